What follows belongs to an exercise in optimizing a design on an open flow for small area, a short achievable clock period and few clock cycles; a production flow would make more cautious choices.
Where RTL was checked, it was by simulation tests only, not by an equivalence proof against the original.
Order is by start time. A run may have started before the one above it ended, and the first run may already hold edits.
The series may have gaps, and a smaller design here may also do less where the tests do not look.
Only the layout flow was run in runs 14, 15, 19, 21, 23, 24, 26 to 29 and 31 to 36; the RTL was not checked for function there.
No driver is modelled on the clock port, so clocking that relies on it looks cheaper here than on a real chip.

==> design.v <==
package mul_accel_pkg;
  typedef logic [31:0] word_t;
  typedef logic [31:0] addr_t;
  typedef logic [15:0] operand_t;
  typedef logic [3:0]  shift_t;
  typedef enum logic [2:0] {IDLE, RD_A, WT_A, RD_B, WT_B, FEED, DRAIN, WR_C} stream_state_e;
  localparam addr_t CsrShift  = 32'd0;
  localparam addr_t CsrCommit = 32'd1;
  localparam addr_t CsrCount  = 32'd2;
  localparam addr_t CsrBaseA  = 32'd0;
  localparam addr_t CsrBaseB  = 32'd1;
  localparam addr_t CsrBaseC  = 32'd2;
  localparam addr_t CsrLength = 32'd3;
  localparam addr_t CsrStart  = 32'd4;
  localparam addr_t CsrStatus = 32'd5;
endpackage
module mul_accel_top #(
  parameter int unsigned StreamerCsrNum = 6
) (
  input  logic  clk_i,
  input  logic  rst_n_i,
  input  mul_accel_pkg::addr_t csr_req_addr_i,
  input  mul_accel_pkg::word_t csr_req_data_i,
  input  logic  csr_req_write_i,
  input  logic  csr_req_valid_i,
  output logic  csr_req_ready_o,
  output mul_accel_pkg::word_t csr_rsp_data_o,
  output logic  csr_rsp_valid_o,
  input  logic  csr_rsp_ready_i,
  output mul_accel_pkg::addr_t tcdm_addr_o,
  output mul_accel_pkg::word_t tcdm_wdata_o,
  output logic  tcdm_write_o,
  output logic  tcdm_req_o,
  input  logic  tcdm_gnt_i,
  input  mul_accel_pkg::word_t tcdm_rdata_i,
  input  logic  tcdm_rvalid_i
);
  logic [31:0] base_a_q, base_b_q, base_c_q, len_q, count_q;
  logic [3:0]  shift_q, cshift_q;
  logic        rsp_valid_q;
  logic [2:0]  rsel_q;
  logic        st_a_q, st_b_q, st_c_q, st_t_q;
  logic        first_q, last_q;
  logic [31:0] idx_q;
  logic [31:0] addr_q;
  logic        ga_q, gb_q, s1_q, s2_q, cv_q;
  logic [15:0] a_q, b_q;
  logic [31:0] c_q;
  logic busy;
  assign busy = st_a_q | st_b_q | st_c_q | st_t_q;
  logic       req_fire, wr, hi_zero;
  logic [3:0] a4;
  logic       start;
  assign req_fire = csr_req_valid_i & ~rsp_valid_q;
  assign wr       = req_fire & csr_req_write_i;
  assign hi_zero  = csr_req_addr_i[31:4] == '0;
  assign a4       = csr_req_addr_i[3:0];
  assign start    = wr & hi_zero & (a4 == 4'd4) & ~busy & (len_q != '0);
  logic [2:0] rsel_d;
  always_comb begin
    rsel_d = 3'd0;
    if (!csr_req_write_i && hi_zero) begin
      case (a4)
        4'd0: rsel_d = 3'd1;
        4'd1: rsel_d = 3'd2;
        4'd2: rsel_d = 3'd3;
        4'd3: rsel_d = 3'd4;
        4'd5: rsel_d = busy ? 3'd7 : 3'd0;
        4'd6: rsel_d = 3'd6;
        4'd8: rsel_d = 3'd5;
        default: rsel_d = 3'd0;
      endcase
    end
  end
  always_ff @(posedge clk_i or negedge rst_n_i) begin
    if (!rst_n_i) begin
      rsp_valid_q <= 1'b0;
    end else if (req_fire) begin
      rsp_valid_q <= 1'b1;
    end else if (csr_rsp_ready_i) begin
      rsp_valid_q <= 1'b0;
    end
  end
  always_ff @(posedge clk_i) begin
    if (req_fire) rsel_q <= rsel_d;
  end
  always_comb begin
    case (rsel_q)
      3'd1:    csr_rsp_data_o = base_a_q;
      3'd2:    csr_rsp_data_o = base_b_q;
      3'd3:    csr_rsp_data_o = base_c_q;
      3'd4:    csr_rsp_data_o = len_q;
      3'd5:    csr_rsp_data_o = count_q;
      3'd6:    csr_rsp_data_o = {28'd0, shift_q};
      3'd7:    csr_rsp_data_o = 32'd1;
      default: csr_rsp_data_o = 32'd0;
    endcase
  end
  assign csr_req_ready_o = ~rsp_valid_q;
  assign csr_rsp_valid_o = rsp_valid_q;
  always_ff @(posedge clk_i or negedge rst_n_i) begin
    if (!rst_n_i) begin
      base_a_q <= '0;
      base_b_q <= '0;
      base_c_q <= '0;
      len_q    <= '0;
      count_q  <= '0;
      shift_q  <= '0;
      cshift_q <= '0;
    end else begin
      if (wr && hi_zero && !busy) begin
        if (a4 == 4'd0) base_a_q <= csr_req_data_i;
        if (a4 == 4'd1) base_b_q <= csr_req_data_i;
        if (a4 == 4'd2) base_c_q <= csr_req_data_i;
        if (a4 == 4'd3) len_q    <= csr_req_data_i;
        if (a4 == 4'd7) cshift_q <= shift_q;
      end
      if (wr && hi_zero && a4 == 4'd6) shift_q <= csr_req_data_i[3:0];
      if (start) count_q <= count_q + len_q;
    end
  end
  logic gnt_a, gnt_b, gnt_c, adv_c, done;
  assign gnt_a = st_a_q & tcdm_gnt_i;
  assign gnt_b = st_b_q & tcdm_gnt_i;
  assign gnt_c = (st_c_q | st_t_q) & cv_q & tcdm_gnt_i;
  assign adv_c = st_c_q & (first_q | (cv_q & tcdm_gnt_i));
  assign done  = st_t_q & cv_q & tcdm_gnt_i;
  function automatic logic sum_eq(input logic [31:0] x, input logic [31:0] y, input logic [31:0] k);
    logic ok;
    logic c;
    ok = 1'b1;
    c  = 1'b0;
    for (int i = 0; i < 32; i++) begin
      ok = ok & ((x[i] ^ y[i] ^ k[i]) == c);
      c  = (x[i] & y[i]) | ((x[i] ^ y[i]) & ~k[i]);
    end
    sum_eq = ok;
  endfunction
  logic [31:0] nbase;
  logic        ncin;
  logic [32:0] nsum;
  always_comb begin
    if (st_a_q) begin
      nbase = base_b_q;  ncin = 1'b1;
    end else if (st_b_q || (st_c_q && last_q)) begin
      nbase = base_c_q;  ncin = 1'b0;
    end else begin
      nbase = base_a_q;  ncin = 1'b1;
    end
  end
  assign nsum = {nbase, ncin} + {idx_q, 1'b1};
  always_ff @(posedge clk_i or negedge rst_n_i) begin
    if (!rst_n_i) begin
      st_a_q  <= 1'b0;
      st_b_q  <= 1'b0;
      st_c_q  <= 1'b0;
      st_t_q  <= 1'b0;
      first_q <= 1'b0;
      last_q  <= 1'b0;
      idx_q   <= '1;
      ga_q    <= 1'b0;
      gb_q    <= 1'b0;
      s1_q    <= 1'b0;
      s2_q    <= 1'b0;
      cv_q    <= 1'b0;
    end else begin
      ga_q <= gnt_a;
      gb_q <= gnt_b;
      if (start) begin
        st_a_q  <= 1'b1;
        first_q <= 1'b1;
      end
      if (gnt_a) begin
        st_a_q <= 1'b0;
        st_b_q <= 1'b1;
      end
      if (gnt_b) begin
        st_b_q <= 1'b0;
        st_c_q <= 1'b1;
        idx_q  <= idx_q + 32'd1;
        last_q <= sum_eq(idx_q, 32'd2, len_q);
      end
      if (adv_c) begin
        st_c_q  <= 1'b0;
        first_q <= 1'b0;
        if (last_q) st_t_q <= 1'b1;
        else        st_a_q <= 1'b1;
      end
      if (done) begin
        st_t_q <= 1'b0;
        idx_q  <= '1;
      end
      if (gb_q) s1_q <= 1'b1;
      else if (!cv_q) s1_q <= 1'b0;
      s2_q <= s1_q & ~cv_q;
      if (s2_q) cv_q <= 1'b1;
      else if (gnt_c) cv_q <= 1'b0;
    end
  end
  always_ff @(posedge clk_i) begin
    if (start | gnt_a | gnt_b | adv_c) addr_q <= nsum[32:1];
  end
  assign tcdm_req_o   = st_a_q | st_b_q | ((st_c_q | st_t_q) & cv_q);
  assign tcdm_write_o = st_c_q | st_t_q;
  assign tcdm_addr_o  = addr_q;
  logic        s1_fire;
  logic [7:0]  dig;
  logic [15:0] addend;
  logic [23:0] msum;
  assign s1_fire = s1_q & ~cv_q;
  assign dig     = s2_q ? b_q[15:8] : b_q[7:0];
  assign addend  = s2_q ? c_q[23:8] : 16'd0;
  assign msum    = a_q * dig + addend;
  always_ff @(posedge clk_i) begin
    if (ga_q) a_q <= tcdm_rdata_i[15:0];
    if (gb_q) b_q <= tcdm_rdata_i[15:0];
    if (s1_fire) c_q[23:0] <= msum;
    if (s2_q) c_q[31:8] <= msum;
  end
  assign tcdm_wdata_o = c_q >> cshift_q;
endmodule
==> run.sh <==
#!/bin/bash
# synth_recipe.tcl (not shown) runs the flow's synth.tcl, then flattens the netlist and writes it again
# the make line also repeats each setting of config.mk as NAME=value (left out here)
make -C /OpenROAD-flow-scripts/flow DESIGN_CONFIG=/design/flow/config.mk WORK_HOME=/design/flow/orfs CLKGATE_MAP_FILE= SYNTH_SCRIPT=/design/flow/synth_recipe.tcl finish
==> config.mk <==
export PLATFORM = sky130hd
export DESIGN_NAME = mul_accel_top
export DESIGN_NICKNAME = mul_accel_top
export VERILOG_FILES = /design/flow/design.v
export SDC_FILE = /design/flow/constraint.sdc
export NUM_CORES = 4
export LEC_CHECK = 0
export CAP_MARGIN = 20
export CORE_MARGIN = 8
export CORE_UTILIZATION = 40
export PLACE_DENSITY = 0.6
export SLEW_MARGIN = 20
==> constraint.sdc <==
create_clock -name core_clock -period 8.0 [get_ports {clk_i}]
set_input_delay 1.6000 -clock core_clock [delete_from_list [all_inputs] [get_ports {clk_i}]]
set_output_delay 1.6000 -clock core_clock [all_outputs]
set_load 0.01 [all_outputs]
==> summary.txt, run 1 <==
Synth Flop Type=dfrtp_1; clk sink count=between 300 and 400; H-tree Lvls=2; largest net degree at the start of global routing=between 100 and 150; Ys Warns=1; CP Data Required Time=between 8 and 9 ns; CP max stage cell=dfrtp_2; CTS tree=done; flop-to-flop setup slack=approximately 2.1 ns; root buffer cell=clkbuf_16; TNS Setup=0 ns; layout cell share with drive strength beyond 1=0.07980; syn_area_per_cell=10.15 µm²; vias in the first global route=approximately 19000; CTS clk-pin slew, worst paths=approximately 0.060 ns; CP Data Arrival Time=6.19 ns; endpoint type of the worst setup path=flop; RSZ-0062 raised after global routing=false; DP Worst Slack=2.137 ns; placed instance count=3155; CTS buffer count=37; postcts setup bufs=0; hold-critical path depth=1; worst-path maximum fanout=16; FF-to-FF path depth=19; 1st-iter DRT viols=about 1100; non-filler cells, final=about 3200; final hold viol count=0; # rows=88; Clock Latency Late Sink=roughly 0.57 ns; Seq/Total Area, Yosys=0.3598; relative slew slack=0.2520; hold endpoint=s1_q; Die W=256.4 µm; ys async rst share=0.6817; post_cts resized=0; reg2reg start=s2_q; DR WL/cell=about 21 µm; first-pass GRT wire length=about 110 mm; crit path kind=flop to flop; Startpoint Class=flop; Post-DP HPWL=a little under 50 mm; Post-CTS Hold Buffers=0; Initial Util=0.4023; Post-synth EDFFs=99; worst slew pin tran=about 1.1 ns; Fmax=between 150 and 200 MHz; Final WS setup=about 2.1 ns; Ports=203; via count=roughly 18000; Nets=2772; Pre-antenna DRT Iters=5; Final ANT Viol Nets=0; GRT overflow=0; total die area=~66000 µm²; Port Buffers=approximately 190; GRT Util Overall=0.2012; Final Cycle Share=0.7350; Mapped Cells=around 2300; Slew Limit Fails=0; Die Ht=~260 µm; Hold Path Class=flop to flop; Mapped Nets=between 2000 and 3000; synthesis-stage register bit count=311; Routed WL=approximately 67 mm; Max clock buf depth=3; max incr delay on CP=around 0.64 ns; Area Overhead vs Synth=16.92%; DRC violations left=0; Reg-to-Reg End=c_q[22]; Placer Congestion=~0.89; Synth Cell Area=roughly 23000 µm²; worst hold slack=around 0.47 ns; Via density=5.594; Tmin final=between 5 and 6 ns; endpoints failing setup=0; hold path startpoint=s1_q; max cap viols=0; status=no timing/DRC/antenna violations; synth unique cells=just over 80; cells along the critical path=mux2_2, nand2_1, fa_1, fa_1, inv_1, ha_1, inv_1, fa_1, inv_1, ha_1, a211o_1, a21oi_1, o21ai_1, a21oi_1, o211ai_1, o311ai_0, o21ai_1, xor2_1, mux2_2; antenna violations before repair=3; Clock Skew=~0.025 ns; Core Area=around 57000 µm²
-- cells in the mapped netlist (all sizes together), types with 52 or more instances --
cell type | instances | area (µm²)
a21oi | 104 | 520.5
clkbuf | 73 | 274.0
dfrtp | 180 | 4504
edfxtp | 99 | 2973
fa | 102 | 2042
ha | 138 | 1727
inv | 157 | 589.3
mux2 | 164 | 1847
mux2i | 100 | 1001
nand2 | 282 | 1059
nor2 | 71 | 266.5
nor2b | 60 | 375.4
o21ai | 153 | 769.5
xnor2 | 67 | 586.8
xor2 | 52 | 455.4
-- cell type report --
cell class | instances | area [µm²]
inverter | 157 | 589.3
tap | 765 | 957.2
clock inverter | 13 | 171.4
antenna | 1 | 2.502
multi-input combinational | 1715 | 13890
timing repair buffer | 207 | 2022
fill | 5411 | 30440
clock buffer | 53 | 1077
sequential | 311 | 8322
-- flip-flops by register name (all words and copies together) (netlist names), 3 cells and up --
name	flops
len_q	32
base_c_q	32
idx_q	32
c_q	32
base_b_q	32
cshift_q	4
b_q	16
count_q	32
base_a_q	32
addr_q	32
a_q	16
rsel_q	3
shift_q	4
-- worst max path at each step --
stage                     startpoint  endpoint  slack (ns)  cells after the start
final                           s2_q   c_q[22]        2.12                     19
after global routing            s2_q   c_q[22]        1.78                     19
after CTS                       s2_q   c_q[22]        2.15                     19
after detailed placement        s2_q   c_q[22]        2.14                     19
after global placement          s2_q   c_q[22]        2.21                     19
after floorplan                 s2_q   c_q[22]        2.11                     20
-- logic make-up after synthesis --
group	count (synthesis)	share of synthesized area
buf+inv	252	0.04097
mux	282	0.1407
simple gates	629	0.1310
xor+xnor	119	0.04508
compound gates	445	0.1195
fa+ha+maj	240	0.1630
flops	311	0.3598
-- metrics by stage --
step | cell area, µm² | util
global route | 27030 | 0.4703
global placement | 25770 | 0.4484
floorplan | 23120 | -
detailed placement | 25780 | 0.4486
finish | 27030 | 0.4704
CTS | 27030 | 0.4703
-- cell usage in the layout, fill, tap and decap left out, types with 71 or more instances in the layout --
master           count
inv_1              155
nand2_1            280
clkdlybuf4s50_1    184
o21ai_0            110
ha_1               138
mux2_1             125
a21oi_1            103
edfxtp_1            99
nor2_1              71
mux2i_1            100
dfrtp_1            177
fa_1               102
-- critical path, delay by kind of cell (launching register included) --
| family | cells | cell delay, ns |
|---|---|---|
| XOR/XNOR | 1 | 0.19 |
| multiplexers | 2 | 0.81 |
| AO/OA/AOI/OAI | 7 | 1.55 |
| flip-flops | 1 | 0.64 |
| buffers and inverters | 3 | 0.15 |
| AND/OR/NAND/NOR | 1 | 0.15 |
| adder cells (fa/ha/maj) | 5 | 2.11 |
-- per-layer routing --
layer  vias up  part of all wire  track usage
met1      9053              0.45       0.2716
met5         -           0.00040            0
li1       8398                 -            -
met3        81             0.055      0.03467
met4         4             0.021      0.04965
met2       488              0.47       0.3339
Testbench counts, summed over its fixed seeds: cycles 11,462.
Power of run 1 is not shown: the default activity estimate is doubtful for this run.
==> run 2, diff against run 1 <==
--- a/config.mk
+++ b/config.mk
@@ -6,4 +6,5 @@
 export NUM_CORES = 4
 export LEC_CHECK = 0
+export ABC_AREA = 1
 export CAP_MARGIN = 20
 export CORE_MARGIN = 8
==> run 2 against run 1 <==
Effect of this change:
- core utilization fell by 0.45 points
- global-route usage up 2.8 points
- final cell count is 36% higher
- critical endpoint is now c_q[15]
- highest routed layer is now met4
==> summary.txt, run 2 <==
CTS buffer count=39 (was 37); top-area cell type share of the netlist area=0.1811 (was 0.1948); Placer Congestion=0.9590 (was 0.8855); crit path kind=flop to flop (unchanged); TNS Setup=0 ns (unchanged); CTS clk-pin slew, worst paths=0.06 ns (about the same); layout cell share with drive strength beyond 1=0.04213 (was 0.07980); top post-synthesis cells by area=dfrtp_1 (18%), nand2_1 (14%), edfxtp_1 (12%) (was dfrtp_1 (19%), edfxtp_1 (13%), fa_1 (8.8%)); H-tree Lvls=2 (unchanged); GRT overflow=0 (unchanged); postcts setup bufs=0 (unchanged); root buffer cell=clkbuf_16 (unchanged); antenna violations before repair=1 (was 3); most frequent cells in the layout=nand2_1 (955), inv_1 (498), nor2_1 (269), o21ai_0 (217), nand3_1 (192) (was nand2_1 (280), clkdlybuf4s50_1 (184), dfrtp_1 (177), inv_1 (155), ha_1 (138)); Hold Path Class=flop to flop (unchanged); 1st-iter DRT viols=1959 (was 1139); worst slew pin tran=1.180 ns (was 1.106 ns); Final Cycle Share=0.7663 (was 0.7350); Port Buffers=185 (unchanged); worst-path maximum fanout=16 (unchanged); DRC violations left=0 (unchanged); hold-critical path depth=2 (was 1); GRT Util Overall=0.2292 (was 0.2012); Synth area leader=dfrtp_1 (unchanged); top post-synthesis cells by count=nand2_1 (955), inv_1 (498), nor2_1 (269) (was nand2_1 (282), dfrtp_1 (180), inv_1 (155)); Post-synth EDFFs=99 (unchanged); Startpoint Class=flop (unchanged); total die area=70410 µm² (was 65750 µm²); CP Data Arrival Time=6.45 ns (was 6.19 ns); Final ANT Viol Nets=0 (unchanged); Ys Warns=1 (unchanged); clk sink count=311 (unchanged); Reg-to-Reg End=c_q[15] (was c_q[22]); Initial Util=0.4038 (was 0.4023); reg2reg start=s2_q (unchanged); Mapped Cells=3369 (was 2278); Clock Latency Late Sink=0.58 ns (was 0.57 ns); most common cell after layout, fill and taps aside=nand2_1 (unchanged); via count=22810 (was 18020); hold endpoint=base_b_q[15] (was s1_q); Core Area=61600 µm² (was 57480 µm²); Die Ht=265.4 µm (was 256.4 µm); max incr delay on CP=0.78 ns (was 0.64 ns); CP max stage cell=dfrtp_1 (was dfrtp_2); crit-path most repeated cell=nand2_1; CTS tree=done (unchanged); Pre-antenna DRT Iters=5 (unchanged); first-pass GRT wire length=127.8 mm (was 107.1 mm); synth unique cells=54 (was 83); Routed WL=81.55 mm (was 66.83 mm); Max clock buf depth=3 (unchanged); Placed Area=27360 µm² (was 25780 µm²); Finished Cell Area=28700 µm² (was 27030 µm²); Fmax=163.1 MHz (was 170.1 MHz); Worst Path Buf+Inv=3 (unchanged); Synth Flop Type=dfrtp_1 (unchanged); flop-to-flop setup slack=1.87 ns (was 2.12 ns); largest net degree at the start of global routing=86 (was 118); hold path startpoint=base_b_q[15] (was s1_q); most frequent cell after synthesis=nand2_1 (unchanged); CP Data Required Time=8.32 ns (was 8.31 ns); cells along the critical path=inv_1, or2_2, nand2_1, inv_1, nand2_1, fa_1, fa_1, inv_1, fa_1, fa_1, ha_1, a21oi_1, o21ai_0, o21bai_1, nand2_1, nand2_1, nand2_1, nand3_1, nand2_1 (was mux2_2, nand2_1, fa_1, fa_1, inv_1, ha_1, inv_1, fa_1, inv_1, ha_1, a211o_1, a21oi_1, o21ai_1, a21oi_1, o211ai_1, o311ai_0, o21ai_1, xor2_1, mux2_2); status=no timing/DRC/antenna violations (unchanged); ys async rst share=0.6817 (unchanged); post_cts resized=0 (unchanged); vias in the first global route=21930 (was 18570); Post-CTS Hold Buffers=0 (unchanged); endpoint type of the worst setup path=flop (unchanged); DR WL/cell=18.64 µm (was 20.74 µm); # rows=91 (was 88); syn_area_per_cell=7.382 µm² (was 10.15 µm²); max cap viols=0 (unchanged); Clock Skew=0.03063 ns (was 0.02512 ns); synthesis-stage register bit count=311 (unchanged); final hold viol count=0 (unchanged); Die W=265.4 µm (was 256.4 µm); Synth Cell Area=24870 µm² (was 23120 µm²); Nets=3850 (was 2772); Ports=203 (unchanged); Top Family by Delay on Critical Path=adder cells (unchanged); Seq/Total Area, Yosys=0.3344 (was 0.3598); RSZ-0062 raised after global routing=false (unchanged); Slew Limit Fails=0 (unchanged); utilization after layout=0.4659 (was 0.4704); Tmin final=6.130 ns (was 5.880 ns); relative slew slack=0.2106 (was 0.2520); FF-to-FF path depth=19 (unchanged); Post-DP HPWL=63.26 mm (was 49.52 mm); Area Overhead vs Synth=15.38% (was 16.92%); Mapped Nets=3712 (was 2621); Via density=5.215 (was 5.594); endpoints failing setup=0 (unchanged)
## run 2: changes by cell type in the layout (fill, tap and decap cells not counted), sizes merged, moves of 27 or more
cell,delta
o21ai,+196
xnor2,-49
nor2,+203
inv,+345
nor2b,-60
mux2i,-95
mux2,-164
nand4,+28
nand2,+678
nand3,+156
a21o,-27
## run 2: worst max-delay path by stage
stage | start | end | slack, ns | cells after the start
6_report | s2_q | c_q[15] | 1.87 | 19
3_5_place_dp | s2_q | c_q[15] | 1.95 | 19
5_1_grt | s2_q | c_q[15] | 1.46 | 19
4_1_cts | s2_q | c_q[15] | 1.92 | 20
2_1_floorplan | s2_q | c_q[22] | 2.98 | 19
3_3_place_gp | s2_q | c_q[19] | 1.96 | 17
## run 2: cell type report
type	count	area [µm²]
fill	6280	32900
multi-input combinational	2447	14100
sequential	311	8318
timing repair buffer	203	1992
inverter	505	1896
clock buffer	49	1075
tap	837	1047
clock inverter	22	264.0
antenna	1	2.502
## run 2: kinds of logic (layout without fill, tap and decap cells)
logic type               after synthesis  after routing  synth area share
flip-flops                           311            311            0.3344
multiplexers                           5              5          0.002012
adder cells (fa/ha/maj)              240            240            0.1515
AO/OA/AOI/OAI                        563            563            0.1247
XOR/XNOR                              73             73           0.02571
other                                  0              1                 0
AND/OR/NAND/NOR                     1566           1566            0.2628
buffers and inverters                611            779           0.09890
## run 2: stage by stage
step | setup slack [ns] | hold WS, ns | cells
final | 1.870 | 0.4897 | 4375
after global routing | 1.461 | 0.5212 | 4375
after CTS | 1.923 | 0.4919 | 4374
after detailed placement | 1.954 | 0.4781 | 4303
after global placement | 1.957 | 0.4726 | 4303
after floorplan | 2.984 | 0.4588 | 3369
## run 2: worst register-to-register path: cells and delay by family, from the launching register on
family                     cells  cell delay, ns
DFF                            1            0.78
buffers and inverters          3            0.73
AOI/OAI and AO/OA              3            0.78
adders and majority gates      5            2.36
and+or+nand+nor                8            1.25
## run 2: per-layer routing
metal  vias to the layer above  part of all wire  GRT usage
li1                      11200                 -          -
met5                         -                 0          0
met3                       104             0.061    0.03223
met2                       702              0.47     0.3885
met4                         0             0.023    0.05634
met1                     10810              0.44     0.3073
Power of run 2 is not shown: the default activity estimate is doubtful for this run.
==> run 3, diff against run 2 <==
--- a/config.mk
+++ b/config.mk
@@ -6,8 +6,8 @@
 export NUM_CORES = 4
 export LEC_CHECK = 0
-export ABC_AREA = 1
 export CAP_MARGIN = 20
 export CORE_MARGIN = 8
 export CORE_UTILIZATION = 40
 export PLACE_DENSITY = 0.6
+export SETUP_SLACK_MARGIN = 3.5
 export SLEW_MARGIN = 20
==> run 3 against run 2 <==
Effect of this change:
- still clean on timing, DRC and antenna
- setup slack better by 0.92 ns
- die area decreased by 6.6%
- flip-flop and latch count unchanged
- critical path depth unchanged
- first-iteration DRC count down 30%
- sequential share of layout area increased by 0.29 points
- design area is 0.86% lower
- final cell count fell by 24%
- largest cell class unchanged
==> summary.txt, run 3 <==
final hold viol count=0 (unchanged); most frequent cells in the layout=nand2_1 (270), clkdlybuf4s50_1 (184), dfrtp_1 (176), inv_1 (146), mux2_1 (125) (was nand2_1 (955), inv_1 (498), nor2_1 (269), o21ai_0 (217), nand3_1 (192)); Max clock buf depth=3 (unchanged); Via density=5.648 (was 5.215); TNS Setup=0 ns (unchanged); Die Ht=256.4 µm (was 265.4 µm); top post-synthesis cells by area=dfrtp_1 (19%), edfxtp_1 (13%), fa_1 (8.8%) (was dfrtp_1 (18%), nand2_1 (14%), edfxtp_1 (12%)); Post-DP HPWL=50.62 mm (was 63.26 mm); Area Overhead vs Synth=23.05% (was 15.38%); Seq/Total Area, Yosys=0.3598 (was 0.3344); Ports=203 (unchanged); DRC violations left=0 (unchanged); Startpoint Class=flop (unchanged); vias in the first global route=18900 (was 21930); M1 WL=31.74 mm (was 36.13 mm); synthesis-stage register bit count=311 (unchanged); top post-synthesis cells by count=nand2_1 (282), dfrtp_1 (180), inv_1 (155) (was nand2_1 (955), inv_1 (498), nor2_1 (269)); worst slew pin tran=1.018 ns (was 1.180 ns); Clock Skew=0.02311 ns (was 0.03063 ns); Core Area=57480 µm² (was 61600 µm²); antenna violations before repair=3 (was 1); Nets=2850 (was 3850); max cap viols=0 (unchanged); total die area=65750 µm² (was 70410 µm²); via count=18670 (was 22810); Mapped Cells=2278 (was 3369); Slew Limit Fails=0 (unchanged); largest net degree at the start of global routing=74 (was 86); Placer Congestion=0.8931 (was 0.9590); Port Buffers=185 (unchanged); relative slew slack=0.3215 (was 0.2106); CP Data Arrival Time=5.53 ns (was 6.45 ns); endpoints failing setup=0 (unchanged); endpoint type of the worst setup path=flop (unchanged); worst-path maximum fanout=8 (was 16); crit path kind=flop to flop (unchanged); clk sink count=311 (unchanged); worst hold slack=0.4812 ns (was 0.4897 ns); Post-CTS Hold Buffers=0 (unchanged); first-pass GRT wire length=109.2 mm (was 127.8 mm); CTS clk-pin slew, worst paths=0.07 ns (was 0.06 ns); Initial Util=0.4023 (was 0.4038); Tmin final=5.214 ns (was 6.130 ns); Fmax=191.8 MHz (was 163.1 MHz); CTS tree=done (unchanged); routed wl met2=32.86 mm (was 38.57 mm); placed instance count=3153 (was 4303); 1st-iter DRT viols=1368 (was 1959); Mapped Nets=2621 (was 3712); Final ANT Viol Nets=0 (unchanged); Synth Flop Type=dfrtp_1 (unchanged); status=no timing/DRC/antenna violations (unchanged); Ys Warns=1 (unchanged); Routed WL=70.36 mm (was 81.55 mm); top sig layer=met5 (was met4); Hold Path Class=flop to flop (unchanged); Post-synth EDFFs=99 (unchanged); H-tree Lvls=2 (unchanged); Synth Cell Area=23120 µm² (was 24870 µm²); top-area cell type share of the netlist area=0.1948 (was 0.1811); most frequent cell after synthesis=nand2_1 (unchanged); Synth area leader=dfrtp_1 (unchanged); syn_area_per_cell=10.15 µm² (was 7.382 µm²); CTS buffer count=39 (unchanged); utilization after layout=0.4950 (was 0.4659); Die W=256.4 µm (was 265.4 µm); Final Cycle Share=0.6517 (was 0.7663); Pre-antenna DRT Iters=7 (was 5); CP Data Required Time=8.32 ns (about the same); Clock Latency Late Sink=0.58 ns (about the same); GRT overflow=0 (unchanged); root buffer cell=clkbuf_16 (unchanged); DR WL/cell=21.29 µm (was 18.64 µm); most common cell after layout, fill and taps aside=nand2_1 (unchanged); layout cell share with drive strength beyond 1=0.1450 (was 0.04213); GRT Util Overall=0.2071 (was 0.2292); RSZ-0062 raised after global routing=true (was false); non-filler cells, final=3305 (was 4375); # rows=88 (was 91); WL met3=4.181 mm (was 5.010 mm); ys async rst share=0.6817 (unchanged); synth unique cells=83 (was 54)
## run 3: through the flow
step | area [µm²] | setup WS, ns
detailed placement | 25910 | 2.085
global route | 28450 | 2.660
global placement | 25910 | 2.141
finish | 28450 | 2.786
CTS | 27790 | 2.779
floorplan | 23360 | 2.987
## run 3: cell type report
class | instances | area [µm²]
fillers | 5216 | 29020
multi-input cells | 1718 | 14550
flip-flops and latches | 311 | 8328
repair buffers | 279 | 2770
clock buffers | 47 | 1006
well taps | 765 | 957.2
inverters | 157 | 598.1
clock inverters | 25 | 230.2
repair inverters | 1 | 7.507
diodes | 2 | 5.005
## run 3: worst max-delay path: stages (launching register included)
cell	delay, ns
dfrtp_4	0.51
buf_12	0.16
mux2_4	0.24
buf_12	0.13
buf_12	0.11
nand2_1	0.07
fa_1	0.55
inv_1	0.05
fa_1	0.52
fa_1	0.45
fa_1	0.54
ha_4	0.32
nand3_1	0.13
inv_1	0.08
nand3_1	0.10
o211ai_1	0.24
o311ai_2	0.15
buf_4	0.16
xnor2_2	0.15
mux2_2	0.27
## run 3: final timing paths
path	startpoint	endpoint	depth (start not counted)	slack [ns]
worst min register to register	s1_q	s1_q	1	0.48
worst max-delay path	s2_q	c_q[20]	19	2.79
worst max register to register	s2_q	c_q[20]	19	2.79
max in group asynchronous	rst_n_i	cshift_q[0]	2	5.46
min in group asynchronous	rst_n_i	base_b_q[15]	1	0.95
worst min-delay path	s1_q	s1_q	1	0.48
## run 3: repair_timing
item,4_1_cts,5_1_grt
gates resized for setup,59,82
endpoints found under the setup margin,263,66
pin swaps,22,40
setup buffers,40,34
gates cloned,2,2
## run 3: cell families (layout without fill, tap and decap cells)
kind of cell,count (synthesis),after routing,synth area share
adder cells (fa/ha/maj),240,240,0.1630
multiplexers,282,284,0.1407
other,0,2,0
buffers and inverters,252,509,0.04097
XOR/XNOR,119,119,0.04508
AND/OR/NAND/NOR,629,629,0.1310
flip-flops,311,311,0.3598
AO/OA/AOI/OAI,445,446,0.1195
## run 3: routing by layer
metal,vias up,GRT usage
met5,-,0
met4,2,0.05263
met3,103,0.04027
met2,524,0.3370
met1,9455,0.2819
li1,8583,-
Power of run 3 is not shown: the default activity estimate is doubtful for this run.
==> run 4, diff against run 3 <==
--- a/design.v
+++ b/design.v
@@ -39,5 +39,5 @@
   logic [3:0]  shift_q, cshift_q;
   logic        rsp_valid_q;
-  logic [2:0]  rsel_q;
+  logic [6:0]  rsel_q;
   logic        st_a_q, st_b_q, st_c_q, st_t_q;
   logic        first_q, last_q;
@@ -57,20 +57,9 @@
   assign a4       = csr_req_addr_i[3:0];
   assign start    = wr & hi_zero & (a4 == 4'd4) & ~busy & (len_q != '0);
-  logic [2:0] rsel_d;
-  always_comb begin
-    rsel_d = 3'd0;
-    if (!csr_req_write_i && hi_zero) begin
-      case (a4)
-        4'd0: rsel_d = 3'd1;
-        4'd1: rsel_d = 3'd2;
-        4'd2: rsel_d = 3'd3;
-        4'd3: rsel_d = 3'd4;
-        4'd5: rsel_d = busy ? 3'd7 : 3'd0;
-        4'd6: rsel_d = 3'd6;
-        4'd8: rsel_d = 3'd5;
-        default: rsel_d = 3'd0;
-      endcase
-    end
-  end
+  logic [6:0] rsel_d;
+  logic       rd;
+  assign rd = ~csr_req_write_i & hi_zero;
+  assign rsel_d = {rd & (a4 == 4'd5) & busy, rd & (a4 == 4'd6), rd & (a4 == 4'd8),
+                   rd & (a4 == 4'd3), rd & (a4 == 4'd2), rd & (a4 == 4'd1), rd & (a4 == 4'd0)};
   always_ff @(posedge clk_i or negedge rst_n_i) begin
     if (!rst_n_i) begin
@@ -85,16 +74,8 @@
     if (req_fire) rsel_q <= rsel_d;
   end
-  always_comb begin
-    case (rsel_q)
-      3'd1:    csr_rsp_data_o = base_a_q;
-      3'd2:    csr_rsp_data_o = base_b_q;
-      3'd3:    csr_rsp_data_o = base_c_q;
-      3'd4:    csr_rsp_data_o = len_q;
-      3'd5:    csr_rsp_data_o = count_q;
-      3'd6:    csr_rsp_data_o = {28'd0, shift_q};
-      3'd7:    csr_rsp_data_o = 32'd1;
-      default: csr_rsp_data_o = 32'd0;
-    endcase
-  end
+  assign csr_rsp_data_o = ({32{rsel_q[0]}} & base_a_q) | ({32{rsel_q[1]}} & base_b_q) |
+                          ({32{rsel_q[2]}} & base_c_q) | ({32{rsel_q[3]}} & len_q) |
+                          ({32{rsel_q[4]}} & count_q) | ({32{rsel_q[5]}} & {28'd0, shift_q}) |
+                          {31'd0, rsel_q[6]};
   assign csr_req_ready_o = ~rsp_valid_q;
   assign csr_rsp_valid_o = rsp_valid_q;
@@ -105,5 +86,4 @@
       base_c_q <= '0;
       len_q    <= '0;
-      count_q  <= '0;
       shift_q  <= '0;
       cshift_q <= '0;
@@ -117,5 +97,4 @@
       end
       if (wr && hi_zero && a4 == 4'd6) shift_q <= csr_req_data_i[3:0];
-      if (start) count_q <= count_q + len_q;
     end
   end
@@ -123,7 +102,26 @@
   assign gnt_a = st_a_q & tcdm_gnt_i;
   assign gnt_b = st_b_q & tcdm_gnt_i;
-  assign gnt_c = (st_c_q | st_t_q) & cv_q & tcdm_gnt_i;
-  assign adv_c = st_c_q & (first_q | (cv_q & tcdm_gnt_i));
-  assign done  = st_t_q & cv_q & tcdm_gnt_i;
+  assign gnt_c = req_c & tcdm_gnt_i;
+  assign adv_c = st_c_q & (first_q | gnt_c);
+  assign done  = st_t_q & gnt_c;
+  logic cnt_pend, cnt_hold, creq_q, dfr_q, req_c;
+  assign cnt_pend = rsp_valid_q & rsel_q[4];
+  assign cnt_hold = cnt_pend | dfr_q;
+  assign req_c    = (st_c_q | st_t_q) & cv_q & (creq_q | ~cnt_hold);
+  always_ff @(posedge clk_i or negedge rst_n_i) begin
+    if (!rst_n_i) begin
+      count_q <= '0;
+      creq_q  <= 1'b0;
+      dfr_q   <= 1'b0;
+    end else begin
+      creq_q <= req_c & ~tcdm_gnt_i;
+      if (!cnt_pend && (gnt_c || dfr_q)) begin
+        count_q <= count_q + 32'd1;
+        dfr_q   <= 1'b0;
+      end else if (gnt_c) begin
+        dfr_q   <= 1'b1;
+      end
+    end
+  end
   function automatic logic sum_eq(input logic [31:0] x, input logic [31:0] y, input logic [31:0] k);
     logic ok;
@@ -201,5 +199,5 @@
     if (start | gnt_a | gnt_b | adv_c) addr_q <= nsum[32:1];
   end
-  assign tcdm_req_o   = st_a_q | st_b_q | ((st_c_q | st_t_q) & cv_q);
+  assign tcdm_req_o   = st_a_q | st_b_q | req_c;
   assign tcdm_write_o = st_c_q | st_t_q;
   assign tcdm_addr_o  = addr_q;
@@ -209,12 +207,13 @@
   logic [23:0] msum;
   assign s1_fire = s1_q & ~cv_q;
-  assign dig     = s2_q ? b_q[15:8] : b_q[7:0];
-  assign addend  = s2_q ? c_q[23:8] : 16'd0;
+  assign dig     = b_q[7:0];
+  assign addend  = s2_q ? c_q[31:16] : 16'd0;
   assign msum    = a_q * dig + addend;
   always_ff @(posedge clk_i) begin
     if (ga_q) a_q <= tcdm_rdata_i[15:0];
     if (gb_q) b_q <= tcdm_rdata_i[15:0];
-    if (s1_fire) c_q[23:0] <= msum;
-    if (s2_q) c_q[31:8] <= msum;
+    else if (s1_fire) b_q[7:0] <= b_q[15:8];
+    if (s1_fire | s2_q) c_q[31:8] <= msum;
+    if (s2_q) c_q[7:0] <= c_q[15:8];
   end
   assign tcdm_wdata_o = c_q >> cshift_q;
--- a/config.mk
+++ b/config.mk
@@ -10,4 +10,4 @@
 export CORE_UTILIZATION = 40
 export PLACE_DENSITY = 0.6
-export SETUP_SLACK_MARGIN = 3.5
+export SETUP_SLACK_MARGIN = 0
 export SLEW_MARGIN = 20
==> run 4 against run 3 <==
Effect of this change:
- register-to-register slack worse by 0.36 ns
- design area down 12%
- clock skew up 0.010 ns
- count of clock-buffer cells in the layout up 9
- setup slack worse by 0.36 ns
- critical path type unchanged
- largest cell class unchanged
==> summary.txt, run 4 <==
status=no timing/DRC/antenna violations (unchanged); DR WL/cell=20.58 µm (was 21.29 µm); synth unique cells=65 (was 83); Ys Warns=1 (unchanged); largest net degree at the start of global routing=109 (was 74); Placer Congestion=0.8637 (was 0.8931); final hold viol count=0 (unchanged); Nets=2423 (was 2850); layout cell share with drive strength beyond 1=0.1384 (was 0.1450); via count=15460 (was 18670); Clock Skew=0.03324 ns (was 0.02311 ns); postcts setup bufs=0 (was 40); DRC violations left=0 (unchanged); FF-to-FF path depth=18 (was 19); Mapped Nets=2262 (was 2621); Crit. Startpoint=b_q[1] (was s2_q); Port Buffers=185 (unchanged); Synth Cell Area=21140 µm² (was 23120 µm²); M1 WL=26.86 mm (was 31.74 mm); CP Data Required Time=8.31 ns (was 8.32 ns); RSZ-0062 raised after global routing=false (was true); worst-path maximum fanout=16 (was 8); synthesis-stage register bit count=317 (was 311); Mapped Cells=1950 (was 2278); Tmin final=5.570 ns (was 5.214 ns); WL met3=3.920 mm (was 4.181 mm); FF+latch area=8489 µm² (was 8328 µm²); GRT overflow=0 (unchanged); top sig layer=met4 (was met5); worst slew pin tran=0.9687 ns (was 1.018 ns); Final Cycle Share=0.6962 (was 0.6517); CTS buffer count=37 (was 39); crit path kind=flop to flop (unchanged); flop-to-flop setup slack=2.43 ns (was 2.79 ns); syn_area_per_cell=10.84 µm² (was 10.15 µm²); Via density=5.464 (was 5.648); most common cell after layout, fill and taps aside=nand2_1 (unchanged); Fmax=179.5 MHz (was 191.8 MHz); Area Overhead vs Synth=18.05% (was 23.05%); TNS Setup=0 ns (unchanged); Final WS setup=2.430 ns (was 2.786 ns); CTS tree=done (unchanged); crit path to=c_q[31] (was c_q[20]); Pre-antenna DRT Iters=6 (was 7); routed wl met2=26.20 mm (was 32.86 mm); root buffer cell=clkbuf_16 (unchanged); Layout fillers=4814 (was 5216); GRT Util Overall=0.1906 (was 0.2071); most frequent cell after synthesis=nand2_1 (unchanged); Initial Util=0.4031 (was 0.4023); multi-input logic area=11810 µm² (was 14550 µm²); Ports=203 (unchanged); Post-CTS Hold Buffers=0 (unchanged); Core Area=52450 µm² (was 57480 µm²); Final ANT Viol Nets=0 (unchanged); Startpoint Class=flop (unchanged); first-pass GRT wire length=90.58 mm (was 109.2 mm); Synth Flop Type=dfrtp_1 (unchanged); Clock Latency Late Sink=0.59 ns (was 0.58 ns); Die W=245.9 µm (was 256.4 µm); reg2reg start=b_q[1] (was s2_q); 1st-iter DRT viols=1305 (was 1368); post_cts resized=0 (was 59); max cap viols=0 (unchanged); CP Data Arrival Time=5.88 ns (was 5.53 ns); antenna violations before repair=3 (unchanged); Routed WL=58.25 mm (was 70.36 mm); ys async rst share=0.6751 (was 0.6817); Die Ht=245.9 µm (was 256.4 µm); vias in the first global route=15700 (was 18900); relative slew slack=0.3474 (was 0.3215); endpoints failing setup=0 (unchanged); Hold Path Class=flop to flop (unchanged); Reg-to-Reg End=c_q[31] (was c_q[20]); Max clock buf depth=3 (unchanged); top-area cell type share of the netlist area=0.2154 (was 0.1948); clk sink count=317 (was 311); H-tree Lvls=2 (unchanged); top post-synthesis cells by area=dfrtp_1 (22%), edfxtp_1 (15%), fa_1 (9.6%) (was dfrtp_1 (19%), edfxtp_1 (13%), fa_1 (8.8%)); total die area=60470 µm² (was 65750 µm²); Slew Limit Fails=0 (unchanged); most frequent cells in the layout=nand2_1 (258), clkdlybuf4s50_1 (184), dfrtp_1 (181), mux2_2 (149), inv_1 (143) (was nand2_1 (270), clkdlybuf4s50_1 (184), dfrtp_1 (176), inv_1 (146), mux2_1 (125)); DP Worst Slack=2.521 ns (was 2.085 ns); Post-DP HPWL=43.12 mm (was 50.62 mm); Post-synth EDFFs=103 (was 99); Seq/Total Area, Yosys=0.4015 (was 0.3598); Synth area leader=dfrtp_1 (unchanged); endpoint type of the worst setup path=flop (unchanged); CTS clk-pin slew, worst paths=0.06 ns (was 0.07 ns); # rows=84 (was 88); top post-synthesis cells by count=nand2_1 (258), dfrtp_1 (182), mux2_2 (149) (was nand2_1 (282), dfrtp_1 (180), inv_1 (155))
-- run 4: cell types whose count changed after synthesis, moves of 19 or more --
| cell | previous run | this run |
|---|---|---|
| a21oi_1 | 104 | 63 |
| nor2b_1 | 60 | 10 |
| a222oi_1 | 0 | 29 |
| mux2_1 | 125 | 0 |
| mux2_2 | 39 | 149 |
| nand2_1 | 282 | 258 |
| and2_1 | 18 | 57 |
| ha_1 | 138 | 108 |
| o21ai_0 | 110 | 76 |
| nor2_1 | 71 | 52 |
| o22ai_1 | 32 | 5 |
| mux2i_1 | 100 | 63 |
| o21ai_1 | 42 | 2 |
-- run 4: critical path, stage by stage (launching register included) --
cell      delay (ns)
edfxtp_1        0.73
nand2_1         0.17
fa_1            0.57
inv_1           0.05
fa_1            0.46
ha_1            0.29
inv_1           0.05
fa_1            0.53
inv_1           0.05
ha_1            0.33
nor2b_1         0.15
o21ai_1         0.14
a21boi_0        0.12
o21ai_0         0.26
a21oi_1         0.16
a31oi_1         0.51
o21ai_0         0.25
o41a_1          0.37
xnor2_1         0.13
-- run 4: worst min path at each step --
stage / endpoint / slack, ns / cells past startpoint / from
6_report: count_q[31] / 0.48 / 1 / count_q[31]
5_1_grt: count_q[31] / 0.49 / 1 / count_q[31]
4_1_cts: count_q[31] / 0.48 / 1 / count_q[31]
3_3_place_gp: cv_q / 0.46 / 1 / s2_q
3_5_place_dp: count_q[31] / 0.47 / 1 / count_q[31]
2_1_floorplan: count_q[31] / 0.44 / 1 / count_q[31]
-- run 4: through the flow --
| step | utilization | hold WS (ns) | area, µm² | std cells |
|---|---|---|---|---|
| finish | 0.4759 | 0.4773 | 24960 | 2830 |
| detailed placement | 0.4519 | 0.4681 | 23700 | 2760 |
| CTS | 0.4757 | 0.4758 | 24950 | 2827 |
| global placement | 0.4519 | 0.4611 | 23700 | 2760 |
| global route | 0.4759 | 0.4895 | 24960 | 2830 |
| floorplan | - | 0.4406 | 21140 | 1950 |
-- run 4: logic make-up (layout without fill, tap and decap cells) --
group,count (synthesis),count (layout),share of synthesized area
simple gates,539,539,0.1210
flops,317,317,0.4015
compound gates,295,295,0.09368
mux,230,230,0.1284
buf+inv,227,416,0.04089
fa+ha+maj,209,209,0.1595
xor+xnor,133,133,0.05510
other cells,0,3,0
-- run 4: layer usage --
| metal | up-vias | global-route usage |
|---|---|---|
| met3 | 66 | 0.04105 |
| met2 | 470 | 0.2915 |
| met5 | - | 0 |
| met4 | 0 | 0.05331 |
| li1 | 7176 | - |
| met1 | 7750 | 0.2705 |
-- run 4: area by class of cell --
type	count	share of cell area
Antenna cell	3	0.0003008
Clock buffer	56	0.04467
Clock inverter	11	0.005364
Inverter	145	0.02181
Multi-Input combinational cell	1406	0.4732
Sequential cell	317	0.3401
Tap cell	688	0.03449
Timing Repair Buffer	204	0.08006
Testbench counts for the RTL of run 4, summed over its fixed seeds: cycles 11,462.
Power of run 4 is not shown: the default activity estimate is doubtful for this run.
==> run 5, diff against run 4 <==
--- a/config.mk
+++ b/config.mk
@@ -10,4 +10,4 @@
 export CORE_UTILIZATION = 40
 export PLACE_DENSITY = 0.6
-export SETUP_SLACK_MARGIN = 0
+export SETUP_SLACK_MARGIN = 4
 export SLEW_MARGIN = 20
==> run 5 against run 4 <==
Effect of this change:
- via count is 5.7% higher
- highest routed layer unchanged
- register-to-register slack better by 0.92 ns
- synthesized cell count unchanged
- still clean on timing, DRC and antenna
- wire length increased by 6.7%
==> summary.txt, run 5 <==
clk sink count=317 (unchanged); root buffer cell=clkbuf_16 (unchanged); top-area cell type share of the netlist area=0.2154 (unchanged); Synth Cell Area=21140 µm² (unchanged); top post-synthesis cells by count=nand2_1 (258), dfrtp_1 (182), mux2_2 (149) (unchanged); post-synthesis adder-cell area fraction=0.1595 (unchanged); Nets=2550 (was 2423); Simple-Gate Fraction of Synth Area=0.1210 (unchanged); FF-to-FF path depth=16 (was 18); status=no timing/DRC/antenna violations (unchanged); via count=16340 (was 15460); Final ANT Viol Nets=0 (unchanged); total die area=60470 µm² (unchanged); reg2reg start=a_q[5] (was b_q[1]); final hold viol count=0 (unchanged); Synth area leader=dfrtp_1 (unchanged); # rows=84 (unchanged); Post-synth EDFFs=103 (unchanged); ys async rst share=0.6751 (unchanged); DP Worst Slack=2.947 ns (was 2.521 ns); worst-path maximum fanout=8 (was 16); Post-DP HPWL=43.53 mm (was 43.12 mm); antenna violations before repair=4 (was 3); XOR/XNOR Fraction of Synth Area=0.05510 (unchanged); Clock Latency Late Sink=0.57 ns (was 0.59 ns); Hold Path Class=flop to flop (unchanged); CP Data Required Time=8.30 ns (was 8.31 ns); most common cell after layout, fill and taps aside=nand2_1 (unchanged); Die W=245.9 µm (unchanged); Routed WL=62.17 mm (was 58.25 mm); Mapped Cells=1950 (unchanged); Fmax=215.0 MHz (was 179.5 MHz); CTS tree=done (unchanged); GRT overflow=0 (unchanged); Post-CTS Hold Buffers=0 (unchanged); crit path kind=flop to flop (unchanged); Ys Warns=1 (unchanged); Via density=5.527 (was 5.464); top post-synthesis cells by area=dfrtp_1 (22%), edfxtp_1 (15%), fa_1 (9.6%) (unchanged); Final Cycle Share=0.5813 (was 0.6962); Layout fillers=4648 (was 4814); crit path to=c_q[24] (was c_q[31]); vias in the first global route=16620 (was 15700); Core Area=52450 µm² (unchanged); Crit. Startpoint=a_q[5] (was b_q[1]); worst slew pin tran=0.8795 ns (was 0.9687 ns); Max clock buf depth=3 (unchanged); Area Overhead vs Synth=27.09% (was 18.05%); TNS Setup=0 ns (unchanged); syn_area_per_cell=10.84 µm² (unchanged); CTS buffer count=39 (was 37); endpoints failing setup=0 (unchanged); synth unique cells=65 (unchanged); Seq/Total Area, Yosys=0.4015 (unchanged); Mapped Nets=2262 (unchanged); RSZ-0062 raised after global routing=true (was false); synthesis-stage register bit count=317 (unchanged); flop-to-flop setup slack=3.35 ns (was 2.43 ns); endpoint type of the worst setup path=flop (unchanged); CP Data Arrival Time=4.95 ns (was 5.88 ns); Synth Flop Type=dfrtp_1 (unchanged); largest net degree at the start of global routing=82 (was 109); mux share of post-synthesis cell area=0.1284 (unchanged); Ports=203 (unchanged); Placer Congestion=0.8795 (was 0.8637); largest family of logic cells by synthesized area=adder cells (unchanged); placed instance count=2759 (was 2760); H-tree Lvls=2 (unchanged); Reg-to-Reg End=c_q[24] (was c_q[31]); Final WS setup=3.350 ns (was 2.430 ns); layout cell share with drive strength beyond 1=0.2517 (was 0.1384); first-pass GRT wire length=96.03 mm (was 90.58 mm); Initial Util=0.4031 (unchanged); Compound-Gate Fraction of Synth Area=0.09368 (unchanged); Port Buffers=185 (unchanged); CTS clk-pin slew, worst paths=0.06 ns (about the same); Startpoint Class=flop (unchanged); DR WL/cell=21.03 µm (was 20.58 µm); max cap viols=0 (unchanged); relative slew slack=0.4137 (was 0.3474); GRT Util Overall=0.2021 (was 0.1906); Slew Limit Fails=0 (unchanged); most frequent cell after synthesis=nand2_1 (unchanged); non-filler cells, final=2957 (was 2830); Pre-antenna DRT Iters=7 (was 6); 1st-iter DRT viols=1333 (was 1305); Clock Skew=0.01564 ns (was 0.03324 ns); most frequent cells in the layout=nand2_1 (240), dfrtp_1 (177), mux2_2 (148), inv_1 (135), clkdlybuf4s50_1 (133) (was nand2_1 (258), clkdlybuf4s50_1 (184), dfrtp_1 (181), mux2_2 (149), inv_1 (143)); DRC violations left=0 (unchanged); Tmin final=4.650 ns (was 5.570 ns); Die Ht=245.9 µm (unchanged)
[run 5: cell counts after synthesis]
No cell type changed its count.
[run 5: cell families after synthesis]
group,Yosys count
buffers and inverters,227
AOI/OAI and AO/OA,295
and+or+nand+nor,539
DFF,317
xor gates and xnor gates,133
muxes,230
adders and majority gates,209
[run 5: worst max-delay path, stage by stage (launching register included)]
cell and delay (ns):
edfxtp_1 0.57, buf_4 0.18, nand2_1 0.06, fa_1 0.45, fa_1 0.49, inv_1 0.05, fa_1 0.45, fa_1 0.52
ha_4 0.31, nand4b_1 0.13, a21boi_2 0.20, o21ai_2 0.08, o21ai_2 0.22, a31oi_4 0.14, o21bai_1 0.24, a31oi_1 0.13
xnor2_1 0.15
[run 5: how the worst min path moves through the flow]
stage	start	end	slack (ns)	depth (start not counted)
final	count_q[31]	count_q[31]	0.48	1
after floorplan	count_q[31]	count_q[31]	0.44	1
after global placement	s1_q	s1_q	0.46	1
after CTS	count_q[31]	count_q[31]	0.48	1
after global routing	count_q[31]	count_q[31]	0.49	1
after detailed placement	count_q[31]	count_q[31]	0.47	1
[run 5: cell type report]
cell class / instances / area [µm²] / share of cell area
inverter: 145 / 555.5 / 0.02067
sequential: 317 / 8502 / 0.3164
tap: 688 / 860.8 / 0.03204
multi-input combinational: 1406 / 12400 / 0.4614
clock inverter: 13 / 161.4 / 0.006007
antenna: 4 / 10.01 / 0.0003725
clock buffer: 55 / 1107 / 0.04121
timing repair inverter: 1 / 7.507 / 0.0002794
timing repair buffer: 328 / 3269 / 0.1217
[run 5: per-layer routing]
metal  global-route usage  vias up  part of all wire
met3              0.04702      111             0.070
met5                    0        -                 0
li1                     -     7465                 -
met4              0.06777        0             0.028
met1               0.2760     8244              0.45
met2               0.3139      524              0.45
[run 5: through the flow]
step	instance area, µm²	hold slack (ns)	util
CTS	26240	0.4811	0.5003
finish	26870	0.4832	0.5124
global placement	23800	0.4635	0.4538
global route	26870	0.4921	0.5124
detailed placement	23800	0.4738	0.4538
floorplan	21310	0.4406	-
[run 5: repair_timing]
| item | in CTS | in global routing |
|---|---|---|
| setup buffers | 94 | 27 |
| resized for setup | 194 | 141 |
| setup endpoints to repair | 103 | 107 |
| gates cloned | 4 | 1 |
| pin swaps | 45 | 54 |
Power of run 5 is not shown: the default activity estimate is doubtful for this run.
==> run 6, diff against run 5 <==
--- a/config.mk
+++ b/config.mk
@@ -10,4 +10,4 @@
 export CORE_UTILIZATION = 40
 export PLACE_DENSITY = 0.6
-export SETUP_SLACK_MARGIN = 4
+export SETUP_SLACK_MARGIN = 5
 export SLEW_MARGIN = 20
==> run 6 against run 5 <==
Effect of this change:
- synthesized area unchanged
- count of clock-buffer cells in the layout shrank 1
- setup slack better by 0.034 ns
- non-clock buffer count up 126
- synthesized cell count is the same
- critical path depth is 1 higher
- critical path type unchanged
- design area is 8.9% higher
==> summary.txt, run 6 <==
synth unique cells=65 (unchanged); RSZ-0062 raised after global routing=true (unchanged); max incr delay on CP=0.55 ns (was 0.57 ns); syn_area_per_cell=10.84 µm² (unchanged); final hold viol count=0 (unchanged); Ys Warns=1 (unchanged); Reg-to-Reg End=c_q[28] (was c_q[24]); utilization after layout=0.5579 (was 0.5124); top post-synthesis cells by area=dfrtp_1 (22%), edfxtp_1 (15%), fa_1 (9.6%) (unchanged); Mapped Cells=1950 (unchanged); Die Ht=245.9 µm (unchanged); Clock Latency Late Sink=0.59 ns (was 0.57 ns); antenna violations before repair=4 (unchanged); top-area cell type share of the netlist area=0.2154 (unchanged); Synth Cell Area=21140 µm² (unchanged); CTS clk-pin slew, worst paths=0.06 ns (about the same); status=no timing/DRC/antenna violations (unchanged); top post-synthesis cells by count=nand2_1 (258), dfrtp_1 (182), mux2_2 (149) (unchanged); Crit. Startpoint=b_q[7] (was a_q[5]); worst hold slack=0.4802 ns (was 0.4832 ns); Core Area=52450 µm² (unchanged); most frequent cell after synthesis=nand2_1 (unchanged); CP Data Arrival Time=4.93 ns (was 4.95 ns); crit path kind=flop to flop (unchanged); Via density=5.504 (was 5.527); DR WL/cell=22.04 µm (was 21.03 µm); cells along the critical path=buf_6, nand2_1, fa_1, fa_1, inv_1, fa_1, fa_1, ha_4, nand4b_1, a21boi_2, o21ai_2, o21ai_2, a31oi_4, buf_6, o21ai_4, a21boi_2, xnor2_1 (was buf_4, nand2_1, fa_1, fa_1, inv_1, fa_1, fa_1, ha_4, nand4b_1, a21boi_2, o21ai_2, o21ai_2, a31oi_4, o21bai_1, a31oi_1, xnor2_1); endpoint type of the worst setup path=flop (unchanged); most frequent cells in the layout=nand2_1 (232), dfrtp_1 (175), mux2_2 (149), buf_4 (142), inv_1 (128) (was nand2_1 (240), dfrtp_1 (177), mux2_2 (148), inv_1 (135), clkdlybuf4s50_1 (133)); Placed Area=24030 µm² (was 23800 µm²); 1st-iter DRT viols=1409 (was 1333); crit-path most repeated cell=fa_1 (unchanged); CP Data Required Time=8.32 ns (was 8.30 ns); GR Util met2=0.3402 (was 0.3139); synthesis-stage register bit count=317 (unchanged); H-tree Lvls=2 (unchanged); relative slew slack=0.3302 (was 0.4137); Seq/Total Area, Yosys=0.4015 (unchanged); CTS buffer count=39 (unchanged); GR Util met3=0.04659 (was 0.04702); GR met1 Demand/Resource=0.2982 (was 0.2760); Routed WL=68.20 mm (was 62.17 mm); Tmin final=4.616 ns (was 4.650 ns); Mapped Nets=2262 (unchanged); Post-synth EDFFs=103 (unchanged); Fmax=216.6 MHz (was 215.0 MHz); reg2reg start=b_q[7] (was a_q[5]); Synth area leader=dfrtp_1 (unchanged); TNS Setup=0 ns (unchanged); Worst Path Buf+Inv=3 (was 2); Stages on worst setup path=17 (was 16); ys async rst share=0.6751 (unchanged); max cap viols=0 (unchanged); # rows=84 (unchanged); crit path to=c_q[28] (was c_q[24]); Startpoint Class=flop (unchanged); GRT Max-Usage Layer=met2 (unchanged); Final Cycle Share=0.5770 (was 0.5813); Hold Path Class=flop to flop (unchanged); Placer Congestion=0.8740 (was 0.8795); Finished Cell Area=29260 µm² (was 26870 µm²); worst slew pin tran=0.9980 ns (was 0.8795 ns); Initial Util=0.4031 (unchanged); Pre-antenna DRT Iters=8 (was 7); DRC violations left=0 (unchanged); CP max stage cell=fa_1 (was edfxtp_1); CTS tree=done (unchanged); flop-to-flop setup slack=3.38 ns (was 3.35 ns); Area Overhead vs Synth=38.39% (was 27.09%); FF-to-FF path depth=17 (was 16); endpoints failing setup=0 (unchanged); vias in the first global route=17510 (was 16620); Synth Flop Type=dfrtp_1 (unchanged); via count=17030 (was 16340); Clock Skew=0.02908 ns (was 0.01564 ns); Top Family by Delay on Critical Path=adder cells (unchanged); Final ANT Viol Nets=0 (unchanged); worst-path maximum fanout=4 (was 8); largest net degree at the start of global routing=85 (was 82); Max clock buf depth=3 (unchanged); Port Buffers=185 (unchanged); Nets=2684 (was 2550); first-pass GRT wire length=102.4 mm (was 96.03 mm); clk sink count=317 (unchanged); total die area=60470 µm² (unchanged); GRT overflow=0 (unchanged); layout cell share with drive strength beyond 1=0.3851 (was 0.2517); Slew Limit Fails=0 (unchanged); GRT Util Overall=0.2170 (was 0.2021); Post-DP HPWL=43.60 mm (was 43.53 mm); root buffer cell=clkbuf_16 (unchanged); Ports=203 (unchanged); Die W=245.9 µm (unchanged); most common cell after layout, fill and taps aside=nand2_1 (unchanged)
[run 6: cell counts after synthesis]
No cell type changed its count.
[run 6: worst min-delay path by stage]
stage                   to   startpoint  slack (ns)  cells past startpoint
6_report              s1_q         s1_q        0.48                      1
3_5_place_dp          s1_q         s1_q        0.47                      1
2_1_floorplan  count_q[31]  count_q[31]        0.44                      1
3_3_place_gp          s1_q         s1_q        0.46                      1
5_1_grt               s1_q         s1_q        0.49                      1
4_1_cts        count_q[31]  count_q[31]        0.48                      1
[run 6: area by class of cell]
class	instances	area, µm²
Antenna cell	4	10.01
Clock buffer	54	1062
Clock inverter	17	186.4
Fill cell	4276	23190
Inverter	145	563.0
Multi-Input combinational cell	1413	13700
Sequential cell	317	8507
Tap cell	688	860.8
Timing Repair Buffer	454	4360
Timing Repair inverter	2	13.76
[run 6: metrics by stage]
step	worst slack, ns	instances
after floorplan	3.550	1950
after global placement	2.925	2755
after detailed placement	2.862	2755
after CTS	3.423	3031
after global routing	3.209	3093
final	3.384	3094
[run 6: worst register-to-register path, delay by kind of cell, from the launching register on]
family                     cells  cell delay (ns)
xor gates and xnor gates       1             0.13
DFF                            1             0.39
buffers and inverters          3             0.35
and+or+nand+nor                2             0.23
adders and majority gates      5             2.38
AOI/OAI and AO/OA              6             0.90
[run 6: cells by family after synthesis]
family | share of synthesized area
AO/OA/AOI/OAI | 0.09368
XOR/XNOR | 0.05510
flip-flops | 0.4015
buffers and inverters | 0.04089
multiplexers | 0.1284
AND/OR/NAND/NOR | 0.1210
adder cells (fa/ha/maj) | 0.1595
[run 6: per-layer routing]
metal	vias up	routed length (µm)
met1	8623	29980
met3	115	4758
met2	545	31400
met4	0	2061
met5	-	0
li1	7745	-
[run 6: what timing repair did]
item | CTS | global route
endpoints found under the setup margin | 360 | 288
pin swaps | 211 | 134
setup buffers | 189 | 58
resized for setup | 687 | 224
hold buffers | 0 | 0
gates cloned | 16 | 1
Power of run 6 is not shown: the default activity estimate is doubtful for this run.
==> run 7, diff against run 6 <==
--- a/config.mk
+++ b/config.mk
@@ -9,5 +9,6 @@
 export CORE_MARGIN = 8
 export CORE_UTILIZATION = 40
+export CTS_BUF_LIST = sky130_fd_sc_hd__clkbuf_8
 export PLACE_DENSITY = 0.6
-export SETUP_SLACK_MARGIN = 5
+export SETUP_SLACK_MARGIN = 4
 export SLEW_MARGIN = 20
==> run 7 against run 6 <==
Effect of this change:
- still clean
- sequential share of layout area is 2.5 points higher
- critical path depth decreased by 2
- design area shrank 7.9%
- register-to-register slack got worse by 0.03 ns
==> summary.txt, run 7 <==
CTS tree=done (unchanged); ys async rst share=0.6751 (unchanged); DR WL/cell=21.04 µm (was 22.04 µm); via count=16410 (was 17030); Synth Flop Type=dfrtp_1 (unchanged); Ys Warns=1 (unchanged); relative slew slack=0.4174 (was 0.3302); Placer Congestion=0.8795 (was 0.8740); post-synthesis adder-cell area fraction=0.1595 (unchanged); Clock Skew=0.05916 ns (was 0.02908 ns); layout cell share with drive strength beyond 1=0.2636 (was 0.3851); CP Data Required Time=8.38 ns (was 8.32 ns); most frequent cells in the layout=nand2_1 (238), dfrtp_1 (175), inv_1 (156), mux2_2 (149), clkdlybuf4s50_1 (129) (was nand2_1 (232), dfrtp_1 (175), mux2_2 (149), buf_4 (142), inv_1 (128)); Post-CTS Hold Buffers=0 (unchanged); Clock Latency Late Sink=0.69 ns (was 0.59 ns); DRC violations left=0 (unchanged); DP Worst Slack=2.947 ns (was 2.862 ns); Layout fillers=4641 (was 4276); Final Cycle Share=0.5804 (was 0.5770); endpoint type of the worst setup path=flop (unchanged); non-filler cells, final=3000 (was 3094); RSZ-0062 raised after global routing=true (unchanged); Slew Limit Fails=0 (unchanged); worst slew pin tran=0.8739 ns (was 0.9980 ns); Synth Cell Area=21140 µm² (unchanged); Die Ht=245.9 µm (unchanged); antenna violations before repair=2 (was 4); GRT overflow=0 (unchanged); Final WS setup=3.357 ns (was 3.384 ns); top-area cell type share of the netlist area=0.2154 (unchanged); 1st-iter DRT viols=1416 (was 1409); Mapped Cells=1950 (unchanged); root buffer cell=clkbuf_8 (was clkbuf_16); Ports=203 (unchanged); vias in the first global route=16770 (was 17510); Compound-Gate Fraction of Synth Area=0.09368 (unchanged); XOR/XNOR Fraction of Synth Area=0.05510 (unchanged); Mapped Nets=2262 (unchanged); syn_area_per_cell=10.84 µm² (unchanged); most common cell after layout, fill and taps aside=nand2_1 (unchanged); Initial Util=0.4031 (unchanged); Max clock buf depth=3 (unchanged); flop-to-flop setup slack=3.36 ns (was 3.38 ns); Die W=245.9 µm (unchanged); synthesis-stage register bit count=317 (unchanged); crit path kind=flop to flop (unchanged); total die area=60470 µm² (unchanged); H-tree Lvls=2 (unchanged); clk sink count=317 (unchanged); Synth area leader=dfrtp_1 (unchanged); worst-path maximum fanout=8 (was 4); top post-synthesis cells by area=dfrtp_1 (22%), edfxtp_1 (15%), fa_1 (9.6%) (unchanged); status=no timing/DRC/antenna violations (unchanged); placed instance count=2759 (was 2755); CP Data Arrival Time=5.02 ns (was 4.93 ns); largest net degree at the start of global routing=82 (was 85); max cap viols=0 (unchanged); # rows=84 (unchanged); Nets=2576 (was 2684); synth unique cells=65 (unchanged); Post-synth EDFFs=103 (unchanged); Port Buffers=185 (unchanged); Simple-Gate Fraction of Synth Area=0.1210 (unchanged); Pre-antenna DRT Iters=6 (was 8); Startpoint Class=flop (unchanged); Hold Path Class=flop to flop (unchanged); TNS Setup=0 ns (unchanged); CTS clk-pin slew, worst paths=0.06 ns (about the same); most frequent cell after synthesis=nand2_1 (unchanged); first-pass GRT wire length=96.01 mm (was 102.4 mm); Via density=5.471 (was 5.504); Core Area=52450 µm² (unchanged); mux share of post-synthesis cell area=0.1284 (unchanged); Seq/Total Area, Yosys=0.4015 (unchanged); largest family of logic cells by synthesized area=adder cells (unchanged); top post-synthesis cells by count=nand2_1 (258), dfrtp_1 (182), mux2_2 (149) (unchanged); Fmax=215.4 MHz (was 216.6 MHz); final hold viol count=0 (unchanged); Area Overhead vs Synth=27.43% (was 38.39%); GRT Util Overall=0.2020 (was 0.2170); Post-DP HPWL=43.53 mm (was 43.60 mm); endpoints failing setup=0 (unchanged); CTS buffer count=55 (was 39); Final ANT Viol Nets=0 (unchanged); Tmin final=4.643 ns (was 4.616 ns); Routed WL=63.12 mm (was 68.20 mm)
run 7: cell count changes in the layout (fill, tap and decap cells not counted), sizes merged:
cell,delta
buf,-166
nand2b,-3
clkdlybuf4s15,-7
diode,-2
bufinv,+2
inv,+22
dlymetal6s2s,+9
dlygate4sd2,-23
nand3,-4
clkdlybuf4s50,+77
bufbuf,+1
run 7: kinds of logic (layout without fill, tap and decap cells):
kind of cell / count (synthesis) / after routing
AND/OR/NAND/NOR: 539 / 539
flip-flops: 317 / 317
AO/OA/AOI/OAI: 295 / 295
multiplexers: 230 / 230
buffers and inverters: 227 / 587
adder cells (fa/ha/maj): 209 / 209
XOR/XNOR: 133 / 133
other: 0 / 2
run 7: metal layers:
metal / GRT usage / up-vias / wire (µm)
li1: - / 7521 / -
met1: 0.2769 / 8278 / 28100
met2: 0.3099 / 509 / 28860
met3: 0.05115 / 106 / 4407
met4: 0.06672 / 0 / 1761
met5: 0 / - / 0
run 7: metrics by stage:
stage	hold WS [ns]	area, µm²	util
after floorplan	0.4406	21310	-
after global placement	0.4635	23800	0.4538
after detailed placement	0.4738	23800	0.4538
after CTS	0.4810	26100	0.4976
after global routing	0.4918	26940	0.5137
final	0.4851	26940	0.5137
run 7: layout make-up:
cell class | count | area [µm²] | area share
Tap cell | 688 | 860.8 | 0.03195
Sequential cell | 317 | 8504 | 0.3157
Antenna cell | 2 | 5.005 | 0.0001858
Multi-Input combinational cell | 1406 | 12460 | 0.4625
Inverter | 145 | 560.5 | 0.02081
Timing Repair Buffer | 337 | 3397 | 0.1261
Timing Repair inverter | 2 | 16.27 | 0.0006037
Clock buffer | 62 | 853.3 | 0.03167
Clock inverter | 41 | 285.3 | 0.01059
run 7: critical path, stage by stage (launching register included):
cell	delay, ns
edfxtp_1	0.50
buf_6	0.19
nand2_1	0.07
fa_1	0.51
inv_1	0.05
fa_1	0.50
fa_1	0.44
fa_1	0.57
ha_4	0.22
or2_4	0.25
a21oi_2	0.17
a21oi_4	0.06
a31oi_4	0.27
o21ai_2	0.10
o41a_1	0.32
xnor2_1	0.13
run 7: timing repair:
| action | in CTS | in global routing |
|---|---|---|
| gates resized for setup | 240 | 153 |
| hold endpoints to repair | 0 | 0 |
| pin swaps | 52 | 56 |
| gates cloned | 7 | 1 |
| setup buffers | 87 | 41 |
| setup endpoints to repair | 109 | 107 |
run 7: final timing paths:
kind / startpoint / to / depth (start not counted)
setup reg to reg: b_q[0] / c_q[31] / 15
setup / recovery: b_q[0] / c_q[31] / 15
min in group asynchronous: rst_n_i / base_b_q[22] / 1
hold reg to reg: s1_q / s1_q / 1
hold / removal: s1_q / s1_q / 1
max in group asynchronous: rst_n_i / cshift_q[2] / 2
Power of run 7 is not shown: the default activity estimate is doubtful for this run.
==> run 8, diff against run 7 <==
--- a/config.mk
+++ b/config.mk
@@ -9,5 +9,5 @@
 export CORE_MARGIN = 8
 export CORE_UTILIZATION = 40
-export CTS_BUF_LIST = sky130_fd_sc_hd__clkbuf_8
+export CTS_BUF_LIST = sky130_fd_sc_hd__clkbuf_4
 export PLACE_DENSITY = 0.6
 export SETUP_SLACK_MARGIN = 4
==> run 8 against run 7 <==
Effect of this change:
- count of clock-buffer cells in the layout up 65
- die area unchanged
- still clean on timing, DRC and antenna
- critical path depth up 2
- non-clock buffer count is 5 lower
- setup slack worse by 0.028 ns
==> summary.txt, run 8 <==
Pre-antenna DRT Iters=6 (unchanged); GRT Max-Usage Layer=met2 (unchanged); Clock Latency Late Sink=0.88 ns (was 0.69 ns); Seq/Total Area, Yosys=0.4015 (unchanged); Synth Cell Area=21140 µm² (unchanged); Ys Warns=1 (unchanged); Hold Path Class=flop to flop (unchanged); Ports=203 (unchanged); root buffer cell=clkbuf_4 (was clkbuf_8); endpoint type of the worst setup path=flop (unchanged); GRT overflow=0 (unchanged); Fmax=214.1 MHz (was 215.4 MHz); GR met1 Demand/Resource=0.2772 (was 0.2769); Reg-to-Reg End=c_q[24] (was c_q[31]); Area Overhead vs Synth=26.77% (was 27.43%); max incr delay on CP=0.54 ns (was 0.57 ns); Layout fillers=4674 (was 4641); worst slew pin tran=0.8552 ns (was 0.8739 ns); first-pass GRT wire length=96.52 mm (was 96.01 mm); Clock Skew=0.1022 ns (was 0.05916 ns); via count=16680 (was 16410); Routed WL=63.69 mm (was 63.12 mm); TNS Setup=0 ns (unchanged); Final WS setup=3.329 ns (was 3.357 ns); FF-to-FF path depth=17 (was 15); Post-synth EDFFs=103 (unchanged); endpoints failing setup=0 (unchanged); Post-DP HPWL=43.53 mm (unchanged); worst-path maximum fanout=7 (was 8); most frequent cell after synthesis=nand2_1 (unchanged); Synth Flop Type=dfrtp_1 (unchanged); antenna violations before repair=3 (was 2); hold endpoint=s1_q (unchanged); largest net degree at the start of global routing=82 (unchanged); total die area=60470 µm² (unchanged); 1st-iter DRT viols=1450 (was 1416); flop-to-flop setup slack=3.33 ns (was 3.36 ns); Core Area=52450 µm² (unchanged); RSZ-0062 raised after global routing=true (unchanged); Die Ht=245.9 µm (unchanged); Nets=2604 (was 2576); CTS clk-pin slew, worst paths=0.07 ns (was 0.06 ns); GRT Util Overall=0.2046 (was 0.2020); top post-synthesis cells by count=nand2_1 (258), dfrtp_1 (182), mux2_2 (149) (unchanged); top post-synthesis cells by area=dfrtp_1 (22%), edfxtp_1 (15%), fa_1 (9.6%) (unchanged); hold-critical path depth=1 (unchanged); Startpoint Class=flop (unchanged); final hold viol count=0 (unchanged); layout cell share with drive strength beyond 1=0.2966 (was 0.2636); Synth area leader=dfrtp_1 (unchanged); vias in the first global route=16990 (was 16770); crit path kind=flop to flop (unchanged); Placer Congestion=0.8795 (unchanged); Post-CTS Hold Buffers=0 (unchanged); CTS tree=done (unchanged); top-area cell type share of the netlist area=0.2154 (unchanged); cells along the critical path=buf_6, nand2_2, fa_1, fa_1, fa_1, fa_1, inv_2, ha_4, a21o_1, a21oi_2, a21boi_2, o21ai_2, o21ai_2, a31oi_4, o21bai_1, a31oi_1, xnor2_1 (was buf_6, nand2_1, fa_1, inv_1, fa_1, fa_1, fa_1, ha_4, or2_4, a21oi_2, a21oi_4, a31oi_4, o21ai_2, o41a_1, xnor2_1); Final ANT Viol Nets=0 (unchanged); hold path startpoint=s1_q (unchanged); Mapped Cells=1950 (unchanged); Top Family by Delay on Critical Path=adder cells (unchanged); DRC violations left=0 (unchanged); synthesis-stage register bit count=317 (unchanged); clk sink count=317 (unchanged); CP max stage cell=dfrtp_4 (was fa_1); CP Data Arrival Time=5.23 ns (was 5.02 ns); Mapped Nets=2262 (unchanged); max cap viols=0 (unchanged); crit-path most repeated cell=fa_1 (unchanged); multi-input logic area=12480 µm² (was 12460 µm²); DR WL/cell=20.89 µm (was 21.04 µm); most frequent cells in the layout=nand2_1 (244), dfrtp_1 (177), mux2_2 (148), inv_1 (133), clkbuf_4 (127) (was nand2_1 (238), dfrtp_1 (175), inv_1 (156), mux2_2 (149), clkdlybuf4s50_1 (129)); Port Buffers=185 (unchanged); CP Data Required Time=8.56 ns (was 8.38 ns); GR Util met3=0.05289 (was 0.05115); synth unique cells=65 (unchanged); H-tree Lvls=3 (was 2); DP Worst Slack=2.947 ns (unchanged); Via density=5.472 (was 5.471); reg2reg start=s2_q (was b_q[0]); CTS buffer count=89 (was 55); relative slew slack=0.4299 (was 0.4174); syn_area_per_cell=10.84 µm² (unchanged); Tmin final=4.671 ns (was 4.643 ns); Initial Util=0.4031 (unchanged); # rows=84 (unchanged); Die W=245.9 µm (unchanged); most common cell after layout, fill and taps aside=nand2_1 (unchanged); Final Cycle Share=0.5839 (was 0.5804); ys async rst share=0.6751 (unchanged); Max clock buf depth=3 (unchanged); Worst Path Buf+Inv=2 (unchanged); GR Util met2=0.3138 (was 0.3099); FF+latch area=8502 µm² (was 8504 µm²); Slew Limit Fails=0 (unchanged); status=no timing/DRC/antenna violations (unchanged)
-- run 8: cell types whose count changed in the layout (fill, tap and decap cells not counted), sizes merged --
cell	before	now
clkbuf	64	151
bufbuf	1	2
buf	180	182
inv	169	148
clkinv	13	24
clkdlybuf4s15	2	4
dlymetal6s2s	11	0
bufinv	3	0
dlygate4sd2	12	1
clkdlybuf4s50	129	119
diode	2	4
-- run 8: logic make-up (layout without fill, tap and decap cells) --
kind of cell             count (synthesis)  after routing  share of synthesized area
buffers and inverters                  227            634                    0.04089
XOR/XNOR                               133            133                    0.05510
flip-flops                             317            317                     0.4015
adder cells (fa/ha/maj)                209            209                     0.1595
AO/OA/AOI/OAI                          295            295                    0.09368
other                                    0              4                          0
multiplexers                           230            230                     0.1284
AND/OR/NAND/NOR                        539            539                     0.1210
-- run 8: metrics by stage --
step                      instance area (µm²)  utilization  hold slack (ns)  instances
after CTS                               26160       0.4987           0.4821       3011
after global placement                  23800       0.4538           0.4635       2759
after global routing                    26800       0.5111           0.4930       3049
after detailed placement                23800       0.4538           0.4738       2759
after floorplan                         21310            -           0.4406       1950
final                                   26800       0.5111           0.4833       3049
-- run 8: per-layer routing --
metal	wire, µm	vias up
met2	29070	576
met1	28220	8352
li1	-	7638
met4	1660	2
met5	45	-
met3	4693	115
-- run 8: what timing repair did --
item,CTS,global route
cloned,10,1
pin swaps,78,89
resized for setup,289,183
endpoints found under the setup margin,104,113
setup buffers,86,33
-- run 8: worst max-delay path by stage --
stage,from,end,slack (ns),cells past startpoint
2_1_floorplan,s2_q,c_q[31],3.55,17
3_3_place_gp,b_q[1],c_q[31],2.95,20
3_5_place_dp,b_q[1],c_q[24],2.95,18
4_1_cts,a_q[5],c_q[31],3.40,18
5_1_grt,a_q[3],c_q[31],3.19,14
6_report,s2_q,c_q[24],3.33,17
-- run 8: layout make-up --
| cell class | count | share of cell area |
|---|---|---|
| repair buffers | 332 | 0.1218 |
| clock buffers | 127 | 0.03557 |
| multi-input cells | 1406 | 0.4656 |
| well taps | 688 | 0.03212 |
| inverters | 145 | 0.02143 |
| diodes | 4 | 0.0003734 |
| repair inverters | 1 | 0.0002801 |
| flip-flops and latches | 317 | 0.3172 |
| clock inverters | 29 | 0.005602 |
Power of run 8 is not shown: the default activity estimate is doubtful for this run.
==> run 9, diff against run 8 <==
==> flow/run.sh (new file) <==
#!/bin/bash
set -euo pipefail
bash standard.sh "BUFFER_PORTS_ARGS=-buffer_cell sky130_fd_sc_hd__buf_1" finish > flow_make.log 2>&1
==> standard.sh (new file) <==
#!/bin/bash
# synth_recipe.tcl (not shown) runs the flow's synth.tcl, then flattens the netlist and writes it again
# the make line also repeats each setting of config.mk as NAME=value (left out here)
make -C /OpenROAD-flow-scripts/flow DESIGN_CONFIG=/design/flow/config.mk WORK_HOME=/design/flow/orfs CLKGATE_MAP_FILE= SYNTH_SCRIPT=/design/flow/synth_recipe.tcl "${@:-finish}"
--- a/config.mk
+++ b/config.mk
@@ -9,5 +9,7 @@
 export CORE_MARGIN = 8
 export CORE_UTILIZATION = 40
-export CTS_BUF_LIST = sky130_fd_sc_hd__clkbuf_4
+export CTS_BUF_LIST = sky130_fd_sc_hd__clkbuf_16
+export CTS_CLUSTER_DIAMETER = 100
+export CTS_CLUSTER_SIZE = 20
 export PLACE_DENSITY = 0.6
 export SETUP_SLACK_MARGIN = 4
removed: run.sh
==> run 9 against run 8 <==
Effect of this change:
- maximum frequency grew 2.2%
- count of clock-buffer cells in the layout shrank 107
- flip-flop and latch count is the same
- critical path depth shrank 2
- largest cell class unchanged
- clock skew shrank 0.074 ns
- global-route usage shrank 1.2 points
- still clean on timing, DRC and antenna
- synthesized area is the same
==> summary.txt, run 9 <==
status=no timing/DRC/antenna violations (unchanged); max cap viols=0 (unchanged); Layout fillers=4854 (was 4674); relative slew slack=0.3591 (was 0.4299); top post-synthesis cells by area=dfrtp_1 (22%), edfxtp_1 (15%), fa_1 (9.6%) (unchanged); Synth area leader=dfrtp_1 (unchanged); Die W=245.9 µm (unchanged); most frequent cells in the layout=nand2_1 (249), buf_1 (183), dfrtp_1 (177), mux2_2 (149), inv_1 (145) (was nand2_1 (244), dfrtp_1 (177), mux2_2 (148), inv_1 (133), clkbuf_4 (127)); Initial Util=0.4031 (unchanged); ys async rst share=0.6751 (unchanged); DR WL/cell=20.65 µm (was 20.89 µm); Nets=2496 (was 2604); Tmin final=4.573 ns (was 4.671 ns); CP Data Required Time=8.29 ns (was 8.56 ns); root buffer cell=clkbuf_16 (was clkbuf_4); layout cell share with drive strength beyond 1=0.2043 (was 0.2966); H-tree Lvls=1 (was 3); FF+latch area=8499 µm² (was 8502 µm²); synthesis-stage register bit count=317 (unchanged); final hold viol count=0 (unchanged); Seq/Total Area, Yosys=0.4015 (unchanged); CTS clk-pin slew, worst paths=0.09 ns (was 0.07 ns); most frequent cell after synthesis=nand2_1 (unchanged); clk sink count=317 (unchanged); Hold Path Class=flop to flop (unchanged); first-pass GRT wire length=92.79 mm (was 96.52 mm); RSZ-0062 raised after global routing=true (unchanged); synth unique cells=65 (unchanged); flop-to-flop setup slack=3.43 ns (was 3.33 ns); # rows=84 (unchanged); Port Buffers=185 (unchanged); CP Data Arrival Time=4.87 ns (was 5.23 ns); Synth Cell Area=21140 µm² (unchanged); Ys Warns=1 (unchanged); worst slew pin tran=0.9513 ns (was 0.8552 ns); top-area cell type share of the netlist area=0.2154 (unchanged); Post-synth EDFFs=103 (unchanged); antenna violations before repair=8 (was 3); top post-synthesis cells by count=nand2_1 (258), dfrtp_1 (182), mux2_2 (149) (unchanged); Synth Flop Type=dfrtp_1 (unchanged); Core Area=52450 µm² (unchanged); GRT Util Overall=0.1925 (was 0.2046); syn_area_per_cell=10.84 µm² (unchanged); largest net degree at the start of global routing=196 (was 82); Post-DP HPWL=42.63 mm (was 43.53 mm); worst-path maximum fanout=6 (was 7); endpoint type of the worst setup path=flop (unchanged); DRC violations left=0 (unchanged); 1st-iter DRT viols=1295 (was 1450); vias in the first global route=16220 (was 16990); Routed WL=59.69 mm (was 63.69 mm); total die area=60470 µm² (unchanged); Via density=5.499 (was 5.472); GRT overflow=0 (unchanged); crit path kind=flop to flop (unchanged); Startpoint Class=flop (unchanged); Die Ht=245.9 µm (unchanged); Clock Skew=0.02797 ns (was 0.1022 ns); Slew Limit Fails=0 (unchanged); most common cell after layout, fill and taps aside=nand2_1 (unchanged); Clock Latency Late Sink=0.55 ns (was 0.88 ns); Final ANT Viol Nets=0 (unchanged); via count=15890 (was 16680); Placer Congestion=0.8942 (was 0.8795); endpoints failing setup=0 (unchanged); multi-input logic area=12250 µm² (was 12480 µm²); Mapped Cells=1950 (unchanged); TNS Setup=0 ns (unchanged); Area Overhead vs Synth=15.81% (was 26.77%); Post-CTS Hold Buffers=0 (unchanged); Ports=203 (unchanged); Pre-antenna DRT Iters=6 (unchanged); CTS tree=done (unchanged); CTS buffer count=20 (was 89); Max clock buf depth=3 (unchanged); Fmax=218.7 MHz (was 214.1 MHz); Mapped Nets=2262 (unchanged); Final Cycle Share=0.5716 (was 0.5839)
## run 9: cell counts after synthesis
Identical to the previous run, type by type.
## run 9: area by class of cell
class	instances	area share
Multi-Input combinational cell	1406	0.5005
Sequential cell	317	0.3471
Timing Repair Buffer	293	0.07011
Tap cell	688	0.03516
Inverter	145	0.02248
Clock buffer	20	0.02044
Clock inverter	16	0.003475
Antenna cell	4	0.0004088
Timing Repair inverter	1	0.0003066
## run 9: final timing paths
check | from | to | cells after the start
min reg2reg | count_q[31] | count_q[31] | 1
min in group asynchronous | rst_n_i | idx_q[23] | 1
max | a_q[4] | c_q[31] | 15
max in group asynchronous | rst_n_i | cshift_q[2] | 3
min | count_q[31] | count_q[31] | 1
max reg2reg | a_q[4] | c_q[31] | 15
## run 9: what timing repair did
item,4_1_cts,5_1_grt
hold endpoints to repair,0,0
endpoints found under the setup margin,69,75
setup buffers,69,16
gates cloned,4,2
pin swaps,35,26
resized for setup,69,64
## run 9: kinds of logic (layout without fill, tap and decap cells)
| group | count (synthesis) | after routing | synth area share |
|---|---|---|---|
| and+or+nand+nor | 539 | 539 | 0.1210 |
| AOI/OAI and AO/OA | 295 | 295 | 0.09368 |
| buffers and inverters | 227 | 475 | 0.04089 |
| muxes | 230 | 230 | 0.1284 |
| other | 0 | 4 | 0 |
| DFF | 317 | 317 | 0.4015 |
| adders and majority gates | 209 | 209 | 0.1595 |
| xor gates and xnor gates | 133 | 133 | 0.05510 |
## run 9: metrics by stage
| step | setup slack, ns | cells | hold WS [ns] | area (µm²) | util |
|---|---|---|---|---|---|
| 2_1_floorplan | 3.549 | 1950 | 0.4406 | 21310 | - |
| 3_3_place_gp | 2.976 | 2758 | 0.4644 | 22650 | 0.4318 |
| 3_5_place_dp | 2.942 | 2758 | 0.4657 | 22650 | 0.4318 |
| 4_1_cts | 3.434 | 2867 | 0.4767 | 24050 | 0.4586 |
| 5_1_grt | 3.270 | 2888 | 0.4968 | 24480 | 0.4668 |
| 6_report | 3.427 | 2890 | 0.4854 | 24480 | 0.4669 |
## run 9: routing by layer
metal,share of wire,track usage,vias to the layer above
met4,0.021,0.05000,8
met3,0.063,0.02834,76
li1,-,-,7359
met5,0.00095,0,-
met1,0.46,0.2768,7975
met2,0.45,0.3019,473
## run 9: critical path: stages, from the launching register on
cell	delay, ns
edfxtp_1	0.57
buf_6	0.16
nand2_1	0.06
fa_1	0.48
inv_1	0.05
fa_1	0.49
fa_1	0.56
fa_1	0.45
ha_4	0.25
or2_4	0.26
a21oi_4	0.12
a21oi_2	0.06
a31oi_4	0.26
o21ai_2	0.09
o41a_1	0.33
xnor2_1	0.13
Power of run 9 is not shown: the default activity estimate is doubtful for this run.
==> run 10, diff against run 9 <==
--- a/config.mk
+++ b/config.mk
@@ -9,7 +9,7 @@
 export CORE_MARGIN = 8
 export CORE_UTILIZATION = 40
-export CTS_BUF_LIST = sky130_fd_sc_hd__clkbuf_16
-export CTS_CLUSTER_DIAMETER = 100
-export CTS_CLUSTER_SIZE = 20
+export CTS_BUF_LIST = sky130_fd_sc_hd__clkbuf_8
+export CTS_CLUSTER_DIAMETER = 80
+export CTS_CLUSTER_SIZE = 14
 export PLACE_DENSITY = 0.6
 export SETUP_SLACK_MARGIN = 4
==> run 10 against run 9 <==
Effect of this change:
- still clean on timing, DRC and antenna
- flip-flop and latch count stayed put
- maximum frequency is 0.76% lower
- design area is 2.7% higher
- global-route usage is 0.27 points higher
- non-clock buffer count is 22 higher
- core utilization is 1.3 points higher
- register-to-register slack worse by 0.04 ns
- critical path type unchanged
==> summary.txt, run 10 <==
root buffer cell=clkbuf_8 (was clkbuf_16); H-tree Lvls=1 (unchanged); max cap viols=0 (unchanged); Mapped Cells=1950 (unchanged); worst slew pin tran=0.8874 ns (was 0.9513 ns); Placer Congestion=0.8942 (unchanged); total die area=60470 µm² (unchanged); Post-synth EDFFs=103 (unchanged); synthesis-stage register bit count=317 (unchanged); TNS Setup=0 ns (unchanged); GR Util met2=0.3054 (was 0.3019); worst-path maximum fanout=6 (unchanged); Area Overhead vs Synth=18.96% (was 15.81%); most common cell after layout, fill and taps aside=nand2_1 (unchanged); DRC violations left=0 (unchanged); Via density=5.474 (was 5.499); largest family of logic cells by synthesized area=adder cells (unchanged); DR WL/cell=20.89 µm (was 20.65 µm); ys async rst share=0.6751 (unchanged); top-area cell type share of the netlist area=0.2154 (unchanged); GR met1 Demand/Resource=0.2806 (was 0.2768); clk sink count=317 (unchanged); Seq/Total Area, Yosys=0.4015 (unchanged); placed instance count=2758 (unchanged); GRT Util Overall=0.1953 (was 0.1925); status=no timing/DRC/antenna violations (unchanged); Compound-Gate Fraction of Synth Area=0.09368 (unchanged); Simple-Gate Fraction of Synth Area=0.1210 (unchanged); final hold viol count=0 (unchanged); Hold Path Class=flop to flop (unchanged); RSZ-0062 raised after global routing=true (unchanged); Initial Util=0.4031 (unchanged); Max clock buf depth=3 (unchanged); CP Data Arrival Time=4.98 ns (was 4.87 ns); top post-synthesis cells by count=nand2_1 (258), dfrtp_1 (182), mux2_2 (149) (unchanged); Synth area leader=dfrtp_1 (unchanged); Final ANT Viol Nets=0 (unchanged); Die Ht=245.9 µm (unchanged); Nets=2528 (was 2496); Mapped Nets=2262 (unchanged); Startpoint Class=flop (unchanged); largest net degree at the start of global routing=196 (unchanged); XOR/XNOR Fraction of Synth Area=0.05510 (unchanged); Pre-antenna DRT Iters=6 (unchanged); Core Area=52450 µm² (unchanged); CTS clk-pin slew, worst paths=0.09 ns (about the same); CTS buffer count=30 (was 20); synth unique cells=65 (unchanged); most frequent cell after synthesis=nand2_1 (unchanged); Tmin final=4.608 ns (was 4.573 ns); CTS tree=done (unchanged); vias in the first global route=16430 (was 16220); GRT Max-Usage Layer=met2 (unchanged); 1st-iter DRT viols=1261 (was 1295); antenna violations before repair=9 (was 8); Layout fillers=4773 (was 4854); top post-synthesis cells by area=dfrtp_1 (22%), edfxtp_1 (15%), fa_1 (9.6%) (unchanged); first-pass GRT wire length=94.14 mm (was 92.79 mm); non-filler cells, final=2933 (was 2890); Routed WL=61.29 mm (was 59.69 mm); mux share of post-synthesis cell area=0.1284 (unchanged); endpoint type of the worst setup path=flop (unchanged); GR Util met3=0.02856 (was 0.02834); post-synthesis adder-cell area fraction=0.1595 (unchanged); Post-DP HPWL=42.63 mm (unchanged); layout cell share with drive strength beyond 1=0.2464 (was 0.2043); endpoints failing setup=0 (unchanged); Port Buffers=185 (unchanged); Final Cycle Share=0.5760 (was 0.5716); Clock Skew=0.07683 ns (was 0.02797 ns); Die W=245.9 µm (unchanged); Ports=203 (unchanged); most frequent cells in the layout=nand2_1 (241), dfrtp_1 (176), buf_1 (158), inv_1 (152), mux2_2 (149) (was nand2_1 (249), buf_1 (183), dfrtp_1 (177), mux2_2 (149), inv_1 (145)); Ys Warns=1 (unchanged); crit path kind=flop to flop (unchanged); Fmax=217.0 MHz (was 218.7 MHz); via count=16060 (was 15890); Synth Cell Area=21140 µm² (unchanged); Synth Flop Type=dfrtp_1 (unchanged); CP Data Required Time=8.37 ns (was 8.29 ns); relative slew slack=0.4021 (was 0.3591); # rows=84 (unchanged); Slew Limit Fails=0 (unchanged); Post-CTS Hold Buffers=0 (unchanged); Clock Latency Late Sink=0.69 ns (was 0.55 ns); syn_area_per_cell=10.84 µm² (unchanged); GRT overflow=0 (unchanged)
run 10: timing repair:
action | 4_1_cts | 5_1_grt
gates resized for setup | 148 | 103
cloned | 6 | 3
setup buffers | 89 | 15
setup endpoints to repair | 69 | 49
pin swaps | 87 | 36
run 10: kinds of logic after synthesis:
group,Yosys count
simple gates,539
flops,317
compound gates,295
mux,230
buf+inv,227
fa+ha+maj,209
xor+xnor,133
run 10: cell type report:
type | instances | area, µm² | area share
sequential | 317 | 8501 | 0.3380
timing repair inverter | 1 | 7.507 | 0.0002985
antenna | 5 | 12.51 | 0.0004975
tap | 688 | 860.8 | 0.03423
clock buffer | 30 | 412.9 | 0.01642
timing repair buffer | 315 | 2132 | 0.08477
clock inverter | 26 | 205.2 | 0.008158
inverter | 145 | 550.5 | 0.02189
multi-input combinational | 1406 | 12470 | 0.4958
run 10: through the flow:
stage | utilization | setup WS [ns] | instance area (µm²) | hold WS [ns]
2_1_floorplan | - | 3.549 | 21310 | 0.4406
3_3_place_gp | 0.4318 | 2.976 | 22650 | 0.4644
3_5_place_dp | 0.4318 | 2.942 | 22650 | 0.4657
4_1_cts | 0.4684 | 3.390 | 24570 | 0.4669
5_1_grt | 0.4795 | 3.220 | 25150 | 0.4940
6_report | 0.4796 | 3.392 | 25150 | 0.4878
run 10: path summary, 6_finish.rpt:
check / from / to / slack, ns / cells past startpoint
min in group asynchronous: rst_n_i / idx_q[22] / 1.04 / 1
hold / removal: count_q[31] / count_q[31] / 0.49 / 1
max in group asynchronous: rst_n_i / cshift_q[2] / 5.75 / 3
setup / recovery: b_q[7] / c_q[31] / 3.39 / 14
setup reg to reg: b_q[7] / c_q[31] / 3.39 / 14
hold reg to reg: count_q[31] / count_q[31] / 0.49 / 1
run 10: layer usage:
| layer | up-vias | routed length (µm) |
|---|---|---|
| li1 | 7413 | - |
| met1 | 8053 | 27930 |
| met2 | 491 | 27860 |
| met3 | 91 | 3963 |
| met4 | 8 | 1474 |
| met5 | - | 53 |
run 10: critical path, cell delays in order, from the launching register on:
cell      delay [ns]
edfxtp_1        0.35
buf_4           0.16
buf_4           0.13
nand2_1         0.07
fa_1            0.57
inv_1           0.06
fa_1            0.52
fa_1            0.52
fa_1            0.49
ha_1            0.41
a21o_1          0.27
a31oi_4         0.25
o21ai_2         0.09
o41a_1          0.33
xnor2_1         0.13
Power of run 10 is not shown: the default activity estimate is doubtful for this run.
==> run 11, diff against run 10 <==
--- a/config.mk
+++ b/config.mk
@@ -9,7 +9,4 @@
 export CORE_MARGIN = 8
 export CORE_UTILIZATION = 40
-export CTS_BUF_LIST = sky130_fd_sc_hd__clkbuf_8
-export CTS_CLUSTER_DIAMETER = 80
-export CTS_CLUSTER_SIZE = 14
 export PLACE_DENSITY = 0.6
 export SETUP_SLACK_MARGIN = 4
==> run 11 against run 10 <==
Effect of this change:
- register-to-register slack hardly changed
- die area stayed put
- sequential share of layout area is 0.39 points lower
- critical path type unchanged
- count of clock-buffer cells in the layout is 26 higher
- critical path depth stayed put
==> summary.txt, run 11 <==
crit path to=c_q[31] (unchanged); Post-synth EDFFs=103 (unchanged); vias in the first global route=16340 (was 16430); Via density=5.453 (was 5.474); final hold viol count=0 (unchanged); CTS tree=done (unchanged); Post-CTS Hold Buffers=0 (unchanged); layout cell share with drive strength beyond 1=0.2226 (was 0.2464); top post-synthesis cells by area=dfrtp_1 (22%), edfxtp_1 (15%), fa_1 (9.6%) (unchanged); Final ANT Viol Nets=0 (unchanged); most common cell after layout, fill and taps aside=nand2_1 (unchanged); TNS Setup=0 ns (unchanged); Post-DP HPWL=42.63 mm (unchanged); Die Ht=245.9 µm (unchanged); antenna violations before repair=8 (was 9); Startpoint Class=flop (unchanged); first-pass GRT wire length=93.56 mm (was 94.14 mm); RSZ-0062 raised after global routing=true (unchanged); GR Util met3=0.04018 (was 0.02856); Mapped Cells=1950 (unchanged); syn_area_per_cell=10.84 µm² (unchanged); crit path kind=flop to flop (unchanged); Max clock buf depth=3 (unchanged); endpoints failing setup=0 (unchanged); flop-to-flop setup slack=3.40 ns (was 3.39 ns); total die area=60470 µm² (unchanged); Clock Skew=0.02971 ns (was 0.07683 ns); Finished Cell Area=25440 µm² (was 25150 µm²); Initial Util=0.4031 (unchanged); most frequent cell after synthesis=nand2_1 (unchanged); 1st-iter DRT viols=1299 (was 1261); Crit. Startpoint=a_q[5] (was b_q[7]); CP Data Required Time=8.30 ns (was 8.37 ns); Area Overhead vs Synth=20.33% (was 18.96%); GRT Max-Usage Layer=met2 (unchanged); Reg-to-Reg End=c_q[31] (unchanged); Hold Path Class=flop to flop (unchanged); Placed Area=22650 µm² (unchanged); ys async rst share=0.6751 (unchanged); most frequent cells in the layout=nand2_1 (246), buf_1 (177), dfrtp_1 (176), mux2_2 (147), inv_1 (135) (was nand2_1 (241), dfrtp_1 (176), buf_1 (158), inv_1 (152), mux2_2 (149)); Nets=2523 (was 2528); Slew Limit Fails=0 (unchanged); top post-synthesis cells by count=nand2_1 (258), dfrtp_1 (182), mux2_2 (149) (unchanged); root buffer cell=clkbuf_16 (was clkbuf_8); Pre-antenna DRT Iters=8 (was 6); Placer Congestion=0.8942 (unchanged); Seq/Total Area, Yosys=0.4015 (unchanged); CTS buffer count=39 (was 30); Ports=203 (unchanged); synthesis-stage register bit count=317 (unchanged); reg2reg start=a_q[5] (was b_q[7]); Routed WL=60.38 mm (was 61.29 mm); FF-to-FF path depth=14 (unchanged); Clock Latency Late Sink=0.58 ns (was 0.69 ns); synth unique cells=65 (unchanged); Ys Warns=1 (unchanged); Final Cycle Share=0.5750 (was 0.5760); GR met1 Demand/Resource=0.2750 (was 0.2806); largest net degree at the start of global routing=196 (unchanged); via count=16000 (was 16060); GR Util met2=0.2998 (was 0.3054); GRT overflow=0 (unchanged); # rows=84 (unchanged); Core Area=52450 µm² (unchanged); top-area cell type share of the netlist area=0.2154 (unchanged); Synth Flop Type=dfrtp_1 (unchanged); Port Buffers=185 (unchanged); clk sink count=317 (unchanged); GRT Util Overall=0.1948 (was 0.1953); Synth Cell Area=21140 µm² (unchanged); CTS clk-pin slew, worst paths=0.06 ns (was 0.09 ns); CP Data Arrival Time=4.90 ns (was 4.98 ns); H-tree Lvls=2 (was 1); worst-path maximum fanout=7 (was 6); Die W=245.9 µm (unchanged); worst slew pin tran=0.9224 ns (was 0.8874 ns); Mapped Nets=2262 (unchanged); DRC violations left=0 (unchanged); Tmin final=4.600 ns (was 4.608 ns); relative slew slack=0.3786 (was 0.4021); max cap viols=0 (unchanged); Fmax=217.4 MHz (was 217.0 MHz); endpoint type of the worst setup path=flop (unchanged); DR WL/cell=20.58 µm (was 20.89 µm); Synth area leader=dfrtp_1 (unchanged); status=no timing/DRC/antenna violations (unchanged)
run 11: final cells by class:
| cell class | count | area [µm²] |
|---|---|---|
| Sequential cell | 317 | 8501 |
| Fill cell | 4765 | 27000 |
| Inverter | 145 | 550.5 |
| Multi-Input combinational cell | 1406 | 12320 |
| Antenna cell | 4 | 10.01 |
| Timing Repair Buffer | 301 | 1851 |
| Clock inverter | 16 | 224.0 |
| Tap cell | 688 | 860.8 |
| Clock buffer | 56 | 1121 |
| Timing Repair inverter | 1 | 7.507 |
run 11: worst max-delay path, stage by stage (launching register included):
cell,delay (ns)
edfxtp_1,0.54
buf_4,0.18
buf_4,0.10
nand2_1,0.07
fa_1,0.51
inv_1,0.05
fa_1,0.47
fa_1,0.50
fa_1,0.55
ha_2,0.32
a21o_1,0.25
a31oi_4,0.25
o21ai_2,0.09
o41a_1,0.33
xnor2_1,0.13
run 11: what timing repair did:
item | 4_1_cts | 5_1_grt
pin swaps | 35 | 37
resized for setup | 65 | 96
gates cloned | 4 | 4
setup buffers | 62 | 29
endpoints found under the setup margin | 69 | 77
run 11: cells by family (layout without fill, tap and decap cells):
| family | Yosys count | in the layout | share of synthesized area |
|---|---|---|---|
| AND/OR/NAND/NOR | 539 | 539 | 0.1210 |
| XOR/XNOR | 133 | 133 | 0.05510 |
| other | 0 | 4 | 0 |
| flip-flops | 317 | 317 | 0.4015 |
| AO/OA/AOI/OAI | 295 | 295 | 0.09368 |
| multiplexers | 230 | 230 | 0.1284 |
| adder cells (fa/ha/maj) | 209 | 209 | 0.1595 |
| buffers and inverters | 227 | 519 | 0.04089 |
run 11: routing by layer:
metal / wire, µm / part of all wire
met5: 55 / 0.00091
met3: 4209 / 0.070
met2: 27300 / 0.45
met1: 27390 / 0.45
met4: 1434 / 0.024
run 11: how the worst min path moves through the flow:
stage / start / endpoint / slack [ns] / cells after the start
finish: s1_q / s1_q / 0.48 / 1
global route: s1_q / s1_q / 0.49 / 1
CTS: count_q[31] / count_q[31] / 0.47 / 1
detailed placement: count_q[31] / count_q[31] / 0.47 / 1
global placement: s1_q / s1_q / 0.46 / 1
floorplan: count_q[31] / count_q[31] / 0.44 / 1
run 11: per-stage QoR:
step / instances / worst slack, ns / utilization / hold slack, ns
floorplan: 1950 / 3.549 / - / 0.4406
global placement: 2758 / 2.976 / 0.4318 / 0.4644
detailed placement: 2758 / 2.942 / 0.4318 / 0.4657
CTS: 2896 / 3.425 / 0.4714 / 0.4728
global route: 2932 / 3.191 / 0.4850 / 0.4912
finish: 2934 / 3.400 / 0.4851 / 0.4821
Power of run 11 is not shown: the default activity estimate is doubtful for this run.
==> run 12, diff against run 11 <==
--- a/config.mk
+++ b/config.mk
@@ -9,4 +9,7 @@
 export CORE_MARGIN = 8
 export CORE_UTILIZATION = 40
+export CTS_BUF_LIST = sky130_fd_sc_hd__clkbuf_16
+export CTS_CLUSTER_DIAMETER = 150
+export CTS_CLUSTER_SIZE = 30
 export PLACE_DENSITY = 0.6
 export SETUP_SLACK_MARGIN = 4
==> run 12 against run 11 <==
Effect of this change:
- critical path depth is 3 higher
- first-iteration DRC count is 3.2% lower
- setup slack worse by 0.023 ns
- critical path type unchanged
- critical endpoint is now c_q[26]
==> summary.txt, run 12 <==
status=no timing/DRC/antenna violations (unchanged); synth unique cells=65 (unchanged); Fmax=216.3 MHz (was 217.4 MHz); crit path kind=flop to flop (unchanged); Core Area=52450 µm² (unchanged); Synth Cell Area=21140 µm² (unchanged); Final WS setup=3.377 ns (was 3.400 ns); syn_area_per_cell=10.84 µm² (unchanged); CP Data Arrival Time=4.92 ns (was 4.90 ns); Final ANT Viol Nets=0 (unchanged); GR Util met3=0.02617 (was 0.04018); CTS tree=done (unchanged); CTS buffer count=14 (was 39); RSZ-0062 raised after global routing=true (unchanged); cells along the critical path=buf_4, nand2_1, fa_1, fa_1, inv_2, fa_1, fa_1, ha_4, buf_4, a21oi_4, a21boi_2, o21ai_2, o21ai_2, a31oi_4, o21ai_2, a21oi_2, xnor2_2 (was buf_4, buf_4, nand2_1, fa_1, inv_1, fa_1, fa_1, fa_1, ha_2, a21o_1, a31oi_4, o21ai_2, o41a_1, xnor2_1); max cap viols=0 (unchanged); Worst Path Buf+Inv=3 (unchanged); layout cell share with drive strength beyond 1=0.2033 (was 0.2226); Startpoint Class=flop (unchanged); most frequent cells in the layout=nand2_1 (249), buf_1 (180), dfrtp_1 (175), mux2_2 (149), inv_1 (138) (was nand2_1 (246), buf_1 (177), dfrtp_1 (176), mux2_2 (147), inv_1 (135)); Placer Congestion=0.8942 (unchanged); Max clock buf depth=3 (unchanged); Stages on worst setup path=17 (was 14); crit-path most repeated cell=fa_1 (unchanged); root buffer cell=clkbuf_16 (unchanged); Simple-Gate Fraction of Synth Area=0.1210 (unchanged); non-filler cells, final=2871 (was 2934); Ys Warns=1 (unchanged); CP max stage cell=edfxtp_1 (was fa_1); GRT Max-Usage Layer=met2 (unchanged); most frequent cell after synthesis=nand2_1 (unchanged); DRC violations left=0 (unchanged); TNS Setup=0 ns (unchanged); Routed WL=59.35 mm (was 60.38 mm); top post-synthesis cells by count=nand2_1 (258), dfrtp_1 (182), mux2_2 (149) (unchanged); GRT overflow=0 (unchanged); Pre-antenna DRT Iters=8 (unchanged); H-tree Lvls=1 (was 2); Slew Limit Fails=0 (unchanged); worst-path maximum fanout=6 (was 7); clk sink count=317 (unchanged); ys async rst share=0.6751 (unchanged); Ports=203 (unchanged); Port Buffers=185 (unchanged); top post-synthesis cells by area=dfrtp_1 (22%), edfxtp_1 (15%), fa_1 (9.6%) (unchanged); FF-to-FF path depth=17 (was 14); Via density=5.493 (was 5.453); GR Util met2=0.2989 (was 0.2998); utilization after layout=0.4632 (was 0.4851); CTS clk-pin slew, worst paths=0.12 ns (was 0.06 ns); Die Ht=245.9 µm (unchanged); Clock Skew=0.02638 ns (was 0.02971 ns); hold-critical path depth=1 (unchanged); Synth Flop Type=dfrtp_1 (unchanged); Die W=245.9 µm (unchanged); XOR/XNOR Fraction of Synth Area=0.05510 (unchanged); final hold viol count=0 (unchanged); total die area=60470 µm² (unchanged); Nets=2483 (was 2523); endpoint type of the worst setup path=flop (unchanged); Post-synth EDFFs=103 (unchanged); mux share of post-synthesis cell area=0.1284 (unchanged); top-area cell type share of the netlist area=0.2154 (unchanged); DR WL/cell=20.67 µm (was 20.58 µm); placed instance count=2758 (unchanged); vias in the first global route=15950 (was 16340); Post-CTS Hold Buffers=0 (unchanged); Compound-Gate Fraction of Synth Area=0.09368 (unchanged); Tmin final=4.623 ns (was 4.600 ns); # rows=84 (unchanged); Seq/Total Area, Yosys=0.4015 (unchanged); Area Overhead vs Synth=14.90% (was 20.33%); first-pass GRT wire length=91.88 mm (was 93.56 mm); most common cell after layout, fill and taps aside=nand2_1 (unchanged); DP Worst Slack=2.942 ns (unchanged); synthesis-stage register bit count=317 (unchanged); Hold Path Class=flop to flop (unchanged); Mapped Cells=1950 (unchanged); GRT Util Overall=0.1901 (was 0.1948); GR met1 Demand/Resource=0.2765 (was 0.2750); largest family of logic cells by synthesized area=adder cells (unchanged); relative slew slack=0.3989 (was 0.3786); post-synthesis adder-cell area fraction=0.1595 (unchanged); worst slew pin tran=0.8994 ns (was 0.9224 ns); via count=15770 (was 16000); largest net degree at the start of global routing=196 (unchanged); Mapped Nets=2262 (unchanged); Top Family by Delay on Critical Path=adder cells (unchanged); Post-DP HPWL=42.63 mm (unchanged); max incr delay on CP=0.54 ns (was 0.55 ns); Synth area leader=dfrtp_1 (unchanged); 1st-iter DRT viols=1258 (was 1299); antenna violations before repair=8 (unchanged); endpoints failing setup=0 (unchanged); Final Cycle Share=0.5779 (was 0.5750); CP Data Required Time=8.29 ns (was 8.30 ns); Clock Latency Late Sink=0.53 ns (was 0.58 ns); Initial Util=0.4031 (unchanged)
-- run 12: cell counts after synthesis --
Identical to the previous run, type by type.
-- run 12: logic make-up after synthesis --
logic type                 after synthesis
buffers and inverters                  227
adders and majority gates              209
and+or+nand+nor                        539
xor gates and xnor gates               133
muxes                                  230
AOI/OAI and AO/OA                      295
DFF                                    317
-- run 12: through the flow --
stage	hold slack (ns)	cell area, µm²
after global placement	0.4644	22650
after global routing	0.5026	24290
after floorplan	0.4406	21310
after CTS	0.4818	23700
after detailed placement	0.4657	22650
final	0.4850	24290
-- run 12: area by class of cell --
| class | count | area [µm²] |
|---|---|---|
| Antenna cell | 4 | 10.01 |
| Clock buffer | 15 | 375.4 |
| Clock inverter | 9 | 41.29 |
| Fill cell | 4904 | 28150 |
| Inverter | 145 | 550.5 |
| Multi-Input combinational cell | 1406 | 12270 |
| Sequential cell | 317 | 8499 |
| Tap cell | 688 | 860.8 |
| Timing Repair Buffer | 286 | 1675 |
| Timing Repair inverter | 1 | 7.507 |
-- run 12: final timing paths --
check | to | slack [ns] | from
setup / recovery | c_q[26] | 3.38 | a_q[3]
hold / removal | count_q[31] | 0.48 | count_q[31]
setup reg to reg | c_q[26] | 3.38 | a_q[3]
hold reg to reg | count_q[31] | 0.48 | count_q[31]
max in group asynchronous | s2_q | 5.65 | rst_n_i
min in group asynchronous | idx_q[23] | 1.20 | rst_n_i
-- run 12: what timing repair did --
item	in CTS	in global routing
pin swaps	42	52
cloned	3	2
gates resized for setup	62	79
endpoints found under the setup margin	69	72
setup buffers	53	26
hold endpoints to repair	0	0
-- run 12: layer usage --
metal | share of wire | routed length [µm] | up-vias
met2 | 0.46 | 27250 | 459
li1 | - | - | 7300
met5 | 0.00093 | 55 | -
met4 | 0.019 | 1140 | 8
met1 | 0.46 | 27270 | 7935
met3 | 0.061 | 3625 | 68
Power of run 12 is not shown: the default activity estimate is doubtful for this run.
==> run 13, diff against run 12 <==
--- a/config.mk
+++ b/config.mk
@@ -10,7 +10,7 @@
 export CORE_UTILIZATION = 40
 export CTS_BUF_LIST = sky130_fd_sc_hd__clkbuf_16
-export CTS_CLUSTER_DIAMETER = 150
-export CTS_CLUSTER_SIZE = 30
+export CTS_CLUSTER_DIAMETER = 100
+export CTS_CLUSTER_SIZE = 20
 export PLACE_DENSITY = 0.6
-export SETUP_SLACK_MARGIN = 4
+export SETUP_SLACK_MARGIN = 3.4
 export SLEW_MARGIN = 20
==> run 13 against run 12 <==
Effect of this change:
- setup slack lost 0.060 ns
- global-route usage is essentially flat
- non-clock buffer count shrank 18
- critical path type unchanged
- flip-flop and latch count is the same
- die area is the same
- hold slack lost 0.0020 ns
- critical endpoint is now c_q[28]
==> summary.txt, run 13 <==
root buffer cell=clkbuf_16 (unchanged); antenna violations before repair=9 (was 8); Final Cycle Share=0.5854 (was 0.5779); Mapped Nets=2262 (unchanged); # rows=84 (unchanged); Nets=2471 (was 2483); most frequent cells in the layout=nand2_1 (253), buf_1 (184), dfrtp_1 (179), mux2_2 (149), inv_1 (141) (was nand2_1 (249), buf_1 (180), dfrtp_1 (175), mux2_2 (149), inv_1 (138)); most frequent cell after synthesis=nand2_1 (unchanged); Final ANT Viol Nets=0 (unchanged); CP Data Required Time=8.30 ns (was 8.29 ns); CP Data Arrival Time=4.98 ns (was 4.92 ns); Initial Util=0.4031 (unchanged); WL met3=3.484 mm (was 3.625 mm); mux share of post-synthesis cell area=0.1284 (unchanged); GRT Util Overall=0.1902 (was 0.1901); worst slew pin tran=0.9798 ns (was 0.8994 ns); Synth area leader=dfrtp_1 (unchanged); total die area=60470 µm² (unchanged); DRC violations left=0 (unchanged); syn_area_per_cell=10.84 µm² (unchanged); Synth Flop Type=dfrtp_1 (unchanged); XOR/XNOR Fraction of Synth Area=0.05510 (unchanged); CTS tree=done (unchanged); CTS clk-pin slew, worst paths=0.09 ns (was 0.12 ns); Port Buffers=185 (unchanged); Compound-Gate Fraction of Synth Area=0.09368 (unchanged); crit path kind=flop to flop (unchanged); Ports=203 (unchanged); layout cell share with drive strength beyond 1=0.1813 (was 0.2033); Startpoint Class=flop (unchanged); Placer Congestion=0.9175 (was 0.8942); CTS buffer count=20 (was 14); Mapped Cells=1950 (unchanged); Clock Skew=0.02867 ns (was 0.02638 ns); Area Overhead vs Synth=13.46% (was 14.90%); reg2reg start=b_q[1] (was a_q[3]); endpoint type of the worst setup path=flop (unchanged); Post-synth EDFFs=103 (unchanged); Fmax=213.5 MHz (was 216.3 MHz); Pre-antenna DRT Iters=8 (unchanged); Die W=245.9 µm (unchanged); synthesis-stage register bit count=317 (unchanged); top post-synthesis cells by area=dfrtp_1 (22%), edfxtp_1 (15%), fa_1 (9.6%) (unchanged); via count=15770 (about the same); vias in the first global route=16180 (was 15950); relative slew slack=0.3399 (was 0.3989); hold path startpoint=count_q[31] (unchanged); DR WL/cell=20.55 µm (was 20.67 µm); synth unique cells=65 (unchanged); top sig layer=met5 (unchanged); Synth Cell Area=21140 µm² (unchanged); post-synthesis adder-cell area fraction=0.1595 (unchanged); FF-to-FF path depth=19 (was 17); GRT overflow=0 (unchanged); ys async rst share=0.6751 (unchanged); first-pass GRT wire length=91.53 mm (was 91.88 mm); Max clock buf depth=3 (unchanged); top post-synthesis cells by count=nand2_1 (258), dfrtp_1 (182), mux2_2 (149) (unchanged); most common cell after layout, fill and taps aside=nand2_1 (unchanged); endpoints failing setup=0 (unchanged); final hold viol count=0 (unchanged); Slew Limit Fails=0 (unchanged); max cap viols=0 (unchanged); hold-critical path depth=1 (unchanged); TNS Setup=0 ns (unchanged); Routed WL=58.81 mm (was 59.35 mm); RSZ-0062 raised after global routing=true (unchanged); worst-path maximum fanout=4 (was 6); flop-to-flop setup slack=3.32 ns (was 3.38 ns); Seq/Total Area, Yosys=0.4015 (unchanged); H-tree Lvls=1 (unchanged); Post-CTS Hold Buffers=0 (unchanged); 1st-iter DRT viols=1148 (was 1258); top-area cell type share of the netlist area=0.2154 (unchanged); Clock Latency Late Sink=0.56 ns (was 0.53 ns); M1 WL=27.08 mm (was 27.27 mm); routed wl met2=26.58 mm (was 27.25 mm); status=no timing/DRC/antenna violations (unchanged); Tmin final=4.683 ns (was 4.623 ns); Simple-Gate Fraction of Synth Area=0.1210 (unchanged); largest family of logic cells by synthesized area=adder cells (unchanged); largest net degree at the start of global routing=151 (was 196); Via density=5.509 (was 5.493); Die Ht=245.9 µm (unchanged); Core Area=52450 µm² (unchanged); Reg-to-Reg End=c_q[28] (was c_q[26]); hold endpoint=count_q[31] (unchanged); Hold Path Class=flop to flop (unchanged); Ys Warns=1 (unchanged); Post-DP HPWL=42.61 mm (was 42.63 mm); clk sink count=317 (unchanged)
run 13: cell families after synthesis:
family	after synthesis
AOI/OAI and AO/OA	295
xor gates and xnor gates	133
muxes	230
adders and majority gates	209
buffers and inverters	227
and+or+nand+nor	539
DFF	317
run 13: layout make-up:
class / count / area [µm²]
Fill cell: 4885 / 28460
Multi-Input combinational cell: 1406 / 12090
Sequential cell: 317 / 8494
Timing Repair Buffer: 268 / 1383
Tap cell: 688 / 860.8
Inverter: 145 / 548.0
Clock buffer: 21 / 525.5
Clock inverter: 10 / 65.06
Antenna cell: 6 / 15.01
Timing Repair inverter: 1 / 5.005
run 13: metrics by stage:
stage	cells	area, µm²	util	hold slack, ns	worst slack (ns)
detailed placement	2758	22580	0.4305	0.4664	2.741
global route	2860	23980	0.4573	0.5005	3.132
CTS	2842	23760	0.4530	0.4794	3.342
finish	2862	23990	0.4574	0.4830	3.317
floorplan	1950	21210	-	0.4406	3.401
global placement	2758	22580	0.4305	0.4643	2.840
run 13: what timing repair did:
item,4_1_cts,5_1_grt
pin swaps,58,32
setup endpoints to repair,13,28
gates cloned,0,1
gates resized for setup,53,34
setup buffers,53,13
run 13: how the worst max path moves through the flow:
stage               startpoint       to  cells past startpoint
floorplan                 s2_q  c_q[31]                     16
global placement        b_q[1]  c_q[31]                     18
detailed placement      b_q[1]  c_q[31]                     18
CTS                     b_q[3]  c_q[31]                     14
global route            b_q[1]  c_q[28]                     19
finish                  b_q[1]  c_q[28]                     19
run 13: per-layer routing:
layer,track usage,up-vias
met5,0,-
met2,0.2984,441
met4,0.05749,6
li1,-,7273
met3,0.03193,93
met1,0.2675,7955
run 13: worst max-delay path, stage by stage (launching register included):
cell	delay, ns
edfxtp_1	0.47
buf_4	0.18
buf_4	0.13
nand2_2	0.05
fa_1	0.43
fa_1	0.52
fa_1	0.43
fa_1	0.51
inv_2	0.05
ha_4	0.23
a21o_1	0.19
a21oi_2	0.19
a21boi_2	0.10
o21ai_2	0.16
o21ai_2	0.09
a31oi_2	0.23
buf_4	0.18
o21ai_4	0.06
a21boi_2	0.16
xnor2_1	0.09
Power of run 13 is not shown: the default activity estimate is doubtful for this run.
==> run 14, diff against run 13 <==
--- a/design.v
+++ b/design.v
@@ -45,5 +45,5 @@
   logic [31:0] addr_q;
   logic        ga_q, gb_q, s1_q, s2_q, cv_q;
-  logic [15:0] a_q, b_q;
+  logic [15:0] a_q;
   logic [31:0] c_q;
   logic busy;
@@ -203,15 +203,39 @@
   assign tcdm_addr_o  = addr_q;
   logic        s1_fire;
-  logic [7:0]  dig;
+  logic [7:0]  bhi_q;
+  logic [3:0]  one_q, two_q, neg_q;
+  logic        top_q;
+  logic [7:0]  nbyte;
   logic [15:0] addend;
   logic [23:0] msum;
   assign s1_fire = s1_q & ~cv_q;
-  assign dig     = b_q[7:0];
+  assign nbyte   = gb_q ? tcdm_rdata_i[7:0] : bhi_q;
   assign addend  = s2_q ? c_q[31:16] : 16'd0;
-  assign msum    = a_q * dig + addend;
+  always_comb begin
+    logic [23:0] acc;
+    logic [16:0] sel;
+    logic [23:0] row;
+    acc = {8'd0, addend};
+    for (int i = 0; i < 4; i++) begin
+      sel = ({17{one_q[i]}} & {1'b0, a_q}) | ({17{two_q[i]}} & {a_q, 1'b0});
+      row = {{7{neg_q[i]}}, sel ^ {17{neg_q[i]}}};
+      acc = acc + (row << (2 * i)) + (24'(neg_q[i]) << (2 * i));
+    end
+    acc = acc + ({8'd0, {16{top_q}} & a_q} << 8);
+    msum = acc;
+  end
   always_ff @(posedge clk_i) begin
     if (ga_q) a_q <= tcdm_rdata_i[15:0];
-    if (gb_q) b_q <= tcdm_rdata_i[15:0];
-    else if (s1_fire) b_q[7:0] <= b_q[15:8];
+    if (gb_q) bhi_q <= tcdm_rdata_i[15:8];
+    if (gb_q | s1_fire) begin
+      for (int i = 0; i < 4; i++) begin
+        logic lo;
+        lo = (i == 0) ? 1'b0 : nbyte[2*i-1];
+        neg_q[i] <= nbyte[2*i+1];
+        one_q[i] <= nbyte[2*i] ^ lo;
+        two_q[i] <= (nbyte[2*i+1] & ~nbyte[2*i] & ~lo) | (~nbyte[2*i+1] & nbyte[2*i] & lo);
+      end
+      top_q <= nbyte[7];
+    end
     if (s1_fire | s2_q) c_q[31:8] <= msum;
     if (s2_q) c_q[7:0] <= c_q[15:8];
--- a/config.mk
+++ b/config.mk
@@ -13,4 +13,4 @@
 export CTS_CLUSTER_SIZE = 20
 export PLACE_DENSITY = 0.6
-export SETUP_SLACK_MARGIN = 3.4
+export SETUP_SLACK_MARGIN = 4
 export SLEW_MARGIN = 20
==> run 14 against run 13 <==
Effect of this change:
- largest cell class unchanged
- clock skew grew 0.0061 ns
- global-route usage up 0.40 points
- count of clock-buffer cells in the layout grew 1
- critical path depth decreased by 3
- still clean
==> summary.txt, run 14 <==
status=no timing/DRC/antenna violations (unchanged); top-area cell type share of the netlist area=0.2142 (was 0.2154); Fmax=210.6 MHz (was 213.5 MHz); root buffer cell=clkbuf_16 (unchanged); worst slew pin tran=1.023 ns (was 0.9798 ns); Clock Skew=0.03474 ns (was 0.02867 ns); Nets=2435 (was 2471); GRT overflow=0 (unchanged); Ports=203 (unchanged); Final ANT Viol Nets=0 (unchanged); Synth Cell Area=21270 µm² (was 21140 µm²); DR WL/cell=20.97 µm (was 20.55 µm); GRT Util Overall=0.1941 (was 0.1902); Placer Congestion=0.8628 (was 0.9175); Core Area=52550 µm² (was 52450 µm²); Die W=246.6 µm (was 245.9 µm); via count=15940 (was 15770); syn_area_per_cell=10.89 µm² (was 10.84 µm²); flop-to-flop setup slack=3.25 ns (was 3.32 ns); RSZ-0062 raised after global routing=true (unchanged); utilization after layout=0.4673 (was 0.4574); clk sink count=321 (was 317); Clock Latency Late Sink=0.57 ns (was 0.56 ns); CP Data Required Time=8.30 ns (about the same); TNS Setup=0 ns (unchanged); FF-to-FF path depth=16 (was 19); top post-synthesis cells by count=nand2_1 (195), dfrtp_1 (182), xnor2_1 (135) (was nand2_1 (258), dfrtp_1 (182), mux2_2 (149)); Slew Limit Fails=0 (unchanged); Post-DP HPWL=43.23 mm (was 42.61 mm); ys async rst share=0.6667 (was 0.6751); Synth Flop Type=dfrtp_1 (unchanged); Ys Warns=1 (unchanged); Synth area leader=dfrtp_1 (unchanged); largest net degree at the start of global routing=73 (was 151); # rows=84 (unchanged); relative slew slack=0.3165 (was 0.3399); CTS tree=done (unchanged); layout cell share with drive strength beyond 1=0.1886 (was 0.1813); Area Overhead vs Synth=15.47% (was 13.46%); 1st-iter DRT viols=1317 (was 1148); final hold viol count=0 (unchanged); first-pass GRT wire length=93.84 mm (was 91.53 mm); vias in the first global route=16240 (was 16180); reg2reg start=a_q[4] (was b_q[1]); worst-path maximum fanout=4 (unchanged); most common cell after layout, fill and taps aside=nand2_1 (unchanged); Tmin final=4.749 ns (was 4.683 ns); max cap viols=0 (unchanged); Pre-antenna DRT Iters=6 (was 8); H-tree Lvls=1 (unchanged); CP Data Arrival Time=5.05 ns (was 4.98 ns); worst hold slack=0.4958 ns (was 0.4830 ns); CTS buffer count=21 (was 20); Die Ht=246.6 µm (was 245.9 µm); synthesis-stage register bit count=321 (was 317); DRC violations left=0 (unchanged); Seq/Total Area, Yosys=0.4048 (was 0.4015); crit path to=c_q[30] (was c_q[28]); Post-synth EDFFs=107 (was 103); Max clock buf depth=3 (unchanged); antenna violations before repair=8 (was 9); Routed WL=60.23 mm (was 58.81 mm); Via density=5.551 (was 5.509); endpoints failing setup=0 (unchanged); crit path kind=flop to flop (unchanged); most frequent cell after synthesis=nand2_1 (unchanged); Mapped Cells=1953 (was 1950); top post-synthesis cells by area=dfrtp_1 (21%), edfxtp_1 (15%), fa_1 (6.3%) (was dfrtp_1 (22%), edfxtp_1 (15%), fa_1 (9.6%)); Crit. Startpoint=a_q[4] (was b_q[1]); non-filler cells, final=2872 (was 2862); Reg-to-Reg End=c_q[30] (was c_q[28]); Initial Util=0.4047 (was 0.4031); Final Cycle Share=0.5936 (was 0.5854); Port Buffers=185 (unchanged); most frequent cells in the layout=nand2_1 (195), buf_1 (182), dfrtp_1 (177), xnor2_1 (133), mux2_2 (112) (was nand2_1 (253), buf_1 (184), dfrtp_1 (179), mux2_2 (149), inv_1 (141)); endpoint type of the worst setup path=flop (unchanged); Startpoint Class=flop (unchanged); synth unique cells=73 (was 65); placed instance count=2741 (was 2758); CTS clk-pin slew, worst paths=0.09 ns (about the same); total die area=60800 µm² (was 60470 µm²); Hold Path Class=flop to flop (unchanged); Mapped Nets=2224 (was 2262)
run 14: timing repair:
action                                  in CTS  in global routing
hold buffers                                 0                  0
setup buffers                               68                 17
pin swaps                                   14                  8
gates cloned                                 3                  0
gates resized for setup                     60                 53
endpoints found under the setup margin      62                 40
run 14: per-layer routing:
| layer | vias to the layer above | routed length (µm) | track usage |
|---|---|---|---|
| met2 | 490 | 27650 | 0.3130 |
| met3 | 72 | 3943 | 0.02881 |
| met1 | 7925 | 27520 | 0.2743 |
| met5 | - | 25 | 0 |
| li1 | 7451 | - | - |
| met4 | 4 | 1093 | 0.04295 |
run 14: through the flow:
stage	instance area, µm²	setup WS [ns]
finish	24550	3.251
global route	24540	3.079
CTS	24230	3.266
detailed placement	22720	2.849
global placement	22720	2.869
floorplan	21560	3.497
run 14: final cells by class:
type                    count  area [µm²]
repair buffers            296        1763
clock buffers              22       550.5
clock inverters            16       93.84
flip-flops and latches    321        8620
inverters                 105       407.9
well taps                 688       860.8
fillers                  4851       28000
multi-input cells        1418       12240
repair inverters            1       7.507
diodes                      5       12.51
run 14: how the worst min path moves through the flow:
stage | depth (start not counted) | startpoint | to | slack [ns]
final | 1 | count_q[31] | count_q[31] | 0.50
after detailed placement | 0 | c_q[13] | c_q[5] | 0.47
after CTS | 0 | c_q[13] | c_q[5] | 0.49
after global placement | 1 | s1_q | s1_q | 0.47
after floorplan | 0 | c_q[8] | c_q[0] | 0.44
after global routing | 1 | count_q[13] | count_q[13] | 0.51
run 14: critical path, stage by stage, from the launching register on:
cell      delay, ns
edfxtp_1       0.51
buf_6          0.18
a22oi_1        0.18
xnor2_1        0.16
fa_1           0.45
fa_1           0.47
fa_1           0.61
ha_4           0.22
o21ai_1        0.07
nand2b_1       0.10
and3_4         0.19
a21oi_4        0.21
o22ai_4        0.12
o31a_1         0.27
or3_4          0.34
a311o_1        0.28
xor2_1         0.14
run 14: cells by family (layout without fill, tap and decap cells):
logic type,count (synthesis),after routing,synth area share
adder cells (fa/ha/maj),168,168,0.1225
multiplexers,230,230,0.1272
AO/OA/AOI/OAI,349,349,0.1154
other,0,5,0
buffers and inverters,214,440,0.03848
XOR/XNOR,209,209,0.08608
AND/OR/NAND/NOR,462,462,0.1055
flip-flops,321,321,0.4048
Power of run 14 is not shown: the default activity estimate is doubtful for this run.
--- run 15: outline of the changes from run 14 ---
design.v: 244 -> 762 lines; modules unchanged: 0
  mul_step: new, 513 lines, shown in part
  mul_accel_top: edited, 228 -> 233 lines
==> module mul_step as of run 15, first 9 of 513 lines <==
module mul_step (
  input  logic [15:0] a,
  input  logic [3:0]  one,
  input  logic [3:0]  two,
  input  logic [3:0]  neg,
  input  logic        top,
  input  logic [15:0] addend,
  output logic [23:0] msum
);
==> module mul_accel_top, changes in run 15 <==
@@ -55,4 +55,13 @@
     end
   end
+  always_ff @(posedge clk_i or negedge rst_n_i) begin
+    if (!rst_n_i) begin
+      cpend_q <= 1'b0;
+    end else if (req_fire) begin
+      cpend_q <= rsel_d[4];
+    end else if (csr_rsp_ready_i) begin
+      cpend_q <= 1'b0;
+    end
+  end
   always_ff @(posedge clk_i) begin
     if (req_fire) rsel_q <= rsel_d;
@@ -89,6 +98,6 @@
   assign adv_c = st_c_q & (first_q | gnt_c);
   assign done  = st_t_q & gnt_c;
-  logic cnt_pend, cnt_hold, creq_q, dfr_q, req_c;
-  assign cnt_pend = rsp_valid_q & rsel_q[4];
+  logic cnt_pend, cnt_hold, creq_q, dfr_q, req_c, cpend_q;
+  assign cnt_pend = cpend_q;
   assign cnt_hold = cnt_pend | dfr_q;
   assign req_c    = (st_c_q | st_t_q) & cv_q & (creq_q | ~cnt_hold);
@@ -196,17 +205,13 @@
   assign nbyte   = gb_q ? tcdm_rdata_i[7:0] : bhi_q;
   assign addend  = s2_q ? c_q[31:16] : 16'd0;
-  always_comb begin
-    logic [23:0] acc;
-    logic [16:0] sel;
-    logic [23:0] row;
-    acc = {8'd0, addend};
-    for (int i = 0; i < 4; i++) begin
-      sel = ({17{one_q[i]}} & {1'b0, a_q}) | ({17{two_q[i]}} & {a_q, 1'b0});
-      row = {{7{neg_q[i]}}, sel ^ {17{neg_q[i]}}};
-      acc = acc + (row << (2 * i)) + (24'(neg_q[i]) << (2 * i));
-    end
-    acc = acc + ({8'd0, {16{top_q}} & a_q} << 8);
-    msum = acc;
-  end
+  mul_step i_mul_step (
+    .a      ( a_q    ),
+    .one    ( one_q  ),
+    .two    ( two_q  ),
+    .neg    ( neg_q  ),
+    .top    ( top_q  ),
+    .addend ( addend ),
+    .msum   ( msum   )
+  );
   always_ff @(posedge clk_i) begin
     if (ga_q) a_q <= tcdm_rdata_i[15:0];
==> run 15 against run 14 <==
Effect of this change:
- synthesized cell count rose by 10%
- global-route usage hardly changed
- hold slack hardly changed
- maximum frequency is 1.1% higher
==> summary.txt, run 15 <==
CP Data Arrival Time=4.97 ns (was 5.05 ns); max incr delay on CP=0.54 ns (was 0.61 ns); 1st-iter DRT viols=1475 (was 1317); status=no timing/DRC/antenna violations (unchanged); Slew Limit Fails=0 (unchanged); Core Area=54030 µm² (was 52550 µm²); top post-synthesis cells by area=dfrtp_1 (21%), edfxtp_1 (15%), fa_1 (5.9%) (was dfrtp_1 (21%), edfxtp_1 (15%), fa_1 (6.3%)); Pre-antenna DRT Iters=8 (was 6); H-tree Lvls=1 (unchanged); Final ANT Viol Nets=0 (unchanged); Placer Congestion=0.8742 (was 0.8628); first-pass GRT wire length=98.61 mm (was 93.84 mm); top sig layer=met5 (unchanged); multi-input logic area=12740 µm² (was 12240 µm²); Hold Path Class=flop to flop (unchanged); largest family of logic cells by synthesized area=compound AO/OA/AOI/OAI gates (was multiplexers); Worst Path Buf+Inv=2 (was 1); worst-path maximum fanout=7 (was 4); Placed Area=23450 µm² (was 22720 µm²); Stages on worst setup path=15 (was 16); Layout fillers=5070 (was 4851); largest net degree at the start of global routing=82 (was 73); synth unique cells=73 (unchanged); Mapped Nets=2423 (was 2224); crit path to=c_q[28] (was c_q[30]); GRT Util Overall=0.1944 (was 0.1941); CP Data Required Time=8.28 ns (was 8.30 ns); via count=17420 (was 15940); mux share of post-synthesis cell area=0.1087 (was 0.1272); Clock Latency Late Sink=0.56 ns (was 0.57 ns); Startpoint Class=flop (unchanged); Die W=250.0 µm (was 246.6 µm); post-synthesis adder-cell area fraction=0.1177 (was 0.1225); WL met3=4.329 mm (was 3.943 mm); non-filler cells, final=3036 (was 2872); Final Cycle Share=0.5870 (was 0.5936); CTS buffer count=21 (unchanged); Mapped Cells=2153 (was 1953); Crit. Startpoint=two_q[0] (was a_q[4]); Initial Util=0.4053 (was 0.4047); cells along the critical path=a22oi_2, xnor2_2, fa_1, inv_1, fa_1, fa_1, inv_1, ha_4, a2111oi_4, nor3_2, a221oi_2, a21oi_2, a31oi_4, nor3_2, or3b_1 (was buf_6, a22oi_1, xnor2_1, fa_1, fa_1, fa_1, ha_4, o21ai_1, nand2b_1, and3_4, a21oi_4, o22ai_4, o31a_1, or3_4, a311o_1, xor2_1); antenna violations before repair=2 (was 8); Top Family by Delay on Critical Path=adder cells (unchanged); Synth Flop Type=dfrtp_1 (unchanged); hold-critical path depth=1 (unchanged); Finished Cell Area=25080 µm² (was 24550 µm²); top-area cell type share of the netlist area=0.2091 (was 0.2142); Nets=2595 (was 2435); Tmin final=4.696 ns (was 4.749 ns); FF-to-FF path depth=15 (was 16); layout cell share with drive strength beyond 1=0.1650 (was 0.1886); Synth area leader=dfrtp_1 (unchanged); reg2reg start=two_q[0] (was a_q[4]); Area Overhead vs Synth=14.54% (was 15.47%); Simple-Gate Fraction of Synth Area=0.1167 (was 0.1055); root buffer cell=clkbuf_16 (unchanged); Die Ht=250.0 µm (was 246.6 µm); DR WL/cell=20.91 µm (was 20.97 µm); crit-path most repeated cell=fa_1 (unchanged); RSZ-0062 raised after global routing=true (unchanged); most frequent cells in the layout=nand2_1 (222), inv_1 (181), dfrtp_1 (180), buf_1 (173), xnor2_1 (127) (was nand2_1 (195), buf_1 (182), dfrtp_1 (177), xnor2_1 (133), mux2_2 (112)); most frequent cell after synthesis=nand2_1 (unchanged); clk sink count=322 (was 321); Synth Cell Area=21900 µm² (was 21270 µm²); Routed WL=63.49 mm (was 60.23 mm); Max clock buf depth=3 (unchanged); Fmax=212.9 MHz (was 210.6 MHz); synthesis-stage register bit count=322 (was 321); routed wl met2=29.20 mm (was 27.65 mm); Reg-to-Reg End=c_q[28] (was c_q[30]); endpoints failing setup=0 (unchanged); most common cell after layout, fill and taps aside=nand2_1 (unchanged); worst slew pin tran=0.9924 ns (was 1.023 ns); DRC violations left=0 (unchanged); max cap viols=0 (unchanged); placed instance count=2941 (was 2741); Ports=203 (unchanged); GRT overflow=0 (unchanged); Port Buffers=185 (unchanged); Post-DP HPWL=46.23 mm (was 43.23 mm); XOR/XNOR Fraction of Synth Area=0.07759 (was 0.08608); Seq/Total Area, Yosys=0.3942 (was 0.4048); flop-to-flop setup slack=3.30 ns (was 3.25 ns); CTS clk-pin slew, worst paths=0.09 ns (about the same); M1 WL=29.12 mm (was 27.52 mm); TNS Setup=0 ns (unchanged); Clock Skew=0.04289 ns (was 0.03474 ns); final hold viol count=0 (unchanged); endpoint type of the worst setup path=flop (unchanged); FF+latch area=8637 µm² (was 8620 µm²); Post-synth EDFFs=107 (unchanged); vias in the first global route=17170 (was 16240); Compound-Gate Fraction of Synth Area=0.1346 (was 0.1154); syn_area_per_cell=10.17 µm² (was 10.89 µm²); Ys Warns=1 (unchanged); CP max stage cell=fa_1 (unchanged); final antenna diode count=0 (was 5); relative slew slack=0.3368 (was 0.3165); CTS tree=done (unchanged); Via density=5.736 (was 5.551); # rows=85 (was 84); Post-CTS Hold Buffers=0 (unchanged); crit path kind=flop to flop (unchanged); ys async rst share=0.6677 (was 0.6667); top post-synthesis cells by count=nand2_1 (222), dfrtp_1 (183), inv_1 (174) (was nand2_1 (195), dfrtp_1 (182), xnor2_1 (135)); total die area=62490 µm² (was 60800 µm²)
-- run 15: area by class of cell --
cell class | count | share of cell area
clock inverter | 16 | 0.003691
timing repair buffer | 265 | 0.06065
tap | 696 | 0.03472
timing repair inverter | 1 | 0.0002993
multi-input combinational | 1539 | 0.5079
inverter | 175 | 0.02644
clock buffer | 22 | 0.02195
sequential | 322 | 0.3443
-- run 15: metal layers --
layer | up-vias | GRT usage
met3 | 54 | 0.03014
met5 | - | 0
met4 | 4 | 0.02993
li1 | 8046 | -
met2 | 587 | 0.3135
met1 | 8725 | 0.2787
-- run 15: how the worst min path moves through the flow --
| stage | startpoint | end | slack (ns) |
|---|---|---|---|
| 2_1_floorplan | c_q[8] | c_q[0] | 0.44 |
| 3_3_place_gp | s1_q | s1_q | 0.47 |
| 3_5_place_dp | s1_q | s1_q | 0.47 |
| 4_1_cts | c_q[13] | c_q[5] | 0.49 |
| 5_1_grt | first_q | first_q | 0.51 |
| 6_report | s1_q | s1_q | 0.50 |
-- run 15: logic make-up (layout without fill, tap and decap cells) --
family	count (synthesis)	after routing
AO/OA/AOI/OAI	444	444
XOR/XNOR	194	194
adder cells (fa/ha/maj)	167	167
buffers and inverters	292	479
flip-flops	322	322
multiplexers	201	201
AND/OR/NAND/NOR	533	533
-- run 15: worst reg2reg max path: stages (launching register included) --
cell	delay, ns
edfxtp_1	0.52
a22oi_2	0.29
xnor2_2	0.11
fa_1	0.54
inv_1	0.05
fa_1	0.48
fa_1	0.53
inv_1	0.06
ha_4	0.26
a2111oi_4	0.36
nor3_2	0.08
a221oi_2	0.33
a21oi_2	0.13
a31oi_4	0.29
nor3_2	0.06
or3b_1	0.36
-- run 15: per-stage QoR --
step / hold slack (ns) / util / worst slack (ns)
final: 0.4960 / 0.4643 / 3.304
after global routing: 0.5075 / 0.4643 / 3.091
after CTS: 0.4851 / 0.4563 / 3.290
after detailed placement: 0.4748 / 0.4340 / 2.943
after global placement: 0.4650 / 0.4340 / 3.018
after floorplan: 0.4432 / - / 3.551
-- run 15: what timing repair did --
action                     in CTS  in global routing
setup endpoints to repair      57                 45
gates cloned                    3                  3
setup buffers                  37                 14
pin swaps                       8                 21
gates resized for setup        47                 89
Power of run 15 is not shown: the default activity estimate is doubtful for this run.
==> run 16, diff against run 15 <==
==> design.v (replaced) <==
package mul_accel_pkg;
  typedef logic [31:0] word_t;
  typedef logic [31:0] addr_t;
  typedef logic [15:0] operand_t;
  typedef logic [3:0]  shift_t;
  typedef enum logic [2:0] {IDLE, RD_A, WT_A, RD_B, WT_B, FEED, DRAIN, WR_C} stream_state_e;
  localparam addr_t CsrShift  = 32'd0;
  localparam addr_t CsrCommit = 32'd1;
  localparam addr_t CsrCount  = 32'd2;
  localparam addr_t CsrBaseA  = 32'd0;
  localparam addr_t CsrBaseB  = 32'd1;
  localparam addr_t CsrBaseC  = 32'd2;
  localparam addr_t CsrLength = 32'd3;
  localparam addr_t CsrStart  = 32'd4;
  localparam addr_t CsrStatus = 32'd5;
endpackage
module mul_accel_top #(
  parameter int unsigned StreamerCsrNum = 6
) (
  input  logic  clk_i,
  input  logic  rst_n_i,
  input  mul_accel_pkg::addr_t csr_req_addr_i,
  input  mul_accel_pkg::word_t csr_req_data_i,
  input  logic  csr_req_write_i,
  input  logic  csr_req_valid_i,
  output logic  csr_req_ready_o,
  output mul_accel_pkg::word_t csr_rsp_data_o,
  output logic  csr_rsp_valid_o,
  input  logic  csr_rsp_ready_i,
  output mul_accel_pkg::addr_t tcdm_addr_o,
  output mul_accel_pkg::word_t tcdm_wdata_o,
  output logic  tcdm_write_o,
  output logic  tcdm_req_o,
  input  logic  tcdm_gnt_i,
  input  mul_accel_pkg::word_t tcdm_rdata_i,
  input  logic  tcdm_rvalid_i
);
  logic [31:0] base_a_q, base_b_q, base_c_q, len_q, count_q;
  logic [3:0]  shift_q, cshift_q;
  logic        rsp_valid_q;
  logic [6:0]  rsel_q;
  logic        st_a_q, st_b_q, st_c_q, st_t_q;
  logic        first_q, last_q;
  logic [31:0] idx_q;
  logic [31:0] addr_q;
  logic        ga_q, gb_q, s1_q, s2_q, cv_q;
  logic [15:0] a_q;
  logic [31:0] c_q;
  logic busy;
  assign busy = st_a_q | st_b_q | st_c_q | st_t_q;
  logic       req_fire, wr, hi_zero;
  logic [3:0] a4;
  logic       start;
  assign req_fire = csr_req_valid_i & ~rsp_valid_q;
  assign wr       = req_fire & csr_req_write_i;
  assign hi_zero  = csr_req_addr_i[31:4] == '0;
  assign a4       = csr_req_addr_i[3:0];
  assign start    = wr & hi_zero & (a4 == 4'd4) & ~busy & (len_q != '0);
  logic [6:0] rsel_d;
  logic       rd;
  assign rd = ~csr_req_write_i & hi_zero;
  assign rsel_d = {rd & (a4 == 4'd5) & busy, rd & (a4 == 4'd6), rd & (a4 == 4'd8),
                   rd & (a4 == 4'd3), rd & (a4 == 4'd2), rd & (a4 == 4'd1), rd & (a4 == 4'd0)};
  always_ff @(posedge clk_i or negedge rst_n_i) begin
    if (!rst_n_i) begin
      rsp_valid_q <= 1'b0;
    end else if (req_fire) begin
      rsp_valid_q <= 1'b1;
    end else if (csr_rsp_ready_i) begin
      rsp_valid_q <= 1'b0;
    end
  end
  always_ff @(posedge clk_i or negedge rst_n_i) begin
    if (!rst_n_i) begin
      cpend_q <= 1'b0;
    end else if (req_fire) begin
      cpend_q <= rsel_d[4];
    end else if (csr_rsp_ready_i) begin
      cpend_q <= 1'b0;
    end
  end
  always_ff @(posedge clk_i) begin
    if (req_fire) rsel_q <= rsel_d;
  end
  assign csr_rsp_data_o = ({32{rsel_q[0]}} & base_a_q) | ({32{rsel_q[1]}} & base_b_q) |
                          ({32{rsel_q[2]}} & base_c_q) | ({32{rsel_q[3]}} & len_q) |
                          ({32{rsel_q[4]}} & count_q) | ({32{rsel_q[5]}} & {28'd0, shift_q}) |
                          {31'd0, rsel_q[6]};
  assign csr_req_ready_o = ~rsp_valid_q;
  assign csr_rsp_valid_o = rsp_valid_q;
  always_ff @(posedge clk_i or negedge rst_n_i) begin
    if (!rst_n_i) begin
      base_a_q <= '0;
      base_b_q <= '0;
      base_c_q <= '0;
      len_q    <= '0;
      shift_q  <= '0;
      cshift_q <= '0;
    end else begin
      if (wr && hi_zero && !busy) begin
        if (a4 == 4'd0) base_a_q <= csr_req_data_i;
        if (a4 == 4'd1) base_b_q <= csr_req_data_i;
        if (a4 == 4'd2) base_c_q <= csr_req_data_i;
        if (a4 == 4'd3) len_q    <= csr_req_data_i;
        if (a4 == 4'd7) cshift_q <= shift_q;
      end
      if (wr && hi_zero && a4 == 4'd6) shift_q <= csr_req_data_i[3:0];
    end
  end
  logic gnt_a, gnt_b, gnt_c, adv_c, done;
  assign gnt_a = st_a_q & tcdm_gnt_i;
  assign gnt_b = st_b_q & tcdm_gnt_i;
  assign gnt_c = req_c & tcdm_gnt_i;
  assign adv_c = st_c_q & (first_q | gnt_c);
  assign done  = st_t_q & gnt_c;
  logic cnt_pend, cnt_hold, creq_q, dfr_q, req_c, cpend_q;
  assign cnt_pend = cpend_q;
  assign cnt_hold = cnt_pend | dfr_q;
  assign req_c    = (st_c_q | st_t_q) & cv_q & (creq_q | ~cnt_hold);
  always_ff @(posedge clk_i or negedge rst_n_i) begin
    if (!rst_n_i) begin
      count_q <= '0;
      creq_q  <= 1'b0;
      dfr_q   <= 1'b0;
    end else begin
      creq_q <= req_c & ~tcdm_gnt_i;
      if (!cnt_pend && (gnt_c || dfr_q)) begin
        count_q <= count_q + 32'd1;
        dfr_q   <= 1'b0;
      end else if (gnt_c) begin
        dfr_q   <= 1'b1;
      end
    end
  end
  function automatic logic sum_eq(input logic [31:0] x, input logic [31:0] y, input logic [31:0] k);
    logic ok;
    logic c;
    ok = 1'b1;
    c  = 1'b0;
    for (int i = 0; i < 32; i++) begin
      ok = ok & ((x[i] ^ y[i] ^ k[i]) == c);
      c  = (x[i] & y[i]) | ((x[i] ^ y[i]) & ~k[i]);
    end
    sum_eq = ok;
  endfunction
  logic [31:0] nbase;
  logic        ncin;
  logic [32:0] nsum;
  always_comb begin
    if (st_a_q) begin
      nbase = base_b_q;  ncin = 1'b1;
    end else if (st_b_q || (st_c_q && last_q)) begin
      nbase = base_c_q;  ncin = 1'b0;
    end else begin
      nbase = base_a_q;  ncin = 1'b1;
    end
  end
  assign nsum = {nbase, ncin} + {idx_q, 1'b1};
  always_ff @(posedge clk_i or negedge rst_n_i) begin
    if (!rst_n_i) begin
      st_a_q  <= 1'b0;
      st_b_q  <= 1'b0;
      st_c_q  <= 1'b0;
      st_t_q  <= 1'b0;
      first_q <= 1'b0;
      last_q  <= 1'b0;
      idx_q   <= '1;
      ga_q    <= 1'b0;
      gb_q    <= 1'b0;
      s1_q    <= 1'b0;
      s2_q    <= 1'b0;
      cv_q    <= 1'b0;
    end else begin
      ga_q <= gnt_a;
      gb_q <= gnt_b;
      if (start) begin
        st_a_q  <= 1'b1;
        first_q <= 1'b1;
      end
      if (gnt_a) begin
        st_a_q <= 1'b0;
        st_b_q <= 1'b1;
      end
      if (gnt_b) begin
        st_b_q <= 1'b0;
        st_c_q <= 1'b1;
        idx_q  <= idx_q + 32'd1;
        last_q <= sum_eq(idx_q, 32'd2, len_q);
      end
      if (adv_c) begin
        st_c_q  <= 1'b0;
        first_q <= 1'b0;
        if (last_q) st_t_q <= 1'b1;
        else        st_a_q <= 1'b1;
      end
      if (done) begin
        st_t_q <= 1'b0;
        idx_q  <= '1;
      end
      if (gb_q) s1_q <= 1'b1;
      else if (!cv_q) s1_q <= 1'b0;
      s2_q <= s1_q & ~cv_q;
      if (s2_q) cv_q <= 1'b1;
      else if (gnt_c) cv_q <= 1'b0;
    end
  end
  always_ff @(posedge clk_i) begin
    if (start | gnt_a | gnt_b | adv_c) addr_q <= nsum[32:1];
  end
  assign tcdm_req_o   = st_a_q | st_b_q | req_c;
  assign tcdm_write_o = st_c_q | st_t_q;
  assign tcdm_addr_o  = addr_q;
  logic        s1_fire;
  logic [7:0]  bhi_q;
  logic [3:0]  one_q, two_q, neg_q;
  logic        top_q;
  logic [7:0]  nbyte;
  logic [15:0] addend;
  logic [23:0] msum;
  assign s1_fire = s1_q & ~cv_q;
  assign nbyte   = gb_q ? tcdm_rdata_i[7:0] : bhi_q;
  assign addend  = s2_q ? c_q[31:16] : 16'd0;
  always_comb begin
    logic [23:0] acc;
    logic [16:0] sel;
    logic [23:0] row;
    acc = {8'd0, addend};
    for (int i = 0; i < 4; i++) begin
      sel = ({17{one_q[i]}} & {1'b0, a_q}) | ({17{two_q[i]}} & {a_q, 1'b0});
      row = {{7{neg_q[i]}}, sel ^ {17{neg_q[i]}}};
      acc = acc + (row << (2 * i)) + (24'(neg_q[i]) << (2 * i));
    end
    acc = acc + ({8'd0, {16{top_q}} & a_q} << 8);
    msum = acc;
  end
  always_ff @(posedge clk_i) begin
    if (ga_q) a_q <= tcdm_rdata_i[15:0];
    if (gb_q) bhi_q <= tcdm_rdata_i[15:8];
    if (gb_q | s1_fire) begin
      for (int i = 0; i < 4; i++) begin
        logic lo;
        lo = (i == 0) ? 1'b0 : nbyte[2*i-1];
        neg_q[i] <= nbyte[2*i+1];
        one_q[i] <= nbyte[2*i] ^ lo;
        two_q[i] <= (nbyte[2*i+1] & ~nbyte[2*i] & ~lo) | (~nbyte[2*i+1] & nbyte[2*i] & lo);
      end
      top_q <= nbyte[7];
    end
    if (s1_fire | s2_q) c_q[31:8] <= msum;
    if (s2_q) c_q[7:0] <= c_q[15:8];
  end
  assign tcdm_wdata_o = c_q >> cshift_q;
endmodule
==> run 16 against run 15 <==
Effect of this change:
- clock skew up 0.0024 ns
- count of clock-buffer cells in the layout did not move
- final cell count down 2.0%
- design area up 0.50%
- wire length decreased by 0.46%
- die area is 0.48% lower
- register-to-register slack improved by 0.38 ns
- via count decreased by 3.6%
- synthesized area is 0.51% lower
- flip-flop and latch count did not move
- global-route usage rose by 0.33 points
- maximum frequency rose by 8.7%
- critical path type unchanged
==> summary.txt, run 16 <==
status=no timing/DRC/antenna violations (unchanged); syn_area_per_cell=10.55 µm² (was 10.17 µm²); max incr delay on CP=0.55 ns (was 0.54 ns); DRC violations left=0 (unchanged); first-pass GRT wire length=99.20 mm (was 98.61 mm); root buffer cell=clkbuf_16 (unchanged); mux share of post-synthesis cell area=0.1251 (was 0.1087); Slew Limit Fails=0 (unchanged); synthesis-stage register bit count=322 (unchanged); Tmin final=4.321 ns (was 4.696 ns); Pre-antenna DRT Iters=5 (was 8); Synth area leader=dfrtp_1 (unchanged); Simple-Gate Fraction of Synth Area=0.1097 (was 0.1167); Fmax=231.4 MHz (was 212.9 MHz); Area Overhead vs Synth=15.70% (was 14.54%); Mapped Nets=2336 (was 2423); Ys Warns=1 (unchanged); top post-synthesis cells by area=dfrtp_1 (21%), edfxtp_1 (15%), mux2_2 (7.3%) (was dfrtp_1 (21%), edfxtp_1 (15%), fa_1 (5.9%)); endpoints failing setup=0 (unchanged); ys async rst share=0.6677 (unchanged); Core Area=53810 µm² (was 54030 µm²); CP Data Required Time=8.31 ns (was 8.28 ns); top post-synthesis cells by count=nand2_1 (203), dfrtp_1 (183), xnor2_1 (162) (was nand2_1 (222), dfrtp_1 (183), inv_1 (174)); GRT Util Overall=0.1977 (was 0.1944); Synth Flop Type=dfrtp_1 (unchanged); Post-synth EDFFs=107 (unchanged); most common cell after layout, fill and taps aside=nand2_1 (unchanged); DP Worst Slack=3.333 ns (was 2.943 ns); most frequent cells in the layout=nand2_1 (203), dfrtp_1 (178), buf_1 (172), xnor2_1 (159), inv_1 (148) (was nand2_1 (222), inv_1 (181), dfrtp_1 (180), buf_1 (173), xnor2_1 (127)); Final WS setup=3.679 ns (was 3.304 ns); Routed WL=63.20 mm (was 63.49 mm); top-area cell type share of the netlist area=0.2102 (was 0.2091); Max clock buf depth=3 (unchanged); vias in the first global route=16940 (was 17170); final hold viol count=0 (unchanged); XOR/XNOR Fraction of Synth Area=0.08321 (was 0.07759); Die W=249.4 µm (was 250.0 µm); worst-path maximum fanout=6 (was 7); relative slew slack=0.2746 (was 0.3368); Placer Congestion=0.8873 (was 0.8742); Clock Latency Late Sink=0.57 ns (was 0.56 ns); antenna violations before repair=6 (was 2); CTS buffer count=21 (unchanged); worst slew pin tran=1.085 ns (was 0.9924 ns); endpoint type of the worst setup path=flop (unchanged); RSZ-0062 raised after global routing=true (unchanged); Nets=2530 (was 2595); Final Cycle Share=0.5401 (was 0.5870); Initial Util=0.4049 (was 0.4053); max cap viols=0 (unchanged); crit path kind=flop to flop (unchanged); DR WL/cell=21.24 µm (was 20.91 µm); clk sink count=322 (unchanged); H-tree Lvls=1 (unchanged); total die area=62200 µm² (was 62490 µm²); GRT overflow=0 (unchanged); largest family of logic cells by synthesized area=multiplexers (was compound AO/OA/AOI/OAI gates); Startpoint Class=flop (unchanged); Mapped Cells=2065 (was 2153); TNS Setup=0 ns (unchanged); CTS clk-pin slew, worst paths=0.09 ns (about the same); synth unique cells=64 (was 73); largest net degree at the start of global routing=174 (was 82); post-synthesis adder-cell area fraction=0.1196 (was 0.1177); Seq/Total Area, Yosys=0.3962 (was 0.3942); CTS tree=done (unchanged); Compound-Gate Fraction of Synth Area=0.1206 (was 0.1346); Hold Path Class=flop to flop (unchanged); Via density=5.645 (was 5.736); Synth Cell Area=21790 µm² (was 21900 µm²); Die Ht=249.4 µm (was 250.0 µm); Post-DP HPWL=45.34 mm (was 46.23 mm); Final ANT Viol Nets=0 (unchanged); # rows=85 (unchanged); CP max stage cell=edfxtp_1 (was fa_1); most frequent cell after synthesis=nand2_1 (unchanged); CP Data Arrival Time=4.63 ns (was 4.97 ns); via count=16800 (was 17420); layout cell share with drive strength beyond 1=0.2014 (was 0.1650); Ports=203 (unchanged); cells along the critical path=buf_6, a22oi_2, xnor2_1, fa_1, inv_2, fa_1, fa_1, inv_2, ha_4, a21o_1, a21oi_2, nor2b_2, o211ai_1, nand3b_1, mux2i_1, and4_1 (was a22oi_2, xnor2_2, fa_1, inv_1, fa_1, fa_1, inv_1, ha_4, a2111oi_4, nor3_2, a221oi_2, a21oi_2, a31oi_4, nor3_2, or3b_1); 1st-iter DRT viols=1375 (was 1475); crit-path most repeated cell=fa_1 (unchanged); Clock Skew=0.04527 ns (was 0.04289 ns); Post-CTS Hold Buffers=0 (unchanged); Port Buffers=185 (unchanged)
-- run 16: cell types whose count changed after synthesis, moves of 14 or more --
cell	delta
o21ai_0	-55
nand3_1	-24
xnor2_1	+27
inv_1	-30
mux2_2	+31
xor2_1	-14
nand2_1	-19
-- run 16: final cells by class --
cell class	count	area (µm²)
diodes	5	12.51
clock buffers	22	550.5
clock inverters	16	87.58
fillers	5002	28600
inverters	145	558.0
multi-input cells	1484	12780
flip-flops and latches	322	8640
well taps	696	870.8
repair buffers	284	1698
repair inverters	1	7.507
-- run 16: kinds of logic (layout without fill, tap and decap cells) --
logic type               Yosys count  in the layout
XOR/XNOR                         207            207
flip-flops                       322            322
other                              0              5
multiplexers                     232            232
buffers and inverters            259            468
adder cells (fa/ha/maj)          168            168
AO/OA/AOI/OAI                    384            384
AND/OR/NAND/NOR                  493            493
-- run 16: routing by layer --
metal | wire length [µm] | vias up | global-route usage
li1 | - | 7790 | -
met4 | 1238 | 6 | 0.04984
met5 | 41 | - | 0
met1 | 29420 | 8388 | 0.2846
met3 | 3684 | 75 | 0.02764
met2 | 28810 | 536 | 0.3109
-- run 16: critical path: cells and delay by family, from the launching register on --
kind / cells / cell delay [ns]
AND/OR/NAND/NOR: 3 / 0.45
XOR/XNOR: 1 / 0.11
AO/OA/AOI/OAI: 4 / 0.79
adder cells (fa/ha/maj): 4 / 1.74
multiplexers: 1 / 0.16
flip-flops: 1 / 0.55
buffers and inverters: 3 / 0.30
-- run 16: per-stage QoR --
stage	hold slack (ns)	cell area, µm²	cells	util
floorplan	0.4432	22030	2065	-
global placement	0.4631	23210	2853	0.4313
detailed placement	0.4771	23210	2853	0.4313
CTS	0.4948	24760	2954	0.4602
global route	0.5135	25200	2972	0.4683
finish	0.4899	25210	2975	0.4684
-- run 16: path summary, 6_finish.rpt --
check	startpoint	to	slack, ns	cells after the start
worst max-delay path	one_q[2]	c_q[31]	3.68	16
worst min-delay path	count_q[31]	count_q[31]	0.49	1
worst max register to register	one_q[2]	c_q[31]	3.68	16
max in group asynchronous	rst_n_i	cshift_q[0]	5.40	2
min in group asynchronous	rst_n_i	base_b_q[19]	1.06	1
worst min register to register	count_q[31]	count_q[31]	0.49	1
-- run 16: timing repair --
item,CTS,global route
gates cloned,3,1
resized for setup,92,90
endpoints found under the setup margin,63,49
pin swaps,18,19
hold endpoints to repair,0,0
setup buffers,60,15
Testbench counts for the RTL of run 16, summed over its fixed seeds: cycles 11,462.
Power of run 16 is not shown: the default activity estimate is doubtful for this run.
==> run 17, diff against run 16 <==
--- a/config.mk
+++ b/config.mk
@@ -13,4 +13,4 @@
 export CTS_CLUSTER_SIZE = 20
 export PLACE_DENSITY = 0.6
-export SETUP_SLACK_MARGIN = 4
+export SETUP_SLACK_MARGIN = 3.6
 export SLEW_MARGIN = 20
==> run 17 against run 16 <==
Effect of this change:
- first-iteration DRC count decreased by 12%
- die area unchanged
- final cell count decreased by 0.77%
- via count decreased by 1.2%
- synthesized area unchanged
- non-clock buffer count decreased by 20
- setup slack got worse by 0.048 ns
- still clean on timing, DRC and antenna
- sequential share of layout area increased by 0.89 points
==> summary.txt, run 17 <==
syn_area_per_cell=10.55 µm² (unchanged); layout cell share with drive strength beyond 1=0.1686 (was 0.2014); Max clock buf depth=3 (unchanged); Pre-antenna DRT Iters=8 (was 5); 1st-iter DRT viols=1205 (was 1375); relative slew slack=0.2018 (was 0.2746); total die area=62200 µm² (unchanged); DR WL/cell=20.86 µm (was 21.24 µm); TNS Setup=0 ns (unchanged); cells along the critical path=buf_6, a22oi_2, xnor2_2, fa_1, inv_2, fa_1, inv_2, ha_4, ha_4, fa_2, a21o_1, nand4_1, a21oi_2, o2111ai_2, nand3b_1, mux2i_1, and4_1 (was buf_6, a22oi_2, xnor2_1, fa_1, inv_2, fa_1, fa_1, inv_2, ha_4, a21o_1, a21oi_2, nor2b_2, o211ai_1, nand3b_1, mux2i_1, and4_1); H-tree Lvls=1 (unchanged); via count=16600 (was 16800); Hold Path Class=flop to flop (unchanged); top-area cell type share of the netlist area=0.2102 (unchanged); Placer Congestion=0.8424 (was 0.8873); worst-path maximum fanout=6 (unchanged); Worst Path Buf+Inv=3 (unchanged); CTS clk-pin slew, worst paths=0.09 ns (about the same); Synth Cell Area=21790 µm² (unchanged); most frequent cells in the layout=nand2_1 (203), buf_1 (184), dfrtp_1 (180), xnor2_1 (156), inv_1 (148) (was nand2_1 (203), dfrtp_1 (178), buf_1 (172), xnor2_1 (159), inv_1 (148)); GRT overflow=0 (unchanged); max incr delay on CP=0.54 ns (was 0.55 ns); CTS tree=done (unchanged); Post-DP HPWL=44.93 mm (was 45.34 mm); max cap viols=0 (unchanged); Tmin final=4.369 ns (was 4.321 ns); first-pass GRT wire length=96.27 mm (was 99.20 mm); Synth area leader=dfrtp_1 (unchanged); vias in the first global route=16580 (was 16940); Area Overhead vs Synth=12.73% (was 15.70%); Core Area=53810 µm² (unchanged); Mapped Cells=2065 (unchanged); DRC violations left=0 (unchanged); GRT Util Overall=0.1914 (was 0.1977); top post-synthesis cells by count=nand2_1 (203), dfrtp_1 (183), xnor2_1 (162) (unchanged); crit path kind=flop to flop (unchanged); endpoints failing setup=0 (unchanged); worst slew pin tran=1.197 ns (was 1.085 ns); Port Buffers=185 (unchanged); Die Ht=249.4 µm (unchanged); Clock Skew=0.02025 ns (was 0.04527 ns); CP Data Required Time=8.31 ns (about the same); hold-critical path depth=1 (unchanged); Nets=2510 (was 2530); top post-synthesis cells by area=dfrtp_1 (21%), edfxtp_1 (15%), mux2_2 (7.3%) (unchanged); most common cell after layout, fill and taps aside=nand2_1 (unchanged); Startpoint Class=flop (unchanged); Stages on worst setup path=17 (was 16); antenna violations before repair=6 (unchanged); Fmax=228.9 MHz (was 231.4 MHz); # rows=85 (unchanged); Synth Flop Type=dfrtp_1 (unchanged); final hold viol count=0 (unchanged); RSZ-0062 raised after global routing=true (unchanged); largest net degree at the start of global routing=175 (was 174); Top Family by Delay on Critical Path=adder cells (unchanged); Clock Latency Late Sink=0.55 ns (was 0.57 ns); Mapped Nets=2336 (unchanged); Final Cycle Share=0.5461 (was 0.5401); Layout fillers=5098 (was 5002); CP max stage cell=edfxtp_1 (unchanged); ys async rst share=0.6677 (unchanged); Slew Limit Fails=0 (unchanged); clk sink count=322 (unchanged); Ports=203 (unchanged); Routed WL=61.58 mm (was 63.20 mm); CTS buffer count=21 (unchanged); FF+latch area=8637 µm² (was 8640 µm²); synthesis-stage register bit count=322 (unchanged); status=no timing/DRC/antenna violations (unchanged); Post-synth EDFFs=107 (unchanged); root buffer cell=clkbuf_16 (unchanged); synth unique cells=64 (unchanged); endpoint type of the worst setup path=flop (unchanged); Die W=249.4 µm (unchanged); Final ANT Viol Nets=0 (unchanged); most frequent cell after synthesis=nand2_1 (unchanged); Ys Warns=1 (unchanged); FF-to-FF path depth=17 (was 16); CP Data Arrival Time=4.68 ns (was 4.63 ns); Via density=5.622 (was 5.645); multi-input logic area=12500 µm² (was 12780 µm²); Seq/Total Area, Yosys=0.3962 (unchanged); Initial Util=0.4049 (unchanged)
run 17: cell counts after synthesis:
No cell type changed its count.
run 17: routing by layer:
metal,global-route usage,vias to the layer above,part of all wire,wire length (µm)
met1,0.2706,8331,0.47,28780
met5,0,-,0.00084,52
met4,0.03847,8,0.017,1043
met2,0.3127,435,0.46,28520
met3,0.02515,68,0.052,3190
li1,-,7755,-,-
run 17: cells by family after synthesis:
| family | Yosys count | synth area share |
|---|---|---|
| compound gates | 384 | 0.1206 |
| xor+xnor | 207 | 0.08321 |
| fa+ha+maj | 168 | 0.1196 |
| buf+inv | 259 | 0.04560 |
| flops | 322 | 0.3962 |
| mux | 232 | 0.1251 |
| simple gates | 493 | 0.1097 |
run 17: layout make-up:
cell class / instances / area share
tap: 696 / 0.03545
clock buffer: 21 / 0.02139
inverter: 145 / 0.02262
antenna: 2 / 0.0002038
sequential: 322 / 0.3516
clock inverter: 17 / 0.003719
multi-input combinational: 1484 / 0.5091
timing repair inverter: 1 / 0.0003056
timing repair buffer: 264 / 0.05558
run 17: metrics by stage:
stage / cell area, µm² / setup WS [ns] / std cells / hold WS [ns] / utilization
finish: 24560 / 3.631 / 2952 / 0.4925 / 0.4564
global route: 24560 / 3.466 / 2950 / 0.5061 / 0.4563
CTS: 24030 / 3.599 / 2922 / 0.4928 / 0.4466
detailed placement: 23100 / 3.128 / 2853 / 0.4656 / 0.4293
global placement: 23100 / 3.156 / 2853 / 0.4629 / 0.4293
floorplan: 21830 / 3.624 / 2065 / 0.4432 / -
run 17: timing repair:
action                     4_1_cts  5_1_grt
setup buffers                   30       28
pin swaps                        7       38
resized for setup               25       71
setup endpoints to repair       42       17
gates cloned                     1        0
hold buffers                     0        0
hold endpoints to repair         0        0
run 17: path summary, 6_finish.rpt:
path	endpoint	slack [ns]	startpoint
setup / recovery	c_q[31]	3.63	one_q[0]
setup reg to reg	c_q[31]	3.63	one_q[0]
hold / removal	count_q[31]	0.49	count_q[31]
hold reg to reg	count_q[31]	0.49	count_q[31]
max in group asynchronous	s2_q	5.33	rst_n_i
min in group asynchronous	base_b_q[19]	1.07	rst_n_i
Power of run 17 is not shown: the default activity estimate is doubtful for this run.
==> run 18, diff against run 17 <==
--- a/config.mk
+++ b/config.mk
@@ -8,9 +8,9 @@
 export CAP_MARGIN = 20
 export CORE_MARGIN = 8
-export CORE_UTILIZATION = 40
+export CORE_UTILIZATION = 60
 export CTS_BUF_LIST = sky130_fd_sc_hd__clkbuf_16
 export CTS_CLUSTER_DIAMETER = 100
 export CTS_CLUSTER_SIZE = 20
-export PLACE_DENSITY = 0.6
-export SETUP_SLACK_MARGIN = 3.6
+export PLACE_DENSITY = 0.75
+export SETUP_SLACK_MARGIN = 3.8
 export SLEW_MARGIN = 20
==> run 18 against run 17 <==
Effect of this change:
- non-clock buffer count is 6 higher
- critical path depth shrank 3
- die area decreased by 31%
- final cell count shrank 7.5%
- global-route usage up 8.1 points
- hold slack better by 0.0029 ns
- wire length is 3.8% lower
- maximum frequency is 0.38% higher
- sequential share of layout area is 0.35 points higher
- synthesized cell count did not move
==> summary.txt, run 18 <==
Slew Limit Fails=0 (unchanged); CP Data Arrival Time=4.76 ns (was 4.68 ns); Core Area=36170 µm² (was 53810 µm²); Die Ht=206.6 µm (was 249.4 µm); synthesis-stage register bit count=322 (unchanged); 1st-iter DRT viols=1937 (was 1205); largest net degree at the start of global routing=187 (was 175); GRT overflow=0 (unchanged); root buffer cell=clkbuf_16 (unchanged); Port Buffers=185 (unchanged); Post-DP HPWL=42.65 mm (was 44.93 mm); max incr delay on CP=0.51 ns (was 0.54 ns); most frequent cells in the layout=nand2_1 (202), buf_1 (184), dfrtp_1 (180), xnor2_1 (159), inv_1 (153) (was nand2_1 (203), buf_1 (184), dfrtp_1 (180), xnor2_1 (156), inv_1 (148)); Startpoint Class=flop (unchanged); Ports=203 (unchanged); Max clock buf depth=3 (unchanged); relative slew slack=0.2591 (was 0.2018); Post-CTS Hold Buffers=0 (unchanged); worst slew pin tran=1.111 ns (was 1.197 ns); CTS tree=done (unchanged); Fmax=229.8 MHz (was 228.9 MHz); Mapped Cells=2065 (unchanged); CTS buffer count=20 (was 21); Pre-antenna DRT Iters=6 (was 8); DR WL/cell=21.70 µm (was 20.86 µm); top post-synthesis cells by count=nand2_1 (203), dfrtp_1 (183), xnor2_1 (162) (unchanged); top-area cell type share of the netlist area=0.2102 (unchanged); Routed WL=59.23 mm (was 61.58 mm); via count=16980 (was 16600); Clock Skew=0.02429 ns (was 0.02025 ns); top post-synthesis cells by area=dfrtp_1 (21%), edfxtp_1 (15%), mux2_2 (7.3%) (unchanged); Tmin final=4.352 ns (was 4.369 ns); crit-path most repeated cell=fa_1; max cap viols=0 (unchanged); Nets=2515 (was 2510); RSZ-0062 raised after global routing=true (unchanged); endpoint type of the worst setup path=flop (unchanged); Ys Warns=1 (unchanged); total die area=42670 µm² (was 62200 µm²); most common cell after layout, fill and taps aside=nand2_1 (unchanged); CTS clk-pin slew, worst paths=0.09 ns (about the same); Synth Cell Area=21790 µm² (unchanged); Mapped Nets=2336 (unchanged); # rows=70 (was 85); GRT Util Overall=0.2727 (was 0.1914); CP max stage cell=fa_1 (was edfxtp_1); cells along the critical path=buf_6, buf_4, a22oi_1, xnor2_1, fa_1, inv_1, fa_1, fa_1, ha_1, a2111oi_1, a21o_1, o31ai_4, or4_1, nand3_1 (was buf_6, a22oi_2, xnor2_2, fa_1, inv_2, fa_1, inv_2, ha_4, ha_4, fa_2, a21o_1, nand4_1, a21oi_2, o2111ai_2, nand3b_1, mux2i_1, and4_1); flop-to-flop setup slack=3.65 ns (was 3.63 ns); Clock Latency Late Sink=0.55 ns (about the same); worst-path maximum fanout=10 (was 6); syn_area_per_cell=10.55 µm² (unchanged); clk sink count=322 (unchanged); Via density=6.219 (was 5.622); status=no timing/DRC/antenna violations (unchanged); layout cell share with drive strength beyond 1=0.1643 (was 0.1686); vias in the first global route=16790 (was 16580); final hold viol count=0 (unchanged); CP Data Required Time=8.40 ns (was 8.31 ns); Post-synth EDFFs=107 (unchanged); most frequent cell after synthesis=nand2_1 (unchanged); DRC violations left=0 (unchanged); ys async rst share=0.6677 (unchanged); antenna violations before repair=6 (unchanged); Final Cycle Share=0.5440 (was 0.5461); Hold Path Class=flop to flop (unchanged); Seq/Total Area, Yosys=0.3962 (unchanged); endpoints failing setup=0 (unchanged); synth unique cells=64 (unchanged); first-pass GRT wire length=90.96 mm (was 96.27 mm); Die W=206.6 µm (was 249.4 µm); TNS Setup=0 ns (unchanged); Initial Util=0.6024 (was 0.4049); Synth area leader=dfrtp_1 (unchanged); crit path kind=flop to flop (unchanged); H-tree Lvls=1 (unchanged); Synth Flop Type=dfrtp_1 (unchanged); Final ANT Viol Nets=0 (unchanged); Area Overhead vs Synth=11.62% (was 12.73%); Layout fillers=2735 (was 5098); worst hold slack=0.4953 ns (was 0.4925 ns); Placer Congestion=0.8911 (was 0.8424)
==> run 18: changes by cell type in the layout (fill, tap and decap cells not counted), moves of 3 or more <==
cell	before	now
ha_1	88	94
buf_12	2	7
buf_4	65	70
ha_2	6	1
inv_1	148	153
buf_6	11	7
inv_2	6	2
xnor2_1	156	159
xnor2_2	6	3
==> run 18: metrics by stage <==
| stage | instance area, µm² | std cells | utilization | worst slack, ns |
|---|---|---|---|---|
| after floorplan | 21930 | 2065 | - | 3.808 |
| after global placement | 22830 | 2621 | 0.6311 | 2.841 |
| after detailed placement | 22830 | 2621 | 0.6311 | 2.844 |
| after CTS | 23950 | 2702 | 0.6621 | 3.660 |
| after global routing | 24320 | 2730 | 0.6723 | 3.482 |
| final | 24320 | 2730 | 0.6723 | 3.648 |
==> run 18: what timing repair did <==
item                                    CTS  global route
gates resized for setup                  30            45
setup buffers                            44            24
endpoints found under the setup margin   59            32
cloned                                    1             0
endpoints found under the hold margin     0             0
pin swaps                                 4            17
==> run 18: path summary, 6_finish.rpt <==
path,startpoint,endpoint,cells after the start
setup / recovery,one_q[1],c_q[28],14
min in group asynchronous,rst_n_i,idx_q[27],1
hold reg to reg,c_q[8],c_q[0],0
max in group asynchronous,rst_n_i,st_a_q,2
hold / removal,c_q[8],c_q[0],0
setup reg to reg,one_q[1],c_q[28],14
==> run 18: metal layers <==
layer,track usage,vias up,part of all wire
met5,0,-,0.00042
met4,0.08918,4,0.030
met3,0.06149,112,0.097
met2,0.4162,769,0.44
met1,0.3829,8341,0.43
li1,-,7751,-
==> run 18: cells by family (layout without fill, tap and decap cells) <==
family,after synthesis,after routing,synth area share
simple gates,493,493,0.1097
compound gates,384,384,0.1206
flops,322,322,0.3962
buf+inv,259,452,0.04560
mux,232,232,0.1251
xor+xnor,207,207,0.08321
fa+ha+maj,168,168,0.1196
other cells,0,4,0
==> run 18: final cells by class <==
type | instances | area, µm² | share of cell area
Clock buffer | 20 | 500.5 | 0.02058
Multi-Input combinational cell | 1484 | 12490 | 0.5134
Timing Repair inverter | 1 | 7.507 | 0.0003087
Timing Repair Buffer | 270 | 1456 | 0.05989
Antenna cell | 4 | 10.01 | 0.0004116
Inverter | 145 | 550.5 | 0.02264
Tap cell | 468 | 585.6 | 0.02408
Sequential cell | 322 | 8637 | 0.3551
Clock inverter | 16 | 86.33 | 0.003550
==> run 18: critical path: cells and delay by family, from the launching register on <==
kind | cells | cell delay, ns
adders and majority gates | 4 | 1.90
AOI/OAI and AO/OA | 4 | 0.93
and+or+nand+nor | 2 | 0.51
DFF | 1 | 0.39
buffers and inverters | 3 | 0.37
xor gates and xnor gates | 1 | 0.12
Power of run 18 is not shown: the default activity estimate is doubtful for this run.
==> run 19, diff against run 18 <==
--- a/design.v
+++ b/design.v
@@ -165,5 +165,4 @@
       first_q <= 1'b0;
       last_q  <= 1'b0;
-      idx_q   <= '1;
       ga_q    <= 1'b0;
       gb_q    <= 1'b0;
@@ -185,5 +184,4 @@
         st_b_q <= 1'b0;
         st_c_q <= 1'b1;
-        idx_q  <= idx_q + 32'd1;
         last_q <= sum_eq(idx_q, 32'd2, len_q);
       end
@@ -196,5 +194,4 @@
       if (done) begin
         st_t_q <= 1'b0;
-        idx_q  <= '1;
       end
       if (gb_q) s1_q <= 1'b1;
@@ -204,4 +201,8 @@
       else if (gnt_c) cv_q <= 1'b0;
     end
+  end
+  always_ff @(posedge clk_i) begin
+    if (!busy) idx_q <= '1;
+    else if (gnt_b) idx_q <= idx_q + 32'd1;
   end
   always_ff @(posedge clk_i) begin
@@ -234,17 +235,25 @@
     msum = acc;
   end
-  always_ff @(posedge clk_i) begin
-    if (ga_q) a_q <= tcdm_rdata_i[15:0];
+  logic [3:0] one_d, two_d, neg_d;
+  logic       ld_enc;
+  always_comb begin
+    for (int i = 0; i < 4; i++) begin
+      logic lo;
+      lo = (i == 0) ? 1'b0 : nbyte[2*i-1];
+      neg_d[i] = nbyte[2*i+1];
+      one_d[i] = nbyte[2*i] ^ lo;
+      two_d[i] = (nbyte[2*i+1] & ~nbyte[2*i] & ~lo) | (~nbyte[2*i+1] & nbyte[2*i] & lo);
+    end
+  end
+  assign ld_enc = gb_q | s1_fire;
+  always_ff @(posedge clk_i) begin
+    a_q   <= ({16{ga_q}} & tcdm_rdata_i[15:0]) | ({16{~ga_q}} & a_q);
+    one_q <= ({4{ld_enc}} & one_d) | ({4{~ld_enc}} & one_q);
+    two_q <= ({4{ld_enc}} & two_d) | ({4{~ld_enc}} & two_q);
+    neg_q <= ({4{ld_enc}} & neg_d) | ({4{~ld_enc}} & neg_q);
+    top_q <= (ld_enc & nbyte[7]) | (~ld_enc & top_q);
+  end
+  always_ff @(posedge clk_i) begin
     if (gb_q) bhi_q <= tcdm_rdata_i[15:8];
-    if (gb_q | s1_fire) begin
-      for (int i = 0; i < 4; i++) begin
-        logic lo;
-        lo = (i == 0) ? 1'b0 : nbyte[2*i-1];
-        neg_q[i] <= nbyte[2*i+1];
-        one_q[i] <= nbyte[2*i] ^ lo;
-        two_q[i] <= (nbyte[2*i+1] & ~nbyte[2*i] & ~lo) | (~nbyte[2*i+1] & nbyte[2*i] & lo);
-      end
-      top_q <= nbyte[7];
-    end
     if (s1_fire | s2_q) c_q[31:8] <= msum;
     if (s2_q) c_q[7:0] <= c_q[15:8];
--- a/config.mk
+++ b/config.mk
@@ -8,9 +8,9 @@
 export CAP_MARGIN = 20
 export CORE_MARGIN = 8
-export CORE_UTILIZATION = 60
+export CORE_UTILIZATION = 40
 export CTS_BUF_LIST = sky130_fd_sc_hd__clkbuf_16
 export CTS_CLUSTER_DIAMETER = 100
 export CTS_CLUSTER_SIZE = 20
-export PLACE_DENSITY = 0.75
+export PLACE_DENSITY = 0.6
 export SETUP_SLACK_MARGIN = 3.8
 export SLEW_MARGIN = 20
==> run 19 against run 18 <==
Effect of this change:
- via count fell by 5.3%
- die area rose by 42%
- maximum frequency is 2.7% lower
- critical path type unchanged
==> summary.txt, run 19 <==
Placed Area=22600 µm² (was 22830 µm²); vias in the first global route=15910 (was 16790); synthesis-stage register bit count=322 (unchanged); endpoints failing setup=0 (unchanged); final hold viol count=0 (unchanged); Pre-antenna DRT Iters=8 (was 6); DR WL/cell=20.91 µm (was 21.70 µm); crit path kind=flop to flop (unchanged); synth unique cells=79 (was 64); top post-synthesis cells by count=nand2_1 (188), dfrtp_1 (183), xnor2_1 (141) (was nand2_1 (203), dfrtp_1 (183), xnor2_1 (162)); via count=16080 (was 16980); layout cell share with drive strength beyond 1=0.1706 (was 0.1643); Clock Latency Late Sink=0.56 ns (was 0.55 ns); RSZ-0062 raised after global routing=true (unchanged); CP Data Required Time=8.30 ns (was 8.40 ns); 1st-iter DRT viols=1270 (was 1937); worst slew pin tran=0.8765 ns (was 1.111 ns); Area Overhead vs Synth=14.33% (was 11.62%); most frequent cells in the layout=nand2_1 (186), buf_1 (185), dfrtp_1 (180), xnor2_1 (140), mux2_2 (140) (was nand2_1 (202), buf_1 (184), dfrtp_1 (180), xnor2_1 (159), inv_1 (153)); top post-synthesis cells by area=dfrtp_1 (22%), edfxtp_1 (15%), mux2_2 (7.4%) (was dfrtp_1 (21%), edfxtp_1 (15%), mux2_2 (7.3%)); Slew Limit Fails=0 (unchanged); Post-DP HPWL=43.07 mm (was 42.65 mm); Tmin final=4.474 ns (was 4.352 ns); status=no timing/DRC/antenna violations (unchanged); Hold Path Class=flop to flop (unchanged); GRT overflow=0 (unchanged); Finished Cell Area=24210 µm² (was 24320 µm²); max cap viols=0 (unchanged); H-tree Lvls=1 (unchanged); ys async rst share=0.5683 (was 0.6677); Die W=246.1 µm (was 206.6 µm); most frequent cell after synthesis=nand2_1 (unchanged); Via density=5.611 (was 6.219); # rows=84 (was 70); CTS tree=done (unchanged); Seq/Total Area, Yosys=0.3983 (was 0.3962); endpoint type of the worst setup path=flop (unchanged); Die Ht=246.1 µm (was 206.6 µm); total die area=60560 µm² (was 42670 µm²); Synth area leader=dfrtp_1 (unchanged); syn_area_per_cell=10.75 µm² (was 10.55 µm²); Post-synth EDFFs=107 (unchanged); Max clock buf depth=3 (unchanged); largest net degree at the start of global routing=184 (was 187); Nets=2431 (was 2515); Ys Warns=1 (unchanged); Mapped Cells=1969 (was 2065); DRC violations left=0 (unchanged); CP Data Arrival Time=4.77 ns (was 4.76 ns); CTS buffer count=21 (was 20); GRT Util Overall=0.1895 (was 0.2727); utilization after layout=0.4616 (was 0.6723); Synth Cell Area=21180 µm² (was 21790 µm²); antenna violations before repair=6 (unchanged); Final ANT Viol Nets=0 (unchanged); root buffer cell=clkbuf_16 (unchanged); Port Buffers=185 (unchanged); top-area cell type share of the netlist area=0.2163 (was 0.2102); worst hold slack=0.4865 ns (was 0.4953 ns); Clock Skew=0.03605 ns (was 0.02429 ns); clk sink count=322 (unchanged); Routed WL=59.94 mm (was 59.23 mm); Placer Congestion=0.8543 (was 0.8911); relative slew slack=0.4157 (was 0.2591); Final Cycle Share=0.5593 (was 0.5440); Synth Flop Type=dfrtp_1 (unchanged); Core Area=52450 µm² (was 36170 µm²); first-pass GRT wire length=91.62 mm (was 90.96 mm); Startpoint Class=flop (unchanged); Fmax=223.5 MHz (was 229.8 MHz); Initial Util=0.4038 (was 0.6024); Ports=203 (unchanged); TNS Setup=0 ns (unchanged); most common cell after layout, fill and taps aside=nand2_1 (unchanged); Mapped Nets=2240 (was 2336); worst-path maximum fanout=5 (was 10); Layout fillers=4875 (was 2735); CTS clk-pin slew, worst paths=0.09 ns (about the same)
## run 19: layer usage
metal	share of wire	vias up	track usage
met5	0.00060	-	0
met2	0.47	473	0.3093
met3	0.066	64	0.03097
li1	-	7487	-
met4	0.015	6	0.03449
met1	0.45	8052	0.2654
## run 19: kinds of logic after synthesis
logic type      synth area share
fa+ha+maj                 0.1230
flops                     0.3983
mux                       0.1277
compound gates            0.1143
xor+xnor                 0.08479
simple gates              0.1132
buf+inv                  0.03870
## run 19: worst max-delay path, stage by stage (launching register included)
cell,delay (ns)
edfxtp_1,0.41
buf_6,0.16
a22oi_2,0.18
xnor2_1,0.10
fa_1,0.53
inv_2,0.05
fa_2,0.55
inv_1,0.04
ha_2,0.19
ha_4,0.16
fa_2,0.38
a21o_1,0.20
a21boi_2,0.19
o21ai_2,0.11
a31o_4,0.29
a2111oi_4,0.32
o31ai_1,0.10
a21oi_1,0.17
xnor2_1,0.09
## run 19: path summary, 6_finish.rpt
kind                              start           end  slack (ns)  cells after the start
worst min-delay path            c_q[12]        c_q[4]        0.49                      0
worst max register to register     flop       c_q[29]        3.53                     18
worst max-delay path               flop       c_q[29]        3.53                     18
max in group asynchronous       rst_n_i   base_b_q[6]        6.04                      3
min in group asynchronous       rst_n_i  base_b_q[29]        1.07                      2
worst min register to register  c_q[12]        c_q[4]        0.49                      0
## run 19: area by class of cell
class / instances / area (µm²) / area share
Multi-Input combinational cell: 1433 / 12310 / 0.5084
Clock inverter: 16 / 93.84 / 0.003876
Sequential cell: 322 / 8442 / 0.3487
Timing Repair inverter: 1 / 7.507 / 0.0003101
Antenna cell: 3 / 7.507 / 0.0003101
Tap cell: 688 / 860.8 / 0.03556
Timing Repair Buffer: 276 / 1536 / 0.06347
Inverter: 105 / 401.6 / 0.01659
Clock buffer: 22 / 550.5 / 0.02274
## run 19: repair_timing
item	in CTS	in global routing
pin swaps	1	37
endpoints found under the setup margin	56	27
resized for setup	25	69
hold buffers	0	0
setup buffers	40	27
cloned	1	2
## run 19: through the flow
step,cells,worst slack [ns]
global route,2864,3.392
finish,2866,3.526
global placement,2754,2.981
floorplan,1969,3.721
CTS,2833,3.476
detailed placement,2754,2.988
Power of run 19 is not shown: the default activity estimate is doubtful for this run.
==> run 20, diff against run 19 <==
--- a/design.v
+++ b/design.v
@@ -165,4 +165,5 @@
       first_q <= 1'b0;
       last_q  <= 1'b0;
+      idx_q   <= '1;
       ga_q    <= 1'b0;
       gb_q    <= 1'b0;
@@ -184,4 +185,5 @@
         st_b_q <= 1'b0;
         st_c_q <= 1'b1;
+        idx_q  <= idx_q + 32'd1;
         last_q <= sum_eq(idx_q, 32'd2, len_q);
       end
@@ -194,4 +196,5 @@
       if (done) begin
         st_t_q <= 1'b0;
+        idx_q  <= '1;
       end
       if (gb_q) s1_q <= 1'b1;
@@ -201,8 +204,4 @@
       else if (gnt_c) cv_q <= 1'b0;
     end
-  end
-  always_ff @(posedge clk_i) begin
-    if (!busy) idx_q <= '1;
-    else if (gnt_b) idx_q <= idx_q + 32'd1;
   end
   always_ff @(posedge clk_i) begin
@@ -235,25 +234,17 @@
     msum = acc;
   end
-  logic [3:0] one_d, two_d, neg_d;
-  logic       ld_enc;
-  always_comb begin
-    for (int i = 0; i < 4; i++) begin
-      logic lo;
-      lo = (i == 0) ? 1'b0 : nbyte[2*i-1];
-      neg_d[i] = nbyte[2*i+1];
-      one_d[i] = nbyte[2*i] ^ lo;
-      two_d[i] = (nbyte[2*i+1] & ~nbyte[2*i] & ~lo) | (~nbyte[2*i+1] & nbyte[2*i] & lo);
-    end
-  end
-  assign ld_enc = gb_q | s1_fire;
   always_ff @(posedge clk_i) begin
-    a_q   <= ({16{ga_q}} & tcdm_rdata_i[15:0]) | ({16{~ga_q}} & a_q);
-    one_q <= ({4{ld_enc}} & one_d) | ({4{~ld_enc}} & one_q);
-    two_q <= ({4{ld_enc}} & two_d) | ({4{~ld_enc}} & two_q);
-    neg_q <= ({4{ld_enc}} & neg_d) | ({4{~ld_enc}} & neg_q);
-    top_q <= (ld_enc & nbyte[7]) | (~ld_enc & top_q);
-  end
-  always_ff @(posedge clk_i) begin
+    if (ga_q) a_q <= tcdm_rdata_i[15:0];
     if (gb_q) bhi_q <= tcdm_rdata_i[15:8];
+    if (gb_q | s1_fire) begin
+      for (int i = 0; i < 4; i++) begin
+        logic lo;
+        lo = (i == 0) ? 1'b0 : nbyte[2*i-1];
+        neg_q[i] <= nbyte[2*i+1];
+        one_q[i] <= nbyte[2*i] ^ lo;
+        two_q[i] <= (nbyte[2*i+1] & ~nbyte[2*i] & ~lo) | (~nbyte[2*i+1] & nbyte[2*i] & lo);
+      end
+      top_q <= nbyte[7];
+    end
     if (s1_fire | s2_q) c_q[31:8] <= msum;
     if (s2_q) c_q[7:0] <= c_q[15:8];
==> run 20 against run 19 <==
Effect of this change:
- maximum frequency rose by 4.4%
- sequential share of layout area fell by 0.19 points
- core utilization rose by 0.13 points
- register-to-register slack improved by 0.19 ns
- count of clock-buffer cells in the layout rose by 2
- synthesized cell count rose by 4.9%
- global-route usage rose by 0.18 points
- setup slack improved by 0.19 ns
==> summary.txt, run 20 <==
status=no timing/DRC/antenna violations (unchanged); via count=16900 (was 16080); GR Util met3=0.03835 (was 0.03097); 1st-iter DRT viols=1454 (was 1270); layout cell share with drive strength beyond 1=0.1793 (was 0.1706); final hold viol count=0 (unchanged); CP max stage cell=edfxtp_1 (was fa_2); most common cell after layout, fill and taps aside=nand2_1 (unchanged); first-pass GRT wire length=96.22 mm (was 91.62 mm); Max clock buf depth=3 (unchanged); GRT overflow=0 (unchanged); FF-to-FF path depth=17 (was 18); endpoints failing setup=0 (unchanged); GR met1 Demand/Resource=0.2614 (was 0.2654); CP Data Required Time=8.32 ns (was 8.30 ns); GRT Util Overall=0.1912 (was 0.1895); max cap viols=0 (unchanged); syn_area_per_cell=10.55 µm² (was 10.75 µm²); Slew Limit Fails=0 (unchanged); synth unique cells=64 (was 79); most frequent cell after synthesis=nand2_1 (unchanged); Post-CTS Hold Buffers=0 (unchanged); CTS buffer count=22 (was 21); Final ANT Viol Nets=0 (unchanged); Startpoint Class=flop (unchanged); Layout fillers=5013 (was 4875); Synth Flop Type=dfrtp_1 (unchanged); Initial Util=0.4049 (was 0.4038); Fmax=233.3 MHz (was 223.5 MHz); GR Util met2=0.3043 (was 0.3093); crit path kind=flop to flop (unchanged); top post-synthesis cells by count=nand2_1 (203), dfrtp_1 (183), xnor2_1 (162) (was nand2_1 (188), dfrtp_1 (183), xnor2_1 (141)); Mapped Nets=2336 (was 2240); cells along the critical path=buf_4, a22oi_2, xnor2_1, fa_1, inv_1, fa_1, inv_1, ha_1, ha_1, fa_2, a21o_1, nand4_1, a21oi_2, o2111ai_2, nand3b_1, mux2i_1, and4_1 (was buf_6, a22oi_2, xnor2_1, fa_1, inv_2, fa_2, inv_1, ha_2, ha_4, fa_2, a21o_1, a21boi_2, o21ai_2, a31o_4, a2111oi_4, o31ai_1, a21oi_1, xnor2_1); Hold Path Class=flop to flop (unchanged); top-area cell type share of the netlist area=0.2102 (was 0.2163); DR WL/cell=20.81 µm (was 20.91 µm); Ys Warns=1 (unchanged); flop-to-flop setup slack=3.71 ns (was 3.53 ns); endpoint type of the worst setup path=flop (unchanged); ys async rst share=0.6677 (was 0.5683); reg2reg start=a_q[1]; crit path to=c_q[31] (was c_q[29]); Via density=5.691 (was 5.611); # rows=85 (was 84); Pre-antenna DRT Iters=5 (was 8); worst-path maximum fanout=7 (was 5); largest net degree at the start of global routing=169 (was 184); Nets=2531 (was 2431); Ports=203 (unchanged); Crit. Startpoint=a_q[1]; Port Buffers=185 (unchanged); Clock Skew=0.02444 ns (was 0.03605 ns); Core Area=53810 µm² (was 52450 µm²); Post-synth EDFFs=107 (unchanged); GRT Max-Usage Layer=met2 (unchanged); max incr delay on CP=0.53 ns (was 0.55 ns); Clock Latency Late Sink=0.56 ns (about the same); synthesis-stage register bit count=322 (unchanged); RSZ-0062 raised after global routing=true (unchanged); vias in the first global route=16850 (was 15910); root buffer cell=clkbuf_16 (unchanged); Synth area leader=dfrtp_1 (unchanged); worst slew pin tran=1.015 ns (was 0.8765 ns); total die area=62200 µm² (was 60560 µm²); relative slew slack=0.3165 (was 0.4157); DRC violations left=0 (unchanged); antenna violations before repair=8 (was 6); top post-synthesis cells by area=dfrtp_1 (21%), edfxtp_1 (15%), mux2_2 (7.3%) (was dfrtp_1 (22%), edfxtp_1 (15%), mux2_2 (7.4%)); Tmin final=4.286 ns (was 4.474 ns); Stages on worst setup path=17 (was 18); Post-DP HPWL=44.78 mm (was 43.07 mm); Die Ht=249.4 µm (was 246.1 µm); clk sink count=322 (unchanged); hold-critical path depth=1 (was 0); Final Cycle Share=0.5358 (was 0.5593); Seq/Total Area, Yosys=0.3962 (was 0.3983); Area Overhead vs Synth=14.33% (about the same); CTS tree=done (unchanged); most frequent cells in the layout=nand2_1 (203), buf_1 (184), dfrtp_1 (180), xnor2_1 (158), mux2_2 (142) (was nand2_1 (186), buf_1 (185), dfrtp_1 (180), xnor2_1 (140), mux2_2 (140)); TNS Setup=0 ns (unchanged); Worst Path Buf+Inv=3 (unchanged); Synth Cell Area=21790 µm² (was 21180 µm²); Reg-to-Reg End=c_q[31] (was c_q[29]); H-tree Lvls=1 (unchanged); Top Family by Delay on Critical Path=adder cells (unchanged); Placer Congestion=0.8917 (was 0.8543); CP Data Arrival Time=4.60 ns (was 4.77 ns); CTS clk-pin slew, worst paths=0.08 ns (was 0.09 ns); Mapped Cells=2065 (was 1969); Routed WL=61.82 mm (was 59.94 mm); Die W=249.4 µm (was 246.1 µm)
run 20: kinds of logic (layout without fill, tap and decap cells):
kind of cell,count (synthesis),count (layout),share of synthesized area
buf+inv,259,464,0.04560
flops,322,322,0.3962
xor+xnor,207,207,0.08321
other cells,0,4,0
compound gates,384,384,0.1206
mux,232,232,0.1251
fa+ha+maj,168,168,0.1196
simple gates,493,493,0.1097
run 20: metal layers:
layer,up-vias,wire (µm)
met4,8,1834
li1,7806,-
met5,-,58
met2,552,27950
met3,111,4461
met1,8424,27510
run 20: cell type report:
class	count	area [µm²]	area share
Clock inverter	10	88.84	0.003566
Sequential cell	322	8640	0.3468
Timing Repair inverter	1	7.507	0.0003014
Inverter	145	551.8	0.02215
Clock buffer	24	600.6	0.02411
Antenna cell	4	10.01	0.0004018
Tap cell	696	870.8	0.03496
Timing Repair Buffer	284	1580	0.06344
Multi-Input combinational cell	1484	12560	0.5042
run 20: what timing repair did:
action	CTS	global route
cloned	1	0
setup endpoints to repair	58	30
pin swaps	5	26
gates resized for setup	24	71
setup buffers	53	27
run 20: per-stage QoR:
stage          setup WS (ns)  hold WS (ns)  cell area, µm²    util  cells
3_5_place_dp           2.811        0.4700           23120  0.4297   2850
2_1_floorplan          3.808        0.4432           21930       -   2065
5_1_grt                3.551        0.5070           24910  0.4628   2968
6_report               3.714        0.4884           24910  0.4629   2970
4_1_cts                3.669        0.4860           24370  0.4529   2938
3_3_place_gp           2.840        0.4622           23120  0.4297   2850
run 20: how the worst min path moves through the flow:
| stage | startpoint | to | slack [ns] |
|---|---|---|---|
| after global routing | c_q[8] | c_q[0] | 0.51 |
| final | count_q[31] | count_q[31] | 0.49 |
| after floorplan | c_q[8] | c_q[0] | 0.44 |
| after CTS | count_q[31] | count_q[31] | 0.49 |
| after global placement | s1_q | s1_q | 0.46 |
| after detailed placement | s1_q | s1_q | 0.47 |
Testbench counts for the RTL of run 20, summed over its fixed seeds: cycles 11,462.
Power of run 20 is not shown: the default activity estimate is doubtful for this run.
==> run 21, diff against run 20 <==
--- a/design.v
+++ b/design.v
@@ -37,5 +37,6 @@
 );
   logic [31:0] base_a_q, base_b_q, base_c_q, len_q, count_q;
-  logic [3:0]  shift_q, cshift_q;
+  logic [3:0]  shift_q;
+  logic [3:0]  shl_q, shh_q;
   logic        rsp_valid_q;
   logic [6:0]  rsel_q;
@@ -96,5 +97,6 @@
       len_q    <= '0;
       shift_q  <= '0;
-      cshift_q <= '0;
+      shl_q    <= 4'b0001;
+      shh_q    <= 4'b0001;
     end else begin
       if (wr && hi_zero && !busy) begin
@@ -103,5 +105,8 @@
         if (a4 == 4'd2) base_c_q <= csr_req_data_i;
         if (a4 == 4'd3) len_q    <= csr_req_data_i;
-        if (a4 == 4'd7) cshift_q <= shift_q;
+        if (a4 == 4'd7) begin
+          shl_q <= 4'b0001 << shift_q[1:0];
+          shh_q <= 4'b0001 << shift_q[3:2];
+        end
       end
       if (wr && hi_zero && a4 == 4'd6) shift_q <= csr_req_data_i[3:0];
@@ -165,5 +170,4 @@
       first_q <= 1'b0;
       last_q  <= 1'b0;
-      idx_q   <= '1;
       ga_q    <= 1'b0;
       gb_q    <= 1'b0;
@@ -185,5 +189,4 @@
         st_b_q <= 1'b0;
         st_c_q <= 1'b1;
-        idx_q  <= idx_q + 32'd1;
         last_q <= sum_eq(idx_q, 32'd2, len_q);
       end
@@ -196,5 +199,4 @@
       if (done) begin
         st_t_q <= 1'b0;
-        idx_q  <= '1;
       end
       if (gb_q) s1_q <= 1'b1;
@@ -204,4 +206,8 @@
       else if (gnt_c) cv_q <= 1'b0;
     end
+  end
+  always_ff @(posedge clk_i) begin
+    if (!busy) idx_q <= '1;
+    else if (gnt_b) idx_q <= idx_q + 32'd1;
   end
   always_ff @(posedge clk_i) begin
@@ -234,20 +240,42 @@
     msum = acc;
   end
+  logic [3:0] one_d, two_d, neg_d;
+  logic       ld_enc;
+  always_comb begin
+    for (int i = 0; i < 4; i++) begin
+      logic lo;
+      lo = (i == 0) ? 1'b0 : nbyte[2*i-1];
+      neg_d[i] = nbyte[2*i+1];
+      one_d[i] = nbyte[2*i] ^ lo;
+      two_d[i] = (nbyte[2*i+1] & ~nbyte[2*i] & ~lo) | (~nbyte[2*i+1] & nbyte[2*i] & lo);
+    end
+  end
+  assign ld_enc = gb_q | s1_fire;
   always_ff @(posedge clk_i) begin
     if (ga_q) a_q <= tcdm_rdata_i[15:0];
+    if (ld_enc) begin
+      one_q <= one_d;
+      two_q <= two_d;
+      neg_q <= neg_d;
+      top_q <= nbyte[7];
+    end
+  end
+  always_ff @(posedge clk_i) begin
     if (gb_q) bhi_q <= tcdm_rdata_i[15:8];
-    if (gb_q | s1_fire) begin
-      for (int i = 0; i < 4; i++) begin
-        logic lo;
-        lo = (i == 0) ? 1'b0 : nbyte[2*i-1];
-        neg_q[i] <= nbyte[2*i+1];
-        one_q[i] <= nbyte[2*i] ^ lo;
-        two_q[i] <= (nbyte[2*i+1] & ~nbyte[2*i] & ~lo) | (~nbyte[2*i+1] & nbyte[2*i] & lo);
-      end
-      top_q <= nbyte[7];
-    end
     if (s1_fire | s2_q) c_q[31:8] <= msum;
     if (s2_q) c_q[7:0] <= c_q[15:8];
   end
-  assign tcdm_wdata_o = c_q >> cshift_q;
+  logic [31:0] shl_c;
+  always_comb begin
+    for (int i = 0; i < 32; i++) begin
+      shl_c[i] = 1'b0;
+      tcdm_wdata_o[i] = 1'b0;
+    end
+    for (int i = 0; i < 32; i++)
+      for (int k = 0; k < 4; k++)
+        if (i + k < 32) shl_c[i] = shl_c[i] | (shl_q[k] & c_q[i+k]);
+    for (int i = 0; i < 32; i++)
+      for (int k = 0; k < 4; k++)
+        if (i + 4 * k < 32) tcdm_wdata_o[i] = tcdm_wdata_o[i] | (shh_q[k] & shl_c[i+4*k]);
+  end
 endmodule
==> run 21 against run 20 <==
Effect of this change:
- sequential share of layout area is 0.29 points higher
- via count is 1.2% higher
- core utilization is 0.71 points lower
- hold slack worse by 0.0045 ns
- maximum frequency is 1.1% lower
- final cell count is 0.57% lower
- synthesized cell count is 0.82% higher
- critical path depth is 2 lower
- clock skew is 0.0050 ns higher
- flip-flop and latch count is 4 higher
- first-iteration DRC count is 3.0% higher
- design area is 1.9% lower
- critical endpoint is now c_q[29]
- largest cell class unchanged
==> summary.txt, run 21 <==
max cap viols=0 (unchanged); Max clock buf depth=3 (unchanged); Synth Cell Area=21630 µm² (was 21790 µm²); via count=17110 (was 16900); Placed Area=22880 µm² (was 23120 µm²); Synth Flop Type=dfrtp_1 (unchanged); Nets=2510 (was 2531); Area Overhead vs Synth=12.94% (was 14.33%); top post-synthesis cells by area=dfrtp_1 (21%), edfxtp_1 (15%), a22oi_1 (6.8%) (was dfrtp_1 (21%), edfxtp_1 (15%), mux2_2 (7.3%)); top-area cell type share of the netlist area=0.2140 (was 0.2102); Finished Cell Area=24430 µm² (was 24910 µm²); Post-synth EDFFs=107 (unchanged); H-tree Lvls=1 (unchanged); total die area=61770 µm² (was 62200 µm²); CTS clk-pin slew, worst paths=0.10 ns (was 0.08 ns); DRC violations left=0 (unchanged); Core Area=53600 µm² (was 53810 µm²); hold-critical path depth=1 (unchanged); most frequent cell after synthesis=nand2_1 (unchanged); GRT Max-Usage Layer=met2 (unchanged); Die Ht=248.5 µm (was 249.4 µm); reg2reg start=a_q[7] (was a_q[1]); endpoints failing setup=0 (unchanged); DR WL/cell=21.35 µm (was 20.81 µm); worst-path maximum fanout=6 (was 7); 1st-iter DRT viols=1498 (was 1454); most common cell after layout, fill and taps aside=nand2_1 (unchanged); first-pass GRT wire length=98.79 mm (was 96.22 mm); Initial Util=0.4035 (was 0.4049); Mapped Cells=2082 (was 2065); Fmax=230.8 MHz (was 233.3 MHz); Reg-to-Reg End=c_q[29] (was c_q[31]); hold path startpoint=s1_q (was count_q[31]); TNS Setup=0 ns (unchanged); GR Util met2=0.3399 (was 0.3043); endpoint type of the worst setup path=flop (unchanged); GRT overflow=0 (unchanged); Worst Path Buf+Inv=2 (was 3); Die W=248.5 µm (was 249.4 µm); Post-DP HPWL=45.45 mm (was 44.78 mm); relative slew slack=0.3305 (was 0.3165); CTS buffer count=21 (was 22); Final Cycle Share=0.5415 (was 0.5358); Tmin final=4.332 ns (was 4.286 ns); Startpoint Class=flop (unchanged); synth unique cells=69 (was 64); CTS tree=done (unchanged); Slew Limit Fails=0 (unchanged); layout cell share with drive strength beyond 1=0.1434 (was 0.1793); antenna violations before repair=6 (was 8); GR Util met3=0.02576 (was 0.03835); CP max stage cell=fa_1 (was edfxtp_1); Hold Path Class=flop to flop (unchanged); Placer Congestion=0.8886 (was 0.8917); syn_area_per_cell=10.39 µm² (was 10.55 µm²); synthesis-stage register bit count=326 (was 322); final hold viol count=0 (unchanged); Port Buffers=185 (unchanged); Synth area leader=dfrtp_1 (unchanged); Seq/Total Area, Yosys=0.3946 (was 0.3962); CP Data Required Time=8.43 ns (was 8.32 ns); crit path kind=flop to flop (unchanged); Routed WL=63.03 mm (was 61.82 mm); crit-path most repeated cell=fa_1; Ports=203 (unchanged); most frequent cells in the layout=nand2_1 (231), buf_1 (184), a22oi_1 (182), dfrtp_1 (181), xnor2_1 (139) (was nand2_1 (203), buf_1 (184), dfrtp_1 (180), xnor2_1 (158), mux2_2 (142)); Layout fillers=5091 (was 5013); cells along the critical path=buf_4, a22oi_2, xnor2_1, fa_1, inv_1, fa_1, fa_1, ha_4, and3_1, a221oi_4, o21ai_2, a31oi_4, o21ai_4, or4_4, nand3_2 (was buf_4, a22oi_2, xnor2_1, fa_1, inv_1, fa_1, inv_1, ha_1, ha_1, fa_2, a21o_1, nand4_1, a21oi_2, o2111ai_2, nand3b_1, mux2i_1, and4_1); Pre-antenna DRT Iters=8 (was 5); flop-to-flop setup slack=3.67 ns (was 3.71 ns); Mapped Nets=2353 (was 2336); Clock Latency Late Sink=0.56 ns (about the same); # rows=85 (unchanged); root buffer cell=clkbuf_16 (unchanged); largest net degree at the start of global routing=72 (was 169); worst slew pin tran=0.9938 ns (was 1.015 ns); ys async rst share=0.5736 (was 0.6677); Via density=5.793 (was 5.691); Final ANT Viol Nets=0 (unchanged); GRT Util Overall=0.1957 (was 0.1912); hold endpoint=s1_q (was count_q[31]); Top Family by Delay on Critical Path=adder cells (unchanged); max incr delay on CP=0.54 ns (was 0.53 ns); CP Data Arrival Time=4.76 ns (was 4.60 ns); top post-synthesis cells by count=nand2_1 (231), a22oi_1 (197), dfrtp_1 (185) (was nand2_1 (203), dfrtp_1 (183), xnor2_1 (162)); Clock Skew=0.02944 ns (was 0.02444 ns); FF-to-FF path depth=15 (was 17); RSZ-0062 raised after global routing=true (unchanged); Post-CTS Hold Buffers=0 (unchanged); status=no timing/DRC/antenna violations (unchanged); vias in the first global route=17140 (was 16850); GR met1 Demand/Resource=0.2497 (was 0.2614); Ys Warns=1 (unchanged); clk sink count=326 (was 322)
## run 21: changes by cell type after synthesis, sizes merged, moves of 28 or more
| cell | delta |
|---|---|
| mux2i | -28 |
| a22oi | +99 |
| dfxtp | +32 |
| inv | -41 |
| nand2 | +28 |
| dfstp | -30 |
## run 21: worst max-delay path by stage
stage	from	end	slack (ns)	cells after the start
floorplan	two_q[0]	c_q[29]	3.81	18
global placement	neg_q[0]	c_q[28]	3.11	13
detailed placement	neg_q[0]	c_q[28]	3.05	13
CTS	one_q[3]	c_q[29]	3.64	14
global route	a_q[7]	c_q[28]	3.52	14
finish	a_q[7]	c_q[29]	3.67	15
## run 21: what timing repair did
action | CTS | global route
setup endpoints to repair | 22 | 22
resized for setup | 44 | 29
setup buffers | 53 | 13
pin swaps | 15 | 27
## run 21: layer usage
| layer | up-vias | wire length [µm] |
|---|---|---|
| met2 | 542 | 30640 |
| li1 | 7869 | - |
| met3 | 93 | 3392 |
| met4 | 4 | 1996 |
| met1 | 8598 | 26980 |
| met5 | - | 27 |
## run 21: cells by family (layout without fill, tap and decap cells)
family          after synthesis  after routing  synth area share
buf+inv                     240            411           0.04477
fa+ha+maj                   168            168            0.1204
mux                         178            178           0.09538
compound gates              460            460            0.1483
xor+xnor                    202            202           0.08179
flops                       326            326            0.3946
other cells                   0              4                 0
simple gates                508            508            0.1148
## run 21: layout make-up
cell class                 count  area (µm²)  share of cell area
clock inverter                15       86.33            0.003534
tap                          696       870.8             0.03565
clock buffer                  22       550.5             0.02254
multi-input combinational   1516       12550              0.5138
sequential                   326        8543              0.3497
timing repair buffer         268        1411             0.05777
antenna                        4       10.01           0.0004097
inverter                     106       405.4             0.01659
## run 21: per-stage QoR
| stage | util | instances | worst slack, ns | hold WS, ns |
|---|---|---|---|---|
| 2_1_floorplan | - | 2082 | 3.805 | 0.4463 |
| 3_3_place_gp | 0.4263 | 2844 | 3.110 | 0.4607 |
| 3_5_place_dp | 0.4268 | 2845 | 3.052 | 0.4676 |
| 4_1_cts | 0.4509 | 2935 | 3.638 | 0.4883 |
| 5_1_grt | 0.4557 | 2951 | 3.522 | 0.5048 |
| 6_report | 0.4558 | 2953 | 3.668 | 0.4839 |
Power of run 21 is not shown: the default activity estimate is doubtful for this run.
==> run 22, diff against run 21 <==
--- a/design.v
+++ b/design.v
@@ -15,4 +15,165 @@
   localparam addr_t CsrStatus = 32'd5;
 endpackage
+module mul_step (
+  input  logic [15:0] a,
+  input  logic [17:0] t,
+  input  logic [2:0]  sel1,
+  input  logic [2:0]  sel2,
+  input  logic [2:0]  sel3,
+  input  logic [2:0]  sel4,
+  input  logic [1:0]  neg,
+  input  logic [15:0] addend,
+  output logic [23:0] msum
+);
+  logic w1, w2, w3, w4, w5, w6, w7, w8, w9, w10, w11, w12, w13, w14, w15, w16, w17, w18, w19, w20, w21, w22, w23, w24, w25, w26, w27, w28, w29, w30, w31, w32, w33, w34, w35, w36, w37, w38, w39, w40, w41, w42, w43, w44, w45, w46, w47, w48, w49, w50, w51, w52, w53, w54, w55, w56, w57, w58, w59, w60, w61, w62, w63, w64, w65, w66, w67, w68, w69, w70, w71, w72, w73, w74, w75, w76, w77, w78, w79, w80, w81, w82, w83, w84, w85, w86, w87, w88, w89, w90, w91, w92, w93, w94, w95, w96, w97, w98, w99, w100, w101, w102, w103, w104, w105, w106, w107, w108, w109, w110, w111, w112, w113, w114, w115, w116, w117, w118, w119, w120, w121, w122, w123, w124, w125, w126, w127, w128, w129, w130, w131, w132, w133, w134, w135, w136, w137, w138, w139, w140, w141, w142, w143, w144;
+  logic [23:0] ra, rb;
+  assign w1 = ((sel1[0] & a[0]) | (sel3[0] & t[0])) ^ neg[0];
+  assign w2 = ((sel1[0] & a[1]) | (sel2[0] & a[0]) | (sel3[0] & t[1])) ^ neg[0];
+  assign w3 = ((sel1[0] & a[2]) | (sel2[0] & a[1]) | (sel3[0] & t[2]) | (sel4[0] & a[0])) ^ neg[0];
+  assign w4 = ((sel1[0] & a[3]) | (sel2[0] & a[2]) | (sel3[0] & t[3]) | (sel4[0] & a[1])) ^ neg[0];
+  assign w5 = ((sel1[0] & a[4]) | (sel2[0] & a[3]) | (sel3[0] & t[4]) | (sel4[0] & a[2])) ^ neg[0];
+  assign w6 = ((sel1[0] & a[5]) | (sel2[0] & a[4]) | (sel3[0] & t[5]) | (sel4[0] & a[3])) ^ neg[0];
+  assign w7 = ((sel1[0] & a[6]) | (sel2[0] & a[5]) | (sel3[0] & t[6]) | (sel4[0] & a[4])) ^ neg[0];
+  assign w8 = ((sel1[0] & a[7]) | (sel2[0] & a[6]) | (sel3[0] & t[7]) | (sel4[0] & a[5])) ^ neg[0];
+  assign w9 = ((sel1[0] & a[8]) | (sel2[0] & a[7]) | (sel3[0] & t[8]) | (sel4[0] & a[6])) ^ neg[0];
+  assign w10 = ((sel1[0] & a[9]) | (sel2[0] & a[8]) | (sel3[0] & t[9]) | (sel4[0] & a[7])) ^ neg[0];
+  assign w11 = ((sel1[0] & a[10]) | (sel2[0] & a[9]) | (sel3[0] & t[10]) | (sel4[0] & a[8])) ^ neg[0];
+  assign w12 = ((sel1[0] & a[11]) | (sel2[0] & a[10]) | (sel3[0] & t[11]) | (sel4[0] & a[9])) ^ neg[0];
+  assign w13 = ((sel1[0] & a[12]) | (sel2[0] & a[11]) | (sel3[0] & t[12]) | (sel4[0] & a[10])) ^ neg[0];
+  assign w14 = ((sel1[0] & a[13]) | (sel2[0] & a[12]) | (sel3[0] & t[13]) | (sel4[0] & a[11])) ^ neg[0];
+  assign w15 = ((sel1[0] & a[14]) | (sel2[0] & a[13]) | (sel3[0] & t[14]) | (sel4[0] & a[12])) ^ neg[0];
+  assign w16 = ((sel1[0] & a[15]) | (sel2[0] & a[14]) | (sel3[0] & t[15]) | (sel4[0] & a[13])) ^ neg[0];
+  assign w17 = ((sel2[0] & a[15]) | (sel3[0] & t[16]) | (sel4[0] & a[14])) ^ neg[0];
+  assign w18 = ((sel3[0] & t[17]) | (sel4[0] & a[15])) ^ neg[0];
+  assign w19 = ((sel1[1] & a[0]) | (sel3[1] & t[0])) ^ neg[1];
+  assign w20 = ((sel1[1] & a[1]) | (sel2[1] & a[0]) | (sel3[1] & t[1])) ^ neg[1];
+  assign w21 = ((sel1[1] & a[2]) | (sel2[1] & a[1]) | (sel3[1] & t[2]) | (sel4[1] & a[0])) ^ neg[1];
+  assign w22 = ((sel1[1] & a[3]) | (sel2[1] & a[2]) | (sel3[1] & t[3]) | (sel4[1] & a[1])) ^ neg[1];
+  assign w23 = ((sel1[1] & a[4]) | (sel2[1] & a[3]) | (sel3[1] & t[4]) | (sel4[1] & a[2])) ^ neg[1];
+  assign w24 = ((sel1[1] & a[5]) | (sel2[1] & a[4]) | (sel3[1] & t[5]) | (sel4[1] & a[3])) ^ neg[1];
+  assign w25 = ((sel1[1] & a[6]) | (sel2[1] & a[5]) | (sel3[1] & t[6]) | (sel4[1] & a[4])) ^ neg[1];
+  assign w26 = ((sel1[1] & a[7]) | (sel2[1] & a[6]) | (sel3[1] & t[7]) | (sel4[1] & a[5])) ^ neg[1];
+  assign w27 = ((sel1[1] & a[8]) | (sel2[1] & a[7]) | (sel3[1] & t[8]) | (sel4[1] & a[6])) ^ neg[1];
+  assign w28 = ((sel1[1] & a[9]) | (sel2[1] & a[8]) | (sel3[1] & t[9]) | (sel4[1] & a[7])) ^ neg[1];
+  assign w29 = ((sel1[1] & a[10]) | (sel2[1] & a[9]) | (sel3[1] & t[10]) | (sel4[1] & a[8])) ^ neg[1];
+  assign w30 = ((sel1[1] & a[11]) | (sel2[1] & a[10]) | (sel3[1] & t[11]) | (sel4[1] & a[9])) ^ neg[1];
+  assign w31 = ((sel1[1] & a[12]) | (sel2[1] & a[11]) | (sel3[1] & t[12]) | (sel4[1] & a[10])) ^ neg[1];
+  assign w32 = ((sel1[1] & a[13]) | (sel2[1] & a[12]) | (sel3[1] & t[13]) | (sel4[1] & a[11])) ^ neg[1];
+  assign w33 = ((sel1[1] & a[14]) | (sel2[1] & a[13]) | (sel3[1] & t[14]) | (sel4[1] & a[12])) ^ neg[1];
+  assign w34 = ((sel1[1] & a[15]) | (sel2[1] & a[14]) | (sel3[1] & t[15]) | (sel4[1] & a[13])) ^ neg[1];
+  assign w35 = ((sel2[1] & a[15]) | (sel3[1] & t[16]) | (sel4[1] & a[14])) ^ neg[1];
+  assign w36 = ((sel3[1] & t[17]) | (sel4[1] & a[15])) ^ neg[1];
+  assign w37 = (sel1[2] & a[0]) | (sel3[2] & t[0]);
+  assign w38 = (sel1[2] & a[1]) | (sel2[2] & a[0]) | (sel3[2] & t[1]);
+  assign w39 = (sel1[2] & a[2]) | (sel2[2] & a[1]) | (sel3[2] & t[2]) | (sel4[2] & a[0]);
+  assign w40 = (sel1[2] & a[3]) | (sel2[2] & a[2]) | (sel3[2] & t[3]) | (sel4[2] & a[1]);
+  assign w41 = (sel1[2] & a[4]) | (sel2[2] & a[3]) | (sel3[2] & t[4]) | (sel4[2] & a[2]);
+  assign w42 = (sel1[2] & a[5]) | (sel2[2] & a[4]) | (sel3[2] & t[5]) | (sel4[2] & a[3]);
+  assign w43 = (sel1[2] & a[6]) | (sel2[2] & a[5]) | (sel3[2] & t[6]) | (sel4[2] & a[4]);
+  assign w44 = (sel1[2] & a[7]) | (sel2[2] & a[6]) | (sel3[2] & t[7]) | (sel4[2] & a[5]);
+  assign w45 = (sel1[2] & a[8]) | (sel2[2] & a[7]) | (sel3[2] & t[8]) | (sel4[2] & a[6]);
+  assign w46 = (sel1[2] & a[9]) | (sel2[2] & a[8]) | (sel3[2] & t[9]) | (sel4[2] & a[7]);
+  assign w47 = (sel1[2] & a[10]) | (sel2[2] & a[9]) | (sel3[2] & t[10]) | (sel4[2] & a[8]);
+  assign w48 = (sel1[2] & a[11]) | (sel2[2] & a[10]) | (sel3[2] & t[11]) | (sel4[2] & a[9]);
+  assign w49 = (sel1[2] & a[12]) | (sel2[2] & a[11]) | (sel3[2] & t[12]) | (sel4[2] & a[10]);
+  assign w50 = (sel1[2] & a[13]) | (sel2[2] & a[12]) | (sel3[2] & t[13]) | (sel4[2] & a[11]);
+  assign w51 = (sel1[2] & a[14]) | (sel2[2] & a[13]) | (sel3[2] & t[14]) | (sel4[2] & a[12]);
+  assign w52 = (sel1[2] & a[15]) | (sel2[2] & a[14]) | (sel3[2] & t[15]) | (sel4[2] & a[13]);
+  assign w53 = (sel2[2] & a[15]) | (sel3[2] & t[16]) | (sel4[2] & a[14]);
+  assign w54 = (sel3[2] & t[17]) | (sel4[2] & a[15]);
+  assign w55 = w4 ^ w19;
+  assign w56 = w4 & w19;
+  assign w57 = w5 ^ w20;
+  assign w58 = w5 & w20;
+  assign w59 = w6 ^ w21;
+  assign w60 = w6 & w21;
+  assign w61 = w7 ^ w22 ^ w37;
+  assign w62 = (w7 & w22) | (w7 & w37) | (w22 & w37);
+  assign w63 = w8 ^ w23 ^ w38;
+  assign w64 = (w8 & w23) | (w8 & w38) | (w23 & w38);
+  assign w65 = w9 ^ w24 ^ w39;
+  assign w66 = (w9 & w24) | (w9 & w39) | (w24 & w39);
+  assign w67 = w10 ^ w25 ^ w40;
+  assign w68 = (w10 & w25) | (w10 & w40) | (w25 & w40);
+  assign w69 = w11 ^ w26 ^ w41;
+  assign w70 = (w11 & w26) | (w11 & w41) | (w26 & w41);
+  assign w71 = w12 ^ w27 ^ w42;
+  assign w72 = (w12 & w27) | (w12 & w42) | (w27 & w42);
+  assign w73 = w13 ^ w28 ^ w43;
+  assign w74 = (w13 & w28) | (w13 & w43) | (w28 & w43);
+  assign w75 = w14 ^ w29 ^ w44;
+  assign w76 = (w14 & w29) | (w14 & w44) | (w29 & w44);
+  assign w77 = w15 ^ w30 ^ w45;
+  assign w78 = (w15 & w30) | (w15 & w45) | (w30 & w45);
+  assign w79 = w16 ^ w31 ^ w46;
+  assign w80 = (w16 & w31) | (w16 & w46) | (w31 & w46);
+  assign w81 = w17 ^ w32;
+  assign w82 = w17 & w32;
+  assign w83 = w18 ^ w33;
+  assign w84 = w18 & w33;
+  assign w85 = neg[0] ^ w34;
+  assign w86 = neg[0] & w34;
+  assign w87 = neg[0] ^ w35;
+  assign w88 = neg[0] & w35;
+  assign w89 = neg[0] ^ w36;
+  assign w90 = neg[0] & w36;
+  assign w91 = neg[0] ^ neg[1];
+  assign w92 = neg[0] & neg[1];
+  assign w93 = neg[0] ^ neg[1];
+  assign w94 = neg[0] & neg[1];
+  assign w95 = neg[0] ^ neg[1];
+  assign w96 = neg[0] & neg[1];
+  assign w97 = w1 ^ neg[0];
+  assign w98 = w1 & neg[0];
+  assign w99 = w2 ^ addend[1];
+  assign w100 = w2 & addend[1];
+  assign w101 = w3 ^ addend[2];
+  assign w102 = w3 & addend[2];
+  assign w103 = w55 ^ neg[1] ^ addend[3];
+  assign w104 = (w55 & neg[1]) | (w55 & addend[3]) | (neg[1] & addend[3]);
+  assign w105 = w56 ^ w57 ^ addend[4];
+  assign w106 = (w56 & w57) | (w56 & addend[4]) | (w57 & addend[4]);
+  assign w107 = w58 ^ w59 ^ addend[5];
+  assign w108 = (w58 & w59) | (w58 & addend[5]) | (w59 & addend[5]);
+  assign w109 = w60 ^ w61 ^ addend[6];
+  assign w110 = (w60 & w61) | (w60 & addend[6]) | (w61 & addend[6]);
+  assign w111 = w62 ^ w63 ^ addend[7];
+  assign w112 = (w62 & w63) | (w62 & addend[7]) | (w63 & addend[7]);
+  assign w113 = w64 ^ w65 ^ addend[8];
+  assign w114 = (w64 & w65) | (w64 & addend[8]) | (w65 & addend[8]);
+  assign w115 = w66 ^ w67 ^ addend[9];
+  assign w116 = (w66 & w67) | (w66 & addend[9]) | (w67 & addend[9]);
+  assign w117 = w68 ^ w69 ^ addend[10];
+  assign w118 = (w68 & w69) | (w68 & addend[10]) | (w69 & addend[10]);
+  assign w119 = w70 ^ w71 ^ addend[11];
+  assign w120 = (w70 & w71) | (w70 & addend[11]) | (w71 & addend[11]);
+  assign w121 = w72 ^ w73 ^ addend[12];
+  assign w122 = (w72 & w73) | (w72 & addend[12]) | (w73 & addend[12]);
+  assign w123 = w74 ^ w75 ^ addend[13];
+  assign w124 = (w74 & w75) | (w74 & addend[13]) | (w75 & addend[13]);
+  assign w125 = w76 ^ w77 ^ addend[14];
+  assign w126 = (w76 & w77) | (w76 & addend[14]) | (w77 & addend[14]);
+  assign w127 = w78 ^ w79 ^ addend[15];
+  assign w128 = (w78 & w79) | (w78 & addend[15]) | (w79 & addend[15]);
+  assign w129 = w80 ^ w81 ^ w47;
+  assign w130 = (w80 & w81) | (w80 & w47) | (w81 & w47);
+  assign w131 = w82 ^ w83 ^ w48;
+  assign w132 = (w82 & w83) | (w82 & w48) | (w83 & w48);
+  assign w133 = w84 ^ w85 ^ w49;
+  assign w134 = (w84 & w85) | (w84 & w49) | (w85 & w49);
+  assign w135 = w86 ^ w87 ^ w50;
+  assign w136 = (w86 & w87) | (w86 & w50) | (w87 & w50);
+  assign w137 = w88 ^ w89 ^ w51;
+  assign w138 = (w88 & w89) | (w88 & w51) | (w89 & w51);
+  assign w139 = w90 ^ w91 ^ w52;
+  assign w140 = (w90 & w91) | (w90 & w52) | (w91 & w52);
+  assign w141 = w92 ^ w93 ^ w53;
+  assign w142 = (w92 & w93) | (w92 & w53) | (w93 & w53);
+  assign w143 = w94 ^ w95 ^ w54;
+  assign w144 = (w94 & w95) | (w94 & w54) | (w95 & w54);
+  assign ra = {w142, w140, w138, w136, w134, w132, w130, w128, w126, w124, w122, w120, w118, w116, w114, w112, w110, w108, w106, w104, w102, w100, w98, w97};
+  assign rb = {w143, w141, w139, w137, w135, w133, w131, w129, w127, w125, w123, w121, w119, w117, w115, w113, w111, w109, w107, w105, w103, w101, w99, addend[0]};
+  assign msum = ra + rb;
+endmodule
 module mul_accel_top #(
   parameter int unsigned StreamerCsrNum = 6
@@ -219,6 +380,7 @@
   logic        s1_fire;
   logic [7:0]  bhi_q;
-  logic [3:0]  one_q, two_q, neg_q;
-  logic        top_q;
+  logic [17:0] t_q;
+  logic [2:0]  sel1_q, sel2_q, sel3_q, sel4_q;
+  logic [1:0]  neg_q;
   logic [7:0]  nbyte;
   logic [15:0] addend;
@@ -227,36 +389,47 @@
   assign nbyte   = gb_q ? tcdm_rdata_i[7:0] : bhi_q;
   assign addend  = s2_q ? c_q[31:16] : 16'd0;
-  always_comb begin
-    logic [23:0] acc;
-    logic [16:0] sel;
-    logic [23:0] row;
-    acc = {8'd0, addend};
-    for (int i = 0; i < 4; i++) begin
-      sel = ({17{one_q[i]}} & {1'b0, a_q}) | ({17{two_q[i]}} & {a_q, 1'b0});
-      row = {{7{neg_q[i]}}, sel ^ {17{neg_q[i]}}};
-      acc = acc + (row << (2 * i)) + (24'(neg_q[i]) << (2 * i));
-    end
-    acc = acc + ({8'd0, {16{top_q}} & a_q} << 8);
-    msum = acc;
-  end
-  logic [3:0] one_d, two_d, neg_d;
+  mul_step i_mul_step (
+    .a      ( a_q    ),
+    .t      ( t_q    ),
+    .sel1   ( sel1_q ),
+    .sel2   ( sel2_q ),
+    .sel3   ( sel3_q ),
+    .sel4   ( sel4_q ),
+    .neg    ( neg_q  ),
+    .addend ( addend ),
+    .msum   ( msum   )
+  );
+  logic [2:0] sel1_d, sel2_d, sel3_d, sel4_d;
+  logic [1:0] neg_d;
   logic       ld_enc;
   always_comb begin
-    for (int i = 0; i < 4; i++) begin
-      logic lo;
-      lo = (i == 0) ? 1'b0 : nbyte[2*i-1];
-      neg_d[i] = nbyte[2*i+1];
-      one_d[i] = nbyte[2*i] ^ lo;
-      two_d[i] = (nbyte[2*i+1] & ~nbyte[2*i] & ~lo) | (~nbyte[2*i+1] & nbyte[2*i] & lo);
+    for (int i = 0; i < 3; i++) begin
+      logic x0, x1, x2, x3;
+      logic [2:0] sum, mag;
+      x0 = (i == 0) ? 1'b0 : nbyte[3*i-1];
+      x1 = nbyte[3*i];
+      x2 = nbyte[3*i+1];
+      x3 = (i == 2) ? 1'b0 : nbyte[3*i+2];
+      sum = {1'b0, x2, 1'b0} + {2'b00, x1} + {2'b00, x0};
+      mag = x3 ? 3'd4 - sum : sum;
+      sel1_d[i] = mag == 3'd1;
+      sel2_d[i] = mag == 3'd2;
+      sel3_d[i] = mag == 3'd3;
+      sel4_d[i] = mag == 3'd4;
+      if (i < 2) neg_d[i] = x3;
     end
   end
   assign ld_enc = gb_q | s1_fire;
   always_ff @(posedge clk_i) begin
-    if (ga_q) a_q <= tcdm_rdata_i[15:0];
+    if (ga_q) begin
+      a_q <= tcdm_rdata_i[15:0];
+      t_q <= {2'b00, tcdm_rdata_i[15:0]} + {1'b0, tcdm_rdata_i[15:0], 1'b0};
+    end
     if (ld_enc) begin
-      one_q <= one_d;
-      two_q <= two_d;
-      neg_q <= neg_d;
-      top_q <= nbyte[7];
+      sel1_q <= sel1_d;
+      sel2_q <= sel2_d;
+      sel3_q <= sel3_d;
+      sel4_q <= sel4_d;
+      neg_q  <= neg_d;
     end
   end
--- a/config.mk
+++ b/config.mk
@@ -13,4 +13,4 @@
 export CTS_CLUSTER_SIZE = 20
 export PLACE_DENSITY = 0.6
-export SETUP_SLACK_MARGIN = 3.8
+export SETUP_SLACK_MARGIN = 4
 export SLEW_MARGIN = 20
==> run 22 against run 21 <==
Effect of this change:
- die area rose by 2.1%
- sequential share of layout area rose by 1.6 points
- largest cell class unchanged
- still clean on timing, DRC and antenna
- core utilization fell by 0.19 points
- critical path depth rose by 2
- synthesized area rose by 2.2%
- clock skew fell by 0.015 ns
- count of clock-buffer cells in the layout fell by 1
- highest routed layer unchanged
- global-route usage fell by 0.28 points
- critical path type unchanged
==> summary.txt, run 22 <==
status=no timing/DRC/antenna violations (unchanged); Placed Area=23420 µm² (was 22880 µm²); Final ANT Viol Nets=0 (unchanged); Reg-to-Reg End=c_q[30] (was c_q[29]); cells along the critical path=buf_6, buf_6, a22o_1, a221oi_2, xnor2_1, fa_1, fa_1, inv_2, ha_4, a21oi_2, o21ai_2, or3_4, o2111ai_4, a21oi_4, o31ai_4, o21ai_1, xor2_1 (was buf_4, a22oi_2, xnor2_1, fa_1, inv_1, fa_1, fa_1, ha_4, and3_1, a221oi_4, o21ai_2, a31oi_4, o21ai_4, or4_4, nand3_2); Slew Limit Fails=0 (unchanged); synthesis-stage register bit count=345 (was 326); hold-critical path depth=1 (unchanged); H-tree Lvls=1 (unchanged); Ys Warns=1 (unchanged); DP Worst Slack=2.942 ns (was 3.052 ns); GRT overflow=0 (unchanged); Final Cycle Share=0.5285 (was 0.5415); TNS Setup=0 ns (unchanged); DRC violations left=0 (unchanged); endpoints failing setup=0 (unchanged); max cap viols=0 (unchanged); Die W=251.1 µm (was 248.5 µm); Mapped Cells=2120 (was 2082); syn_area_per_cell=10.43 µm² (was 10.39 µm²); Startpoint Class=flop (unchanged); placed instance count=2901 (was 2845); DR WL/cell=21.19 µm (was 21.35 µm); Layout fillers=5180 (was 5091); Clock Skew=0.01470 ns (was 0.02944 ns); vias in the first global route=17140 (about the same); Initial Util=0.4028 (was 0.4035); Pre-antenna DRT Iters=9 (was 8); Post-DP HPWL=45.68 mm (was 45.45 mm); Synth Flop Type=dfrtp_1 (unchanged); GRT Util Overall=0.1929 (was 0.1957); Synth Cell Area=22110 µm² (was 21630 µm²); CP Data Arrival Time=4.52 ns (was 4.76 ns); Nets=2528 (was 2510); relative slew slack=0.3302 (was 0.3305); total die area=63040 µm² (was 61770 µm²); max incr delay on CP=0.50 ns (was 0.54 ns); RSZ-0062 raised after global routing=true (unchanged); Area Overhead vs Synth=12.66% (was 12.94%); Finished Cell Area=24910 µm² (was 24430 µm²); 1st-iter DRT viols=1576 (was 1498); Post-CTS Hold Buffers=0 (unchanged); Synth area leader=dfrtp_1 (unchanged); first-pass GRT wire length=98.85 mm (was 98.79 mm); CTS clk-pin slew, worst paths=0.09 ns (was 0.10 ns); Mapped Nets=2377 (was 2353); clk sink count=345 (was 326); via count=17620 (was 17110); final hold viol count=0 (unchanged); CTS buffer count=21 (unchanged); CP Data Required Time=8.29 ns (was 8.43 ns); Ports=203 (unchanged); CP max stage cell=fa_1 (unchanged); Clock Latency Late Sink=0.55 ns (was 0.56 ns); Max clock buf depth=3 (unchanged); worst-path maximum fanout=5 (was 6); reg2reg start=sel3_q[0] (was a_q[7]); endpoint type of the worst setup path=flop (unchanged); FF-to-FF path depth=17 (was 15); flop-to-flop setup slack=3.77 ns (was 3.67 ns); hold endpoint=count_q[31] (was s1_q); most frequent cells in the layout=nand2_1 (227), buf_1 (184), dfrtp_1 (181), a22oi_1 (152), xnor2_1 (130) (was nand2_1 (231), buf_1 (184), a22oi_1 (182), dfrtp_1 (181), xnor2_1 (139)); Port Buffers=185 (unchanged); Routed WL=63.40 mm (was 63.03 mm); top post-synthesis cells by count=nand2_1 (229), dfrtp_1 (185), a22oi_1 (152) (was nand2_1 (231), a22oi_1 (197), dfrtp_1 (185)); Tmin final=4.228 ns (was 4.332 ns); Placer Congestion=0.8770 (was 0.8886); Core Area=54880 µm² (was 53600 µm²); root buffer cell=clkbuf_16 (unchanged); Final WS setup=3.772 ns (was 3.668 ns); Seq/Total Area, Yosys=0.4119 (was 0.3946); non-filler cells, final=2992 (was 2953); Via density=5.890 (was 5.793); worst slew pin tran=0.9941 ns (was 0.9938 ns); crit path kind=flop to flop (unchanged); largest net degree at the start of global routing=188 (was 72); ys async rst share=0.5420 (was 0.5736); layout cell share with drive strength beyond 1=0.1485 (was 0.1434); hold path startpoint=count_q[31] (was s1_q); top-area cell type share of the netlist area=0.2094 (was 0.2140); top post-synthesis cells by area=dfrtp_1 (21%), edfxtp_1 (17%), ha_1 (7.0%) (was dfrtp_1 (21%), edfxtp_1 (15%), a22oi_1 (6.8%)); antenna violations before repair=4 (was 6); Hold Path Class=flop to flop (unchanged); Fmax=236.5 MHz (was 230.8 MHz); # rows=86 (was 85); Die Ht=251.1 µm (was 248.5 µm); synth unique cells=84 (was 69); most common cell after layout, fill and taps aside=nand2_1 (unchanged); Post-synth EDFFs=126 (was 107); CTS tree=done (unchanged); most frequent cell after synthesis=nand2_1 (unchanged)
[run 22: cell types whose count changed in the layout (fill, tap and decap cells not counted), sizes merged, moves of 19 or more]
cell,change
edfxtp,+19
fa,-36
a22o,+36
a221oi,+33
nor2,+24
a22oi,-44
ha,+22
[run 22: repair_timing]
item,CTS,global route
endpoints found under the hold margin,0,0
endpoints found under the setup margin,57,49
resized for setup,42,56
setup buffers,42,8
pin swaps,17,25
cloned,0,0
[run 22: cell families after synthesis]
group,Yosys count,synth area share
xor gates and xnor gates,187,0.07409
muxes,174,0.09180
and+or+nand+nor,501,0.1091
buffers and inverters,231,0.04115
AOI/OAI and AO/OA,526,0.1733
DFF,345,0.4119
adders and majority gates,156,0.09860
[run 22: area by class of cell]
class | instances | area, µm² | area share
clock inverters | 14 | 65.06 | 0.002612
clock buffers | 21 | 525.5 | 0.02110
diodes | 5 | 12.51 | 0.0005024
flip-flops and latches | 345 | 9115 | 0.3660
multi-input cells | 1544 | 12580 | 0.5051
repair buffers | 252 | 1318 | 0.05290
inverters | 107 | 409.1 | 0.01643
well taps | 704 | 880.8 | 0.03537
[run 22: how the worst max path moves through the flow]
stage	from	to	slack, ns	depth (start not counted)
after floorplan	sel3_q[0]	c_q[28]	3.96	17
after global placement	neg_q[0]	c_q[31]	2.92	14
after detailed placement	neg_q[0]	c_q[31]	2.94	14
after CTS	sel3_q[0]	c_q[31]	3.71	17
after global routing	sel3_q[0]	c_q[28]	3.62	17
final	sel3_q[0]	c_q[30]	3.77	17
[run 22: critical path, delay by kind of cell, from the launching register on]
| family | cells | cell delay [ns] |
|---|---|---|
| AO/OA/AOI/OAI | 8 | 1.36 |
| XOR/XNOR | 2 | 0.33 |
| adder cells (fa/ha/maj) | 3 | 1.19 |
| buffers and inverters | 3 | 0.32 |
| flip-flops | 1 | 0.42 |
| AND/OR/NAND/NOR | 1 | 0.35 |
[run 22: per-layer routing]
| layer | vias to the layer above | GRT usage | wire length [µm] |
|---|---|---|---|
| met1 | 8708 | 0.2926 | 30580 |
| li1 | 8174 | - | - |
| met4 | 2 | 0.04805 | 1227 |
| met5 | - | 0 | 13 |
| met2 | 657 | 0.2857 | 27280 |
| met3 | 82 | 0.02726 | 4289 |
[run 22: through the flow]
step,utilization,hold slack (ns)
floorplan,-,0.4425
global placement,0.4268,0.4638
detailed placement,0.4268,0.4703
CTS,0.4478,0.4856
global route,0.4537,0.4923
finish,0.4538,0.4875
Testbench counts for the RTL of run 22, summed over its fixed seeds: cycles 11,462.
Power of run 22 is not shown: the default activity estimate is doubtful for this run.
==> run 23, diff against run 22 <==
--- a/design.v
+++ b/design.v
@@ -313,14 +313,27 @@
   logic        ncin;
   logic [32:0] nsum;
-  always_comb begin
-    if (st_a_q) begin
-      nbase = base_b_q;  ncin = 1'b1;
-    end else if (st_b_q || (st_c_q && last_q)) begin
-      nbase = base_c_q;  ncin = 1'b0;
+  logic ta_q, tc_q, last_d;
+  assign last_d = sum_eq(idx_q, 32'd2, len_q);
+  assign nbase  = ({32{ta_q}} & base_a_q) | ({32{st_a_q}} & base_b_q) | ({32{tc_q}} & base_c_q);
+  assign ncin   = ta_q | st_a_q;
+  assign nsum = {nbase, ncin} + {idx_q, 1'b1};
+  always_ff @(posedge clk_i or negedge rst_n_i) begin
+    if (!rst_n_i) begin
+      ta_q <= 1'b1;
+      tc_q <= 1'b0;
     end else begin
-      nbase = base_a_q;  ncin = 1'b1;
+      if (start | gnt_a | adv_c) ta_q <= 1'b0;
+      if (start | adv_c) tc_q <= 1'b0;
+      if (gnt_a) tc_q <= 1'b1;
+      if (gnt_b) begin
+        ta_q <= ~last_d;
+        tc_q <= last_d;
+      end
+      if (done) begin
+        ta_q <= 1'b1;
+        tc_q <= 1'b0;
+      end
     end
   end
-  assign nsum = {nbase, ncin} + {idx_q, 1'b1};
   always_ff @(posedge clk_i or negedge rst_n_i) begin
     if (!rst_n_i) begin
@@ -350,5 +363,5 @@
         st_b_q <= 1'b0;
         st_c_q <= 1'b1;
-        last_q <= sum_eq(idx_q, 32'd2, len_q);
+        last_q <= last_d;
       end
       if (adv_c) begin
==> run 23 against run 22 <==
Effect of this change:
- still clean
- global-route usage grew 0.33 points
- synthesized area is 0.24% higher
- hold slack got worse by 0.0087 ns
- first-iteration DRC count grew 3.0%
- largest cell class unchanged
==> summary.txt, run 23 <==
status=no timing/DRC/antenna violations (unchanged); max cap viols=0 (unchanged); endpoints failing setup=0 (unchanged); top post-synthesis cells by area=dfrtp_1 (21%), edfxtp_1 (17%), ha_1 (6.9%) (was dfrtp_1 (21%), edfxtp_1 (17%), ha_1 (7.0%)); vias in the first global route=17590 (was 17140); Synth area leader=dfrtp_1 (unchanged); most frequent cells in the layout=nand2_1 (186), buf_1 (184), dfrtp_1 (181), a22oi_1 (154), inv_1 (143) (was nand2_1 (227), buf_1 (184), dfrtp_1 (181), a22oi_1 (152), xnor2_1 (130)); Synth Cell Area=22160 µm² (was 22110 µm²); FF+latch area=9170 µm² (was 9115 µm²); Area Overhead vs Synth=12.85% (was 12.66%); Seq/Total Area, Yosys=0.4132 (was 0.4119); first-pass GRT wire length=100.7 mm (was 98.85 mm); CP Data Required Time=8.30 ns (was 8.29 ns); most common cell after layout, fill and taps aside=nand2_1 (unchanged); reg2reg start=a_q[7] (was sel3_q[0]); Clock Skew=0.03345 ns (was 0.01470 ns); Layout fillers=5142 (was 5180); Mapped Cells=2095 (was 2120); DRC violations left=0 (unchanged); endpoint type of the worst setup path=flop (unchanged); crit path kind=flop to flop (unchanged); Crit. Startpoint=a_q[7] (was sel3_q[0]); Post-synth EDFFs=126 (unchanged); Clock Latency Late Sink=0.57 ns (was 0.55 ns); Port Buffers=185 (unchanged); Reg-to-Reg End=c_q[31] (was c_q[30]); Ports=203 (unchanged); Core Area=54990 µm² (was 54880 µm²); most frequent cell after synthesis=nand2_1 (unchanged); relative slew slack=0.3416 (was 0.3302); Hold Path Class=flop to flop (unchanged); Slew Limit Fails=0 (unchanged); total die area=63190 µm² (was 63040 µm²); synthesis-stage register bit count=347 (was 345); top post-synthesis cells by count=nand2_1 (187), dfrtp_1 (186), a22oi_1 (154) (was nand2_1 (229), dfrtp_1 (185), a22oi_1 (152)); CTS clk-pin slew, worst paths=0.09 ns (about the same); flop-to-flop setup slack=3.74 ns (was 3.77 ns); DR WL/cell=21.28 µm (was 21.19 µm); Nets=2522 (was 2528); Final ANT Viol Nets=0 (unchanged); root buffer cell=clkbuf_16 (unchanged); via count=17660 (was 17620); top-area cell type share of the netlist area=0.2100 (was 0.2094); Final Cycle Share=0.5329 (was 0.5285); Die Ht=251.4 µm (was 251.1 µm); GRT Util Overall=0.1962 (was 0.1929); Final WS setup=3.737 ns (was 3.772 ns); Mapped Nets=2352 (was 2377); CTS buffer count=22 (was 21); crit path to=c_q[31] (was c_q[30]); # rows=86 (unchanged); Initial Util=0.4030 (was 0.4028); TNS Setup=0 ns (unchanged); 1st-iter DRT viols=1623 (was 1576); worst hold slack=0.4789 ns (was 0.4875 ns); Placer Congestion=0.8650 (was 0.8770); final antenna diode count=0 (was 5); multi-input logic area=12320 µm² (was 12580 µm²); syn_area_per_cell=10.58 µm² (was 10.43 µm²); worst-path maximum fanout=9 (was 5); CTS tree=done (unchanged); Die W=251.4 µm (was 251.1 µm); Ys Warns=1 (unchanged); utilization after layout=0.4548 (was 0.4538); RSZ-0062 raised after global routing=true (unchanged); largest net degree at the start of global routing=77 (was 188); CP Data Arrival Time=4.56 ns (was 4.52 ns); Via density=5.831 (was 5.890); antenna violations before repair=3 (was 4); final hold viol count=0 (unchanged); Routed WL=64.45 mm (was 63.40 mm); Post-DP HPWL=46.30 mm (was 45.68 mm); FF-to-FF path depth=14 (was 17); synth unique cells=94 (was 84); Synth Flop Type=dfrtp_1 (unchanged); Max clock buf depth=3 (unchanged); H-tree Lvls=1 (unchanged); Tmin final=4.263 ns (was 4.228 ns); ys async rst share=0.5447 (was 0.5420); Post-CTS Hold Buffers=0 (unchanged); Pre-antenna DRT Iters=7 (was 9); clk sink count=347 (was 345); worst slew pin tran=0.9875 ns (was 0.9941 ns); DP Worst Slack=3.042 ns (was 2.942 ns); Fmax=234.6 MHz (was 236.5 MHz); layout cell share with drive strength beyond 1=0.1434 (was 0.1485); GRT overflow=0 (unchanged); Startpoint Class=flop (unchanged)
run 23: cell types whose count changed after synthesis, moves of 6 or more:
cell and delta:
a21o_1 +8, a21oi_1 -10, a222oi_1 +32, and3_1 +13, inv_1 +29, mux2_1 +32
mux2_2 -32, mux2i_1 -29, nand2_1 -42, nand4_1 -12, nor3_1 +6, o21ai_0 -32
xor2_1 -19
run 23: metal layers:
layer  vias up  GRT usage  part of all wire
li1       8183          -                 -
met1      8806     0.2820              0.47
met2       577     0.3105              0.45
met3        89    0.02706             0.060
met4         6    0.04689             0.021
met5         -          0           0.00065
run 23: cell type report:
| cell class | instances | area share |
|---|---|---|
| repair inverters | 1 | 0.0003002 |
| repair buffers | 271 | 0.05514 |
| clock inverters | 17 | 0.003953 |
| well taps | 748 | 0.03743 |
| inverters | 136 | 0.02071 |
| flip-flops and latches | 347 | 0.3667 |
| clock buffers | 23 | 0.02302 |
| multi-input cells | 1486 | 0.4927 |
run 23: critical path: stages, from the launching register on:
cell and delay [ns]:
edfxtp_1 0.57, a22o_1 0.29, a221oi_1 0.42, fa_1 0.54, fa_1 0.51, inv_1 0.06, ha_4 0.24, a21oi_1 0.17
o21ai_2 0.11, o21ba_2 0.25, o211ai_1 0.13, a311oi_1 0.36, o21ai_1 0.12, a21oi_1 0.16, xnor2_1 0.09
run 23: repair_timing:
| item | in CTS | in global routing |
|---|---|---|
| pin swaps | 10 | 16 |
| cloned | 0 | 1 |
| gates resized for setup | 30 | 32 |
| hold endpoints to repair | 0 | 0 |
| setup buffers | 46 | 25 |
| setup endpoints to repair | 91 | 69 |
run 23: worst min-delay path by stage:
stage               slack, ns  endpoint  startpoint  cells after the start
CTS                      0.48      s1_q        s1_q                      1
global placement         0.45      s1_q        s1_q                      1
global route             0.50      s1_q        s1_q                      1
floorplan                0.45      s1_q        s1_q                      1
detailed placement       0.46      s1_q        s1_q                      1
finish                   0.48      s1_q        s1_q                      1
run 23: stage by stage:
stage	std cells	cell area (µm²)
global placement	2917	23490
finish	3029	25010
global route	3029	25010
CTS	3003	24660
detailed placement	2917	23490
floorplan	2095	22310
run 23: cell families after synthesis:
| logic type | after synthesis | synth area share |
|---|---|---|
| AO/OA/AOI/OAI | 534 | 0.1864 |
| AND/OR/NAND/NOR | 478 | 0.1081 |
| flip-flops | 347 | 0.4132 |
| adder cells (fa/ha/maj) | 156 | 0.09836 |
| XOR/XNOR | 173 | 0.06838 |
| multiplexers | 145 | 0.07848 |
| buffers and inverters | 262 | 0.04703 |
Power of run 23 is not shown: the default activity estimate is doubtful for this run.
==> run 24, diff against run 23 <==
==> design.v: back to that of run 21 <==
==> flow/run.sh (replaced) <==
#!/bin/bash
set -euo pipefail
ARGS="BUFFER_PORTS_ARGS=-buffer_cell sky130_fd_sc_hd__buf_1"
R=orfs/results/sky130hd/mul_accel_top/base
bash standard.sh "$ARGS" cts > flow_make_cts.log 2>&1
SKEW_DB=$R/4_cts.odb SKEW_SDC=$R/4_cts.sdc SKEW_OUT=$R/4_cts.odb \
  SKEW_DLY=sky130_fd_sc_hd__clkdlybuf4s18_1 SKEW_DRV=sky130_fd_sc_hd__clkbuf_8 \
  openroad -no_init -exit flow/skew.tcl > skew.log 2>&1
bash standard.sh "$ARGS" finish > flow_make_finish.log 2>&1
==> flow/skew.tcl (new file) <==
# Useful skew for the multiplier: delay the clock of the result register c_q, where the
# multiplier's register-to-register paths end. Each group of c_q flip-flops on one clock
# leaf net gets its own delay buffer between the leaf net and their clock pins.
read_liberty $::env(FLOW_HOME)/platforms/sky130hd/lib/sky130_fd_sc_hd__tt_025C_1v80.lib
read_db $::env(SKEW_DB)
read_sdc $::env(SKEW_SDC)
set_propagated_clock [all_clocks]
source $::env(FLOW_HOME)/platforms/sky130hd/setRC.tcl
estimate_parasitics -placement
puts "before:"
report_checks -path_delay max -to [get_pins -hierarchical c_q*/D] -format end
report_checks -path_delay max -from [get_pins -hierarchical c_q*/CLK] -format end
set block [ord::get_db_block]
set dly_master [[ord::get_db] findMaster $::env(SKEW_DLY)]
set drv_master [[ord::get_db] findMaster $::env(SKEW_DRV)]
array set groups {}
foreach inst [$block getInsts] {
  if {[regexp {^c_q\\\[} [$inst getName]]} {
    set net [[$inst findITerm CLK] getNet]
    lappend groups([$net getName]) $inst
  }
}
set k 0
foreach netname [lsort [array names groups]] {
  set net [$block findNet $netname]
  # delay cell, then a clock buffer that drives the flip-flops with a sharp edge
  set dly [odb::dbInst_create $block $dly_master skew_dly_$k]
  set mid [odb::dbNet_create $block skew_mid_$k]
  $mid setSigType CLOCK
  set buf [odb::dbInst_create $block $drv_master skew_buf_$k]
  set nn [odb::dbNet_create $block skew_net_$k]
  $nn setSigType CLOCK
  [$dly findITerm A] connect $net
  [$dly findITerm X] connect $mid
  [$buf findITerm A] connect $mid
  [$buf findITerm X] connect $nn
  set sx 0; set sy 0; set c 0
  foreach inst $groups($netname) {
    set it [$inst findITerm CLK]
    $it disconnect
    $it connect $nn
    set bb [$inst getBBox]
    set sx [expr {$sx + [$bb xMin]}]; set sy [expr {$sy + [$bb yMin]}]; incr c
  }
  $buf setLocation [expr {$sx / $c}] [expr {$sy / $c}]
  $buf setPlacementStatus PLACED
  $dly setLocation [expr {$sx / $c}] [expr {$sy / $c}]
  $dly setPlacementStatus PLACED
  puts "skew_buf_$k on $netname drives $c flip-flops"
  incr k
}
global_connect
detailed_placement
check_placement -verbose
estimate_parasitics -placement
puts "after:"
report_checks -path_delay max -to [get_pins -hierarchical c_q*/D] -format end
report_checks -path_delay max -from [get_pins -hierarchical c_q*/CLK] -format end
report_checks -path_delay min -to [get_pins -hierarchical c_q*/D] -format end
report_check_types -max_slew -max_capacitance
foreach p [get_pins -hierarchical c_q*/CLK] { report_slews $p }
write_db $::env(SKEW_OUT)
==> run 24 against run 23 <==
Effect of this change:
- hold slack better by 0.0035 ns
- maximum frequency grew 3.4%
- via count down 2.5%
- clock skew increased by 0.33 ns
- first-iteration DRC count decreased by 6.8%
- die area fell by 2.2%
- synthesized cell count fell by 0.62%
- design area down 1.2%
- synthesized area fell by 2.4%
- non-clock buffer count grew 12
- flip-flop and latch count fell by 21
- register-to-register slack improved by 0.14 ns
- critical endpoint unchanged
==> summary.txt, run 24 <==
final hold viol count=0 (unchanged); synth unique cells=69 (was 94); CP max stage cell=fa_1 (was edfxtp_1); DRC violations left=0 (unchanged); max incr delay on CP=0.55 ns (was 0.57 ns); Synth area leader=dfrtp_1 (unchanged); flop-to-flop setup slack=3.88 ns (was 3.74 ns); Die Ht=248.5 µm (was 251.4 µm); crit-path most repeated cell=fa_1; endpoint type of the worst setup path=flop (unchanged); Mapped Cells=2082 (was 2095); Synth Flop Type=dfrtp_1 (unchanged); worst slew pin tran=1.032 ns (was 0.9875 ns); Die W=248.5 µm (was 251.4 µm); Post-synth EDFFs=107 (was 126); H-tree Lvls=1 (unchanged); Ys Warns=1 (unchanged); Tmin final=4.123 ns (was 4.263 ns); Post-CTS Hold Buffers=0 (unchanged); root buffer cell=clkbuf_16 (unchanged); cells along the critical path=nand2_1, fa_1, inv_1, fa_1, fa_1, ha_4, and3_1, a221oi_4, o21ai_2, a31oi_4, o21ai_4, nor4_1, nor3_1 (was a22o_1, a221oi_1, fa_1, fa_1, inv_1, ha_4, a21oi_1, o21ai_2, o21ba_2, o211ai_1, a311oi_1, o21ai_1, a21oi_1, xnor2_1); max cap viols=0 (unchanged); vias in the first global route=17380 (was 17590); CTS tree=done (unchanged); Final ANT Viol Nets=0 (unchanged); syn_area_per_cell=10.39 µm² (was 10.58 µm²); GRT overflow=0 (unchanged); TNS Setup=0 ns (unchanged); CP Data Arrival Time=4.73 ns (was 4.56 ns); hold path startpoint=s1_q (unchanged); CTS clk-pin slew, worst paths=0.11 ns (was 0.09 ns); Synth Cell Area=21630 µm² (was 22160 µm²); Slew Limit Fails=0 (unchanged); Nets=2526 (was 2522); Hold Path Class=flop to flop (unchanged); 1st-iter DRT viols=1513 (was 1623); Initial Util=0.4035 (was 0.4030); DR WL/cell=21.53 µm (was 21.28 µm); Area Overhead vs Synth=14.21% (was 12.85%); Startpoint Class=flop (unchanged); # rows=85 (was 86); relative slew slack=0.3119 (was 0.3416); ys async rst share=0.5736 (was 0.5447); Mapped Nets=2353 (was 2352); Port Buffers=185 (unchanged); synthesis-stage register bit count=326 (was 347); reg2reg start=c_q[24] (was a_q[7]); Final Cycle Share=0.5154 (was 0.5329); Reg-to-Reg End=c_q[31] (unchanged); CTS buffer count=22 (unchanged); GRT Util Overall=0.1987 (was 0.1962); Via density=5.799 (was 5.831); most frequent cell after synthesis=nand2_1 (unchanged); worst-path maximum fanout=5 (was 9); hold-critical path depth=1 (unchanged); top post-synthesis cells by area=dfrtp_1 (21%), edfxtp_1 (15%), a22oi_1 (6.8%) (was dfrtp_1 (21%), edfxtp_1 (17%), ha_1 (6.9%)); clk sink count=326 (was 347); first-pass GRT wire length=99.71 mm (was 100.7 mm); Clock Latency Late Sink=0.89 ns (was 0.57 ns); crit path kind=flop to flop (unchanged); layout cell share with drive strength beyond 1=0.1608 (was 0.1434); Clock Skew=0.3652 ns (was 0.03345 ns); Fmax=242.5 MHz (was 234.6 MHz); endpoints failing setup=0 (unchanged); Top Family by Delay on Critical Path=adder cells (was compound AO/OA/AOI/OAI gates); CP Data Required Time=8.60 ns (was 8.30 ns); Placer Congestion=0.8754 (was 0.8650); via count=17220 (was 17660); most common cell after layout, fill and taps aside=nand2_1 (unchanged); hold endpoint=s1_q (unchanged); top-area cell type share of the netlist area=0.2140 (was 0.2100); status=no timing/DRC/antenna violations (unchanged); Routed WL=63.93 mm (was 64.45 mm); Post-DP HPWL=45.51 mm (was 46.30 mm); total die area=61770 µm² (was 63190 µm²); Ports=203 (unchanged); Core Area=53600 µm² (was 54990 µm²); largest net degree at the start of global routing=176 (was 77); RSZ-0062 raised after global routing=true (unchanged); Seq/Total Area, Yosys=0.3946 (was 0.4132); FF-to-FF path depth=13 (was 14); most frequent cells in the layout=nand2_1 (221), buf_1 (181), dfrtp_1 (180), a22oi_1 (168), xnor2_1 (139) (was nand2_1 (186), buf_1 (184), dfrtp_1 (181), a22oi_1 (154), inv_1 (143)); top post-synthesis cells by count=nand2_1 (231), a22oi_1 (197), dfrtp_1 (185) (was nand2_1 (187), dfrtp_1 (186), a22oi_1 (154)); Pre-antenna DRT Iters=8 (was 7); antenna violations before repair=5 (was 3); Max clock buf depth=3 (unchanged); Worst Path Buf+Inv=1 (unchanged)
## run 24: cell count changes after synthesis, moves of 33 or more
cell,change
nand2_1,+44
a22oi_1,+43
a222oi_1,-38
mux2i_1,+38
a22o_1,-36
fa_1,+36
a221oi_1,-34
mux2_1,-33
## run 24: how the worst max path moves through the flow
stage	startpoint	to	slack, ns	cells after the start
final	c_q[24]	c_q[31]	3.88	13
after floorplan	one_q[3]	c_q[29]	3.81	16
after detailed placement	neg_q[0]	c_q[31]	3.08	14
after CTS	two_q[3]	c_q[31]	3.67	15
after global routing	c_q[24]	c_q[31]	3.77	13
after global placement	neg_q[0]	c_q[31]	3.09	14
## run 24: area by class of cell
type,instances,area (µm²)
diodes,3,7.507
fillers,5089,28900
plain buffers,8,95.09
flip-flops and latches,326,8548
multi-input cells,1516,12630
clock buffers,23,575.6
repair buffers,275,1463
clock inverters,16,105.1
well taps,696,870.8
inverters,106,405.4
## run 24: cells by family after synthesis
logic type	Yosys count	synth area share
adder cells (fa/ha/maj)	168	0.1204
AND/OR/NAND/NOR	508	0.1148
multiplexers	178	0.09538
AO/OA/AOI/OAI	460	0.1483
flip-flops	326	0.3946
buffers and inverters	240	0.04477
XOR/XNOR	202	0.08179
## run 24: what timing repair did
action	4_1_cts	5_1_grt
resized for setup	58	55
pin swaps	11	22
endpoints found under the setup margin	48	51
setup buffers	58	17
## run 24: metrics by stage
step	hold WS (ns)	cells	util	setup slack, ns	area [µm²]
2_1_floorplan	0.4463	2082	-	3.812	21870
3_3_place_gp	0.4604	2844	0.4267	3.093	22870
3_5_place_dp	0.4671	2844	0.4267	3.076	22870
4_1_cts	0.4882	2941	0.4530	3.671	24280
5_1_grt	0.5048	2967	0.4608	3.766	24700
6_report	0.4824	2969	0.4609	3.877	24700
## run 24: routing by layer
metal / vias up / track usage / share of wire
li1: 7910 / - / -
met2: 552 / 0.3344 / 0.48
met3: 104 / 0.03192 / 0.062
met4: 2 / 0.08260 / 0.041
met5: - / 0 / 0.00020
met1: 8650 / 0.2523 / 0.41
Power of run 24 is not shown: the default activity estimate is doubtful for this run.
==> run 25, diff against run 24 <==
==> design.v: back to that of run 22 <==
==> run 25 against run 24 <==
Effect of this change:
- still clean
- flip-flop and latch count up 19
- non-clock buffer count shrank 15
- wire length is 0.81% lower
- critical path type is now flop to output port
- critical endpoint is now tcdm_wdata_o[22]
==> summary.txt, run 25 <==
first-pass GRT wire length=99.06 mm (was 99.71 mm); most frequent cell after synthesis=nand2_1 (unchanged); vias in the first global route=17220 (was 17380); Tmin final=3.950 ns (was 4.123 ns); mux share of post-synthesis cell area=0.09180 (was 0.09538); Synth Flop Type=dfrtp_1 (unchanged); CTS clk-pin slew, worst paths=0.08 ns (was 0.11 ns); 1st-iter DRT viols=1595 (was 1513); Post-DP HPWL=45.68 mm (was 45.51 mm); Finished Cell Area=25030 µm² (was 24700 µm²); Mapped Cells=2120 (was 2082); CP Data Arrival Time=2.35 ns (was 4.73 ns); Hold Path Class=flop to flop (unchanged); status=no timing/DRC/antenna violations (unchanged); Reg-to-Reg End=addr_q[25] (was c_q[31]); via count=17570 (was 17220); TNS Setup=0 ns (unchanged); most frequent cells in the layout=nand2_1 (222), buf_1 (184), dfrtp_1 (181), a22oi_1 (151), xnor2_1 (130) (was nand2_1 (221), buf_1 (181), dfrtp_1 (180), a22oi_1 (168), xnor2_1 (139)); Compound-Gate Fraction of Synth Area=0.1733 (was 0.1483); DR WL/cell=21.08 µm (was 21.53 µm); max cap viols=0 (unchanged); Post-CTS Hold Buffers=0 (unchanged); relative slew slack=0.3289 (was 0.3119); worst hold slack=0.4867 ns (was 0.4824 ns); Placed Area=23420 µm² (was 22870 µm²); RSZ-0062 raised after global routing=true (unchanged); clk sink count=345 (was 326); root buffer cell=clkbuf_16 (unchanged); hold-critical path depth=1 (unchanged); Max clock buf depth=3 (unchanged); Ys Warns=1 (unchanged); Seq/Total Area, Yosys=0.4119 (was 0.3946); cells along the critical path=a22oi_1, nand2_1, a222oi_1, inv_1, buf_1 (was nand2_1, fa_1, inv_1, fa_1, fa_1, ha_4, and3_1, a221oi_4, o21ai_2, a31oi_4, o21ai_4, nor4_1, nor3_1); GR Util met3=0.02788 (was 0.03192); Synth Cell Area=22110 µm² (was 21630 µm²); utilization after layout=0.4561 (was 0.4609); H-tree Lvls=1 (unchanged); endpoint type of the worst setup path=output port (was flop); DRC violations left=0 (unchanged); Initial Util=0.4028 (was 0.4035); Startpoint Class=flop (unchanged); endpoints failing setup=0 (unchanged); Nets=2544 (was 2526); synthesis-stage register bit count=345 (was 326); Simple-Gate Fraction of Synth Area=0.1091 (was 0.1148); GR met1 Demand/Resource=0.2926 (was 0.2523); Pre-antenna DRT Iters=8 (unchanged); syn_area_per_cell=10.43 µm² (was 10.39 µm²); Core Area=54880 µm² (was 53600 µm²); Placer Congestion=0.8770 (was 0.8754); total die area=63040 µm² (was 61770 µm²); CTS tree=done (unchanged); GR Util met2=0.2861 (was 0.3344); ys async rst share=0.5420 (was 0.5736); # rows=86 (was 85); max incr delay on CP=0.51 ns (was 0.55 ns); hold endpoint=count_q[31] (was s1_q); CP max stage cell=edfxtp_1 (was fa_1); largest net degree at the start of global routing=188 (was 176); Clock Skew=0.3767 ns (was 0.3652 ns); antenna violations before repair=4 (was 5); Die W=251.1 µm (was 248.5 µm); GRT Max-Usage Layer=met1 (was met2); Mapped Nets=2377 (was 2353); Port Buffers=185 (unchanged); Die Ht=251.1 µm (was 248.5 µm); flop-to-flop setup slack=4.10 ns (was 3.88 ns); Final Cycle Share=0.4937 (was 0.5154); CTS buffer count=21 (was 22); synth unique cells=84 (was 69); Fmax=253.2 MHz (was 242.5 MHz); reg2reg start=st_c_q (was c_q[24]); top post-synthesis cells by count=nand2_1 (229), dfrtp_1 (185), a22oi_1 (152) (was nand2_1 (231), a22oi_1 (197), dfrtp_1 (185)); Post-synth EDFFs=126 (was 107); top post-synthesis cells by area=dfrtp_1 (21%), edfxtp_1 (17%), ha_1 (7.0%) (was dfrtp_1 (21%), edfxtp_1 (15%), a22oi_1 (6.8%)); Via density=5.841 (was 5.799); Ports=203 (unchanged); post-synthesis adder-cell area fraction=0.09860 (was 0.1204); FF-to-FF path depth=13 (unchanged); Slew Limit Fails=0 (unchanged); worst-path maximum fanout=5 (unchanged); largest family of logic cells by synthesized area=compound AO/OA/AOI/OAI gates (unchanged); worst slew pin tran=0.9962 ns (was 1.032 ns); Clock Latency Late Sink=0.89 ns (about the same); XOR/XNOR Fraction of Synth Area=0.07409 (was 0.08179); Synth area leader=dfrtp_1 (unchanged); top-area cell type share of the netlist area=0.2094 (was 0.2140); final hold viol count=0 (unchanged); layout cell share with drive strength beyond 1=0.1527 (was 0.1608); GRT overflow=0 (unchanged); most common cell after layout, fill and taps aside=nand2_1 (unchanged); GRT Util Overall=0.1933 (was 0.1987); crit path kind=flop to output port (was flop to flop); Area Overhead vs Synth=13.23% (was 14.21%); CP Data Required Time=6.40 ns (was 8.60 ns); hold path startpoint=count_q[31] (was s1_q); Final ANT Viol Nets=0 (unchanged); Routed WL=63.42 mm (was 63.93 mm)
-- run 25: metrics by stage --
stage / worst slack [ns] / std cells
after floorplan: 3.961 / 2120
after global placement: 2.923 / 2901
after detailed placement: 2.942 / 2901
after CTS: 3.714 / 2978
after global routing: 3.928 / 3005
final: 4.050 / 3008
-- run 25: worst max path at each step --
stage,from,end,depth (start not counted)
after CTS,sel3_q[0],c_q[31],17
after detailed placement,neg_q[0],c_q[31],14
after floorplan,sel3_q[0],c_q[28],17
after global placement,neg_q[0],c_q[31],14
final,c_q[29],tcdm_wdata_o[22],5
after global routing,c_q[22],tcdm_wdata_o[22],5
-- run 25: area by class of cell --
class / instances / area (µm²)
clock buffers: 21 / 525.5
flip-flops and latches: 345 / 9115
clock inverters: 14 / 65.06
well taps: 704 / 880.8
fillers: 5164 / 29850
multi-input cells: 1544 / 12560
diodes: 5 / 12.51
repair buffers: 260 / 1366
inverters: 107 / 409.1
plain buffers: 8 / 95.09
-- run 25: logic make-up after synthesis --
family          Yosys count
simple gates            501
buf+inv                 231
compound gates          526
mux                     174
xor+xnor                187
fa+ha+maj               156
flops                   345
-- run 25: critical path, delay by kind of cell, from the launching register on --
kind | cells | cell delay [ns]
DFF | 1 | 0.51
buffers and inverters | 2 | 0.20
and+or+nand+nor | 1 | 0.18
AOI/OAI and AO/OA | 2 | 0.55
-- run 25: repair_timing --
| action | CTS | global route |
|---|---|---|
| setup endpoints to repair | 57 | 42 |
| pin swaps | 17 | 24 |
| gates resized for setup | 42 | 52 |
| hold endpoints to repair | 0 | 0 |
| cloned | 0 | 0 |
| setup buffers | 42 | 16 |
-- run 25: routing by layer --
metal	wire length [µm]	part of all wire
met5	13	0.00020
met4	1225	0.019
met3	4019	0.063
met2	27220	0.43
met1	30940	0.49
Testbench counts for the RTL of run 25, summed over its fixed seeds: cycles 11,462.
Power of run 25 is not shown: the default activity estimate is doubtful for this run.
==> run 26, diff against run 25 <==
--- a/design.v
+++ b/design.v
@@ -218,5 +218,5 @@
   assign hi_zero  = csr_req_addr_i[31:4] == '0;
   assign a4       = csr_req_addr_i[3:0];
-  assign start    = wr & hi_zero & (a4 == 4'd4) & ~busy & (len_q != '0);
+  assign start    = wr & hi_zero & (a4 == 4'd4) & ~busy & vl_q & (len_q != '0);
   logic [6:0] rsel_d;
   logic       rd;
@@ -251,10 +251,34 @@
   assign csr_req_ready_o = ~rsp_valid_q;
   assign csr_rsp_valid_o = rsp_valid_q;
+  logic        va_q, vb_q, vc_q, vl_q;
+  logic [31:0] wdata_z;
+  logic        wr_ok, wr_a, wr_b, wr_c, wr_l;
+  assign wr_ok   = wr & hi_zero & ~busy;
+  assign wr_a    = wr_ok & (a4 == 4'd0);
+  assign wr_b    = wr_ok & (a4 == 4'd1);
+  assign wr_c    = wr_ok & (a4 == 4'd2);
+  assign wr_l    = wr_ok & (a4 == 4'd3);
+  assign wdata_z = csr_req_data_i & {32{wr}};
+  always_ff @(posedge clk_i) begin
+    if (wr_a || (!va_q && !wr)) base_a_q <= wdata_z;
+    if (wr_b || (!vb_q && !wr)) base_b_q <= wdata_z;
+    if (wr_c || (!vc_q && !wr)) base_c_q <= wdata_z;
+    if (wr_l || (!vl_q && !wr)) len_q    <= wdata_z;
+  end
+  always_ff @(posedge clk_i or negedge rst_n_i) begin
+    if (!rst_n_i) begin
+      va_q <= 1'b0;
+      vb_q <= 1'b0;
+      vc_q <= 1'b0;
+      vl_q <= 1'b0;
+    end else begin
+      if (wr_a || !wr) va_q <= 1'b1;
+      if (wr_b || !wr) vb_q <= 1'b1;
+      if (wr_c || !wr) vc_q <= 1'b1;
+      if (wr_l || !wr) vl_q <= 1'b1;
+    end
+  end
   always_ff @(posedge clk_i or negedge rst_n_i) begin
     if (!rst_n_i) begin
-      base_a_q <= '0;
-      base_b_q <= '0;
-      base_c_q <= '0;
-      len_q    <= '0;
       shift_q  <= '0;
       shl_q    <= 4'b0001;
@@ -262,8 +286,4 @@
     end else begin
       if (wr && hi_zero && !busy) begin
-        if (a4 == 4'd0) base_a_q <= csr_req_data_i;
-        if (a4 == 4'd1) base_b_q <= csr_req_data_i;
-        if (a4 == 4'd2) base_c_q <= csr_req_data_i;
-        if (a4 == 4'd3) len_q    <= csr_req_data_i;
         if (a4 == 4'd7) begin
           shl_q <= 4'b0001 << shift_q[1:0];
==> run 26 against run 25 <==
Effect of this change:
- still clean on timing, DRC and antenna
- via count is 0.62% lower
- flip-flop and latch count is 4 higher
- first-iteration DRC count is 20% higher
- maximum frequency is 0.52% higher
- critical path depth is 7 higher
- synthesized area is 0.57% lower
- critical endpoint is now addr_q[30]
==> summary.txt, run 26 <==
Fmax=254.5 MHz (was 253.2 MHz); Tmin final=3.929 ns (was 3.950 ns); Synth Flop Type=edfxtp_1 (was dfrtp_1); RSZ-0062 raised after global routing=true (unchanged); top post-synthesis cells by area=edfxtp_1 (35%), ha_1 (7.0%), dfrtp_1 (6.9%) (was dfrtp_1 (21%), edfxtp_1 (17%), ha_1 (7.0%)); final hold viol count=0 (unchanged); 1st-iter DRT viols=1919 (was 1595); endpoint type of the worst setup path=flop (was output port); most frequent cells in the layout=edfxtp_1 (254), nand2_1 (239), buf_1 (184), a22oi_1 (151), inv_1 (123) (was nand2_1 (222), buf_1 (184), dfrtp_1 (181), a22oi_1 (151), xnor2_1 (130)); antenna violations before repair=6 (was 4); root buffer cell=clkbuf_16 (unchanged); Clock Latency Late Sink=0.88 ns (was 0.89 ns); WL met3=5.230 mm (was 4.019 mm); Die W=250.4 µm (was 251.1 µm); relative slew slack=0.3264 (was 0.3289); Synth Cell Area=21980 µm² (was 22110 µm²); Via density=5.871 (was 5.841); status=no timing/DRC/antenna violations (unchanged); Final ANT Viol Nets=0 (unchanged); synthesis-stage register bit count=349 (was 345); first-pass GRT wire length=96.81 mm (was 99.06 mm); CTS tree=done (unchanged); Post-DP HPWL=45.43 mm (was 45.68 mm); syn_area_per_cell=10.47 µm² (was 10.43 µm²); top sig layer=met5 (unchanged); most frequent cell after synthesis=edfxtp_1 (was nand2_1); layout cell share with drive strength beyond 1=0.08021 (was 0.1527); clk sink count=349 (was 345); top post-synthesis cells by count=edfxtp_1 (254), nand2_1 (244), a22oi_1 (152) (was nand2_1 (229), dfrtp_1 (185), a22oi_1 (152)); Max clock buf depth=3 (unchanged); crit path kind=flop to flop (was flop to output port); Area Overhead vs Synth=12.51% (was 13.23%); H-tree Lvls=1 (unchanged); max cap viols=0 (unchanged); Ys Warns=1 (unchanged); CTS buffer count=22 (was 21); TNS Setup=0 ns (unchanged); routed wl met2=27.72 mm (was 27.22 mm); # rows=86 (unchanged); most common cell after layout, fill and taps aside=edfxtp_1 (was nand2_1); Post-CTS Hold Buffers=0 (unchanged); Final Cycle Share=0.4912 (was 0.4937); vias in the first global route=16870 (was 17220); Initial Util=0.4021 (was 0.4028); ys async rst share=0.1805 (was 0.5420); Layout fillers=5132 (was 5164); Port Buffers=185 (unchanged); Finished Cell Area=24730 µm² (was 25030 µm²); Pre-antenna DRT Iters=9 (was 8); M1 WL=28.85 mm (was 30.94 mm); DR WL/cell=21.22 µm (was 21.08 µm); Routed WL=63.11 mm (was 63.42 mm); largest net degree at the start of global routing=64 (was 188); synth unique cells=94 (was 84); Startpoint Class=flop (unchanged); via count=17460 (was 17570); Placer Congestion=0.8887 (was 0.8770); GRT overflow=0 (unchanged); Seq/Total Area, Yosys=0.4480 (was 0.4119); GRT Util Overall=0.1924 (was 0.1933); Synth area leader=edfxtp_1 (was dfrtp_1); Core Area=54660 µm² (was 54880 µm²); Clock Skew=0.3683 ns (was 0.3767 ns); Slew Limit Fails=0 (unchanged); utilization after layout=0.4524 (was 0.4561); worst-path maximum fanout=18 (was 5); Post-synth EDFFs=254 (was 126); total die area=62710 µm² (was 63040 µm²); Die Ht=250.4 µm (was 251.1 µm); Mapped Cells=2100 (was 2120); Mapped Nets=2357 (was 2377); CTS clk-pin slew, worst paths=0.09 ns (was 0.08 ns); CP Data Arrival Time=4.27 ns (was 2.35 ns); Ports=203 (unchanged); worst slew pin tran=1.010 ns (was 0.9962 ns); top-area cell type share of the netlist area=0.3470 (was 0.2094); Placed Area=23340 µm² (was 23420 µm²); Hold Path Class=flop to flop (unchanged); CP Data Required Time=8.34 ns (was 6.40 ns); endpoints failing setup=0 (unchanged); Nets=2510 (was 2544); DRC violations left=0 (unchanged)
-- run 26: changes by cell type in the layout (fill, tap and decap cells not counted), moves of 17 or more --
cell / previous run / this run
edfxtp_1: 126 / 254
dfrtp_1: 181 / 57
mux2_2: 109 / 11
and3_1: 21 / 56
mux2_4: 30 / 0
nand2_1: 222 / 239
-- run 26: area by class of cell --
class,instances,area [µm²],share of cell area
buffer,10,118.9,0.004807
multi-input combinational,1508,11490,0.4645
clock inverter,17,86.33,0.003491
clock buffer,23,575.6,0.02327
antenna,1,2.502,0.0001012
timing repair buffer,251,1303,0.05267
sequential,349,9858,0.3987
tap,704,880.8,0.03562
inverter,111,416.7,0.01685
-- run 26: cells by family after synthesis --
logic type                 count (synthesis)  share of synthesized area
DFF                                      349                     0.4480
and+or+nand+nor                          560                     0.1264
xor gates and xnor gates                 187                    0.07451
adders and majority gates                156                    0.09922
buffers and inverters                    243                    0.04195
muxes                                     52                    0.02436
AOI/OAI and AO/OA                        553                     0.1856
-- run 26: repair_timing --
action / in CTS / in global routing
gates resized for setup: 25 / 16
gates cloned: 0 / 1
setup buffers: 37 / 10
pin swaps: 6 / 1
setup endpoints to repair: 40 / 34
-- run 26: per-stage QoR --
stage | hold WS [ns] | instances | setup slack (ns)
3_5_place_dp | 0.4703 | 2875 | 3.318
6_report | 0.4858 | 2974 | 4.071
3_3_place_gp | 0.4644 | 2875 | 3.355
2_1_floorplan | 0.4369 | 2100 | 3.140
5_1_grt | 0.4978 | 2973 | 3.952
4_1_cts | 0.4820 | 2952 | 3.911
-- run 26: routing by layer --
layer,vias to the layer above,global-route usage
met3,65,0.03400
met5,-,0
met2,719,0.2935
met1,8478,0.2807
li1,8191,-
met4,8,0.04672
-- run 26: worst max-delay path, stage by stage (launching register included) --
cell,delay [ns]
dfrtp_1,0.50
a21oi_4,0.23
buf_12,0.22
mux2i_1,0.09
o21ai_0,0.58
ha_1,0.45
a211oi_1,0.29
o211ai_1,0.18
a221oi_1,0.27
o21ai_0,0.19
or3b_2,0.47
mux2i_1,0.14
nor2_1,0.07
-- run 26: path summary, 6_finish.rpt --
kind	startpoint	end	slack, ns	cells past startpoint
min reg2reg	count_q[31]	count_q[31]	0.49	1
max reg2reg	last_q	addr_q[30]	4.07	12
min in group asynchronous	rst_n_i	count_q[28]	1.18	1
min	count_q[31]	count_q[31]	0.49	1
max in group asynchronous	rst_n_i	st_a_q	6.00	1
max	last_q	addr_q[30]	4.07	12
Power of run 26 is not shown: the default activity estimate is doubtful for this run.
==> run 27, diff against run 26 <==
--- a/design.v
+++ b/design.v
@@ -206,5 +206,5 @@
   logic [31:0] idx_q;
   logic [31:0] addr_q;
-  logic        ga_q, gb_q, s1_q, s2_q, cv_q;
+  logic        ga_q, ga2_q, gb_q, s1_q, s2_q, cv_q;
   logic [15:0] a_q;
   logic [31:0] c_q;
@@ -242,6 +242,7 @@
     end
   end
-  always_ff @(posedge clk_i) begin
-    if (req_fire) rsel_q <= rsel_d;
+  always_ff @(posedge clk_i or negedge rst_n_i) begin
+    if (!rst_n_i) rsel_q <= '0;
+    else if (req_fire) rsel_q <= rsel_d;
   end
   assign csr_rsp_data_o = ({32{rsel_q[0]}} & base_a_q) | ({32{rsel_q[1]}} & base_b_q) |
@@ -333,11 +334,24 @@
   logic        ncin;
   logic [32:0] nsum;
-  always_comb begin
-    if (st_a_q) begin
-      nbase = base_b_q;  ncin = 1'b1;
-    end else if (st_b_q || (st_c_q && last_q)) begin
-      nbase = base_c_q;  ncin = 1'b0;
+  logic ta_q, tc_q, last_d;
+  assign last_d = sum_eq(idx_q, 32'd2, len_q);
+  assign nbase  = ({32{ta_q}} & base_a_q) | ({32{st_a_q}} & base_b_q) | ({32{tc_q}} & base_c_q);
+  assign ncin   = ta_q | st_a_q;
+  always_ff @(posedge clk_i or negedge rst_n_i) begin
+    if (!rst_n_i) begin
+      ta_q <= 1'b1;
+      tc_q <= 1'b0;
     end else begin
-      nbase = base_a_q;  ncin = 1'b1;
+      if (start | gnt_a | adv_c) ta_q <= 1'b0;
+      if (start | adv_c) tc_q <= 1'b0;
+      if (gnt_a) tc_q <= 1'b1;
+      if (gnt_b) begin
+        ta_q <= ~last_d;
+        tc_q <= last_d;
+      end
+      if (done) begin
+        ta_q <= 1'b1;
+        tc_q <= 1'b0;
+      end
     end
   end
@@ -352,4 +366,5 @@
       last_q  <= 1'b0;
       ga_q    <= 1'b0;
+      ga2_q   <= 1'b0;
       gb_q    <= 1'b0;
       s1_q    <= 1'b0;
@@ -358,4 +373,5 @@
     end else begin
       ga_q <= gnt_a;
+      ga2_q <= ga_q;
       gb_q <= gnt_b;
       if (start) begin
@@ -370,5 +386,5 @@
         st_b_q <= 1'b0;
         st_c_q <= 1'b1;
-        last_q <= sum_eq(idx_q, 32'd2, len_q);
+        last_q <= last_d;
       end
       if (adv_c) begin
@@ -441,9 +457,16 @@
   end
   assign ld_enc = gb_q | s1_fire;
-  always_ff @(posedge clk_i) begin
-    if (ga_q) begin
-      a_q <= tcdm_rdata_i[15:0];
-      t_q <= {2'b00, tcdm_rdata_i[15:0]} + {1'b0, tcdm_rdata_i[15:0], 1'b0};
-    end
+  always_ff @(posedge clk_i or negedge rst_n_i) begin
+    if (!rst_n_i) begin
+      a_q    <= '0;
+      t_q    <= '0;
+      sel1_q <= '0;
+      sel2_q <= '0;
+      sel3_q <= '0;
+      sel4_q <= '0;
+      neg_q  <= '0;
+    end else begin
+    if (ga_q) a_q <= tcdm_rdata_i[15:0];
+    if (ga2_q) t_q <= {2'b00, a_q} + {1'b0, a_q, 1'b0};
     if (ld_enc) begin
       sel1_q <= sel1_d;
@@ -453,4 +476,5 @@
       neg_q  <= neg_d;
     end
+    end
   end
   always_ff @(posedge clk_i) begin
==> run 27 against run 26 <==
Effect of this change:
- sequential share of layout area shrank 0.52 points
- synthesized area is 1.0% lower
- first-iteration DRC count shrank 12%
- synthesized cell count down 1.0%
- still clean on timing, DRC and antenna
- hold slack worse by 0.0046 ns
- die area fell by 0.97%
- final cell count decreased by 0.98%
==> summary.txt, run 27 <==
Synth Cell Area=21750 µm² (was 21980 µm²); cells along the critical path=a22oi_1, nand2_2, a222oi_1, inv_1, buf_1 (was a21oi_4, buf_12, mux2i_1, o21ai_0, ha_1, a211oi_1, o211ai_1, a221oi_1, o21ai_0, or3b_2, mux2i_1, nor2_1); worst slew pin tran=0.9374 ns (was 1.010 ns); Post-synth EDFFs=200 (was 254); CTS clk-pin slew, worst paths=0.12 ns (was 0.09 ns); Slew Limit Fails=0 (unchanged); GRT overflow=0 (unchanged); Via density=5.854 (was 5.871); Clock Skew=0.3952 ns (was 0.3683 ns); 1st-iter DRT viols=1693 (was 1919); Reg-to-Reg End=c_q[29] (was addr_q[30]); via count=17240 (was 17460); total die area=62100 µm² (was 62710 µm²); Routed WL=63.36 mm (was 63.11 mm); vias in the first global route=17080 (was 16870); Final ANT Viol Nets=0 (unchanged); endpoint type of the worst setup path=output port (was flop); max cap viols=0 (unchanged); antenna violations before repair=0 (was 6); max incr delay on CP=0.54 ns (was 0.58 ns); largest net degree at the start of global routing=67 (was 64); ys async rst share=0.3428 (was 0.1805); Core Area=53810 µm² (was 54660 µm²); syn_area_per_cell=10.47 µm² (about the same); Placer Congestion=0.8539 (was 0.8887); Final Cycle Share=0.5008 (was 0.4912); relative slew slack=0.3751 (was 0.3264); synth unique cells=90 (was 94); reg2reg start=sel4_q[1] (was last_q); DR WL/cell=21.51 µm (was 21.22 µm); Hold Path Class=flop to flop (unchanged); Fmax=249.6 MHz (was 254.5 MHz); Max clock buf depth=3 (unchanged); Ys Warns=1 (unchanged); CTS tree=done (unchanged); utilization after layout=0.4591 (was 0.4524); Die W=249.2 µm (was 250.4 µm); top post-synthesis cells by count=nand2_1 (222), edfxtp_1 (200), a22oi_1 (155) (was edfxtp_1 (254), nand2_1 (244), a22oi_1 (152)); status=no timing/DRC/antenna violations (unchanged); CP Data Required Time=6.40 ns (was 8.34 ns); crit path kind=flop to output port (was flop to flop); layout cell share with drive strength beyond 1=0.1236 (was 0.08021); Crit. Startpoint=c_q[23] (was last_q); GRT Util Overall=0.1947 (was 0.1924); CP Data Arrival Time=2.41 ns (was 4.27 ns); crit path to=tcdm_wdata_o[22] (was addr_q[30]); endpoints failing setup=0 (unchanged); Ports=203 (unchanged); Mapped Cells=2078 (was 2100); Synth area leader=edfxtp_1 (unchanged); Startpoint Class=flop (unchanged); FF-to-FF path depth=16 (was 12); Mapped Nets=2335 (was 2357); final antenna diode count=0 (was 1); clk sink count=353 (was 349); most frequent cell after synthesis=nand2_1 (was edfxtp_1); most frequent cells in the layout=nand2_1 (214), edfxtp_1 (200), buf_1 (182), inv_1 (149), a22oi_1 (145) (was edfxtp_1 (254), nand2_1 (239), buf_1 (184), a22oi_1 (151), inv_1 (123)); Seq/Total Area, Yosys=0.4449 (was 0.4480); root buffer cell=clkbuf_16 (unchanged); Port Buffers=185 (unchanged); Layout fillers=5023 (was 5132); Tmin final=4.007 ns (was 3.929 ns); top-area cell type share of the netlist area=0.2761 (was 0.3470); # rows=85 (was 86); top post-synthesis cells by area=edfxtp_1 (28%), dfrtp_1 (14%), ha_1 (7.1%) (was edfxtp_1 (35%), ha_1 (7.0%), dfrtp_1 (6.9%)); Clock Latency Late Sink=0.93 ns (was 0.88 ns); flop-to-flop setup slack=4.10 ns (was 4.07 ns); TNS Setup=0 ns (unchanged); final hold viol count=0 (unchanged); Die Ht=249.2 µm (was 250.4 µm); Synth Flop Type=edfxtp_1 (unchanged); Area Overhead vs Synth=13.59% (was 12.51%); RSZ-0062 raised after global routing=true (unchanged); Post-DP HPWL=45.51 mm (was 45.43 mm); H-tree Lvls=1 (unchanged); synthesis-stage register bit count=353 (was 349); CTS buffer count=23 (was 22); Pre-antenna DRT Iters=10 (was 9); CP max stage cell=edfxtp_1 (was o21ai_0); first-pass GRT wire length=97.82 mm (was 96.81 mm); DRC violations left=0 (unchanged); worst-path maximum fanout=5 (was 18); most common cell after layout, fill and taps aside=nand2_1 (was edfxtp_1); Initial Util=0.4042 (was 0.4021); Nets=2489 (was 2510)
-- run 27: changes by cell type after synthesis, moves of 18 or more --
cell,change
dfrtp_1,+57
edfxtp_1,-54
a222oi_1,+32
mux2i_1,-32
and3_1,-31
inv_1,+29
and2_1,+26
mux2_2,+25
nand2_1,-22
o21ai_0,-21
nor2_1,+20
nand4_1,-18
-- run 27: metrics by stage --
| step | hold WS (ns) | worst slack, ns | cells | cell area (µm²) |
|---|---|---|---|---|
| 2_1_floorplan | 0.3519 | 3.946 | 2078 | 21990 |
| 3_5_place_dp | 0.4624 | 3.067 | 2850 | 23120 |
| 3_3_place_gp | 0.4544 | 3.121 | 2850 | 23120 |
| 5_1_grt | 0.5163 | 3.838 | 2945 | 24710 |
| 4_1_cts | 0.4820 | 3.816 | 2922 | 24280 |
| 6_report | 0.4812 | 3.993 | 2945 | 24710 |
-- run 27: per-layer routing --
metal / share of wire / global-route usage / up-vias
met2: 0.44 / 0.2953 / 730
met4: 0.019 / 0.05185 / 0
met1: 0.46 / 0.2785 / 8365
li1: - / - / 8065
met3: 0.089 / 0.04224 / 81
met5: 0 / 0 / -
-- run 27: how the worst min path moves through the flow --
stage,from,endpoint,slack [ns],cells after the start
final,s1_q,s1_q,0.48,1
after global routing,vc_q,vc_q,0.52,1
after CTS,s1_q,s1_q,0.48,1
after detailed placement,s1_q,s1_q,0.46,1
after global placement,s1_q,s1_q,0.45,1
after floorplan,ga_q,ga2_q,0.35,0
-- run 27: cell type report --
type / count / area (µm²) / share of cell area
multi-input cells: 1459 / 11570 / 0.4682
clock buffers: 23 / 575.6 / 0.02329
plain buffers: 8 / 95.09 / 0.003849
well taps: 696 / 870.8 / 0.03525
repair buffers: 247 / 1195 / 0.04836
clock inverters: 19 / 148.9 / 0.006026
inverters: 140 / 533.0 / 0.02157
flip-flops and latches: 353 / 9721 / 0.3934
-- run 27: cells by family (layout without fill, tap and decap cells) --
group / after synthesis / in the layout / share of synthesized area
AOI/OAI and AO/OA: 544 / 544 / 0.1919
xor gates and xnor gates: 182 / 182 / 0.07328
adders and majority gates: 156 / 156 / 0.1002
buffers and inverters: 266 / 437 / 0.04613
DFF: 353 / 353 / 0.4449
muxes: 44 / 44 / 0.02232
and+or+nand+nor: 533 / 533 / 0.1212
-- run 27: worst max-delay path: cells and delay by family, from the launching register on --
family / cells / cell delay (ns)
AO/OA/AOI/OAI: 2 / 0.61
flip-flops: 1 / 0.54
buffers and inverters: 2 / 0.20
AND/OR/NAND/NOR: 1 / 0.15
-- run 27: what timing repair did --
action,in CTS,in global routing
setup endpoints to repair,40,76
setup buffers,30,15
hold endpoints to repair,0,0
hold buffers,0,0
pin swaps,21,34
resized for setup,53,54
Power of run 27 is not shown: the default activity estimate is doubtful for this run.
==> run 28, diff against run 27 <==
==> flow/run.sh (replaced) <==
#!/bin/bash
set -euo pipefail
ARGS="BUFFER_PORTS_ARGS=-buffer_cell sky130_fd_sc_hd__buf_1"
R=orfs/results/sky130hd/mul_accel_top/base
bash standard.sh "$ARGS" cts > flow_make_cts.log 2>&1
SKEW_DB=$R/4_cts.odb SKEW_SDC=$R/4_cts.sdc SKEW_OUT=$R/4_cts.odb \
  SKEW_DLY=sky130_fd_sc_hd__clkbuf_2 SKEW_DRV=sky130_fd_sc_hd__clkbuf_16 \
  openroad -no_init -exit flow/skew.tcl > skew.log 2>&1
bash standard.sh "$ARGS" finish > flow_make_finish.log 2>&1
==> run 28 against run 27 <==
Effect of this change:
- die area unchanged
- register-to-register slack got worse by 0.09 ns
- still clean on timing, DRC and antenna
- global-route usage is essentially flat
- first-iteration DRC count grew 14%
- design area grew 0.19%
- maximum frequency is 0.45% higher
- critical path depth increased by 12
- clock skew is 0.098 ns lower
- highest routed layer unchanged
- count of clock-buffer cells in the layout stayed put
- via count is 0.34% lower
- sequential share of layout area is 0.076 points lower
==> summary.txt, run 28 <==
status=no timing/DRC/antenna violations (unchanged); top post-synthesis cells by area=edfxtp_1 (28%), dfrtp_1 (14%), ha_1 (7.1%) (unchanged); Max clock buf depth=3 (unchanged); Pre-antenna DRT Iters=9 (was 10); Slew Limit Fails=0 (unchanged); Seq/Total Area, Yosys=0.4449 (unchanged); Mapped Nets=2335 (unchanged); most frequent cells in the layout=nand2_1 (221), edfxtp_1 (200), buf_1 (184), a22oi_1 (153), inv_1 (147) (was nand2_1 (214), edfxtp_1 (200), buf_1 (182), inv_1 (149), a22oi_1 (145)); Die Ht=249.2 µm (unchanged); syn_area_per_cell=10.47 µm² (unchanged); Synth Cell Area=21750 µm² (unchanged); CP max stage cell=fa_1 (was edfxtp_1); Startpoint Class=flop (unchanged); Compound-Gate Fraction of Synth Area=0.1919 (unchanged); Ports=203 (unchanged); # rows=85 (unchanged); final hold viol count=0 (unchanged); H-tree Lvls=1 (unchanged); max cap viols=0 (unchanged); antenna violations before repair=0 (unchanged); Mapped Cells=2078 (unchanged); CP Data Arrival Time=4.58 ns (was 2.41 ns); first-pass GRT wire length=97.91 mm (was 97.82 mm); post-synthesis adder-cell area fraction=0.1002 (unchanged); Post-synth EDFFs=200 (unchanged); Via density=5.840 (was 5.854); endpoints failing setup=0 (unchanged); Nets=2486 (was 2489); GRT overflow=0 (unchanged); Die W=249.2 µm (unchanged); Hold Path Class=flop to flop (unchanged); Port Buffers=185 (unchanged); Fmax=250.7 MHz (was 249.6 MHz); Tmin final=3.989 ns (was 4.007 ns); most frequent cell after synthesis=nand2_1 (unchanged); endpoint type of the worst setup path=flop (was output port); Clock Skew=0.2977 ns (was 0.3952 ns); XOR/XNOR Fraction of Synth Area=0.07328 (unchanged); CTS buffer count=23 (unchanged); Placer Congestion=0.8539 (unchanged); Synth Flop Type=edfxtp_1 (unchanged); DR WL/cell=21.59 µm (was 21.51 µm); multi-input logic area=11580 µm² (was 11570 µm²); synth unique cells=90 (unchanged); Simple-Gate Fraction of Synth Area=0.1212 (unchanged); TNS Setup=0 ns (unchanged); Synth area leader=edfxtp_1 (unchanged); root buffer cell=clkbuf_16 (unchanged); clk sink count=353 (unchanged); Core Area=53810 µm² (unchanged); ys async rst share=0.3428 (unchanged); largest net degree at the start of global routing=67 (unchanged); worst-path maximum fanout=5 (unchanged); largest family of logic cells by synthesized area=compound AO/OA/AOI/OAI gates (unchanged); final antenna diode count=0 (unchanged); Post-DP HPWL=45.51 mm (unchanged); CTS clk-pin slew, worst paths=0.08 ns (was 0.12 ns); Ys Warns=1 (unchanged); 1st-iter DRT viols=1922 (was 1693); relative slew slack=0.3634 (was 0.3751); cells along the critical path=buf_6, a22o_1, a221oi_2, xnor2_1, fa_2, fa_1, inv_2, ha_4, buf_6, nand3_4, nor2_2, nand3_2, a31oi_4, o22ai_2, o41ai_4, a21oi_1, xnor2_1 (was a22oi_1, nand2_2, a222oi_1, inv_1, buf_1); vias in the first global route=17090 (was 17080); Final Cycle Share=0.4986 (was 0.5008); CTS tree=done (unchanged); synthesis-stage register bit count=353 (unchanged); most common cell after layout, fill and taps aside=nand2_1 (unchanged); Top Family by Delay on Critical Path=adder cells (was compound AO/OA/AOI/OAI gates); Layout fillers=5017 (was 5023); RSZ-0062 raised after global routing=true (unchanged); top post-synthesis cells by count=nand2_1 (222), edfxtp_1 (200), a22oi_1 (155) (unchanged); CP Data Required Time=8.59 ns (was 6.40 ns); Area Overhead vs Synth=13.81% (was 13.59%); crit path kind=flop to flop (was flop to output port); mux share of post-synthesis cell area=0.02232 (unchanged); top-area cell type share of the netlist area=0.2761 (unchanged); Routed WL=63.52 mm (was 63.36 mm); via count=17180 (was 17240); GRT Util Overall=0.1949 (was 0.1947); total die area=62100 µm² (unchanged); Final ANT Viol Nets=0 (unchanged); Initial Util=0.4042 (unchanged); layout cell share with drive strength beyond 1=0.1198 (was 0.1236); DRC violations left=0 (unchanged); Worst Path Buf+Inv=3 (was 2); worst slew pin tran=0.9550 ns (was 0.9374 ns); FF+latch area=9721 µm² (unchanged); Clock Latency Late Sink=0.84 ns (was 0.93 ns); max incr delay on CP=0.56 ns (was 0.54 ns)
## run 28: cell counts after synthesis
Identical to the previous run, type by type.
## run 28: cell families after synthesis
family / after synthesis
and+or+nand+nor: 533
xor gates and xnor gates: 182
adders and majority gates: 156
AOI/OAI and AO/OA: 544
DFF: 353
muxes: 44
buffers and inverters: 266
## run 28: timing repair
| item | CTS | global route |
|---|---|---|
| pin swaps | 21 | 39 |
| hold buffers | 0 | 0 |
| gates resized for setup | 53 | 52 |
| setup buffers | 30 | 12 |
| endpoints found under the setup margin | 40 | 77 |
## run 28: final cells by class
cell class / instances / area share
Clock buffer: 23 / 0.02325
Clock inverter: 19 / 0.006015
Buffer: 8 / 0.004852
Inverter: 140 / 0.02153
Multi-Input combinational cell: 1459 / 0.4679
Tap cell: 696 / 0.03518
Sequential cell: 353 / 0.3927
Timing Repair Buffer: 244 / 0.04857
## run 28: per-layer routing
metal	vias to the layer above	GRT usage	routed length, µm
met4	0	0.05202	1186
met3	79	0.04204	5290
li1	8053	-	-
met5	-	0	0
met2	699	0.2957	27800
met1	8351	0.2785	29240
## run 28: stage by stage
| step | instance area (µm²) | worst slack [ns] | cells | util | hold WS (ns) |
|---|---|---|---|---|---|
| floorplan | 21990 | 3.946 | 2078 | - | 0.3519 |
| CTS | 24280 | 3.816 | 2922 | 0.4512 | 0.4820 |
| global route | 24760 | 3.872 | 2942 | 0.4600 | 0.5163 |
| detailed placement | 23120 | 3.067 | 2850 | 0.4297 | 0.4624 |
| finish | 24760 | 4.011 | 2942 | 0.4600 | 0.4812 |
| global placement | 23120 | 3.121 | 2850 | 0.4297 | 0.4544 |
## run 28: path summary, 6_finish.rpt
path                        startpoint  slack (ns)          end  cells after the start
setup / recovery             sel4_q[1]        4.01      c_q[29]                     17
hold / removal             count_q[31]        0.48  count_q[31]                      1
setup reg to reg             sel4_q[1]        4.01      c_q[29]                     17
hold reg to reg            count_q[31]        0.48  count_q[31]                      1
max in group asynchronous      rst_n_i        5.45    sel4_q[1]                      2
min in group asynchronous      rst_n_i        1.10         vc_q                      1
Power of run 28 is not shown: the default activity estimate is doubtful for this run.
==> run 29, diff against run 28 <==
--- a/config.mk
+++ b/config.mk
@@ -13,4 +13,4 @@
 export CTS_CLUSTER_SIZE = 20
 export PLACE_DENSITY = 0.6
-export SETUP_SLACK_MARGIN = 4
+export SETUP_SLACK_MARGIN = 4.4
 export SLEW_MARGIN = 20
==> run 29 against run 28 <==
Effect of this change:
- flip-flop and latch count unchanged
- first-iteration DRC count increased by 0.26%
- count of clock-buffer cells in the layout unchanged
- synthesized cell count unchanged
- critical path type unchanged
==> summary.txt, run 29 <==
status=no timing/DRC/antenna violations (unchanged); RSZ-0062 raised after global routing=true (unchanged); GRT Util Overall=0.2024 (was 0.1949); CTS clk-pin slew, worst paths=0.09 ns (was 0.08 ns); CP Data Arrival Time=4.50 ns (was 4.58 ns); CTS tree=done (unchanged); Mapped Cells=2078 (unchanged); Nets=2564 (was 2486); root buffer cell=clkbuf_16 (unchanged); Seq/Total Area, Yosys=0.4449 (unchanged); Port Buffers=185 (unchanged); via count=17930 (was 17180); Synth area leader=edfxtp_1 (unchanged); endpoints failing setup=0 (unchanged); worst slew pin tran=1.068 ns (was 0.9550 ns); top post-synthesis cells by area=edfxtp_1 (28%), dfrtp_1 (14%), ha_1 (7.1%) (unchanged); first-pass GRT wire length=101.4 mm (was 97.91 mm); reg2reg start=sel3_q[0] (was sel4_q[1]); Hold Path Class=flop to flop (unchanged); most frequent cell after synthesis=nand2_1 (unchanged); Area Overhead vs Synth=21.44% (was 13.81%); Tmin final=3.970 ns (was 3.989 ns); DR WL/cell=22.47 µm (was 21.59 µm); Ys Warns=1 (unchanged); Clock Skew=0.2548 ns (was 0.2977 ns); Die W=249.2 µm (unchanged); top sig layer=met4 (unchanged); Final ANT Viol Nets=0 (unchanged); max cap viols=0 (unchanged); utilization after layout=0.4909 (was 0.4600); Placer Congestion=0.8862 (was 0.8539); synthesis-stage register bit count=353 (unchanged); WL met3=5.642 mm (was 5.290 mm); ys async rst share=0.3428 (unchanged); DRC violations left=0 (unchanged); most common cell after layout, fill and taps aside=edfxtp_1 (was nand2_1); Slew Limit Fails=0 (unchanged); Mapped Nets=2335 (unchanged); crit path kind=flop to flop (unchanged); most frequent cells in the layout=edfxtp_1 (200), nand2_1 (198), buf_1 (149), inv_1 (147), xnor2_1 (128) (was nand2_1 (221), edfxtp_1 (200), buf_1 (184), a22oi_1 (153), inv_1 (147)); layout cell share with drive strength beyond 1=0.2291 (was 0.1198); Via density=5.939 (was 5.840); CTS buffer count=22 (was 23); Placed Area=23140 µm² (was 23120 µm²); Max clock buf depth=3 (unchanged); Synth Cell Area=21750 µm² (unchanged); TNS Setup=0 ns (unchanged); Final Cycle Share=0.4962 (was 0.4986); Post-DP HPWL=45.55 mm (was 45.51 mm); H-tree Lvls=1 (unchanged); endpoint type of the worst setup path=flop (unchanged); hold path startpoint=count_q[31] (unchanged); vias in the first global route=17420 (was 17090); Finished Cell Area=26420 µm² (was 24760 µm²); Core Area=53810 µm² (unchanged); worst hold slack=0.4841 ns (was 0.4812 ns); antenna violations before repair=1 (was 0); Synth Flop Type=edfxtp_1 (unchanged); relative slew slack=0.2878 (was 0.3634); clk sink count=353 (unchanged); Clock Latency Late Sink=0.81 ns (was 0.84 ns); M1 WL=30.22 mm (was 29.24 mm); Die Ht=249.2 µm (unchanged); Startpoint Class=flop (unchanged); total die area=62100 µm² (unchanged); Post-synth EDFFs=200 (unchanged); CP Data Required Time=8.53 ns (was 8.59 ns); top post-synthesis cells by count=nand2_1 (222), edfxtp_1 (200), a22oi_1 (155) (unchanged); Initial Util=0.4042 (unchanged); syn_area_per_cell=10.47 µm² (unchanged); Ports=203 (unchanged); Fmax=251.9 MHz (was 250.7 MHz); Routed WL=67.83 mm (was 63.52 mm); Pre-antenna DRT Iters=6 (was 9); 1st-iter DRT viols=1927 (was 1922); top-area cell type share of the netlist area=0.2761 (unchanged); final hold viol count=0 (unchanged); worst-path maximum fanout=5 (unchanged); Crit. Startpoint=sel3_q[0] (was sel4_q[1]); # rows=85 (unchanged); largest net degree at the start of global routing=62 (was 67); GRT overflow=0 (unchanged); routed wl met2=30.27 mm (was 27.80 mm); synth unique cells=90 (unchanged)
==> run 29: cell counts after synthesis <==
Identical to the previous run, type by type.
==> run 29: what timing repair did <==
action                     in CTS  in global routing
setup endpoints to repair     181                160
pin swaps                     113                111
setup buffers                  65                 54
resized for setup             220                151
cloned                          4                  1
hold buffers                    0                  0
==> run 29: final cells by class <==
cell class | instances | area, µm²
repair buffers | 324 | 2146
clock inverters | 16 | 91.34
inverters | 140 | 533.0
fillers | 4890 | 27400
multi-input cells | 1460 | 12360
well taps | 696 | 870.8
clock buffers | 23 | 575.6
diodes | 1 | 2.502
plain buffers | 6 | 90.09
flip-flops and latches | 353 | 9743
==> run 29: worst paths after layout <==
path	to	slack [ns]	depth (start not counted)
worst max-delay path	c_q[28]	4.03	17
worst min-delay path	count_q[31]	0.48	1
worst max register to register	c_q[28]	4.03	17
worst min register to register	count_q[31]	0.48	1
max in group asynchronous	sel4_q[1]	5.37	2
min in group asynchronous	va_q	1.19	1
==> run 29: worst max-delay path, stage by stage (launching register included) <==
cell	delay [ns]
dfrtp_4	0.53
buf_6	0.15
a22o_1	0.21
a221oi_2	0.20
xnor2_1	0.15
fa_1	0.53
fa_1	0.52
inv_2	0.05
ha_4	0.27
a21oi_4	0.20
a21oi_2	0.11
o21ai_2	0.15
nand3_2	0.13
o41ai_4	0.26
buf_4	0.18
o21bai_1	0.08
a21oi_2	0.13
xnor2_1	0.08
==> run 29: logic make-up (layout without fill, tap and decap cells) <==
logic type               count (synthesis)  count (layout)  share of synthesized area
other                                    0               1                          0
AO/OA/AOI/OAI                          544             544                     0.1919
adder cells (fa/ha/maj)                156             156                     0.1002
flip-flops                             353             353                     0.4449
multiplexers                            44              44                    0.02232
AND/OR/NAND/NOR                        533             534                     0.1212
XOR/XNOR                               182             182                    0.07328
buffers and inverters                  266             509                    0.04613
==> run 29: metrics by stage <==
step,instances,setup WS (ns)
4_1_cts,2957,3.869
3_3_place_gp,2849,3.078
3_5_place_dp,2849,3.038
5_1_grt,3019,3.900
6_report,3019,4.030
2_1_floorplan,2078,3.979
==> run 29: layer usage <==
layer  vias up  GRT usage
met5         -          0
met4         0    0.05168
met3       115    0.03630
met2       831     0.3125
met1      8781     0.2906
li1       8203          -
Power of run 29 is not shown: the default activity estimate is doubtful for this run.
==> run 30, diff against run 29 <==
--- a/design.v
+++ b/design.v
@@ -242,7 +242,6 @@
     end
   end
-  always_ff @(posedge clk_i or negedge rst_n_i) begin
-    if (!rst_n_i) rsel_q <= '0;
-    else if (req_fire) rsel_q <= rsel_d;
+  always_ff @(posedge clk_i) begin
+    if (req_fire) rsel_q <= rsel_d;
   end
   assign csr_rsp_data_o = ({32{rsel_q[0]}} & base_a_q) | ({32{rsel_q[1]}} & base_b_q) |
@@ -334,24 +333,11 @@
   logic        ncin;
   logic [32:0] nsum;
-  logic ta_q, tc_q, last_d;
-  assign last_d = sum_eq(idx_q, 32'd2, len_q);
-  assign nbase  = ({32{ta_q}} & base_a_q) | ({32{st_a_q}} & base_b_q) | ({32{tc_q}} & base_c_q);
-  assign ncin   = ta_q | st_a_q;
-  always_ff @(posedge clk_i or negedge rst_n_i) begin
-    if (!rst_n_i) begin
-      ta_q <= 1'b1;
-      tc_q <= 1'b0;
+  always_comb begin
+    if (st_a_q) begin
+      nbase = base_b_q;  ncin = 1'b1;
+    end else if (st_b_q || (st_c_q && last_q)) begin
+      nbase = base_c_q;  ncin = 1'b0;
     end else begin
-      if (start | gnt_a | adv_c) ta_q <= 1'b0;
-      if (start | adv_c) tc_q <= 1'b0;
-      if (gnt_a) tc_q <= 1'b1;
-      if (gnt_b) begin
-        ta_q <= ~last_d;
-        tc_q <= last_d;
-      end
-      if (done) begin
-        ta_q <= 1'b1;
-        tc_q <= 1'b0;
-      end
+      nbase = base_a_q;  ncin = 1'b1;
     end
   end
@@ -386,5 +372,5 @@
         st_b_q <= 1'b0;
         st_c_q <= 1'b1;
-        last_q <= last_d;
+        last_q <= sum_eq(idx_q, 32'd2, len_q);
       end
       if (adv_c) begin
@@ -457,14 +443,5 @@
   end
   assign ld_enc = gb_q | s1_fire;
-  always_ff @(posedge clk_i or negedge rst_n_i) begin
-    if (!rst_n_i) begin
-      a_q    <= '0;
-      t_q    <= '0;
-      sel1_q <= '0;
-      sel2_q <= '0;
-      sel3_q <= '0;
-      sel4_q <= '0;
-      neg_q  <= '0;
-    end else begin
+  always_ff @(posedge clk_i) begin
     if (ga_q) a_q <= tcdm_rdata_i[15:0];
     if (ga2_q) t_q <= {2'b00, a_q} + {1'b0, a_q, 1'b0};
@@ -476,5 +453,4 @@
       neg_q  <= neg_d;
     end
-    end
   end
   always_ff @(posedge clk_i) begin
--- a/flow/run.sh
+++ b/flow/run.sh
@@ -5,5 +5,5 @@
 bash standard.sh "$ARGS" cts > flow_make_cts.log 2>&1
 SKEW_DB=$R/4_cts.odb SKEW_SDC=$R/4_cts.sdc SKEW_OUT=$R/4_cts.odb \
-  SKEW_DLY=sky130_fd_sc_hd__clkbuf_2 SKEW_DRV=sky130_fd_sc_hd__clkbuf_16 \
+  SKEW_DLY=sky130_fd_sc_hd__clkdlybuf4s18_1 SKEW_DRV=sky130_fd_sc_hd__clkbuf_8 \
   openroad -no_init -exit flow/skew.tcl > skew.log 2>&1
 bash standard.sh "$ARGS" finish > flow_make_finish.log 2>&1
--- a/config.mk
+++ b/config.mk
@@ -13,4 +13,4 @@
 export CTS_CLUSTER_SIZE = 20
 export PLACE_DENSITY = 0.6
-export SETUP_SLACK_MARGIN = 4.4
+export SETUP_SLACK_MARGIN = 4
 export SLEW_MARGIN = 20
==> run 30 against run 29 <==
Effect of this change:
- synthesized area increased by 0.57%
- clock skew increased by 0.12 ns
- hold slack got worse by 0.0030 ns
- wire length decreased by 6.4%
==> summary.txt, run 30 <==
Startpoint Class=flop (unchanged); Area Overhead vs Synth=14.36% (was 21.44%); largest net degree at the start of global routing=65 (was 62); RSZ-0062 raised after global routing=true (unchanged); final antenna diode count=0 (was 1); Fmax=254.1 MHz (was 251.9 MHz); Die W=249.9 µm (was 249.2 µm); relative slew slack=0.3619 (was 0.2878); Final ANT Viol Nets=0 (unchanged); clk sink count=351 (was 353); endpoints failing setup=0 (unchanged); Via density=5.849 (was 5.939); Port Buffers=185 (unchanged); top post-synthesis cells by count=edfxtp_1 (255), nand2_1 (233), a22oi_1 (157) (was nand2_1 (222), edfxtp_1 (200), a22oi_1 (155)); Max clock buf depth=3 (unchanged); vias in the first global route=17260 (was 17420); # rows=85 (unchanged); H-tree Lvls=1 (unchanged); ys async rst share=0.1823 (was 0.3428); Pre-antenna DRT Iters=6 (unchanged); CP Data Arrival Time=2.33 ns (was 4.50 ns); most frequent cells in the layout=edfxtp_1 (255), nand2_1 (226), buf_1 (183), a22oi_1 (153), inv_1 (122) (was edfxtp_1 (200), nand2_1 (198), buf_1 (149), inv_1 (147), xnor2_1 (128)); Mapped Nets=2341 (was 2335); Seq/Total Area, Yosys=0.4526 (was 0.4449); endpoint type of the worst setup path=output port (was flop); Hold Path Class=flop to flop (unchanged); most frequent cell after synthesis=edfxtp_1 (was nand2_1); synth unique cells=83 (was 90); Synth Cell Area=21880 µm² (was 21750 µm²); worst slew pin tran=0.9571 ns (was 1.068 ns); Tmin final=3.935 ns (was 3.970 ns); syn_area_per_cell=10.50 µm² (was 10.47 µm²); first-pass GRT wire length=99.37 mm (was 101.4 mm); CP Data Required Time=6.40 ns (was 8.53 ns); Ports=203 (unchanged); worst-path maximum fanout=5 (unchanged); total die area=62430 µm² (was 62100 µm²); DR WL/cell=21.29 µm (was 22.47 µm); crit path kind=flop to output port (was flop to flop); Ys Warns=1 (unchanged); GRT Util Overall=0.1965 (was 0.2024); Slew Limit Fails=0 (unchanged); post-synthesis adder-cell area fraction=0.09963 (was 0.1002); final hold viol count=0 (unchanged); Clock Latency Late Sink=0.90 ns (was 0.81 ns); antenna violations before repair=0 (was 1); max cap viols=0 (unchanged); status=no timing/DRC/antenna violations (unchanged); Mapped Cells=2084 (was 2078); CTS buffer count=22 (unchanged); Synth area leader=edfxtp_1 (unchanged); CTS clk-pin slew, worst paths=0.11 ns (was 0.09 ns); Compound-Gate Fraction of Synth Area=0.1798 (was 0.1919); Post-synth EDFFs=255 (was 200); layout cell share with drive strength beyond 1=0.1014 (was 0.2291); root buffer cell=clkbuf_16 (unchanged); Clock Skew=0.3741 ns (was 0.2548 ns); via count=17450 (was 17930); CTS tree=done (unchanged); Routed WL=63.50 mm (was 67.83 mm); mux share of post-synthesis cell area=0.02368 (was 0.02232); Simple-Gate Fraction of Synth Area=0.1282 (was 0.1212); synthesis-stage register bit count=351 (was 353); XOR/XNOR Fraction of Synth Area=0.07407 (was 0.07328); largest family of logic cells by synthesized area=compound AO/OA/AOI/OAI gates (unchanged); TNS Setup=0 ns (unchanged); most common cell after layout, fill and taps aside=edfxtp_1 (unchanged); Post-CTS Hold Buffers=0 (unchanged); top-area cell type share of the netlist area=0.3500 (was 0.2761); 1st-iter DRT viols=1521 (was 1927); FF-to-FF path depth=12 (was 17); DRC violations left=0 (unchanged); Core Area=53920 µm² (was 53810 µm²); Post-DP HPWL=45.36 mm (was 45.55 mm); Initial Util=0.4057 (was 0.4042); GRT overflow=0 (unchanged); top post-synthesis cells by area=edfxtp_1 (35%), dfrtp_1 (7.1%), ha_1 (7.0%) (was edfxtp_1 (28%), dfrtp_1 (14%), ha_1 (7.1%)); Die Ht=249.9 µm (was 249.2 µm); Final Cycle Share=0.4919 (was 0.4962); hold-critical path depth=1 (unchanged); Nets=2528 (was 2564); Placer Congestion=0.8787 (was 0.8862); Synth Flop Type=edfxtp_1 (unchanged)
[run 30: cell types whose count changed after synthesis, sizes merged, moves of 26 or more]
cell    previous run  this run
inv              140       111
and3              26        63
a222oi            70        38
edfxtp           200       255
and2              41        15
mux2i              8        36
dfrtp            118        62
[run 30: layer usage]
layer	vias up	GRT usage	part of all wire	routed length (µm)
met5	-	0	0	0
met4	0	0.04031	0.018	1123
met3	68	0.02619	0.066	4188
met2	608	0.3235	0.46	29480
met1	8570	0.2748	0.45	28700
li1	8201	-	-	-
[run 30: critical path: stages, from the launching register on]
cell	delay, ns
edfxtp_1	0.49
a22oi_1	0.24
nand2_2	0.14
a222oi_1	0.37
inv_1	0.07
buf_1	0.13
[run 30: logic make-up (layout without fill, tap and decap cells)]
kind of cell               Yosys count  count (layout)
AOI/OAI and AO/OA                  538             538
and+or+nand+nor                    564             564
DFF                                351             351
buffers and inverters              240             443
xor gates and xnor gates           185             185
adders and majority gates          156             156
muxes                               50              50
[run 30: cell type report]
| class | count | area [µm²] |
|---|---|---|
| multi-input combinational | 1493 | 11460 |
| buffer | 8 | 95.09 |
| timing repair buffer | 284 | 1590 |
| tap | 696 | 870.8 |
| clock inverter | 17 | 91.34 |
| sequential | 351 | 9911 |
| inverter | 111 | 420.4 |
| fill | 4972 | 28900 |
| clock buffer | 23 | 575.6 |
[run 30: final timing paths]
path,start,endpoint,slack [ns]
min in group asynchronous,rst_n_i,count_q[23],1.26
min,count_q[31],count_q[31],0.48
max,c_q[22],tcdm_wdata_o[20],4.07
min reg2reg,count_q[31],count_q[31],0.48
max in group asynchronous,rst_n_i,shl_q[1],5.99
max reg2reg,st_b_q,addr_q[24],4.16
[run 30: timing repair]
item | 4_1_cts | 5_1_grt
cloned | 0 | 0
gates resized for setup | 47 | 22
setup buffers | 75 | 9
pin swaps | 17 | 5
endpoints found under the setup margin | 32 | 68
[run 30: metrics by stage]
stage	cell area [µm²]	utilization	setup slack [ns]	std cells	hold WS (ns)
2_1_floorplan	22030	-	3.839	2084	0.4392
3_3_place_gp	23210	0.4304	3.173	2851	0.4630
3_5_place_dp	23210	0.4304	3.098	2851	0.4697
4_1_cts	24780	0.4596	3.876	2966	0.4833
5_1_grt	25020	0.4640	3.917	2983	0.5122
6_report	25020	0.4640	4.065	2983	0.4812
Testbench counts for the RTL of run 30, summed over its fixed seeds: cycles 11,462.
Power of run 30 is not shown: the default activity estimate is doubtful for this run.
==> run 31, diff against run 30 <==
--- a/design.v
+++ b/design.v
@@ -242,6 +242,7 @@
     end
   end
-  always_ff @(posedge clk_i) begin
-    if (req_fire) rsel_q <= rsel_d;
+  always_ff @(posedge clk_i or negedge rst_n_i) begin
+    if (!rst_n_i) rsel_q <= '0;
+    else if (req_fire) rsel_q <= rsel_d;
   end
   assign csr_rsp_data_o = ({32{rsel_q[0]}} & base_a_q) | ({32{rsel_q[1]}} & base_b_q) |
@@ -333,11 +334,24 @@
   logic        ncin;
   logic [32:0] nsum;
-  always_comb begin
-    if (st_a_q) begin
-      nbase = base_b_q;  ncin = 1'b1;
-    end else if (st_b_q || (st_c_q && last_q)) begin
-      nbase = base_c_q;  ncin = 1'b0;
+  logic ta_q, tc_q, last_d;
+  assign last_d = sum_eq(idx_q, 32'd2, len_q);
+  assign nbase  = ({32{ta_q}} & base_a_q) | ({32{st_a_q}} & base_b_q) | ({32{tc_q}} & base_c_q);
+  assign ncin   = ta_q | st_a_q;
+  always_ff @(posedge clk_i or negedge rst_n_i) begin
+    if (!rst_n_i) begin
+      ta_q <= 1'b1;
+      tc_q <= 1'b0;
     end else begin
-      nbase = base_a_q;  ncin = 1'b1;
+      if (start | gnt_a | adv_c) ta_q <= 1'b0;
+      if (start | adv_c) tc_q <= 1'b0;
+      if (gnt_a) tc_q <= 1'b1;
+      if (gnt_b) begin
+        ta_q <= ~last_d;
+        tc_q <= last_d;
+      end
+      if (done) begin
+        ta_q <= 1'b1;
+        tc_q <= 1'b0;
+      end
     end
   end
@@ -372,5 +386,5 @@
         st_b_q <= 1'b0;
         st_c_q <= 1'b1;
-        last_q <= sum_eq(idx_q, 32'd2, len_q);
+        last_q <= last_d;
       end
       if (adv_c) begin
@@ -443,5 +457,14 @@
   end
   assign ld_enc = gb_q | s1_fire;
-  always_ff @(posedge clk_i) begin
+  always_ff @(posedge clk_i or negedge rst_n_i) begin
+    if (!rst_n_i) begin
+      a_q    <= '0;
+      t_q    <= '0;
+      sel1_q <= '0;
+      sel2_q <= '0;
+      sel3_q <= '0;
+      sel4_q <= '0;
+      neg_q  <= '0;
+    end else begin
     if (ga_q) a_q <= tcdm_rdata_i[15:0];
     if (ga2_q) t_q <= {2'b00, a_q} + {1'b0, a_q, 1'b0};
@@ -453,4 +476,5 @@
       neg_q  <= neg_d;
     end
+    end
   end
   always_ff @(posedge clk_i) begin
==> flow/run.sh (replaced) <==
#!/bin/bash
set -euo pipefail
ARGS="BUFFER_PORTS_ARGS=-buffer_cell sky130_fd_sc_hd__buf_1"
R=orfs/results/sky130hd/mul_accel_top/base
bash standard.sh "$ARGS" cts > flow_make_cts.log 2>&1
SKEW_DB=$R/4_cts.odb SKEW_SDC=$R/4_cts.sdc SKEW_OUT=$R/4_cts.odb \
  SKEW_DLY=sky130_fd_sc_hd__clkdlybuf4s18_1 SKEW_DRV=sky130_fd_sc_hd__clkbuf_16 \
  openroad -no_init -exit flow/skew.tcl > skew.log 2>&1
bash standard.sh "$ARGS" finish > flow_make_finish.log 2>&1
==> run 31 against run 30 <==
Effect of this change:
- still clean
- clock skew grew 0.057 ns
- count of clock-buffer cells in the layout is the same
- setup slack worse by 0.054 ns
- via count down 1.3%
- critical path type unchanged
==> summary.txt, run 31 <==
clk sink count=353 (was 351); Routed WL=63.26 mm (was 63.50 mm); Die W=249.2 µm (was 249.9 µm); CP Data Required Time=6.40 ns (about the same); top post-synthesis cells by area=edfxtp_1 (28%), dfrtp_1 (14%), ha_1 (7.1%) (was edfxtp_1 (35%), dfrtp_1 (7.1%), ha_1 (7.0%)); Port Buffers=185 (unchanged); Synth area leader=edfxtp_1 (unchanged); utilization after layout=0.4589 (was 0.4640); final hold viol count=0 (unchanged); CTS tree=done (unchanged); root buffer cell=clkbuf_16 (unchanged); endpoints failing setup=0 (unchanged); largest net degree at the start of global routing=67 (was 65); antenna violations before repair=0 (unchanged); Ports=203 (unchanged); Synth Cell Area=21750 µm² (was 21880 µm²); Mapped Nets=2335 (was 2341); Max clock buf depth=3 (unchanged); GRT overflow=0 (unchanged); ys async rst share=0.3428 (was 0.1823); Tmin final=3.989 ns (was 3.935 ns); status=no timing/DRC/antenna violations (unchanged); Initial Util=0.4042 (was 0.4057); synth unique cells=90 (was 83); worst slew pin tran=0.9433 ns (was 0.9571 ns); Hold Path Class=flop to flop (unchanged); layout cell share with drive strength beyond 1=0.1165 (was 0.1014); reg2reg start=sel4_q[1] (was st_b_q); vias in the first global route=17090 (was 17260); CTS buffer count=23 (was 22); FF-to-FF path depth=16 (was 12); endpoint type of the worst setup path=output port (unchanged); hold-critical path depth=1 (unchanged); CP max stage cell=edfxtp_1 (unchanged); Via density=5.849 (about the same); hold path startpoint=s1_q (was count_q[31]); Core Area=53810 µm² (was 53920 µm²); Post-synth EDFFs=200 (was 255); Clock Skew=0.4310 ns (was 0.3741 ns); CP Data Arrival Time=2.39 ns (was 2.33 ns); first-pass GRT wire length=97.90 mm (was 99.37 mm); Pre-antenna DRT Iters=9 (was 6); most frequent cells in the layout=nand2_1 (214), edfxtp_1 (200), buf_1 (183), a22oi_1 (151), inv_1 (150) (was edfxtp_1 (255), nand2_1 (226), buf_1 (183), a22oi_1 (153), inv_1 (122)); Fmax=250.7 MHz (was 254.1 MHz); cells along the critical path=a22oi_1, nand2_2, a222oi_1, inv_1, buf_1 (unchanged); worst hold slack=0.4808 ns (was 0.4812 ns); Crit. Startpoint=c_q[23] (was c_q[22]); relative slew slack=0.3711 (was 0.3619); Area Overhead vs Synth=13.53% (was 14.36%); total die area=62100 µm² (was 62430 µm²); Post-DP HPWL=45.51 mm (was 45.36 mm); TNS Setup=0 ns (unchanged); Ys Warns=1 (unchanged); Placed Area=23120 µm² (was 23210 µm²); synthesis-stage register bit count=353 (was 351); GRT Util Overall=0.1948 (was 0.1965); Final ANT Viol Nets=0 (unchanged); most frequent cell after synthesis=nand2_1 (was edfxtp_1); syn_area_per_cell=10.47 µm² (was 10.50 µm²); max incr delay on CP=0.51 ns (was 0.49 ns); Clock Latency Late Sink=0.97 ns (was 0.90 ns); max cap viols=0 (unchanged); DRC violations left=0 (unchanged); worst-path maximum fanout=5 (unchanged); most common cell after layout, fill and taps aside=nand2_1 (was edfxtp_1); Nets=2488 (was 2528); Placer Congestion=0.8539 (was 0.8787); Mapped Cells=2078 (was 2084); H-tree Lvls=1 (unchanged); Die Ht=249.2 µm (was 249.9 µm); RSZ-0062 raised after global routing=true (unchanged); Slew Limit Fails=0 (unchanged); CTS clk-pin slew, worst paths=0.08 ns (was 0.11 ns); final antenna diode count=0 (unchanged); DR WL/cell=21.49 µm (was 21.29 µm); 1st-iter DRT viols=1722 (was 1521); # rows=85 (unchanged); crit path kind=flop to output port (unchanged); Seq/Total Area, Yosys=0.4449 (was 0.4526); via count=17220 (was 17450); Synth Flop Type=edfxtp_1 (unchanged); Final Cycle Share=0.4986 (was 0.4919); Startpoint Class=flop (unchanged); Finished Cell Area=24700 µm² (was 25020 µm²); top-area cell type share of the netlist area=0.2761 (was 0.3500); Layout fillers=5029 (was 4972); top post-synthesis cells by count=nand2_1 (222), edfxtp_1 (200), a22oi_1 (155) (was edfxtp_1 (255), nand2_1 (233), a22oi_1 (157))
==> run 31: path summary, 6_finish.rpt <==
path,endpoint,slack (ns)
worst max-delay path,tcdm_wdata_o[21],4.01
worst min-delay path,s1_q,0.48
worst max register to register,c_q[29],4.15
worst min register to register,s1_q,0.48
max in group asynchronous,sel4_q[1],5.44
min in group asynchronous,vc_q,1.09
==> run 31: stage by stage <==
step,setup slack [ns],std cells
floorplan,3.946,2078
global placement,3.121,2850
detailed placement,3.067,2850
CTS,3.816,2922
global route,3.845,2944
finish,4.011,2944
==> run 31: critical path: cells and delay by family (launching register included) <==
kind | cells | cell delay (ns)
buffers and inverters | 2 | 0.20
AO/OA/AOI/OAI | 2 | 0.61
AND/OR/NAND/NOR | 1 | 0.14
flip-flops | 1 | 0.51
==> run 31: kinds of logic (layout without fill, tap and decap cells) <==
| family | Yosys count | count (layout) | share of synthesized area |
|---|---|---|---|
| buf+inv | 266 | 436 | 0.04613 |
| simple gates | 533 | 533 | 0.1212 |
| flops | 353 | 353 | 0.4449 |
| fa+ha+maj | 156 | 156 | 0.1002 |
| xor+xnor | 182 | 182 | 0.07328 |
| compound gates | 544 | 544 | 0.1919 |
| mux | 44 | 44 | 0.02232 |
==> run 31: timing repair <==
action	in CTS	in global routing
cloned	0	0
hold endpoints to repair	0	0
resized for setup	53	37
setup buffers	30	14
pin swaps	21	24
setup endpoints to repair	40	78
hold buffers	0	0
==> run 31: area by class of cell <==
cell class / instances / area (µm²) / share of cell area
inverter: 140 / 533.0 / 0.02158
clock buffer: 23 / 575.6 / 0.02331
tap: 696 / 870.8 / 0.03526
clock inverter: 19 / 148.9 / 0.006029
timing repair buffer: 246 / 1191 / 0.04823
sequential: 353 / 9721 / 0.3936
multi-input combinational: 1459 / 11520 / 0.4663
buffer: 8 / 140.1 / 0.005674
==> run 31: per-layer routing <==
layer | track usage | part of all wire | vias up
li1 | - | - | 8058
met2 | 0.2957 | 0.44 | 713
met1 | 0.2785 | 0.46 | 8368
met5 | 0 | 0 | -
met4 | 0.05168 | 0.018 | 0
met3 | 0.04214 | 0.083 | 79
Power of run 31 is not shown: the default activity estimate is doubtful for this run.
==> run 32, diff against run 31 <==
--- a/config.mk
+++ b/config.mk
@@ -13,4 +13,4 @@
 export CTS_CLUSTER_SIZE = 20
 export PLACE_DENSITY = 0.6
-export SETUP_SLACK_MARGIN = 4
+export SETUP_SLACK_MARGIN = 3.8
 export SLEW_MARGIN = 20
==> run 32 against run 31 <==
Effect of this change:
- register-to-register slack got worse by 0.09 ns
- count of clock-buffer cells in the layout unchanged
- sequential share of layout area increased by 0.58 points
- critical path depth unchanged
- first-iteration DRC count is 14% higher
- maximum frequency barely moved
- clock skew is 0.030 ns lower
- synthesized cell count stayed put
- synthesized area stayed put
- setup slack worse by 0.00053 ns
- critical endpoint is now tcdm_wdata_o[22]
- largest cell class unchanged
- highest routed layer unchanged
==> summary.txt, run 32 <==
GRT Util Overall=0.1937 (was 0.1948); synthesis-stage register bit count=353 (unchanged); top-area cell type share of the netlist area=0.2761 (unchanged); via count=17210 (was 17220); Pre-antenna DRT Iters=8 (was 9); Synth Cell Area=21750 µm² (unchanged); utilization after layout=0.4521 (was 0.4589); cells along the critical path=a22oi_1, nand2_1, a222oi_1, inv_1, buf_1 (was a22oi_1, nand2_2, a222oi_1, inv_1, buf_1); CP max stage cell=edfxtp_1 (unchanged); synth unique cells=90 (unchanged); Initial Util=0.4042 (unchanged); syn_area_per_cell=10.47 µm² (unchanged); Post-DP HPWL=45.27 mm (was 45.51 mm); antenna violations before repair=1 (was 0); Top Family by Delay on Critical Path=compound AO/OA/AOI/OAI gates (unchanged); Die Ht=249.2 µm (unchanged); Mapped Nets=2335 (unchanged); endpoints failing setup=0 (unchanged); worst-path maximum fanout=5 (unchanged); GRT overflow=0 (unchanged); Nets=2465 (was 2488); top post-synthesis cells by area=edfxtp_1 (28%), dfrtp_1 (14%), ha_1 (7.1%) (unchanged); Worst Path Buf+Inv=2 (unchanged); top post-synthesis cells by count=nand2_1 (222), edfxtp_1 (200), a22oi_1 (155) (unchanged); Ports=203 (unchanged); Core Area=53810 µm² (unchanged); placed instance count=2848 (was 2850); Port Buffers=185 (unchanged); vias in the first global route=17030 (was 17090); ys async rst share=0.3428 (unchanged); max cap viols=0 (unchanged); TNS Setup=0 ns (unchanged); Synth Flop Type=edfxtp_1 (unchanged); root buffer cell=clkbuf_16 (unchanged); relative slew slack=0.3404 (was 0.3711); Mapped Cells=2078 (unchanged); Via density=5.892 (was 5.849); CTS clk-pin slew, worst paths=0.08 ns (about the same); total die area=62100 µm² (unchanged); Post-synth EDFFs=200 (unchanged); Synth area leader=edfxtp_1 (unchanged); largest net degree at the start of global routing=63 (was 67); Max clock buf depth=3 (unchanged); CP Data Arrival Time=2.39 ns (about the same); Slew Limit Fails=0 (unchanged); CTS tree=done (unchanged); # rows=85 (unchanged); DRC violations left=0 (unchanged); Final Cycle Share=0.4986 (about the same); non-filler cells, final=2921 (was 2944); RSZ-0062 raised after global routing=false (was true); most frequent cells in the layout=nand2_1 (222), edfxtp_1 (200), buf_1 (184), a22oi_1 (155), inv_1 (149) (was nand2_1 (214), edfxtp_1 (200), buf_1 (183), a22oi_1 (151), inv_1 (150)); crit path kind=flop to output port (unchanged); Hold Path Class=flop to flop (unchanged); Ys Warns=1 (unchanged); Final ANT Viol Nets=0 (unchanged); status=no timing/DRC/antenna violations (unchanged); Routed WL=62.66 mm (was 63.26 mm); 1st-iter DRT viols=1965 (was 1722); max incr delay on CP=0.45 ns (was 0.51 ns); Tmin final=3.989 ns (about the same); final hold viol count=0 (unchanged); most common cell after layout, fill and taps aside=nand2_1 (unchanged); clk sink count=353 (unchanged); layout cell share with drive strength beyond 1=0.09622 (was 0.1165); Seq/Total Area, Yosys=0.4449 (unchanged); Fmax=250.7 MHz (about the same); DR WL/cell=21.45 µm (was 21.49 µm); CP Data Required Time=6.40 ns (about the same); Area Overhead vs Synth=11.85% (was 13.53%); Die W=249.2 µm (unchanged); Startpoint Class=flop (unchanged); CTS buffer count=22 (was 23); Clock Latency Late Sink=0.93 ns (was 0.97 ns); Placer Congestion=0.8772 (was 0.8539); Clock Skew=0.4011 ns (was 0.4310 ns); H-tree Lvls=1 (unchanged); endpoint type of the worst setup path=output port (unchanged); most frequent cell after synthesis=nand2_1 (unchanged); first-pass GRT wire length=98.10 mm (was 97.90 mm); worst slew pin tran=0.9895 ns (was 0.9433 ns)
-- run 32: cell counts after synthesis --
No cell type changed its count.
-- run 32: logic make-up after synthesis --
| group | share of synthesized area |
|---|---|
| muxes | 0.02232 |
| DFF | 0.4449 |
| AOI/OAI and AO/OA | 0.1919 |
| buffers and inverters | 0.04613 |
| xor gates and xnor gates | 0.07328 |
| and+or+nand+nor | 0.1212 |
| adders and majority gates | 0.1002 |
-- run 32: worst register-to-register path, stage by stage (launching register included) --
cell and delay [ns]:
dfrtp_1 0.44, buf_6 0.24, a222oi_1 0.89, inv_1 0.12, ha_2 0.34, a41o_1 0.22
a21oi_1 0.18, o21ai_1 0.16, or4_1 0.58, a31o_2 0.27, a21oi_1 0.17, xnor2_1 0.12
-- run 32: layout make-up --
cell class | count | area, µm²
flip-flops and latches | 353 | 9718
clock inverters | 17 | 91.34
diodes | 1 | 2.502
repair buffers | 224 | 992.2
plain buffers | 8 | 140.1
multi-input cells | 1459 | 11410
fillers | 5051 | 29480
clock buffers | 23 | 575.6
inverters | 140 | 533.0
well taps | 696 | 870.8
-- run 32: repair_timing --
action	CTS	global route
hold endpoints to repair	0	0
setup buffers	23	1
hold buffers	0	0
gates resized for setup	65	10
pin swaps	12	3
setup endpoints to repair	12	41
-- run 32: through the flow --
stage / hold WS [ns] / instance area (µm²) / worst slack (ns)
2_1_floorplan: 0.3519 / 21810 / 3.140
3_3_place_gp: 0.4551 / 23010 / 3.048
3_5_place_dp: 0.4680 / 23010 / 2.944
4_1_cts: 0.4784 / 24140 / 3.795
5_1_grt: 0.4882 / 24330 / 3.802
6_report: 0.4845 / 24330 / 4.011
-- run 32: final timing paths --
| check | slack, ns | start | cells past startpoint | to |
|---|---|---|---|---|
| worst max register to register | 4.06 | st_a_q | 11 | addr_q[16] |
| worst min register to register | 0.48 | count_q[31] | 1 | count_q[31] |
| worst max-delay path | 4.01 | c_q[22] | 5 | tcdm_wdata_o[22] |
| min in group asynchronous | 1.20 | rst_n_i | 1 | a_q[8] |
| max in group asynchronous | 5.37 | rst_n_i | 2 | a_q[11] |
| worst min-delay path | 0.48 | count_q[31] | 1 | count_q[31] |
-- run 32: routing by layer --
layer	up-vias	routed length, µm	global-route usage
li1	8005	-	-
met1	8469	28920	0.2777
met2	658	27480	0.3006
met3	79	4877	0.03390
met4	0	1389	0.04817
met5	-	0	0
Power of run 32 is not shown: the default activity estimate is doubtful for this run.
==> run 33, diff against run 32 <==
--- a/config.mk
+++ b/config.mk
@@ -8,9 +8,9 @@
 export CAP_MARGIN = 20
 export CORE_MARGIN = 8
-export CORE_UTILIZATION = 40
+export CORE_UTILIZATION = 60
 export CTS_BUF_LIST = sky130_fd_sc_hd__clkbuf_16
 export CTS_CLUSTER_DIAMETER = 100
 export CTS_CLUSTER_SIZE = 20
-export PLACE_DENSITY = 0.6
-export SETUP_SLACK_MARGIN = 3.8
+export PLACE_DENSITY = 0.75
+export SETUP_SLACK_MARGIN = 4
 export SLEW_MARGIN = 20
==> run 33 against run 32 <==
Effect of this change:
- synthesized area unchanged
- critical path type unchanged
- highest routed layer unchanged
- setup slack better by 0.081 ns
- core utilization up 23 points
- global-route usage up 8.2 points
- clock skew down 0.0033 ns
- still clean
- non-clock buffer count up 24
==> summary.txt, run 33 <==
status=no timing/DRC/antenna violations (unchanged); Area Overhead vs Synth=11.73% (was 11.85%); GRT Util Overall=0.2756 (was 0.1937); synth unique cells=90 (unchanged); relative slew slack=0.3620 (was 0.3404); CTS clk-pin slew, worst paths=0.09 ns (was 0.08 ns); Nets=2489 (was 2465); RSZ-0062 raised after global routing=true (was false); endpoint type of the worst setup path=output port (unchanged); worst hold slack=0.4880 ns (was 0.4845 ns); max cap viols=0 (unchanged); Clock Latency Late Sink=0.92 ns (was 0.93 ns); most frequent cells in the layout=nand2_1 (215), edfxtp_1 (200), buf_1 (184), inv_1 (150), a22oi_1 (146) (was nand2_1 (222), edfxtp_1 (200), buf_1 (184), a22oi_1 (155), inv_1 (149)); Mapped Cells=2078 (unchanged); FF+latch area=9722 µm² (was 9718 µm²); final hold viol count=0 (unchanged); Core Area=35660 µm² (was 53810 µm²); Slew Limit Fails=0 (unchanged); # rows=69 (was 85); CP Data Required Time=6.40 ns (about the same); flop-to-flop setup slack=4.10 ns (was 4.06 ns); FF-to-FF path depth=16 (was 11); Tmin final=3.908 ns (was 3.989 ns); 1st-iter DRT viols=2150 (was 1965); Hold Path Class=flop to flop (unchanged); final antenna diode count=0 (was 1); layout cell share with drive strength beyond 1=0.1175 (was 0.09622); utilization after layout=0.6816 (was 0.4521); Seq/Total Area, Yosys=0.4449 (unchanged); ys async rst share=0.3428 (unchanged); TNS Setup=0 ns (unchanged); Layout fillers=2735 (was 5051); Die Ht=206.4 µm (was 249.2 µm); most frequent cell after synthesis=nand2_1 (unchanged); synthesis-stage register bit count=353 (unchanged); Synth Flop Type=edfxtp_1 (unchanged); syn_area_per_cell=10.47 µm² (unchanged); Port Buffers=185 (unchanged); Placer Congestion=0.9115 (was 0.8772); worst-path maximum fanout=4 (was 5); DRC violations left=0 (unchanged); Reg-to-Reg End=c_q[28] (was addr_q[16]); Mapped Nets=2335 (unchanged); CP Data Arrival Time=2.31 ns (was 2.39 ns); vias in the first global route=16920 (was 17030); Die W=206.4 µm (was 249.2 µm); top post-synthesis cells by count=nand2_1 (222), edfxtp_1 (200), a22oi_1 (155) (unchanged); Startpoint Class=flop (unchanged); most common cell after layout, fill and taps aside=nand2_1 (unchanged); Routed WL=60.38 mm (was 62.66 mm); H-tree Lvls=1 (unchanged); first-pass GRT wire length=93.39 mm (was 98.10 mm); CTS buffer count=22 (unchanged); Synth area leader=edfxtp_1 (unchanged); Final Cycle Share=0.4885 (was 0.4986); GRT overflow=0 (unchanged); Via density=6.490 (was 5.892); reg2reg start=sel3_q[1] (was st_a_q); total die area=42600 µm² (was 62100 µm²); Max clock buf depth=3 (unchanged); CTS tree=done (unchanged); largest net degree at the start of global routing=74 (was 63); Ys Warns=1 (unchanged); endpoints failing setup=0 (unchanged); antenna violations before repair=0 (was 1); Fmax=255.9 MHz (was 250.7 MHz); Post-DP HPWL=43.23 mm (was 45.27 mm); crit path to=tcdm_wdata_o[15] (was tcdm_wdata_o[22]); root buffer cell=clkbuf_16 (unchanged); Clock Skew=0.3978 ns (was 0.4011 ns); top-area cell type share of the netlist area=0.2761 (unchanged); via count=17580 (was 17210); multi-input logic area=11480 µm² (was 11410 µm²); Post-synth EDFFs=200 (unchanged); DR WL/cell=22.30 µm (was 21.45 µm); crit path kind=flop to output port (unchanged); top post-synthesis cells by area=edfxtp_1 (28%), dfrtp_1 (14%), ha_1 (7.1%) (unchanged); Pre-antenna DRT Iters=8 (unchanged); Initial Util=0.6101 (was 0.4042); Crit. Startpoint=c_q[22] (unchanged); worst slew pin tran=0.9571 ns (was 0.9895 ns); Synth Cell Area=21750 µm² (unchanged); Ports=203 (unchanged); Final ANT Viol Nets=0 (unchanged); clk sink count=353 (unchanged)
[run 33: cell counts after synthesis]
Identical to the previous run, type by type.
[run 33: worst min-delay path by stage]
stage	start	endpoint	slack [ns]	cells past startpoint
floorplan	ga_q	ga2_q	0.35	0
global route	s1_q	s1_q	0.52	1
detailed placement	s1_q	s1_q	0.47	1
CTS	s1_q	s1_q	0.49	1
finish	rsel_q[4]	rsel_q[4]	0.49	2
global placement	s1_q	s1_q	0.46	1
[run 33: through the flow]
step | instance area (µm²) | setup WS [ns] | std cells
detailed placement | 22830 | 3.260 | 2615
floorplan | 21990 | 3.946 | 2078
global route | 24300 | 3.936 | 2708
global placement | 22830 | 3.373 | 2615
finish | 24300 | 4.092 | 2708
CTS | 23900 | 3.792 | 2685
[run 33: kinds of logic (layout without fill, tap and decap cells)]
| family | after synthesis | count (layout) | share of synthesized area |
|---|---|---|---|
| AO/OA/AOI/OAI | 544 | 544 | 0.1919 |
| XOR/XNOR | 182 | 182 | 0.07328 |
| adder cells (fa/ha/maj) | 156 | 156 | 0.1002 |
| buffers and inverters | 266 | 435 | 0.04613 |
| flip-flops | 353 | 353 | 0.4449 |
| multiplexers | 44 | 44 | 0.02232 |
| AND/OR/NAND/NOR | 533 | 533 | 0.1212 |
[run 33: area by class of cell]
type	count	area share
inverter	140	0.02193
multi-input combinational	1459	0.4725
clock inverter	17	0.004119
clock buffer	22	0.02265
sequential	353	0.4000
timing repair buffer	248	0.04927
buffer	8	0.005766
tap	461	0.02373
[run 33: critical path: stages (launching register included)]
cell and delay, ns:
edfxtp_1 0.48, buf_4 0.19, a22oi_1 0.20, nand2_2 0.13, a22oi_1 0.20, nand2_1 0.07, buf_1 0.13
[run 33: routing by layer]
| layer | GRT usage | part of all wire | vias to the layer above |
|---|---|---|---|
| met1 | 0.4032 | 0.44 | 8478 |
| li1 | - | - | 8067 |
| met2 | 0.4100 | 0.43 | 942 |
| met4 | 0.06528 | 0.021 | 0 |
| met5 | 0 | 0 | - |
| met3 | 0.06395 | 0.11 | 88 |
[run 33: timing repair]
item,CTS,global route
setup endpoints to repair,14,74
hold buffers,0,0
pin swaps,12,16
resized for setup,47,38
setup buffers,31,15
Power of run 33 is not shown: the default activity estimate is doubtful for this run.
==> run 34, diff against run 33 <==
--- a/design.v
+++ b/design.v
@@ -15,4 +15,31 @@
   localparam addr_t CsrStatus = 32'd5;
 endpackage
+module add32_bk (
+  input  logic [31:0] a,
+  input  logic [31:0] b,
+  output logic [31:0] s
+);
+  logic [31:0] g, p;
+  always_comb begin
+    logic [31:0] gg, pp;
+    gg = a & b;
+    pp = a ^ b;
+    for (int l = 0; l < 5; l++)
+      for (int i = 0; i < 32; i++)
+        if ((i % (2 << l)) == (2 << l) - 1) begin
+          gg[i] = gg[i] | (pp[i] & gg[i - (1 << l)]);
+          pp[i] = pp[i] & pp[i - (1 << l)];
+        end
+    for (int l = 3; l >= 0; l--)
+      for (int i = 0; i < 32; i++)
+        if (i >= 3 * (1 << l) - 1 && ((i - (3 * (1 << l) - 1)) % (2 << l)) == 0) begin
+          gg[i] = gg[i] | (pp[i] & gg[i - (1 << l)]);
+          pp[i] = pp[i] & pp[i - (1 << l)];
+        end
+    g = gg;
+    p = a ^ b;
+  end
+  assign s = p ^ {g[30:0], 1'b0};
+endmodule
 module mul_step (
   input  logic [15:0] a,
@@ -234,13 +261,4 @@
   end
   always_ff @(posedge clk_i or negedge rst_n_i) begin
-    if (!rst_n_i) begin
-      cpend_q <= 1'b0;
-    end else if (req_fire) begin
-      cpend_q <= rsel_d[4];
-    end else if (csr_rsp_ready_i) begin
-      cpend_q <= 1'b0;
-    end
-  end
-  always_ff @(posedge clk_i or negedge rst_n_i) begin
     if (!rst_n_i) rsel_q <= '0;
     else if (req_fire) rsel_q <= rsel_d;
@@ -301,22 +319,15 @@
   assign adv_c = st_c_q & (first_q | gnt_c);
   assign done  = st_t_q & gnt_c;
-  logic cnt_pend, cnt_hold, creq_q, dfr_q, req_c, cpend_q;
-  assign cnt_pend = cpend_q;
-  assign cnt_hold = cnt_pend | dfr_q;
-  assign req_c    = (st_c_q | st_t_q) & cv_q & (creq_q | ~cnt_hold);
+  logic        req_c;
+  logic [31:0] count_sum;
+  assign req_c = (st_c_q | st_t_q) & cv_q;
+  add32_bk i_count_add (
+    .a ( count_q   ),
+    .b ( len_q     ),
+    .s ( count_sum )
+  );
   always_ff @(posedge clk_i or negedge rst_n_i) begin
-    if (!rst_n_i) begin
-      count_q <= '0;
-      creq_q  <= 1'b0;
-      dfr_q   <= 1'b0;
-    end else begin
-      creq_q <= req_c & ~tcdm_gnt_i;
-      if (!cnt_pend && (gnt_c || dfr_q)) begin
-        count_q <= count_q + 32'd1;
-        dfr_q   <= 1'b0;
-      end else if (gnt_c) begin
-        dfr_q   <= 1'b1;
-      end
-    end
+    if (!rst_n_i) count_q <= '0;
+    else if (start) count_q <= count_sum;
   end
   function automatic logic sum_eq(input logic [31:0] x, input logic [31:0] y, input logic [31:0] k);
--- a/config.mk
+++ b/config.mk
@@ -8,9 +8,9 @@
 export CAP_MARGIN = 20
 export CORE_MARGIN = 8
-export CORE_UTILIZATION = 60
+export CORE_UTILIZATION = 40
 export CTS_BUF_LIST = sky130_fd_sc_hd__clkbuf_16
 export CTS_CLUSTER_DIAMETER = 100
 export CTS_CLUSTER_SIZE = 20
-export PLACE_DENSITY = 0.75
+export PLACE_DENSITY = 0.6
 export SETUP_SLACK_MARGIN = 4
 export SLEW_MARGIN = 20
==> run 34 against run 33 <==
Effect of this change:
- die area increased by 51%
- maximum frequency decreased by 3.2%
- first-iteration DRC count decreased by 14%
- synthesized cell count increased by 4.0%
- critical path depth increased by 7
- design area increased by 6.9%
- flip-flop and latch count decreased by 3
- via count increased by 3.5%
- critical endpoint is now addr_q[29]
==> summary.txt, run 34 <==
Seq/Total Area, Yosys=0.4264 (was 0.4449); via count=18190 (was 17580); synth unique cells=77 (was 90); clk sink count=350 (was 353); ys async rst share=0.3371 (was 0.3428); worst slew pin tran=1.018 ns (was 0.9571 ns); GRT Max-Usage Layer=met2 (unchanged); hold-critical path depth=1 (was 2); Pre-antenna DRT Iters=8 (unchanged); XOR/XNOR Fraction of Synth Area=0.06340 (was 0.07328); max incr delay on CP=0.75 ns (was 0.48 ns); post-synthesis adder-cell area fraction=0.1266 (was 0.1002); top post-synthesis cells by count=nand2_1 (206), edfxtp_1 (200), a22oi_1 (155) (was nand2_1 (222), edfxtp_1 (200), a22oi_1 (155)); worst-path maximum fanout=13 (was 4); Compound-Gate Fraction of Synth Area=0.1951 (was 0.1919); utilization after layout=0.4634 (was 0.6816); Max clock buf depth=3 (unchanged); most frequent cells in the layout=edfxtp_1 (200), nand2_1 (192), buf_1 (183), inv_1 (152), ha_1 (141) (was nand2_1 (215), edfxtp_1 (200), buf_1 (184), inv_1 (150), a22oi_1 (146)); Mapped Nets=2463 (was 2335); GR met1 Demand/Resource=0.2852 (was 0.4032); GR Util met3=0.04074 (was 0.06395); 1st-iter DRT viols=1839 (was 2150); Startpoint Class=flop (unchanged); Die Ht=253.3 µm (was 206.4 µm); Synth area leader=edfxtp_1 (unchanged); total die area=64150 µm² (was 42600 µm²); CP Data Arrival Time=4.37 ns (was 2.31 ns); DRC violations left=0 (unchanged); Slew Limit Fails=0 (unchanged); # rows=87 (was 69); final antenna diode count=0 (unchanged); CTS buffer count=23 (was 22); Clock Skew=0.4233 ns (was 0.3978 ns); Tmin final=4.035 ns (was 3.908 ns); endpoints failing setup=0 (unchanged); Finished Cell Area=25980 µm² (was 24300 µm²); H-tree Lvls=1 (unchanged); Nets=2630 (was 2489); Final ANT Viol Nets=0 (unchanged); antenna violations before repair=0 (unchanged); DR WL/cell=21.47 µm (was 22.30 µm); largest net degree at the start of global routing=70 (was 74); max cap viols=0 (unchanged); Initial Util=0.4017 (was 0.6101); endpoint type of the worst setup path=flop (was output port); Core Area=56060 µm² (was 35660 µm²); Routed WL=66.60 mm (was 60.38 mm); Fmax=247.8 MHz (was 255.9 MHz); mux share of post-synthesis cell area=0.02956 (was 0.02232); CTS clk-pin slew, worst paths=0.09 ns (about the same); final hold viol count=0 (unchanged); Post-CTS Hold Buffers=0 (unchanged); FF-to-FF path depth=13 (was 16); Port Buffers=185 (unchanged); status=no timing/DRC/antenna violations (unchanged); Hold Path Class=flop to flop (unchanged); GRT Util Overall=0.1988 (was 0.2756); Final Cycle Share=0.5044 (was 0.4885); Ys Warns=2 (was 1); Ports=203 (unchanged); CTS tree=done (unchanged); Post-DP HPWL=46.40 mm (was 43.23 mm); Synth Cell Area=22520 µm² (was 21750 µm²); top post-synthesis cells by area=edfxtp_1 (27%), dfrtp_1 (13%), ha_1 (8.4%) (was edfxtp_1 (28%), dfrtp_1 (14%), ha_1 (7.1%)); most common cell after layout, fill and taps aside=edfxtp_1 (was nand2_1); Via density=5.865 (was 6.490); RSZ-0062 raised after global routing=true (unchanged); cells along the critical path=buf_12, a222oi_1, inv_1, ha_4, and3_4, a221o_1, a221o_1, o21ai_2, nand3b_1, o31a_1, o21ai_2, o21ai_1, and3_1 (was buf_4, a22oi_1, nand2_2, a22oi_1, nand2_1, buf_1); CP Data Required Time=8.34 ns (was 6.40 ns); GR Util met2=0.3057 (was 0.4100); Placed Area=24000 µm² (was 22830 µm²); largest family of logic cells by synthesized area=compound AO/OA/AOI/OAI gates (unchanged); root buffer cell=clkbuf_16 (unchanged); crit path kind=flop to flop (was flop to output port); most frequent cell after synthesis=nand2_1 (unchanged); synthesis-stage register bit count=350 (was 353); CP max stage cell=a222oi_1 (was edfxtp_1); relative slew slack=0.3214 (was 0.3620); Post-synth EDFFs=200 (unchanged); layout cell share with drive strength beyond 1=0.1279 (was 0.1175); Area Overhead vs Synth=15.36% (was 11.73%); Mapped Cells=2162 (was 2078); vias in the first global route=17860 (was 16920); top-area cell type share of the netlist area=0.2667 (was 0.2761); Clock Latency Late Sink=0.96 ns (was 0.92 ns); syn_area_per_cell=10.42 µm² (was 10.47 µm²); TNS Setup=0 ns (unchanged); GRT overflow=0 (unchanged); Simple-Gate Fraction of Synth Area=0.1126 (was 0.1212); Die W=253.3 µm (was 206.4 µm); first-pass GRT wire length=102.0 mm (was 93.39 mm); Synth Flop Type=edfxtp_1 (unchanged); Placer Congestion=0.8641 (was 0.9115)
-- run 34: changes by cell type in the layout (fill, tap and decap cells not counted), moves of 11 or more --
| cell | before | now |
|---|---|---|
| a21oi_1 | 54 | 73 |
| a22oi_1 | 146 | 134 |
| a22oi_2 | 9 | 22 |
| fa_1 | 28 | 46 |
| ha_1 | 115 | 141 |
| mux2_1 | 0 | 16 |
| nand2_1 | 215 | 192 |
| nand2b_1 | 13 | 24 |
| nand3_1 | 53 | 37 |
| nor2_1 | 72 | 86 |
| xor2_1 | 52 | 32 |
-- run 34: logic make-up after synthesis --
| logic type | Yosys count |
|---|---|
| AO/OA/AOI/OAI | 583 |
| flip-flops | 350 |
| XOR/XNOR | 163 |
| multiplexers | 60 |
| adder cells (fa/ha/maj) | 200 |
| buffers and inverters | 275 |
| AND/OR/NAND/NOR | 531 |
-- run 34: stage by stage --
step,hold WS (ns),cells,worst slack [ns]
floorplan,0.3519,2162,3.788
global placement,0.4550,2989,2.947
detailed placement,0.4644,2989,2.821
CTS,0.4833,3060,3.735
global route,0.5028,3102,3.824
finish,0.4821,3102,3.965
-- run 34: area by class of cell --
class,instances,area (µm²)
fillers,5164,30080
plain buffers,8,140.1
inverters,145,551.8
clock inverters,19,141.4
multi-input cells,1537,12520
clock buffers,23,575.6
well taps,756,945.9
flip-flops and latches,350,9651
repair buffers,264,1449
-- run 34: path summary, 6_finish.rpt --
check                         from          to  slack, ns
max                           tc_q  addr_q[29]       3.96
max in group asynchronous  rst_n_i      st_a_q       5.33
min                           s1_q        s1_q       0.48
max reg2reg                   tc_q  addr_q[29]       3.96
min in group asynchronous  rst_n_i     a_q[10]       1.10
min reg2reg                   s1_q        s1_q       0.48
-- run 34: repair_timing --
item	4_1_cts	5_1_grt
cloned	1	3
setup buffers	28	31
resized for setup	60	74
endpoints found under the setup margin	32	67
pin swaps	22	40
-- run 34: worst max-delay path: cells and delay by family (launching register included) --
kind / cells / cell delay (ns)
compound gates: 7 / 2.23
simple gates: 3 / 0.49
flops: 1 / 0.43
buf+inv: 2 / 0.37
fa+ha+maj: 1 / 0.27
-- run 34: per-layer routing --
layer  vias up  share of wire
li1       8417              -
met1      8936           0.45
met2       750           0.44
met3        91          0.093
met4         0          0.021
met5         -              0
Power of run 34 is not shown: the default activity estimate is doubtful for this run.
==> run 35, diff against run 34 <==
--- a/config.mk
+++ b/config.mk
@@ -13,4 +13,4 @@
 export CTS_CLUSTER_SIZE = 20
 export PLACE_DENSITY = 0.6
-export SETUP_SLACK_MARGIN = 4
+export SETUP_SLACK_MARGIN = 3.8
 export SLEW_MARGIN = 20
==> run 35 against run 34 <==
Effect of this change:
- still clean
- core utilization decreased by 1.3 points
- register-to-register slack about the same
- synthesized cell count unchanged
- global-route usage decreased by 0.22 points
- non-clock buffer count decreased by 29
- wire length decreased by 2.5%
- hold slack got worse by 0.051 ns
==> summary.txt, run 35 <==
CTS tree=done (unchanged); GRT Util Overall=0.1965 (was 0.1988); total die area=64150 µm² (unchanged); Placer Congestion=0.8634 (was 0.8641); layout cell share with drive strength beyond 1=0.08726 (was 0.1279); CTS buffer count=22 (was 23); top post-synthesis cells by count=nand2_1 (206), edfxtp_1 (200), a22oi_1 (155) (unchanged); synthesis-stage register bit count=350 (unchanged); status=no timing/DRC/antenna violations (unchanged); Ports=203 (unchanged); relative slew slack=0.3209 (was 0.3214); Routed WL=64.93 mm (was 66.60 mm); Mapped Nets=2463 (unchanged); worst slew pin tran=1.019 ns (was 1.018 ns); most frequent cells in the layout=nand2_1 (206), edfxtp_1 (200), buf_1 (184), a22oi_1 (155), inv_1 (154) (was edfxtp_1 (200), nand2_1 (192), buf_1 (183), inv_1 (152), ha_1 (141)); Die W=253.3 µm (unchanged); CP Data Required Time=8.32 ns (was 8.34 ns); Final Cycle Share=0.5062 (was 0.5044); top post-synthesis cells by area=edfxtp_1 (27%), dfrtp_1 (13%), ha_1 (8.4%) (unchanged); DRC violations left=0 (unchanged); Die Ht=253.3 µm (unchanged); RSZ-0062 raised after global routing=true (unchanged); Synth area leader=edfxtp_1 (unchanged); Max clock buf depth=3 (unchanged); Initial Util=0.4017 (unchanged); via count=17880 (was 18190); Top Family by Delay on Critical Path=compound AO/OA/AOI/OAI gates (unchanged); Nets=2600 (was 2630); Clock Skew=0.3953 ns (was 0.4233 ns); utilization after layout=0.4508 (was 0.4634); endpoint type of the worst setup path=flop (unchanged); GRT overflow=0 (unchanged); CP Data Arrival Time=4.37 ns (about the same); max cap viols=0 (unchanged); Area Overhead vs Synth=12.22% (was 15.36%); Post-CTS Hold Buffers=0 (unchanged); CTS clk-pin slew, worst paths=0.08 ns (was 0.09 ns); root buffer cell=clkbuf_16 (unchanged); cells along the critical path=a222oi_1, inv_1, ha_1, a21o_1, a221o_1, a221o_1, o21ai_2, nand3b_1, o31a_1, o21ai_2, o21ai_1, and3_4 (was buf_12, a222oi_1, inv_1, ha_4, and3_4, a221o_1, a221o_1, o21ai_2, nand3b_1, o31a_1, o21ai_2, o21ai_1, and3_1); Clock Latency Late Sink=0.95 ns (was 0.96 ns); syn_area_per_cell=10.42 µm² (unchanged); first-pass GRT wire length=101.2 mm (was 102.0 mm); # rows=87 (unchanged); 1st-iter DRT viols=1979 (was 1839); most frequent cell after synthesis=nand2_1 (unchanged); largest net degree at the start of global routing=77 (was 70); Port Buffers=185 (unchanged); Via density=5.823 (was 5.865); worst hold slack=0.4310 ns (was 0.4821 ns); Mapped Cells=2162 (unchanged); synth unique cells=77 (unchanged); max incr delay on CP=0.81 ns (was 0.75 ns); clk sink count=350 (unchanged); Post-DP HPWL=46.60 mm (was 46.40 mm); Worst Path Buf+Inv=1 (was 2); ys async rst share=0.3371 (unchanged); Stages on worst setup path=12 (was 13); Final ANT Viol Nets=0 (unchanged); vias in the first global route=17480 (was 17860); worst-path maximum fanout=6 (was 13); DR WL/cell=21.14 µm (was 21.47 µm); hold-critical path depth=1 (unchanged); Seq/Total Area, Yosys=0.4264 (unchanged); most common cell after layout, fill and taps aside=nand2_1 (was edfxtp_1); Ys Warns=2 (unchanged); Core Area=56060 µm² (unchanged); top-area cell type share of the netlist area=0.2667 (unchanged); placed instance count=2987 (was 2989); Slew Limit Fails=0 (unchanged); Pre-antenna DRT Iters=9 (was 8); final hold viol count=0 (unchanged); non-filler cells, final=3071 (was 3102); CP max stage cell=a222oi_1 (unchanged); H-tree Lvls=1 (unchanged); Hold Path Class=flop to flop (unchanged); Fmax=246.9 MHz (was 247.8 MHz); Post-synth EDFFs=200 (unchanged); Synth Cell Area=22520 µm² (unchanged); antenna violations before repair=0 (unchanged); endpoints failing setup=0 (unchanged); Startpoint Class=flop (unchanged); Tmin final=4.050 ns (was 4.035 ns); final antenna diode count=0 (unchanged); crit path kind=flop to flop (unchanged); Synth Flop Type=edfxtp_1 (unchanged); FF-to-FF path depth=12 (was 13); TNS Setup=0 ns (unchanged)
[run 35: cell counts after synthesis]
Identical to the previous run, type by type.
[run 35: kinds of logic (layout without fill, tap and decap cells)]
family	after synthesis	count (layout)	share of synthesized area
XOR/XNOR	163	163	0.06340
adder cells (fa/ha/maj)	200	200	0.1266
buffers and inverters	275	428	0.04639
flip-flops	350	350	0.4264
AO/OA/AOI/OAI	583	583	0.1951
multiplexers	60	60	0.02956
AND/OR/NAND/NOR	531	531	0.1126
[run 35: timing repair]
item,CTS,global route
gates cloned,0,0
setup buffers,28,9
resized for setup,45,7
pin swaps,23,14
endpoints found under the setup margin,17,5
[run 35: final cells by class]
| type | count | area, µm² |
|---|---|---|
| fill | 5283 | 30790 |
| multi-input combinational | 1537 | 12210 |
| sequential | 350 | 9642 |
| timing repair buffer | 237 | 1136 |
| tap | 756 | 945.9 |
| clock buffer | 23 | 575.6 |
| inverter | 145 | 551.8 |
| buffer | 6 | 105.1 |
| clock inverter | 17 | 101.3 |
[run 35: per-stage QoR]
stage | instance area (µm²) | setup WS (ns)
detailed placement | 23920 | 2.888
global route | 25270 | 3.747
CTS | 25020 | 3.770
finish | 25270 | 3.950
floorplan | 22690 | 3.155
global placement | 23920 | 2.947
[run 35: path summary, 6_finish.rpt]
| kind | from | slack [ns] | endpoint |
|---|---|---|---|
| worst min register to register | s2_q | 0.43 | c_q[6] |
| max in group asynchronous | rst_n_i | 5.70 | sel3_q[1] |
| worst max-delay path | st_a_q | 3.95 | addr_q[29] |
| worst min-delay path | s2_q | 0.43 | c_q[6] |
| min in group asynchronous | rst_n_i | 1.09 | count_q[5] |
| worst max register to register | st_a_q | 3.95 | addr_q[29] |
[run 35: metal layers]
layer  vias up  routed length (µm)  GRT usage
met5         -                   0          0
met4         0                 910    0.03304
met3        65                5239    0.03109
met2       685               28680     0.3032
met1      8786               30100     0.2918
li1       8347                   -          -
Power of run 35 is not shown: the default activity estimate is doubtful for this run.
==> run 36, diff against run 35 <==
--- a/config.mk
+++ b/config.mk
@@ -8,9 +8,9 @@
 export CAP_MARGIN = 20
 export CORE_MARGIN = 8
-export CORE_UTILIZATION = 40
+export CORE_UTILIZATION = 60
 export CTS_BUF_LIST = sky130_fd_sc_hd__clkbuf_16
 export CTS_CLUSTER_DIAMETER = 100
 export CTS_CLUSTER_SIZE = 20
-export PLACE_DENSITY = 0.6
+export PLACE_DENSITY = 0.75
 export SETUP_SLACK_MARGIN = 3.8
 export SLEW_MARGIN = 20
==> run 36 against run 35 <==
Effect of this change:
- setup slack better by 0.016 ns
- synthesized cell count stayed put
- count of clock-buffer cells in the layout is 2 lower
- maximum frequency is 0.39% higher
- critical path depth is 1 higher
- sequential share of layout area is 0.78 points higher
- clock skew is 0.012 ns lower
==> summary.txt, run 36 <==
ys async rst share=0.3371 (unchanged); relative slew slack=0.3497 (was 0.3209); synth unique cells=77 (unchanged); GRT Util Overall=0.2729 (was 0.1965); Tmin final=4.034 ns (was 4.050 ns); reg2reg start=st_a_q (unchanged); Slew Limit Fails=0 (unchanged); vias in the first global route=17270 (was 17480); Max clock buf depth=3 (unchanged); Layout fillers=2910 (was 5283); Fmax=247.9 MHz (was 246.9 MHz); Startpoint Class=flop (unchanged); Mapped Cells=2162 (unchanged); Core Area=37310 µm² (was 56060 µm²); # rows=71 (was 87); Final ANT Viol Nets=0 (unchanged); Initial Util=0.6036 (was 0.4017); Mapped Nets=2463 (unchanged); Crit. Startpoint=st_a_q (unchanged); FF+latch area=9629 µm² (was 9642 µm²); Clock Latency Late Sink=0.91 ns (was 0.95 ns); Clock Skew=0.3831 ns (was 0.3953 ns); hold-critical path depth=1 (unchanged); clk sink count=350 (unchanged); status=no timing/DRC/antenna violations (unchanged); first-pass GRT wire length=96.71 mm (was 101.2 mm); Synth Cell Area=22520 µm² (unchanged); most common cell after layout, fill and taps aside=nand2_1 (unchanged); H-tree Lvls=1 (unchanged); CP Data Required Time=8.30 ns (was 8.32 ns); Routed WL=61.93 mm (was 64.93 mm); FF-to-FF path depth=13 (was 12); GRT overflow=0 (unchanged); CTS clk-pin slew, worst paths=0.09 ns (was 0.08 ns); 1st-iter DRT viols=2370 (was 1979); hold endpoint=count_q[31] (was c_q[6]); Die Ht=209.7 µm (was 253.3 µm); crit path kind=flop to flop (unchanged); largest net degree at the start of global routing=72 (was 77); RSZ-0062 raised after global routing=true (unchanged); Ports=203 (unchanged); flop-to-flop setup slack=3.97 ns (was 3.95 ns); final hold viol count=0 (unchanged); Via density=6.522 (was 5.823); worst slew pin tran=0.9755 ns (was 1.019 ns); TNS Setup=0 ns (unchanged); Reg-to-Reg End=addr_q[29] (unchanged); Ys Warns=2 (unchanged); total die area=43990 µm² (was 64150 µm²); worst-path maximum fanout=35 (was 6); Area Overhead vs Synth=9.840% (was 12.22%); Pre-antenna DRT Iters=9 (unchanged); Post-DP HPWL=43.88 mm (was 46.60 mm); DR WL/cell=22.27 µm (was 21.14 µm); Die W=209.7 µm (was 253.3 µm); root buffer cell=clkbuf_16 (unchanged); CP Data Arrival Time=4.33 ns (was 4.37 ns); endpoints failing setup=0 (unchanged); Port Buffers=185 (unchanged); antenna violations before repair=5 (was 0); layout cell share with drive strength beyond 1=0.08120 (was 0.08726); endpoint type of the worst setup path=flop (unchanged); most frequent cells in the layout=nand2_1 (205), edfxtp_1 (200), buf_1 (184), a22oi_1 (155), inv_1 (154) (was nand2_1 (206), edfxtp_1 (200), buf_1 (184), a22oi_1 (155), inv_1 (154)); Synth Flop Type=edfxtp_1 (unchanged); DRC violations left=0 (unchanged); multi-input logic area=12180 µm² (was 12210 µm²); most frequent cell after synthesis=nand2_1 (unchanged); max cap viols=0 (unchanged); Final Cycle Share=0.5042 (was 0.5062); top-area cell type share of the netlist area=0.2667 (unchanged); top post-synthesis cells by area=edfxtp_1 (27%), dfrtp_1 (13%), ha_1 (8.4%) (unchanged); via count=18140 (was 17880); synthesis-stage register bit count=350 (unchanged); Seq/Total Area, Yosys=0.4264 (unchanged); CTS buffer count=21 (was 22); Hold Path Class=flop to flop (unchanged); Synth area leader=edfxtp_1 (unchanged); Post-synth EDFFs=200 (unchanged); Post-CTS Hold Buffers=0 (unchanged); top post-synthesis cells by count=nand2_1 (206), edfxtp_1 (200), a22oi_1 (155) (unchanged); syn_area_per_cell=10.42 µm² (unchanged); Nets=2589 (was 2600); CTS tree=done (unchanged); Placer Congestion=0.8834 (was 0.8634); hold path startpoint=count_q[31] (was s2_q)
-- run 36: cell count changes in the layout (fill, tap and decap cells not counted), sizes merged --
| cell | change |
|---|---|
| buf | -10 |
| clkbuf | -2 |
| clkinv | -3 |
| clkinvlp | +1 |
| diode | +4 |
| inv | +2 |
-- run 36: cell families after synthesis --
kind of cell,count (synthesis),share of synthesized area
flops,350,0.4264
fa+ha+maj,200,0.1266
compound gates,583,0.1951
mux,60,0.02956
simple gates,531,0.1126
xor+xnor,163,0.06340
buf+inv,275,0.04639
-- run 36: worst max-delay path by stage --
stage	end	slack [ns]
final	addr_q[29]	3.97
after global routing	addr_q[29]	3.76
after CTS	c_q[29]	3.77
after detailed placement	c_q[31]	3.08
after global placement	c_q[31]	3.17
after floorplan	base_b_q[0]	3.16
-- run 36: layout make-up --
cell class | count | share of cell area
Antenna cell | 4 | 0.0004047
Buffer | 6 | 0.004249
Clock buffer | 21 | 0.02125
Clock inverter | 17 | 0.003035
Inverter | 145 | 0.02231
Multi-Input combinational cell | 1537 | 0.4924
Sequential cell | 350 | 0.3893
Tap cell | 474 | 0.02398
Timing Repair Buffer | 227 | 0.04310
-- run 36: per-layer routing --
metal / global-route usage / wire [µm] / up-vias
li1: - / - / 8358
met1: 0.4132 / 27850 / 8733
met2: 0.3878 / 25740 / 940
met3: 0.06563 / 6850 / 105
met4: 0.06659 / 1475 / 2
met5: 0 / 12 / -
-- run 36: timing repair --
| action | CTS | global route |
|---|---|---|
| gates resized for setup | 44 | 3 |
| pin swaps | 18 | 3 |
| setup endpoints to repair | 13 | 4 |
| setup buffers | 22 | 2 |
-- run 36: per-stage QoR --
step | std cells | instance area [µm²] | util | worst slack, ns | hold slack [ns]
3_3_place_gp | 2709 | 23610 | 0.6328 | 3.173 | 0.4533
3_5_place_dp | 2709 | 23610 | 0.6328 | 3.081 | 0.4705
2_1_floorplan | 2162 | 22690 | - | 3.155 | 0.3519
5_1_grt | 2780 | 24730 | 0.6629 | 3.756 | 0.5006
6_report | 2781 | 24740 | 0.6629 | 3.966 | 0.4839
4_1_cts | 2769 | 24580 | 0.6588 | 3.769 | 0.4860
-- run 36: critical path, stage by stage (launching register included) --
cell and delay, ns:
dfrtp_1 0.44, buf_6 0.23, a222oi_1 0.39, inv_1 0.23, ha_1 0.39, a21o_1 0.18
a221o_1 0.33, a221o_1 0.41, o21ai_2 0.22, nand3b_1 0.14, o31a_1 0.31, o21ai_2 0.21
o21ai_1 0.07, and3_1 0.21
Power of run 36 is not shown: the default activity estimate is doubtful for this run.
==> run 37, diff against run 36 <==
--- a/design.v
+++ b/design.v
@@ -15,31 +15,4 @@
   localparam addr_t CsrStatus = 32'd5;
 endpackage
-module add32_bk (
-  input  logic [31:0] a,
-  input  logic [31:0] b,
-  output logic [31:0] s
-);
-  logic [31:0] g, p;
-  always_comb begin
-    logic [31:0] gg, pp;
-    gg = a & b;
-    pp = a ^ b;
-    for (int l = 0; l < 5; l++)
-      for (int i = 0; i < 32; i++)
-        if ((i % (2 << l)) == (2 << l) - 1) begin
-          gg[i] = gg[i] | (pp[i] & gg[i - (1 << l)]);
-          pp[i] = pp[i] & pp[i - (1 << l)];
-        end
-    for (int l = 3; l >= 0; l--)
-      for (int i = 0; i < 32; i++)
-        if (i >= 3 * (1 << l) - 1 && ((i - (3 * (1 << l) - 1)) % (2 << l)) == 0) begin
-          gg[i] = gg[i] | (pp[i] & gg[i - (1 << l)]);
-          pp[i] = pp[i] & pp[i - (1 << l)];
-        end
-    g = gg;
-    p = a ^ b;
-  end
-  assign s = p ^ {g[30:0], 1'b0};
-endmodule
 module mul_step (
   input  logic [15:0] a,
@@ -320,14 +293,23 @@
   assign done  = st_t_q & gnt_c;
   logic        req_c;
-  logic [31:0] count_sum;
-  assign req_c = (st_c_q | st_t_q) & cv_q;
-  add32_bk i_count_add (
-    .a ( count_q   ),
-    .b ( len_q     ),
-    .s ( count_sum )
-  );
+  logic        cy_q, hip_q;
+  logic [16:0] cnt_lo;
+  logic [15:0] cnt_hi;
+  assign req_c  = (st_c_q | st_t_q) & cv_q;
+  assign cnt_lo = {1'b0, count_q[15:0]} + {1'b0, len_q[15:0]};
+  assign cnt_hi = count_q[31:16] + len_q[31:16] + {15'd0, cy_q};
   always_ff @(posedge clk_i or negedge rst_n_i) begin
-    if (!rst_n_i) count_q <= '0;
-    else if (start) count_q <= count_sum;
+    if (!rst_n_i) begin
+      count_q <= '0;
+      cy_q    <= 1'b0;
+      hip_q   <= 1'b0;
+    end else begin
+      hip_q <= start;
+      if (start) begin
+        count_q[15:0] <= cnt_lo[15:0];
+        cy_q          <= cnt_lo[16];
+      end
+      if (hip_q) count_q[31:16] <= cnt_hi;
+    end
   end
   function automatic logic sum_eq(input logic [31:0] x, input logic [31:0] y, input logic [31:0] k);
==> run 37 against run 36 <==
Effect of this change:
- setup slack better by 0.0065 ns
- maximum frequency is 0.16% higher
- design area down 0.19%
- core utilization shrank 0.44 points
- count of clock-buffer cells in the layout unchanged
- register-to-register slack barely moved
- wire length fell by 2.7%
- synthesized area up 0.92%
- global-route usage down 0.86 points
- clock skew up 0.018 ns
- synthesized cell count grew 1.4%
- critical path depth down 1
- critical endpoint is now addr_q[28]
==> summary.txt, run 37 <==
first-pass GRT wire length=94.89 mm (was 96.71 mm); # rows=71 (unchanged); crit path kind=flop to flop (unchanged); top post-synthesis cells by area=edfxtp_1 (26%), dfrtp_1 (13%), ha_1 (8.4%) (was edfxtp_1 (27%), dfrtp_1 (13%), ha_1 (8.4%)); max cap viols=0 (unchanged); CP max stage cell=a222oi_1 (was dfrtp_1); Startpoint Class=flop (unchanged); CP Data Required Time=8.31 ns (was 8.30 ns); relative slew slack=0.3025 (was 0.3497); Die Ht=210.6 µm (was 209.7 µm); Via density=6.344 (was 6.522); Post-synth EDFFs=200 (unchanged); status=no timing/DRC/antenna violations (unchanged); Die W=210.6 µm (was 209.7 µm); post-synthesis adder-cell area fraction=0.1145 (was 0.1266); hold path startpoint=count_q[31] (unchanged); DR WL/cell=21.25 µm (was 22.27 µm); XOR/XNOR Fraction of Synth Area=0.07014 (was 0.06340); endpoints failing setup=0 (unchanged); Seq/Total Area, Yosys=0.4247 (was 0.4264); root buffer cell=clkbuf_16 (unchanged); Synth area leader=edfxtp_1 (unchanged); Post-CTS Hold Buffers=0 (unchanged); Fmax=248.3 MHz (was 247.9 MHz); cells along the critical path=buf_8, a222oi_1, inv_1, ha_1, and4_1, and2_1, a21boi_0, o211ai_1, a21boi_2, o21a_1, nor2_1, xnor2_1 (was buf_6, a222oi_1, inv_1, ha_1, a21o_1, a221o_1, a221o_1, o21ai_2, nand3b_1, o31a_1, o21ai_2, o21ai_1, and3_1); reg2reg start=st_a_q (unchanged); layout cell share with drive strength beyond 1=0.08176 (was 0.08120); Synth Cell Area=22730 µm² (was 22520 µm²); Hold Path Class=flop to flop (unchanged); Mapped Nets=2482 (was 2463); CTS buffer count=21 (unchanged); most frequent cells in the layout=nand2_1 (223), edfxtp_1 (200), buf_1 (184), inv_1 (156), a22oi_1 (155) (was nand2_1 (205), edfxtp_1 (200), buf_1 (184), a22oi_1 (155), inv_1 (154)); Compound-Gate Fraction of Synth Area=0.1948 (was 0.1951); vias in the first global route=17370 (was 17270); GRT Util Overall=0.2644 (was 0.2729); worst slew pin tran=1.046 ns (was 0.9755 ns); total die area=44360 µm² (was 43990 µm²); Ys Warns=1 (was 2); synthesis-stage register bit count=352 (was 350); via count=17990 (was 18140); DRC violations left=0 (unchanged); syn_area_per_cell=10.36 µm² (was 10.42 µm²); clk sink count=352 (was 350); top post-synthesis cells by count=nand2_1 (223), edfxtp_1 (200), a22oi_1 (155) (was nand2_1 (206), edfxtp_1 (200), a22oi_1 (155)); 1st-iter DRT viols=1958 (was 2370); Mapped Cells=2193 (was 2162); synth unique cells=89 (was 77); CTS clk-pin slew, worst paths=0.09 ns (about the same); Post-DP HPWL=43.56 mm (was 43.88 mm); endpoint type of the worst setup path=flop (unchanged); CP Data Arrival Time=4.33 ns (about the same); Nets=2598 (was 2589); Initial Util=0.6062 (was 0.6036); antenna violations before repair=2 (was 5); ys async rst share=0.3409 (was 0.3371); Tmin final=4.027 ns (was 4.034 ns); largest net degree at the start of global routing=56 (was 72); Synth Flop Type=edfxtp_1 (unchanged); most common cell after layout, fill and taps aside=nand2_1 (unchanged); Clock Skew=0.4014 ns (was 0.3831 ns); Routed WL=60.25 mm (was 61.93 mm); max incr delay on CP=0.92 ns (was 0.44 ns); Pre-antenna DRT Iters=9 (unchanged); top-area cell type share of the netlist area=0.2643 (was 0.2667); final hold viol count=0 (unchanged); final antenna diode count=0 (was 4); Slew Limit Fails=0 (unchanged); most frequent cell after synthesis=nand2_1 (unchanged); RSZ-0062 raised after global routing=false (was true); Ports=203 (unchanged); worst-path maximum fanout=33 (was 35); mux share of post-synthesis cell area=0.03380 (was 0.02956); H-tree Lvls=1 (unchanged); GRT overflow=0 (unchanged); Clock Latency Late Sink=0.91 ns (about the same); Core Area=37490 µm² (was 37310 µm²); Placer Congestion=0.9163 (was 0.8834); Final Cycle Share=0.5034 (was 0.5042); Area Overhead vs Synth=8.627% (was 9.840%); Crit. Startpoint=st_a_q (unchanged); Port Buffers=185 (unchanged); CTS tree=done (unchanged); TNS Setup=0 ns (unchanged); Final ANT Viol Nets=0 (unchanged); Max clock buf depth=3 (unchanged); largest family of logic cells by synthesized area=compound AO/OA/AOI/OAI gates (unchanged); Simple-Gate Fraction of Synth Area=0.1147 (was 0.1126)
-- run 37: changes by cell type in the layout (fill, tap and decap cells not counted), moves of 5 or more --
cell / before / now
mux2_2: 36 / 57
nand2_1: 205 / 223
mux2_1: 16 / 1
a221oi_2: 18 / 7
fa_1: 45 / 34
a221oi_1: 21 / 31
a31oi_1: 4 / 14
xnor2_1: 131 / 141
xor2_1: 32 / 41
or3_1: 15 / 8
o21ai_1: 11 / 5
a21oi_1: 75 / 70
buf_4: 37 / 32
-- run 37: critical path, delay by kind of cell (launching register included) --
family	cells	cell delay, ns
buffers and inverters	2	0.32
flip-flops	1	0.46
XOR/XNOR	1	0.12
AND/OR/NAND/NOR	3	0.50
AO/OA/AOI/OAI	5	1.93
adder cells (fa/ha/maj)	1	0.44
-- run 37: area by class of cell --
class                           instances  area (µm²)
Fill cell                            3057       12800
Multi-Input combinational cell       1564       12150
Sequential cell                       352        9676
Timing Repair Buffer                  219       964.7
Tap cell                              511       639.4
Inverter                              145       551.8
Clock buffer                           21       525.5
Buffer                                  6       105.1
Clock inverter                         17       73.82
-- run 37: timing repair --
action | in CTS | in global routing
pin swaps | 4 | 3
resized for setup | 26 | 9
setup buffers | 15 | 1
endpoints found under the setup margin | 13 | 4
-- run 37: cell families after synthesis --
logic type / after synthesis
xor+xnor: 182
buf+inv: 277
fa+ha+maj: 188
simple gates: 543
flops: 352
mux: 69
compound gates: 582
-- run 37: worst paths after layout --
check	end	slack, ns	cells after the start
worst max-delay path	addr_q[28]	3.97	12
worst min-delay path	count_q[31]	0.49	1
worst max register to register	addr_q[28]	3.97	12
worst min register to register	count_q[31]	0.49	1
max in group asynchronous	shl_q[3]	5.28	3
min in group asynchronous	rsp_valid_q	0.96	1
-- run 37: routing by layer --
| layer | part of all wire | vias to the layer above | track usage | routed length [µm] |
|---|---|---|---|---|
| met5 | 0.00040 | - | 0 | 24 |
| met4 | 0.020 | 4 | 0.06009 | 1189 |
| met3 | 0.12 | 80 | 0.07715 | 6969 |
| met2 | 0.43 | 898 | 0.3915 | 25650 |
| met1 | 0.44 | 8584 | 0.3801 | 26420 |
| li1 | - | 8419 | - | - |
-- run 37: metrics by stage --
step           utilization  instance area [µm²]  worst slack (ns)  cells  hold slack, ns
2_1_floorplan            -                22780             3.265   2193          0.3704
3_3_place_gp        0.6336                23750             3.234   2775          0.4549
3_5_place_dp        0.6336                23750             3.078   2775          0.4692
4_1_cts             0.6545                24530             3.750   2828          0.4902
5_1_grt             0.6585                24690             3.823   2835          0.5011
6_report            0.6585                24690             3.973   2835          0.4888
Testbench counts for the RTL of run 37, summed over its fixed seeds: cycles 11,462.
Power of run 37 is not shown: the default activity estimate is doubtful for this run.
==> run 38, diff against run 37 <==
--- a/config.mk
+++ b/config.mk
@@ -13,4 +13,4 @@
 export CTS_CLUSTER_SIZE = 20
 export PLACE_DENSITY = 0.75
-export SETUP_SLACK_MARGIN = 3.8
+export SETUP_SLACK_MARGIN = 4.2
 export SLEW_MARGIN = 20
==> run 38 against run 37 <==
Effect of this change:
- register-to-register slack improved by 0.19 ns
- non-clock buffer count grew 53
- first-iteration DRC count rose by 1.9%
- still clean
- critical path depth down 7
- largest cell class unchanged
- critical path type is now flop to output port
- via count is 3.1% higher
- flip-flop and latch count stayed put
==> summary.txt, run 38 <==
FF+latch area=9699 µm² (was 9676 µm²); FF-to-FF path depth=13 (was 12); Initial Util=0.6062 (unchanged); endpoints failing setup=0 (unchanged); Synth Cell Area=22730 µm² (unchanged); Clock Latency Late Sink=0.94 ns (was 0.91 ns); relative slew slack=0.2946 (was 0.3025); max cap viols=0 (unchanged); multi-input logic area=12600 µm² (was 12150 µm²); hold endpoint=count_q[31] (unchanged); Nets=2654 (was 2598); Layout fillers=2894 (was 3057); total die area=44360 µm² (unchanged); Post-DP HPWL=43.93 mm (was 43.56 mm); Port Buffers=185 (unchanged); # rows=71 (unchanged); Die Ht=210.6 µm (unchanged); Synth Flop Type=edfxtp_1 (unchanged); Ports=203 (unchanged); Reg-to-Reg End=addr_q[30] (was addr_q[28]); syn_area_per_cell=10.36 µm² (unchanged); H-tree Lvls=1 (unchanged); GRT Util Overall=0.2753 (was 0.2644); Tmin final=3.942 ns (was 4.027 ns); status=no timing/DRC/antenna violations (unchanged); endpoint type of the worst setup path=output port (was flop); first-pass GRT wire length=97.84 mm (was 94.89 mm); CTS tree=done (unchanged); Ys Warns=1 (unchanged); final hold viol count=0 (unchanged); reg2reg start=st_a_q (unchanged); flop-to-flop setup slack=4.16 ns (was 3.97 ns); clk sink count=352 (unchanged); 1st-iter DRT viols=1995 (was 1958); vias in the first global route=17470 (was 17370); top post-synthesis cells by area=edfxtp_1 (26%), dfrtp_1 (13%), ha_1 (8.4%) (unchanged); Placer Congestion=0.9022 (was 0.9163); Slew Limit Fails=0 (unchanged); Mapped Cells=2193 (unchanged); layout cell share with drive strength beyond 1=0.1425 (was 0.08176); Post-synth EDFFs=200 (unchanged); Fmax=253.7 MHz (was 248.3 MHz); antenna violations before repair=2 (unchanged); GR met1 Demand/Resource=0.4099 (was 0.3801); Finished Cell Area=25630 µm² (was 24690 µm²); Via density=6.416 (was 6.344); ys async rst share=0.3409 (unchanged); GRT Max-Usage Layer=met1 (was met2); RSZ-0062 raised after global routing=true (was false); Synth area leader=edfxtp_1 (unchanged); CTS buffer count=21 (unchanged); Area Overhead vs Synth=12.79% (was 8.627%); hold path startpoint=count_q[31] (unchanged); DR WL/cell=22.16 µm (was 21.25 µm); Seq/Total Area, Yosys=0.4247 (unchanged); Post-CTS Hold Buffers=0 (unchanged); root buffer cell=clkbuf_16 (unchanged); Hold Path Class=flop to flop (unchanged); DRC violations left=0 (unchanged); hold-critical path depth=1 (unchanged); worst-path maximum fanout=4 (was 33); TNS Setup=0 ns (unchanged); Die W=210.6 µm (unchanged); Final Cycle Share=0.4927 (was 0.5034); Core Area=37490 µm² (unchanged); Placed Area=23890 µm² (was 23750 µm²); synthesis-stage register bit count=352 (unchanged); crit path kind=flop to output port (was flop to flop); GRT overflow=0 (unchanged); Max clock buf depth=3 (unchanged); most common cell after layout, fill and taps aside=nand2_1 (unchanged); CP Data Arrival Time=2.34 ns (was 4.33 ns); top post-synthesis cells by count=nand2_1 (223), edfxtp_1 (200), a22oi_1 (155) (unchanged); synth unique cells=89 (unchanged); largest net degree at the start of global routing=80 (was 56); Final ANT Viol Nets=0 (unchanged); via count=18550 (was 17990); Clock Skew=0.4509 ns (was 0.4014 ns); Startpoint Class=flop (unchanged); CP Data Required Time=6.40 ns (was 8.31 ns); worst slew pin tran=1.047 ns (was 1.046 ns); Crit. Startpoint=c_q[20] (was st_a_q); most frequent cell after synthesis=nand2_1 (unchanged); GR Util met3=0.05801 (was 0.07715); most frequent cells in the layout=nand2_1 (206), edfxtp_1 (200), buf_1 (182), inv_1 (153), a22oi_1 (146) (was nand2_1 (223), edfxtp_1 (200), buf_1 (184), inv_1 (156), a22oi_1 (155)); Mapped Nets=2482 (unchanged); Pre-antenna DRT Iters=8 (was 9); Routed WL=64.07 mm (was 60.25 mm); top-area cell type share of the netlist area=0.2643 (unchanged); GR Util met2=0.4090 (was 0.3915); CTS clk-pin slew, worst paths=0.09 ns (about the same)
run 38: cell counts after synthesis:
No cell type changed its count.
run 38: cells by family after synthesis:
group / share of synthesized area
and+or+nand+nor: 0.1147
buffers and inverters: 0.04724
adders and majority gates: 0.1145
DFF: 0.4247
muxes: 0.03380
AOI/OAI and AO/OA: 0.1948
xor gates and xnor gates: 0.07014
run 38: stage by stage:
step                instances  utilization  hold slack [ns]  worst slack [ns]
finish                   2891       0.6838           0.4878             4.058
global route             2890       0.6837           0.5046             3.945
CTS                      2852       0.6675           0.4840             3.881
detailed placement       2774       0.6373           0.4716             2.992
global placement         2774       0.6373           0.4551             3.092
floorplan                2193            -           0.3704             4.023
run 38: worst max-delay path: stages, from the launching register on:
cell and delay [ns]:
edfxtp_1 0.46, a22oi_1 0.26, nand2_2 0.14, a222oi_1 0.36
inv_1 0.09, buf_1 0.14
run 38: layer usage:
metal,routed length (µm),vias to the layer above
met5,13,-
met2,27610,987
met1,27430,8938
li1,-,8530
met3,7535,92
met4,1480,2
run 38: timing repair:
item                                    CTS  global route
endpoints found under the setup margin  102            57
pin swaps                                28            38
cloned                                    3             2
gates resized for setup                  55            57
setup buffers                            38            30
run 38: layout make-up:
class                           count  share of cell area
Buffer                              6            0.004100
Multi-Input combinational cell   1567              0.4914
Sequential cell                   352              0.3784
Antenna cell                        1          0.00009762
Timing Repair Buffer              272             0.05637
Clock buffer                       21             0.02050
Clock inverter                     16            0.002733
Inverter                          145             0.02152
Tap cell                          511             0.02494
run 38: how the worst max path moves through the flow:
stage	to	depth (start not counted)
2_1_floorplan	c_q[31]	18
3_3_place_gp	ta_q	8
3_5_place_dp	ta_q	8
4_1_cts	c_q[27]	14
5_1_grt	tcdm_wdata_o[22]	5
6_report	tcdm_wdata_o[20]	5
Power of run 38 is not shown: the default activity estimate is doubtful for this run.
==> run 39, diff against run 38 <==
--- a/config.mk
+++ b/config.mk
@@ -13,4 +13,4 @@
 export CTS_CLUSTER_SIZE = 20
 export PLACE_DENSITY = 0.75
-export SETUP_SLACK_MARGIN = 4.2
+export SETUP_SLACK_MARGIN = 4
 export SLEW_MARGIN = 20
==> run 39 against run 38 <==
Effect of this change:
- maximum frequency down 0.24%
- highest routed layer unchanged
- count of clock-buffer cells in the layout unchanged
- non-clock buffer count down 21
- critical path depth down 1
- flip-flop and latch count unchanged
- register-to-register slack worse by 0.04 ns
- die area unchanged
- sequential share of layout area up 0.63 points
- hold slack worse by 0.0078 ns
- final cell count down 0.80%
==> summary.txt, run 39 <==
max cap viols=0 (unchanged); Top Family by Delay on Critical Path=flip-flops (was compound AO/OA/AOI/OAI gates); CP max stage cell=dfrtp_1 (was edfxtp_1); synthesis-stage register bit count=352 (unchanged); Placer Congestion=0.9161 (was 0.9022); Clock Skew=0.3897 ns (was 0.4509 ns); 1st-iter DRT viols=2284 (was 1995); layout cell share with drive strength beyond 1=0.1175 (was 0.1425); Fmax=253.1 MHz (was 253.7 MHz); synth unique cells=89 (unchanged); flop-to-flop setup slack=4.12 ns (was 4.16 ns); Synth Cell Area=22730 µm² (unchanged); Initial Util=0.6062 (unchanged); Port Buffers=185 (unchanged); Pre-antenna DRT Iters=10 (was 8); Mapped Cells=2193 (unchanged); first-pass GRT wire length=96.38 mm (was 97.84 mm); Ports=203 (unchanged); Routed WL=62.26 mm (was 64.07 mm); Max clock buf depth=3 (unchanged); most frequent cells in the layout=nand2_1 (215), edfxtp_1 (200), buf_1 (184), inv_1 (155), a22oi_1 (150) (was nand2_1 (206), edfxtp_1 (200), buf_1 (182), inv_1 (153), a22oi_1 (146)); total die area=44360 µm² (unchanged); CP Data Arrival Time=2.35 ns (was 2.34 ns); Via density=6.383 (was 6.416); Nets=2631 (was 2654); DR WL/cell=21.71 µm (was 22.16 µm); most frequent cell after synthesis=nand2_1 (unchanged); crit path kind=flop to output port (unchanged); Post-synth EDFFs=200 (unchanged); Core Area=37490 µm² (unchanged); Synth area leader=edfxtp_1 (unchanged); Tmin final=3.951 ns (was 3.942 ns); DRC violations left=0 (unchanged); Die W=210.6 µm (unchanged); final antenna diode count=0 (was 1); Hold Path Class=flop to flop (unchanged); Area Overhead vs Synth=10.83% (was 12.79%); worst slew pin tran=1.150 ns (was 1.047 ns); ys async rst share=0.3409 (unchanged); Synth Flop Type=edfxtp_1 (unchanged); Post-DP HPWL=44.37 mm (was 43.93 mm); GRT overflow=0 (unchanged); Seq/Total Area, Yosys=0.4247 (unchanged); endpoint type of the worst setup path=output port (unchanged); CP Data Required Time=6.40 ns (about the same); Mapped Nets=2482 (unchanged); syn_area_per_cell=10.36 µm² (unchanged); vias in the first global route=17650 (was 17470); most common cell after layout, fill and taps aside=nand2_1 (unchanged); TNS Setup=0 ns (unchanged); top post-synthesis cells by area=edfxtp_1 (26%), dfrtp_1 (13%), ha_1 (8.4%) (unchanged); endpoints failing setup=0 (unchanged); Startpoint Class=flop (unchanged); root buffer cell=clkbuf_16 (unchanged); max incr delay on CP=0.65 ns (was 0.46 ns); Clock Latency Late Sink=0.89 ns (was 0.94 ns); Final ANT Viol Nets=0 (unchanged); H-tree Lvls=1 (unchanged); clk sink count=352 (unchanged); final hold viol count=0 (unchanged); CTS buffer count=21 (unchanged); worst-path maximum fanout=18 (was 4); relative slew slack=0.2251 (was 0.2946); RSZ-0062 raised after global routing=true (unchanged); top post-synthesis cells by count=nand2_1 (223), edfxtp_1 (200), a22oi_1 (155) (unchanged); antenna violations before repair=3 (was 2); CTS clk-pin slew, worst paths=0.09 ns (about the same); Ys Warns=1 (unchanged); # rows=71 (unchanged); CTS tree=done (unchanged); cells along the critical path=buf_4, a222oi_1, nand2_1, buf_1 (was a22oi_1, nand2_2, a222oi_1, inv_1, buf_1); top-area cell type share of the netlist area=0.2643 (unchanged); via count=18310 (was 18550); largest net degree at the start of global routing=63 (was 80); Slew Limit Fails=0 (unchanged); Final Cycle Share=0.4939 (was 0.4927); status=no timing/DRC/antenna violations (unchanged); Die Ht=210.6 µm (unchanged); Worst Path Buf+Inv=2 (unchanged); GRT Util Overall=0.2691 (was 0.2753)
run 39: cell count changes in the layout (fill, tap and decap cells not counted), moves of 4 or more:
| cell | change |
|---|---|
| buf_4 | -16 |
| a22oi_1 | +4 |
| nand2_1 | +9 |
| a21oi_2 | -4 |
| a21oi_1 | +4 |
| buf_6 | -4 |
| a22oi_2 | -4 |
| nand2_2 | -9 |
| ha_1 | +4 |
run 39: timing repair:
item | CTS | global route
cloned | 0 | 1
setup buffers | 36 | 13
hold buffers | 0 | 0
gates resized for setup | 51 | 25
pin swaps | 22 | 10
setup endpoints to repair | 49 | 38
run 39: layout make-up:
cell class / instances / area, µm²
Buffer: 6 / 105.1
Clock buffer: 21 / 525.5
Clock inverter: 17 / 73.82
Fill cell: 2949 / 12300
Inverter: 145 / 551.8
Multi-Input combinational cell: 1565 / 12410
Sequential cell: 352 / 9689
Tap cell: 511 / 639.4
Timing Repair Buffer: 251 / 1197
run 39: kinds of logic after synthesis:
kind of cell,count (synthesis),share of synthesized area
buf+inv,277,0.04724
fa+ha+maj,188,0.1145
compound gates,582,0.1948
xor+xnor,182,0.07014
flops,352,0.4247
simple gates,543,0.1147
mux,69,0.03380
run 39: final timing paths:
check	from	to	cells after the start
max reg2reg	st_a_q	addr_q[28]	13
max in group asynchronous	rst_n_i	shl_q[3]	2
min in group asynchronous	rst_n_i	t_q[5]	1
max	rsel_q[0]	csr_rsp_data_o[7]	4
min	s1_q	s1_q	1
min reg2reg	s1_q	s1_q	1
run 39: per-layer routing:
layer | global-route usage | up-vias | wire length [µm]
li1 | - | 8484 | -
met1 | 0.4017 | 8761 | 27430
met2 | 0.3972 | 970 | 26850
met3 | 0.05979 | 90 | 6860
met4 | 0.05671 | 2 | 1103
met5 | 0 | - | 13
run 39: through the flow:
stage                       util  instances  hold WS (ns)  instance area, µm²  setup WS (ns)
final                     0.6719       2868        0.4800               25190          4.049
after detailed placement  0.6356       2774        0.4618               23830          3.232
after global placement    0.6356       2774        0.4554               23830          3.290
after CTS                 0.6640       2848        0.4815               24890          3.926
after floorplan                -       2193        0.3704               22940          4.001
after global routing      0.6719       2868        0.5236               25190          3.955
Power of run 39 is not shown: the default activity estimate is doubtful for this run.
==> run 40, diff against run 39 <==
--- a/design.v
+++ b/design.v
@@ -15,4 +15,36 @@
   localparam addr_t CsrStatus = 32'd5;
 endpackage
+module add16_bk (
+  input  logic [15:0] a,
+  input  logic [15:0] b,
+  input  logic        ci,
+  output logic [15:0] s,
+  output logic        co
+);
+  logic [15:0] g, p, c;
+  always_comb begin
+    logic [15:0] gg, pp;
+    gg = a & b;
+    pp = a ^ b;
+    gg[0] = gg[0] | (pp[0] & ci);
+    for (int l = 0; l < 4; l++)
+      for (int i = 0; i < 16; i++)
+        if ((i % (2 << l)) == (2 << l) - 1) begin
+          gg[i] = gg[i] | (pp[i] & gg[i - (1 << l)]);
+          pp[i] = pp[i] & pp[i - (1 << l)];
+        end
+    for (int l = 2; l >= 0; l--)
+      for (int i = 0; i < 16; i++)
+        if (i >= 3 * (1 << l) - 1 && ((i - (3 * (1 << l) - 1)) % (2 << l)) == 0) begin
+          gg[i] = gg[i] | (pp[i] & gg[i - (1 << l)]);
+          pp[i] = pp[i] & pp[i - (1 << l)];
+        end
+    g = gg;
+    p = a ^ b;
+  end
+  assign c  = {g[14:0], ci};
+  assign s  = p ^ c;
+  assign co = g[15];
+endmodule
 module mul_step (
   input  logic [15:0] a,
@@ -296,7 +328,8 @@
   logic [16:0] cnt_lo;
   logic [15:0] cnt_hi;
+  logic        cnt_hi_co;
   assign req_c  = (st_c_q | st_t_q) & cv_q;
-  assign cnt_lo = {1'b0, count_q[15:0]} + {1'b0, len_q[15:0]};
-  assign cnt_hi = count_q[31:16] + len_q[31:16] + {15'd0, cy_q};
+  add16_bk i_cnt_lo (.a(count_q[15:0]),  .b(len_q[15:0]),  .ci(1'b0), .s(cnt_lo[15:0]), .co(cnt_lo[16]));
+  add16_bk i_cnt_hi (.a(count_q[31:16]), .b(len_q[31:16]), .ci(cy_q), .s(cnt_hi),       .co(cnt_hi_co));
   always_ff @(posedge clk_i or negedge rst_n_i) begin
     if (!rst_n_i) begin
==> run 40 against run 39 <==
Effect of this change:
- final cell count decreased by 3.9%
- first-iteration DRC count decreased by 3.2%
- clock skew increased by 0.0084 ns
- highest routed layer is now met4
- global-route usage fell by 0.44 points
- sequential share of layout area grew 0.48 points
- core utilization is 0.67 points higher
- critical path type unchanged
- critical endpoint is now tcdm_wdata_o[21]
- still clean on timing, DRC and antenna
- design area shrank 1.1%
- register-to-register slack hardly changed
- maximum frequency up 0.71%
- critical path depth rose by 1
==> summary.txt, run 40 <==
Initial Util=0.6094 (was 0.6062); top post-synthesis cells by count=nand2_1 (206), edfxtp_1 (200), a22oi_1 (156) (was nand2_1 (223), edfxtp_1 (200), a22oi_1 (155)); # rows=70 (was 71); syn_area_per_cell=10.54 µm² (was 10.36 µm²); reg2reg start=ta_q (was st_a_q); final hold viol count=0 (unchanged); via count=17810 (was 18310); Area Overhead vs Synth=11.36% (was 10.83%); Mapped Cells=2121 (was 2193); status=no timing/DRC/antenna violations (unchanged); total die area=43700 µm² (was 44360 µm²); CP max stage cell=edfxtp_1 (was dfrtp_1); Die W=209.1 µm (was 210.6 µm); RSZ-0062 raised after global routing=true (unchanged); Post-DP HPWL=42.56 mm (was 44.37 mm); crit path kind=flop to output port (unchanged); hold-critical path depth=1 (unchanged); hold endpoint=s1_q (unchanged); top-area cell type share of the netlist area=0.2686 (was 0.2643); antenna violations before repair=0 (was 3); Max clock buf depth=3 (unchanged); worst hold slack=0.4877 ns (was 0.4800 ns); most common cell after layout, fill and taps aside=edfxtp_1 (was nand2_1); Hold Path Class=flop to flop (unchanged); Ports=203 (unchanged); 1st-iter DRT viols=2212 (was 2284); root buffer cell=clkbuf_16 (unchanged); clk sink count=352 (unchanged); Top Family by Delay on Critical Path=compound AO/OA/AOI/OAI gates (was flip-flops); first-pass GRT wire length=94.72 mm (was 96.38 mm); Clock Latency Late Sink=0.92 ns (was 0.89 ns); DRC violations left=0 (unchanged); Post-CTS Hold Buffers=0 (unchanged); Final WS setup=4.077 ns (was 4.049 ns); relative slew slack=0.4088 (was 0.2251); Nets=2571 (was 2631); Die Ht=209.1 µm (was 210.6 µm); Synth Cell Area=22360 µm² (was 22730 µm²); Ys Warns=2 (was 1); flop-to-flop setup slack=4.12 ns (about the same); GRT overflow=0 (unchanged); synth unique cells=71 (was 89); layout cell share with drive strength beyond 1=0.1154 (was 0.1175); Pre-antenna DRT Iters=9 (was 10); Reg-to-Reg End=addr_q[16] (was addr_q[28]); Synth area leader=edfxtp_1 (unchanged); largest net degree at the start of global routing=78 (was 63); Final ANT Viol Nets=0 (unchanged); CP Data Required Time=6.40 ns (about the same); Mapped Nets=2421 (was 2482); most frequent cell after synthesis=nand2_1 (unchanged); max incr delay on CP=0.48 ns (was 0.65 ns); TNS Setup=0 ns (unchanged); Synth Flop Type=edfxtp_1 (unchanged); hold path startpoint=s1_q (unchanged); Fmax=254.9 MHz (was 253.1 MHz); DP Worst Slack=3.229 ns (was 3.232 ns); Seq/Total Area, Yosys=0.4317 (was 0.4247); most frequent cells in the layout=edfxtp_1 (200), nand2_1 (197), buf_1 (184), a22oi_1 (154), inv_1 (147) (was nand2_1 (215), edfxtp_1 (200), buf_1 (184), inv_1 (155), a22oi_1 (150)); Startpoint Class=flop (unchanged); CP Data Arrival Time=2.32 ns (was 2.35 ns); Post-synth EDFFs=200 (unchanged); Layout fillers=2725 (was 2949); CTS clk-pin slew, worst paths=0.08 ns (was 0.09 ns); Tmin final=3.923 ns (was 3.951 ns); Slew Limit Fails=0 (unchanged); endpoints failing setup=0 (unchanged); Via density=6.465 (was 6.383); worst-path maximum fanout=5 (was 18); H-tree Lvls=1 (unchanged); DR WL/cell=21.74 µm (was 21.71 µm); Placer Congestion=0.9350 (was 0.9161); CTS tree=done (unchanged); worst slew pin tran=0.8868 ns (was 1.150 ns); synthesis-stage register bit count=352 (unchanged); ys async rst share=0.3409 (unchanged); top post-synthesis cells by area=edfxtp_1 (27%), dfrtp_1 (13%), ha_1 (8.3%) (was edfxtp_1 (26%), dfrtp_1 (13%), ha_1 (8.4%)); vias in the first global route=17260 (was 17650); max cap viols=0 (unchanged); cells along the critical path=a22oi_1, nand2_2, a222oi_1, inv_1, buf_1 (was buf_4, a222oi_1, nand2_1, buf_1); CTS buffer count=22 (was 21); endpoint type of the worst setup path=output port (unchanged); GRT Util Overall=0.2647 (was 0.2691); Routed WL=59.89 mm (was 62.26 mm); Final Cycle Share=0.4904 (was 0.4939); FF-to-FF path depth=12 (was 13); Worst Path Buf+Inv=2 (unchanged); Core Area=36700 µm² (was 37490 µm²); final antenna diode count=0 (unchanged); Port Buffers=185 (unchanged); Clock Skew=0.3980 ns (was 0.3897 ns)
## run 40: changes by cell type after synthesis, moves of 6 or more
cell      delta
a21o_1      +18
a21oi_1     +10
a31oi_1      -9
and3_1       -8
fa_1        +14
inv_1        -7
nand2_1     -17
nand2b_1    -10
o211ai_1     -6
xnor2_1     -22
## run 40: layout make-up
class                   count  area (µm²)  area share
inverters                 138       525.5     0.02110
repair buffers            243        1162     0.04668
flip-flops and latches    352        9698      0.3894
clock buffers              22       550.5     0.02211
plain buffers               8       140.1    0.005627
clock inverters            18       103.9    0.004170
multi-input cells        1506       12140      0.4874
well taps                 468       585.6     0.02351
## run 40: cells by family after synthesis
group           count (synthesis)  synth area share
buf+inv                       263           0.04448
simple gates                  508            0.1084
xor+xnor                      165           0.06462
compound gates                574            0.1938
fa+ha+maj                     199            0.1272
mux                            60           0.02977
flops                         352            0.4317
## run 40: worst register-to-register path: cells and delay by family, from the launching register on
kind / cells / cell delay (ns)
AOI/OAI and AO/OA: 9 / 2.50
xor gates and xnor gates: 1 / 0.08
adders and majority gates: 1 / 0.33
buffers and inverters: 1 / 0.11
DFF: 1 / 0.63
## run 40: worst max path at each step
stage | from | to | slack, ns | cells after the start
detailed placement | neg_q[0] | c_q[30] | 3.23 | 15
global route | sel3_q[0] | c_q[29] | 3.93 | 16
finish | c_q[22] | tcdm_wdata_o[21] | 4.08 | 5
CTS | sel3_q[1] | c_q[30] | 3.73 | 16
global placement | neg_q[0] | c_q[30] | 3.34 | 15
floorplan | sel3_q[1] | c_q[30] | 3.94 | 18
## run 40: timing repair
| action | CTS | global route |
|---|---|---|
| setup buffers | 22 | 17 |
| pin swaps | 9 | 28 |
| gates resized for setup | 42 | 47 |
| endpoints found under the setup margin | 20 | 72 |
## run 40: through the flow
stage | util | instance area, µm² | std cells
global route | 0.6786 | 24900 | 2755
finish | 0.6786 | 24900 | 2755
detailed placement | 0.6400 | 23490 | 2668
floorplan | - | 22590 | 2121
global placement | 0.6400 | 23490 | 2668
CTS | 0.6658 | 24430 | 2730
## run 40: layer usage
layer / vias to the layer above / routed length (µm) / global-route usage
met2: 869 / 25610 / 0.3932
met3: 82 / 6288 / 0.05298
li1: 8238 / - / -
met1: 8622 / 27010 / 0.3991
met5: - / 0 / 0
met4: 0 / 988 / 0.04957
Testbench counts for the RTL of run 40, summed over its fixed seeds: cycles 11,462.
Power of run 40 is not shown: the default activity estimate is doubtful for this run.
==> run 41, diff against run 40 <==
--- a/config.mk
+++ b/config.mk
@@ -10,6 +10,6 @@
 export CORE_UTILIZATION = 60
 export CTS_BUF_LIST = sky130_fd_sc_hd__clkbuf_16
-export CTS_CLUSTER_DIAMETER = 100
-export CTS_CLUSTER_SIZE = 20
+export CTS_CLUSTER_DIAMETER = 120
+export CTS_CLUSTER_SIZE = 26
 export PLACE_DENSITY = 0.75
 export SETUP_SLACK_MARGIN = 4
==> run 41 against run 40 <==
Effect of this change:
- still clean on timing, DRC and antenna
- setup slack got worse by 0.028 ns
- sequential share of layout area rose by 0.22 points
- design area shrank 0.58%
- die area did not move
- first-iteration DRC count up 1.3%
- global-route usage is 0.062 points higher
- maximum frequency decreased by 0.70%
- wire length is 0.46% higher
- core utilization down 0.40 points
- synthesized area stayed put
- critical endpoint is now c_q[30]
==> summary.txt, run 41 <==
first-pass GRT wire length=94.79 mm (was 94.72 mm); worst-path maximum fanout=5 (unchanged); Mapped Cells=2121 (unchanged); Area Overhead vs Synth=10.71% (was 11.36%); CP Data Arrival Time=4.60 ns (was 2.32 ns); Final ANT Viol Nets=0 (unchanged); most common cell after layout, fill and taps aside=edfxtp_1 (unchanged); reg2reg start=sel3_q[1] (was ta_q); RSZ-0062 raised after global routing=true (unchanged); Clock Skew=0.4475 ns (was 0.3980 ns); total die area=43700 µm² (unchanged); Post-synth EDFFs=200 (unchanged); CTS tree=done (unchanged); FF-to-FF path depth=17 (was 12); GRT overflow=0 (unchanged); most frequent cell after synthesis=nand2_1 (unchanged); Pre-antenna DRT Iters=9 (unchanged); worst slew pin tran=0.8590 ns (was 0.8868 ns); top post-synthesis cells by area=edfxtp_1 (27%), dfrtp_1 (13%), ha_1 (8.3%) (unchanged); Core Area=36700 µm² (unchanged); Fmax=253.1 MHz (was 254.9 MHz); root buffer cell=clkbuf_16 (unchanged); H-tree Lvls=1 (unchanged); Port Buffers=185 (unchanged); Die W=209.1 µm (unchanged); synth unique cells=71 (unchanged); final hold viol count=0 (unchanged); clk sink count=352 (unchanged); hold-critical path depth=1 (unchanged); top-area cell type share of the netlist area=0.2686 (unchanged); Mapped Nets=2421 (unchanged); Via density=6.461 (was 6.465); CTS buffer count=17 (was 22); syn_area_per_cell=10.54 µm² (unchanged); largest net degree at the start of global routing=78 (unchanged); # rows=70 (unchanged); Ys Warns=2 (unchanged); 1st-iter DRT viols=2240 (was 2212); Placer Congestion=0.9350 (unchanged); CP Data Required Time=8.65 ns (was 6.40 ns); Final Cycle Share=0.4939 (was 0.4904); Reg-to-Reg End=c_q[30] (was addr_q[16]); Die Ht=209.1 µm (unchanged); max cap viols=0 (unchanged); status=no timing/DRC/antenna violations (unchanged); Synth Cell Area=22360 µm² (unchanged); Layout fillers=2742 (was 2725); TNS Setup=0 ns (unchanged); Initial Util=0.6094 (unchanged); hold path startpoint=count_q[31] (was s1_q); Nets=2569 (was 2571); Hold Path Class=flop to flop (unchanged); top post-synthesis cells by count=nand2_1 (206), edfxtp_1 (200), a22oi_1 (156) (unchanged); Synth area leader=edfxtp_1 (unchanged); Synth Flop Type=edfxtp_1 (unchanged); flop-to-flop setup slack=4.05 ns (was 4.12 ns); antenna violations before repair=0 (unchanged); synthesis-stage register bit count=352 (unchanged); DRC violations left=0 (unchanged); Ports=203 (unchanged); ys async rst share=0.3409 (unchanged); Post-DP HPWL=42.56 mm (unchanged); Crit. Startpoint=sel3_q[1] (was c_q[22]); Max clock buf depth=3 (unchanged); relative slew slack=0.4273 (was 0.4088); Clock Latency Late Sink=0.91 ns (was 0.92 ns); endpoint type of the worst setup path=flop (was output port); DR WL/cell=21.89 µm (was 21.74 µm); endpoints failing setup=0 (unchanged); crit path kind=flop to flop (was flop to output port); Routed WL=60.17 mm (was 59.89 mm); layout cell share with drive strength beyond 1=0.1154 (about the same); Seq/Total Area, Yosys=0.4317 (unchanged); Slew Limit Fails=0 (unchanged); most frequent cells in the layout=edfxtp_1 (200), nand2_1 (199), buf_1 (184), a22oi_1 (153), inv_1 (143) (was edfxtp_1 (200), nand2_1 (197), buf_1 (184), a22oi_1 (154), inv_1 (147)); hold endpoint=count_q[31] (was s1_q); via count=17760 (was 17810); GRT Util Overall=0.2653 (was 0.2647); Tmin final=3.951 ns (was 3.923 ns); CTS clk-pin slew, worst paths=0.11 ns (was 0.08 ns); vias in the first global route=17180 (was 17260); Post-CTS Hold Buffers=0 (unchanged); Startpoint Class=flop (unchanged)
-- run 41: cells by family (layout without fill, tap and decap cells) --
| group | count (synthesis) | after routing | synth area share |
|---|---|---|---|
| AOI/OAI and AO/OA | 574 | 574 | 0.1938 |
| muxes | 60 | 60 | 0.02977 |
| xor gates and xnor gates | 165 | 165 | 0.06462 |
| other | 0 | 1 | 0 |
| buffers and inverters | 263 | 422 | 0.04448 |
| DFF | 352 | 352 | 0.4317 |
| and+or+nand+nor | 508 | 508 | 0.1084 |
| adders and majority gates | 199 | 199 | 0.1272 |
-- run 41: how the worst max path moves through the flow --
stage	slack (ns)	cells past startpoint	endpoint
final	4.05	17	c_q[30]
after CTS	3.73	17	c_q[30]
after detailed placement	3.23	15	c_q[30]
after global routing	3.94	17	c_q[30]
after floorplan	3.94	18	c_q[30]
after global placement	3.34	15	c_q[30]
-- run 41: metrics by stage --
| step | std cells | worst slack, ns | area [µm²] | util | hold slack, ns |
|---|---|---|---|---|---|
| 3_3_place_gp | 2668 | 3.343 | 23490 | 0.6400 | 0.4549 |
| 4_1_cts | 2729 | 3.731 | 24420 | 0.6654 | 0.4880 |
| 3_5_place_dp | 2668 | 3.229 | 23490 | 0.6400 | 0.4620 |
| 6_report | 2749 | 4.049 | 24760 | 0.6746 | 0.4845 |
| 2_1_floorplan | 2121 | 3.941 | 22590 | - | 0.3519 |
| 5_1_grt | 2748 | 3.941 | 24760 | 0.6746 | 0.5218 |
-- run 41: area by class of cell --
type / instances / area [µm²] / area share
diodes: 1 / 2.502 / 0.0001011
plain buffers: 6 / 105.1 / 0.004245
clock buffers: 17 / 425.4 / 0.01718
clock inverters: 13 / 66.31 / 0.002679
inverters: 138 / 525.5 / 0.02123
multi-input cells: 1506 / 12150 / 0.4908
flip-flops and latches: 352 / 9696 / 0.3916
well taps: 468 / 585.6 / 0.02365
repair buffers: 248 / 1201 / 0.04852
-- run 41: repair_timing --
item | 4_1_cts | 5_1_grt
setup endpoints to repair | 20 | 41
pin swaps | 15 | 21
setup buffers | 31 | 13
gates resized for setup | 59 | 30
-- run 41: worst max-delay path, cell delays in order (launching register included) --
cell	delay, ns
dfrtp_4	0.53
buf_4	0.16
a22o_1	0.20
a221oi_1	0.27
xnor2_1	0.15
fa_1	0.52
fa_1	0.51
inv_1	0.04
ha_1	0.21
a21o_1	0.18
a21o_1	0.18
a21oi_2	0.15
nand2_1	0.10
a31oi_4	0.22
nor3_4	0.07
o41ai_4	0.26
mux2i_1	0.23
nand2_1	0.08
-- run 41: routing by layer --
metal / GRT usage / share of wire / routed length [µm]
met2: 0.3930 / 0.43 / 25710
met3: 0.04774 / 0.11 / 6732
met1: 0.4049 / 0.45 / 26790
met5: 0 / 0 / 0
met4: 0.04860 / 0.016 / 937
Power of run 41 is not shown: the default activity estimate is doubtful for this run.
==> run 42, diff against run 41 <==
--- a/config.mk
+++ b/config.mk
@@ -8,9 +8,9 @@
 export CAP_MARGIN = 20
 export CORE_MARGIN = 8
-export CORE_UTILIZATION = 60
+export CORE_UTILIZATION = 70
 export CTS_BUF_LIST = sky130_fd_sc_hd__clkbuf_16
-export CTS_CLUSTER_DIAMETER = 120
-export CTS_CLUSTER_SIZE = 26
-export PLACE_DENSITY = 0.75
+export CTS_CLUSTER_DIAMETER = 100
+export CTS_CLUSTER_SIZE = 20
+export PLACE_DENSITY = 0.85
 export SETUP_SLACK_MARGIN = 4
 export SLEW_MARGIN = 20
==> run 42 against run 41 <==
Effect of this change:
- still clean on timing, DRC and antenna
- via count rose by 4.5%
- critical path depth fell by 2
- setup slack got worse by 0.090 ns
- die area fell by 13%
- design area rose by 0.64%
- clock skew rose by 0.022 ns
- maximum frequency fell by 2.2%
- core utilization rose by 12 points
- count of clock-buffer cells in the layout rose by 4
- non-clock buffer count rose by 7
- global-route usage rose by 4.9 points
- wire length rose by 3.0%
- critical path type unchanged
==> summary.txt, run 42 <==
Final Cycle Share=0.5052 (was 0.4939); Synth Cell Area=22360 µm² (unchanged); final hold viol count=0 (unchanged); Placed Area=23400 µm² (was 23490 µm²); antenna violations before repair=1 (was 0); DP Worst Slack=3.243 ns (was 3.229 ns); Placer Congestion=0.9000 (was 0.9350); top-area cell type share of the netlist area=0.2686 (unchanged); total die area=37920 µm² (was 43700 µm²); Finished Cell Area=24920 µm² (was 24760 µm²); CP Data Required Time=8.66 ns (was 8.65 ns); utilization after layout=0.7917 (was 0.6746); CP Data Arrival Time=4.70 ns (was 4.60 ns); Die Ht=194.7 µm (was 209.1 µm); first-pass GRT wire length=97.35 mm (was 94.79 mm); Area Overhead vs Synth=11.42% (was 10.71%); DRC violations left=0 (unchanged); Die W=194.7 µm (was 209.1 µm); root buffer cell=clkbuf_16 (unchanged); FF-to-FF path depth=15 (was 17); endpoint type of the worst setup path=flop (unchanged); worst slew pin tran=0.8969 ns (was 0.8590 ns); Mapped Nets=2421 (unchanged); Max clock buf depth=3 (unchanged); Initial Util=0.7105 (was 0.6094); worst-path maximum fanout=17 (was 5); GRT overflow=0 (unchanged); Clock Skew=0.4690 ns (was 0.4475 ns); H-tree Lvls=1 (unchanged); endpoints failing setup=0 (unchanged); Synth area leader=edfxtp_1 (unchanged); Final ANT Viol Nets=0 (unchanged); Final WS setup=3.959 ns (was 4.049 ns); most common cell after layout, fill and taps aside=nand2_1 (was edfxtp_1); synth unique cells=71 (unchanged); vias in the first global route=18090 (was 17180); TNS Setup=0 ns (unchanged); flop-to-flop setup slack=3.96 ns (was 4.05 ns); most frequent cell after synthesis=nand2_1 (unchanged); Startpoint Class=flop (unchanged); most frequent cells in the layout=nand2_1 (201), edfxtp_1 (200), buf_1 (184), a22oi_1 (151), inv_1 (144) (was edfxtp_1 (200), nand2_1 (199), buf_1 (184), a22oi_1 (153), inv_1 (143)); reg2reg start=sel1_q[2] (was sel3_q[1]); synthesis-stage register bit count=352 (unchanged); Ports=203 (unchanged); Top Family by Delay on Critical Path=compound AO/OA/AOI/OAI gates (unchanged); Reg-to-Reg End=c_q[30] (unchanged); CTS clk-pin slew, worst paths=0.08 ns (was 0.11 ns); CP max stage cell=dfrtp_1 (was dfrtp_4); max incr delay on CP=0.63 ns (was 0.53 ns); Post-synth EDFFs=200 (unchanged); crit-path most repeated cell=a21o_1; DR WL/cell=22.98 µm (was 21.89 µm); Routed WL=61.99 mm (was 60.17 mm); Pre-antenna DRT Iters=9 (unchanged); layout cell share with drive strength beyond 1=0.1216 (was 0.1154); Mapped Cells=2121 (unchanged); status=no timing/DRC/antenna violations (unchanged); GRT Util Overall=0.3138 (was 0.2653); Tmin final=4.041 ns (was 3.951 ns); largest net degree at the start of global routing=63 (was 78); top post-synthesis cells by area=edfxtp_1 (27%), dfrtp_1 (13%), ha_1 (8.3%) (unchanged); via count=18570 (was 17760); relative slew slack=0.4021 (was 0.4273); syn_area_per_cell=10.54 µm² (unchanged); Layout fillers=1943 (was 2742); Clock Latency Late Sink=0.99 ns (was 0.91 ns); cells along the critical path=a22o_1, a221oi_1, fa_2, fa_1, inv_2, ha_4, a21o_1, a21o_1, a21oi_2, nand2_2, a31oi_4, nor3_4, o41ai_4, mux2i_1, nand2_1 (was buf_4, a22o_1, a221oi_1, xnor2_1, fa_1, fa_1, inv_1, ha_1, a21o_1, a21o_1, a21oi_2, nand2_1, a31oi_4, nor3_4, o41ai_4, mux2i_1, nand2_1); hold-critical path depth=1 (unchanged); Nets=2580 (was 2569); Post-DP HPWL=42.28 mm (was 42.56 mm); hold path startpoint=last_q (was count_q[31]); crit path kind=flop to flop (unchanged); Fmax=247.4 MHz (was 253.1 MHz); Worst Path Buf+Inv=1 (was 2); RSZ-0062 raised after global routing=true (unchanged); Hold Path Class=flop to flop (unchanged); Ys Warns=2 (unchanged); hold endpoint=st_a_q (was count_q[31]); ys async rst share=0.3409 (unchanged); CTS buffer count=21 (was 17); max cap viols=0 (unchanged); 1st-iter DRT viols=2527 (was 2240); Synth Flop Type=edfxtp_1 (unchanged); Slew Limit Fails=0 (unchanged); clk sink count=352 (unchanged); final antenna diode count=0 (was 1); top post-synthesis cells by count=nand2_1 (206), edfxtp_1 (200), a22oi_1 (156) (unchanged); Post-CTS Hold Buffers=0 (unchanged); Port Buffers=185 (unchanged); Via density=6.885 (was 6.461); Core Area=31470 µm² (was 36700 µm²); # rows=65 (was 70); Seq/Total Area, Yosys=0.4317 (unchanged); CTS tree=done (unchanged)
-- run 42: cell counts after synthesis --
Identical to the previous run, type by type.
-- run 42: logic make-up after synthesis --
kind of cell | Yosys count | synth area share
buf+inv | 263 | 0.04448
xor+xnor | 165 | 0.06462
mux | 60 | 0.02977
fa+ha+maj | 199 | 0.1272
compound gates | 574 | 0.1938
flops | 352 | 0.4317
simple gates | 508 | 0.1084
-- run 42: per-layer routing --
layer | global-route usage | vias up | wire (µm)
met5 | 0 | - | 13
met4 | 0.1025 | 2 | 2058
met3 | 0.08810 | 186 | 8154
met2 | 0.4707 | 1274 | 26970
met1 | 0.4366 | 8868 | 24790
li1 | - | 8239 | -
-- run 42: area by class of cell --
type,count,area (µm²),share of cell area
inverters,138,525.5,0.02109
clock buffers,21,525.5,0.02109
multi-input cells,1506,12240,0.4911
flip-flops and latches,352,9693,0.3890
well taps,402,503.0,0.02019
clock inverters,17,72.57,0.002913
plain buffers,8,140.1,0.005624
repair buffers,253,1221,0.04901
-- run 42: worst max-delay path by stage --
stage / cells past startpoint / endpoint / slack [ns] / startpoint
6_report: 15 / c_q[30] / 3.96 / sel1_q[2]
5_1_grt: 17 / c_q[30] / 3.92 / sel3_q[0]
4_1_cts: 17 / c_q[30] / 3.66 / sel3_q[0]
3_5_place_dp: 15 / c_q[30] / 3.24 / neg_q[0]
3_3_place_gp: 15 / c_q[30] / 3.34 / neg_q[0]
2_1_floorplan: 18 / c_q[30] / 3.94 / sel3_q[1]
-- run 42: repair_timing --
item / in CTS / in global routing
gates cloned: 0 / 0
setup buffers: 35 / 15
gates resized for setup: 67 / 38
endpoints found under the setup margin: 18 / 61
pin swaps: 30 / 32
-- run 42: metrics by stage --
| stage | cells | hold WS, ns |
|---|---|---|
| 6_report | 2697 | 0.4877 |
| 5_1_grt | 2697 | 0.5075 |
| 4_1_cts | 2674 | 0.4904 |
| 3_5_place_dp | 2601 | 0.4655 |
| 3_3_place_gp | 2601 | 0.4570 |
| 2_1_floorplan | 2121 | 0.3519 |
-- run 42: worst reg2reg max path: cells and delay by family (launching register included) --
family                   cells  cell delay, ns
AND/OR/NAND/NOR              3            0.26
flip-flops                   1            0.63
multiplexers                 1            0.26
buffers and inverters        1            0.09
AO/OA/AOI/OAI                7            1.68
adder cells (fa/ha/maj)      3            1.22
Power of run 42 is not shown: the default activity estimate is doubtful for this run.
==> run 43, diff against run 42 <==
--- a/config.mk
+++ b/config.mk
@@ -8,9 +8,9 @@
 export CAP_MARGIN = 20
 export CORE_MARGIN = 8
-export CORE_UTILIZATION = 70
+export CORE_UTILIZATION = 60
 export CTS_BUF_LIST = sky130_fd_sc_hd__clkbuf_16
 export CTS_CLUSTER_DIAMETER = 100
 export CTS_CLUSTER_SIZE = 20
-export PLACE_DENSITY = 0.85
-export SETUP_SLACK_MARGIN = 4
+export PLACE_DENSITY = 0.75
+export SETUP_SLACK_MARGIN = 4.1
 export SLEW_MARGIN = 20
==> run 43 against run 42 <==
Effect of this change:
- global-route usage shrank 4.6 points
- via count is 2.7% lower
- design area rose by 1.7%
- core utilization fell by 10 points
- hold slack worse by 0.019 ns
- synthesized cell count unchanged
==> summary.txt, run 43 <==
worst hold slack=0.4691 ns (was 0.4877 ns); # rows=70 (was 65); CP Data Arrival Time=4.64 ns (was 4.70 ns); total die area=43700 µm² (was 37920 µm²); CTS buffer count=21 (unchanged); crit-path most repeated cell=fa_1 (was a21o_1); Slew Limit Fails=0 (unchanged); crit path kind=flop to flop (unchanged); Seq/Total Area, Yosys=0.4317 (unchanged); first-pass GRT wire length=95.32 mm (was 97.35 mm); Finished Cell Area=25330 µm² (was 24920 µm²); CP Data Required Time=8.63 ns (was 8.66 ns); FF-to-FF path depth=17 (was 15); Via density=6.499 (was 6.885); hold path startpoint=s1_q (was last_q); final hold viol count=0 (unchanged); utilization after layout=0.6902 (was 0.7917); 1st-iter DRT viols=2247 (was 2527); endpoints failing setup=0 (unchanged); Post-DP HPWL=43.39 mm (was 42.28 mm); syn_area_per_cell=10.54 µm² (unchanged); status=no timing/DRC/antenna violations (unchanged); DR WL/cell=22.06 µm (was 22.98 µm); max cap viols=0 (unchanged); reg2reg start=sel3_q[0] (was sel1_q[2]); vias in the first global route=17390 (was 18090); cells along the critical path=buf_4, a22o_1, a221oi_2, xnor2_1, fa_1, fa_1, inv_2, ha_4, a21o_1, a21oi_1, nor2b_1, a211o_1, a31oi_4, nor3_4, o41ai_4, mux2i_1, nand2_1 (was a22o_1, a221oi_1, fa_2, fa_1, inv_2, ha_4, a21o_1, a21o_1, a21oi_2, nand2_2, a31oi_4, nor3_4, o41ai_4, mux2i_1, nand2_1); Core Area=36700 µm² (was 31470 µm²); Synth Flop Type=edfxtp_1 (unchanged); synth unique cells=71 (unchanged); Final Cycle Share=0.5014 (was 0.5052); Mapped Cells=2121 (unchanged); Placed Area=23530 µm² (was 23400 µm²); Reg-to-Reg End=c_q[30] (unchanged); Final ANT Viol Nets=0 (unchanged); Layout fillers=2716 (was 1943); worst slew pin tran=1.001 ns (was 0.8969 ns); Placer Congestion=0.9136 (was 0.9000); TNS Setup=0 ns (unchanged); worst-path maximum fanout=7 (was 17); Crit. Startpoint=sel3_q[0] (was sel1_q[2]); Die Ht=209.1 µm (was 194.7 µm); Area Overhead vs Synth=13.27% (was 11.42%); CTS tree=done (unchanged); Tmin final=4.011 ns (was 4.041 ns); endpoint type of the worst setup path=flop (unchanged); GRT Util Overall=0.2674 (was 0.3138); Fmax=249.3 MHz (was 247.4 MHz); synthesis-stage register bit count=352 (unchanged); Pre-antenna DRT Iters=9 (unchanged); Startpoint Class=flop (unchanged); most frequent cells in the layout=edfxtp_1 (200), nand2_1 (191), buf_1 (177), inv_1 (144), ha_1 (135) (was nand2_1 (201), edfxtp_1 (200), buf_1 (184), a22oi_1 (151), inv_1 (144)); Routed WL=61.34 mm (was 61.99 mm); GRT overflow=0 (unchanged); Ys Warns=2 (unchanged); Port Buffers=185 (unchanged); Initial Util=0.6094 (was 0.7105); antenna violations before repair=2 (was 1); Clock Latency Late Sink=0.90 ns (was 0.99 ns); layout cell share with drive strength beyond 1=0.1492 (was 0.1216); crit path to=c_q[30] (unchanged); Clock Skew=0.4109 ns (was 0.4690 ns); Ports=203 (unchanged); top post-synthesis cells by area=edfxtp_1 (27%), dfrtp_1 (13%), ha_1 (8.3%) (unchanged); most frequent cell after synthesis=nand2_1 (unchanged); Post-CTS Hold Buffers=0 (unchanged); top post-synthesis cells by count=nand2_1 (206), edfxtp_1 (200), a22oi_1 (156) (unchanged); final antenna diode count=0 (unchanged); flop-to-flop setup slack=3.99 ns (was 3.96 ns); clk sink count=352 (unchanged); Synth area leader=edfxtp_1 (unchanged); DRC violations left=0 (unchanged); ys async rst share=0.3409 (unchanged); largest net degree at the start of global routing=63 (unchanged); RSZ-0062 raised after global routing=true (unchanged); Die W=209.1 µm (was 194.7 µm); Nets=2597 (was 2580); most common cell after layout, fill and taps aside=edfxtp_1 (was nand2_1); relative slew slack=0.3329 (was 0.4021); Hold Path Class=flop to flop (unchanged); root buffer cell=clkbuf_16 (unchanged); H-tree Lvls=1 (unchanged); Max clock buf depth=3 (unchanged); Mapped Nets=2421 (unchanged); Synth Cell Area=22360 µm² (unchanged); top-area cell type share of the netlist area=0.2686 (unchanged); Post-synth EDFFs=200 (unchanged); max incr delay on CP=0.53 ns (was 0.63 ns); CP max stage cell=dfrtp_4 (was dfrtp_1); via count=18070 (was 18570); CTS clk-pin slew, worst paths=0.08 ns (about the same)
## run 43: cell counts after synthesis
No cell type changed its count.
## run 43: kinds of logic (layout without fill, tap and decap cells)
group | Yosys count | after routing | synth area share
XOR/XNOR | 165 | 165 | 0.06462
multiplexers | 60 | 60 | 0.02977
AND/OR/NAND/NOR | 508 | 508 | 0.1084
flip-flops | 352 | 352 | 0.4317
AO/OA/AOI/OAI | 574 | 574 | 0.1938
adder cells (fa/ha/maj) | 199 | 199 | 0.1272
buffers and inverters | 263 | 454 | 0.04448
## run 43: critical path: cells and delay by family (launching register included)
kind	cells	cell delay, ns
mux	1	0.21
fa+ha+maj	3	1.23
buf+inv	2	0.20
simple gates	3	0.21
compound gates	7	1.56
flops	1	0.53
xor+xnor	1	0.18
## run 43: cell type report
| type | count | area [µm²] | share of cell area |
|---|---|---|---|
| Buffer | 6 | 105.1 | 0.004149 |
| Clock inverter | 17 | 96.34 | 0.003804 |
| Timing Repair Buffer | 272 | 1419 | 0.05602 |
| Tap cell | 468 | 585.6 | 0.02312 |
| Inverter | 138 | 525.5 | 0.02075 |
| Clock buffer | 21 | 525.5 | 0.02075 |
| Multi-Input combinational cell | 1506 | 12380 | 0.4886 |
| Sequential cell | 352 | 9697 | 0.3828 |
## run 43: what timing repair did
item | 4_1_cts | 5_1_grt
pin swaps | 20 | 48
endpoints found under the setup margin | 43 | 46
setup buffers | 36 | 33
gates resized for setup | 61 | 83
cloned | 0 | 0
## run 43: through the flow
stage,instances,setup WS [ns]
floorplan,2121,3.941
global placement,2667,3.325
detailed placement,2667,3.247
CTS,2741,3.755
global route,2780,3.862
finish,2780,3.989
## run 43: metal layers
layer	global-route usage	up-vias	routed length (µm)
met4	0.05419	4	1071
met5	0	-	28
met3	0.06405	78	6666
met2	0.3989	894	26580
li1	-	8270	-
met1	0.3933	8820	26990
## run 43: worst min path at each step
stage                      to  depth (start not counted)
floorplan               ga2_q                          0
global placement         s1_q                          1
detailed placement       s1_q                          1
CTS                      s1_q                          1
global route        rsel_q[2]                          2
finish                   s1_q                          1
Power of run 43 is not shown: the default activity estimate is doubtful for this run.
==> run 44, diff against run 43 <==
==> flow/run.sh (replaced) <==
#!/bin/bash
set -euo pipefail
ARGS="BUFFER_PORTS_ARGS=-buffer_cell sky130_fd_sc_hd__buf_1"
R=orfs/results/sky130hd/mul_accel_top/base
bash standard.sh "$ARGS" cts > flow_make_cts.log 2>&1
SKEW_DB=$R/4_cts.odb SKEW_SDC=$R/4_cts.sdc SKEW_OUT=$R/4_cts.odb \
  SKEW_DLY=sky130_fd_sc_hd__clkdlybuf4s15_1 SKEW_DRV=sky130_fd_sc_hd__clkbuf_16 \
  openroad -no_init -exit flow/skew.tcl > skew.log 2>&1
bash standard.sh "$ARGS" finish > flow_make_finish.log 2>&1
--- a/config.mk
+++ b/config.mk
@@ -13,4 +13,4 @@
 export CTS_CLUSTER_SIZE = 20
 export PLACE_DENSITY = 0.75
-export SETUP_SLACK_MARGIN = 4.1
+export SETUP_SLACK_MARGIN = 4
 export SLEW_MARGIN = 20
==> run 44 against run 43 <==
Effect of this change:
- die area unchanged
- clock skew shrank 0.028 ns
- core utilization fell by 1.2 points
- sequential share of layout area is 0.70 points higher
- largest cell class unchanged
- hold slack improved by 0.010 ns
- maximum frequency up 1.7%
- highest routed layer is now met4
- still clean
- synthesized area did not move
- non-clock buffer count decreased by 29
- critical endpoint is now tcdm_wdata_o[20]
- first-iteration DRC count fell by 4.5%
- register-to-register slack better by 0.12 ns
- design area fell by 1.8%
==> summary.txt, run 44 <==
top-area cell type share of the netlist area=0.2686 (unchanged); first-pass GRT wire length=94.72 mm (was 95.32 mm); top post-synthesis cells by area=edfxtp_1 (27%), dfrtp_1 (13%), ha_1 (8.3%) (unchanged); Reg-to-Reg End=addr_q[16] (was c_q[30]); Placed Area=23490 µm² (was 23530 µm²); DRC violations left=0 (unchanged); H-tree Lvls=1 (unchanged); Synth Cell Area=22360 µm² (unchanged); DR WL/cell=21.75 µm (was 22.06 µm); Placer Congestion=0.9350 (was 0.9136); Final ANT Viol Nets=0 (unchanged); Core Area=36700 µm² (unchanged); hold-critical path depth=1 (unchanged); worst slew pin tran=0.8663 ns (was 1.001 ns); relative slew slack=0.4225 (was 0.3329); most common cell after layout, fill and taps aside=edfxtp_1 (unchanged); Layout fillers=2730 (was 2716); Max clock buf depth=3 (unchanged); clk sink count=352 (unchanged); Routed WL=59.89 mm (was 61.34 mm); final antenna diode count=0 (unchanged); GRT overflow=0 (unchanged); CP Data Arrival Time=2.34 ns (was 4.64 ns); Initial Util=0.6094 (unchanged); Mapped Cells=2121 (unchanged); 1st-iter DRT viols=2146 (was 2247); worst hold slack=0.4792 ns (was 0.4691 ns); largest net degree at the start of global routing=78 (was 63); Mapped Nets=2421 (unchanged); synthesis-stage register bit count=352 (unchanged); max cap viols=0 (unchanged); endpoint type of the worst setup path=output port (was flop); Seq/Total Area, Yosys=0.4317 (unchanged); GRT Util Overall=0.2647 (was 0.2674); status=no timing/DRC/antenna violations (unchanged); layout cell share with drive strength beyond 1=0.1133 (was 0.1492); Post-synth EDFFs=200 (unchanged); Ys Warns=2 (unchanged); Final Cycle Share=0.4928 (was 0.5014); Slew Limit Fails=0 (unchanged); TNS Setup=0 ns (unchanged); endpoints failing setup=0 (unchanged); vias in the first global route=17260 (was 17390); antenna violations before repair=0 (was 2); worst-path maximum fanout=5 (was 7); Post-CTS Hold Buffers=0 (unchanged); Startpoint Class=flop (unchanged); Die Ht=209.1 µm (unchanged); Port Buffers=185 (unchanged); flop-to-flop setup slack=4.11 ns (was 3.99 ns); Ports=203 (unchanged); Finished Cell Area=24880 µm² (was 25330 µm²); Tmin final=3.942 ns (was 4.011 ns); most frequent cell after synthesis=nand2_1 (unchanged); most frequent cells in the layout=edfxtp_1 (200), nand2_1 (199), buf_1 (184), a22oi_1 (156), inv_1 (147) (was edfxtp_1 (200), nand2_1 (191), buf_1 (177), inv_1 (144), ha_1 (135)); reg2reg start=ta_q (was sel3_q[0]); total die area=43700 µm² (unchanged); ys async rst share=0.3409 (unchanged); # rows=70 (unchanged); via count=17830 (was 18070); final hold viol count=0 (unchanged); synth unique cells=71 (unchanged); Fmax=253.6 MHz (was 249.3 MHz); CTS buffer count=22 (was 21); syn_area_per_cell=10.54 µm² (unchanged); Nets=2569 (was 2597); crit path kind=flop to output port (was flop to flop); hold path startpoint=count_q[31] (was s1_q); Via density=6.475 (was 6.499); root buffer cell=clkbuf_16 (unchanged); Synth Flop Type=edfxtp_1 (unchanged); Hold Path Class=flop to flop (unchanged); Die W=209.1 µm (unchanged); RSZ-0062 raised after global routing=true (unchanged); Post-DP HPWL=42.56 mm (was 43.39 mm); CP Data Required Time=6.40 ns (was 8.63 ns); Clock Latency Late Sink=0.91 ns (was 0.90 ns); Synth area leader=edfxtp_1 (unchanged); Area Overhead vs Synth=11.25% (was 13.27%); Pre-antenna DRT Iters=9 (unchanged); FF-to-FF path depth=12 (was 17); Clock Skew=0.3829 ns (was 0.4109 ns); hold endpoint=count_q[31] (was s1_q); CTS tree=done (unchanged); top post-synthesis cells by count=nand2_1 (206), edfxtp_1 (200), a22oi_1 (156) (unchanged); CTS clk-pin slew, worst paths=0.09 ns (was 0.08 ns)
[run 44: logic make-up (layout without fill, tap and decap cells)]
family	Yosys count	after routing	share of synthesized area
flip-flops	352	352	0.4317
AND/OR/NAND/NOR	508	508	0.1084
AO/OA/AOI/OAI	574	574	0.1938
adder cells (fa/ha/maj)	199	199	0.1272
XOR/XNOR	165	165	0.06462
multiplexers	60	60	0.02977
buffers and inverters	263	427	0.04448
[run 44: how the worst max path moves through the flow]
stage	from	end	slack, ns	cells past startpoint
6_report	c_q[20]	tcdm_wdata_o[20]	4.06	5
5_1_grt	c_q[22]	tcdm_wdata_o[20]	3.95	5
4_1_cts	sel3_q[1]	c_q[30]	3.73	16
3_5_place_dp	neg_q[0]	c_q[30]	3.23	15
3_3_place_gp	neg_q[0]	c_q[30]	3.34	15
2_1_floorplan	sel3_q[1]	c_q[30]	3.94	18
[run 44: area by class of cell]
class	instances	area [µm²]	area share
flip-flops and latches	352	9698	0.3898
repair buffers	241	1147	0.04612
plain buffers	8	140.1	0.005633
clock buffers	22	550.5	0.02213
well taps	468	585.6	0.02354
inverters	138	525.5	0.02112
clock inverters	18	103.9	0.004174
multi-input cells	1506	12130	0.4875
[run 44: metrics by stage]
stage | utilization | worst slack [ns] | std cells
final | 0.6779 | 4.058 | 2753
after global routing | 0.6779 | 3.946 | 2753
after CTS | 0.6658 | 3.730 | 2730
after detailed placement | 0.6400 | 3.229 | 2668
after global placement | 0.6400 | 3.343 | 2668
after floorplan | - | 3.941 | 2121
[run 44: metal layers]
| layer | routed length, µm | track usage |
|---|---|---|
| met5 | 0 | 0 |
| met2 | 25470 | 0.3932 |
| met1 | 27110 | 0.3991 |
| met3 | 6267 | 0.05298 |
| met4 | 1039 | 0.04957 |
[run 44: repair_timing]
action,in CTS,in global routing
pin swaps,9,27
endpoints found under the setup margin,20,73
gates cloned,0,0
gates resized for setup,42,44
setup buffers,22,15
[run 44: worst max-delay path, cell delays in order, from the launching register on]
cell,delay (ns)
edfxtp_1,0.49
a22oi_1,0.24
nand2_2,0.14
a222oi_1,0.38
inv_1,0.07
buf_1,0.13
Power of run 44 is not shown: the default activity estimate is doubtful for this run.
==> run 45, diff against run 44 <==
--- a/design.v
+++ b/design.v
@@ -234,4 +234,5 @@
   logic        rsp_valid_q;
   logic [6:0]  rsel_q;
+  logic        va_q, vb_q, vc_q, vl_q;
   logic        st_a_q, st_b_q, st_c_q, st_t_q;
   logic        first_q, last_q;
@@ -275,5 +276,4 @@
   assign csr_req_ready_o = ~rsp_valid_q;
   assign csr_rsp_valid_o = rsp_valid_q;
-  logic        va_q, vb_q, vc_q, vl_q;
   logic [31:0] wdata_z;
   logic        wr_ok, wr_a, wr_b, wr_c, wr_l;
@@ -318,5 +318,5 @@
     end
   end
-  logic gnt_a, gnt_b, gnt_c, adv_c, done;
+  logic gnt_a, gnt_b, gnt_c, adv_c, done, req_c;
   assign gnt_a = st_a_q & tcdm_gnt_i;
   assign gnt_b = st_b_q & tcdm_gnt_i;
@@ -324,5 +324,4 @@
   assign adv_c = st_c_q & (first_q | gnt_c);
   assign done  = st_t_q & gnt_c;
-  logic        req_c;
   logic        cy_q, hip_q;
   logic [16:0] cnt_lo;
==> flow/run.sh (replaced) <==
#!/bin/bash
set -euo pipefail
ARGS="BUFFER_PORTS_ARGS=-buffer_cell sky130_fd_sc_hd__buf_1"
R=orfs/results/sky130hd/mul_accel_top/base
bash standard.sh "$ARGS" cts > flow_make_cts.log 2>&1
SKEW_DB=$R/4_cts.odb SKEW_SDC=$R/4_cts.sdc SKEW_OUT=$R/4_cts.odb \
  SKEW_DLY=sky130_fd_sc_hd__clkdlybuf4s18_1 SKEW_DRV=sky130_fd_sc_hd__clkbuf_16 \
  openroad -no_init -exit flow/skew.tcl > skew.log 2>&1
bash standard.sh "$ARGS" finish > flow_make_finish.log 2>&1
==> run 45 against run 44 <==
Effect of this change:
- still clean on timing, DRC and antenna
- die area is the same
- first-iteration DRC count increased by 3.1%
- hold slack improved by 0.0084 ns
==> summary.txt, run 45 <==
H-tree Lvls=1 (unchanged); non-filler cells, final=2755 (was 2753); 1st-iter DRT viols=2212 (was 2146); Die W=209.1 µm (unchanged); Post-CTS Hold Buffers=0 (unchanged); Die Ht=209.1 µm (unchanged); Slew Limit Fails=0 (unchanged); cells along the critical path=a22oi_1, nand2_2, a222oi_1, inv_1, buf_1 (unchanged); antenna violations before repair=0 (unchanged); Layout fillers=2725 (was 2730); Startpoint Class=flop (unchanged); DR WL/cell=21.74 µm (was 21.75 µm); worst hold slack=0.4877 ns (was 0.4792 ns); CP max stage cell=edfxtp_1 (unchanged); vias in the first global route=17260 (unchanged); Hold Path Class=flop to flop (unchanged); Ports=203 (unchanged); most frequent cell after synthesis=nand2_1 (unchanged); GRT overflow=0 (unchanged); Via density=6.465 (was 6.475); synthesis-stage register bit count=352 (unchanged); Final Cycle Share=0.4904 (was 0.4928); endpoint type of the worst setup path=output port (unchanged); CP Data Arrival Time=2.32 ns (was 2.34 ns); utilization after layout=0.6786 (was 0.6779); clk sink count=352 (unchanged); placed instance count=2668 (unchanged); final hold viol count=0 (unchanged); Ys Warns=2 (unchanged); Reg-to-Reg End=addr_q[16] (unchanged); Pre-antenna DRT Iters=9 (unchanged); Placer Congestion=0.9350 (unchanged); # rows=70 (unchanged); endpoints failing setup=0 (unchanged); first-pass GRT wire length=94.72 mm (unchanged); Post-synth EDFFs=200 (unchanged); synth unique cells=71 (unchanged); layout cell share with drive strength beyond 1=0.1154 (was 0.1133); Fmax=254.9 MHz (was 253.6 MHz); CTS clk-pin slew, worst paths=0.08 ns (was 0.09 ns); Nets=2571 (was 2569); Mapped Nets=2421 (unchanged); GRT Util Overall=0.2647 (unchanged); Final ANT Viol Nets=0 (unchanged); Clock Skew=0.3980 ns (was 0.3829 ns); max incr delay on CP=0.48 ns (was 0.49 ns); Synth Cell Area=22360 µm² (unchanged); final antenna diode count=0 (unchanged); crit path to=tcdm_wdata_o[21] (was tcdm_wdata_o[20]); CTS tree=done (unchanged); CTS buffer count=22 (unchanged); Tmin final=3.923 ns (was 3.942 ns); most frequent cells in the layout=edfxtp_1 (200), nand2_1 (197), buf_1 (184), a22oi_1 (154), inv_1 (147) (was edfxtp_1 (200), nand2_1 (199), buf_1 (184), a22oi_1 (156), inv_1 (147)); Max clock buf depth=3 (unchanged); FF-to-FF path depth=12 (unchanged); Port Buffers=185 (unchanged); Initial Util=0.6094 (unchanged); max cap viols=0 (unchanged); largest net degree at the start of global routing=78 (unchanged); top post-synthesis cells by count=nand2_1 (206), edfxtp_1 (200), a22oi_1 (156) (unchanged); DRC violations left=0 (unchanged); flop-to-flop setup slack=4.12 ns (was 4.11 ns); Core Area=36700 µm² (unchanged); Synth area leader=edfxtp_1 (unchanged); most common cell after layout, fill and taps aside=edfxtp_1 (unchanged); syn_area_per_cell=10.54 µm² (unchanged); top-area cell type share of the netlist area=0.2686 (unchanged); Seq/Total Area, Yosys=0.4317 (unchanged); Routed WL=59.89 mm (about the same); Crit. Startpoint=c_q[22] (was c_q[20]); total die area=43700 µm² (unchanged); worst slew pin tran=0.8868 ns (was 0.8663 ns); RSZ-0062 raised after global routing=true (unchanged); ys async rst share=0.3409 (unchanged); Synth Flop Type=edfxtp_1 (unchanged); root buffer cell=clkbuf_16 (unchanged); Post-DP HPWL=42.56 mm (unchanged); Area Overhead vs Synth=11.36% (was 11.25%); relative slew slack=0.4088 (was 0.4225); Mapped Cells=2121 (unchanged); worst-path maximum fanout=5 (unchanged); reg2reg start=ta_q (unchanged); CP Data Required Time=6.40 ns (about the same); status=no timing/DRC/antenna violations (unchanged); crit path kind=flop to output port (unchanged); top post-synthesis cells by area=edfxtp_1 (27%), dfrtp_1 (13%), ha_1 (8.3%) (unchanged); Clock Latency Late Sink=0.92 ns (was 0.91 ns); TNS Setup=0 ns (unchanged); via count=17810 (was 17830)
-- run 45: worst max-delay path: cells and delay by family, from the launching register on --
| kind | cells | cell delay, ns |
|---|---|---|
| flops | 1 | 0.48 |
| simple gates | 1 | 0.13 |
| buf+inv | 2 | 0.22 |
| compound gates | 2 | 0.60 |
-- run 45: cell families (layout without fill, tap and decap cells) --
logic type	Yosys count	after routing	synth area share
muxes	60	60	0.02977
xor gates and xnor gates	165	165	0.06462
buffers and inverters	263	429	0.04448
AOI/OAI and AO/OA	574	574	0.1938
DFF	352	352	0.4317
adders and majority gates	199	199	0.1272
and+or+nand+nor	508	508	0.1084
-- run 45: layer usage --
metal / wire [µm] / track usage
met3: 6288 / 0.05298
met5: 0 / 0
met4: 988 / 0.04957
met1: 27010 / 0.3991
met2: 25610 / 0.3932
-- run 45: worst min path at each step --
stage                 from     endpoint  slack (ns)  cells past startpoint
5_1_grt             last_q       st_a_q        0.51                      1
3_3_place_gp          s1_q         s1_q        0.45                      1
2_1_floorplan         ga_q        ga2_q        0.35                      0
4_1_cts        count_q[31]  count_q[31]        0.49                      1
6_report              s1_q         s1_q        0.49                      1
3_5_place_dp   count_q[31]  count_q[31]        0.46                      1
-- run 45: cell type report --
| cell class | instances | area [µm²] | share of cell area |
|---|---|---|---|
| plain buffers | 8 | 140.1 | 0.005627 |
| clock buffers | 22 | 550.5 | 0.02211 |
| multi-input cells | 1506 | 12140 | 0.4874 |
| inverters | 138 | 525.5 | 0.02110 |
| well taps | 468 | 585.6 | 0.02351 |
| repair buffers | 243 | 1162 | 0.04668 |
| clock inverters | 18 | 103.9 | 0.004170 |
| flip-flops and latches | 352 | 9698 | 0.3894 |
-- run 45: timing repair --
action,CTS,global route
gates resized for setup,42,47
endpoints found under the setup margin,20,72
pin swaps,9,28
setup buffers,22,17
-- run 45: metrics by stage --
stage | area [µm²] | setup WS (ns)
4_1_cts | 24430 | 3.730
3_3_place_gp | 23490 | 3.343
5_1_grt | 24900 | 3.926
2_1_floorplan | 22590 | 3.941
3_5_place_dp | 23490 | 3.229
6_report | 24900 | 4.077
Testbench counts for the RTL of run 45, summed over its fixed seeds: cycles 11,462.
Power of run 45 is not shown: the default activity estimate is doubtful for this run.
==> run 46, diff against run 45 <==
--- a/design.v
+++ b/design.v
@@ -15,36 +15,4 @@
   localparam addr_t CsrStatus = 32'd5;
 endpackage
-module add16_bk (
-  input  logic [15:0] a,
-  input  logic [15:0] b,
-  input  logic        ci,
-  output logic [15:0] s,
-  output logic        co
-);
-  logic [15:0] g, p, c;
-  always_comb begin
-    logic [15:0] gg, pp;
-    gg = a & b;
-    pp = a ^ b;
-    gg[0] = gg[0] | (pp[0] & ci);
-    for (int l = 0; l < 4; l++)
-      for (int i = 0; i < 16; i++)
-        if ((i % (2 << l)) == (2 << l) - 1) begin
-          gg[i] = gg[i] | (pp[i] & gg[i - (1 << l)]);
-          pp[i] = pp[i] & pp[i - (1 << l)];
-        end
-    for (int l = 2; l >= 0; l--)
-      for (int i = 0; i < 16; i++)
-        if (i >= 3 * (1 << l) - 1 && ((i - (3 * (1 << l) - 1)) % (2 << l)) == 0) begin
-          gg[i] = gg[i] | (pp[i] & gg[i - (1 << l)]);
-          pp[i] = pp[i] & pp[i - (1 << l)];
-        end
-    g = gg;
-    p = a ^ b;
-  end
-  assign c  = {g[14:0], ci};
-  assign s  = p ^ c;
-  assign co = g[15];
-endmodule
 module mul_step (
   input  logic [15:0] a,
@@ -236,7 +204,11 @@
   logic        va_q, vb_q, vc_q, vl_q;
   logic        st_a_q, st_b_q, st_c_q, st_t_q;
+  logic        st_u_q;
   logic        first_q, last_q;
   logic [31:0] idx_q;
   logic [31:0] addr_q;
+  logic [31:0] nbase;
+  logic        ncin;
+  logic [32:0] nsum;
   logic        ga_q, ga2_q, gb_q, s1_q, s2_q, cv_q;
   logic [15:0] a_q;
@@ -324,23 +296,16 @@
   assign adv_c = st_c_q & (first_q | gnt_c);
   assign done  = st_t_q & gnt_c;
-  logic        cy_q, hip_q;
-  logic [16:0] cnt_lo;
-  logic [15:0] cnt_hi;
-  logic        cnt_hi_co;
-  assign req_c  = (st_c_q | st_t_q) & cv_q;
-  add16_bk i_cnt_lo (.a(count_q[15:0]),  .b(len_q[15:0]),  .ci(1'b0), .s(cnt_lo[15:0]), .co(cnt_lo[16]));
-  add16_bk i_cnt_hi (.a(count_q[31:16]), .b(len_q[31:16]), .ci(cy_q), .s(cnt_hi),       .co(cnt_hi_co));
+  logic cnt_wait, cnt_upd;
+  assign req_c    = (st_c_q | st_t_q) & cv_q;
+  assign cnt_wait = rsp_valid_q & rsel_q[4] & ~csr_rsp_ready_i;
+  assign cnt_upd  = (done | st_u_q) & ~cnt_wait;
   always_ff @(posedge clk_i or negedge rst_n_i) begin
     if (!rst_n_i) begin
       count_q <= '0;
-      cy_q    <= 1'b0;
-      hip_q   <= 1'b0;
+      st_u_q  <= 1'b0;
     end else begin
-      hip_q <= start;
-      if (start) begin
-        count_q[15:0] <= cnt_lo[15:0];
-        cy_q          <= cnt_lo[16];
-      end
-      if (hip_q) count_q[31:16] <= cnt_hi;
+      if (cnt_upd) count_q <= nsum[32:1];
+      if (done & cnt_wait) st_u_q <= 1'b1;
+      else if (cnt_upd) st_u_q <= 1'b0;
     end
   end
@@ -356,11 +321,11 @@
     sum_eq = ok;
   endfunction
-  logic [31:0] nbase;
-  logic        ncin;
-  logic [32:0] nsum;
   logic ta_q, tc_q, last_d;
   assign last_d = sum_eq(idx_q, 32'd2, len_q);
-  assign nbase  = ({32{ta_q}} & base_a_q) | ({32{st_a_q}} & base_b_q) | ({32{tc_q}} & base_c_q);
-  assign ncin   = ta_q | st_a_q;
+  logic tn;
+  assign tn     = st_t_q | st_u_q;
+  assign nbase  = ({32{ta_q}} & base_a_q) | ({32{st_a_q}} & base_b_q) | ({32{tc_q}} & base_c_q) |
+                  ({32{tn}} & count_q);
+  assign ncin   = ta_q | st_a_q | tn;
   always_ff @(posedge clk_i or negedge rst_n_i) begin
     if (!rst_n_i) begin
@@ -375,5 +340,5 @@
         tc_q <= last_d;
       end
-      if (done) begin
+      if (cnt_upd) begin
         ta_q <= 1'b1;
         tc_q <= 1'b0;
@@ -430,5 +395,5 @@
   end
   always_ff @(posedge clk_i) begin
-    if (!busy) idx_q <= '1;
+    if (!busy && !st_u_q) idx_q <= '1;
     else if (gnt_b) idx_q <= idx_q + 32'd1;
   end
==> run 46 against run 45 <==
Effect of this change:
- still clean
- flip-flop and latch count shrank 1
- synthesized area shrank 3.6%
- clock skew grew 0.011 ns
==> summary.txt, run 46 <==
Pre-antenna DRT Iters=8 (was 9); Finished Cell Area=24140 µm² (was 24900 µm²); Synth Flop Type=edfxtp_1 (unchanged); Mapped Cells=2112 (was 2121); 1st-iter DRT viols=2305 (was 2212); first-pass GRT wire length=95.32 mm (was 94.72 mm); final hold viol count=0 (unchanged); cells along the critical path=buf_4, a222oi_1, nand2_1, buf_1 (was a22oi_1, nand2_2, a222oi_1, inv_1, buf_1); Area Overhead vs Synth=11.94% (was 11.36%); DR WL/cell=22.71 µm (was 21.74 µm); vias in the first global route=17100 (was 17260); CP Data Arrival Time=2.42 ns (was 2.32 ns); Initial Util=0.6078 (was 0.6094); most common cell after layout, fill and taps aside=nand2_1 (was edfxtp_1); Port Buffers=185 (unchanged); CTS clk-pin slew, worst paths=0.09 ns (was 0.08 ns); max incr delay on CP=0.86 ns (was 0.48 ns); relative slew slack=0.2150 (was 0.4088); FF-to-FF path depth=15 (was 12); worst-path maximum fanout=21 (was 5); Clock Latency Late Sink=0.92 ns (about the same); Die W=205.6 µm (was 209.1 µm); syn_area_per_cell=10.21 µm² (was 10.54 µm²); Die Ht=205.6 µm (was 209.1 µm); Placed Area=22690 µm² (was 23490 µm²); Via density=6.588 (was 6.465); synth unique cells=68 (was 71); largest net degree at the start of global routing=51 (was 78); Placer Congestion=0.9690 (was 0.9350); post-synthesis adder-cell area fraction=0.1005 (was 0.1272); synthesis-stage register bit count=351 (was 352); clk sink count=351 (was 352); Final ANT Viol Nets=0 (unchanged); Core Area=35480 µm² (was 36700 µm²); Synth Cell Area=21570 µm² (was 22360 µm²); utilization after layout=0.6803 (was 0.6786); via count=18060 (was 17810); mux share of post-synthesis cell area=0.02628 (was 0.02977); most frequent cells in the layout=nand2_1 (311), edfxtp_1 (200), buf_1 (183), a22oi_1 (149), inv_1 (116) (was edfxtp_1 (200), nand2_1 (197), buf_1 (184), a22oi_1 (154), inv_1 (147)); Max clock buf depth=3 (unchanged); endpoints failing setup=0 (unchanged); placed instance count=2644 (was 2668); Post-synth EDFFs=200 (unchanged); largest family of logic cells by synthesized area=compound AO/OA/AOI/OAI gates (unchanged); max cap viols=0 (unchanged); top post-synthesis cells by area=edfxtp_1 (28%), dfrtp_1 (13%), ha_1 (7.1%) (was edfxtp_1 (27%), dfrtp_1 (13%), ha_1 (8.3%)); antenna violations before repair=2 (was 0); Slew Limit Fails=0 (unchanged); Hold Path Class=flop to flop (unchanged); status=no timing/DRC/antenna violations (unchanged); RSZ-0062 raised after global routing=true (unchanged); most frequent cell after synthesis=nand2_1 (unchanged); Post-DP HPWL=43.06 mm (was 42.56 mm); Mapped Nets=2368 (was 2421); ys async rst share=0.3390 (was 0.3409); GRT Util Overall=0.2830 (was 0.2647); TNS Setup=0 ns (unchanged); Ports=203 (unchanged); Fmax=248.6 MHz (was 254.9 MHz); Startpoint Class=flop (unchanged); endpoint type of the worst setup path=output port (unchanged); Seq/Total Area, Yosys=0.4464 (was 0.4317); non-filler cells, final=2741 (was 2755); Clock Skew=0.4090 ns (was 0.3980 ns); worst slew pin tran=1.167 ns (was 0.8868 ns); Compound-Gate Fraction of Synth Area=0.1963 (was 0.1938); DRC violations left=0 (unchanged); Simple-Gate Fraction of Synth Area=0.1269 (was 0.1084); GRT overflow=0 (unchanged); Tmin final=4.022 ns (was 3.923 ns); CTS buffer count=21 (was 22); layout cell share with drive strength beyond 1=0.1128 (was 0.1154); CTS tree=done (unchanged); # rows=69 (was 70); CP max stage cell=dfrtp_1 (was edfxtp_1); CP Data Required Time=6.40 ns (about the same); top post-synthesis cells by count=nand2_1 (317), edfxtp_1 (200), a22oi_1 (156) (was nand2_1 (206), edfxtp_1 (200), a22oi_1 (156)); hold-critical path depth=1 (unchanged); Final Cycle Share=0.5027 (was 0.4904); Nets=2520 (was 2571); root buffer cell=clkbuf_16 (unchanged); crit path kind=flop to output port (unchanged); Routed WL=62.25 mm (was 59.89 mm); Synth area leader=edfxtp_1 (unchanged); Ys Warns=1 (was 2); XOR/XNOR Fraction of Synth Area=0.06133 (was 0.06462); Post-CTS Hold Buffers=0 (unchanged); total die area=42270 µm² (was 43700 µm²); H-tree Lvls=1 (unchanged); top-area cell type share of the netlist area=0.2785 (was 0.2686)
==> run 46: cell types whose count changed after synthesis, sizes merged, moves of 9 or more <==
cell,delta
o21ai,+16
nor2,-11
and3,+34
ha,-27
nand2,+111
fa,-17
and2,-37
a21o,-30
clkbuf,+12
a21oi,-28
inv,-31
a211oi,+9
==> run 46: worst max-delay path: cells and delay by family, from the launching register on <==
| family | cells | cell delay, ns |
|---|---|---|
| buffers and inverters | 2 | 0.64 |
| AND/OR/NAND/NOR | 1 | 0.19 |
| AO/OA/AOI/OAI | 1 | 0.17 |
| flip-flops | 1 | 0.86 |
==> run 46: cells by family (layout without fill, tap and decap cells) <==
kind of cell             count (synthesis)  in the layout
XOR/XNOR                               151            151
AND/OR/NAND/NOR                        600            600
other                                    0              1
adder cells (fa/ha/maj)                155            155
flip-flops                             351            351
AO/OA/AOI/OAI                          563            563
multiplexers                            51             51
buffers and inverters                  241            408
==> run 46: per-stage QoR <==
step | worst slack [ns] | hold WS [ns]
after floorplan | 3.586 | 0.3704
after global placement | 3.216 | 0.4553
after detailed placement | 3.171 | 0.4616
after CTS | 3.715 | 0.4815
after global routing | 3.839 | 0.5023
final | 3.978 | 0.4785
==> run 46: area by class of cell <==
class	instances	area, µm²
Antenna cell	1	2.502
Buffer	8	140.1
Clock buffer	22	550.5
Clock inverter	16	67.56
Fill cell	2708	11340
Inverter	108	412.9
Multi-Input combinational cell	1520	11430
Sequential cell	351	9679
Tap cell	461	576.8
Timing Repair Buffer	254	1276
==> run 46: layer usage <==
| metal | up-vias | part of all wire | track usage |
|---|---|---|---|
| li1 | 8255 | - | - |
| met1 | 8706 | 0.43 | 0.4128 |
| met2 | 973 | 0.45 | 0.4325 |
| met3 | 121 | 0.097 | 0.04377 |
| met4 | 4 | 0.027 | 0.08195 |
| met5 | - | 0.00039 | 0 |
==> run 46: final timing paths <==
kind	from	end	slack [ns]
worst min register to register	s1_q	s1_q	0.48
max in group asynchronous	rst_n_i	sel3_q[1]	5.20
min in group asynchronous	rst_n_i	rsp_valid_q	1.06
worst min-delay path	s1_q	s1_q	0.48
worst max-delay path	rsel_q[0]	csr_rsp_data_o[31]	3.98
worst max register to register	sel3_q[0]	c_q[29]	4.01
==> run 46: timing repair <==
action	CTS	global route
cloned	0	0
hold endpoints to repair	0	0
endpoints found under the setup margin	154	141
pin swaps	19	16
setup buffers	24	26
gates resized for setup	57	40
Testbench counts for the RTL of run 46, summed over its fixed seeds: cycles 11,462.
Power of run 46 is not shown: the default activity estimate is doubtful for this run.

==> afterwards: timing with drivers on the ports <==
The results above use ideal ports. As a check the final layouts listed here were re-extracted and re-timed, cells and wires unchanged. Step 1 assumes that a clkbuf_16 drives the clock port and a buf_2 every other input. Step 2, shift: input delay + t, output delay - t, t = (earliest + latest rising clock arrival at the registers) / 2. This alone moves slack from input paths to output paths. Three values: ideal ports, drivers, drivers and shift; two values: the first two.
run | t (ns) | setup slack, ns | hold slack, ns | latest minus earliest clock arrival (ns) | slew at the worst register clock pin (ns)
run 1 | 0.612 | 2.120 / 2.120 / 2.120 | 0.474 / 0.474 / 0.474 | 0.025 / 0.026 | 0.06 / 0.06
run 2 | 0.630 | 1.870 / 1.870 / 1.870 | 0.490 / 0.490 / 0.490 | 0.032 / 0.032 | 0.07 / 0.07
run 3 | 0.621 | 2.786 / 2.786 / 2.786 | 0.481 / 0.481 / 0.481 | 0.029 / 0.028 | 0.07 / 0.07
run 4 | 0.631 | 2.430 / 2.430 / 2.430 | 0.477 / 0.477 / 0.477 | 0.039 / 0.039 | 0.06 / 0.06
run 5 | 0.623 | 3.350 / 3.350 / 3.350 | 0.483 / 0.483 / 0.483 | 0.020 / 0.019 | 0.06 / 0.06
run 6 | 0.633 | 3.384 / 3.384 / 3.384 | 0.480 / 0.480 / 0.480 | 0.029 / 0.029 | 0.06 / 0.06
run 7 | 0.711 | 3.357 / 3.357 / 3.357 | 0.485 / 0.485 / 0.485 | 0.064 / 0.065 | 0.07 / 0.07
run 8 | 0.888 | 3.329 / 3.329 / 3.329 | 0.483 / 0.483 / 0.483 | 0.102 / 0.103 | 0.08 / 0.08
run 9 | 0.604 | 3.427 / 3.427 / 3.427 | 0.485 / 0.485 / 0.485 | 0.030 / 0.030 | 0.09 / 0.09
run 10 | 0.705 | 3.392 / 3.392 / 3.392 | 0.488 / 0.488 / 0.488 | 0.085 / 0.085 | 0.11 / 0.11
run 11 | 0.625 | 3.400 / 3.400 / 3.400 | 0.482 / 0.482 / 0.482 | 0.031 / 0.031 | 0.06 / 0.06
run 12 | 0.577 | 3.377 / 3.377 / 3.377 | 0.485 / 0.485 / 0.485 | 0.026 / 0.026 | 0.12 / 0.12
run 13 | 0.607 | 3.317 / 3.317 / 3.317 | 0.483 / 0.483 / 0.483 | 0.041 / 0.041 | 0.10 / 0.10
run 14 | 0.609 | 3.251 / 3.251 / 3.251 | 0.496 / 0.496 / 0.496 | 0.036 / 0.035 | 0.10 / 0.10
run 15 | 0.604 | 3.304 / 3.304 / 3.304 | 0.496 / 0.496 / 0.496 | 0.044 / 0.044 | 0.10 / 0.10
run 16 | 0.601 | 3.679 / 3.679 / 3.679 | 0.490 / 0.490 / 0.490 | 0.045 / 0.045 | 0.09 / 0.09
run 17 | 0.596 | 3.631 / 3.631 / 3.631 | 0.492 / 0.492 / 0.492 | 0.021 / 0.022 | 0.09 / 0.09
run 18 | 0.589 | 3.648 / 3.648 / 3.648 | 0.495 / 0.495 / 0.495 | 0.037 / 0.038 | 0.09 / 0.09
run 19 | 0.607 | 3.526 / 3.526 / 3.526 | 0.486 / 0.486 / 0.486 | 0.036 / 0.036 | 0.09 / 0.09
run 20 | 0.603 | 3.714 / 3.714 / 3.714 | 0.488 / 0.488 / 0.488 | 0.031 / 0.031 | 0.09 / 0.09
run 21 | 0.603 | 3.668 / 3.668 / 3.668 | 0.484 / 0.484 / 0.484 | 0.029 / 0.029 | 0.10 / 0.10
run 22 | 0.595 | 3.772 / 3.772 / 3.672 | 0.488 / 0.488 / 0.488 | 0.015 / 0.016 | 0.09 / 0.09
run 23 | 0.605 | 3.737 / 3.737 / 3.599 | 0.479 / 0.479 / 0.479 | 0.041 / 0.041 | 0.09 / 0.09
run 24 | 0.758 | 3.877 / 3.877 / 3.665 | 0.482 / 0.482 / 0.482 | 0.393 / 0.393 | 0.11 / 0.11
run 25 | 0.756 | 4.050 / 3.996 / 3.514 | 0.487 / 0.487 / 0.487 | 0.384 / 0.384 | 0.09 / 0.09
run 26 | 0.747 | 4.071 / 4.038 / 3.457 | 0.486 / 0.486 / 0.486 | 0.394 / 0.394 | 0.11 / 0.11
run 27 | 0.782 | 3.993 / 3.938 / 3.581 | 0.481 / 0.481 / 0.481 | 0.416 / 0.416 | 0.12 / 0.12
run 28 | 0.736 | 4.011 / 3.999 / 3.641 | 0.481 / 0.481 / 0.481 | 0.324 / 0.325 | 0.09 / 0.09
run 29 | 0.720 | 4.030 / 4.030 / 3.862 | 0.484 / 0.484 / 0.484 | 0.289 / 0.290 | 0.09 / 0.09
run 30 | 0.758 | 4.065 / 4.007 / 3.670 | 0.481 / 0.481 / 0.481 | 0.394 / 0.393 | 0.11 / 0.11
run 31 | 0.798 | 4.011 / 3.957 / 3.553 | 0.481 / 0.481 / 0.481 | 0.452 / 0.452 | 0.09 / 0.09
run 32 | 0.779 | 4.011 / 3.958 / 3.445 | 0.485 / 0.485 / 0.485 | 0.410 / 0.411 | 0.09 / 0.09
run 33 | 0.776 | 4.092 / 4.036 / 3.543 | 0.488 / 0.488 / 0.488 | 0.398 / 0.398 | 0.09 / 0.09
run 34 | 0.800 | 3.965 / 3.912 / 3.542 | 0.482 / 0.482 / 0.482 | 0.441 / 0.441 | 0.09 / 0.09
run 35 | 0.794 | 3.950 / 3.909 / 3.584 | 0.431 / 0.431 / 0.431 | 0.429 / 0.428 | 0.09 / 0.09
run 36 | 0.756 | 3.966 / 3.966 / 3.350 | 0.484 / 0.484 / 0.484 | 0.416 / 0.416 | 0.09 / 0.09
run 37 | 0.753 | 3.973 / 3.942 / 3.513 | 0.489 / 0.489 / 0.489 | 0.430 / 0.430 | 0.09 / 0.09
run 38 | 0.767 | 4.058 / 4.006 / 3.573 | 0.488 / 0.488 / 0.488 | 0.451 / 0.450 | 0.09 / 0.09
run 39 | 0.747 | 4.049 / 4.001 / 3.586 | 0.480 / 0.480 / 0.480 | 0.390 / 0.390 | 0.09 / 0.09
run 40 | 0.780 | 4.077 / 4.022 / 3.573 | 0.488 / 0.488 / 0.488 | 0.398 / 0.398 | 0.09 / 0.09
run 41 | 0.742 | 4.049 / 4.045 / 3.619 | 0.485 / 0.485 / 0.485 | 0.448 / 0.447 | 0.11 / 0.11
run 42 | 0.808 | 3.959 / 3.959 / 3.549 | 0.488 / 0.488 / 0.488 | 0.469 / 0.469 | 0.09 / 0.09
run 43 | 0.748 | 3.989 / 3.989 / 3.614 | 0.469 / 0.469 / 0.469 | 0.411 / 0.411 | 0.09 / 0.09
run 44 | 0.772 | 4.058 / 4.003 / 3.593 | 0.479 / 0.479 / 0.479 | 0.383 / 0.383 | 0.09 / 0.09
run 45 | 0.780 | 4.077 / 4.022 / 3.573 | 0.488 / 0.488 / 0.488 | 0.398 / 0.398 | 0.09 / 0.09
run 46 | 0.769 | 3.978 / 3.922 / 3.445 | 0.478 / 0.478 / 0.478 | 0.414 / 0.414 | 0.09 / 0.09
Clock arrivals are far apart in 22 of these runs, so t is only a midpoint there and step 2 fits no single register. For run 36, which loses most, drivers alone change the setup slack by 0.000 ns; drivers and shift together by -0.616 ns.
